This design comes from an exercise in tuning for small area, a short achievable clock period and few clock cycles per item on the open sky130 flow, not from production work.
The RTL was checked by simulation tests, not by an equivalence proof against the original design.
Runs are listed by start time; runs that overlapped did not see each other's results, and the first one shown may already differ from the original design.
The series may have gaps, and a smaller design here may also do less where the tests do not look.

==> flow/run.sh <==
#!/bin/bash
# synth_recipe.tcl (not shown) runs the flow's synth.tcl, then flattens the netlist and writes it again
# the make line also repeats each setting of config.mk as NAME=value (left out here)
make -C /OpenROAD-flow-scripts/flow DESIGN_CONFIG=/design/flow/config.mk WORK_HOME=/design/flow/orfs CLKGATE_MAP_FILE= SYNTH_SCRIPT=/design/flow/synth_recipe.tcl finish
==> flow/config.mk <==
export PLATFORM = sky130hd
export DESIGN_NAME = fx_dot2_top
export DESIGN_NICKNAME = fx_dot2_top
export VERILOG_FILES = /design/flow/design.v
export SDC_FILE = /design/flow/constraint.sdc
export NUM_CORES = 4
export LEC_CHECK = 0
export CAP_MARGIN = 20
export CORE_MARGIN = 2
export CORE_UTILIZATION = 40
export SLEW_MARGIN = 20
==> flow/constraint.sdc <==
create_clock -name core_clock -period 7.0 [get_ports {clk}]
set_input_delay 1.4000 -clock core_clock [delete_from_list [all_inputs] [get_ports {clk}]]
set_output_delay 1.4000 -clock core_clock [all_outputs]
set_load 0.01 [all_outputs]
==> flow/design.v <==
package fx_pkg;
    localparam int FX_WIDTH = 16;
    localparam int FX_QFRAC = 8;
    localparam int FX_MUL_LATENCY = 3;
    typedef enum logic {
        COMB_ADD = 1'b0,     
        COMB_SUB = 1'b1      
    } fx_comb_op_e;
endpackage
`timescale 1ns/1ps
module fx_mul #(
    parameter int WIDTH   = fx_pkg::FX_WIDTH,
    parameter int QFRAC   = fx_pkg::FX_QFRAC,
    parameter int LATENCY = fx_pkg::FX_MUL_LATENCY
) (
    input  logic                    clk,
    input  logic                    rst_n,
    input  logic                    op_valid,
    input  logic signed [WIDTH-1:0] op_a,
    input  logic signed [WIDTH-1:0] op_b,
    output logic                    op_ready,
    output logic                    valid,
    input  logic                    ready,
    output logic signed [WIDTH-1:0] result
);
    localparam logic signed [2*WIDTH-1:0] HALF_LSB =
        {{(2*WIDTH-1){1'b0}}, 1'b1} << (QFRAC - 1);
    logic [LATENCY-1:0]        v_pipe;                  
    logic signed [2*WIDTH-1:0] prod_raw;
    logic signed [2*WIDTH-1:0] prod_q;                  
    logic signed [2*WIDTH-1:0] prod_rnd;
    logic signed [WIDTH-1:0]   d_pipe [1:LATENCY-1];    
    logic                      shift_en;
    logic                      head_en;
    logic                      accept;
    assign shift_en = ready || !v_pipe[LATENCY-1];
    assign head_en  = shift_en || !v_pipe[0];
    assign op_ready = head_en;
    assign accept   = op_valid && head_en;
    assign prod_raw = op_a * op_b;    
    assign prod_rnd = (prod_q + HALF_LSB) >>> QFRAC;
    always_ff @(posedge clk or negedge rst_n) begin
        if (!rst_n) begin
            v_pipe <= '0;
        end else begin
            if (head_en)
                v_pipe[0] <= accept;
            if (shift_en)
                v_pipe[LATENCY-1:1] <= v_pipe[LATENCY-2:0];
        end
    end
    always_ff @(posedge clk) begin
        if (head_en)
            prod_q <= prod_raw;
        if (shift_en) begin
            d_pipe[1] <= prod_rnd[WIDTH-1:0];
            for (int i = LATENCY - 1; i >= 2; i--)
                d_pipe[i] <= d_pipe[i-1];
        end
    end
    assign valid  = v_pipe[LATENCY-1];
    assign result = d_pipe[LATENCY-1];
endmodule
`timescale 1ns/1ps
module fx_sum_sat #(
    parameter int WIDTH = fx_pkg::FX_WIDTH
) (
    input  logic                    clk,
    input  logic                    rst_n,
    input  logic                    mode,     
    input  logic                    lane0_valid,
    input  logic                    lane1_valid,
    input  logic signed [WIDTH-1:0] lane0_result,
    input  logic signed [WIDTH-1:0] lane1_result,
    output logic                    lane_ready,
    output logic                    valid_out,
    input  logic                    ready_in,
    output logic signed [WIDTH-1:0] result,
    output logic                    sat
);
    localparam logic signed [WIDTH-1:0] SAT_MAX = {1'b0, {(WIDTH-1){1'b1}}};
    localparam logic signed [WIDTH-1:0] SAT_MIN = {1'b1, {(WIDTH-1){1'b0}}};
    logic signed [WIDTH:0]   sum_ext;       
    logic signed [WIDTH-1:0] result_nxt;
    logic                    sat_nxt;
    logic                    both_valid;
    logic                    load;
    assign both_valid = lane0_valid && lane1_valid;
    assign lane_ready = !valid_out || ready_in;
    assign load       = lane_ready && both_valid;
    always_comb begin
        if (mode == fx_pkg::COMB_SUB)
            sum_ext = lane0_result - lane1_result;
        else
            sum_ext = lane0_result + lane1_result;
    end
    always_comb begin
        if (sum_ext[WIDTH] == sum_ext[WIDTH-1]) begin
            result_nxt = sum_ext[WIDTH-1:0];
            sat_nxt    = 1'b0;
        end else if (sum_ext[WIDTH]) begin
            result_nxt = SAT_MIN;    
            sat_nxt    = 1'b1;
        end else begin
            result_nxt = SAT_MAX;    
            sat_nxt    = 1'b1;
        end
    end
    always_ff @(posedge clk or negedge rst_n) begin
        if (!rst_n)
            valid_out <= 1'b0;
        else if (lane_ready)
            valid_out <= both_valid;
    end
    always_ff @(posedge clk) begin
        if (load) begin
            result <= result_nxt;
            sat    <= sat_nxt;
        end
    end
endmodule
`timescale 1ns/1ps
module fx_dot2_top #(
    parameter int WIDTH   = fx_pkg::FX_WIDTH,
    parameter int QFRAC   = fx_pkg::FX_QFRAC,
    parameter int LATENCY = fx_pkg::FX_MUL_LATENCY
) (
    input  logic                    clk,
    input  logic                    rst_n,
    input  logic                    mode,     
    input  logic                    valid_in,
    output logic                    ready_out,
    input  logic signed [WIDTH-1:0] a0,
    input  logic signed [WIDTH-1:0] b0,
    input  logic signed [WIDTH-1:0] a1,
    input  logic signed [WIDTH-1:0] b1,
    output logic                    valid_out,
    input  logic                    ready_in,
    output logic signed [WIDTH-1:0] result,
    output logic                    sat
);
    logic                    lane0_valid;
    logic                    lane1_valid;
    logic signed [WIDTH-1:0] lane0_result;
    logic signed [WIDTH-1:0] lane1_result;
    logic                    lane_ready;    
    logic lane0_in_ready;
    logic lane1_in_ready;
    assign ready_out      = lane0_in_ready;    
    fx_mul #(
        .WIDTH   (WIDTH),
        .QFRAC   (QFRAC),
        .LATENCY (LATENCY)
    ) lane0_mul_i (
        .clk    (clk),
        .rst_n  (rst_n),
        .op_valid (valid_in),
        .op_a     (a0),
        .op_b     (b0),
        .op_ready (lane0_in_ready),
        .valid  (lane0_valid),
        .ready  (lane_ready),
        .result (lane0_result)
    );
    fx_mul #(
        .WIDTH   (WIDTH),
        .QFRAC   (QFRAC),
        .LATENCY (LATENCY)
    ) lane1_mul_i (
        .clk    (clk),
        .rst_n  (rst_n),
        .op_valid (valid_in),
        .op_a     (a1),
        .op_b     (b1),
        .op_ready (lane1_in_ready),
        .valid  (lane1_valid),
        .ready  (lane_ready),
        .result (lane1_result)
    );
    fx_sum_sat #(
        .WIDTH (WIDTH)
    ) comb_i (
        .clk          (clk),
        .rst_n        (rst_n),
        .mode         (mode),
        .lane0_valid  (lane0_valid),
        .lane1_valid  (lane1_valid),
        .lane0_result (lane0_result),
        .lane1_result (lane1_result),
        .lane_ready   (lane_ready),
        .valid_out    (valid_out),
        .ready_in     (ready_in),
        .result       (result),
        .sat          (sat)
    );
endmodule
==> results.sh, run 1 <==
export IMPL_outcome="complete, no violations"
export IMPL_holdCritStartpoint="lane0_mul_i.d_pipe[1][1]"
export IMPL_clockBufferDepth=2
export IMPL_die_w_um=231
export IMPL_cp_max_fo=4
export IMPL_die_area_um2=53200
export IMPL_via_count=14200
export IMPL_ys_warn_count=3
export IMPL_startpoint_type="input port"
export IMPL_ys_types=68
export IMPL_worst_pin_slew_ps=870
export IMPL_cts_buffers=17
export IMPL_dr_pass1_iters=4
export IMPL_initial_utilization_pct=40.2
export IMPL_yosys_area_top_type="fa_1"
export IMPL_timing_rr_start="lane1_mul_i.d_pipe[2][0]"
export IMPL_hold_end="lane0_mul_i.d_pipe[2][1]"
export IMPL_clk_latency_ps=410
export IMPL_drt_iter0_drc=631
export IMPL_core_area_um2=51100
export IMPL_die_h_um=231
export IMPL_first_global_vias=15200
export IMPL_multi_input_area_um2=14900
export IMPL_synthSimpleGateAreaFrac_pct=15.4
export IMPL_slew_headroom_pct=41.8
export IMPL_synth_fa_ha_area_share_pct=46.0
export IMPL_synth_seq_cells=122
export IMPL_cap_violations=0
export IMPL_synth_compound_area_share_pct=4.38
export IMPL_hp_class="reg2reg"
export IMPL_place_congestion=0.839
export IMPL_grt_max_degree=35
export IMPL_tritoncts="done"
export IMPL_io_pin_count=88
export IMPL_synth_edff_count=115
export IMPL_netlist_top_cells_area="fa_1, edfxtp_1, ha_1"
export IMPL_slew_violations=0
export IMPL_seq_area_um2=3630
export IMPL_hpwl_um=37900
export IMPL_diodes=0
export IMPL_cts_root_buffer="clkbuf_16"
export IMPL_overflow=0
export IMPL_wl_per_cell_um=14.5
export IMPL_min_period_ps=6810
export IMPL_drtAntennaViolNets=0
export IMPL_rsz0062_at_grt="false"
export IMPL_grt_antenna_before_repair=1
export IMPL_avgSynthCellArea_um2=9.70
export IMPL_portBuffers=87
export IMPL_syn_num_nets=2721
export IMPL_htreeDepth=4
export IMPL_wl_um=43900
export IMPL_synth_seq_area_share_pct=17.6
export IMPL_crit_required_ps=7150
export IMPL_reg2regPathDepth=15
export IMPL_ys_flop_type="edfxtp_1"
export IMPL_whs_path_depth=0
export IMPL_crit_arrival_ps=6960
export IMPL_path_clk_slew_ps=60
export IMPL_async_reset_ff_share_pct=5.74
export IMPL_synthesis_area_um2=20600
export IMPL_fill_cells=4853
export IMPL_cts_sinks=122
export IMPL_rows=83
export IMPL_synth_top_cell_area_share_pct=36.3
export IMPL_setup_viol=0
export IMPL_hold_viol=0
export IMPL_synth_xor_area_share_pct=5.92
export IMPL_via_per_inst=4.71
export IMPL_rrSetupSlack_ps=2520
export IMPL_grtUsageTotal_pct=17.3
export IMPL_finClkSkew_ps=6.47
export IMPL_drc_errors=0
export IMPL_critPathCaptureType="flip-flop"
export IMPL_max_freq_ghz=0.147
export IMPL_synth_comb_area_leader="adder cells"
export IMPL_layout_commonest_cell="inv_1"
export IMPL_finalNetCount=2933
export IMPL_final_cell_mix="inv_1, fa_1, nand2_1"
export IMPL_syn_inst=2120
export IMPL_synth_area_mux_share_pct=0.158
export IMPL_period_share_pct=97.3
export IMPL_grt_pass1_wl_um=74500
export IMPL_syn_to_final_growth_pct=17.6
export IMPL_drive_gt1_share_pct=10.8
export IMPL_worstReg2RegEnd="comb_i.result[13]"
export IMPL_place_inst=2987
export IMPL_critPathKind="in2reg"
export IMPL_final_cells=3025
-- how the worst max path moves through the flow --
stage	start	end	slack (ps)	cells after the start
finish	b1[6]	lane1_mul_i.prod_q[23]	190	21
global route	b1[6]	lane1_mul_i.prod_q[23]	1	22
CTS	a1[7]	lane1_mul_i.prod_q[23]	5	21
detailed placement	a1[5]	lane1_mul_i.prod_q[23]	-570	21
global placement	a1[5]	lane1_mul_i.prod_q[23]	-470	21
floorplan	b1[1]	lane1_mul_i.prod_q[23]	60	20
-- kinds of logic (layout without fill, tap and decap cells) --
group / after synthesis / after routing
AND/OR/NAND/NOR: 620 / 620
buffers and inverters: 571 / 796
XOR/XNOR: 138 / 138
multiplexers: 3 / 3
flip-flops: 122 / 122
AO/OA/AOI/OAI: 133 / 133
adder cells (fa/ha/maj): 533 / 533
-- critical path, cell delays in order --
cell             delay (ps)
clkdlybuf4s50_1         480
and2_1                  180
fa_1                    480
inv_1                    50
fa_1                    490
fa_1                    450
fa_1                    540
inv_1                    50
fa_1                    470
inv_1                    50
fa_1                    470
inv_1                    40
ha_1                    280
o21ai_1                 120
a21oi_1                 110
a311oi_2                330
nand2b_4                220
o31ai_4                  90
o221a_4                 270
a311oi_2                290
xor2_1                   90
-- synthesized netlist by cell type, types with 8 or more instances --
cell type  count
inv_1        498
fa_1         373
nand2_1      243
and2_1       219
ha_1         159
edfxtp_1     115
xnor2_1      102
clkbuf_1      69
nor2_1        47
a21oi_1       40
xor2_1        35
nand3_1       29
nand2b_1      18
nor3_1        18
o21ai_0       18
a21o_1        10
and3_1        10
o21a_1         8
o21ai_2        8
-- stage by stage --
stage	setup TNS [ps]	hold slack [ps]	util, %	instance area (um^2)	worst slack [ps]
after global placement	-4470	403	45.7	23300	-471
after detailed placement	-6100	405	45.7	23300	-573
after floorplan	0	400	-	20600	57.1
final	0	413	47.3	24200	188
after global routing	0	415	47.3	24200	1.16
after CTS	0	412	46.9	24000	4.77
-- routing by layer --
layer	global-route usage (%)	share of wire (%)	wire, um
met5	0	0.030	13
met4	3.73	1.8	799
met1	23.2	45	19900
met2	30.0	49	21700
met3	2.08	3.3	1470
-- cell type report --
cell class | count | area share (%)
Multi-Input combinational cell | 1427 | 61.5
Sequential cell | 122 | 15.0
Timing Repair Buffer | 265 | 9.61
Inverter | 499 | 7.75
Tap cell | 680 | 3.52
Clock buffer | 17 | 1.76
Clock inverter | 15 | 0.828
-- what timing repair did --
action	in CTS	in global routing
hold buffers	0	0
cloned	0	1
gates resized for setup	6	50
setup buffers	0	5
pin swaps	0	10
endpoints found under the setup margin	4	14
-- registers in the layout, summed over array words and instances, names as in the netlist, 3 cells and up --
signal              cells
lane1_mul_i.prod_q     17
lane0_mul_i.prod_q     17
lane1_mul_i.v_pipe      3
lane0_mul_i.v_pipe      3
lane1_mul_i.d_pipe     32
lane0_mul_i.d_pipe     32
comb_i.result          16
Testbench counts, summed over its fixed seeds: cycles 4,160, items 4,096.
Power of run 1 is not shown: the default activity estimate is doubtful for this run.
==> inputs of run 2 (changes only) <==
==> flow/design.v (replaced) <==
package fx_pkg;
    localparam int FX_WIDTH = 16;
    localparam int FX_QFRAC = 8;
    typedef enum logic {
        COMB_ADD = 1'b0,     
        COMB_SUB = 1'b1      
    } fx_comb_op_e;
endpackage
`timescale 1ns/1ps
module fx_mul (
    input  logic [15:0] a,
    input  logic [15:0] b,
    output logic [23:0] x,
    output logic [23:0] y
);
    wire t0 = (a[0] & b[0]);
    wire t1 = (a[0] & b[1]);
    wire t2 = (a[0] & b[2]);
    wire t3 = (a[0] & b[3]);
    wire t4 = (a[0] & b[4]);
    wire t5 = (a[0] & b[5]);
    wire t6 = (a[0] & b[6]);
    wire t7 = (a[0] & b[7]);
    wire t8 = (a[0] & b[8]);
    wire t9 = (a[0] & b[9]);
    wire t10 = (a[0] & b[10]);
    wire t11 = (a[0] & b[11]);
    wire t12 = (a[0] & b[12]);
    wire t13 = (a[0] & b[13]);
    wire t14 = (a[0] & b[14]);
    wire t15 = ~(a[0] & b[15]);
    wire t16 = (a[1] & b[0]);
    wire t17 = (a[1] & b[1]);
    wire t18 = (a[1] & b[2]);
    wire t19 = (a[1] & b[3]);
    wire t20 = (a[1] & b[4]);
    wire t21 = (a[1] & b[5]);
    wire t22 = (a[1] & b[6]);
    wire t23 = (a[1] & b[7]);
    wire t24 = (a[1] & b[8]);
    wire t25 = (a[1] & b[9]);
    wire t26 = (a[1] & b[10]);
    wire t27 = (a[1] & b[11]);
    wire t28 = (a[1] & b[12]);
    wire t29 = (a[1] & b[13]);
    wire t30 = (a[1] & b[14]);
    wire t31 = ~(a[1] & b[15]);
    wire t32 = (a[2] & b[0]);
    wire t33 = (a[2] & b[1]);
    wire t34 = (a[2] & b[2]);
    wire t35 = (a[2] & b[3]);
    wire t36 = (a[2] & b[4]);
    wire t37 = (a[2] & b[5]);
    wire t38 = (a[2] & b[6]);
    wire t39 = (a[2] & b[7]);
    wire t40 = (a[2] & b[8]);
    wire t41 = (a[2] & b[9]);
    wire t42 = (a[2] & b[10]);
    wire t43 = (a[2] & b[11]);
    wire t44 = (a[2] & b[12]);
    wire t45 = (a[2] & b[13]);
    wire t46 = (a[2] & b[14]);
    wire t47 = ~(a[2] & b[15]);
    wire t48 = (a[3] & b[0]);
    wire t49 = (a[3] & b[1]);
    wire t50 = (a[3] & b[2]);
    wire t51 = (a[3] & b[3]);
    wire t52 = (a[3] & b[4]);
    wire t53 = (a[3] & b[5]);
    wire t54 = (a[3] & b[6]);
    wire t55 = (a[3] & b[7]);
    wire t56 = (a[3] & b[8]);
    wire t57 = (a[3] & b[9]);
    wire t58 = (a[3] & b[10]);
    wire t59 = (a[3] & b[11]);
    wire t60 = (a[3] & b[12]);
    wire t61 = (a[3] & b[13]);
    wire t62 = (a[3] & b[14]);
    wire t63 = ~(a[3] & b[15]);
    wire t64 = (a[4] & b[0]);
    wire t65 = (a[4] & b[1]);
    wire t66 = (a[4] & b[2]);
    wire t67 = (a[4] & b[3]);
    wire t68 = (a[4] & b[4]);
    wire t69 = (a[4] & b[5]);
    wire t70 = (a[4] & b[6]);
    wire t71 = (a[4] & b[7]);
    wire t72 = (a[4] & b[8]);
    wire t73 = (a[4] & b[9]);
    wire t74 = (a[4] & b[10]);
    wire t75 = (a[4] & b[11]);
    wire t76 = (a[4] & b[12]);
    wire t77 = (a[4] & b[13]);
    wire t78 = (a[4] & b[14]);
    wire t79 = ~(a[4] & b[15]);
    wire t80 = (a[5] & b[0]);
    wire t81 = (a[5] & b[1]);
    wire t82 = (a[5] & b[2]);
    wire t83 = (a[5] & b[3]);
    wire t84 = (a[5] & b[4]);
    wire t85 = (a[5] & b[5]);
    wire t86 = (a[5] & b[6]);
    wire t87 = (a[5] & b[7]);
    wire t88 = (a[5] & b[8]);
    wire t89 = (a[5] & b[9]);
    wire t90 = (a[5] & b[10]);
    wire t91 = (a[5] & b[11]);
    wire t92 = (a[5] & b[12]);
    wire t93 = (a[5] & b[13]);
    wire t94 = (a[5] & b[14]);
    wire t95 = ~(a[5] & b[15]);
    wire t96 = (a[6] & b[0]);
    wire t97 = (a[6] & b[1]);
    wire t98 = (a[6] & b[2]);
    wire t99 = (a[6] & b[3]);
    wire t100 = (a[6] & b[4]);
    wire t101 = (a[6] & b[5]);
    wire t102 = (a[6] & b[6]);
    wire t103 = (a[6] & b[7]);
    wire t104 = (a[6] & b[8]);
    wire t105 = (a[6] & b[9]);
    wire t106 = (a[6] & b[10]);
    wire t107 = (a[6] & b[11]);
    wire t108 = (a[6] & b[12]);
    wire t109 = (a[6] & b[13]);
    wire t110 = (a[6] & b[14]);
    wire t111 = ~(a[6] & b[15]);
    wire t112 = (a[7] & b[0]);
    wire t113 = (a[7] & b[1]);
    wire t114 = (a[7] & b[2]);
    wire t115 = (a[7] & b[3]);
    wire t116 = (a[7] & b[4]);
    wire t117 = (a[7] & b[5]);
    wire t118 = (a[7] & b[6]);
    wire t119 = (a[7] & b[7]);
    wire t120 = (a[7] & b[8]);
    wire t121 = (a[7] & b[9]);
    wire t122 = (a[7] & b[10]);
    wire t123 = (a[7] & b[11]);
    wire t124 = (a[7] & b[12]);
    wire t125 = (a[7] & b[13]);
    wire t126 = (a[7] & b[14]);
    wire t127 = ~(a[7] & b[15]);
    wire t128 = (a[8] & b[0]);
    wire t129 = (a[8] & b[1]);
    wire t130 = (a[8] & b[2]);
    wire t131 = (a[8] & b[3]);
    wire t132 = (a[8] & b[4]);
    wire t133 = (a[8] & b[5]);
    wire t134 = (a[8] & b[6]);
    wire t135 = (a[8] & b[7]);
    wire t136 = (a[8] & b[8]);
    wire t137 = (a[8] & b[9]);
    wire t138 = (a[8] & b[10]);
    wire t139 = (a[8] & b[11]);
    wire t140 = (a[8] & b[12]);
    wire t141 = (a[8] & b[13]);
    wire t142 = (a[8] & b[14]);
    wire t143 = ~(a[8] & b[15]);
    wire t144 = (a[9] & b[0]);
    wire t145 = (a[9] & b[1]);
    wire t146 = (a[9] & b[2]);
    wire t147 = (a[9] & b[3]);
    wire t148 = (a[9] & b[4]);
    wire t149 = (a[9] & b[5]);
    wire t150 = (a[9] & b[6]);
    wire t151 = (a[9] & b[7]);
    wire t152 = (a[9] & b[8]);
    wire t153 = (a[9] & b[9]);
    wire t154 = (a[9] & b[10]);
    wire t155 = (a[9] & b[11]);
    wire t156 = (a[9] & b[12]);
    wire t157 = (a[9] & b[13]);
    wire t158 = (a[9] & b[14]);
    wire t159 = (a[10] & b[0]);
    wire t160 = (a[10] & b[1]);
    wire t161 = (a[10] & b[2]);
    wire t162 = (a[10] & b[3]);
    wire t163 = (a[10] & b[4]);
    wire t164 = (a[10] & b[5]);
    wire t165 = (a[10] & b[6]);
    wire t166 = (a[10] & b[7]);
    wire t167 = (a[10] & b[8]);
    wire t168 = (a[10] & b[9]);
    wire t169 = (a[10] & b[10]);
    wire t170 = (a[10] & b[11]);
    wire t171 = (a[10] & b[12]);
    wire t172 = (a[10] & b[13]);
    wire t173 = (a[11] & b[0]);
    wire t174 = (a[11] & b[1]);
    wire t175 = (a[11] & b[2]);
    wire t176 = (a[11] & b[3]);
    wire t177 = (a[11] & b[4]);
    wire t178 = (a[11] & b[5]);
    wire t179 = (a[11] & b[6]);
    wire t180 = (a[11] & b[7]);
    wire t181 = (a[11] & b[8]);
    wire t182 = (a[11] & b[9]);
    wire t183 = (a[11] & b[10]);
    wire t184 = (a[11] & b[11]);
    wire t185 = (a[11] & b[12]);
    wire t186 = (a[12] & b[0]);
    wire t187 = (a[12] & b[1]);
    wire t188 = (a[12] & b[2]);
    wire t189 = (a[12] & b[3]);
    wire t190 = (a[12] & b[4]);
    wire t191 = (a[12] & b[5]);
    wire t192 = (a[12] & b[6]);
    wire t193 = (a[12] & b[7]);
    wire t194 = (a[12] & b[8]);
    wire t195 = (a[12] & b[9]);
    wire t196 = (a[12] & b[10]);
    wire t197 = (a[12] & b[11]);
    wire t198 = (a[13] & b[0]);
    wire t199 = (a[13] & b[1]);
    wire t200 = (a[13] & b[2]);
    wire t201 = (a[13] & b[3]);
    wire t202 = (a[13] & b[4]);
    wire t203 = (a[13] & b[5]);
    wire t204 = (a[13] & b[6]);
    wire t205 = (a[13] & b[7]);
    wire t206 = (a[13] & b[8]);
    wire t207 = (a[13] & b[9]);
    wire t208 = (a[13] & b[10]);
    wire t209 = (a[14] & b[0]);
    wire t210 = (a[14] & b[1]);
    wire t211 = (a[14] & b[2]);
    wire t212 = (a[14] & b[3]);
    wire t213 = (a[14] & b[4]);
    wire t214 = (a[14] & b[5]);
    wire t215 = (a[14] & b[6]);
    wire t216 = (a[14] & b[7]);
    wire t217 = (a[14] & b[8]);
    wire t218 = (a[14] & b[9]);
    wire t219 = ~(a[15] & b[0]);
    wire t220 = ~(a[15] & b[1]);
    wire t221 = ~(a[15] & b[2]);
    wire t222 = ~(a[15] & b[3]);
    wire t223 = ~(a[15] & b[4]);
    wire t224 = ~(a[15] & b[5]);
    wire t225 = ~(a[15] & b[6]);
    wire t226 = ~(a[15] & b[7]);
    wire t227 = ~(a[15] & b[8]);
    wire t228 = t13 ^ t28;
    wire t229 = t13 & t28;
    wire t230 = t14 ^ t29 ^ t44;
    wire t231 = (t14 & t29) | (t14 & t44) | (t29 & t44);
    wire t232 = t59 ^ t74;
    wire t233 = t59 & t74;
    wire t234 = t15 ^ t30 ^ t45;
    wire t235 = (t15 & t30) | (t15 & t45) | (t30 & t45);
    wire t236 = t60 ^ t75 ^ t90;
    wire t237 = (t60 & t75) | (t60 & t90) | (t75 & t90);
    wire t238 = t105 ^ t120;
    wire t239 = t105 & t120;
    wire t240 = t31 ^ t46 ^ t61;
    wire t241 = (t31 & t46) | (t31 & t61) | (t46 & t61);
    wire t242 = t76 ^ t91 ^ t106;
    wire t243 = (t76 & t91) | (t76 & t106) | (t91 & t106);
    wire t244 = t121 ^ t136 ^ t151;
    wire t245 = (t121 & t136) | (t121 & t151) | (t136 & t151);
    wire t246 = t47 ^ t62 ^ t77;
    wire t247 = (t47 & t62) | (t47 & t77) | (t62 & t77);
    wire t248 = t92 ^ t107 ^ t122;
    wire t249 = (t92 & t107) | (t92 & t122) | (t107 & t122);
    wire t250 = t63 ^ t78 ^ t93;
    wire t251 = (t63 & t78) | (t63 & t93) | (t78 & t93);
    wire t252 = t9 ^ t24;
    wire t253 = t9 & t24;
    wire t254 = t10 ^ t25 ^ t40;
    wire t255 = (t10 & t25) | (t10 & t40) | (t25 & t40);
    wire t256 = t55 ^ t70;
    wire t257 = t55 & t70;
    wire t258 = t11 ^ t26 ^ t41;
    wire t259 = (t11 & t26) | (t11 & t41) | (t26 & t41);
    wire t260 = t56 ^ t71 ^ t86;
    wire t261 = (t56 & t71) | (t56 & t86) | (t71 & t86);
    wire t262 = t101 ^ t116;
    wire t263 = t101 & t116;
    wire t264 = t12 ^ t27 ^ t42;
    wire t265 = (t12 & t27) | (t12 & t42) | (t27 & t42);
    wire t266 = t57 ^ t72 ^ t87;
    wire t267 = (t57 & t72) | (t57 & t87) | (t72 & t87);
    wire t268 = t102 ^ t117 ^ t132;
    wire t269 = (t102 & t117) | (t102 & t132) | (t117 & t132);
    wire t270 = t147 ^ t161;
    wire t271 = t147 & t161;
    wire t272 = t228 ^ t43 ^ t58;
    wire t273 = (t228 & t43) | (t228 & t58) | (t43 & t58);
    wire t274 = t73 ^ t88 ^ t103;
    wire t275 = (t73 & t88) | (t73 & t103) | (t88 & t103);
    wire t276 = t118 ^ t133 ^ t148;
    wire t277 = (t118 & t133) | (t118 & t148) | (t133 & t148);
    wire t278 = t162 ^ t175 ^ t187;
    wire t279 = (t162 & t175) | (t162 & t187) | (t175 & t187);
    wire t280 = t229 ^ t230 ^ t232;
    wire t281 = (t229 & t230) | (t229 & t232) | (t230 & t232);
    wire t282 = t89 ^ t104 ^ t119;
    wire t283 = (t89 & t104) | (t89 & t119) | (t104 & t119);
    wire t284 = t134 ^ t149 ^ t163;
    wire t285 = (t134 & t149) | (t134 & t163) | (t149 & t163);
    wire t286 = t176 ^ t188 ^ t199;
    wire t287 = (t176 & t188) | (t176 & t199) | (t188 & t199);
    wire t288 = t231 ^ t233 ^ t234;
    wire t289 = (t231 & t233) | (t231 & t234) | (t233 & t234);
    wire t290 = t236 ^ t238 ^ t135;
    wire t291 = (t236 & t238) | (t236 & t135) | (t238 & t135);
    wire t292 = t150 ^ t164 ^ t177;
    wire t293 = (t150 & t164) | (t150 & t177) | (t164 & t177);
    wire t294 = t189 ^ t200 ^ t210;
    wire t295 = (t189 & t200) | (t189 & t210) | (t200 & t210);
    wire t296 = t235 ^ t237 ^ t239;
    wire t297 = (t235 & t237) | (t235 & t239) | (t237 & t239);
    wire t298 = t240 ^ t242 ^ t244;
    wire t299 = (t240 & t242) | (t240 & t244) | (t242 & t244);
    wire t300 = t165 ^ t178 ^ t190;
    wire t301 = (t165 & t178) | (t165 & t190) | (t178 & t190);
    wire t302 = t201 ^ t211 ^ t220;
    wire t303 = (t201 & t211) | (t201 & t220) | (t211 & t220);
    wire t304 = t241 ^ t243 ^ t245;
    wire t305 = (t241 & t243) | (t241 & t245) | (t243 & t245);
    wire t306 = t246 ^ t248 ^ t137;
    wire t307 = (t246 & t248) | (t246 & t137) | (t248 & t137);
    wire t308 = t152 ^ t166 ^ t179;
    wire t309 = (t152 & t166) | (t152 & t179) | (t166 & t179);
    wire t310 = t191 ^ t202 ^ t212;
    wire t311 = (t191 & t202) | (t191 & t212) | (t202 & t212);
    wire t312 = t247 ^ t249 ^ t250;
    wire t313 = (t247 & t249) | (t247 & t250) | (t249 & t250);
    wire t314 = t108 ^ t123 ^ t138;
    wire t315 = (t108 & t123) | (t108 & t138) | (t123 & t138);
    wire t316 = t153 ^ t167 ^ t180;
    wire t317 = (t153 & t167) | (t153 & t180) | (t167 & t180);
    wire t318 = t192 ^ t203 ^ t213;
    wire t319 = (t192 & t203) | (t192 & t213) | (t203 & t213);
    wire t320 = t251 ^ t79 ^ t94;
    wire t321 = (t251 & t79) | (t251 & t94) | (t79 & t94);
    wire t322 = t109 ^ t124 ^ t139;
    wire t323 = (t109 & t124) | (t109 & t139) | (t124 & t139);
    wire t324 = t154 ^ t168 ^ t181;
    wire t325 = (t154 & t168) | (t154 & t181) | (t168 & t181);
    wire t326 = t193 ^ t204 ^ t214;
    wire t327 = (t193 & t204) | (t193 & t214) | (t204 & t214);
    wire t328 = t95 ^ t110 ^ t125;
    wire t329 = (t95 & t110) | (t95 & t125) | (t110 & t125);
    wire t330 = t140 ^ t155 ^ t169;
    wire t331 = (t140 & t155) | (t140 & t169) | (t155 & t169);
    wire t332 = t182 ^ t194 ^ t205;
    wire t333 = (t182 & t194) | (t182 & t205) | (t194 & t205);
    wire t334 = t111 ^ t126 ^ t141;
    wire t335 = (t111 & t126) | (t111 & t141) | (t126 & t141);
    wire t336 = t156 ^ t170 ^ t183;
    wire t337 = (t156 & t170) | (t156 & t183) | (t170 & t183);
    wire t338 = t127 ^ t142 ^ t157;
    wire t339 = (t127 & t142) | (t127 & t157) | (t142 & t157);
    wire t340 = t6 ^ t21;
    wire t341 = t6 & t21;
    wire t342 = t7 ^ t22 ^ t37;
    wire t343 = (t7 & t22) | (t7 & t37) | (t22 & t37);
    wire t344 = t52 ^ t67 ^ t82;
    wire t345 = (t52 & t67) | (t52 & t82) | (t67 & t82);
    wire t346 = t8 ^ t23 ^ t38;
    wire t347 = (t8 & t23) | (t8 & t38) | (t23 & t38);
    wire t348 = t53 ^ t68 ^ t83;
    wire t349 = (t53 & t68) | (t53 & t83) | (t68 & t83);
    wire t350 = t98 ^ t113;
    wire t351 = t98 & t113;
    wire t352 = t252 ^ t39 ^ t54;
    wire t353 = (t252 & t39) | (t252 & t54) | (t39 & t54);
    wire t354 = t69 ^ t84 ^ t99;
    wire t355 = (t69 & t84) | (t69 & t99) | (t84 & t99);
    wire t356 = t114 ^ t129 ^ t144;
    wire t357 = (t114 & t129) | (t114 & t144) | (t129 & t144);
    wire t358 = t253 ^ t254 ^ t256;
    wire t359 = (t253 & t254) | (t253 & t256) | (t254 & t256);
    wire t360 = t85 ^ t100 ^ t115;
    wire t361 = (t85 & t100) | (t85 & t115) | (t100 & t115);
    wire t362 = t130 ^ t145 ^ t159;
    wire t363 = (t130 & t145) | (t130 & t159) | (t145 & t159);
    wire t364 = t255 ^ t257 ^ t258;
    wire t365 = (t255 & t257) | (t255 & t258) | (t257 & t258);
    wire t366 = t260 ^ t262 ^ t131;
    wire t367 = (t260 & t262) | (t260 & t131) | (t262 & t131);
    wire t368 = t146 ^ t160 ^ t173;
    wire t369 = (t146 & t160) | (t146 & t173) | (t160 & t173);
    wire t370 = t259 ^ t261 ^ t263;
    wire t371 = (t259 & t261) | (t259 & t263) | (t261 & t263);
    wire t372 = t264 ^ t266 ^ t268;
    wire t373 = (t264 & t266) | (t264 & t268) | (t266 & t268);
    wire t374 = t270 ^ t174 ^ t186;
    wire t375 = (t270 & t174) | (t270 & t186) | (t174 & t186);
    wire t376 = t265 ^ t267 ^ t269;
    wire t377 = (t265 & t267) | (t265 & t269) | (t267 & t269);
    wire t378 = t271 ^ t272 ^ t274;
    wire t379 = (t271 & t272) | (t271 & t274) | (t272 & t274);
    wire t380 = t276 ^ t278 ^ t198;
    wire t381 = (t276 & t278) | (t276 & t198) | (t278 & t198);
    wire t382 = t273 ^ t275 ^ t277;
    wire t383 = (t273 & t275) | (t273 & t277) | (t275 & t277);
    wire t384 = t279 ^ t280 ^ t282;
    wire t385 = (t279 & t280) | (t279 & t282) | (t280 & t282);
    wire t386 = t284 ^ t286 ^ t209;
    wire t387 = (t284 & t286) | (t284 & t209) | (t286 & t209);
    wire t388 = t281 ^ t283 ^ t285;
    wire t389 = (t281 & t283) | (t281 & t285) | (t283 & t285);
    wire t390 = t287 ^ t288 ^ t290;
    wire t391 = (t287 & t288) | (t287 & t290) | (t288 & t290);
    wire t392 = t292 ^ t294 ^ t219;
    wire t393 = (t292 & t294) | (t292 & t219) | (t294 & t219);
    wire t394 = t289 ^ t291 ^ t293;
    wire t395 = (t289 & t291) | (t289 & t293) | (t291 & t293);
    wire t396 = t295 ^ t296 ^ t298;
    wire t397 = (t295 & t296) | (t295 & t298) | (t296 & t298);
    wire t398 = t300 ^ t302 ^ 1'b1;
    wire t399 = (t300 & t302) | (t300 & 1'b1) | (t302 & 1'b1);
    wire t400 = t297 ^ t299 ^ t301;
    wire t401 = (t297 & t299) | (t297 & t301) | (t299 & t301);
    wire t402 = t303 ^ t304 ^ t306;
    wire t403 = (t303 & t304) | (t303 & t306) | (t304 & t306);
    wire t404 = t308 ^ t310 ^ t221;
    wire t405 = (t308 & t310) | (t308 & t221) | (t310 & t221);
    wire t406 = t305 ^ t307 ^ t309;
    wire t407 = (t305 & t307) | (t305 & t309) | (t307 & t309);
    wire t408 = t311 ^ t312 ^ t314;
    wire t409 = (t311 & t312) | (t311 & t314) | (t312 & t314);
    wire t410 = t316 ^ t318 ^ t222;
    wire t411 = (t316 & t318) | (t316 & t222) | (t318 & t222);
    wire t412 = t313 ^ t315 ^ t317;
    wire t413 = (t313 & t315) | (t313 & t317) | (t315 & t317);
    wire t414 = t319 ^ t320 ^ t322;
    wire t415 = (t319 & t320) | (t319 & t322) | (t320 & t322);
    wire t416 = t324 ^ t326 ^ t223;
    wire t417 = (t324 & t326) | (t324 & t223) | (t326 & t223);
    wire t418 = t321 ^ t323 ^ t325;
    wire t419 = (t321 & t323) | (t321 & t325) | (t323 & t325);
    wire t420 = t327 ^ t328 ^ t330;
    wire t421 = (t327 & t328) | (t327 & t330) | (t328 & t330);
    wire t422 = t332 ^ t215 ^ t224;
    wire t423 = (t332 & t215) | (t332 & t224) | (t215 & t224);
    wire t424 = t329 ^ t331 ^ t333;
    wire t425 = (t329 & t331) | (t329 & t333) | (t331 & t333);
    wire t426 = t334 ^ t336 ^ t195;
    wire t427 = (t334 & t336) | (t334 & t195) | (t336 & t195);
    wire t428 = t206 ^ t216 ^ t225;
    wire t429 = (t206 & t216) | (t206 & t225) | (t216 & t225);
    wire t430 = t335 ^ t337 ^ t338;
    wire t431 = (t335 & t337) | (t335 & t338) | (t337 & t338);
    wire t432 = t171 ^ t184 ^ t196;
    wire t433 = (t171 & t184) | (t171 & t196) | (t184 & t196);
    wire t434 = t207 ^ t217 ^ t226;
    wire t435 = (t207 & t217) | (t207 & t226) | (t217 & t226);
    wire t436 = t339 ^ t143 ^ t158;
    wire t437 = (t339 & t143) | (t339 & t158) | (t143 & t158);
    wire t438 = t172 ^ t185 ^ t197;
    wire t439 = (t172 & t185) | (t172 & t197) | (t185 & t197);
    wire t440 = t208 ^ t218 ^ t227;
    wire t441 = (t208 & t218) | (t208 & t227) | (t218 & t227);
    wire t442 = t4 ^ t19;
    wire t443 = t4 & t19;
    wire t444 = t5 ^ t20 ^ t35;
    wire t445 = (t5 & t20) | (t5 & t35) | (t20 & t35);
    wire t446 = t50 ^ t65;
    wire t447 = t50 & t65;
    wire t448 = t340 ^ t36 ^ t51;
    wire t449 = (t340 & t36) | (t340 & t51) | (t36 & t51);
    wire t450 = t66 ^ t81 ^ t96;
    wire t451 = (t66 & t81) | (t66 & t96) | (t81 & t96);
    wire t452 = t341 ^ t342 ^ t344;
    wire t453 = (t341 & t342) | (t341 & t344) | (t342 & t344);
    wire t454 = t97 ^ t112 ^ 1'b1;
    wire t455 = (t97 & t112) | (t97 & 1'b1) | (t112 & 1'b1);
    wire t456 = t343 ^ t345 ^ t346;
    wire t457 = (t343 & t345) | (t343 & t346) | (t345 & t346);
    wire t458 = t348 ^ t350 ^ t128;
    wire t459 = (t348 & t350) | (t348 & t128) | (t350 & t128);
    wire t460 = t347 ^ t349 ^ t351;
    wire t461 = (t347 & t349) | (t347 & t351) | (t349 & t351);
    wire t462 = t352 ^ t354 ^ t356;
    wire t463 = (t352 & t354) | (t352 & t356) | (t354 & t356);
    wire t464 = t353 ^ t355 ^ t357;
    wire t465 = (t353 & t355) | (t353 & t357) | (t355 & t357);
    wire t466 = t358 ^ t360 ^ t362;
    wire t467 = (t358 & t360) | (t358 & t362) | (t360 & t362);
    wire t468 = t359 ^ t361 ^ t363;
    wire t469 = (t359 & t361) | (t359 & t363) | (t361 & t363);
    wire t470 = t364 ^ t366 ^ t368;
    wire t471 = (t364 & t366) | (t364 & t368) | (t366 & t368);
    wire t472 = t365 ^ t367 ^ t369;
    wire t473 = (t365 & t367) | (t365 & t369) | (t367 & t369);
    wire t474 = t370 ^ t372 ^ t374;
    wire t475 = (t370 & t372) | (t370 & t374) | (t372 & t374);
    wire t476 = t371 ^ t373 ^ t375;
    wire t477 = (t371 & t373) | (t371 & t375) | (t373 & t375);
    wire t478 = t376 ^ t378 ^ t380;
    wire t479 = (t376 & t378) | (t376 & t380) | (t378 & t380);
    wire t480 = t377 ^ t379 ^ t381;
    wire t481 = (t377 & t379) | (t377 & t381) | (t379 & t381);
    wire t482 = t382 ^ t384 ^ t386;
    wire t483 = (t382 & t384) | (t382 & t386) | (t384 & t386);
    wire t484 = t383 ^ t385 ^ t387;
    wire t485 = (t383 & t385) | (t383 & t387) | (t385 & t387);
    wire t486 = t388 ^ t390 ^ t392;
    wire t487 = (t388 & t390) | (t388 & t392) | (t390 & t392);
    wire t488 = t389 ^ t391 ^ t393;
    wire t489 = (t389 & t391) | (t389 & t393) | (t391 & t393);
    wire t490 = t394 ^ t396 ^ t398;
    wire t491 = (t394 & t396) | (t394 & t398) | (t396 & t398);
    wire t492 = t395 ^ t397 ^ t399;
    wire t493 = (t395 & t397) | (t395 & t399) | (t397 & t399);
    wire t494 = t400 ^ t402 ^ t404;
    wire t495 = (t400 & t402) | (t400 & t404) | (t402 & t404);
    wire t496 = t401 ^ t403 ^ t405;
    wire t497 = (t401 & t403) | (t401 & t405) | (t403 & t405);
    wire t498 = t406 ^ t408 ^ t410;
    wire t499 = (t406 & t408) | (t406 & t410) | (t408 & t410);
    wire t500 = t407 ^ t409 ^ t411;
    wire t501 = (t407 & t409) | (t407 & t411) | (t409 & t411);
    wire t502 = t412 ^ t414 ^ t416;
    wire t503 = (t412 & t414) | (t412 & t416) | (t414 & t416);
    wire t504 = t413 ^ t415 ^ t417;
    wire t505 = (t413 & t415) | (t413 & t417) | (t415 & t417);
    wire t506 = t418 ^ t420 ^ t422;
    wire t507 = (t418 & t420) | (t418 & t422) | (t420 & t422);
    wire t508 = t419 ^ t421 ^ t423;
    wire t509 = (t419 & t421) | (t419 & t423) | (t421 & t423);
    wire t510 = t424 ^ t426 ^ t428;
    wire t511 = (t424 & t426) | (t424 & t428) | (t426 & t428);
    wire t512 = t425 ^ t427 ^ t429;
    wire t513 = (t425 & t427) | (t425 & t429) | (t427 & t429);
    wire t514 = t430 ^ t432 ^ t434;
    wire t515 = (t430 & t432) | (t430 & t434) | (t432 & t434);
    wire t516 = t431 ^ t433 ^ t435;
    wire t517 = (t431 & t433) | (t431 & t435) | (t433 & t435);
    wire t518 = t436 ^ t438 ^ t440;
    wire t519 = (t436 & t438) | (t436 & t440) | (t438 & t440);
    wire t520 = t3 ^ t18;
    wire t521 = t3 & t18;
    wire t522 = t442 ^ t34 ^ t49;
    wire t523 = (t442 & t34) | (t442 & t49) | (t34 & t49);
    wire t524 = t443 ^ t444 ^ t446;
    wire t525 = (t443 & t444) | (t443 & t446) | (t444 & t446);
    wire t526 = t445 ^ t447 ^ t448;
    wire t527 = (t445 & t447) | (t445 & t448) | (t447 & t448);
    wire t528 = t449 ^ t451 ^ t452;
    wire t529 = (t449 & t451) | (t449 & t452) | (t451 & t452);
    wire t530 = t453 ^ t455 ^ t456;
    wire t531 = (t453 & t455) | (t453 & t456) | (t455 & t456);
    wire t532 = t457 ^ t459 ^ t460;
    wire t533 = (t457 & t459) | (t457 & t460) | (t459 & t460);
    wire t534 = t461 ^ t463 ^ t464;
    wire t535 = (t461 & t463) | (t461 & t464) | (t463 & t464);
    wire t536 = t465 ^ t467 ^ t468;
    wire t537 = (t465 & t467) | (t465 & t468) | (t467 & t468);
    wire t538 = t469 ^ t471 ^ t472;
    wire t539 = (t469 & t471) | (t469 & t472) | (t471 & t472);
    wire t540 = t473 ^ t475 ^ t476;
    wire t541 = (t473 & t475) | (t473 & t476) | (t475 & t476);
    wire t542 = t477 ^ t479 ^ t480;
    wire t543 = (t477 & t479) | (t477 & t480) | (t479 & t480);
    wire t544 = t481 ^ t483 ^ t484;
    wire t545 = (t481 & t483) | (t481 & t484) | (t483 & t484);
    wire t546 = t485 ^ t487 ^ t488;
    wire t547 = (t485 & t487) | (t485 & t488) | (t487 & t488);
    wire t548 = t489 ^ t491 ^ t492;
    wire t549 = (t489 & t491) | (t489 & t492) | (t491 & t492);
    wire t550 = t493 ^ t495 ^ t496;
    wire t551 = (t493 & t495) | (t493 & t496) | (t495 & t496);
    wire t552 = t497 ^ t499 ^ t500;
    wire t553 = (t497 & t499) | (t497 & t500) | (t499 & t500);
    wire t554 = t501 ^ t503 ^ t504;
    wire t555 = (t501 & t503) | (t501 & t504) | (t503 & t504);
    wire t556 = t505 ^ t507 ^ t508;
    wire t557 = (t505 & t507) | (t505 & t508) | (t507 & t508);
    wire t558 = t509 ^ t511 ^ t512;
    wire t559 = (t509 & t511) | (t509 & t512) | (t511 & t512);
    wire t560 = t513 ^ t515 ^ t516;
    wire t561 = (t513 & t515) | (t513 & t516) | (t515 & t516);
    wire t562 = t2 ^ t17;
    wire t563 = t2 & t17;
    wire t564 = t520 ^ t33 ^ t48;
    wire t565 = (t520 & t33) | (t520 & t48) | (t33 & t48);
    wire t566 = t521 ^ t522 ^ t64;
    wire t567 = (t521 & t522) | (t521 & t64) | (t522 & t64);
    wire t568 = t523 ^ t524 ^ t80;
    wire t569 = (t523 & t524) | (t523 & t80) | (t524 & t80);
    wire t570 = t525 ^ t526 ^ t450;
    wire t571 = (t525 & t526) | (t525 & t450) | (t526 & t450);
    wire t572 = t527 ^ t528 ^ t454;
    wire t573 = (t527 & t528) | (t527 & t454) | (t528 & t454);
    wire t574 = t529 ^ t530 ^ t458;
    wire t575 = (t529 & t530) | (t529 & t458) | (t530 & t458);
    wire t576 = t531 ^ t532 ^ t462;
    wire t577 = (t531 & t532) | (t531 & t462) | (t532 & t462);
    wire t578 = t533 ^ t534 ^ t466;
    wire t579 = (t533 & t534) | (t533 & t466) | (t534 & t466);
    wire t580 = t535 ^ t536 ^ t470;
    wire t581 = (t535 & t536) | (t535 & t470) | (t536 & t470);
    wire t582 = t537 ^ t538 ^ t474;
    wire t583 = (t537 & t538) | (t537 & t474) | (t538 & t474);
    wire t584 = t539 ^ t540 ^ t478;
    wire t585 = (t539 & t540) | (t539 & t478) | (t540 & t478);
    wire t586 = t541 ^ t542 ^ t482;
    wire t587 = (t541 & t542) | (t541 & t482) | (t542 & t482);
    wire t588 = t543 ^ t544 ^ t486;
    wire t589 = (t543 & t544) | (t543 & t486) | (t544 & t486);
    wire t590 = t545 ^ t546 ^ t490;
    wire t591 = (t545 & t546) | (t545 & t490) | (t546 & t490);
    wire t592 = t547 ^ t548 ^ t494;
    wire t593 = (t547 & t548) | (t547 & t494) | (t548 & t494);
    wire t594 = t549 ^ t550 ^ t498;
    wire t595 = (t549 & t550) | (t549 & t498) | (t550 & t498);
    wire t596 = t551 ^ t552 ^ t502;
    wire t597 = (t551 & t552) | (t551 & t502) | (t552 & t502);
    wire t598 = t553 ^ t554 ^ t506;
    wire t599 = (t553 & t554) | (t553 & t506) | (t554 & t506);
    wire t600 = t555 ^ t556 ^ t510;
    wire t601 = (t555 & t556) | (t555 & t510) | (t556 & t510);
    wire t602 = t557 ^ t558 ^ t514;
    wire t603 = (t557 & t558) | (t557 & t514) | (t558 & t514);
    wire t604 = t559 ^ t560 ^ t518;
    wire t605 = (t559 & t560) | (t559 & t518) | (t560 & t518);
    assign x = {t603, t601, t599, t597, t595, t593, t591, t589, t587, t585, t583, t581, t579, t577, t575, t573, t571, t569, t567, t565, t563, t562, t1, t0};
    assign y = {t604, t602, t600, t598, t596, t594, t592, t590, t588, t586, t584, t582, t580, t578, t576, t574, t572, t570, t568, t566, t564, t32, t16, 1'b0};
endmodule
`timescale 1ns/1ps
module fx_comb (
    input  logic        mode,     
    input  logic [23:0] x0,
    input  logic [23:0] y0,
    input  logic [23:0] x1,
    input  logic [23:0] y1,
    output logic [15:0] u,
    output logic [15:0] v,
    output logic        s0,       
    output logic        s1        
);
    logic [8:0]  lo0, lo1;
    logic [23:0] f0, f1;
    assign lo0 = {1'b0, x0[7:0]} + {1'b0, y0[7:0]};
    assign lo1 = {1'b0, x1[7:0]} + {1'b0, y1[7:0]};
    wire c0 = lo0[8];
    wire c1 = lo1[8];
    assign f0 = x0 + y0;
    assign f1 = x1 + y1;
    assign s0 = f0[23];
    assign s1 = f1[23] ^ mode;
    wire k0 = x0[8] ^ y0[8];
    wire k1 = x0[8] & y0[8];
    wire k2 = k0 ^ (x1[8] ^ mode) ^ (y1[8] ^ mode);
    wire k3 = (k0 & (x1[8] ^ mode)) | (k0 & (y1[8] ^ mode)) | ((x1[8] ^ mode) & (y1[8] ^ mode));
    wire k4 = k1 ^ x0[9] ^ y0[9];
    wire k5 = (k1 & x0[9]) | (k1 & y0[9]) | (x0[9] & y0[9]);
    wire k6 = x0[10] ^ y0[10];
    wire k7 = x0[10] & y0[10];
    wire k8 = x0[11] ^ y0[11];
    wire k9 = x0[11] & y0[11];
    wire k10 = x0[12] ^ y0[12];
    wire k11 = x0[12] & y0[12];
    wire k12 = x0[13] ^ y0[13];
    wire k13 = x0[13] & y0[13];
    wire k14 = x0[14] ^ y0[14];
    wire k15 = x0[14] & y0[14];
    wire k16 = x0[15] ^ y0[15];
    wire k17 = x0[15] & y0[15];
    wire k18 = x0[16] ^ y0[16];
    wire k19 = x0[16] & y0[16];
    wire k20 = x0[17] ^ y0[17];
    wire k21 = x0[17] & y0[17];
    wire k22 = x0[18] ^ y0[18];
    wire k23 = x0[18] & y0[18];
    wire k24 = x0[19] ^ y0[19];
    wire k25 = x0[19] & y0[19];
    wire k26 = x0[20] ^ y0[20];
    wire k27 = x0[20] & y0[20];
    wire k28 = x0[21] ^ y0[21];
    wire k29 = x0[21] & y0[21];
    wire k30 = x0[22] ^ y0[22];
    wire k31 = x0[22] & y0[22];
    wire k32 = x0[23] ^ y0[23];
    wire k33 = x0[23] & y0[23];
    wire k34 = k2 ^ c0;
    wire k35 = k2 & c0;
    wire k36 = k3 ^ k4 ^ (x1[9] ^ mode);
    wire k37 = (k3 & k4) | (k3 & (x1[9] ^ mode)) | (k4 & (x1[9] ^ mode));
    wire k38 = k5 ^ k6 ^ (x1[10] ^ mode);
    wire k39 = (k5 & k6) | (k5 & (x1[10] ^ mode)) | (k6 & (x1[10] ^ mode));
    wire k40 = k7 ^ k8 ^ (x1[11] ^ mode);
    wire k41 = (k7 & k8) | (k7 & (x1[11] ^ mode)) | (k8 & (x1[11] ^ mode));
    wire k42 = k9 ^ k10 ^ (x1[12] ^ mode);
    wire k43 = (k9 & k10) | (k9 & (x1[12] ^ mode)) | (k10 & (x1[12] ^ mode));
    wire k44 = k11 ^ k12 ^ (x1[13] ^ mode);
    wire k45 = (k11 & k12) | (k11 & (x1[13] ^ mode)) | (k12 & (x1[13] ^ mode));
    wire k46 = k13 ^ k14 ^ (x1[14] ^ mode);
    wire k47 = (k13 & k14) | (k13 & (x1[14] ^ mode)) | (k14 & (x1[14] ^ mode));
    wire k48 = k15 ^ k16 ^ (x1[15] ^ mode);
    wire k49 = (k15 & k16) | (k15 & (x1[15] ^ mode)) | (k16 & (x1[15] ^ mode));
    wire k50 = k17 ^ k18 ^ (x1[16] ^ mode);
    wire k51 = (k17 & k18) | (k17 & (x1[16] ^ mode)) | (k18 & (x1[16] ^ mode));
    wire k52 = k19 ^ k20 ^ (x1[17] ^ mode);
    wire k53 = (k19 & k20) | (k19 & (x1[17] ^ mode)) | (k20 & (x1[17] ^ mode));
    wire k54 = k21 ^ k22 ^ (x1[18] ^ mode);
    wire k55 = (k21 & k22) | (k21 & (x1[18] ^ mode)) | (k22 & (x1[18] ^ mode));
    wire k56 = k23 ^ k24 ^ (x1[19] ^ mode);
    wire k57 = (k23 & k24) | (k23 & (x1[19] ^ mode)) | (k24 & (x1[19] ^ mode));
    wire k58 = k25 ^ k26 ^ (x1[20] ^ mode);
    wire k59 = (k25 & k26) | (k25 & (x1[20] ^ mode)) | (k26 & (x1[20] ^ mode));
    wire k60 = k27 ^ k28 ^ (x1[21] ^ mode);
    wire k61 = (k27 & k28) | (k27 & (x1[21] ^ mode)) | (k28 & (x1[21] ^ mode));
    wire k62 = k29 ^ k30 ^ (x1[22] ^ mode);
    wire k63 = (k29 & k30) | (k29 & (x1[22] ^ mode)) | (k30 & (x1[22] ^ mode));
    wire k64 = k31 ^ k32 ^ (x1[23] ^ mode);
    wire k65 = (k31 & k32) | (k31 & (x1[23] ^ mode)) | (k32 & (x1[23] ^ mode));
    wire k66 = k34 ^ (c1 ^ mode);
    wire k67 = k34 & (c1 ^ mode);
    wire k68 = k35 ^ k36 ^ (y1[9] ^ mode);
    wire k69 = (k35 & k36) | (k35 & (y1[9] ^ mode)) | (k36 & (y1[9] ^ mode));
    wire k70 = k37 ^ k38 ^ (y1[10] ^ mode);
    wire k71 = (k37 & k38) | (k37 & (y1[10] ^ mode)) | (k38 & (y1[10] ^ mode));
    wire k72 = k39 ^ k40 ^ (y1[11] ^ mode);
    wire k73 = (k39 & k40) | (k39 & (y1[11] ^ mode)) | (k40 & (y1[11] ^ mode));
    wire k74 = k41 ^ k42 ^ (y1[12] ^ mode);
    wire k75 = (k41 & k42) | (k41 & (y1[12] ^ mode)) | (k42 & (y1[12] ^ mode));
    wire k76 = k43 ^ k44 ^ (y1[13] ^ mode);
    wire k77 = (k43 & k44) | (k43 & (y1[13] ^ mode)) | (k44 & (y1[13] ^ mode));
    wire k78 = k45 ^ k46 ^ (y1[14] ^ mode);
    wire k79 = (k45 & k46) | (k45 & (y1[14] ^ mode)) | (k46 & (y1[14] ^ mode));
    wire k80 = k47 ^ k48 ^ (y1[15] ^ mode);
    wire k81 = (k47 & k48) | (k47 & (y1[15] ^ mode)) | (k48 & (y1[15] ^ mode));
    wire k82 = k49 ^ k50 ^ (y1[16] ^ mode);
    wire k83 = (k49 & k50) | (k49 & (y1[16] ^ mode)) | (k50 & (y1[16] ^ mode));
    wire k84 = k51 ^ k52 ^ (y1[17] ^ mode);
    wire k85 = (k51 & k52) | (k51 & (y1[17] ^ mode)) | (k52 & (y1[17] ^ mode));
    wire k86 = k53 ^ k54 ^ (y1[18] ^ mode);
    wire k87 = (k53 & k54) | (k53 & (y1[18] ^ mode)) | (k54 & (y1[18] ^ mode));
    wire k88 = k55 ^ k56 ^ (y1[19] ^ mode);
    wire k89 = (k55 & k56) | (k55 & (y1[19] ^ mode)) | (k56 & (y1[19] ^ mode));
    wire k90 = k57 ^ k58 ^ (y1[20] ^ mode);
    wire k91 = (k57 & k58) | (k57 & (y1[20] ^ mode)) | (k58 & (y1[20] ^ mode));
    wire k92 = k59 ^ k60 ^ (y1[21] ^ mode);
    wire k93 = (k59 & k60) | (k59 & (y1[21] ^ mode)) | (k60 & (y1[21] ^ mode));
    wire k94 = k61 ^ k62 ^ (y1[22] ^ mode);
    wire k95 = (k61 & k62) | (k61 & (y1[22] ^ mode)) | (k62 & (y1[22] ^ mode));
    wire k96 = k63 ^ k64 ^ (y1[23] ^ mode);
    wire k97 = (k63 & k64) | (k63 & (y1[23] ^ mode)) | (k64 & (y1[23] ^ mode));
    assign u = {k95, k93, k91, k89, k87, k85, k83, k81, k79, k77, k75, k73, k71, k69, k67, k66};
    assign v = {k96, k94, k92, k90, k88, k86, k84, k82, k80, k78, k76, k74, k72, k70, k68, mode};
endmodule
`timescale 1ns/1ps
module fx_sum_sat (
    input  logic [15:0] u,
    input  logic [15:0] v,
    input  logic        s0,       
    input  logic        s1,       
    output logic [15:0] result,
    output logic        sat
);
    logic [15:0] sum;
    assign sum = u + v;
    assign sat    = (s0 == s1) && (sum[15] != s0);
    assign result = sat ? {s0, {15{~s0}}} : sum;
endmodule
`timescale 1ns/1ps
module fx_dot2_top (
    input  logic        clk,
    input  logic        rst_n,
    input  logic        mode,     
    input  logic        valid_in,
    output logic        ready_out,
    input  logic [15:0] a0,
    input  logic [15:0] b0,
    input  logic [15:0] a1,
    input  logic [15:0] b1,
    output logic        valid_out,
    input  logic        ready_in,
    output logic [15:0] result,
    output logic        sat
);
    logic adv;
    assign adv       = !valid_out || ready_in;
    assign ready_out = adv;
    always_ff @(posedge clk or negedge rst_n) begin
        if (!rst_n)
            valid_out <= 1'b0;
        else if (adv)
            valid_out <= valid_in;
    end
    logic [23:0] x0, y0, x1, y1;
    fx_mul lane0_mul_i (.a(a0), .b(b0), .x(x0), .y(y0));
    fx_mul lane1_mul_i (.a(a1), .b(b1), .x(x1), .y(y1));
    logic [15:0] u, v;
    logic        s0, s1;
    fx_comb comb_i (.mode(mode), .x0(x0), .y0(y0), .x1(x1), .y1(y1), .u(u), .v(v), .s0(s0), .s1(s1));
    logic [15:0] u_q, v_q;
    logic        s0_q, s1_q;
    always_ff @(posedge clk) begin
        if (adv) begin
            u_q  <= u;
            v_q  <= v;
            s0_q <= s0;
            s1_q <= s1;
        end
    end
    fx_sum_sat sum_i (.u(u_q), .v(v_q), .s0(s0_q), .s1(s1_q), .result(result), .sat(sat));
endmodule
==> results.sh, run 2 <==
export IMPL_cts_buffers=5
export IMPL_portBuffers=87
export IMPL_grt_busiest_layer="met2"
export IMPL_grt_antenna_before_repair=0
export IMPL_seq_area_um2=1050
export IMPL_ys_flop_type="edfxtp_1"
export IMPL_crit_arrival_ps=6680
export IMPL_overflow=0
export IMPL_core_area_um2=38500
export IMPL_via_per_inst=4.80
export IMPL_cts_resized_gates=0
export IMPL_grt_util_met1_pct=30.0
export IMPL_syn_to_final_growth_pct=12.9
export IMPL_finClkSkew_ps=8.86
export IMPL_via_count=11100
export IMPL_cts_hold_buf=0
export IMPL_synthesis_area_um2=15500
export IMPL_use_met2_pct=35.1
export IMPL_cts_sinks=35
export IMPL_tritoncts="done"
export IMPL_ys_types=57
export IMPL_htreeDepth=2
export IMPL_clockBufferDepth=2
export IMPL_outcome="complete, no violations"
export IMPL_gr_usage_met3_pct=1.38
export IMPL_ys_warn_count=1
export IMPL_grt_max_degree=36
export IMPL_wl_per_cell_um=17.1
export IMPL_final_cell_mix="inv_1, fa_1, and2_1"
export IMPL_cts_root_buffer="clkbuf_16"
export IMPL_die_h_um=201
export IMPL_synth_seq_cells=35
export IMPL_rows=72
export IMPL_clk_latency_ps=280
export IMPL_finalNetCount=2317
export IMPL_drc_errors=0
export IMPL_io_pin_count=88
export IMPL_multi_input_area_um2=12600
export IMPL_place_congestion=0.863
export IMPL_hold_viol=0
export IMPL_async_reset_ff_share_pct=2.86
export IMPL_syn_inst=1682
export IMPL_drtAntennaViolNets=0
export IMPL_critPathKind="in2reg"
export IMPL_synth_most_common_cell="inv_1"
export IMPL_dpl_cell_area_um2=17400
export IMPL_hp_class="reg2reg"
export IMPL_grtUsageTotal_pct=20.7
export IMPL_slew_headroom_pct=56.5
export IMPL_layout_commonest_cell="inv_1"
export IMPL_hpwl_um=33700
export IMPL_ys_top_cells_by_count="inv_1, fa_1, and2_1, nand2_1, ha_1"
export IMPL_yosys_area_top_type="fa_1"
export IMPL_holdCritStartpoint="valid_out"
export IMPL_fill_cells=3725
export IMPL_finalInstanceArea_um2=17500
export IMPL_slew_violations=0
export IMPL_path_clk_slew_ps=60
export IMPL_whs_path_depth=3
export IMPL_synth_seq_area_share_pct=6.74
export IMPL_dr_pass1_iters=5
export IMPL_hold_end="valid_out"
export IMPL_post_cts_buffers=0
export IMPL_die_area_um2=40400
export IMPL_wl_um=39500
export IMPL_top_regs="u_q: 16 flops, v_q: 16 flops"
export IMPL_reg2regPathDepth=2
export IMPL_synth_edff_count=34
export IMPL_initial_utilization_pct=40.3
export IMPL_worstReg2RegEnd="v_q[8]"
export IMPL_rsz0062_at_grt="false"
export IMPL_worst_pin_slew_ps=648
export IMPL_setup_viol=0
export IMPL_diodes=0
export IMPL_synth_top_cell_area_share_pct=47.9
export IMPL_die_w_um=201
export IMPL_startpoint_type="input port"
export IMPL_period_share_pct=95.1
export IMPL_cap_violations=0
export IMPL_min_period_ps=6650
export IMPL_rrSetupSlack_ps=5770
export IMPL_max_freq_ghz=0.150
export IMPL_grt_pass1_wl_um=66700
export IMPL_drt_iter0_drc=687
export IMPL_avgSynthCellArea_um2=9.22
export IMPL_crit_required_ps=7020
export IMPL_critPathCaptureType="flip-flop"
export IMPL_netlist_top_cells_area="fa_1, and2_1, inv_1"
export IMPL_syn_num_nets=2211
export IMPL_first_global_vias=12400
export IMPL_setup_tns_ps=0
export IMPL_cp_max_fo=7
export IMPL_drive_gt1_share_pct=5.65
export IMPL_timing_rr_start="valid_out"
[run 2: cell types whose count changed in the layout (fill, tap and decap cells not counted), sizes merged, moves of 23 or more]
cell,previous run,this run
a21oi,41,18
and2,220,274
inv,499,419
clkdlybuf4s50,61,86
xnor2,102,58
nand2,243,209
edfxtp,115,34
ha,159,89
buf,178,81
nor2,48,15
dlymetal6s2s,23,0
[run 2: per-stage QoR]
stage	setup WS (ps)	util [%]	std cells	hold WS (ps)
floorplan	564	-	1682	1100
global placement	53.2	45.1	2299	825
detailed placement	29.3	45.1	2299	838
CTS	323	45.5	2306	856
global route	115	45.5	2306	920
finish	345	45.5	2306	830
[run 2: layer usage]
metal / wire (um) / vias to the layer above
met2: 19000 / 268
met4: 507 / 0
met5: 0 / -
li1: - / 5063
met1: 18500 / 5706
met3: 1530 / 41
[run 2: worst max path at each step]
stage	startpoint	end	cells past startpoint
5_1_grt	b0[13]	v_q[8]	15
3_5_place_dp	b0[13]	v_q[8]	15
6_report	b0[13]	v_q[8]	15
3_3_place_gp	b0[13]	v_q[8]	15
4_1_cts	b0[13]	v_q[8]	15
2_1_floorplan	a0[5]	v_q[8]	16
[run 2: cell families (layout without fill, tap and decap cells)]
group / Yosys count / count (layout) / share of synthesized area [%]
AOI/OAI and AO/OA: 73 / 73 / 3.17
muxes: 1 / 1 / 0.0645
adders and majority gates: 461 / 461 / 55.1
and+or+nand+nor: 544 / 544 / 18.5
xor gates and xnor gates: 80 / 80 / 4.52
buffers and inverters: 488 / 594 / 11.9
DFF: 35 / 35 / 6.74
[run 2: critical path, stage by stage]
cell,delay (ps)
clkdlybuf4s50_1,570
and2_1,260
fa_1,560
fa_1,450
fa_1,510
inv_1,60
fa_1,410
fa_1,520
inv_1,60
fa_1,480
ha_1,320
inv_1,60
fa_1,530
inv_1,50
fa_1,440
[run 2: layout make-up]
cell class,count,share of cell area [%]
inverter,420,9.01
sequential,35,5.98
clock buffer,5,0.715
timing repair buffer,167,8.45
clock inverter,2,0.0786
tap,518,3.70
multi-input combinational,1159,72.1
Testbench counts for the RTL of run 2, summed over its fixed seeds: cycles 4,112, items 4,096.
Power of run 2 is not shown: the default activity estimate is doubtful for this run.
==> inputs of run 3 (changes only) <==
--- a/flow/design.v
+++ b/flow/design.v
@@ -776,19 +776,36 @@
     output logic        sat
 );
-    logic adv;
+    logic adv, in_en, valid_x;
     assign adv       = !valid_out || ready_in;
-    assign ready_out = adv;
+    assign in_en     = adv || !valid_x;
+    assign ready_out = in_en;
     always_ff @(posedge clk or negedge rst_n) begin
-        if (!rst_n)
+        if (!rst_n) begin
+            valid_x   <= 1'b0;
             valid_out <= 1'b0;
-        else if (adv)
-            valid_out <= valid_in;
+        end else begin
+            if (in_en)
+                valid_x <= valid_in;
+            if (adv)
+                valid_out <= valid_x;
+        end
+    end
+    logic [15:0] a0_q, b0_q, a1_q, b1_q;
+    logic        mode_q;
+    always_ff @(posedge clk) begin
+        if (in_en) begin
+            a0_q   <= a0;
+            b0_q   <= b0;
+            a1_q   <= a1;
+            b1_q   <= b1;
+            mode_q <= mode;
+        end
     end
     logic [23:0] x0, y0, x1, y1;
-    fx_mul lane0_mul_i (.a(a0), .b(b0), .x(x0), .y(y0));
-    fx_mul lane1_mul_i (.a(a1), .b(b1), .x(x1), .y(y1));
+    fx_mul lane0_mul_i (.a(a0_q), .b(b0_q), .x(x0), .y(y0));
+    fx_mul lane1_mul_i (.a(a1_q), .b(b1_q), .x(x1), .y(y1));
     logic [15:0] u, v;
     logic        s0, s1;
-    fx_comb comb_i (.mode(mode), .x0(x0), .y0(y0), .x1(x1), .y1(y1), .u(u), .v(v), .s0(s0), .s1(s1));
+    fx_comb comb_i (.mode(mode_q), .x0(x0), .y0(y0), .x1(x1), .y1(y1), .u(u), .v(v), .s0(s0), .s1(s1));
     logic [15:0] u_q, v_q;
     logic        s0_q, s1_q;
==> results.sh, run 3 <==
export IMPL_ys_warn_count=1
export IMPL_final_cells=2367
export IMPL_cp_max_fo=16
export IMPL_initial_utilization_pct=40.6
export IMPL_max_freq_ghz=0.176
export IMPL_hpwl_um=31600
export IMPL_grtUsageTotal_pct=18.8
export IMPL_cts_buffers=9
export IMPL_cts_sinks=101
export IMPL_die_h_um=213
export IMPL_synth_top_cell_area_share_pct=42.5
export IMPL_dr_pass1_iters=5
export IMPL_ys_top_cells_by_count="inv_1, fa_1, and2_1, nand2_1, edfxtp_1"
export IMPL_first_global_vias=12300
export IMPL_synth_seq_area_share_pct=17.3
export IMPL_syn_to_final_growth_pct=9.73
export IMPL_cap_violations=0
export IMPL_wl_per_cell_um=16.4
export IMPL_drive_gt1_share_pct=1.80
export IMPL_critPathTopFamily="adder cells"
export IMPL_die_w_um=213
export IMPL_layout_commonest_cell="inv_1"
export IMPL_crit_required_ps=7120
export IMPL_via_count=11400
export IMPL_via_per_inst=4.80
export IMPL_netlist_top_cells_area="fa_1, edfxtp_1, and2_1"
export IMPL_finClkSkew_ps=7.76
export IMPL_fin_util_pct=44.6
export IMPL_drtAntennaViolNets=0
export IMPL_yosys_area_top_type="fa_1"
export IMPL_rsz0062_at_grt="false"
export IMPL_path_clk_slew_ps=80
export IMPL_avgSynthCellArea_um2=10.0
export IMPL_io_pin_count=88
export IMPL_grt_antenna_before_repair=0
export IMPL_cpPeakStageDelay_ps=670
export IMPL_critPathKind="reg2reg"
export IMPL_tritoncts="done"
export IMPL_overflow=0
export IMPL_core_area_um2=43100
export IMPL_hp_class="reg2reg"
export IMPL_cts_resized_gates=0
export IMPL_syn_num_nets=2271
export IMPL_startpoint_type="flip-flop"
export IMPL_cts_hold_buf=0
export IMPL_async_reset_ff_share_pct=1.98
export IMPL_finalNetCount=2306
export IMPL_syn_inst=1742
export IMPL_synth_most_common_cell="inv_1"
export IMPL_die_area_um2=45400
export IMPL_ys_flop_type="edfxtp_1"
export IMPL_critPathSlowestCell="edfxtp_1"
export IMPL_place_congestion=0.859
export IMPL_post_cts_buffers=0
export IMPL_drt_iter0_drc=706
export IMPL_setup_viol=0
export IMPL_critPathBufInv=4
export IMPL_outcome="complete, no violations"
export IMPL_min_period_ps=5690
export IMPL_clk_latency_ps=390
export IMPL_clockBufferDepth=2
export IMPL_period_share_pct=81.3
export IMPL_htreeDepth=3
export IMPL_finalWorstSetupSlack_ps=1310
export IMPL_synth_seq_cells=101
export IMPL_cts_root_buffer="clkbuf_16"
export IMPL_worst_pin_slew_ps=1000
export IMPL_final_cell_mix="inv_1, fa_1, and2_1"
export IMPL_rows=76
export IMPL_place_inst=2351
export IMPL_setup_tns_ps=0
export IMPL_crit_arrival_ps=5810
export IMPL_drc_errors=0
export IMPL_grt_pass1_wl_um=64900
export IMPL_diodes=0
export IMPL_crit_chain="and2_1 -> fa_1 -> inv_1 -> fa_1 -> fa_1 -> fa_1 -> inv_1 -> fa_1 -> inv_1 -> fa_1 -> inv_1 -> ha_1 -> and3_1 -> nand4_1 -> nor2_1 -> o21ai_0 -> o211ai_1 -> a311oi_1 -> xor2_1"
export IMPL_synth_edff_count=99
export IMPL_critPathCaptureType="flip-flop"
export IMPL_slew_headroom_pct=33.1
export IMPL_grt_max_degree=42
export IMPL_cpMostUsedCell="fa_1"
export IMPL_pre_cts_ws_ps=1360
export IMPL_synthesis_area_um2=17500
export IMPL_hold_viol=0
export IMPL_portBuffers=87
export IMPL_wl_um=38800
export IMPL_slew_violations=0
export IMPL_ys_types=56
[run 3: path summary, 6_finish.rpt]
| check | start | endpoint | slack [ps] | cells after the start |
|---|---|---|---|---|
| worst max-delay path | a1_q[5] | s1_q | 1310 | 19 |
| worst min-delay path | valid_x | valid_out | 480 | 1 |
| worst max register to register | a1_q[5] | s1_q | 1310 | 19 |
| worst min register to register | valid_x | valid_out | 480 | 1 |
| max in group asynchronous | rst_n | valid_out | 5700 | 1 |
| min in group asynchronous | rst_n | valid_x | 1180 | 1 |
[run 3: cell families (layout without fill, tap and decap cells)]
kind of cell | after synthesis | in the layout | synth area share, %
adder cells (fa/ha/maj) | 461 | 461 | 48.9
AO/OA/AOI/OAI | 79 | 79 | 3.13
buffers and inverters | 488 | 528 | 10.6
flip-flops | 101 | 101 | 17.3
multiplexers | 1 | 1 | 0.0572
AND/OR/NAND/NOR | 532 | 532 | 16.1
XOR/XNOR | 80 | 80 | 4.01
[run 3: through the flow]
stage | cell area, um^2 | hold slack (ps)
floorplan | 17500 | 424
global placement | 18900 | 447
detailed placement | 18900 | 459
CTS | 19200 | 481
global route | 19200 | 505
finish | 19200 | 477
[run 3: worst reg2reg max path: stages (launching register included)]
cell and delay [ps]:
edfxtp_1 670, and2_1 280, fa_1 530, inv_1 50, fa_1 420, fa_1 440
fa_1 540, inv_1 50, fa_1 480, inv_1 60, fa_1 540, inv_1 50
ha_1 290, and3_1 190, nand4_1 110, nor2_1 80, o21ai_0 100, o211ai_1 120
a311oi_1 320, xor2_1 110
[run 3: per-layer routing]
layer  GRT usage (%)  vias up  share of wire, %
met4            5.67        0               2.1
met5               0        -                 0
met3            1.63       39               4.2
met2            31.6      249                49
li1                -     5170                 -
met1            26.0     5893                45
[run 3: final cells by class]
class / instances / area (um^2)
Inverter: 420 / 1580
Clock inverter: 7 / 105
Timing Repair Buffer: 92 / 908
Multi-Input combinational cell: 1153 / 12600
Tap cell: 585 / 732
Clock buffer: 9 / 225
Fill cell: 4070 / 23900
Sequential cell: 101 / 3020
Testbench counts for the RTL of run 3, summed over its fixed seeds: cycles 4,128, items 4,096.
Power of run 3 is left out: the tool's default activity adds up to more than one toggle a clock period on the data nets, which glitch-free logic cannot reach.
==> inputs of run 4 (changes only) <==
==> flow/design.v (replaced) <==
package fx_pkg;
    localparam int FX_WIDTH = 16;
    localparam int FX_QFRAC = 8;
    typedef enum logic {
        COMB_ADD = 1'b0,     
        COMB_SUB = 1'b1      
    } fx_comb_op_e;
endpackage
`timescale 1ns/1ps
module fx_mul (
    input  logic [15:0] a,
    input  logic [7:0]  bneg,     
    input  logic [7:0]  bone,     
    input  logic [7:0]  btwo,     
    output logic [23:0] x,
    output logic [23:0] y
);
    wire t0 = (((bone[0] & a[0]) | (btwo[0] & 1'b0)) ^ bneg[0]);
    wire t1 = (((bone[0] & a[1]) | (btwo[0] & a[0])) ^ bneg[0]);
    wire t2 = (((bone[0] & a[2]) | (btwo[0] & a[1])) ^ bneg[0]);
    wire t3 = (((bone[0] & a[3]) | (btwo[0] & a[2])) ^ bneg[0]);
    wire t4 = (((bone[0] & a[4]) | (btwo[0] & a[3])) ^ bneg[0]);
    wire t5 = (((bone[0] & a[5]) | (btwo[0] & a[4])) ^ bneg[0]);
    wire t6 = (((bone[0] & a[6]) | (btwo[0] & a[5])) ^ bneg[0]);
    wire t7 = (((bone[0] & a[7]) | (btwo[0] & a[6])) ^ bneg[0]);
    wire t8 = (((bone[0] & a[8]) | (btwo[0] & a[7])) ^ bneg[0]);
    wire t9 = (((bone[0] & a[9]) | (btwo[0] & a[8])) ^ bneg[0]);
    wire t10 = (((bone[0] & a[10]) | (btwo[0] & a[9])) ^ bneg[0]);
    wire t11 = (((bone[0] & a[11]) | (btwo[0] & a[10])) ^ bneg[0]);
    wire t12 = (((bone[0] & a[12]) | (btwo[0] & a[11])) ^ bneg[0]);
    wire t13 = (((bone[0] & a[13]) | (btwo[0] & a[12])) ^ bneg[0]);
    wire t14 = (((bone[0] & a[14]) | (btwo[0] & a[13])) ^ bneg[0]);
    wire t15 = (((bone[0] & a[15]) | (btwo[0] & a[14])) ^ bneg[0]);
    wire t16 = ~(((bone[0] & a[15]) | (btwo[0] & a[15])) ^ bneg[0]);
    wire t17 = (((bone[1] & a[0]) | (btwo[1] & 1'b0)) ^ bneg[1]);
    wire t18 = (((bone[1] & a[1]) | (btwo[1] & a[0])) ^ bneg[1]);
    wire t19 = (((bone[1] & a[2]) | (btwo[1] & a[1])) ^ bneg[1]);
    wire t20 = (((bone[1] & a[3]) | (btwo[1] & a[2])) ^ bneg[1]);
    wire t21 = (((bone[1] & a[4]) | (btwo[1] & a[3])) ^ bneg[1]);
    wire t22 = (((bone[1] & a[5]) | (btwo[1] & a[4])) ^ bneg[1]);
    wire t23 = (((bone[1] & a[6]) | (btwo[1] & a[5])) ^ bneg[1]);
    wire t24 = (((bone[1] & a[7]) | (btwo[1] & a[6])) ^ bneg[1]);
    wire t25 = (((bone[1] & a[8]) | (btwo[1] & a[7])) ^ bneg[1]);
    wire t26 = (((bone[1] & a[9]) | (btwo[1] & a[8])) ^ bneg[1]);
    wire t27 = (((bone[1] & a[10]) | (btwo[1] & a[9])) ^ bneg[1]);
    wire t28 = (((bone[1] & a[11]) | (btwo[1] & a[10])) ^ bneg[1]);
    wire t29 = (((bone[1] & a[12]) | (btwo[1] & a[11])) ^ bneg[1]);
    wire t30 = (((bone[1] & a[13]) | (btwo[1] & a[12])) ^ bneg[1]);
    wire t31 = (((bone[1] & a[14]) | (btwo[1] & a[13])) ^ bneg[1]);
    wire t32 = (((bone[1] & a[15]) | (btwo[1] & a[14])) ^ bneg[1]);
    wire t33 = ~(((bone[1] & a[15]) | (btwo[1] & a[15])) ^ bneg[1]);
    wire t34 = (((bone[2] & a[0]) | (btwo[2] & 1'b0)) ^ bneg[2]);
    wire t35 = (((bone[2] & a[1]) | (btwo[2] & a[0])) ^ bneg[2]);
    wire t36 = (((bone[2] & a[2]) | (btwo[2] & a[1])) ^ bneg[2]);
    wire t37 = (((bone[2] & a[3]) | (btwo[2] & a[2])) ^ bneg[2]);
    wire t38 = (((bone[2] & a[4]) | (btwo[2] & a[3])) ^ bneg[2]);
    wire t39 = (((bone[2] & a[5]) | (btwo[2] & a[4])) ^ bneg[2]);
    wire t40 = (((bone[2] & a[6]) | (btwo[2] & a[5])) ^ bneg[2]);
    wire t41 = (((bone[2] & a[7]) | (btwo[2] & a[6])) ^ bneg[2]);
    wire t42 = (((bone[2] & a[8]) | (btwo[2] & a[7])) ^ bneg[2]);
    wire t43 = (((bone[2] & a[9]) | (btwo[2] & a[8])) ^ bneg[2]);
    wire t44 = (((bone[2] & a[10]) | (btwo[2] & a[9])) ^ bneg[2]);
    wire t45 = (((bone[2] & a[11]) | (btwo[2] & a[10])) ^ bneg[2]);
    wire t46 = (((bone[2] & a[12]) | (btwo[2] & a[11])) ^ bneg[2]);
    wire t47 = (((bone[2] & a[13]) | (btwo[2] & a[12])) ^ bneg[2]);
    wire t48 = (((bone[2] & a[14]) | (btwo[2] & a[13])) ^ bneg[2]);
    wire t49 = (((bone[2] & a[15]) | (btwo[2] & a[14])) ^ bneg[2]);
    wire t50 = ~(((bone[2] & a[15]) | (btwo[2] & a[15])) ^ bneg[2]);
    wire t51 = (((bone[3] & a[0]) | (btwo[3] & 1'b0)) ^ bneg[3]);
    wire t52 = (((bone[3] & a[1]) | (btwo[3] & a[0])) ^ bneg[3]);
    wire t53 = (((bone[3] & a[2]) | (btwo[3] & a[1])) ^ bneg[3]);
    wire t54 = (((bone[3] & a[3]) | (btwo[3] & a[2])) ^ bneg[3]);
    wire t55 = (((bone[3] & a[4]) | (btwo[3] & a[3])) ^ bneg[3]);
    wire t56 = (((bone[3] & a[5]) | (btwo[3] & a[4])) ^ bneg[3]);
    wire t57 = (((bone[3] & a[6]) | (btwo[3] & a[5])) ^ bneg[3]);
    wire t58 = (((bone[3] & a[7]) | (btwo[3] & a[6])) ^ bneg[3]);
    wire t59 = (((bone[3] & a[8]) | (btwo[3] & a[7])) ^ bneg[3]);
    wire t60 = (((bone[3] & a[9]) | (btwo[3] & a[8])) ^ bneg[3]);
    wire t61 = (((bone[3] & a[10]) | (btwo[3] & a[9])) ^ bneg[3]);
    wire t62 = (((bone[3] & a[11]) | (btwo[3] & a[10])) ^ bneg[3]);
    wire t63 = (((bone[3] & a[12]) | (btwo[3] & a[11])) ^ bneg[3]);
    wire t64 = (((bone[3] & a[13]) | (btwo[3] & a[12])) ^ bneg[3]);
    wire t65 = (((bone[3] & a[14]) | (btwo[3] & a[13])) ^ bneg[3]);
    wire t66 = (((bone[3] & a[15]) | (btwo[3] & a[14])) ^ bneg[3]);
    wire t67 = ~(((bone[3] & a[15]) | (btwo[3] & a[15])) ^ bneg[3]);
    wire t68 = (((bone[4] & a[0]) | (btwo[4] & 1'b0)) ^ bneg[4]);
    wire t69 = (((bone[4] & a[1]) | (btwo[4] & a[0])) ^ bneg[4]);
    wire t70 = (((bone[4] & a[2]) | (btwo[4] & a[1])) ^ bneg[4]);
    wire t71 = (((bone[4] & a[3]) | (btwo[4] & a[2])) ^ bneg[4]);
    wire t72 = (((bone[4] & a[4]) | (btwo[4] & a[3])) ^ bneg[4]);
    wire t73 = (((bone[4] & a[5]) | (btwo[4] & a[4])) ^ bneg[4]);
    wire t74 = (((bone[4] & a[6]) | (btwo[4] & a[5])) ^ bneg[4]);
    wire t75 = (((bone[4] & a[7]) | (btwo[4] & a[6])) ^ bneg[4]);
    wire t76 = (((bone[4] & a[8]) | (btwo[4] & a[7])) ^ bneg[4]);
    wire t77 = (((bone[4] & a[9]) | (btwo[4] & a[8])) ^ bneg[4]);
    wire t78 = (((bone[4] & a[10]) | (btwo[4] & a[9])) ^ bneg[4]);
    wire t79 = (((bone[4] & a[11]) | (btwo[4] & a[10])) ^ bneg[4]);
    wire t80 = (((bone[4] & a[12]) | (btwo[4] & a[11])) ^ bneg[4]);
    wire t81 = (((bone[4] & a[13]) | (btwo[4] & a[12])) ^ bneg[4]);
    wire t82 = (((bone[4] & a[14]) | (btwo[4] & a[13])) ^ bneg[4]);
    wire t83 = (((bone[4] & a[15]) | (btwo[4] & a[14])) ^ bneg[4]);
    wire t84 = (((bone[5] & a[0]) | (btwo[5] & 1'b0)) ^ bneg[5]);
    wire t85 = (((bone[5] & a[1]) | (btwo[5] & a[0])) ^ bneg[5]);
    wire t86 = (((bone[5] & a[2]) | (btwo[5] & a[1])) ^ bneg[5]);
    wire t87 = (((bone[5] & a[3]) | (btwo[5] & a[2])) ^ bneg[5]);
    wire t88 = (((bone[5] & a[4]) | (btwo[5] & a[3])) ^ bneg[5]);
    wire t89 = (((bone[5] & a[5]) | (btwo[5] & a[4])) ^ bneg[5]);
    wire t90 = (((bone[5] & a[6]) | (btwo[5] & a[5])) ^ bneg[5]);
    wire t91 = (((bone[5] & a[7]) | (btwo[5] & a[6])) ^ bneg[5]);
    wire t92 = (((bone[5] & a[8]) | (btwo[5] & a[7])) ^ bneg[5]);
    wire t93 = (((bone[5] & a[9]) | (btwo[5] & a[8])) ^ bneg[5]);
    wire t94 = (((bone[5] & a[10]) | (btwo[5] & a[9])) ^ bneg[5]);
    wire t95 = (((bone[5] & a[11]) | (btwo[5] & a[10])) ^ bneg[5]);
    wire t96 = (((bone[5] & a[12]) | (btwo[5] & a[11])) ^ bneg[5]);
    wire t97 = (((bone[5] & a[13]) | (btwo[5] & a[12])) ^ bneg[5]);
    wire t98 = (((bone[6] & a[0]) | (btwo[6] & 1'b0)) ^ bneg[6]);
    wire t99 = (((bone[6] & a[1]) | (btwo[6] & a[0])) ^ bneg[6]);
    wire t100 = (((bone[6] & a[2]) | (btwo[6] & a[1])) ^ bneg[6]);
    wire t101 = (((bone[6] & a[3]) | (btwo[6] & a[2])) ^ bneg[6]);
    wire t102 = (((bone[6] & a[4]) | (btwo[6] & a[3])) ^ bneg[6]);
    wire t103 = (((bone[6] & a[5]) | (btwo[6] & a[4])) ^ bneg[6]);
    wire t104 = (((bone[6] & a[6]) | (btwo[6] & a[5])) ^ bneg[6]);
    wire t105 = (((bone[6] & a[7]) | (btwo[6] & a[6])) ^ bneg[6]);
    wire t106 = (((bone[6] & a[8]) | (btwo[6] & a[7])) ^ bneg[6]);
    wire t107 = (((bone[6] & a[9]) | (btwo[6] & a[8])) ^ bneg[6]);
    wire t108 = (((bone[6] & a[10]) | (btwo[6] & a[9])) ^ bneg[6]);
    wire t109 = (((bone[6] & a[11]) | (btwo[6] & a[10])) ^ bneg[6]);
    wire t110 = (((bone[7] & a[0]) | (btwo[7] & 1'b0)) ^ bneg[7]);
    wire t111 = (((bone[7] & a[1]) | (btwo[7] & a[0])) ^ bneg[7]);
    wire t112 = (((bone[7] & a[2]) | (btwo[7] & a[1])) ^ bneg[7]);
    wire t113 = (((bone[7] & a[3]) | (btwo[7] & a[2])) ^ bneg[7]);
    wire t114 = (((bone[7] & a[4]) | (btwo[7] & a[3])) ^ bneg[7]);
    wire t115 = (((bone[7] & a[5]) | (btwo[7] & a[4])) ^ bneg[7]);
    wire t116 = (((bone[7] & a[6]) | (btwo[7] & a[5])) ^ bneg[7]);
    wire t117 = (((bone[7] & a[7]) | (btwo[7] & a[6])) ^ bneg[7]);
    wire t118 = (((bone[7] & a[8]) | (btwo[7] & a[7])) ^ bneg[7]);
    wire t119 = (((bone[7] & a[9]) | (btwo[7] & a[8])) ^ bneg[7]);
    wire t120 = t10 ^ t25;
    wire t121 = t10 & t25;
    wire t122 = t11 ^ t26;
    wire t123 = t11 & t26;
    wire t124 = t12 ^ t27 ^ t42;
    wire t125 = (t12 & t27) | (t12 & t42) | (t27 & t42);
    wire t126 = t57 ^ t72;
    wire t127 = t57 & t72;
    wire t128 = t13 ^ t28 ^ t43;
    wire t129 = (t13 & t28) | (t13 & t43) | (t28 & t43);
    wire t130 = t58 ^ t73;
    wire t131 = t58 & t73;
    wire t132 = t14 ^ t29 ^ t44;
    wire t133 = (t14 & t29) | (t14 & t44) | (t29 & t44);
    wire t134 = t59 ^ t74 ^ t88;
    wire t135 = (t59 & t74) | (t59 & t88) | (t74 & t88);
    wire t136 = t100 ^ t110;
    wire t137 = t100 & t110;
    wire t138 = t15 ^ t30 ^ t45;
    wire t139 = (t15 & t30) | (t15 & t45) | (t30 & t45);
    wire t140 = t60 ^ t75 ^ t89;
    wire t141 = (t60 & t75) | (t60 & t89) | (t75 & t89);
    wire t142 = t101 ^ t111;
    wire t143 = t101 & t111;
    wire t144 = t16 ^ t31 ^ t46;
    wire t145 = (t16 & t31) | (t16 & t46) | (t31 & t46);
    wire t146 = t61 ^ t76 ^ t90;
    wire t147 = (t61 & t76) | (t61 & t90) | (t76 & t90);
    wire t148 = t102 ^ t112 ^ 1'b1;
    wire t149 = (t102 & t112) | (t102 & 1'b1) | (t112 & 1'b1);
    wire t150 = t32 ^ t47 ^ t62;
    wire t151 = (t32 & t47) | (t32 & t62) | (t47 & t62);
    wire t152 = t77 ^ t91 ^ t103;
    wire t153 = (t77 & t91) | (t77 & t103) | (t91 & t103);
    wire t154 = t113 ^ 1'b1;
    wire t155 = t113 & 1'b1;
    wire t156 = t33 ^ t48 ^ t63;
    wire t157 = (t33 & t48) | (t33 & t63) | (t48 & t63);
    wire t158 = t78 ^ t92 ^ t104;
    wire t159 = (t78 & t92) | (t78 & t104) | (t92 & t104);
    wire t160 = t49 ^ t64 ^ t79;
    wire t161 = (t49 & t64) | (t49 & t79) | (t64 & t79);
    wire t162 = t93 ^ t105;
    wire t163 = t93 & t105;
    wire t164 = t50 ^ t65 ^ t80;
    wire t165 = (t50 & t65) | (t50 & t80) | (t65 & t80);
    wire t166 = t66 ^ t81;
    wire t167 = t66 & t81;
    wire t168 = t6 ^ t21;
    wire t169 = t6 & t21;
    wire t170 = t7 ^ t22 ^ t37;
    wire t171 = (t7 & t22) | (t7 & t37) | (t22 & t37);
    wire t172 = t8 ^ t23 ^ t38;
    wire t173 = (t8 & t23) | (t8 & t38) | (t23 & t38);
    wire t174 = t53 ^ t68;
    wire t175 = t53 & t68;
    wire t176 = t9 ^ t24 ^ t39;
    wire t177 = (t9 & t24) | (t9 & t39) | (t24 & t39);
    wire t178 = t54 ^ t69;
    wire t179 = t54 & t69;
    wire t180 = t120 ^ t40 ^ t55;
    wire t181 = (t120 & t40) | (t120 & t55) | (t40 & t55);
    wire t182 = t70 ^ t84 ^ bneg[5];
    wire t183 = (t70 & t84) | (t70 & bneg[5]) | (t84 & bneg[5]);
    wire t184 = t121 ^ t122 ^ t41;
    wire t185 = (t121 & t122) | (t121 & t41) | (t122 & t41);
    wire t186 = t56 ^ t71 ^ t85;
    wire t187 = (t56 & t71) | (t56 & t85) | (t71 & t85);
    wire t188 = t123 ^ t124 ^ t126;
    wire t189 = (t123 & t124) | (t123 & t126) | (t124 & t126);
    wire t190 = t86 ^ t98 ^ bneg[6];
    wire t191 = (t86 & t98) | (t86 & bneg[6]) | (t98 & bneg[6]);
    wire t192 = t125 ^ t127 ^ t128;
    wire t193 = (t125 & t127) | (t125 & t128) | (t127 & t128);
    wire t194 = t130 ^ t87 ^ t99;
    wire t195 = (t130 & t87) | (t130 & t99) | (t87 & t99);
    wire t196 = t129 ^ t131 ^ t132;
    wire t197 = (t129 & t131) | (t129 & t132) | (t131 & t132);
    wire t198 = t134 ^ t136 ^ bneg[7];
    wire t199 = (t134 & t136) | (t134 & bneg[7]) | (t136 & bneg[7]);
    wire t200 = t133 ^ t135 ^ t137;
    wire t201 = (t133 & t135) | (t133 & t137) | (t135 & t137);
    wire t202 = t138 ^ t140 ^ t142;
    wire t203 = (t138 & t140) | (t138 & t142) | (t140 & t142);
    wire t204 = t139 ^ t141 ^ t143;
    wire t205 = (t139 & t141) | (t139 & t143) | (t141 & t143);
    wire t206 = t144 ^ t146 ^ t148;
    wire t207 = (t144 & t146) | (t144 & t148) | (t146 & t148);
    wire t208 = t145 ^ t147 ^ t149;
    wire t209 = (t145 & t147) | (t145 & t149) | (t147 & t149);
    wire t210 = t150 ^ t152 ^ t154;
    wire t211 = (t150 & t152) | (t150 & t154) | (t152 & t154);
    wire t212 = t151 ^ t153 ^ t155;
    wire t213 = (t151 & t153) | (t151 & t155) | (t153 & t155);
    wire t214 = t156 ^ t158 ^ t114;
    wire t215 = (t156 & t158) | (t156 & t114) | (t158 & t114);
    wire t216 = t157 ^ t159 ^ t160;
    wire t217 = (t157 & t159) | (t157 & t160) | (t159 & t160);
    wire t218 = t162 ^ t115 ^ 1'b1;
    wire t219 = (t162 & t115) | (t162 & 1'b1) | (t115 & 1'b1);
    wire t220 = t161 ^ t163 ^ t164;
    wire t221 = (t161 & t163) | (t161 & t164) | (t163 & t164);
    wire t222 = t94 ^ t106 ^ t116;
    wire t223 = (t94 & t106) | (t94 & t116) | (t106 & t116);
    wire t224 = t165 ^ t166 ^ t95;
    wire t225 = (t165 & t166) | (t165 & t95) | (t166 & t95);
    wire t226 = t107 ^ t117 ^ 1'b1;
    wire t227 = (t107 & t117) | (t107 & 1'b1) | (t117 & 1'b1);
    wire t228 = t167 ^ t67 ^ t82;
    wire t229 = (t167 & t67) | (t167 & t82) | (t67 & t82);
    wire t230 = t96 ^ t108 ^ t118;
    wire t231 = (t96 & t108) | (t96 & t118) | (t108 & t118);
    wire t232 = t83 ^ t97 ^ t109;
    wire t233 = (t83 & t97) | (t83 & t109) | (t97 & t109);
    wire t234 = t119 ^ 1'b1;
    wire t235 = t119 & 1'b1;
    wire t236 = t4 ^ t19;
    wire t237 = t4 & t19;
    wire t238 = t5 ^ t20;
    wire t239 = t5 & t20;
    wire t240 = t168 ^ t36 ^ t51;
    wire t241 = (t168 & t36) | (t168 & t51) | (t36 & t51);
    wire t242 = t169 ^ t170 ^ t52;
    wire t243 = (t169 & t170) | (t169 & t52) | (t170 & t52);
    wire t244 = t171 ^ t172 ^ t174;
    wire t245 = (t171 & t172) | (t171 & t174) | (t172 & t174);
    wire t246 = t173 ^ t175 ^ t176;
    wire t247 = (t173 & t175) | (t173 & t176) | (t175 & t176);
    wire t248 = t177 ^ t179 ^ t180;
    wire t249 = (t177 & t179) | (t177 & t180) | (t179 & t180);
    wire t250 = t181 ^ t183 ^ t184;
    wire t251 = (t181 & t183) | (t181 & t184) | (t183 & t184);
    wire t252 = t185 ^ t187 ^ t188;
    wire t253 = (t185 & t187) | (t185 & t188) | (t187 & t188);
    wire t254 = t189 ^ t191 ^ t192;
    wire t255 = (t189 & t191) | (t189 & t192) | (t191 & t192);
    wire t256 = t193 ^ t195 ^ t196;
    wire t257 = (t193 & t195) | (t193 & t196) | (t195 & t196);
    wire t258 = t197 ^ t199 ^ t200;
    wire t259 = (t197 & t199) | (t197 & t200) | (t199 & t200);
    wire t260 = t201 ^ t203 ^ t204;
    wire t261 = (t201 & t203) | (t201 & t204) | (t203 & t204);
    wire t262 = t205 ^ t207 ^ t208;
    wire t263 = (t205 & t207) | (t205 & t208) | (t207 & t208);
    wire t264 = t209 ^ t211 ^ t212;
    wire t265 = (t209 & t211) | (t209 & t212) | (t211 & t212);
    wire t266 = t213 ^ t215 ^ t216;
    wire t267 = (t213 & t215) | (t213 & t216) | (t215 & t216);
    wire t268 = t217 ^ t219 ^ t220;
    wire t269 = (t217 & t219) | (t217 & t220) | (t219 & t220);
    wire t270 = t221 ^ t223 ^ t224;
    wire t271 = (t221 & t223) | (t221 & t224) | (t223 & t224);
    wire t272 = t225 ^ t227 ^ t228;
    wire t273 = (t225 & t227) | (t225 & t228) | (t227 & t228);
    wire t274 = t229 ^ t231 ^ t232;
    wire t275 = (t229 & t231) | (t229 & t232) | (t231 & t232);
    wire t276 = t2 ^ t17;
    wire t277 = t2 & t17;
    wire t278 = t3 ^ t18;
    wire t279 = t3 & t18;
    wire t280 = t236 ^ t34 ^ bneg[2];
    wire t281 = (t236 & t34) | (t236 & bneg[2]) | (t34 & bneg[2]);
    wire t282 = t237 ^ t238 ^ t35;
    wire t283 = (t237 & t238) | (t237 & t35) | (t238 & t35);
    wire t284 = t239 ^ t240 ^ bneg[3];
    wire t285 = (t239 & t240) | (t239 & bneg[3]) | (t240 & bneg[3]);
    wire t286 = t241 ^ t242 ^ 1'b1;
    wire t287 = (t241 & t242) | (t241 & 1'b1) | (t242 & 1'b1);
    wire t288 = t243 ^ t244 ^ bneg[4];
    wire t289 = (t243 & t244) | (t243 & bneg[4]) | (t244 & bneg[4]);
    wire t290 = t245 ^ t246 ^ t178;
    wire t291 = (t245 & t246) | (t245 & t178) | (t246 & t178);
    wire t292 = t247 ^ t248 ^ t182;
    wire t293 = (t247 & t248) | (t247 & t182) | (t248 & t182);
    wire t294 = t249 ^ t250 ^ t186;
    wire t295 = (t249 & t250) | (t249 & t186) | (t250 & t186);
    wire t296 = t251 ^ t252 ^ t190;
    wire t297 = (t251 & t252) | (t251 & t190) | (t252 & t190);
    wire t298 = t253 ^ t254 ^ t194;
    wire t299 = (t253 & t254) | (t253 & t194) | (t254 & t194);
    wire t300 = t255 ^ t256 ^ t198;
    wire t301 = (t255 & t256) | (t255 & t198) | (t256 & t198);
    wire t302 = t257 ^ t258 ^ t202;
    wire t303 = (t257 & t258) | (t257 & t202) | (t258 & t202);
    wire t304 = t259 ^ t260 ^ t206;
    wire t305 = (t259 & t260) | (t259 & t206) | (t260 & t206);
    wire t306 = t261 ^ t262 ^ t210;
    wire t307 = (t261 & t262) | (t261 & t210) | (t262 & t210);
    wire t308 = t263 ^ t264 ^ t214;
    wire t309 = (t263 & t264) | (t263 & t214) | (t264 & t214);
    wire t310 = t265 ^ t266 ^ t218;
    wire t311 = (t265 & t266) | (t265 & t218) | (t266 & t218);
    wire t312 = t267 ^ t268 ^ t222;
    wire t313 = (t267 & t268) | (t267 & t222) | (t268 & t222);
    wire t314 = t269 ^ t270 ^ t226;
    wire t315 = (t269 & t270) | (t269 & t226) | (t270 & t226);
    wire t316 = t271 ^ t272 ^ t230;
    wire t317 = (t271 & t272) | (t271 & t230) | (t272 & t230);
    wire t318 = t273 ^ t274 ^ t234;
    wire t319 = (t273 & t274) | (t273 & t234) | (t274 & t234);
    assign x = {t317, t315, t313, t311, t309, t307, t305, t303, t301, t299, t297, t295, t293, t291, t289, t287, t285, t283, t281, t279, t277, t276, t1, t0};
    assign y = {t318, t316, t314, t312, t310, t308, t306, t304, t302, t300, t298, t296, t294, t292, t290, t288, t286, t284, t282, t280, t278, bneg[1], 1'b0, bneg[0]};
endmodule
module fx_booth_enc (
    input  logic [15:0] b,
    output logic [7:0]  bneg,
    output logic [7:0]  bone,
    output logic [7:0]  btwo
);
    logic [16:0] bx;
    assign bx = {b, 1'b0};
    always_comb begin
        for (int i = 0; i < 8; i++) begin
            bneg[i] = bx[2*i+2];
            bone[i] = bx[2*i+1] ^ bx[2*i];
            btwo[i] = (bx[2*i+2] & ~bx[2*i+1] & ~bx[2*i]) | (~bx[2*i+2] & bx[2*i+1] & bx[2*i]);
        end
    end
endmodule
`timescale 1ns/1ps
module fx_comb (
    input  logic        mode,     
    input  logic [23:0] x0,
    input  logic [23:0] y0,
    input  logic [23:0] x1,
    input  logic [23:0] y1,
    output logic [15:0] u,
    output logic [15:0] v,
    output logic        s0,       
    output logic        s1        
);
    logic [8:0]  lo0, lo1;
    logic [23:0] f0, f1;
    assign lo0 = {1'b0, x0[7:0]} + {1'b0, y0[7:0]};
    assign lo1 = {1'b0, x1[7:0]} + {1'b0, y1[7:0]};
    wire c0 = lo0[8];
    wire c1 = lo1[8];
    assign f0 = x0 + y0;
    assign f1 = x1 + y1;
    assign s0 = f0[23];
    assign s1 = f1[23] ^ mode;
    wire k0 = x0[8] ^ y0[8];
    wire k1 = x0[8] & y0[8];
    wire k2 = k0 ^ (x1[8] ^ mode) ^ (y1[8] ^ mode);
    wire k3 = (k0 & (x1[8] ^ mode)) | (k0 & (y1[8] ^ mode)) | ((x1[8] ^ mode) & (y1[8] ^ mode));
    wire k4 = k1 ^ x0[9] ^ y0[9];
    wire k5 = (k1 & x0[9]) | (k1 & y0[9]) | (x0[9] & y0[9]);
    wire k6 = x0[10] ^ y0[10];
    wire k7 = x0[10] & y0[10];
    wire k8 = x0[11] ^ y0[11];
    wire k9 = x0[11] & y0[11];
    wire k10 = x0[12] ^ y0[12];
    wire k11 = x0[12] & y0[12];
    wire k12 = x0[13] ^ y0[13];
    wire k13 = x0[13] & y0[13];
    wire k14 = x0[14] ^ y0[14];
    wire k15 = x0[14] & y0[14];
    wire k16 = x0[15] ^ y0[15];
    wire k17 = x0[15] & y0[15];
    wire k18 = x0[16] ^ y0[16];
    wire k19 = x0[16] & y0[16];
    wire k20 = x0[17] ^ y0[17];
    wire k21 = x0[17] & y0[17];
    wire k22 = x0[18] ^ y0[18];
    wire k23 = x0[18] & y0[18];
    wire k24 = x0[19] ^ y0[19];
    wire k25 = x0[19] & y0[19];
    wire k26 = x0[20] ^ y0[20];
    wire k27 = x0[20] & y0[20];
    wire k28 = x0[21] ^ y0[21];
    wire k29 = x0[21] & y0[21];
    wire k30 = x0[22] ^ y0[22];
    wire k31 = x0[22] & y0[22];
    wire k32 = x0[23] ^ y0[23];
    wire k33 = x0[23] & y0[23];
    wire k34 = k2 ^ c0;
    wire k35 = k2 & c0;
    wire k36 = k3 ^ k4 ^ (x1[9] ^ mode);
    wire k37 = (k3 & k4) | (k3 & (x1[9] ^ mode)) | (k4 & (x1[9] ^ mode));
    wire k38 = k5 ^ k6 ^ (x1[10] ^ mode);
    wire k39 = (k5 & k6) | (k5 & (x1[10] ^ mode)) | (k6 & (x1[10] ^ mode));
    wire k40 = k7 ^ k8 ^ (x1[11] ^ mode);
    wire k41 = (k7 & k8) | (k7 & (x1[11] ^ mode)) | (k8 & (x1[11] ^ mode));
    wire k42 = k9 ^ k10 ^ (x1[12] ^ mode);
    wire k43 = (k9 & k10) | (k9 & (x1[12] ^ mode)) | (k10 & (x1[12] ^ mode));
    wire k44 = k11 ^ k12 ^ (x1[13] ^ mode);
    wire k45 = (k11 & k12) | (k11 & (x1[13] ^ mode)) | (k12 & (x1[13] ^ mode));
    wire k46 = k13 ^ k14 ^ (x1[14] ^ mode);
    wire k47 = (k13 & k14) | (k13 & (x1[14] ^ mode)) | (k14 & (x1[14] ^ mode));
    wire k48 = k15 ^ k16 ^ (x1[15] ^ mode);
    wire k49 = (k15 & k16) | (k15 & (x1[15] ^ mode)) | (k16 & (x1[15] ^ mode));
    wire k50 = k17 ^ k18 ^ (x1[16] ^ mode);
    wire k51 = (k17 & k18) | (k17 & (x1[16] ^ mode)) | (k18 & (x1[16] ^ mode));
    wire k52 = k19 ^ k20 ^ (x1[17] ^ mode);
    wire k53 = (k19 & k20) | (k19 & (x1[17] ^ mode)) | (k20 & (x1[17] ^ mode));
    wire k54 = k21 ^ k22 ^ (x1[18] ^ mode);
    wire k55 = (k21 & k22) | (k21 & (x1[18] ^ mode)) | (k22 & (x1[18] ^ mode));
    wire k56 = k23 ^ k24 ^ (x1[19] ^ mode);
    wire k57 = (k23 & k24) | (k23 & (x1[19] ^ mode)) | (k24 & (x1[19] ^ mode));
    wire k58 = k25 ^ k26 ^ (x1[20] ^ mode);
    wire k59 = (k25 & k26) | (k25 & (x1[20] ^ mode)) | (k26 & (x1[20] ^ mode));
    wire k60 = k27 ^ k28 ^ (x1[21] ^ mode);
    wire k61 = (k27 & k28) | (k27 & (x1[21] ^ mode)) | (k28 & (x1[21] ^ mode));
    wire k62 = k29 ^ k30 ^ (x1[22] ^ mode);
    wire k63 = (k29 & k30) | (k29 & (x1[22] ^ mode)) | (k30 & (x1[22] ^ mode));
    wire k64 = k31 ^ k32 ^ (x1[23] ^ mode);
    wire k65 = (k31 & k32) | (k31 & (x1[23] ^ mode)) | (k32 & (x1[23] ^ mode));
    wire k66 = k34 ^ (c1 ^ mode);
    wire k67 = k34 & (c1 ^ mode);
    wire k68 = k35 ^ k36 ^ (y1[9] ^ mode);
    wire k69 = (k35 & k36) | (k35 & (y1[9] ^ mode)) | (k36 & (y1[9] ^ mode));
    wire k70 = k37 ^ k38 ^ (y1[10] ^ mode);
    wire k71 = (k37 & k38) | (k37 & (y1[10] ^ mode)) | (k38 & (y1[10] ^ mode));
    wire k72 = k39 ^ k40 ^ (y1[11] ^ mode);
    wire k73 = (k39 & k40) | (k39 & (y1[11] ^ mode)) | (k40 & (y1[11] ^ mode));
    wire k74 = k41 ^ k42 ^ (y1[12] ^ mode);
    wire k75 = (k41 & k42) | (k41 & (y1[12] ^ mode)) | (k42 & (y1[12] ^ mode));
    wire k76 = k43 ^ k44 ^ (y1[13] ^ mode);
    wire k77 = (k43 & k44) | (k43 & (y1[13] ^ mode)) | (k44 & (y1[13] ^ mode));
    wire k78 = k45 ^ k46 ^ (y1[14] ^ mode);
    wire k79 = (k45 & k46) | (k45 & (y1[14] ^ mode)) | (k46 & (y1[14] ^ mode));
    wire k80 = k47 ^ k48 ^ (y1[15] ^ mode);
    wire k81 = (k47 & k48) | (k47 & (y1[15] ^ mode)) | (k48 & (y1[15] ^ mode));
    wire k82 = k49 ^ k50 ^ (y1[16] ^ mode);
    wire k83 = (k49 & k50) | (k49 & (y1[16] ^ mode)) | (k50 & (y1[16] ^ mode));
    wire k84 = k51 ^ k52 ^ (y1[17] ^ mode);
    wire k85 = (k51 & k52) | (k51 & (y1[17] ^ mode)) | (k52 & (y1[17] ^ mode));
    wire k86 = k53 ^ k54 ^ (y1[18] ^ mode);
    wire k87 = (k53 & k54) | (k53 & (y1[18] ^ mode)) | (k54 & (y1[18] ^ mode));
    wire k88 = k55 ^ k56 ^ (y1[19] ^ mode);
    wire k89 = (k55 & k56) | (k55 & (y1[19] ^ mode)) | (k56 & (y1[19] ^ mode));
    wire k90 = k57 ^ k58 ^ (y1[20] ^ mode);
    wire k91 = (k57 & k58) | (k57 & (y1[20] ^ mode)) | (k58 & (y1[20] ^ mode));
    wire k92 = k59 ^ k60 ^ (y1[21] ^ mode);
    wire k93 = (k59 & k60) | (k59 & (y1[21] ^ mode)) | (k60 & (y1[21] ^ mode));
    wire k94 = k61 ^ k62 ^ (y1[22] ^ mode);
    wire k95 = (k61 & k62) | (k61 & (y1[22] ^ mode)) | (k62 & (y1[22] ^ mode));
    wire k96 = k63 ^ k64 ^ (y1[23] ^ mode);
    wire k97 = (k63 & k64) | (k63 & (y1[23] ^ mode)) | (k64 & (y1[23] ^ mode));
    assign u = {k95, k93, k91, k89, k87, k85, k83, k81, k79, k77, k75, k73, k71, k69, k67, k66};
    assign v = {k96, k94, k92, k90, k88, k86, k84, k82, k80, k78, k76, k74, k72, k70, k68, mode};
endmodule
`timescale 1ns/1ps
module fx_sum_sat (
    input  logic [15:0] u,
    input  logic [15:0] v,
    input  logic        s0,       
    input  logic        s1,       
    output logic [15:0] result,
    output logic        sat
);
    logic [15:0] sum;
    assign sum = u + v;
    assign sat    = (s0 == s1) && (sum[15] != s0);
    assign result = sat ? {s0, {15{~s0}}} : sum;
endmodule
`timescale 1ns/1ps
module fx_dot2_top (
    input  logic        clk,
    input  logic        rst_n,
    input  logic        mode,     
    input  logic        valid_in,
    output logic        ready_out,
    input  logic [15:0] a0,
    input  logic [15:0] b0,
    input  logic [15:0] a1,
    input  logic [15:0] b1,
    output logic        valid_out,
    input  logic        ready_in,
    output logic [15:0] result,
    output logic        sat
);
    logic adv, in_en, valid_x;
    assign adv       = !valid_out || ready_in;
    assign in_en     = adv || !valid_x;
    assign ready_out = in_en;
    always_ff @(posedge clk or negedge rst_n) begin
        if (!rst_n) begin
            valid_x   <= 1'b0;
            valid_out <= 1'b0;
        end else begin
            if (in_en)
                valid_x <= valid_in;
            if (adv)
                valid_out <= valid_x;
        end
    end
    logic [7:0]  bn0, bo0, bt0, bn1, bo1, bt1;
    fx_booth_enc lane0_enc_i (.b(b0), .bneg(bn0), .bone(bo0), .btwo(bt0));
    fx_booth_enc lane1_enc_i (.b(b1), .bneg(bn1), .bone(bo1), .btwo(bt1));
    logic [15:0] a0_q, a1_q;
    logic [7:0]  bn0_q, bo0_q, bt0_q, bn1_q, bo1_q, bt1_q;
    logic        mode_q;
    always_ff @(posedge clk) begin
        if (in_en) begin
            a0_q   <= a0;
            a1_q   <= a1;
            bn0_q  <= bn0;
            bo0_q  <= bo0;
            bt0_q  <= bt0;
            bn1_q  <= bn1;
            bo1_q  <= bo1;
            bt1_q  <= bt1;
            mode_q <= mode;
        end
    end
    logic [23:0] x0, y0, x1, y1;
    fx_mul lane0_mul_i (.a(a0_q), .bneg(bn0_q), .bone(bo0_q), .btwo(bt0_q), .x(x0), .y(y0));
    fx_mul lane1_mul_i (.a(a1_q), .bneg(bn1_q), .bone(bo1_q), .btwo(bt1_q), .x(x1), .y(y1));
    logic [15:0] u, v;
    logic        s0, s1;
    fx_comb comb_i (.mode(mode_q), .x0(x0), .y0(y0), .x1(x1), .y1(y1), .u(u), .v(v), .s0(s0), .s1(s1));
    logic [15:0] u_q, v_q;
    logic        s0_q, s1_q;
    always_ff @(posedge clk) begin
        if (adv) begin
            u_q  <= u;
            v_q  <= v;
            s0_q <= s0;
            s1_q <= s1;
        end
    end
    fx_sum_sat sum_i (.u(u_q), .v(v_q), .s0(s0_q), .s1(s1_q), .result(result), .sat(sat));
endmodule
==> results.sh, run 4 <==
export IMPL_rows=72
export IMPL_critPathSlowestCell="edfxtp_1"
export IMPL_finalInstanceArea_um2=17400
export IMPL_path_clk_slew_ps=70
export IMPL_synth_most_common_cell="inv_1"
export IMPL_core_area_um2=38800
export IMPL_critPathCaptureType="flip-flop"
export IMPL_portBuffers=87
export IMPL_grt_max_degree=63
export IMPL_rsz0062_at_grt="false"
export IMPL_slew_headroom_pct=30.4
export IMPL_cp_max_fo=16
export IMPL_die_area_um2=41100
export IMPL_async_reset_ff_share_pct=1.71
export IMPL_hold_viol=0
export IMPL_synthesis_area_um2=15800
export IMPL_synth_seq_cells=117
export IMPL_post_cts_buffers=0
export IMPL_finalNetCount=1881
export IMPL_avgSynthCellArea_um2=10.2
export IMPL_drive_gt1_share_pct=3.88
export IMPL_ys_flop_type="edfxtp_1"
export IMPL_period_share_pct=73.5
export IMPL_initial_utilization_pct=40.6
export IMPL_min_period_ps=5140
export IMPL_htreeDepth=4
export IMPL_grt_antenna_before_repair=1
export IMPL_crit_chain="a22oi_1 -> xnor2_1 -> ha_1 -> fa_1 -> inv_1 -> fa_1 -> inv_1 -> ha_1 -> a211oi_1 -> o21ai_0 -> a21oi_1 -> nor3_1 -> a2111oi_1 -> o31a_1 -> xnor2_1"
export IMPL_synth_seq_area_share_pct=22.2
export IMPL_first_global_vias=11300
export IMPL_syn_inst=1549
export IMPL_ys_warn_count=2
export IMPL_max_freq_ghz=0.194
export IMPL_cpPeakStageDelay_ps=830
export IMPL_grtUsageTotal_pct=19.3
export IMPL_wl_um=37700
export IMPL_netlist_top_cells_area="fa_1, edfxtp_1, xnor2_1"
export IMPL_overflow=0
export IMPL_drc_errors=0
export IMPL_hp_class="reg2reg"
export IMPL_tritoncts="done"
export IMPL_slew_violations=0
export IMPL_via_per_inst=5.31
export IMPL_ys_types=56
export IMPL_cts_sinks=117
export IMPL_io_pin_count=88
export IMPL_cts_resized_gates=0
export IMPL_cts_root_buffer="clkbuf_16"
export IMPL_via_count=11000
export IMPL_crit_arrival_ps=5310
export IMPL_dpl_cell_area_um2=16800
export IMPL_drt_iter0_drc=899
export IMPL_clk_latency_ps=440
export IMPL_reg2regPathDepth=15
export IMPL_die_h_um=203
export IMPL_grt_pass1_wl_um=62800
export IMPL_clockBufferDepth=2
export IMPL_crit_required_ps=7160
export IMPL_cts_buffers=17
export IMPL_fin_util_pct=44.8
export IMPL_final_cell_mix="inv_1, a22oi_1, xnor2_1"
export IMPL_ys_top_cells_by_count="inv_1, a22oi_1, xnor2_1, fa_1, xor2_1"
export IMPL_dr_pass1_iters=8
export IMPL_syn_to_final_growth_pct=10.3
export IMPL_whs_path_depth=1
export IMPL_cap_violations=0
export IMPL_syn_num_nets=1898
export IMPL_hpwl_um=29100
export IMPL_worst_pin_slew_ps=1040
export IMPL_rrSetupSlack_ps=1860
export IMPL_cts_hold_buf=0
export IMPL_layout_commonest_cell="inv_1"
export IMPL_yosys_area_top_type="fa_1"
export IMPL_startpoint_type="flip-flop"
export IMPL_drtAntennaViolNets=0
export IMPL_synth_edff_count=115
export IMPL_outcome="complete, no violations"
export IMPL_fill_cells=3655
export IMPL_finClkSkew_ps=19.1
export IMPL_setup_viol=0
export IMPL_synth_top_cell_area_share_pct=23.2
export IMPL_diodes=0
export IMPL_critPathKind="reg2reg"
export IMPL_place_congestion=0.859
export IMPL_wl_per_cell_um=18.3
export IMPL_die_w_um=203
export IMPL_setup_tns_ps=0
[run 4: cell types whose count changed in the layout (fill, tap and decap cells not counted), moves of 16 or more]
| cell | change |
|---|---|
| a22oi_1 | +218 |
| and2_1 | -273 |
| edfxtp_1 | +16 |
| fa_1 | -188 |
| inv_1 | -164 |
| nand2_1 | -169 |
| nand2b_1 | +16 |
| o21ai_0 | +26 |
| xnor2_1 | +144 |
| xor2_1 | +91 |
[run 4: final timing paths]
kind | start | end
min | valid_x | valid_out
max in group asynchronous | rst_n | valid_out
min reg2reg | valid_x | valid_out
max reg2reg | a1_q[6] | s1_q
min in group asynchronous | rst_n | valid_x
max | a1_q[6] | s1_q
[run 4: final cells by class]
| cell class | instances | area (um^2) | share of cell area (%) |
|---|---|---|---|
| tap | 518 | 648 | 3.72 |
| clock inverter | 15 | 146 | 0.841 |
| timing repair buffer | 91 | 901 | 5.18 |
| clock buffer | 17 | 425 | 2.44 |
| multi-input combinational | 1048 | 10800 | 62.1 |
| sequential | 117 | 3500 | 20.1 |
| inverter | 257 | 965 | 5.54 |
[run 4: kinds of logic (layout without fill, tap and decap cells)]
group	Yosys count	after routing	share of synthesized area, %
xor gates and xnor gates	315	315	17.5
adders and majority gates	281	281	31.0
buffers and inverters	384	380	9.26
DFF	117	117	22.2
muxes	7	7	0.476
and+or+nand+nor	116	116	3.98
AOI/OAI and AO/OA	329	329	15.6
[run 4: per-layer routing]
metal | wire length (um) | vias up | GRT usage (%)
met5 | 0 | - | 0
met4 | 375 | 0 | 4.20
met3 | 2040 | 18 | 2.09
met2 | 17700 | 359 | 30.9
met1 | 17600 | 5469 | 28.3
li1 | - | 5110 | -
[run 4: worst max-delay path: cells and delay by family (launching register included)]
| family | cells | cell delay, ps |
|---|---|---|
| compound gates | 6 | 1900 |
| xor+xnor | 2 | 230 |
| fa+ha+maj | 4 | 1660 |
| buf+inv | 2 | 120 |
| flops | 1 | 830 |
| simple gates | 1 | 110 |
[run 4: stage by stage]
stage	cells	hold slack [ps]	worst slack [ps]
after global placement	2031	450	1800
after CTS	2063	469	1760
after detailed placement	2031	450	1810
after global routing	2063	486	1600
final	2063	469	1860
after floorplan	1549	424	2010
Testbench counts for the RTL of run 4, summed over its fixed seeds: cycles 4,128, items 4,096.
Power of run 4 is left out for the same reason.
==> inputs of run 5 (changes only) <==
==> flow/design.v (replaced) <==
package fx_pkg;
    localparam int FX_WIDTH = 16;
    localparam int FX_QFRAC = 8;
    typedef enum logic {
        COMB_ADD = 1'b0,     
        COMB_SUB = 1'b1      
    } fx_comb_op_e;
endpackage
`timescale 1ns/1ps
module fx_mul (
    input  logic [15:0] a,
    input  logic [7:0]  bneg,     
    input  logic [7:0]  bone,     
    input  logic [7:0]  btwo,     
    output logic [23:0] x,
    output logic [23:0] y
);
    wire t0 = (((bone[0] & a[0]) | (btwo[0] & 1'b0)) ^ bneg[0]);
    wire t1 = (((bone[0] & a[1]) | (btwo[0] & a[0])) ^ bneg[0]);
    wire t2 = (((bone[0] & a[2]) | (btwo[0] & a[1])) ^ bneg[0]);
    wire t3 = (((bone[0] & a[3]) | (btwo[0] & a[2])) ^ bneg[0]);
    wire t4 = (((bone[0] & a[4]) | (btwo[0] & a[3])) ^ bneg[0]);
    wire t5 = (((bone[0] & a[5]) | (btwo[0] & a[4])) ^ bneg[0]);
    wire t6 = (((bone[0] & a[6]) | (btwo[0] & a[5])) ^ bneg[0]);
    wire t7 = (((bone[0] & a[7]) | (btwo[0] & a[6])) ^ bneg[0]);
    wire t8 = (((bone[0] & a[8]) | (btwo[0] & a[7])) ^ bneg[0]);
    wire t9 = (((bone[0] & a[9]) | (btwo[0] & a[8])) ^ bneg[0]);
    wire t10 = (((bone[0] & a[10]) | (btwo[0] & a[9])) ^ bneg[0]);
    wire t11 = (((bone[0] & a[11]) | (btwo[0] & a[10])) ^ bneg[0]);
    wire t12 = (((bone[0] & a[12]) | (btwo[0] & a[11])) ^ bneg[0]);
    wire t13 = (((bone[0] & a[13]) | (btwo[0] & a[12])) ^ bneg[0]);
    wire t14 = (((bone[0] & a[14]) | (btwo[0] & a[13])) ^ bneg[0]);
    wire t15 = (((bone[0] & a[15]) | (btwo[0] & a[14])) ^ bneg[0]);
    wire t16 = ~(((bone[0] & a[15]) | (btwo[0] & a[15])) ^ bneg[0]);
    wire t17 = (((bone[1] & a[0]) | (btwo[1] & 1'b0)) ^ bneg[1]);
    wire t18 = (((bone[1] & a[1]) | (btwo[1] & a[0])) ^ bneg[1]);
    wire t19 = (((bone[1] & a[2]) | (btwo[1] & a[1])) ^ bneg[1]);
    wire t20 = (((bone[1] & a[3]) | (btwo[1] & a[2])) ^ bneg[1]);
    wire t21 = (((bone[1] & a[4]) | (btwo[1] & a[3])) ^ bneg[1]);
    wire t22 = (((bone[1] & a[5]) | (btwo[1] & a[4])) ^ bneg[1]);
    wire t23 = (((bone[1] & a[6]) | (btwo[1] & a[5])) ^ bneg[1]);
    wire t24 = (((bone[1] & a[7]) | (btwo[1] & a[6])) ^ bneg[1]);
    wire t25 = (((bone[1] & a[8]) | (btwo[1] & a[7])) ^ bneg[1]);
    wire t26 = (((bone[1] & a[9]) | (btwo[1] & a[8])) ^ bneg[1]);
    wire t27 = (((bone[1] & a[10]) | (btwo[1] & a[9])) ^ bneg[1]);
    wire t28 = (((bone[1] & a[11]) | (btwo[1] & a[10])) ^ bneg[1]);
    wire t29 = (((bone[1] & a[12]) | (btwo[1] & a[11])) ^ bneg[1]);
    wire t30 = (((bone[1] & a[13]) | (btwo[1] & a[12])) ^ bneg[1]);
    wire t31 = (((bone[1] & a[14]) | (btwo[1] & a[13])) ^ bneg[1]);
    wire t32 = (((bone[1] & a[15]) | (btwo[1] & a[14])) ^ bneg[1]);
    wire t33 = ~(((bone[1] & a[15]) | (btwo[1] & a[15])) ^ bneg[1]);
    wire t34 = (((bone[2] & a[0]) | (btwo[2] & 1'b0)) ^ bneg[2]);
    wire t35 = (((bone[2] & a[1]) | (btwo[2] & a[0])) ^ bneg[2]);
    wire t36 = (((bone[2] & a[2]) | (btwo[2] & a[1])) ^ bneg[2]);
    wire t37 = (((bone[2] & a[3]) | (btwo[2] & a[2])) ^ bneg[2]);
    wire t38 = (((bone[2] & a[4]) | (btwo[2] & a[3])) ^ bneg[2]);
    wire t39 = (((bone[2] & a[5]) | (btwo[2] & a[4])) ^ bneg[2]);
    wire t40 = (((bone[2] & a[6]) | (btwo[2] & a[5])) ^ bneg[2]);
    wire t41 = (((bone[2] & a[7]) | (btwo[2] & a[6])) ^ bneg[2]);
    wire t42 = (((bone[2] & a[8]) | (btwo[2] & a[7])) ^ bneg[2]);
    wire t43 = (((bone[2] & a[9]) | (btwo[2] & a[8])) ^ bneg[2]);
    wire t44 = (((bone[2] & a[10]) | (btwo[2] & a[9])) ^ bneg[2]);
    wire t45 = (((bone[2] & a[11]) | (btwo[2] & a[10])) ^ bneg[2]);
    wire t46 = (((bone[2] & a[12]) | (btwo[2] & a[11])) ^ bneg[2]);
    wire t47 = (((bone[2] & a[13]) | (btwo[2] & a[12])) ^ bneg[2]);
    wire t48 = (((bone[2] & a[14]) | (btwo[2] & a[13])) ^ bneg[2]);
    wire t49 = (((bone[2] & a[15]) | (btwo[2] & a[14])) ^ bneg[2]);
    wire t50 = ~(((bone[2] & a[15]) | (btwo[2] & a[15])) ^ bneg[2]);
    wire t51 = (((bone[3] & a[0]) | (btwo[3] & 1'b0)) ^ bneg[3]);
    wire t52 = (((bone[3] & a[1]) | (btwo[3] & a[0])) ^ bneg[3]);
    wire t53 = (((bone[3] & a[2]) | (btwo[3] & a[1])) ^ bneg[3]);
    wire t54 = (((bone[3] & a[3]) | (btwo[3] & a[2])) ^ bneg[3]);
    wire t55 = (((bone[3] & a[4]) | (btwo[3] & a[3])) ^ bneg[3]);
    wire t56 = (((bone[3] & a[5]) | (btwo[3] & a[4])) ^ bneg[3]);
    wire t57 = (((bone[3] & a[6]) | (btwo[3] & a[5])) ^ bneg[3]);
    wire t58 = (((bone[3] & a[7]) | (btwo[3] & a[6])) ^ bneg[3]);
    wire t59 = (((bone[3] & a[8]) | (btwo[3] & a[7])) ^ bneg[3]);
    wire t60 = (((bone[3] & a[9]) | (btwo[3] & a[8])) ^ bneg[3]);
    wire t61 = (((bone[3] & a[10]) | (btwo[3] & a[9])) ^ bneg[3]);
    wire t62 = (((bone[3] & a[11]) | (btwo[3] & a[10])) ^ bneg[3]);
    wire t63 = (((bone[3] & a[12]) | (btwo[3] & a[11])) ^ bneg[3]);
    wire t64 = (((bone[3] & a[13]) | (btwo[3] & a[12])) ^ bneg[3]);
    wire t65 = (((bone[3] & a[14]) | (btwo[3] & a[13])) ^ bneg[3]);
    wire t66 = (((bone[3] & a[15]) | (btwo[3] & a[14])) ^ bneg[3]);
    wire t67 = ~(((bone[3] & a[15]) | (btwo[3] & a[15])) ^ bneg[3]);
    wire t68 = (((bone[4] & a[0]) | (btwo[4] & 1'b0)) ^ bneg[4]);
    wire t69 = (((bone[4] & a[1]) | (btwo[4] & a[0])) ^ bneg[4]);
    wire t70 = (((bone[4] & a[2]) | (btwo[4] & a[1])) ^ bneg[4]);
    wire t71 = (((bone[4] & a[3]) | (btwo[4] & a[2])) ^ bneg[4]);
    wire t72 = (((bone[4] & a[4]) | (btwo[4] & a[3])) ^ bneg[4]);
    wire t73 = (((bone[4] & a[5]) | (btwo[4] & a[4])) ^ bneg[4]);
    wire t74 = (((bone[4] & a[6]) | (btwo[4] & a[5])) ^ bneg[4]);
    wire t75 = (((bone[4] & a[7]) | (btwo[4] & a[6])) ^ bneg[4]);
    wire t76 = (((bone[4] & a[8]) | (btwo[4] & a[7])) ^ bneg[4]);
    wire t77 = (((bone[4] & a[9]) | (btwo[4] & a[8])) ^ bneg[4]);
    wire t78 = (((bone[4] & a[10]) | (btwo[4] & a[9])) ^ bneg[4]);
    wire t79 = (((bone[4] & a[11]) | (btwo[4] & a[10])) ^ bneg[4]);
    wire t80 = (((bone[4] & a[12]) | (btwo[4] & a[11])) ^ bneg[4]);
    wire t81 = (((bone[4] & a[13]) | (btwo[4] & a[12])) ^ bneg[4]);
    wire t82 = (((bone[4] & a[14]) | (btwo[4] & a[13])) ^ bneg[4]);
    wire t83 = (((bone[4] & a[15]) | (btwo[4] & a[14])) ^ bneg[4]);
    wire t84 = (((bone[5] & a[0]) | (btwo[5] & 1'b0)) ^ bneg[5]);
    wire t85 = (((bone[5] & a[1]) | (btwo[5] & a[0])) ^ bneg[5]);
    wire t86 = (((bone[5] & a[2]) | (btwo[5] & a[1])) ^ bneg[5]);
    wire t87 = (((bone[5] & a[3]) | (btwo[5] & a[2])) ^ bneg[5]);
    wire t88 = (((bone[5] & a[4]) | (btwo[5] & a[3])) ^ bneg[5]);
    wire t89 = (((bone[5] & a[5]) | (btwo[5] & a[4])) ^ bneg[5]);
    wire t90 = (((bone[5] & a[6]) | (btwo[5] & a[5])) ^ bneg[5]);
    wire t91 = (((bone[5] & a[7]) | (btwo[5] & a[6])) ^ bneg[5]);
    wire t92 = (((bone[5] & a[8]) | (btwo[5] & a[7])) ^ bneg[5]);
    wire t93 = (((bone[5] & a[9]) | (btwo[5] & a[8])) ^ bneg[5]);
    wire t94 = (((bone[5] & a[10]) | (btwo[5] & a[9])) ^ bneg[5]);
    wire t95 = (((bone[5] & a[11]) | (btwo[5] & a[10])) ^ bneg[5]);
    wire t96 = (((bone[5] & a[12]) | (btwo[5] & a[11])) ^ bneg[5]);
    wire t97 = (((bone[5] & a[13]) | (btwo[5] & a[12])) ^ bneg[5]);
    wire t98 = (((bone[6] & a[0]) | (btwo[6] & 1'b0)) ^ bneg[6]);
    wire t99 = (((bone[6] & a[1]) | (btwo[6] & a[0])) ^ bneg[6]);
    wire t100 = (((bone[6] & a[2]) | (btwo[6] & a[1])) ^ bneg[6]);
    wire t101 = (((bone[6] & a[3]) | (btwo[6] & a[2])) ^ bneg[6]);
    wire t102 = (((bone[6] & a[4]) | (btwo[6] & a[3])) ^ bneg[6]);
    wire t103 = (((bone[6] & a[5]) | (btwo[6] & a[4])) ^ bneg[6]);
    wire t104 = (((bone[6] & a[6]) | (btwo[6] & a[5])) ^ bneg[6]);
    wire t105 = (((bone[6] & a[7]) | (btwo[6] & a[6])) ^ bneg[6]);
    wire t106 = (((bone[6] & a[8]) | (btwo[6] & a[7])) ^ bneg[6]);
    wire t107 = (((bone[6] & a[9]) | (btwo[6] & a[8])) ^ bneg[6]);
    wire t108 = (((bone[6] & a[10]) | (btwo[6] & a[9])) ^ bneg[6]);
    wire t109 = (((bone[6] & a[11]) | (btwo[6] & a[10])) ^ bneg[6]);
    wire t110 = (((bone[7] & a[0]) | (btwo[7] & 1'b0)) ^ bneg[7]);
    wire t111 = (((bone[7] & a[1]) | (btwo[7] & a[0])) ^ bneg[7]);
    wire t112 = (((bone[7] & a[2]) | (btwo[7] & a[1])) ^ bneg[7]);
    wire t113 = (((bone[7] & a[3]) | (btwo[7] & a[2])) ^ bneg[7]);
    wire t114 = (((bone[7] & a[4]) | (btwo[7] & a[3])) ^ bneg[7]);
    wire t115 = (((bone[7] & a[5]) | (btwo[7] & a[4])) ^ bneg[7]);
    wire t116 = (((bone[7] & a[6]) | (btwo[7] & a[5])) ^ bneg[7]);
    wire t117 = (((bone[7] & a[7]) | (btwo[7] & a[6])) ^ bneg[7]);
    wire t118 = (((bone[7] & a[8]) | (btwo[7] & a[7])) ^ bneg[7]);
    wire t119 = (((bone[7] & a[9]) | (btwo[7] & a[8])) ^ bneg[7]);
    wire t120 = bneg[5] ^ t10;
    wire t121 = bneg[5] & t10;
    wire t122 = t11 ^ t26;
    wire t123 = t11 & t26;
    wire t124 = bneg[6] ^ t12 ^ t27;
    wire t125 = (bneg[6] & t12) | (bneg[6] & t27) | (t12 & t27);
    wire t126 = t42 ^ t57;
    wire t127 = t42 & t57;
    wire t128 = t13 ^ t28 ^ t43;
    wire t129 = (t13 & t28) | (t13 & t43) | (t28 & t43);
    wire t130 = t58 ^ t73;
    wire t131 = t58 & t73;
    wire t132 = bneg[7] ^ t14 ^ t29;
    wire t133 = (bneg[7] & t14) | (bneg[7] & t29) | (t14 & t29);
    wire t134 = t44 ^ t59 ^ t74;
    wire t135 = (t44 & t59) | (t44 & t74) | (t59 & t74);
    wire t136 = t88 ^ t100;
    wire t137 = t88 & t100;
    wire t138 = t15 ^ t30 ^ t45;
    wire t139 = (t15 & t30) | (t15 & t45) | (t30 & t45);
    wire t140 = t60 ^ t75 ^ t89;
    wire t141 = (t60 & t75) | (t60 & t89) | (t75 & t89);
    wire t142 = t101 ^ t111;
    wire t143 = t101 & t111;
    wire t144 = 1'b1 ^ t16 ^ t31;
    wire t145 = (1'b1 & t16) | (1'b1 & t31) | (t16 & t31);
    wire t146 = t46 ^ t61 ^ t76;
    wire t147 = (t46 & t61) | (t46 & t76) | (t61 & t76);
    wire t148 = t90 ^ t102 ^ t112;
    wire t149 = (t90 & t102) | (t90 & t112) | (t102 & t112);
    wire t150 = 1'b1 ^ t32 ^ t47;
    wire t151 = (1'b1 & t32) | (1'b1 & t47) | (t32 & t47);
    wire t152 = t62 ^ t77 ^ t91;
    wire t153 = (t62 & t77) | (t62 & t91) | (t77 & t91);
    wire t154 = t103 ^ t113;
    wire t155 = t103 & t113;
    wire t156 = t33 ^ t48 ^ t63;
    wire t157 = (t33 & t48) | (t33 & t63) | (t48 & t63);
    wire t158 = t78 ^ t92 ^ t104;
    wire t159 = (t78 & t92) | (t78 & t104) | (t92 & t104);
    wire t160 = 1'b1 ^ t49 ^ t64;
    wire t161 = (1'b1 & t49) | (1'b1 & t64) | (t49 & t64);
    wire t162 = t79 ^ t93;
    wire t163 = t79 & t93;
    wire t164 = t50 ^ t65 ^ t80;
    wire t165 = (t50 & t65) | (t50 & t80) | (t65 & t80);
    wire t166 = 1'b1 ^ t66;
    wire t167 = 1'b1 & t66;
    wire t168 = bneg[3] ^ t6;
    wire t169 = bneg[3] & t6;
    wire t170 = 1'b1 ^ t7 ^ t22;
    wire t171 = (1'b1 & t7) | (1'b1 & t22) | (t7 & t22);
    wire t172 = bneg[4] ^ t8 ^ t23;
    wire t173 = (bneg[4] & t8) | (bneg[4] & t23) | (t8 & t23);
    wire t174 = t38 ^ t53;
    wire t175 = t38 & t53;
    wire t176 = t9 ^ t24 ^ t39;
    wire t177 = (t9 & t24) | (t9 & t39) | (t24 & t39);
    wire t178 = t54 ^ t69;
    wire t179 = t54 & t69;
    wire t180 = t25 ^ t40 ^ t55;
    wire t181 = (t25 & t40) | (t25 & t55) | (t40 & t55);
    wire t182 = t70 ^ t84 ^ t120;
    wire t183 = (t70 & t84) | (t70 & t120) | (t84 & t120);
    wire t184 = t41 ^ t56 ^ t71;
    wire t185 = (t41 & t56) | (t41 & t71) | (t56 & t71);
    wire t186 = t85 ^ t121 ^ t122;
    wire t187 = (t85 & t121) | (t85 & t122) | (t121 & t122);
    wire t188 = t72 ^ t86 ^ t98;
    wire t189 = (t72 & t86) | (t72 & t98) | (t86 & t98);
    wire t190 = t123 ^ t126 ^ t124;
    wire t191 = (t123 & t126) | (t123 & t124) | (t126 & t124);
    wire t192 = t87 ^ t99 ^ t127;
    wire t193 = (t87 & t99) | (t87 & t127) | (t99 & t127);
    wire t194 = t130 ^ t125 ^ t128;
    wire t195 = (t130 & t125) | (t130 & t128) | (t125 & t128);
    wire t196 = t110 ^ t131 ^ t136;
    wire t197 = (t110 & t131) | (t110 & t136) | (t131 & t136);
    wire t198 = t129 ^ t132 ^ t134;
    wire t199 = (t129 & t132) | (t129 & t134) | (t132 & t134);
    wire t200 = t137 ^ t142 ^ t133;
    wire t201 = (t137 & t142) | (t137 & t133) | (t142 & t133);
    wire t202 = t135 ^ t138 ^ t140;
    wire t203 = (t135 & t138) | (t135 & t140) | (t138 & t140);
    wire t204 = t143 ^ t139 ^ t141;
    wire t205 = (t143 & t139) | (t143 & t141) | (t139 & t141);
    wire t206 = t144 ^ t146 ^ t148;
    wire t207 = (t144 & t146) | (t144 & t148) | (t146 & t148);
    wire t208 = t154 ^ t145 ^ t147;
    wire t209 = (t154 & t145) | (t154 & t147) | (t145 & t147);
    wire t210 = t149 ^ t150 ^ t152;
    wire t211 = (t149 & t150) | (t149 & t152) | (t150 & t152);
    wire t212 = t114 ^ t155 ^ t151;
    wire t213 = (t114 & t155) | (t114 & t151) | (t155 & t151);
    wire t214 = t153 ^ t156 ^ t158;
    wire t215 = (t153 & t156) | (t153 & t158) | (t156 & t158);
    wire t216 = t105 ^ t115 ^ t162;
    wire t217 = (t105 & t115) | (t105 & t162) | (t115 & t162);
    wire t218 = t157 ^ t159 ^ t160;
    wire t219 = (t157 & t159) | (t157 & t160) | (t159 & t160);
    wire t220 = t94 ^ t106 ^ t116;
    wire t221 = (t94 & t106) | (t94 & t116) | (t106 & t116);
    wire t222 = t163 ^ t161 ^ t164;
    wire t223 = (t163 & t161) | (t163 & t164) | (t161 & t164);
    wire t224 = t81 ^ t95 ^ t107;
    wire t225 = (t81 & t95) | (t81 & t107) | (t95 & t107);
    wire t226 = t117 ^ t166 ^ t165;
    wire t227 = (t117 & t166) | (t117 & t165) | (t166 & t165);
    wire t228 = t67 ^ t82 ^ t96;
    wire t229 = (t67 & t82) | (t67 & t96) | (t82 & t96);
    wire t230 = t108 ^ t118 ^ t167;
    wire t231 = (t108 & t118) | (t108 & t167) | (t118 & t167);
    wire t232 = 1'b1 ^ t83 ^ t97;
    wire t233 = (1'b1 & t83) | (1'b1 & t97) | (t83 & t97);
    wire t234 = t109 ^ t119;
    wire t235 = t109 & t119;
    wire t236 = bneg[2] ^ t4;
    wire t237 = bneg[2] & t4;
    wire t238 = t5 ^ t20;
    wire t239 = t5 & t20;
    wire t240 = t21 ^ t36 ^ t51;
    wire t241 = (t21 & t36) | (t21 & t51) | (t36 & t51);
    wire t242 = t37 ^ t52 ^ t169;
    wire t243 = (t37 & t52) | (t37 & t169) | (t52 & t169);
    wire t244 = t68 ^ t174 ^ t171;
    wire t245 = (t68 & t174) | (t68 & t171) | (t174 & t171);
    wire t246 = t175 ^ t178 ^ t173;
    wire t247 = (t175 & t178) | (t175 & t173) | (t178 & t173);
    wire t248 = t179 ^ t177 ^ t180;
    wire t249 = (t179 & t177) | (t179 & t180) | (t177 & t180);
    wire t250 = t181 ^ t184 ^ t183;
    wire t251 = (t181 & t184) | (t181 & t183) | (t184 & t183);
    wire t252 = t185 ^ t188 ^ t187;
    wire t253 = (t185 & t188) | (t185 & t187) | (t188 & t187);
    wire t254 = t189 ^ t192 ^ t191;
    wire t255 = (t189 & t192) | (t189 & t191) | (t192 & t191);
    wire t256 = t193 ^ t196 ^ t195;
    wire t257 = (t193 & t196) | (t193 & t195) | (t196 & t195);
    wire t258 = t197 ^ t199 ^ t200;
    wire t259 = (t197 & t199) | (t197 & t200) | (t199 & t200);
    wire t260 = t201 ^ t203 ^ t204;
    wire t261 = (t201 & t203) | (t201 & t204) | (t203 & t204);
    wire t262 = t205 ^ t207 ^ t208;
    wire t263 = (t205 & t207) | (t205 & t208) | (t207 & t208);
    wire t264 = t209 ^ t211 ^ t212;
    wire t265 = (t209 & t211) | (t209 & t212) | (t211 & t212);
    wire t266 = t213 ^ t216 ^ t215;
    wire t267 = (t213 & t216) | (t213 & t215) | (t216 & t215);
    wire t268 = t220 ^ t217 ^ t219;
    wire t269 = (t220 & t217) | (t220 & t219) | (t217 & t219);
    wire t270 = t221 ^ t224 ^ t223;
    wire t271 = (t221 & t224) | (t221 & t223) | (t224 & t223);
    wire t272 = t225 ^ t228 ^ t230;
    wire t273 = (t225 & t228) | (t225 & t230) | (t228 & t230);
    wire t274 = t234 ^ t229 ^ t232;
    wire t275 = (t234 & t229) | (t234 & t232) | (t229 & t232);
    wire t276 = bneg[1] ^ t2;
    wire t277 = bneg[1] & t2;
    wire t278 = t3 ^ t18;
    wire t279 = t3 & t18;
    wire t280 = t19 ^ t34 ^ t236;
    wire t281 = (t19 & t34) | (t19 & t236) | (t34 & t236);
    wire t282 = t35 ^ t237 ^ t238;
    wire t283 = (t35 & t237) | (t35 & t238) | (t237 & t238);
    wire t284 = t239 ^ t168 ^ t240;
    wire t285 = (t239 & t168) | (t239 & t240) | (t168 & t240);
    wire t286 = t241 ^ t170 ^ t242;
    wire t287 = (t241 & t170) | (t241 & t242) | (t170 & t242);
    wire t288 = t172 ^ t243 ^ t244;
    wire t289 = (t172 & t243) | (t172 & t244) | (t243 & t244);
    wire t290 = t176 ^ t245 ^ t246;
    wire t291 = (t176 & t245) | (t176 & t246) | (t245 & t246);
    wire t292 = t247 ^ t182 ^ t248;
    wire t293 = (t247 & t182) | (t247 & t248) | (t182 & t248);
    wire t294 = t186 ^ t249 ^ t250;
    wire t295 = (t186 & t249) | (t186 & t250) | (t249 & t250);
    wire t296 = t190 ^ t251 ^ t252;
    wire t297 = (t190 & t251) | (t190 & t252) | (t251 & t252);
    wire t298 = t194 ^ t253 ^ t254;
    wire t299 = (t194 & t253) | (t194 & t254) | (t253 & t254);
    wire t300 = t198 ^ t255 ^ t256;
    wire t301 = (t198 & t255) | (t198 & t256) | (t255 & t256);
    wire t302 = t202 ^ t257 ^ t258;
    wire t303 = (t202 & t257) | (t202 & t258) | (t257 & t258);
    wire t304 = t206 ^ t259 ^ t260;
    wire t305 = (t206 & t259) | (t206 & t260) | (t259 & t260);
    wire t306 = t210 ^ t261 ^ t262;
    wire t307 = (t210 & t261) | (t210 & t262) | (t261 & t262);
    wire t308 = t214 ^ t263 ^ t264;
    wire t309 = (t214 & t263) | (t214 & t264) | (t263 & t264);
    wire t310 = t218 ^ t265 ^ t266;
    wire t311 = (t218 & t265) | (t218 & t266) | (t265 & t266);
    wire t312 = t222 ^ t267 ^ t268;
    wire t313 = (t222 & t267) | (t222 & t268) | (t267 & t268);
    wire t314 = t226 ^ t269 ^ t270;
    wire t315 = (t226 & t269) | (t226 & t270) | (t269 & t270);
    wire t316 = t227 ^ t272 ^ t271;
    wire t317 = (t227 & t272) | (t227 & t271) | (t272 & t271);
    wire t318 = t231 ^ t274 ^ t273;
    wire t319 = (t231 & t274) | (t231 & t273) | (t274 & t273);
    assign x = {t317, t315, t313, t311, t309, t307, t305, t303, t301, t299, t297, t295, t293, t291, t289, t287, t285, t283, t281, t279, t277, t276, t1, bneg[0]};
    assign y = {t318, t316, t314, t312, t310, t308, t306, t304, t302, t300, t298, t296, t294, t292, t290, t288, t286, t284, t282, t280, t278, t17, 1'b0, t0};
endmodule
module fx_booth_enc (
    input  logic [15:0] b,
    output logic [7:0]  bneg,
    output logic [7:0]  bone,
    output logic [7:0]  btwo
);
    logic [16:0] bx;
    assign bx = {b, 1'b0};
    always_comb begin
        for (int i = 0; i < 8; i++) begin
            bneg[i] = bx[2*i+2];
            bone[i] = bx[2*i+1] ^ bx[2*i];
            btwo[i] = (bx[2*i+2] & ~bx[2*i+1] & ~bx[2*i]) | (~bx[2*i+2] & bx[2*i+1] & bx[2*i]);
        end
    end
endmodule
`timescale 1ns/1ps
module fx_comb (
    input  logic        mode,     
    input  logic [23:0] x0,
    input  logic [23:0] y0,
    input  logic [23:0] x1,
    input  logic [23:0] y1,
    output logic [15:0] u,
    output logic [15:0] v,
    output logic        s0,       
    output logic        s1,       
    output logic [1:0]  st,       
    output logic [1:0]  sg,       
    output logic [1:0]  sp,       
    output logic [1:0]  sc        
);
    logic [8:0]  lo0, lo1;
    logic [23:0] f0, f1;
    assign lo0 = {1'b0, x0[7:0]} + {1'b0, y0[7:0]};
    assign lo1 = {1'b0, x1[7:0]} + {1'b0, y1[7:0]};
    wire c0 = lo0[8];
    wire c1 = lo1[8];
    assign f0 = x0 + y0;
    assign f1 = x1 + y1;
    assign s0 = f0[23];
    assign s1 = f1[23] ^ mode;
    logic [16:0] m0, m1;
    logic [7:0]  h0, h1;
    assign m0 = {1'b0, x0[15:0]} + {1'b0, y0[15:0]};
    assign m1 = {1'b0, x1[15:0]} + {1'b0, y1[15:0]};
    assign h0 = {1'b0, x0[22:16]} + {1'b0, y0[22:16]};
    assign h1 = {1'b0, x1[22:16]} + {1'b0, y1[22:16]};
    assign st = {x1[23] ^ y1[23] ^ mode, x0[23] ^ y0[23]};
    assign sg = {h1[7], h0[7]};
    assign sp = {&(x1[22:16] ^ y1[22:16]), &(x0[22:16] ^ y0[22:16])};
    assign sc = {m1[16], m0[16]};
    wire k0 = x0[8] ^ y0[8];
    wire k1 = x0[8] & y0[8];
    wire k2 = (x1[8] ^ mode) ^ (y1[8] ^ mode) ^ c0;
    wire k3 = ((x1[8] ^ mode) & (y1[8] ^ mode)) | ((x1[8] ^ mode) & c0) | ((y1[8] ^ mode) & c0);
    wire k4 = x0[9] ^ y0[9] ^ (x1[9] ^ mode);
    wire k5 = (x0[9] & y0[9]) | (x0[9] & (x1[9] ^ mode)) | (y0[9] & (x1[9] ^ mode));
    wire k6 = x0[10] ^ y0[10];
    wire k7 = x0[10] & y0[10];
    wire k8 = x0[11] ^ y0[11];
    wire k9 = x0[11] & y0[11];
    wire k10 = x0[12] ^ y0[12];
    wire k11 = x0[12] & y0[12];
    wire k12 = x0[13] ^ y0[13];
    wire k13 = x0[13] & y0[13];
    wire k14 = x0[14] ^ y0[14];
    wire k15 = x0[14] & y0[14];
    wire k16 = x0[15] ^ y0[15];
    wire k17 = x0[15] & y0[15];
    wire k18 = x0[16] ^ y0[16];
    wire k19 = x0[16] & y0[16];
    wire k20 = x0[17] ^ y0[17];
    wire k21 = x0[17] & y0[17];
    wire k22 = x0[18] ^ y0[18];
    wire k23 = x0[18] & y0[18];
    wire k24 = x0[19] ^ y0[19];
    wire k25 = x0[19] & y0[19];
    wire k26 = x0[20] ^ y0[20];
    wire k27 = x0[20] & y0[20];
    wire k28 = x0[21] ^ y0[21];
    wire k29 = x0[21] & y0[21];
    wire k30 = x0[22] ^ y0[22];
    wire k31 = x0[22] & y0[22];
    wire k32 = x0[23] ^ y0[23];
    wire k33 = x0[23] & y0[23];
    wire k34 = (c1 ^ mode) ^ mode;
    wire k35 = (c1 ^ mode) & mode;
    wire k36 = (y1[9] ^ mode) ^ k1 ^ k3;
    wire k37 = ((y1[9] ^ mode) & k1) | ((y1[9] ^ mode) & k3) | (k1 & k3);
    wire k38 = (x1[10] ^ mode) ^ (y1[10] ^ mode) ^ k6;
    wire k39 = ((x1[10] ^ mode) & (y1[10] ^ mode)) | ((x1[10] ^ mode) & k6) | ((y1[10] ^ mode) & k6);
    wire k40 = (x1[11] ^ mode) ^ (y1[11] ^ mode) ^ k7;
    wire k41 = ((x1[11] ^ mode) & (y1[11] ^ mode)) | ((x1[11] ^ mode) & k7) | ((y1[11] ^ mode) & k7);
    wire k42 = (x1[12] ^ mode) ^ (y1[12] ^ mode) ^ k9;
    wire k43 = ((x1[12] ^ mode) & (y1[12] ^ mode)) | ((x1[12] ^ mode) & k9) | ((y1[12] ^ mode) & k9);
    wire k44 = (x1[13] ^ mode) ^ (y1[13] ^ mode) ^ k11;
    wire k45 = ((x1[13] ^ mode) & (y1[13] ^ mode)) | ((x1[13] ^ mode) & k11) | ((y1[13] ^ mode) & k11);
    wire k46 = (x1[14] ^ mode) ^ (y1[14] ^ mode) ^ k13;
    wire k47 = ((x1[14] ^ mode) & (y1[14] ^ mode)) | ((x1[14] ^ mode) & k13) | ((y1[14] ^ mode) & k13);
    wire k48 = (x1[15] ^ mode) ^ (y1[15] ^ mode) ^ k15;
    wire k49 = ((x1[15] ^ mode) & (y1[15] ^ mode)) | ((x1[15] ^ mode) & k15) | ((y1[15] ^ mode) & k15);
    wire k50 = (x1[16] ^ mode) ^ (y1[16] ^ mode) ^ k17;
    wire k51 = ((x1[16] ^ mode) & (y1[16] ^ mode)) | ((x1[16] ^ mode) & k17) | ((y1[16] ^ mode) & k17);
    wire k52 = (x1[17] ^ mode) ^ (y1[17] ^ mode) ^ k19;
    wire k53 = ((x1[17] ^ mode) & (y1[17] ^ mode)) | ((x1[17] ^ mode) & k19) | ((y1[17] ^ mode) & k19);
    wire k54 = (x1[18] ^ mode) ^ (y1[18] ^ mode) ^ k21;
    wire k55 = ((x1[18] ^ mode) & (y1[18] ^ mode)) | ((x1[18] ^ mode) & k21) | ((y1[18] ^ mode) & k21);
    wire k56 = (x1[19] ^ mode) ^ (y1[19] ^ mode) ^ k23;
    wire k57 = ((x1[19] ^ mode) & (y1[19] ^ mode)) | ((x1[19] ^ mode) & k23) | ((y1[19] ^ mode) & k23);
    wire k58 = (x1[20] ^ mode) ^ (y1[20] ^ mode) ^ k25;
    wire k59 = ((x1[20] ^ mode) & (y1[20] ^ mode)) | ((x1[20] ^ mode) & k25) | ((y1[20] ^ mode) & k25);
    wire k60 = (x1[21] ^ mode) ^ (y1[21] ^ mode) ^ k27;
    wire k61 = ((x1[21] ^ mode) & (y1[21] ^ mode)) | ((x1[21] ^ mode) & k27) | ((y1[21] ^ mode) & k27);
    wire k62 = (x1[22] ^ mode) ^ (y1[22] ^ mode) ^ k29;
    wire k63 = ((x1[22] ^ mode) & (y1[22] ^ mode)) | ((x1[22] ^ mode) & k29) | ((y1[22] ^ mode) & k29);
    wire k64 = (x1[23] ^ mode) ^ (y1[23] ^ mode) ^ k31;
    wire k65 = ((x1[23] ^ mode) & (y1[23] ^ mode)) | ((x1[23] ^ mode) & k31) | ((y1[23] ^ mode) & k31);
    wire k66 = k34 ^ k0;
    wire k67 = k34 & k0;
    wire k68 = k35 ^ k4 ^ k36;
    wire k69 = (k35 & k4) | (k35 & k36) | (k4 & k36);
    wire k70 = k5 ^ k37 ^ k38;
    wire k71 = (k5 & k37) | (k5 & k38) | (k37 & k38);
    wire k72 = k8 ^ k40 ^ k39;
    wire k73 = (k8 & k40) | (k8 & k39) | (k40 & k39);
    wire k74 = k10 ^ k41 ^ k42;
    wire k75 = (k10 & k41) | (k10 & k42) | (k41 & k42);
    wire k76 = k12 ^ k43 ^ k44;
    wire k77 = (k12 & k43) | (k12 & k44) | (k43 & k44);
    wire k78 = k14 ^ k45 ^ k46;
    wire k79 = (k14 & k45) | (k14 & k46) | (k45 & k46);
    wire k80 = k16 ^ k47 ^ k48;
    wire k81 = (k16 & k47) | (k16 & k48) | (k47 & k48);
    wire k82 = k18 ^ k49 ^ k50;
    wire k83 = (k18 & k49) | (k18 & k50) | (k49 & k50);
    wire k84 = k20 ^ k51 ^ k52;
    wire k85 = (k20 & k51) | (k20 & k52) | (k51 & k52);
    wire k86 = k22 ^ k53 ^ k54;
    wire k87 = (k22 & k53) | (k22 & k54) | (k53 & k54);
    wire k88 = k24 ^ k55 ^ k56;
    wire k89 = (k24 & k55) | (k24 & k56) | (k55 & k56);
    wire k90 = k26 ^ k57 ^ k58;
    wire k91 = (k26 & k57) | (k26 & k58) | (k57 & k58);
    wire k92 = k28 ^ k59 ^ k60;
    wire k93 = (k28 & k59) | (k28 & k60) | (k59 & k60);
    wire k94 = k30 ^ k61 ^ k62;
    wire k95 = (k30 & k61) | (k30 & k62) | (k61 & k62);
    wire k96 = k32 ^ k63 ^ k64;
    wire k97 = (k32 & k63) | (k32 & k64) | (k63 & k64);
    assign u = {k95, k93, k91, k89, k87, k85, k83, k81, k79, k77, k75, k73, k71, k69, k67, k66};
    assign v = {k96, k94, k92, k90, k88, k86, k84, k82, k80, k78, k76, k74, k72, k70, k68, k2};
endmodule
`timescale 1ns/1ps
module fx_sum_sat (
    input  logic [15:0] u,
    input  logic [15:0] v,
    input  logic        s0,       
    input  logic        s1,       
    output logic [15:0] result,
    output logic        sat
);
    logic [15:0] sum;
    assign sum = u + v;
    assign sat    = (s0 == s1) && (sum[15] != s0);
    assign result = sat ? {s0, {15{~s0}}} : sum;
endmodule
`timescale 1ns/1ps
module fx_dot2_top (
    input  logic        clk,
    input  logic        rst_n,
    input  logic        mode,     
    input  logic        valid_in,
    output logic        ready_out,
    input  logic [15:0] a0,
    input  logic [15:0] b0,
    input  logic [15:0] a1,
    input  logic [15:0] b1,
    output logic        valid_out,
    input  logic        ready_in,
    output logic [15:0] result,
    output logic        sat
);
    logic adv, in_en, valid_x;
    assign adv       = !valid_out || ready_in;
    assign in_en     = adv || !valid_x;
    assign ready_out = in_en;
    always_ff @(posedge clk or negedge rst_n) begin
        if (!rst_n) begin
            valid_x   <= 1'b0;
            valid_out <= 1'b0;
        end else begin
            if (in_en)
                valid_x <= valid_in;
            if (adv)
                valid_out <= valid_x;
        end
    end
    logic [7:0]  bn0, bo0, bt0, bn1, bo1, bt1;
    fx_booth_enc lane0_enc_i (.b(b0), .bneg(bn0), .bone(bo0), .btwo(bt0));
    fx_booth_enc lane1_enc_i (.b(b1), .bneg(bn1), .bone(bo1), .btwo(bt1));
    logic [15:0] a0_q, a1_q;
    logic [7:0]  bn0_q, bo0_q, bt0_q, bn1_q, bo1_q, bt1_q;
    logic        mode_q;
    always_ff @(posedge clk) begin
        if (in_en) begin
            a0_q   <= a0;
            a1_q   <= a1;
            bn0_q  <= bn0;
            bo0_q  <= bo0;
            bt0_q  <= bt0;
            bn1_q  <= bn1;
            bo1_q  <= bo1;
            bt1_q  <= bt1;
            mode_q <= mode;
        end
    end
    logic [23:0] x0, y0, x1, y1;
    fx_mul lane0_mul_i (.a(a0_q), .bneg(bn0_q), .bone(bo0_q), .btwo(bt0_q), .x(x0), .y(y0));
    fx_mul lane1_mul_i (.a(a1_q), .bneg(bn1_q), .bone(bo1_q), .btwo(bt1_q), .x(x1), .y(y1));
    logic [15:0] u, v;
    logic        s0, s1;
    logic [1:0]  st, sg, sp, sc;
    fx_comb comb_i (.mode(mode_q), .x0(x0), .y0(y0), .x1(x1), .y1(y1), .u(u), .v(v), .s0(s0), .s1(s1),
                    .st(st), .sg(sg), .sp(sp), .sc(sc));
    logic [15:0] u_q, v_q;
    logic [1:0]  st_q, sg_q, sp_q, sc_q;
    always_ff @(posedge clk) begin
        if (adv) begin
            u_q  <= u;
            v_q  <= v;
            st_q <= st;
            sg_q <= sg;
            sp_q <= sp;
            sc_q <= sc;
        end
    end
    logic [1:0] sgn;
    assign sgn = st_q ^ (sg_q | (sp_q & sc_q));
    fx_sum_sat sum_i (.u(u_q), .v(v_q), .s0(sgn[0]), .s1(sgn[1]), .result(result), .sat(sat));
endmodule
==> results.sh, run 5 <==
export IMPL_synthSimpleGateAreaFrac_pct=3.88
export IMPL_first_global_vias=11300
export IMPL_min_period_ps=4920
export IMPL_outcome="complete, no violations"
export IMPL_grt_max_degree=44
export IMPL_path_clk_slew_ps=60
export IMPL_syn_num_nets=1901
export IMPL_overflow=0
export IMPL_die_h_um=203
export IMPL_max_freq_ghz=0.203
export IMPL_critPathCaptureType="output port"
export IMPL_hold_viol=0
export IMPL_die_w_um=203
export IMPL_htreeDepth=4
export IMPL_avgSynthCellArea_um2=10.2
export IMPL_crit_arrival_ps=3520
export IMPL_finalInstanceArea_um2=17500
export IMPL_yosys_area_top_type="fa_1"
export IMPL_drt_iter0_drc=854
export IMPL_dpl_cell_area_um2=16900
export IMPL_worst_pin_slew_ps=1020
export IMPL_dr_pass1_iters=6
export IMPL_cp_max_fo=18
export IMPL_synth_seq_area_share_pct=23.2
export IMPL_place_congestion=0.868
export IMPL_diodes=0
export IMPL_core_area_um2=38900
export IMPL_ys_top_cells_by_count="inv_1, a22oi_1, xnor2_1, fa_1, xor2_1"
export IMPL_cts_sinks=123
export IMPL_grt_pass1_wl_um=60800
export IMPL_tritoncts="done"
export IMPL_finClkSkew_ps=11.1
export IMPL_layout_commonest_cell="inv_1"
export IMPL_grt_antenna_before_repair=0
export IMPL_critPathKind="reg2out"
export IMPL_cap_violations=0
export IMPL_synth_xor_area_share_pct=17.5
export IMPL_hpwl_um=28600
export IMPL_synth_comb_area_leader="adder cells"
export IMPL_synth_seq_cells=123
export IMPL_synth_area_mux_share_pct=0.0631
export IMPL_drive_gt1_share_pct=3.55
export IMPL_synth_top_cell_area_share_pct=23.1
export IMPL_cts_hold_buf=0
export IMPL_final_cell_mix="inv_1, a22oi_1, xnor2_1"
export IMPL_drtAntennaViolNets=0
export IMPL_syn_inst=1552
export IMPL_crit_required_ps=5600
export IMPL_drc_errors=0
export IMPL_ys_flop_type="edfxtp_1"
export IMPL_ys_warn_count=2
export IMPL_netlist_top_cells_area="fa_1, edfxtp_1, xnor2_1"
export IMPL_via_per_inst=5.29
export IMPL_synth_fa_ha_area_share_pct=30.8
export IMPL_async_reset_ff_share_pct=1.63
export IMPL_synthesis_area_um2=15900
export IMPL_wl_per_cell_um=17.8
export IMPL_clockBufferDepth=2
export IMPL_syn_to_final_growth_pct=10.0
export IMPL_portBuffers=87
export IMPL_clk_latency_ps=440
export IMPL_period_share_pct=70.2
export IMPL_grtUsageTotal_pct=18.7
export IMPL_io_pin_count=88
export IMPL_synth_edff_count=121
export IMPL_rsz0062_at_grt="false"
export IMPL_finalNetCount=1886
export IMPL_synth_compound_area_share_pct=15.4
export IMPL_slew_headroom_pct=31.9
export IMPL_via_count=10900
export IMPL_hp_class="reg2reg"
export IMPL_initial_utilization_pct=40.8
export IMPL_ys_types=60
export IMPL_wl_um=36700
export IMPL_die_area_um2=41300
export IMPL_cts_root_buffer="clkbuf_16"
export IMPL_post_cts_buffers=0
export IMPL_cts_buffers=17
export IMPL_startpoint_type="flip-flop"
export IMPL_synth_most_common_cell="inv_1"
export IMPL_slew_violations=0
export IMPL_cts_resized_gates=0
export IMPL_setup_viol=0
export IMPL_rows=72
export IMPL_setup_tns_ps=0
[run 5: cell count changes after synthesis, sizes merged, moves of 7 or more]
cell,delta
a21oi,+10
a2bb2oi,-12
buf,+13
clkbuf,-16
inv,-9
nor2,+14
o21ai,+10
xnor2,-8
xor2,+7
[run 5: final cells by class]
type | count | area (um^2)
clock buffers | 18 | 429
well taps | 518 | 648
flip-flops and latches | 123 | 3680
multi-input cells | 1056 | 10700
inverters | 249 | 935
fillers | 3723 | 21500
repair buffers | 90 | 893
clock inverters | 12 | 125
[run 5: worst paths after layout]
check	slack, ps	start	depth (start not counted)	to
setup / recovery	2080	v_q[14]	9	result[14]
hold / removal	470	valid_x	1	valid_out
setup reg to reg	2220	bn1_q[2]	12	v_q[6]
hold reg to reg	470	valid_x	1	valid_out
max in group asynchronous	5750	rst_n	1	valid_out
min in group asynchronous	1120	rst_n	1	valid_x
[run 5: worst max-delay path, cell delays in order, from the launching register on]
cell	delay (ps)
edfxtp_1	450
ha_1	430
a21oi_1	230
o21ai_1	140
o31ai_2	320
a21oi_4	80
xnor2_4	470
o221ai_1	190
a22oi_1	200
clkdlybuf4s50_1	570
[run 5: per-layer routing]
layer	share of wire (%)	track usage, %	vias to the layer above
met5	0	0	-
met4	2.0	5.97	0
met3	5.4	2.70	48
met2	47	29.8	337
met1	45	26.5	5422
li1	-	-	5132
[run 5: metrics by stage]
| step | cells | hold slack, ps | setup WS, ps | util, % |
|---|---|---|---|---|
| 2_1_floorplan | 1552 | 435 | 2230 | - |
| 3_3_place_gp | 2036 | 448 | 2240 | 43.4 |
| 3_5_place_dp | 2036 | 461 | 2220 | 43.4 |
| 4_1_cts | 2066 | 476 | 2080 | 44.8 |
| 5_1_grt | 2066 | 511 | 1810 | 44.8 |
| 6_report | 2066 | 471 | 2080 | 44.8 |
[run 5: kinds of logic (layout without fill, tap and decap cells)]
| family | count (synthesis) | count (layout) |
|---|---|---|
| AO/OA/AOI/OAI | 340 | 340 |
| XOR/XNOR | 314 | 314 |
| adder cells (fa/ha/maj) | 281 | 281 |
| buffers and inverters | 373 | 369 |
| flip-flops | 123 | 123 |
| multiplexers | 1 | 1 |
| AND/OR/NAND/NOR | 120 | 120 |
Testbench counts for the RTL of run 5, summed over its fixed seeds: cycles 4,128, items 4,096.
Power of run 5 is left out for the same reason.
==> inputs of run 6 (changes only) <==
==> flow/flow/run.sh (new file) <==
#!/bin/bash
# The standard layout with two changes:
#  - between synthesis and floorplan, fainv.py chooses the polarity of every full adder (and
#    of gates that have an inverting twin) so that fewer inverters sit between them; registers,
#    ports and the function are unchanged;
#  - every port still gets its buffer, but a buf_4 rather than the default pick.
# Each tool's output goes to its own log here.
set -euo pipefail
R="$PWD/orfs/results/$FLOW_PLATFORM/fx_dot2_top/base"
bash standard.sh "$R/1_2_yosys.v" > synth.log 2>&1
cp "$R/1_2_yosys.v" "$R/1_2_yosys.std.v"
python3 flow/fainv.py "$R/1_2_yosys.std.v" "$R/1_2_yosys.v" > fainv.log 2>&1
bash standard.sh finish "BUFFER_PORTS_ARGS=-buffer_cell sky130_fd_sc_hd__buf_4" > layout.log 2>&1
==> flow/flow/fainv.py (new file) <==
#!/usr/bin/env python3
"""Remove inverters around full-adder cells in a Yosys gate netlist.

A full adder is self-dual: with all three inputs complemented it gives both outputs
complemented. Yosys's adder extraction picks each adder's polarity on its own and puts
inverters between adders; this script chooses the polarities again so that as few signals
as possible need an inverter, and rewrites the netlist. The function is unchanged.
usage: fainv.py IN.v OUT.v
"""
import os
import re
import sys

INV = "sky130_fd_sc_hd__inv_"
FA = "sky130_fd_sc_hd__fa_"
OUTPINS = {"X", "Y", "Q", "Q_N", "SUM", "COUT", "HI", "LO"}

LIBF = os.path.join(os.environ.get("FLOW_HOME", "/OpenROAD-flow-scripts/flow"), "platforms/sky130hd/lib/sky130_fd_sc_hd__tt_025C_1v80.lib")
PAIRS = """and2 nand2, or2 nor2, and3 nand3, or3 nor3, and4 nand4, or4 nor4, xor2 xnor2,
a21o a21oi, o21a o21ai, a22o a22oi, o22a o22ai, a211o a211oi, o211a o211ai, a31o a31oi,
o31a o31ai, a32o a32oi, a221o a221oi, o221a o221ai, a311o a311oi, o311a o311ai, a41o a41oi,
o41a o41ai, a2111o a2111oi, o2111a o2111ai, and2b nand2b, or2b nor2b, and3b nand3b,
or3b nor3b, and4b nand4b, or4b nor4b, and4bb nand4bb, or4bb nor4bb, mux2 mux2i, xor3 xnor3,
a21bo a21boi, o21ba o21bai, a2bb2o a2bb2oi, o2bb2a o2bb2ai"""
LIBCELLS = set(re.findall(r'cell \("?sky130_fd_sc_hd__(\w+?)"?\)', open(LIBF).read()))
TWIN = {}
for pair in PAIRS.replace("\n", " ").split(","):
    pos, neg = pair.split()
    for x, y in ((pos, neg), (neg, pos)):
        for c in LIBCELLS:
            m = re.fullmatch(re.escape(x) + r"_(\d+)", c)
            if not m:
                continue
            sizes = sorted(int(z.group(1)) for z in (re.fullmatch(re.escape(y) + r"_(\d+)", d) for d in LIBCELLS) if z)
            if not sizes:
                continue
            want = int(m.group(1))
            got = want if want in sizes else min(sizes, key=lambda k: (abs(k - want), k))
            TWIN["sky130_fd_sc_hd__" + c] = "sky130_fd_sc_hd__" + f"{y}_{got}"

src = open(sys.argv[1]).read()
mod_start = src.index("module ")
body_end = src.rindex("endmodule")

cell_re = re.compile(r"^  (sky130_fd_sc_hd__\w+) (\S+) +\(\n(.*?)\n  \);\n", re.S | re.M)
pin_re = re.compile(r"^    \.(\w+)\((.*)\),?$")

cells = []
spans = []
for m in cell_re.finditer(src):
    pins = []
    for line in m.group(3).split("\n"):
        pm = pin_re.match(line)
        assert pm, line
        pins.append([pm.group(1), pm.group(2).strip()])
    cells.append({"type": m.group(1), "name": m.group(2), "pins": pins})
    spans.append((m.start(), m.end()))

# output ports
ports_out = set()
hdr = src[mod_start:src.index(");", mod_start)]
for m in re.finditer(r"^\s*output\s+(\[\d+:\d+\]\s+)?(\S+?);", src[mod_start:body_end], re.M):
    rng, nm = m.group(1), m.group(2)
    if rng:
        hi, lo = map(int, re.findall(r"\d+", rng))
        for i in range(min(hi, lo), max(hi, lo) + 1):
            ports_out.add(f"{nm}[{i}]")
    else:
        ports_out.add(nm)

# assigns would complicate the picture: refuse them
assert not re.search(r"^\s*assign ", src[mod_start:body_end], re.M), "netlist has assigns"

driver = {}
for ci, c in enumerate(cells):
    for p, n in c["pins"]:
        if p in OUTPINS:
            driver[n] = ci


def is_inv(ci):
    return cells[ci]["type"].startswith(INV)


def pin(c, p):
    for q, n in c["pins"]:
        if q == p:
            return n


# base signal and polarity of each net
memo = {}


def base(n):
    if n in memo:
        return memo[n]
    ci = driver.get(n)
    if ci is not None and is_inv(ci):
        b, pol = base(pin(cells[ci], "A"))
        r = (b, pol ^ 1)
    else:
        r = (n, 0)
    memo[n] = r
    return r


fas = [ci for ci, c in enumerate(cells) if c["type"].startswith(FA)]
isfa = set(fas)
twins = [ci for ci, c in enumerate(cells) if c["type"] in TWIN]
flip = {ci: 0 for ci in fas + twins}

# consumers of each base: list of (cell index or port, required polarity relative to base before flips)
cons = {}
for ci, c in enumerate(cells):
    if is_inv(ci):
        continue
    for p, n in c["pins"]:
        if p in OUTPINS or n.startswith("1'") or n.startswith("0'"):
            continue
        b, pol = base(n)
        cons.setdefault(b, []).append((ci, pol))
for n in ports_out:
    b, pol = base(n)
    cons.setdefault(b, []).append((-1, pol))


def avail(b):
    ci = driver.get(b)
    return flip.get(ci, 0) if ci is not None else 0


def cost(b):
    a = avail(b)
    return int(any((pol ^ (flip[ci] if ci in isfa else 0)) != a for ci, pol in cons.get(b, [])))


def touched(ci):
    c = cells[ci]
    bs = set()
    for p, n in c["pins"]:
        if p in OUTPINS:
            bs.add(n)
        elif ci in isfa and not n.startswith("1'"):
            bs.add(base(n)[0])
    return bs


before = sum(cost(b) for b in cons)
changed = True
rounds = 0
while changed and rounds < 50:
    changed = False
    rounds += 1
    for ci in fas + twins:
        bs = touched(ci)
        c0 = sum(cost(b) for b in bs)
        flip[ci] ^= 1
        c1 = sum(cost(b) for b in bs)
        if c1 < c0:
            changed = True
        else:
            flip[ci] ^= 1
after = sum(cost(b) for b in cons)
ninv = sum(1 for ci in range(len(cells)) if is_inv(ci))

# names for (base, polarity): prefer existing nets, ports first
names = {}
for n in list(memo.keys()) + list(ports_out):
    b, pol = base(n)
    key = (b, pol)
    if n in ports_out:
        assert key not in names or names[key] not in ports_out or names[key] == n, f"two ports for {key}"
        names[key] = n
    else:
        names.setdefault(key, n)
newwires = []


def name(b, pol):
    key = (b, pol)
    if key not in names:
        nm = f"_fainv{len(newwires)}_"
        newwires.append(nm)
        names[key] = nm
    return names[key]


out_cells = []
for ci, c in enumerate(cells):
    if is_inv(ci):
        continue
    f = flip.get(ci, 0) if ci in isfa else 0
    typ = c["type"]
    tw = flip.get(ci, 0) and ci not in isfa
    if tw:
        typ = TWIN[typ]
    pins = []
    for p, n in c["pins"]:
        if p in OUTPINS:
            q = {"X": "Y", "Y": "X"}[p] if tw else p
            pins.append((q, name(n, avail(n))))
        elif n.startswith("1'") or n.startswith("0'"):
            if f:
                n = {"1'h0": "1'h1", "1'h1": "1'h0", "1'b0": "1'b1", "1'b1": "1'b0"}[n]
            pins.append((p, n))
        else:
            b, pol = base(n)
            pins.append((p, name(b, pol ^ f)))
    out_cells.append((typ, c["name"], pins))

# one inverter per base signal whose consumers need the other polarity
k = 0
for b in cons:
    a = avail(b)
    need = set()
    for ci, pol in cons[b]:
        need.add(pol ^ (flip[ci] if ci in isfa else 0))
    if (1 - a) in need:
        out_cells.append(("sky130_fd_sc_hd__inv_1", f"_fainv_cell{k}_",
                          [("A", name(b, a)), ("Y", name(b, 1 - a))]))
        k += 1

# every (base, pol) name in use must be driven: a name driven nowhere means a port fed
# straight from another port or constant, which this script does not handle
def esc(n):
    return n + " " if n.startswith("\\") else n


text = []
for t, nm, pins in out_cells:
    text.append(f"  {t} {esc(nm)} (\n" + ",\n".join(f"    .{p}({esc(n)})" for p, n in pins) + "\n  );\n")

for (s0, e0), (s1, e1) in zip(spans, spans[1:]):
    assert src[e0:s1].strip() == "", "text between cells: " + src[e0:s1][:200]
first = spans[0][0]
last = spans[-1][1]
decl = "".join(f"  wire {w};\n" for w in newwires)
res = src[:first] + decl + "".join(text) + src[last:]
open(sys.argv[2], "w").write(res)
print(f"fainv: {len(fas)} full adders, {len(twins)} gates with a twin, {sum(flip.values())} flipped, inverters {ninv} -> {k}"
      f" (signals needing one: {before} -> {after})", file=sys.stderr)
==> flow/standard.sh (new file) <==
#!/bin/bash
# synth_recipe.tcl (not shown) runs the flow's synth.tcl, then flattens the netlist and writes it again
# the make line also repeats each setting of config.mk as NAME=value (left out here)
make -C /OpenROAD-flow-scripts/flow DESIGN_CONFIG=/design/flow/config.mk WORK_HOME=/design/flow/orfs CLKGATE_MAP_FILE= SYNTH_SCRIPT=/design/flow/synth_recipe.tcl "${@:-finish}"
removed: flow/run.sh
==> results.sh, run 6 <==
export IMPL_die_w_um=200
export IMPL_clk_latency_ps=440
export IMPL_core_area_um2=37700
export IMPL_syn_inst=1402
export IMPL_max_freq_ghz=0.206
export IMPL_timing_rr_start="bn1_q[4]"
export IMPL_drive_gt1_share_pct=10.1
export IMPL_layout_commonest_cell="a22oi_1"
export IMPL_drc_errors=0
export IMPL_hold_viol=0
export IMPL_overflow=0
export IMPL_wl_per_cell_um=18.9
export IMPL_hp_class="reg2reg"
export IMPL_setup_viol=0
export IMPL_via_per_inst=5.46
export IMPL_critPathCaptureType="flip-flop"
export IMPL_hpwl_um=27900
export IMPL_setup_tns_ps=0
export IMPL_diodes=0
export IMPL_min_period_ps=4860
export IMPL_crit_start="bn1_q[4]"
export IMPL_cp_max_fo=11
export IMPL_post_cts_buffers=0
export IMPL_finClkSkew_ps=10.6
export IMPL_cts_hold_buf=0
export IMPL_cts_sinks=123
export IMPL_syn_to_final_growth_pct=8.83
export IMPL_startpoint_type="flip-flop"
export IMPL_io_pin_count=88
export IMPL_first_global_vias=10600
export IMPL_hold_end="valid_out"
export IMPL_crit_required_ps=7170
export IMPL_wl_um=36000
export IMPL_final_cells=1911
export IMPL_whs_path_depth=1
export IMPL_worstReg2RegEnd="v_q[11]"
export IMPL_outcome="complete, no violations"
export IMPL_place_inst=1879
export IMPL_holdCritStartpoint="valid_x"
export IMPL_grt_pass1_wl_um=58100
export IMPL_grt_antenna_before_repair=0
export IMPL_avgSynthCellArea_um2=10.9
export IMPL_clockBufferDepth=2
export IMPL_slew_violations=0
export IMPL_drt_iter0_drc=800
export IMPL_path_clk_slew_ps=60
export IMPL_dr_pass1_iters=5
export IMPL_grtUsageTotal_pct=18.8
export IMPL_rows=71
export IMPL_drtAntennaViolNets=0
export IMPL_ys_warn_count=2
export IMPL_die_area_um2=39800
export IMPL_die_h_um=200
export IMPL_crit_arrival_ps=5040
export IMPL_rrSetupSlack_ps=2140
export IMPL_finalNetCount=1736
export IMPL_via_count=10400
export IMPL_portBuffers=87
export IMPL_syn_num_nets=1751
export IMPL_synthesis_area_um2=15300
export IMPL_grt_max_degree=60
export IMPL_final_cell_mix="a22oi_1, xnor2_1, fa_1"
export IMPL_reg2regPathDepth=11
export IMPL_slew_headroom_pct=29.4
export IMPL_fin_util_pct=44.2
export IMPL_period_share_pct=69.5
export IMPL_initial_utilization_pct=40.6
export IMPL_cts_buffers=17
export IMPL_place_congestion=0.876
export IMPL_tritoncts="done"
export IMPL_cap_violations=0
export IMPL_rsz0062_at_grt="false"
export IMPL_cts_root_buffer="clkbuf_16"
export IMPL_htreeDepth=4
export IMPL_critPathKind="reg2reg"
export IMPL_worst_pin_slew_ps=1060
export IMPL_cts_resized_gates=0
[run 6: area by class of cell]
type	instances	area, um^2
timing repair buffer	90	676
clock inverter	14	115
tap	511	639
sequential	123	3680
fill	3562	21000
inverter	99	372
multi-input combinational	1056	10700
clock buffer	18	429
[run 6: critical path, stage by stage (launching register included)]
cell and delay (ps):
edfxtp_1 780, inv_1 420, xnor2_1 280, fa_1 560, inv_1 50, fa_1 400
fa_1 460, fa_1 520, inv_1 60, xnor2_1 180, fa_1 450, fa_1 440
[run 6: layer usage]
| layer | track usage [%] | wire length [um] | up-vias |
|---|---|---|---|
| li1 | - | - | 4834 |
| met3 | 3.17 | 2000 | 57 |
| met1 | 26.1 | 16400 | 5208 |
| met2 | 29.8 | 16700 | 340 |
| met5 | 0 | 0 | - |
| met4 | 6.53 | 1000 | 0 |
[run 6: worst max-delay path by stage]
stage	to	cells past startpoint	slack [ps]
after floorplan	ready_out	1	2230
after global placement	v_q[8]	11	2250
after detailed placement	v_q[9]	10	2190
after CTS	v_q[11]	11	2180
after global routing	v_q[11]	10	1980
final	v_q[11]	11	2140
[run 6: through the flow]
stage / instance area, um^2 / hold slack [ps] / worst slack, ps
floorplan: 15300 / 435 / 2230
global placement: 16100 / 447 / 2250
detailed placement: 16100 / 455 / 2190
CTS: 16600 / 472 / 2180
global route: 16700 / 500 / 1980
finish: 16700 / 465 / 2140
Power of run 6 is left out for the same reason.
==> inputs of run 7 (changes only) <==
--- a/flow/flow/fainv.py
+++ b/flow/flow/fainv.py
@@ -23,5 +23,14 @@
 or3b nor3b, and4b nand4b, or4b nor4b, and4bb nand4bb, or4bb nor4bb, mux2 mux2i, xor3 xnor3,
 a21bo a21boi, o21ba o21bai, a2bb2o a2bb2oi, o2bb2a o2bb2ai"""
-LIBCELLS = set(re.findall(r'cell \("?sky130_fd_sc_hd__(\w+?)"?\)', open(LIBF).read()))
+LIBTEXT = open(LIBF).read()
+LIBCELLS = set(re.findall(r'cell \("?sky130_fd_sc_hd__(\w+?)"?\)', LIBTEXT))
+OUTPIN = {}     # single-output cell -> its output pin
+_starts = [m.start() for m in re.finditer(r'cell \("?sky130_fd_sc_hd__', LIBTEXT)] + [len(LIBTEXT)]
+for _i, _j in zip(_starts, _starts[1:]):
+    _body = LIBTEXT[_i:_j]
+    _name = re.match(r'cell \("?(sky130_fd_sc_hd__\w+?)"?\)', _body).group(1)
+    _outs = [m.group(1) for m in re.finditer(r'pin \("?(\w+)"?\)\s*\{\s*[^{}]*?direction\s*:\s*"?output', _body)]
+    if len(_outs) == 1:
+        OUTPIN[_name] = _outs[0]
 TWIN = {}
 for pair in PAIRS.replace("\n", " ").split(","):
@@ -38,4 +47,5 @@
             got = want if want in sizes else min(sizes, key=lambda k: (abs(k - want), k))
             TWIN["sky130_fd_sc_hd__" + c] = "sky130_fd_sc_hd__" + f"{y}_{got}"
+TWIN = {k: v for k, v in TWIN.items() if k in OUTPIN and v in OUTPIN}
 
 src = open(sys.argv[1]).read()
@@ -106,4 +116,13 @@
 
 
+XORS = {}
+for c in LIBCELLS:
+    m = re.fullmatch(r"(xor|xnor)([23])_(\d+)", c)
+    if m:
+        other = ("xnor" if m.group(1) == "xor" else "xor") + m.group(2) + "_" + m.group(3)
+        if other in LIBCELLS:
+            XORS["sky130_fd_sc_hd__" + c] = "sky130_fd_sc_hd__" + other
+isxor = set(ci for ci, c in enumerate(cells) if c["type"] in XORS)
+
 fas = [ci for ci, c in enumerate(cells) if c["type"].startswith(FA)]
 isfa = set(fas)
@@ -116,4 +135,6 @@
     if is_inv(ci):
         continue
+    if ci in isxor:
+        continue        # takes either polarity (see below)
     for p, n in c["pins"]:
         if p in OUTPINS or n.startswith("1'") or n.startswith("0'"):
@@ -194,4 +215,28 @@
     typ = c["type"]
     tw = flip.get(ci, 0) and ci not in isfa
+    if ci in isxor:
+        # an xor takes each input in the polarity its driver gives, swapping to xnor per
+        # input taken complemented; a flipped output (twin) swaps it once more
+        tog = 1 if tw else 0
+        for p, n in c["pins"]:
+            if p in OUTPINS or n.startswith("1'") or n.startswith("0'"):
+                continue
+            b, pol = base(n)
+            if avail(b) != pol:
+                tog ^= 1
+        if tog:
+            typ = XORS[typ]
+        pins = []
+        for p, n in c["pins"]:
+            if p in OUTPINS:
+                q = OUTPIN[typ]
+                pins.append((q, name(n, avail(n))))
+            elif n.startswith("1'") or n.startswith("0'"):
+                pins.append((p, n))
+            else:
+                b, pol = base(n)
+                pins.append((p, name(b, avail(b))))
+        out_cells.append((typ, c["name"], pins))
+        continue
     if tw:
         typ = TWIN[typ]
@@ -199,5 +244,5 @@
     for p, n in c["pins"]:
         if p in OUTPINS:
-            q = {"X": "Y", "Y": "X"}[p] if tw else p
+            q = OUTPIN[typ] if tw else p
             pins.append((q, name(n, avail(n))))
         elif n.startswith("1'") or n.startswith("0'"):
==> results.sh, run 7 <==
export IMPL_cts_sinks=123
export IMPL_cts_hold_buf=0
export IMPL_outcome="complete, no violations"
export IMPL_syn_num_nets=1735
export IMPL_critPathCaptureType="flip-flop"
export IMPL_die_w_um=199
export IMPL_layout_commonest_cell="a22oi_1"
export IMPL_avgSynthCellArea_um2=11.0
export IMPL_cpPeakStageDelay_ps=1040
export IMPL_wl_per_cell_um=19.2
export IMPL_cp_max_fo=18
export IMPL_critPathSlowestCell="edfxtp_1"
export IMPL_finClkSkew_ps=17.3
export IMPL_via_count=10300
export IMPL_rsz0062_at_grt="false"
export IMPL_wl_um=36500
export IMPL_drtAntennaViolNets=0
export IMPL_dpl_cell_area_um2=16000
export IMPL_core_area_um2=37600
export IMPL_synthesis_area_um2=15200
export IMPL_tritoncts="done"
export IMPL_cap_violations=0
export IMPL_finalNetCount=1720
export IMPL_crit_required_ps=7170
export IMPL_cts_buffers=17
export IMPL_grt_pass1_wl_um=60000
export IMPL_cts_resized_gates=0
export IMPL_post_cts_buffers=0
export IMPL_diodes=0
export IMPL_crit_chain="xor2_1 -> fa_1 -> inv_1 -> fa_1 -> fa_1 -> fa_1 -> xor2_1 -> fa_1 -> fa_1"
export IMPL_syn_inst=1386
export IMPL_io_pin_count=88
export IMPL_hp_class="reg2reg"
export IMPL_worst_pin_slew_ps=1070
export IMPL_min_period_ps=4710
export IMPL_grt_max_degree=54
export IMPL_clockBufferDepth=2
export IMPL_overflow=0
export IMPL_final_cell_mix="a22oi_1, fa_1, xnor2_1"
export IMPL_drt_iter0_drc=731
export IMPL_dr_pass1_iters=5
export IMPL_via_per_inst=5.46
export IMPL_max_freq_ghz=0.212
export IMPL_first_global_vias=10800
export IMPL_die_area_um2=39700
export IMPL_critPathKind="reg2reg"
export IMPL_slew_headroom_pct=28.9
export IMPL_initial_utilization_pct=40.6
export IMPL_setup_tns_ps=0
export IMPL_hold_viol=0
export IMPL_final_cells=1895
export IMPL_grtUsageTotal_pct=19.4
export IMPL_place_congestion=0.854
export IMPL_period_share_pct=67.3
export IMPL_ys_warn_count=2
export IMPL_path_clk_slew_ps=60
export IMPL_cts_root_buffer="clkbuf_16"
export IMPL_slew_violations=0
export IMPL_drive_gt1_share_pct=10.2
export IMPL_critPathTopFamily="adder cells"
export IMPL_finalInstanceArea_um2=16600
export IMPL_die_h_um=199
export IMPL_drc_errors=0
export IMPL_crit_arrival_ps=4880
export IMPL_place_inst=1863
export IMPL_hpwl_um=27800
export IMPL_rows=71
export IMPL_portBuffers=87
export IMPL_clk_latency_ps=440
export IMPL_htreeDepth=4
export IMPL_setup_viol=0
export IMPL_syn_to_final_growth_pct=9.00
export IMPL_startpoint_type="flip-flop"
export IMPL_cpMostUsedCell="fa_1"
export IMPL_critPathBufInv=1
export IMPL_grt_antenna_before_repair=0
run 7: final timing paths:
kind / from / depth (start not counted) / slack, ps / end
worst min register to register: valid_x / 1 / 470 / valid_out
min in group asynchronous: rst_n / 1 / 740 / valid_out
max in group asynchronous: rst_n / 1 / 6180 / valid_x
worst max-delay path: bn1_q[3] / 9 / 2290 / v_q[8]
worst min-delay path: valid_x / 1 / 470 / valid_out
worst max register to register: bn1_q[3] / 9 / 2290 / v_q[8]
run 7: area by class of cell:
type,instances,area (um^2)
fillers,3503,21000
multi-input cells,1056,10700
flip-flops and latches,123,3680
repair buffers,90,676
well taps,511,639
clock buffers,17,425
inverters,83,312
clock inverters,15,139
run 7: stage by stage:
stage	utilization, %	hold slack [ps]	setup WS [ps]
after floorplan	-	435	2230
after global placement	42.7	448	2360
after detailed placement	42.7	452	2260
after CTS	44.2	470	2280
after global routing	44.2	495	2090
final	44.2	466	2290
run 7: per-layer routing:
| layer | wire, um | track usage (%) | vias up |
|---|---|---|---|
| li1 | - | - | 4801 |
| met1 | 16500 | 26.8 | 5178 |
| met2 | 17500 | 32.2 | 330 |
| met3 | 1880 | 2.78 | 40 |
| met4 | 576 | 4.81 | 0 |
| met5 | 0 | 0 | - |
Power of run 7 is left out for the same reason.
==> inputs of run 8 (changes only) <==
--- a/flow/design.v
+++ b/flow/design.v
@@ -356,113 +356,95 @@
 endmodule
 `timescale 1ns/1ps
-module fx_comb (
+module fx_sum_sat (
     input  logic        mode,     
-    input  logic [23:0] x0,
-    input  logic [23:0] y0,
-    input  logic [23:0] x1,
-    input  logic [23:0] y1,
-    output logic [15:0] u,
-    output logic [15:0] v,
-    output logic        s0,       
-    output logic        s1,       
-    output logic [1:0]  st,       
-    output logic [1:0]  sg,       
-    output logic [1:0]  sp,       
-    output logic [1:0]  sc        
+    input  logic [15:0] x0h,
+    input  logic [15:0] y0h,
+    input  logic        c0,
+    input  logic [15:0] x1h,
+    input  logic [15:0] y1h,
+    input  logic        c1,
+    output logic [15:0] result,
+    output logic        sat
 );
-    logic [8:0]  lo0, lo1;
-    logic [23:0] f0, f1;
-    assign lo0 = {1'b0, x0[7:0]} + {1'b0, y0[7:0]};
-    assign lo1 = {1'b0, x1[7:0]} + {1'b0, y1[7:0]};
-    wire c0 = lo0[8];
-    wire c1 = lo1[8];
-    assign f0 = x0 + y0;
-    assign f1 = x1 + y1;
-    assign s0 = f0[23];
-    assign s1 = f1[23] ^ mode;
-    logic [16:0] m0, m1;
-    logic [7:0]  h0, h1;
-    assign m0 = {1'b0, x0[15:0]} + {1'b0, y0[15:0]};
-    assign m1 = {1'b0, x1[15:0]} + {1'b0, y1[15:0]};
-    assign h0 = {1'b0, x0[22:16]} + {1'b0, y0[22:16]};
-    assign h1 = {1'b0, x1[22:16]} + {1'b0, y1[22:16]};
-    assign st = {x1[23] ^ y1[23] ^ mode, x0[23] ^ y0[23]};
-    assign sg = {h1[7], h0[7]};
-    assign sp = {&(x1[22:16] ^ y1[22:16]), &(x0[22:16] ^ y0[22:16])};
-    assign sc = {m1[16], m0[16]};
-    wire k0 = x0[8] ^ y0[8];
-    wire k1 = x0[8] & y0[8];
-    wire k2 = (x1[8] ^ mode) ^ (y1[8] ^ mode) ^ c0;
-    wire k3 = ((x1[8] ^ mode) & (y1[8] ^ mode)) | ((x1[8] ^ mode) & c0) | ((y1[8] ^ mode) & c0);
-    wire k4 = x0[9] ^ y0[9] ^ (x1[9] ^ mode);
-    wire k5 = (x0[9] & y0[9]) | (x0[9] & (x1[9] ^ mode)) | (y0[9] & (x1[9] ^ mode));
-    wire k6 = x0[10] ^ y0[10];
-    wire k7 = x0[10] & y0[10];
-    wire k8 = x0[11] ^ y0[11];
-    wire k9 = x0[11] & y0[11];
-    wire k10 = x0[12] ^ y0[12];
-    wire k11 = x0[12] & y0[12];
-    wire k12 = x0[13] ^ y0[13];
-    wire k13 = x0[13] & y0[13];
-    wire k14 = x0[14] ^ y0[14];
-    wire k15 = x0[14] & y0[14];
-    wire k16 = x0[15] ^ y0[15];
-    wire k17 = x0[15] & y0[15];
-    wire k18 = x0[16] ^ y0[16];
-    wire k19 = x0[16] & y0[16];
-    wire k20 = x0[17] ^ y0[17];
-    wire k21 = x0[17] & y0[17];
-    wire k22 = x0[18] ^ y0[18];
-    wire k23 = x0[18] & y0[18];
-    wire k24 = x0[19] ^ y0[19];
-    wire k25 = x0[19] & y0[19];
-    wire k26 = x0[20] ^ y0[20];
-    wire k27 = x0[20] & y0[20];
-    wire k28 = x0[21] ^ y0[21];
-    wire k29 = x0[21] & y0[21];
-    wire k30 = x0[22] ^ y0[22];
-    wire k31 = x0[22] & y0[22];
-    wire k32 = x0[23] ^ y0[23];
-    wire k33 = x0[23] & y0[23];
-    wire k34 = (c1 ^ mode) ^ mode;
-    wire k35 = (c1 ^ mode) & mode;
-    wire k36 = (y1[9] ^ mode) ^ k1 ^ k3;
-    wire k37 = ((y1[9] ^ mode) & k1) | ((y1[9] ^ mode) & k3) | (k1 & k3);
-    wire k38 = (x1[10] ^ mode) ^ (y1[10] ^ mode) ^ k6;
-    wire k39 = ((x1[10] ^ mode) & (y1[10] ^ mode)) | ((x1[10] ^ mode) & k6) | ((y1[10] ^ mode) & k6);
-    wire k40 = (x1[11] ^ mode) ^ (y1[11] ^ mode) ^ k7;
-    wire k41 = ((x1[11] ^ mode) & (y1[11] ^ mode)) | ((x1[11] ^ mode) & k7) | ((y1[11] ^ mode) & k7);
-    wire k42 = (x1[12] ^ mode) ^ (y1[12] ^ mode) ^ k9;
-    wire k43 = ((x1[12] ^ mode) & (y1[12] ^ mode)) | ((x1[12] ^ mode) & k9) | ((y1[12] ^ mode) & k9);
-    wire k44 = (x1[13] ^ mode) ^ (y1[13] ^ mode) ^ k11;
-    wire k45 = ((x1[13] ^ mode) & (y1[13] ^ mode)) | ((x1[13] ^ mode) & k11) | ((y1[13] ^ mode) & k11);
-    wire k46 = (x1[14] ^ mode) ^ (y1[14] ^ mode) ^ k13;
-    wire k47 = ((x1[14] ^ mode) & (y1[14] ^ mode)) | ((x1[14] ^ mode) & k13) | ((y1[14] ^ mode) & k13);
-    wire k48 = (x1[15] ^ mode) ^ (y1[15] ^ mode) ^ k15;
-    wire k49 = ((x1[15] ^ mode) & (y1[15] ^ mode)) | ((x1[15] ^ mode) & k15) | ((y1[15] ^ mode) & k15);
-    wire k50 = (x1[16] ^ mode) ^ (y1[16] ^ mode) ^ k17;
-    wire k51 = ((x1[16] ^ mode) & (y1[16] ^ mode)) | ((x1[16] ^ mode) & k17) | ((y1[16] ^ mode) & k17);
-    wire k52 = (x1[17] ^ mode) ^ (y1[17] ^ mode) ^ k19;
-    wire k53 = ((x1[17] ^ mode) & (y1[17] ^ mode)) | ((x1[17] ^ mode) & k19) | ((y1[17] ^ mode) & k19);
-    wire k54 = (x1[18] ^ mode) ^ (y1[18] ^ mode) ^ k21;
-    wire k55 = ((x1[18] ^ mode) & (y1[18] ^ mode)) | ((x1[18] ^ mode) & k21) | ((y1[18] ^ mode) & k21);
-    wire k56 = (x1[19] ^ mode) ^ (y1[19] ^ mode) ^ k23;
-    wire k57 = ((x1[19] ^ mode) & (y1[19] ^ mode)) | ((x1[19] ^ mode) & k23) | ((y1[19] ^ mode) & k23);
-    wire k58 = (x1[20] ^ mode) ^ (y1[20] ^ mode) ^ k25;
-    wire k59 = ((x1[20] ^ mode) & (y1[20] ^ mode)) | ((x1[20] ^ mode) & k25) | ((y1[20] ^ mode) & k25);
-    wire k60 = (x1[21] ^ mode) ^ (y1[21] ^ mode) ^ k27;
-    wire k61 = ((x1[21] ^ mode) & (y1[21] ^ mode)) | ((x1[21] ^ mode) & k27) | ((y1[21] ^ mode) & k27);
-    wire k62 = (x1[22] ^ mode) ^ (y1[22] ^ mode) ^ k29;
-    wire k63 = ((x1[22] ^ mode) & (y1[22] ^ mode)) | ((x1[22] ^ mode) & k29) | ((y1[22] ^ mode) & k29);
-    wire k64 = (x1[23] ^ mode) ^ (y1[23] ^ mode) ^ k31;
-    wire k65 = ((x1[23] ^ mode) & (y1[23] ^ mode)) | ((x1[23] ^ mode) & k31) | ((y1[23] ^ mode) & k31);
-    wire k66 = k34 ^ k0;
-    wire k67 = k34 & k0;
+    logic [15:0] l0, l1, u, v, sum;
+    logic        s0, s1;
+    assign l0 = x0h + y0h + {15'd0, c0};
+    assign l1 = x1h + y1h + {15'd0, c1};
+    assign s0 = l0[15];
+    assign s1 = l1[15] ^ mode;    
+    wire k0 = x0h[0] ^ y0h[0];
+    wire k1 = x0h[0] & y0h[0];
+    wire k2 = c0 ^ mode ^ (x1h[0] ^ mode);
+    wire k3 = (c0 & mode) | (c0 & (x1h[0] ^ mode)) | (mode & (x1h[0] ^ mode));
+    wire k4 = x0h[1] ^ y0h[1] ^ (x1h[1] ^ mode);
+    wire k5 = (x0h[1] & y0h[1]) | (x0h[1] & (x1h[1] ^ mode)) | (y0h[1] & (x1h[1] ^ mode));
+    wire k6 = x0h[2] ^ y0h[2];
+    wire k7 = x0h[2] & y0h[2];
+    wire k8 = x0h[3] ^ y0h[3];
+    wire k9 = x0h[3] & y0h[3];
+    wire k10 = x0h[4] ^ y0h[4];
+    wire k11 = x0h[4] & y0h[4];
+    wire k12 = x0h[5] ^ y0h[5];
+    wire k13 = x0h[5] & y0h[5];
+    wire k14 = x0h[6] ^ y0h[6];
+    wire k15 = x0h[6] & y0h[6];
+    wire k16 = x0h[7] ^ y0h[7];
+    wire k17 = x0h[7] & y0h[7];
+    wire k18 = x0h[8] ^ y0h[8];
+    wire k19 = x0h[8] & y0h[8];
+    wire k20 = x0h[9] ^ y0h[9];
+    wire k21 = x0h[9] & y0h[9];
+    wire k22 = x0h[10] ^ y0h[10];
+    wire k23 = x0h[10] & y0h[10];
+    wire k24 = x0h[11] ^ y0h[11];
+    wire k25 = x0h[11] & y0h[11];
+    wire k26 = x0h[12] ^ y0h[12];
+    wire k27 = x0h[12] & y0h[12];
+    wire k28 = x0h[13] ^ y0h[13];
+    wire k29 = x0h[13] & y0h[13];
+    wire k30 = x0h[14] ^ y0h[14];
+    wire k31 = x0h[14] & y0h[14];
+    wire k32 = x0h[15] ^ y0h[15];
+    wire k33 = x0h[15] & y0h[15];
+    wire k34 = (y1h[0] ^ mode) ^ (c1 ^ mode);
+    wire k35 = (y1h[0] ^ mode) & (c1 ^ mode);
+    wire k36 = (y1h[1] ^ mode) ^ k1 ^ k3;
+    wire k37 = ((y1h[1] ^ mode) & k1) | ((y1h[1] ^ mode) & k3) | (k1 & k3);
+    wire k38 = (x1h[2] ^ mode) ^ (y1h[2] ^ mode) ^ k6;
+    wire k39 = ((x1h[2] ^ mode) & (y1h[2] ^ mode)) | ((x1h[2] ^ mode) & k6) | ((y1h[2] ^ mode) & k6);
+    wire k40 = (x1h[3] ^ mode) ^ (y1h[3] ^ mode) ^ k7;
+    wire k41 = ((x1h[3] ^ mode) & (y1h[3] ^ mode)) | ((x1h[3] ^ mode) & k7) | ((y1h[3] ^ mode) & k7);
+    wire k42 = (x1h[4] ^ mode) ^ (y1h[4] ^ mode) ^ k9;
+    wire k43 = ((x1h[4] ^ mode) & (y1h[4] ^ mode)) | ((x1h[4] ^ mode) & k9) | ((y1h[4] ^ mode) & k9);
+    wire k44 = (x1h[5] ^ mode) ^ (y1h[5] ^ mode) ^ k11;
+    wire k45 = ((x1h[5] ^ mode) & (y1h[5] ^ mode)) | ((x1h[5] ^ mode) & k11) | ((y1h[5] ^ mode) & k11);
+    wire k46 = (x1h[6] ^ mode) ^ (y1h[6] ^ mode) ^ k13;
+    wire k47 = ((x1h[6] ^ mode) & (y1h[6] ^ mode)) | ((x1h[6] ^ mode) & k13) | ((y1h[6] ^ mode) & k13);
+    wire k48 = (x1h[7] ^ mode) ^ (y1h[7] ^ mode) ^ k15;
+    wire k49 = ((x1h[7] ^ mode) & (y1h[7] ^ mode)) | ((x1h[7] ^ mode) & k15) | ((y1h[7] ^ mode) & k15);
+    wire k50 = (x1h[8] ^ mode) ^ (y1h[8] ^ mode) ^ k17;
+    wire k51 = ((x1h[8] ^ mode) & (y1h[8] ^ mode)) | ((x1h[8] ^ mode) & k17) | ((y1h[8] ^ mode) & k17);
+    wire k52 = (x1h[9] ^ mode) ^ (y1h[9] ^ mode) ^ k19;
+    wire k53 = ((x1h[9] ^ mode) & (y1h[9] ^ mode)) | ((x1h[9] ^ mode) & k19) | ((y1h[9] ^ mode) & k19);
+    wire k54 = (x1h[10] ^ mode) ^ (y1h[10] ^ mode) ^ k21;
+    wire k55 = ((x1h[10] ^ mode) & (y1h[10] ^ mode)) | ((x1h[10] ^ mode) & k21) | ((y1h[10] ^ mode) & k21);
+    wire k56 = (x1h[11] ^ mode) ^ (y1h[11] ^ mode) ^ k23;
+    wire k57 = ((x1h[11] ^ mode) & (y1h[11] ^ mode)) | ((x1h[11] ^ mode) & k23) | ((y1h[11] ^ mode) & k23);
+    wire k58 = (x1h[12] ^ mode) ^ (y1h[12] ^ mode) ^ k25;
+    wire k59 = ((x1h[12] ^ mode) & (y1h[12] ^ mode)) | ((x1h[12] ^ mode) & k25) | ((y1h[12] ^ mode) & k25);
+    wire k60 = (x1h[13] ^ mode) ^ (y1h[13] ^ mode) ^ k27;
+    wire k61 = ((x1h[13] ^ mode) & (y1h[13] ^ mode)) | ((x1h[13] ^ mode) & k27) | ((y1h[13] ^ mode) & k27);
+    wire k62 = (x1h[14] ^ mode) ^ (y1h[14] ^ mode) ^ k29;
+    wire k63 = ((x1h[14] ^ mode) & (y1h[14] ^ mode)) | ((x1h[14] ^ mode) & k29) | ((y1h[14] ^ mode) & k29);
+    wire k64 = (x1h[15] ^ mode) ^ (y1h[15] ^ mode) ^ k31;
+    wire k65 = ((x1h[15] ^ mode) & (y1h[15] ^ mode)) | ((x1h[15] ^ mode) & k31) | ((y1h[15] ^ mode) & k31);
+    wire k66 = k0 ^ k34;
+    wire k67 = k0 & k34;
     wire k68 = k35 ^ k4 ^ k36;
     wire k69 = (k35 & k4) | (k35 & k36) | (k4 & k36);
-    wire k70 = k5 ^ k37 ^ k38;
-    wire k71 = (k5 & k37) | (k5 & k38) | (k37 & k38);
-    wire k72 = k8 ^ k40 ^ k39;
-    wire k73 = (k8 & k40) | (k8 & k39) | (k40 & k39);
+    wire k70 = k5 ^ k38 ^ k37;
+    wire k71 = (k5 & k38) | (k5 & k37) | (k38 & k37);
+    wire k72 = k8 ^ k39 ^ k40;
+    wire k73 = (k8 & k39) | (k8 & k40) | (k39 & k40);
     wire k74 = k10 ^ k41 ^ k42;
     wire k75 = (k10 & k41) | (k10 & k42) | (k41 & k42);
@@ -491,15 +473,4 @@
     assign u = {k95, k93, k91, k89, k87, k85, k83, k81, k79, k77, k75, k73, k71, k69, k67, k66};
     assign v = {k96, k94, k92, k90, k88, k86, k84, k82, k80, k78, k76, k74, k72, k70, k68, k2};
-endmodule
-`timescale 1ns/1ps
-module fx_sum_sat (
-    input  logic [15:0] u,
-    input  logic [15:0] v,
-    input  logic        s0,       
-    input  logic        s1,       
-    output logic [15:0] result,
-    output logic        sat
-);
-    logic [15:0] sum;
     assign sum = u + v;
     assign sat    = (s0 == s1) && (sum[15] != s0);
@@ -522,17 +493,21 @@
     output logic        sat
 );
-    logic adv, in_en, valid_x;
-    assign adv       = !valid_out || ready_in;
-    assign in_en     = adv || !valid_x;
-    assign ready_out = in_en;
+    logic adv3, adv2, adv1, valid_x, valid_y;
+    assign adv3      = !valid_out || ready_in;
+    assign adv2      = adv3 || !valid_y;
+    assign adv1      = adv2 || !valid_x;
+    assign ready_out = adv1;
     always_ff @(posedge clk or negedge rst_n) begin
         if (!rst_n) begin
             valid_x   <= 1'b0;
+            valid_y   <= 1'b0;
             valid_out <= 1'b0;
         end else begin
-            if (in_en)
+            if (adv1)
                 valid_x <= valid_in;
-            if (adv)
-                valid_out <= valid_x;
+            if (adv2)
+                valid_y <= valid_x;
+            if (adv3)
+                valid_out <= valid_y;
         end
     end
@@ -544,5 +519,5 @@
     logic        mode_q;
     always_ff @(posedge clk) begin
-        if (in_en) begin
+        if (adv1) begin
             a0_q   <= a0;
             a1_q   <= a1;
@@ -559,23 +534,29 @@
     fx_mul lane0_mul_i (.a(a0_q), .bneg(bn0_q), .bone(bo0_q), .btwo(bt0_q), .x(x0), .y(y0));
     fx_mul lane1_mul_i (.a(a1_q), .bneg(bn1_q), .bone(bo1_q), .btwo(bt1_q), .x(x1), .y(y1));
-    logic [15:0] u, v;
-    logic        s0, s1;
-    logic [1:0]  st, sg, sp, sc;
-    fx_comb comb_i (.mode(mode_q), .x0(x0), .y0(y0), .x1(x1), .y1(y1), .u(u), .v(v), .s0(s0), .s1(s1),
-                    .st(st), .sg(sg), .sp(sp), .sc(sc));
-    logic [15:0] u_q, v_q;
-    logic [1:0]  st_q, sg_q, sp_q, sc_q;
+    logic [8:0] lo0, lo1;
+    assign lo0 = {1'b0, x0[7:0]} + {1'b0, y0[7:0]};
+    assign lo1 = {1'b0, x1[7:0]} + {1'b0, y1[7:0]};
+    logic [15:0] x0h_q, y0h_q, x1h_q, y1h_q;
+    logic        c0_q, c1_q, mode_y;
+    always_ff @(posedge clk) begin
+        if (adv2) begin
+            x0h_q  <= x0[23:8];
+            y0h_q  <= y0[23:8];
+            x1h_q  <= x1[23:8];
+            y1h_q  <= y1[23:8];
+            c0_q   <= lo0[8];
+            c1_q   <= lo1[8];
+            mode_y <= mode_q;
+        end
+    end
+    logic [15:0] result_nxt;
+    logic        sat_nxt;
+    fx_sum_sat sum_i (.mode(mode_y), .x0h(x0h_q), .y0h(y0h_q), .c0(c0_q), .x1h(x1h_q), .y1h(y1h_q),
+                      .c1(c1_q), .result(result_nxt), .sat(sat_nxt));
     always_ff @(posedge clk) begin
-        if (adv) begin
-            u_q  <= u;
-            v_q  <= v;
-            st_q <= st;
-            sg_q <= sg;
-            sp_q <= sp;
-            sc_q <= sc;
+        if (adv3) begin
+            result <= result_nxt;
+            sat    <= sat_nxt;
         end
     end
-    logic [1:0] sgn;
-    assign sgn = st_q ^ (sg_q | (sp_q & sc_q));
-    fx_sum_sat sum_i (.u(u_q), .v(v_q), .s0(sgn[0]), .s1(sgn[1]), .result(result), .sat(sat));
 endmodule
==> results.sh, run 8 <==
export IMPL_dr_pass1_iters=6
export IMPL_hold_end="mode_y"
export IMPL_cts_hold_buf=0
export IMPL_cp_max_fo=26
export IMPL_cts_buffers=17
export IMPL_cpPeakStageDelay_ps=510
export IMPL_hp_class="reg2reg"
export IMPL_core_area_um2=40800
export IMPL_rsz0062_at_grt="false"
export IMPL_critPathKind="reg2reg"
export IMPL_cap_violations=0
export IMPL_syn_to_final_growth_pct=8.66
export IMPL_timing_rr_start="mode_y"
export IMPL_cts_sinks=168
export IMPL_drtAntennaViolNets=0
export IMPL_syn_inst=1491
export IMPL_die_area_um2=43100
export IMPL_post_cts_buffers=0
export IMPL_critPathBufInv=2
export IMPL_htreeDepth=4
export IMPL_place_congestion=0.853
export IMPL_overflow=0
export IMPL_clk_latency_ps=460
export IMPL_grt_max_degree=70
export IMPL_drive_gt1_share_pct=9.08
export IMPL_clockBufferDepth=2
export IMPL_initial_utilization_pct=40.6
export IMPL_ys_warn_count=2
export IMPL_slew_violations=0
export IMPL_drt_iter0_drc=1099
export IMPL_syn_num_nets=1825
export IMPL_holdCritStartpoint="mode_q"
export IMPL_die_h_um=208
export IMPL_fill_cells=3794
export IMPL_finClkSkew_ps=17.5
export IMPL_avgSynthCellArea_um2=11.1
export IMPL_synthesis_area_um2=16600
export IMPL_worstReg2RegEnd="result[12]"
export IMPL_cts_root_buffer="clkbuf_16"
export IMPL_critPathTopFamily="adder cells"
export IMPL_finalNetCount=1808
export IMPL_reg2regPathDepth=13
export IMPL_diodes=0
export IMPL_startpoint_type="flip-flop"
export IMPL_wl_per_cell_um=18.4
export IMPL_critPathCaptureType="flip-flop"
export IMPL_hpwl_um=27600
export IMPL_min_period_ps=4140
export IMPL_cpMostUsedCell="fa_1"
export IMPL_via_per_inst=5.57
export IMPL_wl_um=37100
export IMPL_setup_viol=0
export IMPL_max_freq_ghz=0.242
export IMPL_rrSetupSlack_ps=2860
export IMPL_grt_antenna_before_repair=0
export IMPL_worst_pin_slew_ps=1140
export IMPL_tritoncts="done"
export IMPL_hold_viol=0
export IMPL_grt_pass1_wl_um=61300
export IMPL_io_pin_count=88
export IMPL_rows=74
export IMPL_die_w_um=208
export IMPL_period_share_pct=59.1
export IMPL_dpl_cell_area_um2=17400
export IMPL_first_global_vias=11300
export IMPL_crit_arrival_ps=4320
export IMPL_drc_errors=0
export IMPL_critPathSlowestCell="fa_1"
export IMPL_setup_tns_ps=0
export IMPL_layout_commonest_cell="a22oi_1"
export IMPL_grtUsageTotal_pct=17.7
export IMPL_path_clk_slew_ps=70
export IMPL_final_cells=2019
export IMPL_via_count=11200
export IMPL_finalInstanceArea_um2=18000
export IMPL_place_inst=1987
export IMPL_crit_chain="buf_4 -> xnor2_1 -> fa_1 -> fa_1 -> inv_1 -> fa_1 -> a21oi_1 -> o21ai_1 -> a211oi_1 -> nor2_1 -> a311oi_1 -> a21boi_0 -> o22ai_1"
export IMPL_whs_path_depth=0
export IMPL_cts_resized_gates=0
export IMPL_slew_headroom_pct=23.8
export IMPL_portBuffers=87
export IMPL_crit_required_ps=7180
export IMPL_final_cell_mix="a22oi_1, fa_1, xnor2_1, edfxtp_1, xor2_1"
export IMPL_outcome="complete, no violations"
[run 8: how the worst max path moves through the flow]
| stage | start | to | slack [ps] | cells after the start |
|---|---|---|---|---|
| floorplan | ready_in | ready_out | 1790 | 1 |
| detailed placement | mode_y | result[12] | 2860 | 13 |
| CTS | mode_y | result[12] | 2850 | 13 |
| global placement | mode_y | result[12] | 2990 | 13 |
| finish | mode_y | result[12] | 2860 | 13 |
| global route | mode_y | result[12] | 2470 | 13 |
[run 8: per-stage QoR]
stage                     utilization [%]  setup WS [ps]  hold slack, ps
after global placement               42.7           2990             460
after CTS                            44.1           2850             454
after global routing                 44.1           2470             476
final                                44.1           2860             455
after detailed placement             42.7           2860             437
after floorplan                         -           1790             400
[run 8: final cells by class]
type	count	area (um^2)	area share, %
multi-input combinational	1092	10700	59.2
clock buffer	17	425	2.36
timing repair buffer	93	698	3.87
inverter	102	383	2.12
tap	532	666	3.69
clock inverter	15	156	0.868
sequential	168	5030	27.9
[run 8: layer usage]
metal  wire (um)  track usage [%]  vias up  part of all wire [%]
met4         553             4.80        0                   1.5
met5           0                0        -                     0
met2       17700             27.9      328                    48
met3        1960             2.89       36                   5.3
met1       16900             25.3     5668                    46
li1            -                -     5216                     -
[run 8: worst register-to-register path: stages, from the launching register on]
cell and delay, ps:
edfxtp_1 360, buf_4 230, xnor2_1 290, fa_1 470, fa_1 510, inv_1 60, fa_1 430, a21oi_1 200
o21ai_1 110, a211oi_1 450, nor2_1 130, a311oi_1 330, a21boi_0 210, o22ai_1 100
Testbench counts for the RTL of run 8, summed over its fixed seeds: cycles 4,144, items 4,096.
Power of run 8 is left out for the same reason.
==> inputs of run 9 (changes only) <==
--- a/flow/design.v
+++ b/flow/design.v
@@ -13,4 +13,5 @@
     input  logic [7:0]  bone,     
     input  logic [7:0]  btwo,     
+    input  logic        m,        
     output logic [23:0] x,
     output logic [23:0] y
@@ -136,64 +137,64 @@
     wire t118 = (((bone[7] & a[8]) | (btwo[7] & a[7])) ^ bneg[7]);
     wire t119 = (((bone[7] & a[9]) | (btwo[7] & a[8])) ^ bneg[7]);
-    wire t120 = bneg[5] ^ t10;
-    wire t121 = bneg[5] & t10;
-    wire t122 = t11 ^ t26;
-    wire t123 = t11 & t26;
+    wire t120 = bneg[5] ^ t10 ^ m;
+    wire t121 = (bneg[5] & t10) | (bneg[5] & m) | (t10 & m);
+    wire t122 = t11 ^ t26 ^ m;
+    wire t123 = (t11 & t26) | (t11 & m) | (t26 & m);
     wire t124 = bneg[6] ^ t12 ^ t27;
     wire t125 = (bneg[6] & t12) | (bneg[6] & t27) | (t12 & t27);
-    wire t126 = t42 ^ t57;
-    wire t127 = t42 & t57;
+    wire t126 = t42 ^ t57 ^ m;
+    wire t127 = (t42 & t57) | (t42 & m) | (t57 & m);
     wire t128 = t13 ^ t28 ^ t43;
     wire t129 = (t13 & t28) | (t13 & t43) | (t28 & t43);
-    wire t130 = t58 ^ t73;
-    wire t131 = t58 & t73;
+    wire t130 = t58 ^ t73 ^ m;
+    wire t131 = (t58 & t73) | (t58 & m) | (t73 & m);
     wire t132 = bneg[7] ^ t14 ^ t29;
     wire t133 = (bneg[7] & t14) | (bneg[7] & t29) | (t14 & t29);
     wire t134 = t44 ^ t59 ^ t74;
     wire t135 = (t44 & t59) | (t44 & t74) | (t59 & t74);
-    wire t136 = t88 ^ t100;
-    wire t137 = t88 & t100;
+    wire t136 = t88 ^ t100 ^ m;
+    wire t137 = (t88 & t100) | (t88 & m) | (t100 & m);
     wire t138 = t15 ^ t30 ^ t45;
     wire t139 = (t15 & t30) | (t15 & t45) | (t30 & t45);
     wire t140 = t60 ^ t75 ^ t89;
     wire t141 = (t60 & t75) | (t60 & t89) | (t75 & t89);
-    wire t142 = t101 ^ t111;
-    wire t143 = t101 & t111;
-    wire t144 = 1'b1 ^ t16 ^ t31;
-    wire t145 = (1'b1 & t16) | (1'b1 & t31) | (t16 & t31);
+    wire t142 = t101 ^ t111 ^ m;
+    wire t143 = (t101 & t111) | (t101 & m) | (t111 & m);
+    wire t144 = ~m ^ t16 ^ t31;
+    wire t145 = (~m & t16) | (~m & t31) | (t16 & t31);
     wire t146 = t46 ^ t61 ^ t76;
     wire t147 = (t46 & t61) | (t46 & t76) | (t61 & t76);
     wire t148 = t90 ^ t102 ^ t112;
     wire t149 = (t90 & t102) | (t90 & t112) | (t102 & t112);
-    wire t150 = 1'b1 ^ t32 ^ t47;
-    wire t151 = (1'b1 & t32) | (1'b1 & t47) | (t32 & t47);
+    wire t150 = ~m ^ t32 ^ t47;
+    wire t151 = (~m & t32) | (~m & t47) | (t32 & t47);
     wire t152 = t62 ^ t77 ^ t91;
     wire t153 = (t62 & t77) | (t62 & t91) | (t77 & t91);
-    wire t154 = t103 ^ t113;
-    wire t155 = t103 & t113;
+    wire t154 = t103 ^ t113 ^ m;
+    wire t155 = (t103 & t113) | (t103 & m) | (t113 & m);
     wire t156 = t33 ^ t48 ^ t63;
     wire t157 = (t33 & t48) | (t33 & t63) | (t48 & t63);
     wire t158 = t78 ^ t92 ^ t104;
     wire t159 = (t78 & t92) | (t78 & t104) | (t92 & t104);
-    wire t160 = 1'b1 ^ t49 ^ t64;
-    wire t161 = (1'b1 & t49) | (1'b1 & t64) | (t49 & t64);
-    wire t162 = t79 ^ t93;
-    wire t163 = t79 & t93;
+    wire t160 = ~m ^ t49 ^ t64;
+    wire t161 = (~m & t49) | (~m & t64) | (t49 & t64);
+    wire t162 = t79 ^ t93 ^ m;
+    wire t163 = (t79 & t93) | (t79 & m) | (t93 & m);
     wire t164 = t50 ^ t65 ^ t80;
     wire t165 = (t50 & t65) | (t50 & t80) | (t65 & t80);
-    wire t166 = 1'b1 ^ t66;
-    wire t167 = 1'b1 & t66;
-    wire t168 = bneg[3] ^ t6;
-    wire t169 = bneg[3] & t6;
-    wire t170 = 1'b1 ^ t7 ^ t22;
-    wire t171 = (1'b1 & t7) | (1'b1 & t22) | (t7 & t22);
+    wire t166 = ~m ^ t66 ^ m;
+    wire t167 = (~m & t66) | (~m & m) | (t66 & m);
+    wire t168 = bneg[3] ^ t6 ^ m;
+    wire t169 = (bneg[3] & t6) | (bneg[3] & m) | (t6 & m);
+    wire t170 = ~m ^ t7 ^ t22;
+    wire t171 = (~m & t7) | (~m & t22) | (t7 & t22);
     wire t172 = bneg[4] ^ t8 ^ t23;
     wire t173 = (bneg[4] & t8) | (bneg[4] & t23) | (t8 & t23);
-    wire t174 = t38 ^ t53;
-    wire t175 = t38 & t53;
+    wire t174 = t38 ^ t53 ^ m;
+    wire t175 = (t38 & t53) | (t38 & m) | (t53 & m);
     wire t176 = t9 ^ t24 ^ t39;
     wire t177 = (t9 & t24) | (t9 & t39) | (t24 & t39);
-    wire t178 = t54 ^ t69;
-    wire t179 = t54 & t69;
+    wire t178 = t54 ^ t69 ^ m;
+    wire t179 = (t54 & t69) | (t54 & m) | (t69 & m);
     wire t180 = t25 ^ t40 ^ t55;
     wire t181 = (t25 & t40) | (t25 & t55) | (t40 & t55);
@@ -248,12 +249,12 @@
     wire t230 = t108 ^ t118 ^ t167;
     wire t231 = (t108 & t118) | (t108 & t167) | (t118 & t167);
-    wire t232 = 1'b1 ^ t83 ^ t97;
-    wire t233 = (1'b1 & t83) | (1'b1 & t97) | (t83 & t97);
-    wire t234 = t109 ^ t119;
-    wire t235 = t109 & t119;
-    wire t236 = bneg[2] ^ t4;
-    wire t237 = bneg[2] & t4;
-    wire t238 = t5 ^ t20;
-    wire t239 = t5 & t20;
+    wire t232 = ~m ^ t83 ^ t97;
+    wire t233 = (~m & t83) | (~m & t97) | (t83 & t97);
+    wire t234 = t109 ^ t119 ^ m;
+    wire t235 = (t109 & t119) | (t109 & m) | (t119 & m);
+    wire t236 = bneg[2] ^ t4 ^ m;
+    wire t237 = (bneg[2] & t4) | (bneg[2] & m) | (t4 & m);
+    wire t238 = t5 ^ t20 ^ m;
+    wire t239 = (t5 & t20) | (t5 & m) | (t20 & m);
     wire t240 = t21 ^ t36 ^ t51;
     wire t241 = (t21 & t36) | (t21 & t51) | (t36 & t51);
@@ -292,8 +293,8 @@
     wire t274 = t234 ^ t229 ^ t232;
     wire t275 = (t234 & t229) | (t234 & t232) | (t229 & t232);
-    wire t276 = bneg[1] ^ t2;
-    wire t277 = bneg[1] & t2;
-    wire t278 = t3 ^ t18;
-    wire t279 = t3 & t18;
+    wire t276 = bneg[1] ^ t2 ^ m;
+    wire t277 = (bneg[1] & t2) | (bneg[1] & m) | (t2 & m);
+    wire t278 = t3 ^ t18 ^ m;
+    wire t279 = (t3 & t18) | (t3 & m) | (t18 & m);
     wire t280 = t19 ^ t34 ^ t236;
     wire t281 = (t19 & t34) | (t19 & t236) | (t34 & t236);
@@ -337,5 +338,5 @@
     wire t319 = (t231 & t274) | (t231 & t273) | (t274 & t273);
     assign x = {t317, t315, t313, t311, t309, t307, t305, t303, t301, t299, t297, t295, t293, t291, t289, t287, t285, t283, t281, t279, t277, t276, t1, bneg[0]};
-    assign y = {t318, t316, t314, t312, t310, t308, t306, t304, t302, t300, t298, t296, t294, t292, t290, t288, t286, t284, t282, t280, t278, t17, 1'b0, t0};
+    assign y = {t318, t316, t314, t312, t310, t308, t306, t304, t302, t300, t298, t296, t294, t292, t290, t288, t286, t284, t282, t280, t278, t17, m, t0};
 endmodule
 module fx_booth_enc (
@@ -372,11 +373,11 @@
     assign l1 = x1h + y1h + {15'd0, c1};
     assign s0 = l0[15];
-    assign s1 = l1[15] ^ mode;    
+    assign s1 = l1[15];           
     wire k0 = x0h[0] ^ y0h[0];
     wire k1 = x0h[0] & y0h[0];
-    wire k2 = c0 ^ mode ^ (x1h[0] ^ mode);
-    wire k3 = (c0 & mode) | (c0 & (x1h[0] ^ mode)) | (mode & (x1h[0] ^ mode));
-    wire k4 = x0h[1] ^ y0h[1] ^ (x1h[1] ^ mode);
-    wire k5 = (x0h[1] & y0h[1]) | (x0h[1] & (x1h[1] ^ mode)) | (y0h[1] & (x1h[1] ^ mode));
+    wire k2 = x1h[0] ^ y1h[0] ^ c0;
+    wire k3 = (x1h[0] & y1h[0]) | (x1h[0] & c0) | (y1h[0] & c0);
+    wire k4 = x0h[1] ^ y0h[1] ^ x1h[1];
+    wire k5 = (x0h[1] & y0h[1]) | (x0h[1] & x1h[1]) | (y0h[1] & x1h[1]);
     wire k6 = x0h[2] ^ y0h[2];
     wire k7 = x0h[2] & y0h[2];
@@ -407,42 +408,42 @@
     wire k32 = x0h[15] ^ y0h[15];
     wire k33 = x0h[15] & y0h[15];
-    wire k34 = (y1h[0] ^ mode) ^ (c1 ^ mode);
-    wire k35 = (y1h[0] ^ mode) & (c1 ^ mode);
-    wire k36 = (y1h[1] ^ mode) ^ k1 ^ k3;
-    wire k37 = ((y1h[1] ^ mode) & k1) | ((y1h[1] ^ mode) & k3) | (k1 & k3);
-    wire k38 = (x1h[2] ^ mode) ^ (y1h[2] ^ mode) ^ k6;
-    wire k39 = ((x1h[2] ^ mode) & (y1h[2] ^ mode)) | ((x1h[2] ^ mode) & k6) | ((y1h[2] ^ mode) & k6);
-    wire k40 = (x1h[3] ^ mode) ^ (y1h[3] ^ mode) ^ k7;
-    wire k41 = ((x1h[3] ^ mode) & (y1h[3] ^ mode)) | ((x1h[3] ^ mode) & k7) | ((y1h[3] ^ mode) & k7);
-    wire k42 = (x1h[4] ^ mode) ^ (y1h[4] ^ mode) ^ k9;
-    wire k43 = ((x1h[4] ^ mode) & (y1h[4] ^ mode)) | ((x1h[4] ^ mode) & k9) | ((y1h[4] ^ mode) & k9);
-    wire k44 = (x1h[5] ^ mode) ^ (y1h[5] ^ mode) ^ k11;
-    wire k45 = ((x1h[5] ^ mode) & (y1h[5] ^ mode)) | ((x1h[5] ^ mode) & k11) | ((y1h[5] ^ mode) & k11);
-    wire k46 = (x1h[6] ^ mode) ^ (y1h[6] ^ mode) ^ k13;
-    wire k47 = ((x1h[6] ^ mode) & (y1h[6] ^ mode)) | ((x1h[6] ^ mode) & k13) | ((y1h[6] ^ mode) & k13);
-    wire k48 = (x1h[7] ^ mode) ^ (y1h[7] ^ mode) ^ k15;
-    wire k49 = ((x1h[7] ^ mode) & (y1h[7] ^ mode)) | ((x1h[7] ^ mode) & k15) | ((y1h[7] ^ mode) & k15);
-    wire k50 = (x1h[8] ^ mode) ^ (y1h[8] ^ mode) ^ k17;
-    wire k51 = ((x1h[8] ^ mode) & (y1h[8] ^ mode)) | ((x1h[8] ^ mode) & k17) | ((y1h[8] ^ mode) & k17);
-    wire k52 = (x1h[9] ^ mode) ^ (y1h[9] ^ mode) ^ k19;
-    wire k53 = ((x1h[9] ^ mode) & (y1h[9] ^ mode)) | ((x1h[9] ^ mode) & k19) | ((y1h[9] ^ mode) & k19);
-    wire k54 = (x1h[10] ^ mode) ^ (y1h[10] ^ mode) ^ k21;
-    wire k55 = ((x1h[10] ^ mode) & (y1h[10] ^ mode)) | ((x1h[10] ^ mode) & k21) | ((y1h[10] ^ mode) & k21);
-    wire k56 = (x1h[11] ^ mode) ^ (y1h[11] ^ mode) ^ k23;
-    wire k57 = ((x1h[11] ^ mode) & (y1h[11] ^ mode)) | ((x1h[11] ^ mode) & k23) | ((y1h[11] ^ mode) & k23);
-    wire k58 = (x1h[12] ^ mode) ^ (y1h[12] ^ mode) ^ k25;
-    wire k59 = ((x1h[12] ^ mode) & (y1h[12] ^ mode)) | ((x1h[12] ^ mode) & k25) | ((y1h[12] ^ mode) & k25);
-    wire k60 = (x1h[13] ^ mode) ^ (y1h[13] ^ mode) ^ k27;
-    wire k61 = ((x1h[13] ^ mode) & (y1h[13] ^ mode)) | ((x1h[13] ^ mode) & k27) | ((y1h[13] ^ mode) & k27);
-    wire k62 = (x1h[14] ^ mode) ^ (y1h[14] ^ mode) ^ k29;
-    wire k63 = ((x1h[14] ^ mode) & (y1h[14] ^ mode)) | ((x1h[14] ^ mode) & k29) | ((y1h[14] ^ mode) & k29);
-    wire k64 = (x1h[15] ^ mode) ^ (y1h[15] ^ mode) ^ k31;
-    wire k65 = ((x1h[15] ^ mode) & (y1h[15] ^ mode)) | ((x1h[15] ^ mode) & k31) | ((y1h[15] ^ mode) & k31);
-    wire k66 = k0 ^ k34;
-    wire k67 = k0 & k34;
+    wire k34 = c1 ^ mode;
+    wire k35 = c1 & mode;
+    wire k36 = y1h[1] ^ k1 ^ k3;
+    wire k37 = (y1h[1] & k1) | (y1h[1] & k3) | (k1 & k3);
+    wire k38 = x1h[2] ^ y1h[2] ^ k6;
+    wire k39 = (x1h[2] & y1h[2]) | (x1h[2] & k6) | (y1h[2] & k6);
+    wire k40 = x1h[3] ^ y1h[3] ^ k7;
+    wire k41 = (x1h[3] & y1h[3]) | (x1h[3] & k7) | (y1h[3] & k7);
+    wire k42 = x1h[4] ^ y1h[4] ^ k9;
+    wire k43 = (x1h[4] & y1h[4]) | (x1h[4] & k9) | (y1h[4] & k9);
+    wire k44 = x1h[5] ^ y1h[5] ^ k11;
+    wire k45 = (x1h[5] & y1h[5]) | (x1h[5] & k11) | (y1h[5] & k11);
+    wire k46 = x1h[6] ^ y1h[6] ^ k13;
+    wire k47 = (x1h[6] & y1h[6]) | (x1h[6] & k13) | (y1h[6] & k13);
+    wire k48 = x1h[7] ^ y1h[7] ^ k15;
+    wire k49 = (x1h[7] & y1h[7]) | (x1h[7] & k15) | (y1h[7] & k15);
+    wire k50 = x1h[8] ^ y1h[8] ^ k17;
+    wire k51 = (x1h[8] & y1h[8]) | (x1h[8] & k17) | (y1h[8] & k17);
+    wire k52 = x1h[9] ^ y1h[9] ^ k19;
+    wire k53 = (x1h[9] & y1h[9]) | (x1h[9] & k19) | (y1h[9] & k19);
+    wire k54 = x1h[10] ^ y1h[10] ^ k21;
+    wire k55 = (x1h[10] & y1h[10]) | (x1h[10] & k21) | (y1h[10] & k21);
+    wire k56 = x1h[11] ^ y1h[11] ^ k23;
+    wire k57 = (x1h[11] & y1h[11]) | (x1h[11] & k23) | (y1h[11] & k23);
+    wire k58 = x1h[12] ^ y1h[12] ^ k25;
+    wire k59 = (x1h[12] & y1h[12]) | (x1h[12] & k25) | (y1h[12] & k25);
+    wire k60 = x1h[13] ^ y1h[13] ^ k27;
+    wire k61 = (x1h[13] & y1h[13]) | (x1h[13] & k27) | (y1h[13] & k27);
+    wire k62 = x1h[14] ^ y1h[14] ^ k29;
+    wire k63 = (x1h[14] & y1h[14]) | (x1h[14] & k29) | (y1h[14] & k29);
+    wire k64 = x1h[15] ^ y1h[15] ^ k31;
+    wire k65 = (x1h[15] & y1h[15]) | (x1h[15] & k31) | (y1h[15] & k31);
+    wire k66 = k34 ^ k0;
+    wire k67 = k34 & k0;
     wire k68 = k35 ^ k4 ^ k36;
     wire k69 = (k35 & k4) | (k35 & k36) | (k4 & k36);
-    wire k70 = k5 ^ k38 ^ k37;
-    wire k71 = (k5 & k38) | (k5 & k37) | (k38 & k37);
+    wire k70 = k5 ^ k37 ^ k38;
+    wire k71 = (k5 & k37) | (k5 & k38) | (k37 & k38);
     wire k72 = k8 ^ k39 ^ k40;
     wire k73 = (k8 & k39) | (k8 & k40) | (k39 & k40);
@@ -525,5 +526,5 @@
             bo0_q  <= bo0;
             bt0_q  <= bt0;
-            bn1_q  <= bn1;
+            bn1_q  <= bn1 ^ {8{mode}};
             bo1_q  <= bo1;
             bt1_q  <= bt1;
@@ -531,10 +532,10 @@
         end
     end
-    logic [23:0] x0, y0, x1, y1;
-    fx_mul lane0_mul_i (.a(a0_q), .bneg(bn0_q), .bone(bo0_q), .btwo(bt0_q), .x(x0), .y(y0));
-    fx_mul lane1_mul_i (.a(a1_q), .bneg(bn1_q), .bone(bo1_q), .btwo(bt1_q), .x(x1), .y(y1));
+    logic [23:0] x0, y0, x1m, y1m;
+    fx_mul lane0_mul_i (.a(a0_q), .bneg(bn0_q), .bone(bo0_q), .btwo(bt0_q), .m(1'b0), .x(x0), .y(y0));
+    fx_mul lane1_mul_i (.a(a1_q), .bneg(bn1_q), .bone(bo1_q), .btwo(bt1_q), .m(mode_q), .x(x1m), .y(y1m));
     logic [8:0] lo0, lo1;
     assign lo0 = {1'b0, x0[7:0]} + {1'b0, y0[7:0]};
-    assign lo1 = {1'b0, x1[7:0]} + {1'b0, y1[7:0]};
+    assign lo1 = {1'b0, x1m[7:0] ^ {8{mode_q}}} + {1'b0, y1m[7:0] ^ {8{mode_q}}};
     logic [15:0] x0h_q, y0h_q, x1h_q, y1h_q;
     logic        c0_q, c1_q, mode_y;
@@ -543,8 +544,8 @@
             x0h_q  <= x0[23:8];
             y0h_q  <= y0[23:8];
-            x1h_q  <= x1[23:8];
-            y1h_q  <= y1[23:8];
+            x1h_q  <= x1m[23:8];
+            y1h_q  <= y1m[23:8];
             c0_q   <= lo0[8];
-            c1_q   <= lo1[8];
+            c1_q   <= lo1[8] ^ mode_q;
             mode_y <= mode_q;
         end
--- a/flow/flow/fainv.py
+++ b/flow/flow/fainv.py
@@ -4,6 +4,10 @@
 A full adder is self-dual: with all three inputs complemented it gives both outputs
 complemented. Yosys's adder extraction picks each adder's polarity on its own and puts
-inverters between adders; this script chooses the polarities again so that as few signals
-as possible need an inverter, and rewrites the netlist. The function is unchanged.
+inverters between adders. This script chooses the polarities again so that as few signals
+as possible need an inverter: it may flip a full adder (complement its inputs and outputs),
+swap a gate for its inverting twin (and2 <-> nand2, a21o <-> a21oi, ...), and let an xor or
+xnor take an input in the other polarity by swapping xor <-> xnor. Then it rewrites the
+netlist with one inverter per signal still needed in both polarities. Registers, ports and
+the function are unchanged.
 usage: fainv.py IN.v OUT.v
 """
==> results.sh, run 9 <==
export IMPL_syn_to_final_growth_pct=8.57
export IMPL_finalNetCount=1787
export IMPL_max_freq_ghz=0.254
export IMPL_critPathCaptureType="flip-flop"
export IMPL_die_area_um2=43400
export IMPL_outcome="complete, no violations"
export IMPL_slew_headroom_pct=27.9
export IMPL_cts_sinks=168
export IMPL_met3_length_um=1750
export IMPL_crit_arrival_ps=4140
export IMPL_initial_utilization_pct=40.7
export IMPL_grt_pass1_wl_um=61700
export IMPL_grt_max_degree=69
export IMPL_place_congestion=0.842
export IMPL_top_layer="met4"
export IMPL_portBuffers=87
export IMPL_grtUsageTotal_pct=17.9
export IMPL_cap_violations=0
export IMPL_wl_per_cell_um=18.8
export IMPL_io_pin_count=88
export IMPL_die_w_um=208
export IMPL_crit_required_ps=7200
export IMPL_worst_pin_slew_ps=1080
export IMPL_fill_cells=3783
export IMPL_wl_met2_um=17900
export IMPL_rows=74
export IMPL_period_share_pct=56.3
export IMPL_ys_warn_count=2
export IMPL_cts_buffers=17
export IMPL_post_cts_buffers=0
export IMPL_drive_gt1_share_pct=9.87
export IMPL_min_period_ps=3940
export IMPL_hp_class="reg2reg"
export IMPL_grt_antenna_before_repair=0
export IMPL_dr_pass1_iters=5
export IMPL_layout_commonest_cell="a22oi_1"
export IMPL_fin_util_pct=44.2
export IMPL_diodes=0
export IMPL_core_area_um2=41000
export IMPL_syn_inst=1445
export IMPL_drc_errors=0
export IMPL_synthesis_area_um2=16700
export IMPL_overflow=0
export IMPL_syn_num_nets=1796
export IMPL_tritoncts="done"
export IMPL_multi_input_area_um2=10800
export IMPL_via_count=11000
export IMPL_wl_um=37200
export IMPL_cts_hold_buf=0
export IMPL_rsz0062_at_grt="false"
export IMPL_first_global_vias=11300
export IMPL_setup_tns_ps=0
export IMPL_cp_max_fo=12
export IMPL_clk_latency_ps=450
export IMPL_drt_iter0_drc=800
export IMPL_hold_viol=0
export IMPL_clockBufferDepth=2
export IMPL_path_clk_slew_ps=70
export IMPL_via_per_inst=5.55
export IMPL_wl_met1_um=16700
export IMPL_die_h_um=208
export IMPL_avgSynthCellArea_um2=11.6
export IMPL_seq_area_um2=5030
export IMPL_slew_violations=0
export IMPL_drtAntennaViolNets=0
export IMPL_finClkSkew_ps=11.5
export IMPL_critPathKind="reg2reg"
export IMPL_htreeDepth=4
export IMPL_cts_resized_gates=0
export IMPL_cts_root_buffer="clkbuf_16"
export IMPL_setup_viol=0
export IMPL_hpwl_um=28200
export IMPL_final_cell_mix="a22oi_1, fa_1, xnor2_1"
export IMPL_startpoint_type="flip-flop"
-- run 9: changes by cell type in the layout (fill, tap and decap cells not counted), sizes merged, moves of 7 or more --
cell,change
o31ai,-12
o21ai,-7
fa,+33
inv,-13
ha,-16
o211ai,-11
-- run 9: cell type report --
type | instances | area share, %
Clock buffer | 17 | 2.35
Clock inverter | 15 | 0.663
Inverter | 93 | 1.93
Multi-Input combinational cell | 1063 | 59.8
Sequential cell | 168 | 27.8
Tap cell | 532 | 3.67
Timing Repair Buffer | 93 | 3.85
-- run 9: worst paths after layout --
kind,startpoint,slack [ps],endpoint,cells after the start
setup / recovery,c0_q,3060,result[1],11
hold / removal,valid_x,480,valid_y,1
setup reg to reg,c0_q,3060,result[1],11
hold reg to reg,valid_x,480,valid_y,1
max in group asynchronous,rst_n,6180,valid_y,1
min in group asynchronous,rst_n,720,valid_out,1
-- run 9: worst max-delay path, stage by stage (launching register included) --
cell,delay [ps]
edfxtp_1,430
fa_1,460
fa_1,530
fa_1,450
ha_1,300
nand3_1,90
a21oi_1,300
o211ai_1,150
a211oi_2,420
o22ai_2,290
a21oi_1,210
a21oi_1,60
-- run 9: per-layer routing --
metal,global-route usage [%],vias up
met3,2.31,52
met5,0,-
met2,29.0,319
met1,25.0,5619
met4,5.98,0
li1,-,5013
-- run 9: metrics by stage --
stage | std cells | hold WS [ps] | cell area, um^2 | worst slack, ps
floorplan | 1445 | 435 | 16700 | 1790
global placement | 1949 | 446 | 17600 | 3150
detailed placement | 1949 | 455 | 17600 | 3060
CTS | 1981 | 484 | 18100 | 3050
global route | 1981 | 491 | 18100 | 2760
finish | 1981 | 480 | 18100 | 3060
Testbench counts for the RTL of run 9, summed over its fixed seeds: cycles 4,144, items 4,096.
Power of run 9 is left out for the same reason.
==> inputs of run 10 (changes only) <==
==> flow/design.v (replaced) <==
package fx_pkg;
    localparam int FX_WIDTH = 16;
    localparam int FX_QFRAC = 8;
    typedef enum logic {
        COMB_ADD = 1'b0,     
        COMB_SUB = 1'b1      
    } fx_comb_op_e;
endpackage
`timescale 1ns/1ps
module fx_mul (
    input  logic [15:0] a,
    input  logic [7:0]  bneg,     
    input  logic [7:0]  bone,     
    input  logic [7:0]  btwo,     
    input  logic [7:0]  rnd,      
    output logic [23:0] x,
    output logic [23:0] y
);
    wire t0 = (((bone[0] & a[0]) | (btwo[0] & 1'b0)) ^ bneg[0]);
    wire t1 = (((bone[0] & a[1]) | (btwo[0] & a[0])) ^ bneg[0]);
    wire t2 = (((bone[0] & a[2]) | (btwo[0] & a[1])) ^ bneg[0]);
    wire t3 = (((bone[0] & a[3]) | (btwo[0] & a[2])) ^ bneg[0]);
    wire t4 = (((bone[0] & a[4]) | (btwo[0] & a[3])) ^ bneg[0]);
    wire t5 = (((bone[0] & a[5]) | (btwo[0] & a[4])) ^ bneg[0]);
    wire t6 = (((bone[0] & a[6]) | (btwo[0] & a[5])) ^ bneg[0]);
    wire t7 = (((bone[0] & a[7]) | (btwo[0] & a[6])) ^ bneg[0]);
    wire t8 = (((bone[0] & a[8]) | (btwo[0] & a[7])) ^ bneg[0]);
    wire t9 = (((bone[0] & a[9]) | (btwo[0] & a[8])) ^ bneg[0]);
    wire t10 = (((bone[0] & a[10]) | (btwo[0] & a[9])) ^ bneg[0]);
    wire t11 = (((bone[0] & a[11]) | (btwo[0] & a[10])) ^ bneg[0]);
    wire t12 = (((bone[0] & a[12]) | (btwo[0] & a[11])) ^ bneg[0]);
    wire t13 = (((bone[0] & a[13]) | (btwo[0] & a[12])) ^ bneg[0]);
    wire t14 = (((bone[0] & a[14]) | (btwo[0] & a[13])) ^ bneg[0]);
    wire t15 = (((bone[0] & a[15]) | (btwo[0] & a[14])) ^ bneg[0]);
    wire t16 = ~(((bone[0] & a[15]) | (btwo[0] & a[15])) ^ bneg[0]);
    wire t17 = (((bone[1] & a[0]) | (btwo[1] & 1'b0)) ^ bneg[1]);
    wire t18 = (((bone[1] & a[1]) | (btwo[1] & a[0])) ^ bneg[1]);
    wire t19 = (((bone[1] & a[2]) | (btwo[1] & a[1])) ^ bneg[1]);
    wire t20 = (((bone[1] & a[3]) | (btwo[1] & a[2])) ^ bneg[1]);
    wire t21 = (((bone[1] & a[4]) | (btwo[1] & a[3])) ^ bneg[1]);
    wire t22 = (((bone[1] & a[5]) | (btwo[1] & a[4])) ^ bneg[1]);
    wire t23 = (((bone[1] & a[6]) | (btwo[1] & a[5])) ^ bneg[1]);
    wire t24 = (((bone[1] & a[7]) | (btwo[1] & a[6])) ^ bneg[1]);
    wire t25 = (((bone[1] & a[8]) | (btwo[1] & a[7])) ^ bneg[1]);
    wire t26 = (((bone[1] & a[9]) | (btwo[1] & a[8])) ^ bneg[1]);
    wire t27 = (((bone[1] & a[10]) | (btwo[1] & a[9])) ^ bneg[1]);
    wire t28 = (((bone[1] & a[11]) | (btwo[1] & a[10])) ^ bneg[1]);
    wire t29 = (((bone[1] & a[12]) | (btwo[1] & a[11])) ^ bneg[1]);
    wire t30 = (((bone[1] & a[13]) | (btwo[1] & a[12])) ^ bneg[1]);
    wire t31 = (((bone[1] & a[14]) | (btwo[1] & a[13])) ^ bneg[1]);
    wire t32 = (((bone[1] & a[15]) | (btwo[1] & a[14])) ^ bneg[1]);
    wire t33 = ~(((bone[1] & a[15]) | (btwo[1] & a[15])) ^ bneg[1]);
    wire t34 = (((bone[2] & a[0]) | (btwo[2] & 1'b0)) ^ bneg[2]);
    wire t35 = (((bone[2] & a[1]) | (btwo[2] & a[0])) ^ bneg[2]);
    wire t36 = (((bone[2] & a[2]) | (btwo[2] & a[1])) ^ bneg[2]);
    wire t37 = (((bone[2] & a[3]) | (btwo[2] & a[2])) ^ bneg[2]);
    wire t38 = (((bone[2] & a[4]) | (btwo[2] & a[3])) ^ bneg[2]);
    wire t39 = (((bone[2] & a[5]) | (btwo[2] & a[4])) ^ bneg[2]);
    wire t40 = (((bone[2] & a[6]) | (btwo[2] & a[5])) ^ bneg[2]);
    wire t41 = (((bone[2] & a[7]) | (btwo[2] & a[6])) ^ bneg[2]);
    wire t42 = (((bone[2] & a[8]) | (btwo[2] & a[7])) ^ bneg[2]);
    wire t43 = (((bone[2] & a[9]) | (btwo[2] & a[8])) ^ bneg[2]);
    wire t44 = (((bone[2] & a[10]) | (btwo[2] & a[9])) ^ bneg[2]);
    wire t45 = (((bone[2] & a[11]) | (btwo[2] & a[10])) ^ bneg[2]);
    wire t46 = (((bone[2] & a[12]) | (btwo[2] & a[11])) ^ bneg[2]);
    wire t47 = (((bone[2] & a[13]) | (btwo[2] & a[12])) ^ bneg[2]);
    wire t48 = (((bone[2] & a[14]) | (btwo[2] & a[13])) ^ bneg[2]);
    wire t49 = (((bone[2] & a[15]) | (btwo[2] & a[14])) ^ bneg[2]);
    wire t50 = ~(((bone[2] & a[15]) | (btwo[2] & a[15])) ^ bneg[2]);
    wire t51 = (((bone[3] & a[0]) | (btwo[3] & 1'b0)) ^ bneg[3]);
    wire t52 = (((bone[3] & a[1]) | (btwo[3] & a[0])) ^ bneg[3]);
    wire t53 = (((bone[3] & a[2]) | (btwo[3] & a[1])) ^ bneg[3]);
    wire t54 = (((bone[3] & a[3]) | (btwo[3] & a[2])) ^ bneg[3]);
    wire t55 = (((bone[3] & a[4]) | (btwo[3] & a[3])) ^ bneg[3]);
    wire t56 = (((bone[3] & a[5]) | (btwo[3] & a[4])) ^ bneg[3]);
    wire t57 = (((bone[3] & a[6]) | (btwo[3] & a[5])) ^ bneg[3]);
    wire t58 = (((bone[3] & a[7]) | (btwo[3] & a[6])) ^ bneg[3]);
    wire t59 = (((bone[3] & a[8]) | (btwo[3] & a[7])) ^ bneg[3]);
    wire t60 = (((bone[3] & a[9]) | (btwo[3] & a[8])) ^ bneg[3]);
    wire t61 = (((bone[3] & a[10]) | (btwo[3] & a[9])) ^ bneg[3]);
    wire t62 = (((bone[3] & a[11]) | (btwo[3] & a[10])) ^ bneg[3]);
    wire t63 = (((bone[3] & a[12]) | (btwo[3] & a[11])) ^ bneg[3]);
    wire t64 = (((bone[3] & a[13]) | (btwo[3] & a[12])) ^ bneg[3]);
    wire t65 = (((bone[3] & a[14]) | (btwo[3] & a[13])) ^ bneg[3]);
    wire t66 = (((bone[3] & a[15]) | (btwo[3] & a[14])) ^ bneg[3]);
    wire t67 = ~(((bone[3] & a[15]) | (btwo[3] & a[15])) ^ bneg[3]);
    wire t68 = (((bone[4] & a[0]) | (btwo[4] & 1'b0)) ^ bneg[4]);
    wire t69 = (((bone[4] & a[1]) | (btwo[4] & a[0])) ^ bneg[4]);
    wire t70 = (((bone[4] & a[2]) | (btwo[4] & a[1])) ^ bneg[4]);
    wire t71 = (((bone[4] & a[3]) | (btwo[4] & a[2])) ^ bneg[4]);
    wire t72 = (((bone[4] & a[4]) | (btwo[4] & a[3])) ^ bneg[4]);
    wire t73 = (((bone[4] & a[5]) | (btwo[4] & a[4])) ^ bneg[4]);
    wire t74 = (((bone[4] & a[6]) | (btwo[4] & a[5])) ^ bneg[4]);
    wire t75 = (((bone[4] & a[7]) | (btwo[4] & a[6])) ^ bneg[4]);
    wire t76 = (((bone[4] & a[8]) | (btwo[4] & a[7])) ^ bneg[4]);
    wire t77 = (((bone[4] & a[9]) | (btwo[4] & a[8])) ^ bneg[4]);
    wire t78 = (((bone[4] & a[10]) | (btwo[4] & a[9])) ^ bneg[4]);
    wire t79 = (((bone[4] & a[11]) | (btwo[4] & a[10])) ^ bneg[4]);
    wire t80 = (((bone[4] & a[12]) | (btwo[4] & a[11])) ^ bneg[4]);
    wire t81 = (((bone[4] & a[13]) | (btwo[4] & a[12])) ^ bneg[4]);
    wire t82 = (((bone[4] & a[14]) | (btwo[4] & a[13])) ^ bneg[4]);
    wire t83 = (((bone[4] & a[15]) | (btwo[4] & a[14])) ^ bneg[4]);
    wire t84 = (((bone[5] & a[0]) | (btwo[5] & 1'b0)) ^ bneg[5]);
    wire t85 = (((bone[5] & a[1]) | (btwo[5] & a[0])) ^ bneg[5]);
    wire t86 = (((bone[5] & a[2]) | (btwo[5] & a[1])) ^ bneg[5]);
    wire t87 = (((bone[5] & a[3]) | (btwo[5] & a[2])) ^ bneg[5]);
    wire t88 = (((bone[5] & a[4]) | (btwo[5] & a[3])) ^ bneg[5]);
    wire t89 = (((bone[5] & a[5]) | (btwo[5] & a[4])) ^ bneg[5]);
    wire t90 = (((bone[5] & a[6]) | (btwo[5] & a[5])) ^ bneg[5]);
    wire t91 = (((bone[5] & a[7]) | (btwo[5] & a[6])) ^ bneg[5]);
    wire t92 = (((bone[5] & a[8]) | (btwo[5] & a[7])) ^ bneg[5]);
    wire t93 = (((bone[5] & a[9]) | (btwo[5] & a[8])) ^ bneg[5]);
    wire t94 = (((bone[5] & a[10]) | (btwo[5] & a[9])) ^ bneg[5]);
    wire t95 = (((bone[5] & a[11]) | (btwo[5] & a[10])) ^ bneg[5]);
    wire t96 = (((bone[5] & a[12]) | (btwo[5] & a[11])) ^ bneg[5]);
    wire t97 = (((bone[5] & a[13]) | (btwo[5] & a[12])) ^ bneg[5]);
    wire t98 = (((bone[6] & a[0]) | (btwo[6] & 1'b0)) ^ bneg[6]);
    wire t99 = (((bone[6] & a[1]) | (btwo[6] & a[0])) ^ bneg[6]);
    wire t100 = (((bone[6] & a[2]) | (btwo[6] & a[1])) ^ bneg[6]);
    wire t101 = (((bone[6] & a[3]) | (btwo[6] & a[2])) ^ bneg[6]);
    wire t102 = (((bone[6] & a[4]) | (btwo[6] & a[3])) ^ bneg[6]);
    wire t103 = (((bone[6] & a[5]) | (btwo[6] & a[4])) ^ bneg[6]);
    wire t104 = (((bone[6] & a[6]) | (btwo[6] & a[5])) ^ bneg[6]);
    wire t105 = (((bone[6] & a[7]) | (btwo[6] & a[6])) ^ bneg[6]);
    wire t106 = (((bone[6] & a[8]) | (btwo[6] & a[7])) ^ bneg[6]);
    wire t107 = (((bone[6] & a[9]) | (btwo[6] & a[8])) ^ bneg[6]);
    wire t108 = (((bone[6] & a[10]) | (btwo[6] & a[9])) ^ bneg[6]);
    wire t109 = (((bone[6] & a[11]) | (btwo[6] & a[10])) ^ bneg[6]);
    wire t110 = (((bone[7] & a[0]) | (btwo[7] & 1'b0)) ^ bneg[7]);
    wire t111 = (((bone[7] & a[1]) | (btwo[7] & a[0])) ^ bneg[7]);
    wire t112 = (((bone[7] & a[2]) | (btwo[7] & a[1])) ^ bneg[7]);
    wire t113 = (((bone[7] & a[3]) | (btwo[7] & a[2])) ^ bneg[7]);
    wire t114 = (((bone[7] & a[4]) | (btwo[7] & a[3])) ^ bneg[7]);
    wire t115 = (((bone[7] & a[5]) | (btwo[7] & a[4])) ^ bneg[7]);
    wire t116 = (((bone[7] & a[6]) | (btwo[7] & a[5])) ^ bneg[7]);
    wire t117 = (((bone[7] & a[7]) | (btwo[7] & a[6])) ^ bneg[7]);
    wire t118 = (((bone[7] & a[8]) | (btwo[7] & a[7])) ^ bneg[7]);
    wire t119 = (((bone[7] & a[9]) | (btwo[7] & a[8])) ^ bneg[7]);
    wire t120 = bneg[5] ^ t10;
    wire t121 = bneg[5] & t10;
    wire t122 = t11 ^ t26;
    wire t123 = t11 & t26;
    wire t124 = bneg[6] ^ t12 ^ t27;
    wire t125 = (bneg[6] & t12) | (bneg[6] & t27) | (t12 & t27);
    wire t126 = t42 ^ t57;
    wire t127 = t42 & t57;
    wire t128 = t13 ^ t28 ^ t43;
    wire t129 = (t13 & t28) | (t13 & t43) | (t28 & t43);
    wire t130 = t58 ^ t73;
    wire t131 = t58 & t73;
    wire t132 = bneg[7] ^ t14 ^ t29;
    wire t133 = (bneg[7] & t14) | (bneg[7] & t29) | (t14 & t29);
    wire t134 = t44 ^ t59 ^ t74;
    wire t135 = (t44 & t59) | (t44 & t74) | (t59 & t74);
    wire t136 = t88 ^ t100;
    wire t137 = t88 & t100;
    wire t138 = t15 ^ t30 ^ t45;
    wire t139 = (t15 & t30) | (t15 & t45) | (t30 & t45);
    wire t140 = t60 ^ t75 ^ t89;
    wire t141 = (t60 & t75) | (t60 & t89) | (t75 & t89);
    wire t142 = t101 ^ t111;
    wire t143 = t101 & t111;
    wire t144 = 1'b1 ^ t16 ^ t31;
    wire t145 = (1'b1 & t16) | (1'b1 & t31) | (t16 & t31);
    wire t146 = t46 ^ t61 ^ t76;
    wire t147 = (t46 & t61) | (t46 & t76) | (t61 & t76);
    wire t148 = t90 ^ t102 ^ t112;
    wire t149 = (t90 & t102) | (t90 & t112) | (t102 & t112);
    wire t150 = 1'b1 ^ t32 ^ t47;
    wire t151 = (1'b1 & t32) | (1'b1 & t47) | (t32 & t47);
    wire t152 = t62 ^ t77 ^ t91;
    wire t153 = (t62 & t77) | (t62 & t91) | (t77 & t91);
    wire t154 = t103 ^ t113;
    wire t155 = t103 & t113;
    wire t156 = t33 ^ t48 ^ t63;
    wire t157 = (t33 & t48) | (t33 & t63) | (t48 & t63);
    wire t158 = t78 ^ t92 ^ t104;
    wire t159 = (t78 & t92) | (t78 & t104) | (t92 & t104);
    wire t160 = 1'b1 ^ t49 ^ t64;
    wire t161 = (1'b1 & t49) | (1'b1 & t64) | (t49 & t64);
    wire t162 = t79 ^ t93;
    wire t163 = t79 & t93;
    wire t164 = t50 ^ t65 ^ t80;
    wire t165 = (t50 & t65) | (t50 & t80) | (t65 & t80);
    wire t166 = 1'b1 ^ t66;
    wire t167 = 1'b1 & t66;
    wire t168 = bneg[2] ^ rnd[4];
    wire t169 = bneg[2] & rnd[4];
    wire t170 = rnd[5] ^ t5;
    wire t171 = rnd[5] & t5;
    wire t172 = bneg[3] ^ rnd[6] ^ t6;
    wire t173 = (bneg[3] & rnd[6]) | (bneg[3] & t6) | (rnd[6] & t6);
    wire t174 = t21 ^ t36;
    wire t175 = t21 & t36;
    wire t176 = rnd[7] ^ t7 ^ t22;
    wire t177 = (rnd[7] & t7) | (rnd[7] & t22) | (t7 & t22);
    wire t178 = t37 ^ t52;
    wire t179 = t37 & t52;
    wire t180 = bneg[4] ^ t8 ^ t23;
    wire t181 = (bneg[4] & t8) | (bneg[4] & t23) | (t8 & t23);
    wire t182 = t38 ^ t53 ^ t68;
    wire t183 = (t38 & t53) | (t38 & t68) | (t53 & t68);
    wire t184 = t9 ^ t24 ^ t39;
    wire t185 = (t9 & t24) | (t9 & t39) | (t24 & t39);
    wire t186 = t54 ^ t69;
    wire t187 = t54 & t69;
    wire t188 = t25 ^ t40 ^ t55;
    wire t189 = (t25 & t40) | (t25 & t55) | (t40 & t55);
    wire t190 = t70 ^ t84 ^ t120;
    wire t191 = (t70 & t84) | (t70 & t120) | (t84 & t120);
    wire t192 = t41 ^ t56 ^ t71;
    wire t193 = (t41 & t56) | (t41 & t71) | (t56 & t71);
    wire t194 = t85 ^ t121 ^ t122;
    wire t195 = (t85 & t121) | (t85 & t122) | (t121 & t122);
    wire t196 = t72 ^ t86 ^ t98;
    wire t197 = (t72 & t86) | (t72 & t98) | (t86 & t98);
    wire t198 = t123 ^ t126 ^ t124;
    wire t199 = (t123 & t126) | (t123 & t124) | (t126 & t124);
    wire t200 = t87 ^ t99 ^ t127;
    wire t201 = (t87 & t99) | (t87 & t127) | (t99 & t127);
    wire t202 = t130 ^ t125 ^ t128;
    wire t203 = (t130 & t125) | (t130 & t128) | (t125 & t128);
    wire t204 = t110 ^ t131 ^ t136;
    wire t205 = (t110 & t131) | (t110 & t136) | (t131 & t136);
    wire t206 = t129 ^ t132 ^ t134;
    wire t207 = (t129 & t132) | (t129 & t134) | (t132 & t134);
    wire t208 = t137 ^ t142 ^ t133;
    wire t209 = (t137 & t142) | (t137 & t133) | (t142 & t133);
    wire t210 = t135 ^ t138 ^ t140;
    wire t211 = (t135 & t138) | (t135 & t140) | (t138 & t140);
    wire t212 = t143 ^ t139 ^ t141;
    wire t213 = (t143 & t139) | (t143 & t141) | (t139 & t141);
    wire t214 = t144 ^ t146 ^ t148;
    wire t215 = (t144 & t146) | (t144 & t148) | (t146 & t148);
    wire t216 = t154 ^ t145 ^ t147;
    wire t217 = (t154 & t145) | (t154 & t147) | (t145 & t147);
    wire t218 = t149 ^ t150 ^ t152;
    wire t219 = (t149 & t150) | (t149 & t152) | (t150 & t152);
    wire t220 = t114 ^ t155 ^ t151;
    wire t221 = (t114 & t155) | (t114 & t151) | (t155 & t151);
    wire t222 = t153 ^ t156 ^ t158;
    wire t223 = (t153 & t156) | (t153 & t158) | (t156 & t158);
    wire t224 = t105 ^ t115 ^ t162;
    wire t225 = (t105 & t115) | (t105 & t162) | (t115 & t162);
    wire t226 = t157 ^ t159 ^ t160;
    wire t227 = (t157 & t159) | (t157 & t160) | (t159 & t160);
    wire t228 = t94 ^ t106 ^ t116;
    wire t229 = (t94 & t106) | (t94 & t116) | (t106 & t116);
    wire t230 = t163 ^ t161 ^ t164;
    wire t231 = (t163 & t161) | (t163 & t164) | (t161 & t164);
    wire t232 = t81 ^ t95 ^ t107;
    wire t233 = (t81 & t95) | (t81 & t107) | (t95 & t107);
    wire t234 = t117 ^ t166 ^ t165;
    wire t235 = (t117 & t166) | (t117 & t165) | (t166 & t165);
    wire t236 = t67 ^ t82 ^ t96;
    wire t237 = (t67 & t82) | (t67 & t96) | (t82 & t96);
    wire t238 = t108 ^ t118 ^ t167;
    wire t239 = (t108 & t118) | (t108 & t167) | (t118 & t167);
    wire t240 = 1'b1 ^ t83 ^ t97;
    wire t241 = (1'b1 & t83) | (1'b1 & t97) | (t83 & t97);
    wire t242 = t109 ^ t119;
    wire t243 = t109 & t119;
    wire t244 = bneg[1] ^ rnd[2];
    wire t245 = bneg[1] & rnd[2];
    wire t246 = rnd[3] ^ t3;
    wire t247 = rnd[3] & t3;
    wire t248 = t168 ^ t4 ^ t19;
    wire t249 = (t168 & t4) | (t168 & t19) | (t4 & t19);
    wire t250 = t169 ^ t20 ^ t35;
    wire t251 = (t169 & t20) | (t169 & t35) | (t20 & t35);
    wire t252 = t51 ^ t171 ^ t174;
    wire t253 = (t51 & t171) | (t51 & t174) | (t171 & t174);
    wire t254 = t175 ^ t178 ^ t173;
    wire t255 = (t175 & t178) | (t175 & t173) | (t178 & t173);
    wire t256 = t179 ^ t177 ^ t180;
    wire t257 = (t179 & t177) | (t179 & t180) | (t177 & t180);
    wire t258 = t186 ^ t181 ^ t183;
    wire t259 = (t186 & t181) | (t186 & t183) | (t181 & t183);
    wire t260 = t187 ^ t185 ^ t188;
    wire t261 = (t187 & t185) | (t187 & t188) | (t185 & t188);
    wire t262 = t189 ^ t192 ^ t191;
    wire t263 = (t189 & t192) | (t189 & t191) | (t192 & t191);
    wire t264 = t193 ^ t196 ^ t195;
    wire t265 = (t193 & t196) | (t193 & t195) | (t196 & t195);
    wire t266 = t197 ^ t200 ^ t199;
    wire t267 = (t197 & t200) | (t197 & t199) | (t200 & t199);
    wire t268 = t201 ^ t204 ^ t203;
    wire t269 = (t201 & t204) | (t201 & t203) | (t204 & t203);
    wire t270 = t205 ^ t207 ^ t208;
    wire t271 = (t205 & t207) | (t205 & t208) | (t207 & t208);
    wire t272 = t209 ^ t211 ^ t212;
    wire t273 = (t209 & t211) | (t209 & t212) | (t211 & t212);
    wire t274 = t213 ^ t215 ^ t216;
    wire t275 = (t213 & t215) | (t213 & t216) | (t215 & t216);
    wire t276 = t217 ^ t219 ^ t220;
    wire t277 = (t217 & t219) | (t217 & t220) | (t219 & t220);
    wire t278 = t221 ^ t224 ^ t223;
    wire t279 = (t221 & t224) | (t221 & t223) | (t224 & t223);
    wire t280 = t228 ^ t225 ^ t227;
    wire t281 = (t228 & t225) | (t228 & t227) | (t225 & t227);
    wire t282 = t229 ^ t232 ^ t231;
    wire t283 = (t229 & t232) | (t229 & t231) | (t232 & t231);
    wire t284 = t233 ^ t236 ^ t238;
    wire t285 = (t233 & t236) | (t233 & t238) | (t236 & t238);
    wire t286 = t242 ^ t237 ^ t240;
    wire t287 = (t242 & t237) | (t242 & t240) | (t237 & t240);
    wire t288 = bneg[0] ^ rnd[0];
    wire t289 = bneg[0] & rnd[0];
    wire t290 = rnd[1] ^ t1;
    wire t291 = rnd[1] & t1;
    wire t292 = t244 ^ t2 ^ t17;
    wire t293 = (t244 & t2) | (t244 & t17) | (t2 & t17);
    wire t294 = t245 ^ t18 ^ t246;
    wire t295 = (t245 & t18) | (t245 & t246) | (t18 & t246);
    wire t296 = t34 ^ t247 ^ t248;
    wire t297 = (t34 & t247) | (t34 & t248) | (t247 & t248);
    wire t298 = t170 ^ t249 ^ t250;
    wire t299 = (t170 & t249) | (t170 & t250) | (t249 & t250);
    wire t300 = t251 ^ t172 ^ t252;
    wire t301 = (t251 & t172) | (t251 & t252) | (t172 & t252);
    wire t302 = t176 ^ t253 ^ t254;
    wire t303 = (t176 & t253) | (t176 & t254) | (t253 & t254);
    wire t304 = t182 ^ t255 ^ t256;
    wire t305 = (t182 & t255) | (t182 & t256) | (t255 & t256);
    wire t306 = t184 ^ t257 ^ t258;
    wire t307 = (t184 & t257) | (t184 & t258) | (t257 & t258);
    wire t308 = t259 ^ t190 ^ t260;
    wire t309 = (t259 & t190) | (t259 & t260) | (t190 & t260);
    wire t310 = t194 ^ t261 ^ t262;
    wire t311 = (t194 & t261) | (t194 & t262) | (t261 & t262);
    wire t312 = t198 ^ t263 ^ t264;
    wire t313 = (t198 & t263) | (t198 & t264) | (t263 & t264);
    wire t314 = t202 ^ t265 ^ t266;
    wire t315 = (t202 & t265) | (t202 & t266) | (t265 & t266);
    wire t316 = t206 ^ t267 ^ t268;
    wire t317 = (t206 & t267) | (t206 & t268) | (t267 & t268);
    wire t318 = t210 ^ t269 ^ t270;
    wire t319 = (t210 & t269) | (t210 & t270) | (t269 & t270);
    wire t320 = t214 ^ t271 ^ t272;
    wire t321 = (t214 & t271) | (t214 & t272) | (t271 & t272);
    wire t322 = t218 ^ t273 ^ t274;
    wire t323 = (t218 & t273) | (t218 & t274) | (t273 & t274);
    wire t324 = t222 ^ t275 ^ t276;
    wire t325 = (t222 & t275) | (t222 & t276) | (t275 & t276);
    wire t326 = t226 ^ t277 ^ t278;
    wire t327 = (t226 & t277) | (t226 & t278) | (t277 & t278);
    wire t328 = t230 ^ t279 ^ t280;
    wire t329 = (t230 & t279) | (t230 & t280) | (t279 & t280);
    wire t330 = t234 ^ t281 ^ t282;
    wire t331 = (t234 & t281) | (t234 & t282) | (t281 & t282);
    wire t332 = t235 ^ t284 ^ t283;
    wire t333 = (t235 & t284) | (t235 & t283) | (t284 & t283);
    wire t334 = t239 ^ t286 ^ t285;
    wire t335 = (t239 & t286) | (t239 & t285) | (t286 & t285);
    assign x = {t333, t331, t329, t327, t325, t323, t321, t319, t317, t315, t313, t311, t309, t307, t305, t303, t301, t299, t297, t295, t293, t291, t289, t288};
    assign y = {t334, t332, t330, t328, t326, t324, t322, t320, t318, t316, t314, t312, t310, t308, t306, t304, t302, t300, t298, t296, t294, t292, t290, t0};
endmodule
module fx_booth_enc (
    input  logic [15:0] b,
    output logic [7:0]  bneg,
    output logic [7:0]  bone,
    output logic [7:0]  btwo
);
    logic [16:0] bx;
    assign bx = {b, 1'b0};
    always_comb begin
        for (int i = 0; i < 8; i++) begin
            bneg[i] = bx[2*i+2];
            bone[i] = bx[2*i+1] ^ bx[2*i];
            btwo[i] = (bx[2*i+2] & ~bx[2*i+1] & ~bx[2*i]) | (~bx[2*i+2] & bx[2*i+1] & bx[2*i]);
        end
    end
endmodule
`timescale 1ns/1ps
module fx_comb (
    input  logic        mode,     
    input  logic [15:0] x0h,
    input  logic [15:0] y0h,
    input  logic        c0,
    input  logic [15:0] x1h,
    input  logic [15:0] y1h,
    input  logic        c1,
    output logic [15:0] sum,
    output logic        s0,       
    output logic        s1n       
);
    logic [15:0] s1, k1, u, v;
    assign s1 = x0h ^ y0h ^ x1h;
    assign k1 = {(x0h[14:0] & y0h[14:0]) | (x0h[14:0] & x1h[14:0]) | (y0h[14:0] & x1h[14:0]), c0};
    assign u  = s1 ^ y1h ^ k1;
    assign v  = {(s1[14:0] & y1h[14:0]) | (s1[14:0] & k1[14:0]) | (y1h[14:0] & k1[14:0]), 1'b0};
    logic [16:0] sum_c;
    assign sum_c = {u, 1'b1} + {v, c1};
    assign sum   = sum_c[16:1];
    logic [16:0] l0_c, l1_c;
    logic [15:0] m16, a1, b1;
    assign l0_c = {x0h, 1'b1} + {y0h, c0};
    assign s0   = l0_c[16];
    assign m16  = {16{mode}};
    assign a1   = x1h ^ y1h ^ m16;
    assign b1   = {(x1h[14:0] & y1h[14:0]) | (x1h[14:0] & m16[14:0]) | (y1h[14:0] & m16[14:0]), 1'b0};
    assign l1_c = {a1, 1'b1} + {b1, c1};
    assign s1n  = l1_c[16];
endmodule
module fx_sum_sat (
    input  logic [15:0] sum,
    input  logic        s0,       
    input  logic        s1,       
    output logic [15:0] result,
    output logic        sat
);
    assign sat    = (s0 == s1) && (sum[15] != s0);
    assign result = sat ? {s0, {15{~s0}}} : sum;
endmodule
`timescale 1ns/1ps
module fx_dot2_top (
    input  logic        clk,
    input  logic        rst_n,
    input  logic        mode,     
    input  logic        valid_in,
    output logic        ready_out,
    input  logic [15:0] a0,
    input  logic [15:0] b0,
    input  logic [15:0] a1,
    input  logic [15:0] b1,
    output logic        valid_out,
    input  logic        ready_in,
    output logic [15:0] result,
    output logic        sat
);
    logic adv3, adv2, adv1, valid_x, valid_y;
    assign adv3      = !valid_out || ready_in;
    assign adv2      = adv3 || !valid_y;
    assign adv1      = adv2 || !valid_x;
    assign ready_out = adv1;
    always_ff @(posedge clk or negedge rst_n) begin
        if (!rst_n) begin
            valid_x   <= 1'b0;
            valid_y   <= 1'b0;
            valid_out <= 1'b0;
        end else begin
            if (adv1)
                valid_x <= valid_in;
            if (adv2)
                valid_y <= valid_x;
            if (adv3)
                valid_out <= valid_y;
        end
    end
    logic [7:0]  bn0, bo0, bt0, bn1, bo1, bt1;
    fx_booth_enc lane0_enc_i (.b(b0), .bneg(bn0), .bone(bo0), .btwo(bt0));
    fx_booth_enc lane1_enc_i (.b(b1), .bneg(bn1), .bone(bo1), .btwo(bt1));
    logic [15:0] a0_q, a1_q;
    logic [7:0]  bn0_q, bo0_q, bt0_q, bn1_q, bo1_q, bt1_q;
    logic        mode_q;
    always_ff @(posedge clk) begin
        if (adv1) begin
            a0_q   <= a0;
            a1_q   <= a1;
            bn0_q  <= bn0;
            bo0_q  <= bo0;
            bt0_q  <= bt0;
            bn1_q  <= bn1 ^ {8{mode}};
            bo1_q  <= bo1;
            bt1_q  <= bt1;
            mode_q <= mode;
        end
    end
    logic [7:0]  rnd1;
    assign rnd1 = mode_q ? 8'h7f : 8'h80;
    logic [23:0] x0, y0, x1, y1;
    fx_mul lane0_mul_i (.a(a0_q), .bneg(bn0_q), .bone(bo0_q), .btwo(bt0_q), .rnd(8'h80), .x(x0), .y(y0));
    fx_mul lane1_mul_i (.a(a1_q), .bneg(bn1_q), .bone(bo1_q), .btwo(bt1_q), .rnd(rnd1), .x(x1), .y(y1));
    logic [8:0] lo0, lo1;
    assign lo0 = {1'b0, x0[7:0]} + {1'b0, y0[7:0]};
    assign lo1 = {1'b0, x1[7:0]} + {1'b0, y1[7:0]};
    logic [15:0] x0h_q, y0h_q, x1h_q, y1h_q;
    logic        c0_q, c1_q, mode_y;    
    always_ff @(posedge clk) begin
        if (adv2) begin
            x0h_q  <= x0[23:8];
            y0h_q  <= y0[23:8];
            x1h_q  <= x1[23:8];
            y1h_q  <= y1[23:8];
            c0_q   <= lo0[8];
            c1_q   <= lo1[8];
            mode_y <= mode_q;
        end
    end
    logic [15:0] sum;
    logic        s0, s1;
    fx_comb comb_i (.mode(mode_y), .x0h(x0h_q), .y0h(y0h_q), .c0(c0_q), .x1h(x1h_q), .y1h(y1h_q),
                    .c1(c1_q), .sum(sum), .s0(s0), .s1n(s1));
    logic [15:0] sum_q;
    logic        s0_q, s1_q;
    always_ff @(posedge clk) begin
        if (adv3) begin
            sum_q <= sum;
            s0_q  <= s0;
            s1_q  <= s1;
        end
    end
    fx_sum_sat sum_i (.sum(sum_q), .s0(s0_q), .s1(s1_q), .result(result), .sat(sat));
endmodule
==> results.sh, run 10 <==
export IMPL_outcome="complete, no violations"
export IMPL_grt_max_degree=69
export IMPL_die_h_um=208
export IMPL_setup_tns_ps=0
export IMPL_cpMostUsedCell="buf_4"
export IMPL_dr_pass1_iters=6
export IMPL_syn_to_final_growth_pct=8.31
export IMPL_drc_errors=0
export IMPL_crit_start="ready_in"
export IMPL_startpoint_type="input port"
export IMPL_hpwl_um=27800
export IMPL_cap_violations=0
export IMPL_worstReg2RegEnd="c1_q"
export IMPL_critPathSlowestCell="nand4b_1"
export IMPL_rsz0062_at_grt="false"
export IMPL_cts_buffers=17
export IMPL_clockBufferDepth=2
export IMPL_hold_viol=0
export IMPL_cts_hold_buf=0
export IMPL_syn_num_nets=1819
export IMPL_syn_inst=1450
export IMPL_die_area_um2=43500
export IMPL_period_share_pct=54.4
export IMPL_cts_resized_gates=0
export IMPL_diodes=0
export IMPL_finClkSkew_ps=10.7
export IMPL_finalNetCount=1798
export IMPL_core_area_um2=41000
export IMPL_slew_headroom_pct=30.5
export IMPL_cts_sinks=169
export IMPL_drtAntennaViolNets=0
export IMPL_synthesis_area_um2=16700
export IMPL_slew_violations=0
export IMPL_initial_utilization_pct=40.8
export IMPL_holdCritStartpoint="valid_x"
export IMPL_cts_root_buffer="clkbuf_16"
export IMPL_die_w_um=208
export IMPL_critPathKind="in2out"
export IMPL_timing_rr_start="bn1_q[1]"
export IMPL_place_congestion=0.858
export IMPL_whs_path_depth=1
export IMPL_clk_latency_ps=450
export IMPL_wl_um=36200
export IMPL_overflow=0
export IMPL_crit_chain="buf_4 -> nand4b_1 -> buf_4"
export IMPL_avgSynthCellArea_um2=11.5
export IMPL_path_clk_slew_ps=70
export IMPL_setup_viol=0
export IMPL_grtUsageTotal_pct=17.2
export IMPL_htreeDepth=4
export IMPL_cpPeakStageDelay_ps=530
export IMPL_wl_per_cell_um=18.3
export IMPL_worst_pin_slew_ps=1040
export IMPL_fill_cells=3818
export IMPL_cp_max_fo=3
export IMPL_ys_warn_count=2
export IMPL_drt_iter0_drc=1074
export IMPL_max_freq_ghz=0.263
export IMPL_layout_commonest_cell="a22oi_1"
export IMPL_grt_pass1_wl_um=59500
export IMPL_post_cts_buffers=0
export IMPL_critPathCaptureType="output port"
export IMPL_final_cell_mix="a22oi_1, fa_1, xnor2_1"
export IMPL_crit_required_ps=5600
export IMPL_drive_gt1_share_pct=8.81
export IMPL_io_pin_count=88
export IMPL_rows=74
export IMPL_grt_antenna_before_repair=0
export IMPL_first_global_vias=10900
export IMPL_hold_end="valid_y"
export IMPL_rrSetupSlack_ps=3340
export IMPL_min_period_ps=3810
export IMPL_crit_arrival_ps=2410
export IMPL_hp_class="reg2reg"
export IMPL_via_per_inst=5.48
export IMPL_via_count=10800
export IMPL_portBuffers=87
export IMPL_tritoncts="done"
export IMPL_reg2regPathDepth=7
[run 10: cell types whose count changed in the layout (fill, tap and decap cells not counted), sizes merged, moves of 12 or more]
| cell | delta |
|---|---|
| a21oi | -28 |
| xor2 | -22 |
| nand2 | +13 |
| xnor2 | +12 |
| o21ai | +13 |
| inv | -15 |
| ha | +16 |
[run 10: area by class of cell]
class | count | area [um^2] | area share [%]
multi-input cells | 1067 | 10800 | 59.9
repair buffers | 94 | 706 | 3.90
flip-flops and latches | 169 | 5060 | 27.9
inverters | 80 | 300 | 1.66
well taps | 532 | 666 | 3.67
clock buffers | 21 | 450 | 2.49
clock inverters | 11 | 88.8 | 0.490
[run 10: per-stage QoR]
step                      cell area (um^2)  cells  util [%]  setup WS, ps  hold slack (ps)
after global routing                 18100   1974      44.2          3150              508
after floorplan                      16700   1450         -          1790              435
final                                18100   1974      44.2          3190              477
after detailed placement             17600   1942      42.8          3150              464
after global placement               17600   1942      42.8          3150              450
after CTS                            18100   1974      44.2          3140              483
[run 10: metal layers]
layer  share of wire (%)  track usage, %  up-vias  wire, um
met4                 1.7            5.33        0       622
met5                   0               0        -         0
met2                  47            27.1      303     17200
li1                    -               -     4993         -
met1                  46            24.6     5489     16800
met3                 4.4            2.51       34      1610
[run 10: worst max path at each step]
stage | endpoint | slack [ps] | cells after the start
5_1_grt | ready_out | 3150 | 3
4_1_cts | ready_out | 3140 | 3
2_1_floorplan | ready_out | 1790 | 1
3_3_place_gp | ready_out | 3150 | 3
6_report | ready_out | 3190 | 3
3_5_place_dp | ready_out | 3150 | 3
[run 10: critical path: cells and delay by family]
| family | cells | cell delay [ps] |
|---|---|---|
| buffers and inverters | 2 | 460 |
| and+or+nand+nor | 1 | 530 |
Testbench counts for the RTL of run 10, summed over its fixed seeds: cycles 4,144, items 4,096.
Power of run 10 is not shown: the default activity estimate is doubtful for this run.
==> inputs of run 11 (changes only) <==
--- a/flow/design.v
+++ b/flow/design.v
@@ -433,5 +433,6 @@
     assign adv2      = adv3 || !valid_y;
     assign adv1      = adv2 || !valid_x;
-    assign ready_out = adv1;
+    logic full_q;
+    assign ready_out = ready_in || !full_q;
     always_ff @(posedge clk or negedge rst_n) begin
         if (!rst_n) begin
@@ -448,4 +449,10 @@
         end
     end
+    always_ff @(posedge clk or negedge rst_n) begin
+        if (!rst_n)
+            full_q <= 1'b0;
+        else
+            full_q <= (adv1 ? valid_in : valid_x) && (adv2 ? valid_x : valid_y) && (adv3 ? valid_y : valid_out);
+    end
     logic [7:0]  bn0, bo0, bt0, bn1, bo1, bt1;
     fx_booth_enc lane0_enc_i (.b(b0), .bneg(bn0), .bone(bo0), .btwo(bt0));
@@ -472,9 +479,11 @@
     fx_mul lane0_mul_i (.a(a0_q), .bneg(bn0_q), .bone(bo0_q), .btwo(bt0_q), .rnd(8'h80), .x(x0), .y(y0));
     fx_mul lane1_mul_i (.a(a1_q), .bneg(bn1_q), .bone(bo1_q), .btwo(bt1_q), .rnd(rnd1), .x(x1), .y(y1));
-    logic [8:0] lo0, lo1;
-    assign lo0 = {1'b0, x0[7:0]} + {1'b0, y0[7:0]};
-    assign lo1 = {1'b0, x1[7:0]} + {1'b0, y1[7:0]};
+    logic [4:0] lo0, lo1, hi0, hi1;
+    assign lo0 = {1'b0, x0[3:0]} + {1'b0, y0[3:0]};
+    assign lo1 = {1'b0, x1[3:0]} + {1'b0, y1[3:0]};
+    assign hi0 = {1'b0, x0[7:4]} + {1'b0, y0[7:4]};
+    assign hi1 = {1'b0, x1[7:4]} + {1'b0, y1[7:4]};
     logic [15:0] x0h_q, y0h_q, x1h_q, y1h_q;
-    logic        c0_q, c1_q, mode_y;    
+    logic        c0l_q, c0g_q, c0p_q, c1l_q, c1g_q, c1p_q, mode_y;    
     always_ff @(posedge clk) begin
         if (adv2) begin
@@ -483,13 +492,20 @@
             x1h_q  <= x1[23:8];
             y1h_q  <= y1[23:8];
-            c0_q   <= lo0[8];
-            c1_q   <= lo1[8];
+            c0l_q  <= lo0[4];
+            c0g_q  <= hi0[4];
+            c0p_q  <= &(x0[7:4] | y0[7:4]);
+            c1l_q  <= lo1[4];
+            c1g_q  <= hi1[4];
+            c1p_q  <= &(x1[7:4] | y1[7:4]);
             mode_y <= mode_q;
         end
     end
+    logic c0, c1;
+    assign c0 = c0g_q || (c0p_q && c0l_q);
+    assign c1 = c1g_q || (c1p_q && c1l_q);
     logic [15:0] sum;
     logic        s0, s1;
-    fx_comb comb_i (.mode(mode_y), .x0h(x0h_q), .y0h(y0h_q), .c0(c0_q), .x1h(x1h_q), .y1h(y1h_q),
-                    .c1(c1_q), .sum(sum), .s0(s0), .s1n(s1));
+    fx_comb comb_i (.mode(mode_y), .x0h(x0h_q), .y0h(y0h_q), .c0(c0), .x1h(x1h_q), .y1h(y1h_q),
+                    .c1(c1), .sum(sum), .s0(s0), .s1n(s1));
     logic [15:0] sum_q;
     logic        s0_q, s1_q;
==> results.sh, run 11 <==
export IMPL_drt_iter0_drc=896
export IMPL_critPathSlowestCell="fa_1"
export IMPL_diodes=0
export IMPL_min_period_ps=3580
export IMPL_finalNetCount=1817
export IMPL_drive_gt1_share_pct=8.92
export IMPL_rsz0062_at_grt="false"
export IMPL_cts_root_buffer="clkbuf_16"
export IMPL_crit_chain="fa_1 -> fa_1 -> ha_1 -> a211o_1 -> a41o_1 -> a211o_1 -> o22a_1 -> or3_1 -> o31a_1"
export IMPL_overflow=0
export IMPL_cts_hold_buf=0
export IMPL_final_cells=1996
export IMPL_cp_depth=9
export IMPL_grt_antenna_before_repair=0
export IMPL_die_area_um2=44100
export IMPL_synthesis_area_um2=17000
export IMPL_path_clk_slew_ps=70
export IMPL_cts_sinks=174
export IMPL_grt_max_degree=73
export IMPL_grt_pass1_wl_um=61000
export IMPL_grtUsageTotal_pct=17.6
export IMPL_syn_num_nets=1838
export IMPL_cp_max_fo=5
export IMPL_initial_utilization_pct=40.5
export IMPL_crit_required_ps=7210
export IMPL_hpwl_um=28500
export IMPL_crit_start="x1h_q[2]"
export IMPL_period_share_pct=51.2
export IMPL_finClkSkew_ps=7.71
export IMPL_setup_tns_ps=0
export IMPL_core_area_um2=41900
export IMPL_worstReg2RegEnd="sum_q[12]"
export IMPL_cts_resized_gates=0
export IMPL_critPathTopFamily="adder cells"
export IMPL_first_global_vias=11100
export IMPL_outcome="complete, no violations"
export IMPL_layout_commonest_cell="a22oi_1"
export IMPL_timing_rr_start="x1h_q[2]"
export IMPL_startpoint_type="flip-flop"
export IMPL_avgSynthCellArea_um2=11.6
export IMPL_rows=75
export IMPL_critPathKind="reg2reg"
export IMPL_crit_end="sum_q[12]"
export IMPL_htreeDepth=4
export IMPL_syn_to_final_growth_pct=8.50
export IMPL_ys_warn_count=2
export IMPL_rrSetupSlack_ps=3420
export IMPL_wl_um=37400
export IMPL_whs_ps=499
export IMPL_via_per_inst=5.50
export IMPL_fin_util_pct=43.9
export IMPL_critPathBufInv=0
export IMPL_crit_arrival_ps=3790
export IMPL_post_cts_buffers=0
export IMPL_worst_pin_slew_ps=1090
export IMPL_dr_pass1_iters=5
export IMPL_io_pin_count=88
export IMPL_slew_violations=0
export IMPL_portBuffers=87
export IMPL_final_cell_mix="a22oi_1, fa_1, xnor2_1"
export IMPL_cpPeakStageDelay_ps=570
export IMPL_syn_inst=1465
export IMPL_hp_class="reg2reg"
export IMPL_hold_viol=0
export IMPL_slew_headroom_pct=27.4
export IMPL_clockBufferDepth=2
export IMPL_cap_violations=0
export IMPL_critPathCaptureType="flip-flop"
export IMPL_via_count=11000
export IMPL_setup_viol=0
export IMPL_drc_errors=0
export IMPL_die_h_um=210
export IMPL_place_congestion=0.898
export IMPL_cts_buffers=17
export IMPL_wl_per_cell_um=18.8
export IMPL_reg2regPathDepth=9
export IMPL_tritoncts="done"
export IMPL_clk_latency_ps=460
export IMPL_max_freq_ghz=0.279
export IMPL_die_w_um=210
export IMPL_drtAntennaViolNets=0
export IMPL_place_inst=1964
## run 11: how the worst min path moves through the flow
stage,start,cells after the start,end,slack (ps)
2_1_floorplan,valid_x,1,valid_y,460
3_3_place_gp,valid_y,1,valid_out,460
3_5_place_dp,valid_y,1,valid_out,490
4_1_cts,valid_y,1,valid_out,500
5_1_grt,valid_y,1,valid_out,510
6_report,valid_y,1,valid_out,500
## run 11: through the flow
step,setup slack (ps),cell area (um^2)
finish,3420,18400
global route,3240,18400
CTS,3420,18400
detailed placement,3440,17800
global placement,3500,17800
floorplan,3090,17000
## run 11: cell type report
type / count / area (um^2)
multi-input cells: 1063 / 10900
well taps: 539 / 674
repair buffers: 89 / 668
flip-flops and latches: 174 / 5200
fillers: 3824 / 23500
inverters: 99 / 372
clock inverters: 15 / 159
clock buffers: 17 / 425
## run 11: routing by layer
layer	share of wire [%]	track usage [%]	wire length, um	vias up
li1	-	-	-	5043
met1	45	25.2	17000	5549
met2	48	28.2	17900	337
met3	5.1	2.22	1910	44
met4	1.6	5.23	616	0
met5	0	0	0	-
Testbench counts for the RTL of run 11, summed over its fixed seeds: cycles 4,144, items 4,096.
Power of run 11 is not shown: the default activity estimate is doubtful for this run.
==> inputs of run 12 (changes only) <==
--- a/flow/config.mk
+++ b/flow/config.mk
@@ -8,4 +8,4 @@
 export CAP_MARGIN = 20
 export CORE_MARGIN = 2
-export CORE_UTILIZATION = 40
+export CORE_UTILIZATION = 70
 export SLEW_MARGIN = 20
==> results.sh, run 12 <==
export IMPL_outcome="complete, no violations"
export IMPL_grt_max_degree=73
export IMPL_cts_resized_gates=0
export IMPL_hp_class="reg2reg"
export IMPL_startpoint_type="flip-flop"
export IMPL_dr_pass1_iters=5
export IMPL_tritoncts="done"
export IMPL_core_area_um2=23600
export IMPL_fin_util_pct=76.8
export IMPL_grtUsageTotal_pct=30.5
export IMPL_via_count=11300
export IMPL_place_congestion=0.888
export IMPL_hpwl_um=27700
export IMPL_post_cts_buffers=0
export IMPL_via_per_inst=6.34
export IMPL_wl_um=37000
export IMPL_first_global_vias=11600
export IMPL_finClkSkew_ps=18.7
export IMPL_rsz0062_at_grt="false"
export IMPL_final_cell_mix="a22oi_1, fa_1, xnor2_1"
export IMPL_whs_path_depth=1
export IMPL_cp_max_fo=4
export IMPL_rows=56
export IMPL_finalWorstSetupSlack_ps=3400
export IMPL_initial_utilization_pct=71.9
export IMPL_htreeDepth=4
export IMPL_critPathBufInv=0
export IMPL_min_period_ps=3600
export IMPL_syn_num_nets=1838
export IMPL_drtAntennaViolNets=0
export IMPL_avgSynthCellArea_um2=11.6
export IMPL_worst_pin_slew_ps=1050
export IMPL_crit_required_ps=7190
export IMPL_critPathTopFamily="compound AO/OA/AOI/OAI gates"
export IMPL_cts_root_buffer="clkbuf_16"
export IMPL_ys_warn_count=2
export IMPL_cpPeakStageDelay_ps=580
export IMPL_cap_violations=0
export IMPL_wl_met2_um=17700
export IMPL_grt_pass1_wl_um=61300
export IMPL_slew_violations=0
export IMPL_reg2regPathDepth=9
export IMPL_overflow=0
export IMPL_syn_inst=1465
export IMPL_finalNetCount=1817
export IMPL_portBuffers=87
export IMPL_diodes=0
export IMPL_synthesis_area_um2=17000
export IMPL_clockBufferDepth=2
export IMPL_clk_latency_ps=450
export IMPL_top_layer="met4"
export IMPL_die_w_um=160
export IMPL_critPathCaptureType="flip-flop"
export IMPL_layout_commonest_cell="a22oi_1"
export IMPL_drive_gt1_share_pct=8.92
export IMPL_wl_per_cell_um=20.8
export IMPL_cts_hold_buf=0
export IMPL_critPathSlowestCell="fa_1"
export IMPL_cts_sinks=174
export IMPL_io_pin_count=88
export IMPL_whs_ps=511
export IMPL_cts_buffers=17
export IMPL_period_share_pct=51.4
export IMPL_slew_headroom_pct=30.2
export IMPL_setup_tns_ps=0
export IMPL_die_h_um=160
export IMPL_crit_arrival_ps=3790
export IMPL_hold_viol=0
export IMPL_wl_met1_um=15300
export IMPL_syn_to_final_growth_pct=6.80
export IMPL_grt_antenna_before_repair=0
export IMPL_setup_viol=0
export IMPL_met3_length_um=2830
export IMPL_drc_errors=0
export IMPL_critPathKind="reg2reg"
export IMPL_die_area_um2=25500
export IMPL_max_freq_ghz=0.278
export IMPL_cp_depth=9
export IMPL_path_clk_slew_ps=70
export IMPL_crit_chain="fa_1 -> fa_1 -> ha_1 -> a21oi_1 -> o211ai_1 -> a2111o_1 -> a21oi_1 -> nor3_1 -> a211o_1"
export IMPL_drt_iter0_drc=1263
export IMPL_pre_cts_ws_ps=3420
## run 12: stage by stage
step,cell area (um^2),cells
final,18100,1776
after global routing,18100,1776
after CTS,18100,1776
after detailed placement,17600,1744
after global placement,17600,1744
after floorplan,17000,1465
## run 12: path summary, 6_finish.rpt
| check | endpoint | start | slack, ps |
|---|---|---|---|
| worst min-delay path | valid_out | valid_y | 510 |
| worst max-delay path | sum_q[13] | x1h_q[1] | 3400 |
| worst min register to register | valid_out | valid_y | 510 |
| worst max register to register | sum_q[13] | x1h_q[1] | 3400 |
| max in group asynchronous | valid_out | rst_n | 6160 |
| min in group asynchronous | valid_x | rst_n | 740 |
## run 12: cell type report
type | instances | area, um^2
fillers | 1556 | 5480
repair buffers | 89 | 668
flip-flops and latches | 174 | 5200
inverters | 99 | 372
clock inverters | 15 | 146
clock buffers | 17 | 425
multi-input cells | 1063 | 10900
well taps | 319 | 399
## run 12: per-layer routing
layer,global-route usage (%),vias to the layer above
met5,0,-
met4,11.7,0
met3,4.23,79
met2,48.8,539
met1,43.1,5605
li1,-,5045
Power of run 12 is not shown: the default activity estimate is doubtful for this run.
==> inputs of run 13 (changes only) <==
--- a/flow/design.v
+++ b/flow/design.v
@@ -393,13 +393,130 @@
     assign sum_c = {u, 1'b1} + {v, c1};
     assign sum   = sum_c[16:1];
-    logic [16:0] l0_c, l1_c;
     logic [15:0] m16, a1, b1;
-    assign l0_c = {x0h, 1'b1} + {y0h, c0};
-    assign s0   = l0_c[16];
     assign m16  = {16{mode}};
     assign a1   = x1h ^ y1h ^ m16;
     assign b1   = {(x1h[14:0] & y1h[14:0]) | (x1h[14:0] & m16[14:0]) | (y1h[14:0] & m16[14:0]), 1'b0};
-    assign l1_c = {a1, 1'b1} + {b1, c1};
-    assign s1n  = l1_c[16];
+    wire l0_g0_0 = x0h[0] & y0h[0];
+    wire l0_p0_0 = x0h[0] | y0h[0];
+    wire l0_g1_1 = x0h[1] & y0h[1];
+    wire l0_p1_1 = x0h[1] | y0h[1];
+    wire l0_g0_1 = l0_g1_1 | (l0_p1_1 & l0_g0_0);
+    wire l0_p0_1 = l0_p1_1 & l0_p0_0;
+    wire l0_g2_2 = x0h[2] & y0h[2];
+    wire l0_p2_2 = x0h[2] | y0h[2];
+    wire l0_g3_3 = x0h[3] & y0h[3];
+    wire l0_p3_3 = x0h[3] | y0h[3];
+    wire l0_g2_3 = l0_g3_3 | (l0_p3_3 & l0_g2_2);
+    wire l0_p2_3 = l0_p3_3 & l0_p2_2;
+    wire l0_g0_3 = l0_g2_3 | (l0_p2_3 & l0_g0_1);
+    wire l0_p0_3 = l0_p2_3 & l0_p0_1;
+    wire l0_g4_4 = x0h[4] & y0h[4];
+    wire l0_p4_4 = x0h[4] | y0h[4];
+    wire l0_g5_5 = x0h[5] & y0h[5];
+    wire l0_p5_5 = x0h[5] | y0h[5];
+    wire l0_g4_5 = l0_g5_5 | (l0_p5_5 & l0_g4_4);
+    wire l0_p4_5 = l0_p5_5 & l0_p4_4;
+    wire l0_g6_6 = x0h[6] & y0h[6];
+    wire l0_p6_6 = x0h[6] | y0h[6];
+    wire l0_g7_7 = x0h[7] & y0h[7];
+    wire l0_p7_7 = x0h[7] | y0h[7];
+    wire l0_g6_7 = l0_g7_7 | (l0_p7_7 & l0_g6_6);
+    wire l0_p6_7 = l0_p7_7 & l0_p6_6;
+    wire l0_g4_7 = l0_g6_7 | (l0_p6_7 & l0_g4_5);
+    wire l0_p4_7 = l0_p6_7 & l0_p4_5;
+    wire l0_g0_7 = l0_g4_7 | (l0_p4_7 & l0_g0_3);
+    wire l0_p0_7 = l0_p4_7 & l0_p0_3;
+    wire l0_g8_8 = x0h[8] & y0h[8];
+    wire l0_p8_8 = x0h[8] | y0h[8];
+    wire l0_g9_9 = x0h[9] & y0h[9];
+    wire l0_p9_9 = x0h[9] | y0h[9];
+    wire l0_g8_9 = l0_g9_9 | (l0_p9_9 & l0_g8_8);
+    wire l0_p8_9 = l0_p9_9 & l0_p8_8;
+    wire l0_g10_10 = x0h[10] & y0h[10];
+    wire l0_p10_10 = x0h[10] | y0h[10];
+    wire l0_g11_11 = x0h[11] & y0h[11];
+    wire l0_p11_11 = x0h[11] | y0h[11];
+    wire l0_g10_11 = l0_g11_11 | (l0_p11_11 & l0_g10_10);
+    wire l0_p10_11 = l0_p11_11 & l0_p10_10;
+    wire l0_g8_11 = l0_g10_11 | (l0_p10_11 & l0_g8_9);
+    wire l0_p8_11 = l0_p10_11 & l0_p8_9;
+    wire l0_g12_12 = x0h[12] & y0h[12];
+    wire l0_p12_12 = x0h[12] | y0h[12];
+    wire l0_g13_13 = x0h[13] & y0h[13];
+    wire l0_p13_13 = x0h[13] | y0h[13];
+    wire l0_g12_13 = l0_g13_13 | (l0_p13_13 & l0_g12_12);
+    wire l0_p12_13 = l0_p13_13 & l0_p12_12;
+    wire l0_g14_14 = x0h[14] & y0h[14];
+    wire l0_p14_14 = x0h[14] | y0h[14];
+    wire l0_g12_14 = l0_g14_14 | (l0_p14_14 & l0_g12_13);
+    wire l0_p12_14 = l0_p14_14 & l0_p12_13;
+    wire l0_g8_14 = l0_g12_14 | (l0_p12_14 & l0_g8_11);
+    wire l0_p8_14 = l0_p12_14 & l0_p8_11;
+    wire l0_g0_14 = l0_g8_14 | (l0_p8_14 & l0_g0_7);
+    wire l0_p0_14 = l0_p8_14 & l0_p0_7;
+    wire l0_G = l0_g0_14;
+    wire l0_P = l0_p0_14;
+    wire l1_g0_0 = a1[0] & b1[0];
+    wire l1_p0_0 = a1[0] | b1[0];
+    wire l1_g1_1 = a1[1] & b1[1];
+    wire l1_p1_1 = a1[1] | b1[1];
+    wire l1_g0_1 = l1_g1_1 | (l1_p1_1 & l1_g0_0);
+    wire l1_p0_1 = l1_p1_1 & l1_p0_0;
+    wire l1_g2_2 = a1[2] & b1[2];
+    wire l1_p2_2 = a1[2] | b1[2];
+    wire l1_g3_3 = a1[3] & b1[3];
+    wire l1_p3_3 = a1[3] | b1[3];
+    wire l1_g2_3 = l1_g3_3 | (l1_p3_3 & l1_g2_2);
+    wire l1_p2_3 = l1_p3_3 & l1_p2_2;
+    wire l1_g0_3 = l1_g2_3 | (l1_p2_3 & l1_g0_1);
+    wire l1_p0_3 = l1_p2_3 & l1_p0_1;
+    wire l1_g4_4 = a1[4] & b1[4];
+    wire l1_p4_4 = a1[4] | b1[4];
+    wire l1_g5_5 = a1[5] & b1[5];
+    wire l1_p5_5 = a1[5] | b1[5];
+    wire l1_g4_5 = l1_g5_5 | (l1_p5_5 & l1_g4_4);
+    wire l1_p4_5 = l1_p5_5 & l1_p4_4;
+    wire l1_g6_6 = a1[6] & b1[6];
+    wire l1_p6_6 = a1[6] | b1[6];
+    wire l1_g7_7 = a1[7] & b1[7];
+    wire l1_p7_7 = a1[7] | b1[7];
+    wire l1_g6_7 = l1_g7_7 | (l1_p7_7 & l1_g6_6);
+    wire l1_p6_7 = l1_p7_7 & l1_p6_6;
+    wire l1_g4_7 = l1_g6_7 | (l1_p6_7 & l1_g4_5);
+    wire l1_p4_7 = l1_p6_7 & l1_p4_5;
+    wire l1_g0_7 = l1_g4_7 | (l1_p4_7 & l1_g0_3);
+    wire l1_p0_7 = l1_p4_7 & l1_p0_3;
+    wire l1_g8_8 = a1[8] & b1[8];
+    wire l1_p8_8 = a1[8] | b1[8];
+    wire l1_g9_9 = a1[9] & b1[9];
+    wire l1_p9_9 = a1[9] | b1[9];
+    wire l1_g8_9 = l1_g9_9 | (l1_p9_9 & l1_g8_8);
+    wire l1_p8_9 = l1_p9_9 & l1_p8_8;
+    wire l1_g10_10 = a1[10] & b1[10];
+    wire l1_p10_10 = a1[10] | b1[10];
+    wire l1_g11_11 = a1[11] & b1[11];
+    wire l1_p11_11 = a1[11] | b1[11];
+    wire l1_g10_11 = l1_g11_11 | (l1_p11_11 & l1_g10_10);
+    wire l1_p10_11 = l1_p11_11 & l1_p10_10;
+    wire l1_g8_11 = l1_g10_11 | (l1_p10_11 & l1_g8_9);
+    wire l1_p8_11 = l1_p10_11 & l1_p8_9;
+    wire l1_g12_12 = a1[12] & b1[12];
+    wire l1_p12_12 = a1[12] | b1[12];
+    wire l1_g13_13 = a1[13] & b1[13];
+    wire l1_p13_13 = a1[13] | b1[13];
+    wire l1_g12_13 = l1_g13_13 | (l1_p13_13 & l1_g12_12);
+    wire l1_p12_13 = l1_p13_13 & l1_p12_12;
+    wire l1_g14_14 = a1[14] & b1[14];
+    wire l1_p14_14 = a1[14] | b1[14];
+    wire l1_g12_14 = l1_g14_14 | (l1_p14_14 & l1_g12_13);
+    wire l1_p12_14 = l1_p14_14 & l1_p12_13;
+    wire l1_g8_14 = l1_g12_14 | (l1_p12_14 & l1_g8_11);
+    wire l1_p8_14 = l1_p12_14 & l1_p8_11;
+    wire l1_g0_14 = l1_g8_14 | (l1_p8_14 & l1_g0_7);
+    wire l1_p0_14 = l1_p8_14 & l1_p0_7;
+    wire l1_G = l1_g0_14;
+    wire l1_P = l1_p0_14;
+    assign s0   = x0h[15] ^ y0h[15] ^ (l0_G | (l0_P & c0));
+    assign s1n  = a1[15] ^ b1[15] ^ (l1_G | (l1_P & c1));
 endmodule
 module fx_sum_sat (
@@ -479,9 +596,68 @@
     fx_mul lane0_mul_i (.a(a0_q), .bneg(bn0_q), .bone(bo0_q), .btwo(bt0_q), .rnd(8'h80), .x(x0), .y(y0));
     fx_mul lane1_mul_i (.a(a1_q), .bneg(bn1_q), .bone(bo1_q), .btwo(bt1_q), .rnd(rnd1), .x(x1), .y(y1));
-    logic [4:0] lo0, lo1, hi0, hi1;
-    assign lo0 = {1'b0, x0[3:0]} + {1'b0, y0[3:0]};
-    assign lo1 = {1'b0, x1[3:0]} + {1'b0, y1[3:0]};
-    assign hi0 = {1'b0, x0[7:4]} + {1'b0, y0[7:4]};
-    assign hi1 = {1'b0, x1[7:4]} + {1'b0, y1[7:4]};
+    wire lo0_g0_0 = x0[0] & y0[0];
+    wire lo0_p0_0 = x0[0] | y0[0];
+    wire lo0_g1_1 = x0[1] & y0[1];
+    wire lo0_p1_1 = x0[1] | y0[1];
+    wire lo0_g0_1 = lo0_g1_1 | (lo0_p1_1 & lo0_g0_0);
+    wire lo0_p0_1 = lo0_p1_1 & lo0_p0_0;
+    wire lo0_g2_2 = x0[2] & y0[2];
+    wire lo0_p2_2 = x0[2] | y0[2];
+    wire lo0_g3_3 = x0[3] & y0[3];
+    wire lo0_p3_3 = x0[3] | y0[3];
+    wire lo0_g2_3 = lo0_g3_3 | (lo0_p3_3 & lo0_g2_2);
+    wire lo0_p2_3 = lo0_p3_3 & lo0_p2_2;
+    wire lo0_g0_3 = lo0_g2_3 | (lo0_p2_3 & lo0_g0_1);
+    wire lo0_p0_3 = lo0_p2_3 & lo0_p0_1;
+    wire lo0_G = lo0_g0_3;
+    wire lo0_P = lo0_p0_3;
+    wire hi0_g4_4 = x0[4] & y0[4];
+    wire hi0_p4_4 = x0[4] | y0[4];
+    wire hi0_g5_5 = x0[5] & y0[5];
+    wire hi0_p5_5 = x0[5] | y0[5];
+    wire hi0_g4_5 = hi0_g5_5 | (hi0_p5_5 & hi0_g4_4);
+    wire hi0_p4_5 = hi0_p5_5 & hi0_p4_4;
+    wire hi0_g6_6 = x0[6] & y0[6];
+    wire hi0_p6_6 = x0[6] | y0[6];
+    wire hi0_g7_7 = x0[7] & y0[7];
+    wire hi0_p7_7 = x0[7] | y0[7];
+    wire hi0_g6_7 = hi0_g7_7 | (hi0_p7_7 & hi0_g6_6);
+    wire hi0_p6_7 = hi0_p7_7 & hi0_p6_6;
+    wire hi0_g4_7 = hi0_g6_7 | (hi0_p6_7 & hi0_g4_5);
+    wire hi0_p4_7 = hi0_p6_7 & hi0_p4_5;
+    wire hi0_G = hi0_g4_7;
+    wire hi0_P = hi0_p4_7;
+    wire lo1_g0_0 = x1[0] & y1[0];
+    wire lo1_p0_0 = x1[0] | y1[0];
+    wire lo1_g1_1 = x1[1] & y1[1];
+    wire lo1_p1_1 = x1[1] | y1[1];
+    wire lo1_g0_1 = lo1_g1_1 | (lo1_p1_1 & lo1_g0_0);
+    wire lo1_p0_1 = lo1_p1_1 & lo1_p0_0;
+    wire lo1_g2_2 = x1[2] & y1[2];
+    wire lo1_p2_2 = x1[2] | y1[2];
+    wire lo1_g3_3 = x1[3] & y1[3];
+    wire lo1_p3_3 = x1[3] | y1[3];
+    wire lo1_g2_3 = lo1_g3_3 | (lo1_p3_3 & lo1_g2_2);
+    wire lo1_p2_3 = lo1_p3_3 & lo1_p2_2;
+    wire lo1_g0_3 = lo1_g2_3 | (lo1_p2_3 & lo1_g0_1);
+    wire lo1_p0_3 = lo1_p2_3 & lo1_p0_1;
+    wire lo1_G = lo1_g0_3;
+    wire lo1_P = lo1_p0_3;
+    wire hi1_g4_4 = x1[4] & y1[4];
+    wire hi1_p4_4 = x1[4] | y1[4];
+    wire hi1_g5_5 = x1[5] & y1[5];
+    wire hi1_p5_5 = x1[5] | y1[5];
+    wire hi1_g4_5 = hi1_g5_5 | (hi1_p5_5 & hi1_g4_4);
+    wire hi1_p4_5 = hi1_p5_5 & hi1_p4_4;
+    wire hi1_g6_6 = x1[6] & y1[6];
+    wire hi1_p6_6 = x1[6] | y1[6];
+    wire hi1_g7_7 = x1[7] & y1[7];
+    wire hi1_p7_7 = x1[7] | y1[7];
+    wire hi1_g6_7 = hi1_g7_7 | (hi1_p7_7 & hi1_g6_6);
+    wire hi1_p6_7 = hi1_p7_7 & hi1_p6_6;
+    wire hi1_g4_7 = hi1_g6_7 | (hi1_p6_7 & hi1_g4_5);
+    wire hi1_p4_7 = hi1_p6_7 & hi1_p4_5;
+    wire hi1_G = hi1_g4_7;
+    wire hi1_P = hi1_p4_7;
     logic [15:0] x0h_q, y0h_q, x1h_q, y1h_q;
     logic        c0l_q, c0g_q, c0p_q, c1l_q, c1g_q, c1p_q, mode_y;    
@@ -492,10 +668,10 @@
             x1h_q  <= x1[23:8];
             y1h_q  <= y1[23:8];
-            c0l_q  <= lo0[4];
-            c0g_q  <= hi0[4];
-            c0p_q  <= &(x0[7:4] | y0[7:4]);
-            c1l_q  <= lo1[4];
-            c1g_q  <= hi1[4];
-            c1p_q  <= &(x1[7:4] | y1[7:4]);
+            c0l_q  <= lo0_G;
+            c0g_q  <= hi0_G;
+            c0p_q  <= hi0_P;
+            c1l_q  <= lo1_G;
+            c1g_q  <= hi1_G;
+            c1p_q  <= hi1_P;
             mode_y <= mode_q;
         end
--- a/flow/config.mk
+++ b/flow/config.mk
@@ -8,4 +8,4 @@
 export CAP_MARGIN = 20
 export CORE_MARGIN = 2
-export CORE_UTILIZATION = 70
+export CORE_UTILIZATION = 40
 export SLEW_MARGIN = 20
==> results.sh, run 13 <==
export IMPL_outcome="complete, no violations"
export IMPL_grt_antenna_before_repair=0
export IMPL_slew_violations=0
export IMPL_die_h_um=211
export IMPL_reg2regPathDepth=6
export IMPL_clockBufferDepth=2
export IMPL_fill_cells=3864
export IMPL_syn_inst=1531
export IMPL_drive_gt1_share_pct=8.80
export IMPL_rows=75
export IMPL_worst_pin_slew_ps=1050
export IMPL_core_area_um2=42100
export IMPL_wl_per_cell_um=18.2
export IMPL_cts_resized_gates=0
export IMPL_initial_utilization_pct=40.8
export IMPL_overflow=0
export IMPL_use_met2_pct=26.9
export IMPL_cts_sinks=174
export IMPL_critPathKind="reg2reg"
export IMPL_wl_um=37600
export IMPL_cts_hold_buf=0
export IMPL_cap_violations=0
export IMPL_holdCritStartpoint="valid_y"
export IMPL_final_cell_mix="a22oi_1, fa_1, xnor2_1"
export IMPL_syn_to_final_growth_pct=8.45
export IMPL_htreeDepth=4
export IMPL_finClkSkew_ps=12.1
export IMPL_critPathCaptureType="flip-flop"
export IMPL_grt_busiest_layer="met2"
export IMPL_setup_tns_ps=0
export IMPL_portBuffers=87
export IMPL_die_w_um=211
export IMPL_tritoncts="done"
export IMPL_grt_max_degree=77
export IMPL_syn_num_nets=1889
export IMPL_post_cts_buffers=0
export IMPL_via_count=11000
export IMPL_synthesis_area_um2=17200
export IMPL_min_period_ps=3480
export IMPL_crit_start="bn1_q[2]"
export IMPL_rrSetupSlack_ps=3520
export IMPL_grt_pass1_wl_um=61200
export IMPL_finalNetCount=1868
export IMPL_gr_usage_met3_pct=2.50
export IMPL_grt_util_met1_pct=25.4
export IMPL_startpoint_type="flip-flop"
export IMPL_ys_warn_count=2
export IMPL_crit_arrival_ps=3680
export IMPL_rsz0062_at_grt="false"
export IMPL_avgSynthCellArea_um2=11.2
export IMPL_dr_pass1_iters=5
export IMPL_hpwl_um=29200
export IMPL_path_clk_slew_ps=70
export IMPL_whs_ps=492
export IMPL_layout_commonest_cell="a22oi_1"
export IMPL_hold_viol=0
export IMPL_diodes=0
export IMPL_cp_max_fo=18
export IMPL_cts_root_buffer="clkbuf_16"
export IMPL_drtAntennaViolNets=0
export IMPL_setup_viol=0
export IMPL_drt_iter0_drc=859
export IMPL_first_global_vias=11200
export IMPL_io_pin_count=88
export IMPL_cts_buffers=17
export IMPL_slew_headroom_pct=30.1
export IMPL_via_per_inst=5.35
export IMPL_max_freq_ghz=0.288
export IMPL_period_share_pct=49.6
export IMPL_hp_class="reg2reg"
export IMPL_drc_errors=0
export IMPL_grtUsageTotal_pct=17.5
export IMPL_crit_required_ps=7200
export IMPL_die_area_um2=44600
export IMPL_whs_path_depth=1
export IMPL_timing_rr_start="bn1_q[2]"
export IMPL_place_congestion=0.862
export IMPL_clk_latency_ps=460
==> run 13: worst paths after layout <==
check	endpoint
max	y1h_q[13]
min	valid_out
max reg2reg	y1h_q[13]
min reg2reg	valid_out
max in group asynchronous	valid_x
min in group asynchronous	full_q
==> run 13: per-layer routing <==
layer	wire length (um)	part of all wire, %
met1	17700	47
met2	17400	46
met3	1720	4.6
met4	803	2.1
met5	0	0
==> run 13: worst max-delay path: stages, from the launching register on <==
cell      delay (ps)
edfxtp_1         980
xnor2_1          230
fa_1             530
fa_1             440
fa_1             500
inv_1             50
fa_1             470
==> run 13: per-stage QoR <==
step | setup WS [ps] | area, um^2 | std cells | util, %
6_report | 3520 | 18600 | 2061 | 44.2
5_1_grt | 3350 | 18600 | 2061 | 44.2
4_1_cts | 3490 | 18600 | 2061 | 44.2
3_5_place_dp | 3510 | 18000 | 2030 | 42.8
3_3_place_gp | 3550 | 18000 | 2030 | 42.8
2_1_floorplan | 3090 | 17200 | 1531 | -
==> run 13: layout make-up <==
cell class	instances	area (um^2)	area share (%)
clock inverter	14	181	0.973
sequential	174	5200	27.9
tap	539	674	3.62
clock buffer	17	425	2.28
timing repair buffer	89	668	3.59
inverter	151	567	3.04
multi-input combinational	1077	10900	58.6
Testbench counts for the RTL of run 13, summed over its fixed seeds: cycles 4,144, items 4,096.
Power of run 13 is not shown: the default activity estimate is doubtful for this run.

afterwards: timing with drivers on the ports:
No port has a modelled driver above. Below, the same layouts with a new extraction and two added sets of constraints. Step 1 sets driving cells, clkbuf_16 on the clock port and buf_2 on the other inputs (assumed; they add their load-dependent delay and slew). Step 2 times the ports against the registers' clock, not the clock port: input delays grow and output delays shrink by t, the midpoint of the rising clock arrivals with the driver on. Three values: no drivers, after step 1, after step 2; two values: the first two.
run | t (ns) | setup WS [ns] | clock arrival spread, ns | worst data-port slew with drivers (ns)
run 1 | 0.449 | 0.188 / 0.210 / -0.239 | 0.007 / 0.007 | 0.07
run 2 | 0.312 | 0.345 / 0.348 / 0.036 | 0.009 / 0.009 | 0.05
run 3 | 0.440 | 1.310 / 1.310 / 1.310 | 0.008 / 0.008 | 0.05
run 4 | 0.487 | 1.855 / 1.840 / 1.855 | 0.022 / 0.022 | 0.04
run 5 | 0.488 | 2.084 / 2.034 / 2.224 | 0.012 / 0.011 | 0.05
run 6 | 0.484 | 2.135 / 2.135 / 2.135 | 0.012 / 0.011 | 0.06
run 7 | 0.478 | 2.290 / 2.290 / 2.290 | 0.018 / 0.018 | 0.06
run 8 | 0.500 | 2.860 / 2.860 / 2.860 | 0.017 / 0.017 | 0.05
run 9 | 0.495 | 3.061 / 3.061 / 3.061 | 0.012 / 0.013 | 0.05
run 10 | 0.495 | 3.193 / 3.163 / 3.163 | 0.011 / 0.012 | 0.04
run 11 | 0.502 | 3.416 / 3.416 / 3.416 | 0.008 / 0.009 | 0.05
run 12 | 0.491 | 3.403 / 3.403 / 3.403 | 0.022 / 0.022 | 0.04
run 13 | 0.506 | 3.525 / 3.503 / 3.525 | 0.013 / 0.013 | 0.05
With both steps, setup timing fails in run 1, where it was met with ideal ports. The setup slack of run 1, which loses most, moves by +0.022 ns with the drivers and by -0.427 ns with both steps.
